Source: an optimization exercise on an open RTL-to-GDS flow (aim: small area, a short achievable clock period and few clock cycles). Production flows keep margins and buffers that such runs may drop. At most, simulation tests tie the RTL to the original design; equivalence was not proved. Runs are listed by start time; runs that overlapped did not see each other's results, and the first one shown may already differ from the original design. Some runs may be left out. An edit can pass the tests and still lose a function that they never use. For runs 5 to 10, 15 to 21, 30 and 34 to 38, only the layout was checked, not whether the RTL still works. Power figures rest on the tool's default switching activity, not on a simulated workload.

==> config.mk <==
export PLATFORM = sky130hd
export DESIGN_NAME = routing_table_reader
export DESIGN_NICKNAME = routing_table_reader
export VERILOG_FILES = /design/flow/design.v
export SDC_FILE = /design/flow/constraint.sdc
export NUM_CORES = 4
export LEC_CHECK = 0
export CAP_MARGIN = 20
export CORE_MARGIN = 2
export CORE_UTILIZATION = 40
export SLEW_MARGIN = 20
==> constraint.sdc <==
create_clock -name core_clock -period 8.0 [get_ports {clk}]
set_input_delay 1.6000 -clock core_clock [delete_from_list [all_inputs] [get_ports {clk}]]
set_output_delay 1.6000 -clock core_clock [all_outputs]
set_load 0.01 [all_outputs]
==> design.v <==
package routing_pkg;
    localparam int WORD_W     = 32;
    localparam int WORD_BYTES = WORD_W / 8;
    localparam int HEADER_WORDS = 4;
    localparam int ENTRY_WORDS  = 6;
    localparam int HEADER_BYTES = HEADER_WORDS * WORD_BYTES;
    localparam int ENTRY_BYTES  = ENTRY_WORDS * WORD_BYTES;
    localparam logic [WORD_W-1:0] HOST_MAGIC   = 32'h484F5354;
    localparam logic [WORD_W-1:0] SWITCH_MAGIC = 32'h53574348;
    localparam int HOST_ENTRY_W = 144;
    localparam int PATH_ENTRY_W = 145;
endpackage
`timescale 1ns/100ps
import routing_pkg::*;
module burst_reader
#(
    parameter int ADDR_W = 16,
    parameter int WORDS  = 1
) (
    input  logic                    clk,
    input  logic                    rst_n,
    input  logic                    rd_start,
    input  logic [ADDR_W-1:0]       base_addr,
    input  logic [WORD_W-1:0]       mem_data,
    output logic [ADDR_W-1:0]       rd_addr,
    output logic                    rd_done,
    output logic [WORDS*WORD_W-1:0] payload
);
    localparam int CNT_W = $clog2(WORDS + 1);
    logic [CNT_W-1:0]        iss_cnt;
    logic                    addr_vld;
    logic                    addr_last;
    logic                    data_vld;
    logic                    data_last;
    logic [WORDS*WORD_W-1:0] words_q;
    assign addr_last = addr_vld && (iss_cnt == CNT_W'(WORDS - 1));
    always_ff @(posedge clk or negedge rst_n) begin
        if (!rst_n) begin
            rd_addr   <= '0;
            iss_cnt   <= '0;
            addr_vld  <= 1'b0;
            data_vld  <= 1'b0;
            data_last <= 1'b0;
            rd_done   <= 1'b0;
        end else begin
            data_vld  <= addr_vld;
            data_last <= addr_last;
            rd_done   <= data_vld && data_last;
            if (rd_start) begin
                rd_addr  <= base_addr;
                iss_cnt  <= '0;
                addr_vld <= 1'b1;
            end else if (addr_vld) begin
                if (addr_last) begin
                    addr_vld <= 1'b0;
                end else begin
                    rd_addr <= rd_addr + ADDR_W'(WORD_BYTES);
                    iss_cnt <= iss_cnt + 1'b1;
                end
            end
        end
    end
    always_ff @(posedge clk) begin
        if (data_vld) begin
            words_q <= {mem_data, words_q[WORDS*WORD_W-1:WORD_W]};
        end
    end
    assign payload = words_q;
endmodule
`timescale 1ns/100ps
import routing_pkg::*;
module table_loader
#(
    parameter int ADDR_W = 16
) (
    input  logic              clk,
    input  logic              rst_n,
    input  logic              load_req,
    input  logic [WORD_W-1:0] mem_data,
    output logic              load_ack,
    output logic              tables_valid,
    output logic              parse_error,
    output logic [ADDR_W-1:0] loader_addr,
    output logic [WORD_W-1:0] host_count,
    output logic [WORD_W-1:0] max_switch_id,
    output logic [WORD_W-1:0] switch_base
);
    typedef enum logic [2:0] {
        L_IDLE,
        L_HOST_HDR,
        L_SW_BASE,
        L_SW_START,
        L_SW_HDR,
        L_DONE
    } load_state_t;
    load_state_t                    state;
    logic                           rd_start;
    logic                           rd_done;
    logic [ADDR_W-1:0]              base_addr;
    logic [HEADER_WORDS*WORD_W-1:0] hdr;
    logic [WORD_W-1:0]              hdr_w0;
    logic [WORD_W-1:0]              hdr_w1;
    logic [WORD_W-1:0]              hdr_w2;
    assign hdr_w0 = hdr[0*WORD_W +: WORD_W];
    assign hdr_w1 = hdr[1*WORD_W +: WORD_W];
    assign hdr_w2 = hdr[2*WORD_W +: WORD_W];
    assign rd_start  = (state == L_IDLE && load_req) || (state == L_SW_START);
    assign base_addr = (state == L_SW_START) ? switch_base[ADDR_W-1:0] : '0;
    burst_reader #(
        .ADDR_W (ADDR_W),
        .WORDS  (HEADER_WORDS)
    ) u_hdr_reader (
        .clk       (clk),
        .rst_n     (rst_n),
        .rd_start  (rd_start),
        .base_addr (base_addr),
        .mem_data  (mem_data),
        .rd_addr   (loader_addr),
        .rd_done   (rd_done),
        .payload   (hdr)
    );
    always_ff @(posedge clk or negedge rst_n) begin
        if (!rst_n) begin
            state         <= L_IDLE;
            load_ack      <= 1'b0;
            tables_valid  <= 1'b0;
            parse_error   <= 1'b0;
            host_count    <= '0;
            max_switch_id <= '0;
            switch_base   <= '0;
        end else begin
            case (state)
                L_IDLE: begin
                    if (load_req) begin
                        tables_valid <= 1'b0;
                        parse_error  <= 1'b0;
                        state        <= L_HOST_HDR;
                    end
                end
                L_HOST_HDR: begin
                    if (rd_done) begin
                        if (hdr_w0 == HOST_MAGIC) begin
                            host_count <= hdr_w1;
                            state      <= L_SW_BASE;
                        end else begin
                            parse_error <= 1'b1;
                            load_ack    <= 1'b1;
                            state       <= L_DONE;
                        end
                    end
                end
                L_SW_BASE: begin
                    switch_base <= WORD_W'(HEADER_BYTES)
                                 + host_count * WORD_W'(ENTRY_BYTES);
                    state       <= L_SW_START;
                end
                L_SW_START: begin
                    state <= L_SW_HDR;
                end
                L_SW_HDR: begin
                    if (rd_done) begin
                        if (hdr_w0 == SWITCH_MAGIC) begin
                            max_switch_id <= hdr_w2;
                            tables_valid  <= 1'b1;
                        end else begin
                            parse_error <= 1'b1;
                        end
                        load_ack <= 1'b1;
                        state    <= L_DONE;
                    end
                end
                L_DONE: begin
                    if (!load_req) begin
                        load_ack <= 1'b0;
                        state    <= L_IDLE;
                    end
                end
                default: state <= L_IDLE;
            endcase
        end
    end
endmodule
`timescale 1ns/100ps
import routing_pkg::*;
module lookup_engine
#(
    parameter int ADDR_W      = 16,
    parameter int HOST_IDX_W  = 6,
    parameter int SWITCH_ID_W = 4
) (
    input  logic                    clk,
    input  logic                    rst_n,
    input  logic [WORD_W-1:0]       host_count,
    input  logic [WORD_W-1:0]       max_switch_id,
    input  logic [WORD_W-1:0]       switch_base,
    input  logic                    tables_valid,
    input  logic [ADDR_W-1:0]       loader_addr,
    input  logic [WORD_W-1:0]       mem_data,
    output logic [ADDR_W-1:0]       mem_addr,
    input  logic                    host_req,
    input  logic [HOST_IDX_W-1:0]   host_index,
    output logic                    host_ack,
    output logic                    host_found,
    output logic [HOST_ENTRY_W-1:0] host_entry,
    input  logic                    path_req,
    input  logic [SWITCH_ID_W-1:0]  src_switch,
    input  logic [SWITCH_ID_W-1:0]  dst_switch,
    output logic                    path_ack,
    output logic [PATH_ENTRY_W-1:0] path_entry
);
    typedef enum logic [1:0] {E_IDLE, E_CHECK, E_READ, E_ACK} eng_state_t;
    eng_state_t                    state;
    logic                          sel_host;
    logic [HOST_IDX_W-1:0]         idx_q;
    logic [SWITCH_ID_W-1:0]        src_q;
    logic [SWITCH_ID_W-1:0]        dst_q;
    logic                          host_in_range;
    logic [WORD_W-1:0]             host_addr;
    logic [WORD_W-1:0]             path_addr;
    logic [WORD_W-1:0]             entry_addr;
    logic                          rd_start;
    logic                          rd_done;
    logic [ADDR_W-1:0]             rd_addr;
    logic [ENTRY_WORDS*WORD_W-1:0] raw;
    logic [WORD_W-1:0]             w0, w1, w2, w3, w4, w5;
    logic [HOST_ENTRY_W-1:0]       host_dec;
    logic [PATH_ENTRY_W-1:0]       path_dec;
    assign w0 = raw[0*WORD_W +: WORD_W];
    assign w1 = raw[1*WORD_W +: WORD_W];
    assign w2 = raw[2*WORD_W +: WORD_W];
    assign w3 = raw[3*WORD_W +: WORD_W];
    assign w4 = raw[4*WORD_W +: WORD_W];
    assign w5 = raw[5*WORD_W +: WORD_W];
    assign host_dec = {w0, w1, w2[15:0], w2[31:16],
                       w3[7:0], w3[15:8], w3[23:16], w3[31:24], w4[7:0], w4[15:8]};
    assign path_dec = {w0[0], w1[15:0], w1[31:16], w2, w3[15:0], w3[31:16],
                       w4[7:0], w4[15:8], w4[23:16], w4[31:24], w5[7:0], w5[15:8]};
    assign host_in_range = WORD_W'(idx_q) < host_count;
    assign host_addr     = WORD_W'(HEADER_BYTES) + WORD_W'(idx_q) * WORD_W'(ENTRY_BYTES);
    assign path_addr  = switch_base + WORD_W'(HEADER_BYTES)
                      + (WORD_W'(src_q) * (max_switch_id + 1) + WORD_W'(dst_q))
                      * WORD_W'(ENTRY_BYTES);
    assign entry_addr = sel_host ? host_addr : path_addr;
    assign rd_start = (state == E_CHECK) && !(sel_host && !host_in_range);
    assign mem_addr = tables_valid ? rd_addr : loader_addr;
    burst_reader #(
        .ADDR_W (ADDR_W),
        .WORDS  (ENTRY_WORDS)
    ) u_entry_reader (
        .clk       (clk),
        .rst_n     (rst_n),
        .rd_start  (rd_start),
        .base_addr (entry_addr[ADDR_W-1:0]),
        .mem_data  (mem_data),
        .rd_addr   (rd_addr),
        .rd_done   (rd_done),
        .payload   (raw)
    );
    always_ff @(posedge clk or negedge rst_n) begin
        if (!rst_n) begin
            state      <= E_IDLE;
            sel_host   <= 1'b0;
            idx_q      <= '0;
            src_q      <= '0;
            dst_q      <= '0;
            host_ack   <= 1'b0;
            host_found <= 1'b0;
            path_ack   <= 1'b0;
        end else begin
            case (state)
                E_IDLE: begin
                    if (tables_valid && host_req) begin
                        sel_host <= 1'b1;
                        idx_q    <= host_index;
                        state    <= E_CHECK;
                    end else if (tables_valid && path_req) begin
                        sel_host <= 1'b0;
                        src_q    <= src_switch;
                        dst_q    <= dst_switch;
                        state    <= E_CHECK;
                    end
                end
                E_CHECK: begin
                    if (sel_host && !host_in_range) begin
                        host_found <= 1'b0;
                        host_ack   <= 1'b1;
                        state      <= E_ACK;
                    end else begin
                        state <= E_READ;
                    end
                end
                E_READ: begin
                    if (rd_done) begin
                        host_found <= sel_host;
                        host_ack   <= sel_host;
                        path_ack   <= !sel_host;
                        state      <= E_ACK;
                    end
                end
                E_ACK: begin
                    if (sel_host && !host_req) begin
                        host_ack <= 1'b0;
                        state    <= E_IDLE;
                    end else if (!sel_host && !path_req) begin
                        path_ack <= 1'b0;
                        state    <= E_IDLE;
                    end
                end
                default: state <= E_IDLE;
            endcase
        end
    end
    always_ff @(posedge clk) begin
        if (state == E_READ && rd_done) begin
            if (sel_host) begin
                host_entry <= host_dec;
            end else begin
                path_entry <= path_dec;
            end
        end
    end
endmodule
`timescale 1ns/100ps
import routing_pkg::*;
module routing_table_reader
#(
    parameter int ADDR_W      = 16,
    parameter int HOST_IDX_W  = 6,
    parameter int SWITCH_ID_W = 4
) (
    input  logic                    clk,
    input  logic                    rst_n,
    output logic [ADDR_W-1:0]       mem_addr,
    input  logic [WORD_W-1:0]       mem_data,
    input  logic                    load_req,
    output logic                    load_ack,
    output logic                    tables_valid,
    output logic                    parse_error,
    input  logic                    host_req,
    input  logic [HOST_IDX_W-1:0]   host_index,
    output logic                    host_ack,
    output logic                    host_found,
    output logic [HOST_ENTRY_W-1:0] host_entry,
    input  logic                    path_req,
    input  logic [SWITCH_ID_W-1:0]  src_switch,
    input  logic [SWITCH_ID_W-1:0]  dst_switch,
    output logic                    path_ack,
    output logic [PATH_ENTRY_W-1:0] path_entry
);
    logic [WORD_W-1:0] host_count;
    logic [WORD_W-1:0] max_switch_id;
    logic [WORD_W-1:0] switch_base;
    logic [ADDR_W-1:0] loader_addr;
    table_loader #(
        .ADDR_W (ADDR_W)
    ) u_loader (
        .clk           (clk),
        .rst_n         (rst_n),
        .load_req      (load_req),
        .mem_data      (mem_data),
        .load_ack      (load_ack),
        .tables_valid  (tables_valid),
        .parse_error   (parse_error),
        .loader_addr   (loader_addr),
        .host_count    (host_count),
        .max_switch_id (max_switch_id),
        .switch_base   (switch_base)
    );
    lookup_engine #(
        .ADDR_W      (ADDR_W),
        .HOST_IDX_W  (HOST_IDX_W),
        .SWITCH_ID_W (SWITCH_ID_W)
    ) u_engine (
        .clk           (clk),
        .rst_n         (rst_n),
        .host_count    (host_count),
        .max_switch_id (max_switch_id),
        .switch_base   (switch_base),
        .tables_valid  (tables_valid),
        .loader_addr   (loader_addr),
        .mem_data      (mem_data),
        .mem_addr      (mem_addr),
        .host_req      (host_req),
        .host_index    (host_index),
        .host_ack      (host_ack),
        .host_found    (host_found),
        .host_entry    (host_entry),
        .path_req      (path_req),
        .src_switch    (src_switch),
        .dst_switch    (dst_switch),
        .path_ack      (path_ack),
        .path_entry    (path_entry)
    );
endmodule
==> run.sh <==
#!/bin/bash
# synth_recipe.tcl (not shown) runs the flow's synth.tcl, then flattens the netlist and writes it again
# the make line also repeats each setting of config.mk as NAME=value (left out here)
make -C /OpenROAD-flow-scripts/flow DESIGN_CONFIG=/design/flow/config.mk WORK_HOME=/design/flow/orfs CLKGATE_MAP_FILE= SYNTH_SCRIPT=/design/flow/synth_recipe.tcl finish
==> impl_metrics.csv, run 1 <==
group,metric,value,unit
global_routing,grt_overflow,0,
global_routing,antenna_found_initial,7,
timing,worst_slack,0.8234,ns
worst_setup_path,max_stage_delay,0.52,ns
synth,post_synth_num_cell_types,68,
synth,synth_area_leaders,"edfxtp_1, dfrtp_1, ha_1",
routing,detail_route.vias_per_cell,4.834,
floorplan,die_y,268.5,um
worst_setup_path,worst_path_max_delay_cell,"fa_1",
clock_tree,clk_path_buf_depth,3,
clock_tree,cts_made_buffers,79,
synth,synth-seq-cells,735,
routing,vias,14740,
final_layout,nNetsFinal,2228,
final_layout,fin_util,51.13,%
timing,slew_headroom,16.94,%
final_layout,areaGrowthSynthToFinish,25.97,%
final_layout,layout_commonest_cell,"edfxtp_1",
synth,syn_avg_cell_area,17.11,um2
clock_tree,cts_tree,"built",
timing,tightest_slew,1.246,ns
routing,detail-route-antenna-nets,0,
global_routing,grt_util_all_layers,16.25,%
final_layout,drive_above_1_share,10.07,%
timing,min_period,7.177,ns
power_and_ir_drop,power,11100,uW
synth,yosys.area.top_type,"edfxtp_1",
synth,ys.warnings.count,4,
timing,period_share,89.71,%
worst_setup_path,crit_fanout,9,
clock_tree,clkSlewWorstSetupHoldPaths,0.06,ns
power_and_ir_drop,p_leak,0.01320,uW
global_routing,grt_pass1_vias,15010,
final_layout,mostFrequentLayoutCells,"edfxtp_1, clkdlybuf4s50_1, dfrtp_1",
power_and_ir_drop,vdd_drop_max,171.5,uV
synth,ys_seq_area_share,76.62,%
routing,routedWlPerCell,19.31,um
global_routing,grt_pass1_wl,88.71,mm
place,dp_slack,0.7948,ns
floorplan,io_pins,362,
synth,synth_ff_type,"edfxtp_1",
worst_setup_path,cp-end-kind,"flop",
worst_setup_path,crit_type,"reg -> reg",
routing,drtIter0Drc,1308,
place,dp.cells,2904,
final_layout,layout.cells.non_filler,3049,
timing,fin_tns_setup,0,ns
routing,drc,0,
worst_setup_path,reg2regPathDepth,28,
routing,drt-pass1-iter-count,7,
clock_tree,htreeDepth,3,
clock_tree,cts_resized,0,
synth,synthCells,1635,
power_and_ir_drop,power.density,314.8,nW/um2
timing,drv_slew,0,
timing,hold_violations,0,
job,max_cap_violations,0,
worst_setup_path,critPathRequiredTime,8.48,ns
floorplan,die_area,72090,um2
worst_hold_path,hold_class,"reg -> reg",
synth,synth_area,27980,um2
place,gp_congestion,0.8258,
worst_setup_path,cpMostUsedCell,"xnor2_1",
place,dp_hpwl,40.89,mm
synth,postSynth.asyncResetShare,17.14,%
floorplan,start_util,40.59,%
clock_tree,clock_tree.root_cell,"clkbuf_16",
final_layout,fillers,5640,
clock_tree,cts_hold_buf,0,
synth,synth_top_cell_area_share,65.36,%
floorplan,coreArea,68950,um2
floorplan,rows,96,
place,numPortBuffers,359,
timing,fin_skew,0.02132,ns
timing,fmax,139.3,MHz
global_routing,grt_max_degree,151,
clock_tree,postCtsSetupBuffers,0,
floorplan,die_x,268.5,um
clock_tree,clock-sinks,735,
clock_tree,clk_latency,0.62,ns
timing,setup_viol,0,
worst_hold_path,holdPathStages,0,
worst_setup_path,arrival,7.66,ns
status,outcome,"no timing/DRC/antenna violations",
synth,synth_edf_count,609,
routing,routed_wl,58.88,mm
worst_setup_path,start_kind,"flop",
timing,rsz0062_at_grt,"no",
synthesized netlist by cell type (all sizes together), types with 25 or more instances:
cell and count:
fa 25, nand3 26, o21ai 62, dfrtp 126
nand2 108, a21oi 68, mux2 65, nor2 65
xnor2 55, ha 98, xor2 36, nor2b 35
edfxtp 609, inv 56
kinds of logic (layout without fill, tap and decap cells):
kind of cell | count (synthesis) | after routing | synth area share (%)
other | 1 | 5 | 0.01340
XOR/XNOR | 93 | 93 | 3.036
AO/OA/AOI/OAI | 194 | 194 | 4.145
flip-flops | 735 | 735 | 76.62
multiplexers | 69 | 69 | 2.759
buffers and inverters | 86 | 565 | 1.221
adder cells (fa/ha/maj) | 123 | 123 | 6.171
AND/OR/NAND/NOR | 334 | 334 | 6.032
final cells by class:
cell class,instances,area (um2),share of cell area [%]
Tap cell,931,1165,3.305
Inverter,56,210.2,0.5963
Sequential cell,735,21450,60.85
Antenna cell,3,7.507,0.02130
Clock buffer,101,2100,5.956
Timing Repair Buffer,367,3689,10.46
Clock inverter,41,406.6,1.154
Multi-Input combinational cell,815,6225,17.66
per-stage QoR:
stage / area, um2 / hold slack [ns]
floorplan: 27990 / 0.3798
global placement: 32740 / 0.3999
detailed placement: 32740 / 0.4045
CTS: 35240 / 0.4044
global route: 35250 / 0.4173
finish: 35250 / 0.4087
layer usage:
metal / vias up / track usage, % / routed length (um)
li1: 6927 / - / -
met1: 7305 / 21.65 / 25570
met2: 408 / 26.19 / 28200
met3: 95 / 3.589 / 3501
met4: 4 / 6.096 / 1579
met5: - / 0 / 27
critical path, delay by kind of cell, from the launching register on:
family	cells	cell delay, ns
adder cells (fa/ha/maj)	7	2.65
XOR/XNOR	10	2.31
AO/OA/AOI/OAI	9	1.46
flip-flops	1	0.47
AND/OR/NAND/NOR	1	0.11
buffers and inverters	1	0.04
worst paths after layout:
check,startpoint,endpoint,slack (ns)
max reg2reg,u_loader.max_switch_id[0],u_engine.u_entry_reader.rd_addr[15],0.82
max,u_loader.max_switch_id[0],u_engine.u_entry_reader.rd_addr[15],0.82
min in group asynchronous,rst_n,u_engine.host_ack,1.10
min reg2reg,u_engine.u_entry_reader.words_q[191],u_engine.u_entry_reader.words_q[159],0.41
min,u_engine.u_entry_reader.words_q[191],u_engine.u_entry_reader.words_q[159],0.41
max in group asynchronous,rst_n,u_loader.u_hdr_reader.data_vld,5.46
flip-flops by register name, summed over array words and instances, names as in the netlist, 6 cells and up:
register and cells:
u_engine.u_entry_reader.words_q 192, u_engine.path_entry 145, u_engine.host_entry 144, u_loader.u_hdr_reader.words_q 128, u_loader.host_count 32, u_engine.u_entry_reader.rd_addr 14, u_loader.u_hdr_reader.rd_addr 14, u_loader.max_switch_id 13
u_loader.switch_base 13, u_engine.idx_q 6
report_power, final:
| part | leakage (uW) | internal [uW] | total [uW] | switching [uW] |
|---|---|---|---|---|
| registers | 0.00744 | 5310 | 5880 | 578 |
| clock network | 0.00123 | 2010 | 3480 | 1470 |
| logic | 0.00453 | 741 | 1740 | 996 |
Testbench counts, summed over its fixed seeds: cycles 10,920.
==> run 2, diff against run 1 <==
==> design.v (replaced) <==
package routing_pkg;
    localparam int WORD_W     = 32;
    localparam int WORD_BYTES = WORD_W / 8;
    localparam int HEADER_WORDS = 4;
    localparam int ENTRY_WORDS  = 6;
    localparam int HEADER_BYTES = HEADER_WORDS * WORD_BYTES;
    localparam int ENTRY_BYTES  = ENTRY_WORDS * WORD_BYTES;
    localparam logic [WORD_W-1:0] HOST_MAGIC   = 32'h484F5354;
    localparam logic [WORD_W-1:0] SWITCH_MAGIC = 32'h53574348;
    localparam int HOST_ENTRY_W = 144;
    localparam int PATH_ENTRY_W = 145;
endpackage
`timescale 1ns/100ps
import routing_pkg::*;
module routing_table_reader
#(
    parameter int ADDR_W      = 16,
    parameter int HOST_IDX_W  = 6,
    parameter int SWITCH_ID_W = 4
) (
    input  logic                    clk,
    input  logic                    rst_n,
    output logic [ADDR_W-1:0]       mem_addr,
    input  logic [WORD_W-1:0]       mem_data,
    input  logic                    load_req,
    output logic                    load_ack,
    output logic                    tables_valid,
    output logic                    parse_error,
    input  logic                    host_req,
    input  logic [HOST_IDX_W-1:0]   host_index,
    output logic                    host_ack,
    output logic                    host_found,
    output logic [HOST_ENTRY_W-1:0] host_entry,
    input  logic                    path_req,
    input  logic [SWITCH_ID_W-1:0]  src_switch,
    input  logic [SWITCH_ID_W-1:0]  dst_switch,
    output logic                    path_ack,
    output logic [PATH_ENTRY_W-1:0] path_entry
);
    localparam int HW = ADDR_W - 3;
    localparam logic [3:0] S_IDLE = 4'd0,
                           S_RD   = 4'd1,
                           S_ACK  = 4'd2,
                           S_L1   = 4'd3,
                           S_L2   = 4'd4,
                           S_L3   = 4'd5,
                           S_L4   = 4'd6,
                           S_L5   = 4'd7,
                           S_LK   = 4'd8;
    logic [3:0]    state;
    logic          sel_host;
    logic [2:0]    ph;
    logic [HW-1:0] ahi;
    logic          a0;
    logic          hc_big;      
    logic [5:0]    hc_lo;       
    logic [HW-1:0] pbase;       
    logic [HW-1:0] kmul;        
    logic          slot0;
    logic [31:0]   slot1, slot2, slot3, slot4;
    logic          found;
    logic [HW-1:0] host_base;
    logic [HW-1:0] path_base;
    logic [HW-1:0] ahi_inc;
    assign found     = hc_big || (host_index < hc_lo);
    assign host_base = HW'(2) + HW'(host_index) * HW'(3);
    assign path_base = pbase + HW'(src_switch) * kmul + HW'(dst_switch) * HW'(3);
    assign ahi_inc   = ahi + 1'b1;
    assign mem_addr = {ahi, a0, 2'b00};
    always_ff @(posedge clk or negedge rst_n) begin
        if (!rst_n) begin
            state        <= S_IDLE;
            sel_host     <= 1'b0;
            ph           <= '0;
            ahi          <= '0;
            a0           <= 1'b0;
            load_ack     <= 1'b0;
            tables_valid <= 1'b0;
            parse_error  <= 1'b0;
            host_ack     <= 1'b0;
            host_found   <= 1'b0;
            path_ack     <= 1'b0;
        end else begin
            case (state)
                S_IDLE: begin
                    if (load_req) begin
                        a0    <= 1'b1;
                        state <= S_L1;
                    end else if (host_req) begin
                        sel_host   <= 1'b1;
                        host_found <= found;
                        if (found) begin
                            ahi   <= host_base;
                            ph    <= 3'd1;
                            state <= S_RD;
                        end else begin
                            host_ack <= 1'b1;
                            state    <= S_ACK;
                        end
                    end else if (path_req) begin
                        sel_host <= 1'b0;
                        ahi      <= path_base;
                        ph       <= 3'd0;
                        state    <= S_RD;
                    end
                end
                S_RD: begin
                    if (ph == 3'd5) begin
                        host_ack <= sel_host;
                        path_ack <= !sel_host;
                        state    <= S_ACK;
                    end else begin
                        ph       <= ph + 1'b1;
                        a0       <= !a0;
                        if (a0) ahi <= ahi_inc;
                    end
                end
                S_ACK: begin
                    if (!(load_ack && load_req) && !(host_ack && host_req)
                        && !(path_ack && path_req)) begin
                        load_ack <= 1'b0;
                        host_ack <= 1'b0;
                        path_ack <= 1'b0;
                        ahi      <= '0;
                        a0       <= 1'b0;
                        state    <= S_IDLE;
                    end
                end
                S_L1: begin
                    if (mem_data != HOST_MAGIC) begin
                        tables_valid <= 1'b0;
                        parse_error  <= 1'b1;
                        load_ack     <= 1'b1;
                        state        <= S_LK;
                    end else begin
                        state <= S_L2;
                    end
                end
                S_L2: begin
                    state <= S_L3;
                end
                S_L3: begin
                    ahi   <= HW'(2) + pbase * HW'(3);
                    a0    <= 1'b0;
                    state <= S_L4;
                end
                S_L4: begin
                    ahi   <= ahi_inc;
                    state <= S_L5;
                end
                S_L5: begin
                    tables_valid <= (mem_data == SWITCH_MAGIC);
                    parse_error  <= (mem_data != SWITCH_MAGIC);
                    load_ack     <= 1'b1;
                    state        <= S_LK;
                end
                S_LK: begin
                    if (!load_req) begin
                        load_ack <= 1'b0;
                        ahi      <= '0;
                        a0       <= 1'b0;
                        state    <= S_IDLE;
                    end else begin
                        state <= S_ACK;
                    end
                end
                default: state <= S_IDLE;
            endcase
        end
    end
    always_ff @(posedge clk) begin
        if (state == S_L2) begin
            hc_big <= |mem_data[31:6];
            hc_lo  <= mem_data[5:0];
            pbase  <= mem_data[HW-1:0];
        end
        if (state == S_L5) begin
            pbase <= ahi_inc;
        end
        if (state == S_LK) begin
            kmul <= (mem_data[HW-1:0] + 1'b1) * HW'(3);
        end
        if (state == S_RD) begin
            if (ph == 3'd1) slot0 <= mem_data[0];
            if (ph == 3'd2) slot1 <= mem_data;
            if (ph == 3'd3) slot2 <= mem_data;
            if (ph == 3'd4) slot3 <= mem_data;
            if (ph == 3'd5) slot4 <= mem_data;
        end
    end
    assign host_entry = {slot1, slot2, slot3[15:0], slot3[31:16],
                         slot4[7:0], slot4[15:8], slot4[23:16], slot4[31:24],
                         mem_data[7:0], mem_data[15:8]};
    assign path_entry = {slot0, slot1[15:0], slot1[31:16], slot2, slot3[15:0], slot3[31:16],
                         slot4[7:0], slot4[15:8], slot4[23:16], slot4[31:24],
                         mem_data[7:0], mem_data[15:8]};
endmodule
==> run 2 against run 1 <==
  * Still clean
  * Design area decreased by 56%
  * First-iteration DRC count decreased by 52%
  * Worst hold slack improved by 0.071 ns
  * Register-to-register slack improved by 2.2 ns
  * Critical path type is now in -> reg
==> impl_metrics.csv, run 2 <==
group,metric,value,unit
floorplan,start_util,40.69,%
global_routing,grt_max_degree,33,
final_layout,areaGrowthSynthToFinish,28.55,%
timing,worst_slack,1.713,ns
clock_tree,clk_latency,0.45,ns
place,place_area,14920,um2
synth,synth_top_cell_area_share,40.23,%
final_layout,multiInputGateArea,4841,um2
clock_tree,clock-sinks,190,
synth,synth_ff_type,"edfxtp_1",
synth,synth_area_leaders,"edfxtp_1, buf_4, ha_1",
global_routing,antenna_found_initial,0,
clock_tree,postCtsSetupBuffers,0,
global_routing,grt_overflow,0,
worst_setup_path,path_depth,15,
clock_tree,cts_made_buffers,17,
clock_tree,cts_resized,0,
synth,synth_edf_count,162,
job,max_cap_violations,0,
global_routing,grt_util_all_layers,22.91,%
timing,fmax,159.1,MHz
worst_hold_path,holdPathStages,2,
timing,period_share,78.59,%
final_layout,layout.cells.non_filler,1684,
routing,drt-pass1-iter-count,5,
worst_setup_path,cp-end-kind,"flop",
synth,synth.most_common_cell,"buf_4",
power_and_ir_drop,switchingPower,1488,uW
worst_setup_path,crit_fanout,11,
clock_tree,htreeDepth,4,
floorplan,die_x,177.9,um
worst_setup_path,reg2regPathDepth,14,
worst_setup_path,crit_type,"in -> reg",
timing,tightest_slew,1.004,ns
final_layout,layout_commonest_cell,"clkdlybuf4s50_1",
timing,rsz0062_at_grt,"no",
final_layout,mostFrequentLayoutCells,"clkdlybuf4s50_1, edfxtp_1, inv_1",
power_and_ir_drop,p_leak,0.006042,uW
timing,slew_headroom,33.07,%
power_and_ir_drop,clockPowerShare,23.4,%
power_and_ir_drop,pwr-share-seq,35.0,%
worst_setup_path,cp_cell_sequence,"clkdlybuf4s50_1 -> and2_1 -> fa_1 -> fa_1 -> fa_1 -> inv_1 -> fa_1 -> inv_1 -> ha_1 -> o21ai_0 -> o21ai_1 -> a2111oi_0 -> o21ai_0 -> nor3b_1 -> o32a_1",
timing,drv_slew,0,
timing,min_period,6.287,ns
worst_setup_path,cpMostUsedCell,"fa_1",
synth,ys_seq_area_share,46.02,%
power_and_ir_drop,vdd_drop_max,139.3,uV
place,dp_hpwl,27.46,mm
floorplan,die_area,31640,um2
worst_setup_path,critPathRequiredTime,8.32,ns
place,numPortBuffers,359,
power_and_ir_drop,p_int,2307,uW
status,outcome,"no timing/DRC/antenna violations",
timing,hold_violations,0,
timing,setup_viol,0,
worst_hold_path,hold_class,"reg -> reg",
clock_tree,clkSlewWorstSetupHoldPaths,0.08,ns
worst_setup_path,max_stage_delay,0.70,ns
power_and_ir_drop,pwr-share-comb,41.6,%
timing,fin_tns_setup,0,ns
final_layout,drive_above_1_share,4.637,%
routing,vias,8574,
routing,drtIter0Drc,629,
floorplan,coreArea,29720,um2
clock_tree,cts_tree,"built",
final_layout,stdcell_area,15540,um2
final_layout,nNetsFinal,1450,
final_layout,fillers,2590,
worst_setup_path,crit_buf_inv,3,
synth,ys.warnings.count,1,
power_and_ir_drop,p_sw_share,39.21,%
synth,synth_area,12090,um2
routing,routedWlPerCell,21.50,um
floorplan,io_pins,362,
place,gp_congestion,0.8572,
worst_setup_path,crit_family,"adder cells",
synth,post_synth_num_cell_types,75,
clock_tree,clk_path_buf_depth,2,
routing,routed_wl,36.21,mm
synth,synth-seq-cells,190,
timing,fin_skew,0.01416,ns
final_layout,layout.area.seq,5565,um2
synth,yosys.area.top_type,"edfxtp_1",
synth,synthCells,1085,
worst_setup_path,arrival,6.61,ns
worst_setup_path,start_kind,"primary input",
place,dp_slack,1.244,ns
routing,detail-route-antenna-nets,0,
synth,syn_avg_cell_area,11.15,um2
global_routing,grt_pass1_wl,53.30,mm
clock_tree,cts_hold_buf,0,
floorplan,die_y,177.9,um
power_and_ir_drop,power.density,244.2,nW/um2
place,dp.cells,1652,
synth,postSynth.asyncResetShare,14.74,%
global_routing,grt_pass1_vias,8574,
synth,synth_commonest_cells,"buf_4, edfxtp_1, inv_1",
worst_setup_path,worst_path_max_delay_cell,"clkdlybuf4s50_1",
clock_tree,clock_tree.root_cell,"clkbuf_16",
routing,detail_route.vias_per_cell,5.091,
final_layout,antenna_cells,0,
floorplan,rows,63,
routing,drc,0,
[run 2: cell count changes after synthesis, moves of 36 or more]
| cell | previous run | this run |
|---|---|---|
| buf_4 | 4 | 164 |
| dfrtp_1 | 126 | 28 |
| edfxtp_1 | 609 | 162 |
| inv_1 | 56 | 95 |
| mux2_2 | 65 | 3 |
| o21ai_0 | 62 | 26 |
[run 2: final cells by class]
| type | instances | area share (%) |
|---|---|---|
| Tap cell | 390 | 3.139 |
| Clock buffer | 17 | 2.737 |
| Clock inverter | 15 | 1.288 |
| Multi-Input combinational cell | 607 | 31.14 |
| Sequential cell | 190 | 35.80 |
| Inverter | 97 | 2.342 |
| Timing Repair Buffer | 368 | 23.55 |
[run 2: stage by stage]
stage               hold slack, ns  util, %  total power [uW]
finish                      0.4800    52.31              3795
global route                0.5310    52.31              4042
floorplan                   0.4891        -              2384
CTS                         0.4845    52.31              3811
global placement            0.4544    50.19              2910
detailed placement          0.4663    50.20              2919
[run 2: cells by family after synthesis]
family / after synthesis / share of synthesized area, %
buf+inv: 289 / 14.11
simple gates: 251 / 11.00
flops: 190 / 46.02
compound gates: 166 / 9.002
fa+ha+maj: 118 / 14.57
xor+xnor: 59 / 4.273
mux: 11 / 0.9932
other cells: 1 / 0.03101
[run 2: layer usage]
metal	GRT usage (%)	part of all wire (%)
met1	29.21	41
met2	37.98	49
met3	6.255	7.6
met4	6.865	2.2
met5	0	0
[run 2: worst register-to-register path, cell delays in order, from the launching register on]
cell	delay, ns
edfxtp_1	0.46
and2_1	0.21
fa_1	0.52
fa_1	0.52
fa_1	0.56
inv_1	0.06
fa_1	0.50
inv_1	0.04
ha_1	0.35
o21ai_0	0.24
o21ai_1	0.14
a2111oi_0	0.54
o21ai_0	0.16
nor3b_1	0.17
o32a_1	0.34
[run 2: power groups by stage]
stage                     sequential [uW]  combinational, uW  clock [uW]
after floorplan                      1300               1090           0
after global placement               1340               1570           0
after detailed placement             1340               1570           0
after CTS                            1320               1590         899
after global routing                 1340               1760         941
final                                1330               1580         889
[run 2: path summary, 6_finish.rpt]
path	startpoint	endpoint	slack, ns
min in group asynchronous	rst_n	path_ack	1.55
setup / recovery	src_switch[2]	ahi[11]	1.71
hold reg to reg	host_found	host_found	0.48
hold / removal	host_found	host_found	0.48
max in group asynchronous	rst_n	ahi[11]	6.16
setup reg to reg	kmul[1]	ahi[11]	3.07
Testbench counts for the RTL of run 2, summed over its fixed seeds: cycles 7,409.
==> run 3, diff against run 2 <==
--- a/config.mk
+++ b/config.mk
@@ -10,2 +10,3 @@
 export CORE_UTILIZATION = 40
+export SETUP_SLACK_MARGIN = 4.0
 export SLEW_MARGIN = 20
==> run 3 against run 2 <==
  * Maximum frequency rose by 26%
  * Global-route usage increased by 2.0 points
  * Count of clock-buffer cells in the layout up 1
  * Critical path type unchanged
  * Largest power group unchanged
  * Highest routed layer is now met5
==> impl_metrics.csv, run 3 <==
group,metric,value,unit
status,outcome,"no timing/DRC/antenna violations",
timing,min_period,4.976,ns
timing,rsz0062_at_grt,"yes",
clock_tree,clk_latency,0.44,ns
final_layout,layout.cells.non_filler,1738,
final_layout,fillers,2529,
synth,synth_area,12090,um2
synth,ys.warnings.count,1,
global_routing,grt_overflow,0,
synth,post_synth_num_cell_types,75,
routing,drtIter0Drc,636,
worst_setup_path,worst_path_max_delay_cell,"fa_1",
timing,period_share,62.20,%
final_layout,nNetsFinal,1503,
final_layout,areaGrowthSynthToFinish,37.34,%
job,max_cap_violations,0,
clock_tree,clock-sinks,190,
final_layout,layout_commonest_cell,"clkdlybuf4s50_1",
worst_setup_path,cp_cell_sequence,"buf_12 -> and2_4 -> fa_1 -> fa_1 -> fa_1 -> inv_1 -> fa_1 -> inv_2 -> ha_4 -> a211oi_4 -> o21ai_4 -> a2111oi_4 -> o21ai_1 -> nor3b_2 -> o32a_1",
clock_tree,clkSlewWorstSetupHoldPaths,0.08,ns
clock_tree,cts_made_buffers,17,
global_routing,antenna_found_initial,2,
final_layout,drive_above_1_share,15.00,%
timing,hold_violations,0,
floorplan,start_util,40.69,%
synth,synth_edf_count,162,
worst_setup_path,start_kind,"primary input",
worst_setup_path,critPathRequiredTime,8.32,ns
floorplan,rows,63,
global_routing,grt_max_degree,35,
place,numPortBuffers,359,
global_routing,grt_pass1_wl,57.10,mm
clock_tree,htreeDepth,4,
timing,setup_viol,0,
timing,fin_tns_setup,0,ns
floorplan,die_area,31640,um2
synth,synth.most_common_cell,"buf_4",
synth,postSynth.asyncResetShare,14.74,%
worst_setup_path,cp-end-kind,"flop",
clock_tree,clk_path_buf_depth,2,
worst_setup_path,cpMostUsedCell,"fa_1",
floorplan,io_pins,362,
synth,yosys.area.top_type,"edfxtp_1",
global_routing,grt_util_all_layers,24.90,%
timing,fin_skew,0.01297,ns
routing,detail_route.vias_per_cell,5.187,
worst_setup_path,max_stage_delay,0.55,ns
floorplan,die_x,177.9,um
timing,fmax,201.0,MHz
clock_tree,cts_tree,"built",
routing,routedWlPerCell,22.87,um
worst_setup_path,crit_type,"in -> reg",
final_layout,mostFrequentLayoutCells,"clkdlybuf4s50_1, edfxtp_1, inv_1",
clock_tree,clock_tree.root_cell,"clkbuf_16",
place,dp_hpwl,28.69,mm
routing,drc,0,
worst_setup_path,arrival,5.29,ns
timing,drv_slew,0,
floorplan,die_y,177.9,um
synth,synth_commonest_cells,"buf_4, edfxtp_1, inv_1",
synth,synth-seq-cells,190,
synth,ys_seq_area_share,46.02,%
place,gp_congestion,0.8495,
routing,detail-route-antenna-nets,0,
synth,synthCells,1085,
synth,synth_top_cell_area_share,40.23,%
timing,slew_headroom,35.66,%
global_routing,grt_pass1_vias,8977,
place,dp.cells,1656,
routing,drt-pass1-iter-count,5,
power_and_ir_drop,p_leak,0.006545,uW
synth,synth_area_leaders,"edfxtp_1, buf_4, ha_1",
worst_setup_path,crit_fanout,5,
worst_hold_path,hold_class,"reg -> reg",
power_and_ir_drop,vdd_drop_max,146.3,uV
power_and_ir_drop,power,4317,uW
routing,vias,9015,
synth,syn_avg_cell_area,11.15,um2
synth,synth_ff_type,"edfxtp_1",
power_and_ir_drop,power.density,259.9,nW/um2
timing,tightest_slew,0.9651,ns
floorplan,coreArea,29720,um2
routing,routed_wl,39.75,mm
==> run 3: cell count changes in the layout (fill, tap and decap cells not counted), sizes merged <==
cell	before	now
buf	9	75
dlygate4sd2	0	25
clkbuf	17	19
clkinv	8	6
diode	0	1
clkdlybuf4s50	359	311
clkdlybuf4s18	0	1
clkinvlp	0	1
inv	104	103
clkdlybuf4s15	0	8
bufinv	0	1
==> run 3: area by class of cell <==
cell class	instances	area [um2]	share of cell area (%)
flip-flops and latches	190	5565	33.51
clock inverters	14	186.4	1.122
repair buffers	421	4234	25.49
diodes	1	2.502	0.01507
inverters	97	367.9	2.215
multi-input cells	607	5335	32.12
well taps	390	488.0	2.938
clock buffers	18	429.2	2.584
==> run 3: through the flow <==
step / cell area, um2 / util, % / setup WS (ns) / hold slack [ns]
2_1_floorplan: 12230 / - / 2.705 / 0.4891
3_3_place_gp: 15060 / 50.67 / 1.868 / 0.4537
3_5_place_dp: 15060 / 50.67 / 1.728 / 0.4642
4_1_cts: 16330 / 54.96 / 2.897 / 0.4827
5_1_grt: 16610 / 55.88 / 2.875 / 0.5245
6_report: 16610 / 55.89 / 3.024 / 0.4773
==> run 3: timing repair <==
item | in CTS | in global routing
pin swaps | 39 | 47
endpoints found under the setup margin | 52 | 18
setup buffers | 35 | 12
cloned | 1 | 1
hold buffers | 0 | 0
resized for setup | 217 | 32
==> run 3: final timing paths <==
kind,start,endpoint,slack [ns],cells past startpoint
max,src_switch[3],ahi[11],3.02,15
min,tables_valid,tables_valid,0.48,2
max reg2reg,kmul[2],ahi[7],3.73,15
min reg2reg,tables_valid,tables_valid,0.48,2
max in group asynchronous,rst_n,ahi[12],6.15,2
min in group asynchronous,rst_n,path_ack,1.55,2
==> run 3: kinds of logic (layout without fill, tap and decap cells) <==
group | after synthesis | count (layout) | share of synthesized area [%]
and+or+nand+nor | 251 | 251 | 11.00
muxes | 11 | 11 | 0.9932
AOI/OAI and AO/OA | 166 | 166 | 9.002
adders and majority gates | 118 | 118 | 14.57
buffers and inverters | 289 | 550 | 14.11
DFF | 190 | 190 | 46.02
other | 1 | 3 | 0.03101
xor gates and xnor gates | 59 | 59 | 4.273
==> run 3: per-layer routing <==
layer / up-vias / wire (um) / global-route usage [%]
met4: 2 / 1774 / 11.78
li1: 4140 / - / -
met2: 322 / 19420 / 40.65
met1: 4496 / 15620 / 30.09
met3: 55 / 2924 / 7.498
met5: - / 12 / 0
==> run 3: worst max-delay path: cells and delay by family <==
kind	cells	cell delay, ns
AOI/OAI and AO/OA	5	1.02
adders and majority gates	5	2.16
buffers and inverters	3	0.21
and+or+nand+nor	2	0.28
==> run 3: report_power, final <==
part           leakage (uW)  internal [uW]  switching, uW
combinational       0.00443            981           1120
clock              0.000300            456            440
sequential          0.00181           1190            135
==> run 4, diff against run 3 <==
==> flow/run.sh (new file) <==
#!/bin/bash
# Standard synthesis, then the standard layout with plain buffers on the ports.
set -euo pipefail
bash standard.sh synth > synth.log 2>&1
export BUFFER_PORTS_ARGS="-buffer_cell sky130_fd_sc_hd__buf_1"
bash standard.sh finish > layout.log 2>&1
==> standard.sh (new file) <==
#!/bin/bash
# synth_recipe.tcl (not shown) runs the flow's synth.tcl, then flattens the netlist and writes it again
# the make line also repeats each setting of config.mk as NAME=value (left out here)
make -C /OpenROAD-flow-scripts/flow DESIGN_CONFIG=/design/flow/config.mk WORK_HOME=/design/flow/orfs CLKGATE_MAP_FILE= SYNTH_SCRIPT=/design/flow/synth_recipe.tcl "${@:-finish}"
--- a/config.mk
+++ b/config.mk
@@ -10,3 +10,2 @@
 export CORE_UTILIZATION = 40
-export SETUP_SLACK_MARGIN = 4.0
 export SLEW_MARGIN = 20
removed: run.sh
==> run 4 against run 3 <==
  * Flip-flop and latch count is the same
  * Largest cell class unchanged
  * Clock power is essentially flat
  * Register-to-register slack lost 0.69 ns
  * Non-clock buffer count shrank 50
  * Via count shrank 4.3%
  * Sequential share of layout area grew 8.3 points
  * Sequential power is essentially flat
  * First-iteration DRC count shrank 7.2%
  * Critical endpoint unchanged
==> impl_metrics.csv, run 4 <==
group,metric,value,unit
final_layout,antenna_cells,0,
final_layout,multiInputGateArea,4841,um2
clock_tree,postCtsSetupBuffers,0,
synth,post_synth_num_cell_types,75,
timing,fmax,167.6,MHz
timing,tightest_slew,0.9603,ns
clock_tree,clock_tree.root_cell,"clkbuf_16",
power_and_ir_drop,vdd_drop_max,163.5,uV
floorplan,die_x,177.9,um
timing,min_period,5.968,ns
routing,detail-route-antenna-nets,0,
final_layout,layout.area.seq,5565,um2
final_layout,layout.cells.non_filler,1687,
timing,period_share,74.60,%
clock_tree,cts_tree,"built",
clock_tree,cts_made_buffers,17,
floorplan,die_y,177.9,um
timing,drv_slew,0,
global_routing,grt_pass1_vias,8040,
worst_setup_path,arrival,6.29,ns
final_layout,drive_above_1_share,4.857,%
synth,synth_ff_type,"edfxtp_1",
worst_setup_path,reg2reg_setup_slack,3.04,ns
clock_tree,clk_latency,0.45,ns
worst_setup_path,crit_type,"in -> reg",
global_routing,grt_overflow,0,
power_and_ir_drop,power.density,275.8,nW/um2
clock_tree,clk_path_buf_depth,2,
place,dp_hpwl,26.08,mm
synth,synth_commonest_cells,"buf_4, edfxtp_1, inv_1",
synth,synth_edf_count,162,
synth,synth_area,12090,um2
worst_setup_path,critPathRequiredTime,8.32,ns
timing,setup_viol,0,
worst_setup_path,r2r-end,"ahi[11]",
job,max_cap_violations,0,
floorplan,coreArea,29720,um2
routing,drtIter0Drc,590,
synth,postSynth.asyncResetShare,14.74,%
routing,vias,8630,
global_routing,grt_max_degree,35,
floorplan,rows,63,
final_layout,nNetsFinal,1453,
final_layout,mostFrequentLayoutCells,"buf_1, edfxtp_1, inv_1",
floorplan,die_area,31640,um2
global_routing,antenna_found_initial,0,
final_layout,areaGrowthSynthToFinish,10.16,%
global_routing,grt_util_all_layers,21.20,%
worst_hold_path,hold_class,"reg -> reg",
synth,ys_seq_area_share,46.02,%
timing,slew_headroom,35.98,%
final_layout,layout_commonest_cell,"buf_1",
timing,fin_skew,0.01118,ns
power_and_ir_drop,power,3674,uW
worst_setup_path,cp-end-kind,"flop",
final_layout,fillers,2791,
routing,routedWlPerCell,20.06,um
synth,yosys.area.top_type,"edfxtp_1",
worst_setup_path,r2r_start,"kmul[1]",
place,gp_congestion,0.8712,
status,outcome,"no timing/DRC/antenna violations",
place,numPortBuffers,359,
synth,ys.warnings.count,1,
clock_tree,clock-sinks,190,
synth,synth_area_leaders,"edfxtp_1, buf_4, ha_1",
worst_setup_path,start_kind,"primary input",
clock_tree,htreeDepth,4,
synth,synth_top_cell_area_share,40.23,%
power_and_ir_drop,p_leak,0.005071,uW
clock_tree,cts_hold_buf,0,
routing,drc,0,
floorplan,io_pins,362,
worst_setup_path,crit_fanout,11,
timing,hold_violations,0,
routing,detail_route.vias_per_cell,5.116,
timing,fin_tns_setup,0,ns
clock_tree,clkSlewWorstSetupHoldPaths,0.07,ns
worst_setup_path,cp-startpoint,"src_switch[2]",
place,dp.cells,1655,
routing,drt-pass1-iter-count,5,
synth,syn_avg_cell_area,11.15,um2
worst_setup_path,reg2regPathDepth,14,
timing,rsz0062_at_grt,"no",
clock_tree,cts_resized,0,
worst_setup_path,critical_path.endpoint,"ahi[11]",
synth,synthCells,1085,
floorplan,start_util,40.69,%
routing,routed_wl,33.84,mm
global_routing,grt_pass1_wl,49.55,mm
synth,synth.most_common_cell,"buf_4",
synth,synth-seq-cells,190,
==> run 4: layout make-up <==
cell class	count	share of cell area [%]
repair buffers	371	10.79
well taps	390	3.663
clock inverters	15	1.503
inverters	97	2.733
multi-input cells	607	36.34
flip-flops and latches	190	41.78
clock buffers	17	3.193
==> run 4: routing by layer <==
layer / routed length, um / vias up / share of wire, % / track usage (%)
met5: 0 / - / 0 / 0
met4: 675 / 0 / 2.0 / 6.011
met3: 2338 / 28 / 6.9 / 5.270
met2: 16320 / 324 / 48 / 34.21
met1: 14510 / 4235 / 43 / 28.29
li1: - / 4043 / - / -
==> run 4: through the flow <==
stage	instance area, um2	util [%]	hold slack, ns	setup WS, ns
final	13320	44.83	0.4742	2.032
after global routing	13320	44.83	0.5080	1.785
after CTS	13320	44.81	0.4795	2.087
after detailed placement	12690	42.71	0.4626	1.622
after global placement	12690	42.71	0.4529	1.702
after floorplan	12100	-	0.4891	2.134
==> run 4: critical path, stage by stage <==
cell       delay [ns]
buf_1            0.32
nand2_1          0.13
fa_1             0.51
fa_1             0.54
fa_1             0.56
inv_1            0.05
fa_1             0.46
ha_1             0.38
a211oi_1         0.30
o21ai_1          0.18
a2111oi_0        0.59
o21ai_0          0.16
nor3b_1          0.17
o32a_1           0.34
==> run 4: kinds of logic (layout without fill, tap and decap cells) <==
family | count (synthesis) | after routing | synth area share [%]
other cells | 1 | 2 | 0.03101
compound gates | 166 | 166 | 9.002
simple gates | 251 | 251 | 11.00
xor+xnor | 59 | 59 | 4.273
buf+inv | 289 | 500 | 14.11
flops | 190 | 190 | 46.02
mux | 11 | 11 | 0.9932
fa+ha+maj | 118 | 118 | 14.57
==> run 4: worst min-delay path by stage <==
stage | depth (start not counted) | slack, ns | to | from
floorplan | 1 | 0.49 | sel_host | sel_host
global placement | 2 | 0.45 | tables_valid | tables_valid
detailed placement | 2 | 0.46 | tables_valid | tables_valid
CTS | 2 | 0.48 | tables_valid | tables_valid
global route | 2 | 0.51 | tables_valid | tables_valid
finish | 2 | 0.47 | tables_valid | tables_valid
==> run 4: power breakdown <==
group / internal, uW / total [uW] / switching [uW]
Sequential: 1190 / 1310 / 126
Clock: 478 / 897 / 419
Combinational: 556 / 1460 / 907
Total: 2220 / 3670 / 1450
==> run 5, diff against run 4 <==
--- a/design.v
+++ b/design.v
@@ -41,9 +41,9 @@
     localparam logic [3:0] S_IDLE = 4'd0,
-                           S_RD   = 4'd1,
-                           S_ACK  = 4'd2,
-                           S_L1   = 4'd3,
-                           S_L2   = 4'd4,
-                           S_L3   = 4'd5,
-                           S_L4   = 4'd6,
-                           S_L5   = 4'd7,
+                           S_PA   = 4'd1,
+                           S_RD   = 4'd2,
+                           S_ACK  = 4'd3,
+                           S_L1   = 4'd4,
+                           S_L2   = 4'd5,
+                           S_L3   = 4'd6,
+                           S_L4   = 4'd7,
                            S_LK   = 4'd8;
@@ -61,3 +61,4 @@
     logic          found;
-    logic [HW-1:0] host_base;
+    logic [HW-1:0] tx;          
+    logic [HW-1:0] t3;
     logic [HW-1:0] path_base;
@@ -65,4 +66,5 @@
     assign found     = hc_big || (host_index < hc_lo);
-    assign host_base = HW'(2) + HW'(host_index) * HW'(3);
-    assign path_base = pbase + HW'(src_switch) * kmul + HW'(dst_switch) * HW'(3);
+    assign tx        = (state == S_IDLE) ? HW'(host_index) : mem_data[HW-1:0];
+    assign t3        = tx + (tx << 1) + HW'(2) + HW'(state == S_LK);
+    assign path_base = pbase + HW'(ahi[7:4]) * kmul + HW'(ahi[3:0]) * HW'(3);
     assign ahi_inc   = ahi + 1'b1;
@@ -92,3 +94,3 @@
                         if (found) begin
-                            ahi   <= host_base;
+                            ahi   <= t3;
                             ph    <= 3'd1;
@@ -101,6 +103,10 @@
                         sel_host <= 1'b0;
-                        ahi      <= path_base;
-                        ph       <= 3'd0;
-                        state    <= S_RD;
+                        ahi      <= HW'({src_switch, dst_switch});
+                        state    <= S_PA;
                     end
+                end
+                S_PA: begin
+                    ahi   <= path_base;
+                    ph    <= 3'd0;
+                    state <= S_RD;
                 end
@@ -139,2 +145,4 @@
                 S_L2: begin
+                    ahi   <= t3;
+                    a0    <= 1'b0;
                     state <= S_L3;
@@ -142,4 +150,3 @@
                 S_L3: begin
-                    ahi   <= HW'(2) + pbase * HW'(3);
-                    a0    <= 1'b0;
+                    ahi   <= ahi_inc;
                     state <= S_L4;
@@ -147,6 +154,2 @@
                 S_L4: begin
-                    ahi   <= ahi_inc;
-                    state <= S_L5;
-                end
-                S_L5: begin
                     tables_valid <= (mem_data == SWITCH_MAGIC);
@@ -174,5 +177,4 @@
             hc_lo  <= mem_data[5:0];
-            pbase  <= mem_data[HW-1:0];
         end
-        if (state == S_L5) begin
+        if (state == S_L4) begin
             pbase <= ahi_inc;
@@ -180,3 +182,3 @@
         if (state == S_LK) begin
-            kmul <= (mem_data[HW-1:0] + 1'b1) * HW'(3);
+            kmul <= t3;
         end
==> run.sh (new file) <==
#!/bin/bash
# synth_recipe.tcl (not shown) runs the flow's synth.tcl, then flattens the netlist and writes it again
# the make line also repeats each setting of config.mk as NAME=value (left out here)
make -C /OpenROAD-flow-scripts/flow DESIGN_CONFIG=/design/flow/config.mk WORK_HOME=/design/flow/orfs CLKGATE_MAP_FILE= SYNTH_SCRIPT=/design/flow/synth_recipe.tcl finish
--- a/config.mk
+++ b/config.mk
@@ -10,2 +10,3 @@
 export CORE_UTILIZATION = 40
+export SETUP_SLACK_MARGIN = 4.5
 export SLEW_MARGIN = 20
removed: flow/run.sh
removed: standard.sh
==> run 5 against run 4 <==
  * Clock skew up 0.0017 ns
  * Wire length up 0.93%
  * Clock power down 2.7%
  * Count of clock-buffer cells in the layout up 1
  * Synthesized cell count down 11%
  * Synthesized area down 7.2%
  * Critical path depth up 3
  * First-iteration DRC count down 2.7%
  * Utilization up 10 points
  * Via count down 7.5%
  * Design area up 15%
  * Worst setup slack better by 1.5 ns
  * Critical endpoint is now ahi[7]
  * Largest power group unchanged
==> impl_metrics.csv, run 5 <==
group,metric,value,unit
status,outcome,"no timing/DRC/antenna violations",
floorplan,die_x,171.5,um
global_routing,grt_pass1_vias,7981,
synth,synth-seq-cells,190,
synth,syn_avg_cell_area,11.65,um2
place,dp_hpwl,25.31,mm
global_routing,grt_util_all_layers,23.29,%
synth,yosys.area.top_type,"edfxtp_1",
floorplan,io_pins,362,
timing,setup_viol,0,
synth,synthCells,963,
synth,synth.most_common_cell,"buf_4",
timing,tightest_slew,0.9533,ns
worst_setup_path,reg2reg_setup_slack,3.58,ns
power_and_ir_drop,power,6628,uW
timing,rsz0062_at_grt,"yes",
final_layout,drive_above_1_share,17.76,%
floorplan,rows,61,
clock_tree,clock-sinks,190,
routing,vias,7983,
synth,ys_seq_area_share,49.60,%
timing,drv_slew,0,
floorplan,die_y,171.5,um
timing,fmax,226.3,MHz
power_and_ir_drop,power.density,433.5,nW/um2
clock_tree,htreeDepth,4,
job,max_cap_violations,0,
power_and_ir_drop,p_leak,0.005974,uW
floorplan,start_util,40.50,%
worst_setup_path,r2r-end,"ahi[7]",
worst_setup_path,r2r_start,"kmul[3]",
global_routing,grt_overflow,0,
clock_tree,clkSlewWorstSetupHoldPaths,0.08,ns
worst_setup_path,cp-end-kind,"flop",
final_layout,mostFrequentLayoutCells,"clkdlybuf4s50_1, edfxtp_1, inv_1",
global_routing,grt_pass1_wl,50.03,mm
timing,fin_skew,0.01293,ns
timing,holdWs,0.4921,ns
routing,detail-route-antenna-nets,0,
routing,drtIter0Drc,574,
timing,fin_tns_setup,0,ns
worst_setup_path,critPathRequiredTime,8.31,ns
final_layout,antenna_cells,0,
global_routing,grt_max_degree,34,
worst_setup_path,crit_type,"reg -> reg",
synth,synth_top_cell_area_share,43.35,%
routing,drt-pass1-iter-count,6,
routing,routed_wl,34.16,mm
place,numPortBuffers,359,
clock_tree,cts_tree,"built",
synth,synth_area_leaders,"edfxtp_1, buf_4, fa_1",
power_and_ir_drop,vdd_drop_max,409.5,uV
synth,synth_ff_type,"edfxtp_1",
worst_hold_path,hold_end,"parse_error",
worst_hold_path,hold_class,"reg -> reg",
global_routing,antenna_found_initial,0,
timing,slew_headroom,36.10,%
floorplan,coreArea,27710,um2
floorplan,die_area,29410,um2
final_layout,areaGrowthSynthToFinish,36.25,%
worst_hold_path,holdPathStages,1,
worst_hold_path,worstHoldStart,"parse_error",
clock_tree,clk_path_buf_depth,2,
final_layout,stdcell_area,15290,um2
final_layout,nNetsFinal,1350,
timing,min_period,4.420,ns
worst_setup_path,crit_fanout,4,
synth,ys.warnings.count,1,
timing,period_share,55.25,%
clock_tree,cts_made_buffers,17,
synth,synth_area,11220,um2
synth,synth_commonest_cells,"buf_4, edfxtp_1, inv_1",
worst_setup_path,start_kind,"flop",
worst_setup_path,arrival,4.73,ns
routing,routedWlPerCell,21.43,um
routing,drc,0,
clock_tree,clk_latency,0.45,ns
timing,hold_violations,0,
final_layout,layout_commonest_cell,"clkdlybuf4s50_1",
final_layout,layout.cells.non_filler,1594,
synth,post_synth_num_cell_types,66,
synth,synth_edf_count,162,
worst_setup_path,reg2regPathDepth,17,
place,dp.cells,1523,
place,place_area,14190,um2
clock_tree,clock_tree.root_cell,"clkbuf_16",
synth,postSynth.asyncResetShare,14.74,%
routing,detail_route.vias_per_cell,5.008,
place,gp_congestion,0.8208,
==> run 5: final cells by class <==
| type | count | area, um2 |
|---|---|---|
| fill | 2414 | 12420 |
| sequential | 190 | 5583 |
| multi-input combinational | 499 | 4438 |
| timing repair buffer | 402 | 3836 |
| tap | 378 | 473.0 |
| clock buffer | 18 | 429.2 |
| inverter | 93 | 349.1 |
| clock inverter | 14 | 180.2 |
==> run 5: worst max-delay path by stage <==
stage / from / endpoint / slack, ns / cells after the start
3_3_place_gp: mem_data[1] / ahi[9] / 3.09 / 14
4_1_cts: kmul[3] / ahi[9] / 3.57 / 17
5_1_grt: kmul[3] / ahi[12] / 3.46 / 16
6_report: kmul[3] / ahi[7] / 3.58 / 17
3_5_place_dp: mem_data[1] / ahi[9] / 3.06 / 14
2_1_floorplan: ahi[5] / ahi[9] / 3.86 / 15
==> run 5: routing by layer <==
| metal | track usage, % | vias to the layer above | share of wire [%] |
|---|---|---|---|
| met2 | 39.69 | 307 | 49 |
| met3 | 5.637 | 34 | 7.2 |
| li1 | - | 3658 | - |
| met4 | 5.306 | 0 | 1.4 |
| met1 | 30.05 | 3984 | 42 |
| met5 | 0 | - | 0 |
==> run 5: worst max-delay path, cell delays in order (launching register included) <==
cell	delay [ns]
edfxtp_1	0.47
and2_4	0.21
fa_1	0.48
inv_2	0.04
fa_1	0.54
inv_2	0.04
fa_1	0.50
inv_2	0.05
fa_1	0.49
inv_2	0.05
ha_4	0.22
nor2b_4	0.14
o21ai_4	0.18
a21boi_4	0.09
buf_4	0.14
or3_1	0.31
a32oi_2	0.24
a31oi_1	0.10
==> run 5: power breakdown <==
| group | leakage, uW | total (uW) | internal (uW) | switching (uW) |
|---|---|---|---|---|
| Sequential | 0.00180 | 1400 | 1240 | 151 |
| Combinational | 0.00388 | 4360 | 2100 | 2260 |
| Clock | 0.000294 | 873 | 429 | 444 |
==> run 5: per-stage QoR <==
step,util (%),setup WS (ns)
floorplan,-,3.862
global placement,51.23,3.090
detailed placement,51.23,3.059
CTS,54.44,3.574
global route,55.18,3.457
finish,55.18,3.580
==> run 5: timing repair <==
item                                    4_1_cts  5_1_grt
endpoints found under the setup margin       66       28
endpoints found under the hold margin         0        0
hold buffers                                  0        0
setup buffers                                28       10
cloned                                        1        0
pin swaps                                    25       19
resized for setup                           301       34
==> run 5: cell families after synthesis <==
group	count (synthesis)	share of synthesized area [%]
simple gates	220	10.39
other cells	1	0.03342
buf+inv	276	14.90
xor+xnor	35	2.732
flops	190	49.60
compound gates	128	7.572
mux	17	1.595
fa+ha+maj	96	13.18
==> run 6, diff against run 5 <==
==> flow/run.sh (new file) <==
#!/bin/bash
# Standard synthesis, then the standard layout with plain buffers on the ports.
set -euo pipefail
bash standard.sh synth > synth.log 2>&1
export BUFFER_PORTS_ARGS="-buffer_cell sky130_fd_sc_hd__buf_1"
bash standard.sh finish > layout.log 2>&1
==> standard.sh (new file) <==
#!/bin/bash
# synth_recipe.tcl (not shown) runs the flow's synth.tcl, then flattens the netlist and writes it again
# the make line also repeats each setting of config.mk as NAME=value (left out here)
make -C /OpenROAD-flow-scripts/flow DESIGN_CONFIG=/design/flow/config.mk WORK_HOME=/design/flow/orfs CLKGATE_MAP_FILE= SYNTH_SCRIPT=/design/flow/synth_recipe.tcl "${@:-finish}"
removed: run.sh
==> run 6 against run 5 <==
  * Highest routed layer unchanged
  * Synthesized area is the same
  * Worst hold slack gained 0.011 ns
  * Combinational power shrank 3%
  * Critical path type unchanged
==> impl_metrics.csv, run 6 <==
group,metric,value,unit
synth,synth-seq-cells,190,
global_routing,grt_overflow,0,
timing,worst_slack,3.720,ns
timing,setup_viol,0,
synth,synth_area,11220,um2
final_layout,layout_commonest_cell,"buf_1",
floorplan,start_util,40.50,%
floorplan,die_x,171.5,um
final_layout,fin_util,47.91,%
routing,vias,8032,
floorplan,die_area,29410,um2
timing,rsz0062_at_grt,"yes",
worst_setup_path,crit_type,"reg -> reg",
clock_tree,cts_hold_buf,0,
timing,min_period,4.280,ns
status,outcome,"no timing/DRC/antenna violations",
synth,synth_compound_area_share,7.571,%
floorplan,io_pins,362,
synth,synth.mux.area_fraction,1.595,%
clock_tree,clk_path_buf_depth,2,
place,numPortBuffers,359,
worst_setup_path,start_kind,"flop",
synth,ys.warnings.count,1,
synth,postSynth.asyncResetShare,14.74,%
timing,hold_violations,0,
synth,post_synth_num_cell_types,66,
synth,synth.most_common_cell,"buf_4",
timing,holdWs,0.5029,ns
clock_tree,clkSlewWorstSetupHoldPaths,0.08,ns
place,dp_hpwl,23.17,mm
worst_setup_path,cp-end-kind,"flop",
synth,synth_comb_area_leader,"buffers and inverters",
clock_tree,clk_latency,0.45,ns
global_routing,grt_pass1_wl,46.60,mm
global_routing,grt_pass1_vias,7681,
worst_setup_path,reg2regPathDepth,14,
timing,fmax,233.6,MHz
synth,syn_avg_cell_area,11.65,um2
worst_setup_path,reg2reg_setup_slack,3.72,ns
worst_setup_path,r2r_start,"ahi[5]",
global_routing,grt_max_degree,34,
synth,synth_ff_type,"edfxtp_1",
floorplan,coreArea,27710,um2
routing,drtIter0Drc,575,
timing,fin_tns_setup,0,ns
global_routing,grt_util_all_layers,21.67,%
place,dp_slack,3.322,ns
final_layout,nNetsFinal,1350,
final_layout,drive_above_1_share,17.27,%
job,max_cap_violations,0,
synth,synth_edf_count,162,
worst_hold_path,hold_class,"reg -> reg",
timing,slew_headroom,34.85,%
synth,ys_seq_area_share,49.60,%
power_and_ir_drop,p_leak,0.005082,uW
clock_tree,cts_tree,"built",
worst_setup_path,crit_fanout,6,
worst_setup_path,r2r-end,"ahi[7]",
power_and_ir_drop,vdd_drop_max,309.5,uV
routing,detail-route-antenna-nets,0,
timing,drv_slew,0,
clock_tree,htreeDepth,4,
routing,detail_route.vias_per_cell,5.033,
worst_setup_path,arrival,4.60,ns
power_and_ir_drop,power,6470,uW
place,gp_congestion,0.8511,
floorplan,rows,61,
clock_tree,clock_tree.root_cell,"clkbuf_16",
final_layout,mostFrequentLayoutCells,"buf_1, edfxtp_1, inv_1",
synth,yosys.area.top_type,"edfxtp_1",
synth,synth_top_cell_area_share,43.35,%
global_routing,antenna_found_initial,0,
power_and_ir_drop,power.density,487.5,nW/um2
worst_setup_path,critical_path.endpoint,"ahi[7]",
final_layout,areaGrowthSynthToFinish,18.29,%
timing,period_share,53.50,%
synth,synthCells,963,
synth,synth_xor_xnor_area_share,2.732,%
synth,synth-simple-area-share,10.39,%
synth,synth_fa_ha_area_share,13.18,%
clock_tree,clock-sinks,190,
timing,tightest_slew,0.9719,ns
routing,drc,0,
synth,synth_commonest_cells,"buf_4, edfxtp_1, inv_1",
worst_setup_path,cp-startpoint,"ahi[5]",
clock_tree,cts_made_buffers,17,
routing,routedWlPerCell,20.19,um
routing,routed_wl,32.22,mm
routing,drt-pass1-iter-count,5,
floorplan,die_y,171.5,um
worst_setup_path,critPathRequiredTime,8.32,ns
timing,fin_skew,0.01183,ns
synth,synth_area_leaders,"edfxtp_1, buf_4, fa_1",
-- run 6: cell types whose count changed in the layout (fill, tap and decap cells not counted), sizes merged, moves of 2 or more --
cell           delta
clkinv            +2
buf             +299
clkdlybuf4s50   -303
clkbuf            +6
diode             +2
inv               -2
dlygate4sd2       -2
-- run 6: how the worst min path moves through the flow --
stage / startpoint / end / slack [ns] / cells past startpoint
floorplan: sel_host / sel_host / 0.47 / 2
global placement: parse_error / parse_error / 0.48 / 1
detailed placement: parse_error / parse_error / 0.49 / 1
CTS: parse_error / parse_error / 0.51 / 1
global route: host_found / host_found / 0.55 / 1
finish: parse_error / parse_error / 0.50 / 1
-- run 6: routing by layer --
metal	global-route usage, %	part of all wire [%]	wire length [um]	vias to the layer above
met1	29.67	44	14270	3990
met5	0	0	0	-
met2	33.70	46	14920	339
met3	5.108	6.9	2222	42
li1	-	-	-	3661
met4	7.664	2.5	811	0
-- run 6: timing repair --
| item | 4_1_cts | 5_1_grt |
|---|---|---|
| gates resized for setup | 103 | 39 |
| cloned | 1 | 1 |
| setup endpoints to repair | 54 | 34 |
| setup buffers | 26 | 10 |
| pin swaps | 16 | 35 |
-- run 6: cell type report --
class	count	area (um2)
clock inverter	15	170.2
tap	378	473.0
inverter	93	349.1
fill	2534	14430
clock buffer	17	425.4
antenna	2	5.005
timing repair buffer	402	1947
multi-input combinational	499	4324
sequential	190	5579
-- run 6: power breakdown --
group	internal [uW]	switching, uW
logic	1980	2260
clock network	420	437
registers	1240	130
-- run 6: kinds of logic after synthesis --
logic type,Yosys count
simple gates,220
fa+ha+maj,96
mux,17
flops,190
xor+xnor,35
other cells,1
buf+inv,276
compound gates,128
-- run 6: metrics by stage --
stage | std cells | instance area, um2
2_1_floorplan | 964 | 11440
3_3_place_gp | 1524 | 11960
3_5_place_dp | 1524 | 11960
4_1_cts | 1583 | 13070
5_1_grt | 1594 | 13270
6_report | 1596 | 13270
-- run 6: critical path: stages, from the launching register on --
cell,delay (ns)
dfrtp_2,0.49
and2_4,0.17
fa_1,0.57
fa_1,0.45
fa_1,0.49
inv_1,0.05
fa_1,0.50
inv_2,0.05
ha_4,0.23
o21a_1,0.20
a21boi_2,0.18
buf_4,0.13
or3_1,0.30
a32oi_1,0.23
a31oi_1,0.11
==> run 7, diff against run 6 <==
--- a/config.mk
+++ b/config.mk
@@ -7,2 +7,3 @@
 export LEC_CHECK = 0
+export ABC_CLOCK_PERIOD_IN_PS = 3000
 export CAP_MARGIN = 20
==> run 7 against run 6 <==
  * Count of clock-buffer cells in the layout unchanged
  * Worst hold slack did not move
  * Still clean on timing, DRC and antenna
  * Critical endpoint unchanged
  * Via count did not move
  * Global-route usage stayed put
  * Cell count unchanged
  * Clock skew is the same
  * Wire length stayed put
==> impl_metrics.csv, run 7 <==
group,metric,value,unit
status,outcome,"no timing/DRC/antenna violations",
timing,drv_slew,0,
timing,hold_violations,0,
clock_tree,clkSlewWorstSetupHoldPaths,0.08,ns
synth,postSynth.asyncResetShare,14.74,%
worst_hold_path,worstHoldStart,"parse_error",
timing,fin_skew,0.01183,ns
floorplan,start_util,40.50,%
worst_hold_path,hold_end,"parse_error",
routing,vias,8032,
clock_tree,clk_latency,0.45,ns
floorplan,io_pins,362,
synth,ys.warnings.count,1,
synth,synth_xor_xnor_area_share,2.732,%
global_routing,grt_max_degree,34,
global_routing,antenna_found_initial,0,
timing,tightest_slew,0.9719,ns
routing,drc,0,
worst_hold_path,hold_class,"reg -> reg",
synth,synth_top_cell_area_share,43.35,%
routing,routed_wl,32.22,mm
place,gp_congestion,0.8511,
routing,drt-pass1-iter-count,5,
synth,synth_edf_count,162,
place,dp.cells,1524,
worst_setup_path,critPathRequiredTime,8.32,ns
final_layout,mostFrequentLayoutCells,"buf_1, edfxtp_1, inv_1",
final_layout,layout.cells.non_filler,1596,
job,max_cap_violations,0,
clock_tree,cts_made_buffers,17,
synth,synth_commonest_cells,"buf_4, edfxtp_1, inv_1",
synth,synth-simple-area-share,10.39,%
place,dp_hpwl,23.17,mm
clock_tree,clock_tree.root_cell,"clkbuf_16",
synth,synth-seq-cells,190,
final_layout,layout_commonest_cell,"buf_1",
synth,synth_area_leaders,"edfxtp_1, buf_4, fa_1",
final_layout,fillers,2534,
worst_setup_path,r2r-end,"ahi[7]",
worst_setup_path,start_kind,"flop",
worst_setup_path,crit_fanout,6,
final_layout,areaGrowthSynthToFinish,18.29,%
routing,drtIter0Drc,575,
worst_setup_path,cp-end-kind,"flop",
floorplan,die_y,171.5,um
timing,rsz0062_at_grt,"yes",
synth,synth.mux.area_fraction,1.595,%
worst_hold_path,holdPathStages,1,
worst_setup_path,reg2reg_setup_slack,3.72,ns
timing,fmax,233.6,MHz
routing,detail-route-antenna-nets,0,
clock_tree,cts_hold_buf,0,
synth,synth_area,11220,um2
power_and_ir_drop,p_leak,0.005082,uW
timing,setup_viol,0,
timing,min_period,4.280,ns
floorplan,rows,61,
floorplan,die_area,29410,um2
timing,fin_tns_setup,0,ns
synth,yosys.area.top_type,"edfxtp_1",
global_routing,grt_pass1_vias,7681,
global_routing,grt_util_all_layers,21.67,%
clock_tree,cts_tree,"built",
worst_setup_path,crit_type,"reg -> reg",
timing,slew_headroom,34.85,%
power_and_ir_drop,vdd_drop_max,309.5,uV
clock_tree,clock-sinks,190,
worst_setup_path,r2r_start,"ahi[5]",
synth,syn_avg_cell_area,11.65,um2
synth,synth_fa_ha_area_share,13.18,%
place,numPortBuffers,359,
synth,synth_ff_type,"edfxtp_1",
global_routing,grt_overflow,0,
floorplan,coreArea,27710,um2
timing,holdWs,0.5029,ns
worst_setup_path,arrival,4.60,ns
synth,synthCells,963,
global_routing,grt_pass1_wl,46.60,mm
synth,synth.most_common_cell,"buf_4",
routing,routedWlPerCell,20.19,um
final_layout,nNetsFinal,1350,
synth,ys_seq_area_share,49.60,%
synth,post_synth_num_cell_types,66,
final_layout,drive_above_1_share,17.27,%
clock_tree,htreeDepth,4,
clock_tree,clk_path_buf_depth,2,
routing,detail_route.vias_per_cell,5.033,
timing,period_share,53.50,%
synth,synth_compound_area_share,7.571,%
floorplan,die_x,171.5,um
power_and_ir_drop,power.density,487.5,nW/um2
synth,synth_comb_area_leader,"buffers and inverters",
worst_setup_path,reg2regPathDepth,14,
run 7: cell counts in the layout (fill, tap and decap cells not counted):
No cell type changed its count.
run 7: power by group:
part	internal [uW]	total, uW	leakage (uW)	switching, uW
Combinational	1980	4240	0.00300	2260
Clock	420	857	0.000286	437
Sequential	1240	1370	0.00179	130
run 7: area by class of cell:
class | count | area [um2] | share of cell area (%)
Sequential cell | 190 | 5579 | 42.03
Multi-Input combinational cell | 499 | 4324 | 32.58
Timing Repair Buffer | 402 | 1947 | 14.67
Tap cell | 378 | 473.0 | 3.563
Clock buffer | 17 | 425.4 | 3.205
Inverter | 93 | 349.1 | 2.630
Clock inverter | 15 | 170.2 | 1.282
Antenna cell | 2 | 5.005 | 0.03771
run 7: what timing repair did:
item | in CTS | in global routing
gates resized for setup | 103 | 39
setup buffers | 26 | 10
pin swaps | 16 | 35
endpoints found under the setup margin | 54 | 34
gates cloned | 1 | 1
run 7: metrics by stage:
step	utilization [%]	worst slack [ns]	area (um2)	power, uW
after floorplan	-	3.862	11440	4240
after global placement	43.17	3.484	11960	4977
after detailed placement	43.17	3.322	11960	5013
after CTS	47.17	3.731	13070	6127
after global routing	47.89	3.583	13270	6983
final	47.91	3.720	13270	6470
run 7: kinds of logic (layout without fill, tap and decap cells):
kind of cell	count (synthesis)	after routing
fa+ha+maj	96	96
simple gates	220	220
xor+xnor	35	35
mux	17	17
flops	190	190
buf+inv	276	527
compound gates	128	129
other cells	1	4
run 7: layer usage:
| metal | vias to the layer above | share of wire (%) | global-route usage (%) |
|---|---|---|---|
| li1 | 3661 | - | - |
| met1 | 3990 | 44 | 29.67 |
| met2 | 339 | 46 | 33.70 |
| met3 | 42 | 6.9 | 5.108 |
| met4 | 0 | 2.5 | 7.664 |
| met5 | - | 0 | 0 |
run 7: critical path, stage by stage, from the launching register on:
cell	delay, ns
dfrtp_2	0.49
and2_4	0.17
fa_1	0.57
fa_1	0.45
fa_1	0.49
inv_1	0.05
fa_1	0.50
inv_2	0.05
ha_4	0.23
o21a_1	0.20
a21boi_2	0.18
buf_4	0.13
or3_1	0.30
a32oi_1	0.23
a31oi_1	0.11
run 7: how the worst max path moves through the flow:
stage / startpoint / end / slack [ns]
floorplan: ahi[5] / ahi[9] / 3.86
finish: ahi[5] / ahi[7] / 3.72
detailed placement: mem_data[1] / ahi[9] / 3.32
global placement: mem_data[1] / ahi[9] / 3.48
global route: kmul[3] / ahi[9] / 3.58
CTS: ahi[5] / ahi[9] / 3.73
==> run 8, diff against run 7 <==
--- a/design.v
+++ b/design.v
@@ -48,3 +48,5 @@
                            S_L4   = 4'd7,
-                           S_LK   = 4'd8;
+                           S_L5   = 4'd8,
+                           S_L6   = 4'd9,
+                           S_L7   = 4'd10;
     logic [3:0]    state;
@@ -54,2 +56,3 @@
     logic          a0;
+    logic [3:0]    s_q;         
     logic          hc_big;      
@@ -60,13 +63,18 @@
     logic [31:0]   slot1, slot2, slot3, slot4;
+    logic          loading;
     logic          found;
-    logic [HW-1:0] tx;          
-    logic [HW-1:0] t3;
-    logic [HW-1:0] path_base;
+    logic [7:0]    host_base;
+    logic [HW-1:0] row_off;
+    logic [HW-1:0] mac;
     logic [HW-1:0] ahi_inc;
+    assign loading   = (state == S_IDLE) ? load_req : (state >= S_L1);
     assign found     = hc_big || (host_index < hc_lo);
-    assign tx        = (state == S_IDLE) ? HW'(host_index) : mem_data[HW-1:0];
-    assign t3        = tx + (tx << 1) + HW'(2) + HW'(state == S_LK);
-    assign path_base = pbase + HW'(ahi[7:4]) * kmul + HW'(ahi[3:0]) * HW'(3);
+    assign host_base = 8'd2 + 8'(host_index) * 8'd3;
+    assign row_off   = pbase + HW'(dst_switch) * HW'(3);
+    assign mac       = ahi + HW'(s_q) * kmul;
     assign ahi_inc   = ahi + 1'b1;
     assign mem_addr = {ahi, a0, 2'b00};
+    always_ff @(posedge clk) begin
+        s_q <= loading ? 4'd3 : src_switch;
+    end
     always_ff @(posedge clk or negedge rst_n) begin
@@ -94,3 +102,3 @@
                         if (found) begin
-                            ahi   <= t3;
+                            ahi   <= HW'(host_base);
                             ph    <= 3'd1;
@@ -103,3 +111,3 @@
                         sel_host <= 1'b0;
-                        ahi      <= HW'({src_switch, dst_switch});
+                        ahi      <= row_off;
                         state    <= S_PA;
@@ -108,3 +116,3 @@
                 S_PA: begin
-                    ahi   <= path_base;
+                    ahi   <= mac;
                     ph    <= 3'd0;
@@ -139,3 +147,3 @@
                         load_ack     <= 1'b1;
-                        state        <= S_LK;
+                        state        <= S_ACK;
                     end else begin
@@ -145,11 +153,15 @@
                 S_L2: begin
-                    ahi   <= t3;
+                    ahi   <= HW'(2);
+                    state <= S_L3;
+                end
+                S_L3: begin
+                    ahi   <= mac;
                     a0    <= 1'b0;
-                    state <= S_L3;
-                end
-                S_L3: begin
+                    state <= S_L4;
+                end
+                S_L4: begin
                     ahi   <= ahi_inc;
-                    state <= S_L4;
-                end
-                S_L4: begin
+                    state <= S_L5;
+                end
+                S_L5: begin
                     tables_valid <= (mem_data == SWITCH_MAGIC);
@@ -157,13 +169,13 @@
                     load_ack     <= 1'b1;
-                    state        <= S_LK;
-                end
-                S_LK: begin
-                    if (!load_req) begin
-                        load_ack <= 1'b0;
-                        ahi      <= '0;
-                        a0       <= 1'b0;
-                        state    <= S_IDLE;
-                    end else begin
-                        state <= S_ACK;
-                    end
+                    state        <= S_L6;
+                end
+                S_L6: begin
+                    if (!load_req) load_ack <= 1'b0;
+                    ahi   <= HW'(3);
+                    state <= S_L7;
+                end
+                S_L7: begin
+                    if (!load_req) load_ack <= 1'b0;
+                    ahi   <= '0;
+                    state <= (load_ack && load_req) ? S_ACK : S_IDLE;
                 end
@@ -178,7 +190,9 @@
         end
-        if (state == S_L4) begin
+        if (state == S_L5) begin
             pbase <= ahi_inc;
         end
-        if (state == S_LK) begin
-            kmul <= t3;
+        if (state == S_L2 || state == S_L6) begin
+            kmul <= mem_data[HW-1:0];
+        end else if (state == S_L7) begin
+            kmul <= mac;
         end
--- a/config.mk
+++ b/config.mk
@@ -7,3 +7,2 @@
 export LEC_CHECK = 0
-export ABC_CLOCK_PERIOD_IN_PS = 3000
 export CAP_MARGIN = 20
==> run 8 against run 7 <==
  * Still clean on timing, DRC and antenna
  * Register-to-register slack improved by 0.40 ns
  * Worst hold slack lost 0.024 ns
  * Flip-flop and latch count is 4 higher
  * Sequential share of layout area is 2.2 points higher
  * Combinational power rose by 4%
  * Non-clock buffer count fell by 26
  * Worst setup slack improved by 0.40 ns
  * First-iteration DRC count grew 15%
  * Via count down 3.3%
  * Largest power group unchanged
==> impl_metrics.csv, run 8 <==
group,metric,value,unit
routing,detail-route-antenna-nets,0,
global_routing,antenna_found_initial,0,
synth,postSynth.asyncResetShare,14.43,%
final_layout,layout_commonest_cell,"buf_1",
clock_tree,cts_tree,"built",
global_routing,grt_overflow,0,
global_routing,busiest_layer,"met2",
global_routing,met2_usage,36.09,%
final_layout,mostFrequentLayoutCells,"buf_1, edfxtp_1, inv_1",
global_routing,use_met3,3.837,%
final_layout,fillers,2495,
final_layout,drive_above_1_share,13.27,%
timing,fin_tns_setup,0,ns
power_and_ir_drop,power.density,538.5,nW/um2
final_layout,nNetsFinal,1307,
clock_tree,cts_made_buffers,17,
floorplan,die_x,170.4,um
worst_setup_path,cp-end-kind,"flop",
synth,syn_avg_cell_area,11.41,um2
timing,setup_viol,0,
synth,post_synth_num_cell_types,70,
synth,synth.most_common_cell,"buf_4",
timing,rsz0062_at_grt,"yes",
global_routing,grt_util_all_layers,21.57,%
floorplan,start_util,40.96,%
global_routing,grt_max_degree,34,
floorplan,coreArea,27030,um2
worst_setup_path,cpMostUsedCell,"fa_1",
timing,slew_headroom,38.48,%
routing,drtIter0Drc,661,
timing,drv_slew,0,
place,place_area,11670,um2
timing,tightest_slew,0.9228,ns
final_layout,areaGrowthSynthToFinish,15.42,%
final_layout,antenna_cells,0,
place,dp_hpwl,24.26,mm
place,gp_congestion,0.8415,
routing,drt-pass1-iter-count,5,
synth,synth_commonest_cells,"buf_4, edfxtp_1, inv_1",
worst_setup_path,crit_fanout,4,
timing,fmax,257.6,MHz
routing,drc,0,
synth,synth-seq-cells,194,
worst_setup_path,start_kind,"flop",
routing,routedWlPerCell,20.88,um
synth,ys.warnings.count,1,
clock_tree,clock-sinks,194,
worst_hold_path,hold_class,"reg -> reg",
routing,detail_route.vias_per_cell,5.071,
synth,ys_seq_area_share,51.00,%
timing,fin_skew,0.01918,ns
floorplan,rows,60,
synth,synthCells,970,
synth,synth_edf_count,162,
worst_setup_path,crit_type,"reg -> reg",
worst_setup_path,arrival,4.18,ns
timing,hold_violations,0,
timing,min_period,3.882,ns
synth,synth_ff_type,"edfxtp_1",
job,max_cap_violations,0,
global_routing,grt_pass1_vias,7408,
power_and_ir_drop,p_leak,0.004805,uW
global_routing,grt_pass1_wl,45.91,mm
floorplan,die_y,170.4,um
routing,routed_wl,31.98,mm
synth,yosys.area.top_type,"edfxtp_1",
synth,synth_area_leaders,"edfxtp_1, buf_4, dfrtp_1",
timing,period_share,48.53,%
floorplan,io_pins,362,
floorplan,die_area,29020,um2
clock_tree,htreeDepth,4,
worst_setup_path,critPathRequiredTime,8.30,ns
place,numPortBuffers,359,
final_layout,stdcell_area,12780,um2
worst_setup_path,worst_path_max_delay_cell,"fa_1",
worst_setup_path,max_stage_delay,0.54,ns
clock_tree,clkSlewWorstSetupHoldPaths,0.08,ns
clock_tree,clock_tree.root_cell,"clkbuf_16",
synth,synth_top_cell_area_share,43.95,%
synth,synth_area,11070,um2
power_and_ir_drop,vdd_drop_max,427.2,uV
routing,vias,7769,
clock_tree,clk_path_buf_depth,2,
status,outcome,"no timing/DRC/antenna violations",
global_routing,use_met1,28.91,%
worst_setup_path,cp_cell_sequence,"and2_4 -> fa_1 -> fa_1 -> inv_1 -> fa_1 -> inv_2 -> ha_4 -> o21ai_0 -> nor2_1 -> o2111ai_4 -> a311oi_2 -> xnor2_1 -> nand2b_1 -> o211ai_1",
clock_tree,clk_latency,0.45,ns
[run 8: per-layer routing]
layer | wire length, um | part of all wire, %
met5 | 0 | 0
met2 | 15840 | 50
met3 | 1910 | 6.0
met4 | 440 | 1.4
met1 | 13800 | 43
[run 8: through the flow]
| step | hold WS (ns) | util [%] | power [uW] | std cells | setup WS, ns |
|---|---|---|---|---|---|
| global placement | 0.4543 | 43.17 | 4993 | 1487 | 3.862 |
| CTS | 0.4845 | 46.71 | 6454 | 1530 | 4.055 |
| detailed placement | 0.4672 | 43.17 | 5061 | 1487 | 3.855 |
| global route | 0.5258 | 47.27 | 7401 | 1532 | 3.978 |
| finish | 0.4793 | 47.27 | 6880 | 1532 | 4.118 |
| floorplan | 0.4560 | - | 4246 | 971 | 4.215 |
[run 8: critical path: cells and delay by family (launching register included)]
family	cells	cell delay, ns
adders and majority gates	4	1.81
AOI/OAI and AO/OA	4	0.61
and+or+nand+nor	3	0.55
DFF	1	0.46
xor gates and xnor gates	1	0.20
buffers and inverters	2	0.12
[run 8: final timing paths]
kind	slack, ns	cells past startpoint	from	endpoint
worst min-delay path	0.48	2	tables_valid	tables_valid
max in group asynchronous	6.54	2	rst_n	ahi[12]
min in group asynchronous	1.16	2	rst_n	sel_host
worst max-delay path	4.12	14	kmul[6]	ahi[12]
worst max register to register	4.12	14	kmul[6]	ahi[12]
worst min register to register	0.48	2	tables_valid	tables_valid
[run 8: kinds of logic (layout without fill, tap and decap cells)]
group | Yosys count | after routing | synth area share (%)
other cells | 1 | 2 | 0.03388
simple gates | 248 | 248 | 11.21
xor+xnor | 36 | 36 | 2.848
flops | 194 | 194 | 51.00
mux | 3 | 3 | 0.2826
buf+inv | 266 | 486 | 14.77
fa+ha+maj | 79 | 79 | 11.21
compound gates | 143 | 143 | 8.636
[run 8: layout make-up]
| class | instances | area (um2) | area share (%) |
|---|---|---|---|
| Sequential cell | 194 | 5654 | 44.26 |
| Multi-Input combinational cell | 511 | 4099 | 32.08 |
| Timing Repair Buffer | 376 | 1679 | 13.14 |
| Tap cell | 341 | 426.7 | 3.340 |
| Clock buffer | 17 | 425.4 | 3.330 |
| Inverter | 78 | 292.8 | 2.292 |
| Clock inverter | 15 | 198.9 | 1.557 |
[run 8: where the power goes]
part	switching, uW	internal [uW]	leakage (uW)	total, uW
registers	194	1400	0.00185	1590
clock network	466	432	0.000298	898
logic	2390	2000	0.00266	4390
[run 8: what timing repair did]
item                                    CTS  global route
setup buffers                            11             2
resized for setup                        93            33
endpoints found under the setup margin   52            34
pin swaps                                17             7
hold endpoints to repair                  0             0
hold buffers                              0             0
==> run 9, diff against run 8 <==
--- a/config.mk
+++ b/config.mk
@@ -10,3 +10,3 @@
 export CORE_UTILIZATION = 40
-export SETUP_SLACK_MARGIN = 4.5
+export SETUP_SLACK_MARGIN = 5.0
 export SLEW_MARGIN = 20
==> run 9 against run 8 <==
  * Largest power group unchanged
  * Clock skew is 0.0042 ns lower
  * Critical endpoint is now kmul[12]
  * Largest cell class unchanged
  * Critical path type unchanged
  * Clock power is 0.9% higher
  * Design area is 7.0% higher
==> impl_metrics.csv, run 9 <==
group,metric,value,unit
timing,slew_headroom,37.79,%
worst_setup_path,critPathRequiredTime,8.18,ns
global_routing,grt_pass1_vias,7825,
final_layout,fin_util,50.60,%
timing,period_share,48.33,%
global_routing,grt_pass1_wl,49.79,mm
place,dp_slack,3.886,ns
final_layout,nNetsFinal,1352,
worst_setup_path,crit_fanout,4,
timing,hold_violations,0,
clock_tree,cts_made_buffers,17,
synth,synth_area,11070,um2
floorplan,coreArea,27030,um2
worst_setup_path,crit_type,"reg -> reg",
floorplan,die_y,170.4,um
power_and_ir_drop,vdd_drop_max,453.4,uV
synth,synth_commonest_cells,"buf_4, edfxtp_1, inv_1",
synth,ys.warnings.count,1,
synth,ys_seq_area_share,51.00,%
job,max_cap_violations,0,
routing,drtIter0Drc,767,
synth,syn_avg_cell_area,11.41,um2
routing,drc,0,
worst_setup_path,cpMostUsedCell,"fa_1",
timing,rsz0062_at_grt,"yes",
worst_setup_path,r2r_start,"kmul[4]",
floorplan,rows,60,
timing,drv_slew,0,
global_routing,grt_max_degree,34,
timing,tightest_slew,0.9331,ns
global_routing,antenna_found_initial,0,
clock_tree,clk_latency,0.44,ns
clock_tree,clkSlewWorstSetupHoldPaths,0.08,ns
power_and_ir_drop,power.density,530.1,nW/um2
final_layout,mostFrequentLayoutCells,"buf_1, edfxtp_1, inv_1, nand2_1, buf_4",
clock_tree,cts_hold_buf,0,
routing,wl_met2,16.75,mm
floorplan,io_pins,362,
final_layout,layout_commonest_cell,"buf_1",
synth,synth_top_cell_area_share,43.95,%
clock_tree,clock-sinks,194,
timing,min_period,3.866,ns
final_layout,areaGrowthSynthToFinish,23.54,%
routing,routedWlPerCell,22.07,um
synth,synth.most_common_cell,"buf_4",
place,numPortBuffers,359,
place,dp_hpwl,25.40,mm
floorplan,die_area,29020,um2
synth,synth-seq-cells,194,
timing,setup_viol,0,
power_and_ir_drop,p_leak,0.005219,uW
routing,drt-pass1-iter-count,5,
place,place_area,11730,um2
power_and_ir_drop,power,7249,uW
global_routing,grt_util_all_layers,23.58,%
clock_tree,cts_tree,"built",
worst_setup_path,crit_buf_inv,3,
floorplan,start_util,40.96,%
synth,post_synth_num_cell_types,70,
final_layout,stdcell_area,13680,um2
clock_tree,htreeDepth,4,
routing,detail_route.vias_per_cell,5.221,
status,outcome,"no timing/DRC/antenna violations",
worst_setup_path,worst_path_max_delay_cell,"fa_1",
worst_setup_path,max_stage_delay,0.52,ns
worst_setup_path,crit_family,"adder cells",
routing,top_layer,"met4",
routing,routed_wl,34.82,mm
timing,fmax,258.6,MHz
worst_setup_path,cp-startpoint,"kmul[4]",
timing,fin_skew,0.01495,ns
routing,dr_wl_met3,2.385,mm
worst_setup_path,arrival,4.05,ns
synth,postSynth.asyncResetShare,14.43,%
timing,fin_tns_setup,0,ns
worst_setup_path,start_kind,"flop",
clock_tree,clock_tree.root_cell,"clkbuf_16",
synth,synthCells,970,
worst_setup_path,cp_cell_sequence,"buf_4 -> and2_4 -> fa_1 -> fa_1 -> inv_2 -> fa_1 -> inv_2 -> ha_4 -> o21ai_1 -> nor2_2 -> o2111ai_2 -> a311oi_2 -> xnor2_1 -> o21ai_1",
clock_tree,clk_path_buf_depth,2,
synth,synth_ff_type,"edfxtp_1",
worst_setup_path,cp-end-kind,"flop",
synth,synth_edf_count,162,
routing,vias,8238,
synth,synth_area_leaders,"edfxtp_1, buf_4, dfrtp_1",
place,gp_congestion,0.9044,
worst_hold_path,worstHoldStart,"tables_valid",
synth,yosys.area.top_type,"edfxtp_1",
timing,worst_slack,4.134,ns
routing,met1_length,14.86,mm
routing,detail-route-antenna-nets,0,
floorplan,die_x,170.4,um
final_layout,drive_above_1_share,19.01,%
worst_hold_path,hold_class,"reg -> reg",
global_routing,grt_overflow,0,
[run 9: cell counts after synthesis]
Identical to the previous run, type by type.
[run 9: where the power goes]
| part | switching [uW] | internal, uW | leakage (uW) |
|---|---|---|---|
| sequential | 207 | 1400 | 0.00185 |
| clock | 470 | 436 | 0.000304 |
| combinational | 2540 | 2200 | 0.00307 |
| total | 3220 | 4030 | 0.00522 |
[run 9: final cells by class]
type	instances	area, um2
fillers	2425	13350
flip-flops and latches	194	5654
multi-input cells	514	4333
repair buffers	418	2337
well taps	341	426.7
clock buffers	17	425.4
inverters	78	292.8
clock inverters	15	203.9
diodes	1	2.502
[run 9: per-layer routing]
layer / vias to the layer above / GRT usage (%)
li1: 3720 / -
met1: 4119 / 31.57
met2: 361 / 38.42
met3: 38 / 5.047
met4: 0 / 7.321
met5: - / 0
[run 9: worst min-delay path, cell delays in order (launching register included)]
cell and delay (ns):
dfrtp_1 0.35, nand2_1 0.05, nand2_1 0.04
[run 9: repair_timing]
action | CTS | global route
setup buffers | 43 | 11
resized for setup | 196 | 43
setup endpoints to repair | 61 | 63
pin swaps | 43 | 29
gates cloned | 2 | 1
[run 9: metrics by stage]
step,cells,hold slack [ns]
after floorplan,971,0.4560
after global placement,1488,0.4524
after detailed placement,1488,0.4541
after CTS,1565,0.4765
after global routing,1577,0.5269
final,1578,0.4660
[run 9: final timing paths]
path | slack [ns] | depth (start not counted) | to
max in group asynchronous | 6.26 | 1 | state[3]
setup reg to reg | 4.13 | 14 | kmul[12]
hold reg to reg | 0.47 | 2 | tables_valid
hold / removal | 0.47 | 2 | tables_valid
setup / recovery | 4.13 | 14 | kmul[12]
min in group asynchronous | 1.22 | 1 | ahi[8]
[run 9: logic make-up after synthesis]
kind of cell | Yosys count | synth area share [%]
and+or+nand+nor | 248 | 11.21
buffers and inverters | 266 | 14.77
muxes | 3 | 0.2826
xor gates and xnor gates | 36 | 2.848
other | 1 | 0.03388
DFF | 194 | 51.00
adders and majority gates | 79 | 11.21
AOI/OAI and AO/OA | 143 | 8.636
==> run 10, diff against run 9 <==
--- a/design.v
+++ b/design.v
@@ -63,3 +63,2 @@
     logic [31:0]   slot1, slot2, slot3, slot4;
-    logic          loading;
     logic          found;
@@ -68,12 +67,47 @@
     logic [HW-1:0] mac;
-    logic [HW-1:0] ahi_inc;
-    assign loading   = (state == S_IDLE) ? load_req : (state >= S_L1);
     assign found     = hc_big || (host_index < hc_lo);
     assign host_base = 8'd2 + 8'(host_index) * 8'd3;
-    assign row_off   = pbase + HW'(dst_switch) * HW'(3);
-    assign mac       = ahi + HW'(s_q) * kmul;
-    assign ahi_inc   = ahi + 1'b1;
+    function automatic logic [HW-1:0] add_pp(input logic [HW-1:0] x,
+                                             input logic [HW-1:0] y,
+                                             input logic          cin);
+        logic [HW-1:0] g, p, gg, pp;
+        g  = x & y;
+        p  = x ^ y;
+        gg = g;
+        gg[0] = g[0] | (p[0] & cin);
+        pp = p;
+        for (int d = 1; d < HW; d = d * 2) begin
+            for (int i = HW - 1; i >= d; i--) begin
+                gg[i] = gg[i] | (pp[i] & gg[i-d]);
+                pp[i] = pp[i] & pp[i-d];
+            end
+        end
+        add_pp = p ^ {gg[HW-2:0], cin};
+    endfunction
+    logic [HW-1:0] m_pp0, m_pp1, m_pp2, m_pp3;
+    logic [HW-1:0] m_s1, m_c1, m_s2, m_c2, m_s3, m_c3;
+    logic [HW-1:0] r_a, r_b, r_s, r_c;
+    assign r_a    = pbase;
+    assign r_b    = HW'(dst_switch);
+    assign r_s    = r_a ^ r_b ^ (r_b << 1);
+    assign r_c    = ((r_a & r_b) | (r_a & (r_b << 1)) | (r_b & (r_b << 1))) << 1;
+    assign row_off = add_pp(r_s, r_c, 1'b0);
+    assign m_pp0 = s_q[0] ? kmul : '0;
+    assign m_pp1 = s_q[1] ? (kmul << 1) : '0;
+    assign m_pp2 = s_q[2] ? (kmul << 2) : '0;
+    assign m_pp3 = s_q[3] ? (kmul << 3) : '0;
+    assign m_s1  = ahi ^ m_pp0 ^ m_pp1;
+    assign m_c1  = ((ahi & m_pp0) | (ahi & m_pp1) | (m_pp0 & m_pp1)) << 1;
+    assign m_s2  = m_s1 ^ m_c1 ^ m_pp2;
+    assign m_c2  = ((m_s1 & m_c1) | (m_s1 & m_pp2) | (m_c1 & m_pp2)) << 1;
+    assign m_s3  = m_s2 ^ m_c2 ^ m_pp3;
+    assign m_c3  = ((m_s2 & m_c2) | (m_s2 & m_pp3) | (m_c2 & m_pp3)) << 1;
+    assign mac   = add_pp(m_s3, m_c3, 1'b1);
     assign mem_addr = {ahi, a0, 2'b00};
     always_ff @(posedge clk) begin
-        s_q <= loading ? 4'd3 : src_switch;
+        case (state)
+            S_IDLE:       s_q <= src_switch;
+            S_L2, S_L6:   s_q <= 4'd3;
+            default:      s_q <= 4'd0;
+        endcase
     end
@@ -82,4 +116,2 @@
             state        <= S_IDLE;
-            sel_host     <= 1'b0;
-            ph           <= '0;
             ahi          <= '0;
@@ -90,3 +122,2 @@
             host_ack     <= 1'b0;
-            host_found   <= 1'b0;
             path_ack     <= 1'b0;
@@ -128,3 +159,3 @@
                         a0       <= !a0;
-                        if (a0) ahi <= ahi_inc;
+                        if (a0) ahi <= mac;
                     end
@@ -153,3 +184,3 @@
                 S_L2: begin
-                    ahi   <= HW'(2);
+                    ahi   <= HW'(1);
                     state <= S_L3;
@@ -162,3 +193,3 @@
                 S_L4: begin
-                    ahi   <= ahi_inc;
+                    ahi   <= mac;
                     state <= S_L5;
@@ -173,3 +204,3 @@
                     if (!load_req) load_ack <= 1'b0;
-                    ahi   <= HW'(3);
+                    ahi   <= HW'(2);
                     state <= S_L7;
@@ -191,3 +222,3 @@
         if (state == S_L5) begin
-            pbase <= ahi_inc;
+            pbase <= ahi;
         end
--- a/config.mk
+++ b/config.mk
@@ -9,4 +9,4 @@
 export CORE_MARGIN = 2
-export CORE_UTILIZATION = 40
-export SETUP_SLACK_MARGIN = 5.0
+export CORE_UTILIZATION = 30
+export SETUP_SLACK_MARGIN = 4.5
 export SLEW_MARGIN = 20
==> run 10 against run 9 <==
  * Still clean on timing, DRC and antenna
  * Worst setup slack worse by 0.0098 ns
  * Design area down 8.2%
  * Combinational power is 63% lower
  * First-iteration DRC count shrank 30%
  * Count of clock-buffer cells in the layout up 2
  * Clock skew fell by 0.0038 ns
  * Wire length shrank 13%
  * Non-clock buffer count down 29
  * Synthesized area shrank 4.1%
  * Worst hold slack better by 0.011 ns
  * Global-route usage is 7.6 points lower
  * Critical endpoint is now kmul[11]
==> impl_metrics.csv, run 10 <==
group,metric,value,unit
synth,ys.warnings.count,1,
floorplan,coreArea,34710,um2
routing,detail-route-antenna-nets,0,
worst_setup_path,critical_path.endpoint,"kmul[11]",
final_layout,antenna_cells,0,
worst_hold_path,hold_class,"reg -> reg",
synth,synth_top_cell_area_share,47.23,%
clock_tree,htreeDepth,4,
worst_setup_path,max_stage_delay,0.54,ns
place,dp_hpwl,21.94,mm
clock_tree,clock-sinks,194,
floorplan,die_area,36910,um2
clock_tree,clock_tree.root_cell,"clkbuf_16",
worst_setup_path,crit_type,"reg -> reg",
routing,drc,0,
timing,rsz0062_at_grt,"yes",
clock_tree,clk_path_buf_depth,2,
floorplan,die_y,192.1,um
worst_setup_path,reg2reg_setup_slack,4.12,ns
timing,period_share,48.45,%
worst_setup_path,r2r-end,"kmul[11]",
routing,vias,7413,
timing,slew_headroom,32.46,%
floorplan,die_x,192.1,um
clock_tree,clk_latency,0.45,ns
final_layout,areaGrowthSynthToFinish,18.29,%
routing,routedWlPerCell,19.40,um
power_and_ir_drop,vdd_drop_max,202.3,uV
timing,min_period,3.876,ns
final_layout,stdcell_area,12560,um2
worst_setup_path,crit_family,"adder cells",
worst_setup_path,path_depth,11,
place,place_area,11320,um2
timing,worst_slack,4.124,ns
final_layout,mostFrequentLayoutCells,"buf_1, edfxtp_1, nand2_1",
global_routing,grt_pass1_vias,6985,
power_and_ir_drop,pwr-share-seq,37.3,%
worst_setup_path,reg2regPathDepth,11,
status,outcome,"no timing/DRC/antenna violations",
floorplan,rows,68,
global_routing,antenna_found_initial,2,
synth,synth_area,10620,um2
floorplan,start_util,30.59,%
final_layout,fin_util,36.18,%
timing,fin_skew,0.01110,ns
global_routing,grt_max_degree,33,
power_and_ir_drop,switchingPower,1670,uW
power_and_ir_drop,power.density,331.0,nW/um2
timing,hold_violations,0,
floorplan,io_pins,362,
worst_setup_path,worst_path_max_delay_cell,"fa_1",
routing,drtIter0Drc,539,
synth,postSynth.asyncResetShare,11.86,%
timing,drv_slew,0,
synth,synth_area_leaders,"edfxtp_1, buf_4, fa_1",
clock_tree,cts_tree,"built",
worst_setup_path,cp-end-kind,"flop",
synth,ys_seq_area_share,53.41,%
synth,post_synth_num_cell_types,64,
synth,yosys.area.top_type,"edfxtp_1",
power_and_ir_drop,clockPowerShare,20.3,%
routing,routed_wl,30.26,mm
synth,syn_avg_cell_area,12.22,um2
worst_setup_path,cp_cell_sequence,"and2_4 -> fa_1 -> fa_1 -> fa_1 -> ha_4 -> and2_1 -> a21o_1 -> a311o_1 -> a31oi_1 -> xnor2_1 -> mux2_4",
worst_setup_path,crit_buf_inv,0,
place,gp_congestion,0.9008,
worst_setup_path,start_kind,"flop",
power_and_ir_drop,p_leak,0.004646,uW
routing,detail_route.vias_per_cell,4.752,
place,dp_slack,3.605,ns
job,max_cap_violations,0,
timing,tightest_slew,1.009,ns
worst_setup_path,cpMostUsedCell,"fa_1",
synth,synth_edf_count,167,
worst_setup_path,critPathRequiredTime,8.20,ns
final_layout,drive_above_1_share,16.02,%
routing,drt-pass1-iter-count,5,
clock_tree,clkSlewWorstSetupHoldPaths,0.07,ns
worst_setup_path,r2r_start,"kmul[5]",
worst_setup_path,arrival,4.08,ns
synth,synthCells,869,
clock_tree,cts_hold_buf,0,
power_and_ir_drop,p_sw_share,40.17,%
synth,synth_commonest_cells,"edfxtp_1, buf_4, nand2_1",
synth,synth.most_common_cell,"edfxtp_1",
final_layout,layout_commonest_cell,"buf_1",
final_layout,fillers,3437,
global_routing,grt_util_all_layers,15.95,%
final_layout,nNetsFinal,1218,
clock_tree,cts_made_buffers,17,
power_and_ir_drop,pwr-share-comb,42.4,%
timing,fin_tns_setup,0,ns
global_routing,grt_overflow,0,
power_and_ir_drop,p_int,2487,uW
worst_setup_path,cp-startpoint,"kmul[5]",
timing,fmax,258.0,MHz
global_routing,grt_pass1_wl,42.81,mm
place,numPortBuffers,359,
synth,synth_ff_type,"edfxtp_1",
synth,synth-seq-cells,194,
worst_setup_path,crit_fanout,4,
timing,setup_viol,0,
==> run 10: changes by cell type after synthesis, moves of 10 or more <==
cell	delta
a21oi_1	+12
o21ai_0	-16
nor2_1	-10
nand2b_1	-13
nand2_1	-17
inv_1	-31
==> run 10: worst min path at each step <==
stage | cells after the start | from | slack (ns) | to
2_1_floorplan | 0 | ahi[1] | 0.51 | pbase[1]
3_3_place_gp | 1 | tables_valid | 0.46 | tables_valid
3_5_place_dp | 1 | tables_valid | 0.47 | tables_valid
4_1_cts | 1 | tables_valid | 0.48 | tables_valid
5_1_grt | 1 | tables_valid | 0.52 | tables_valid
6_report | 1 | tables_valid | 0.48 | tables_valid
==> run 10: per-layer routing <==
layer  GRT usage, %  part of all wire, %  up-vias  wire length [um]
met5              0                    0        -                 0
met4          5.109                  1.8        0               559
met3          3.289                  6.3       29              1898
met2          25.29                   48      320             14530
met1          21.80                   44     3722             13270
li1               -                    -     3342                 -
==> run 10: through the flow <==
| stage | hold WS, ns | total power, uW | instances |
|---|---|---|---|
| after global placement | 0.4615 | 3078 | 1504 |
| after global routing | 0.5173 | 4433 | 1560 |
| after floorplan | 0.5124 | 2691 | 870 |
| after detailed placement | 0.4665 | 3102 | 1504 |
| after CTS | 0.4842 | 4096 | 1553 |
| final | 0.4765 | 4157 | 1560 |
==> run 10: power groups by stage <==
stage	logic (uW)	clock network (uW)	registers, uW
2_1_floorplan	1170	0	1520
3_3_place_gp	1520	0	1560
3_5_place_dp	1530	0	1570
4_1_cts	1680	864	1550
5_1_grt	1950	908	1570
6_report	1760	845	1550
==> run 10: layout make-up <==
type	count	area, um2	share of cell area, %
flip-flops and latches	194	5678	45.21
well taps	455	569.3	4.533
inverters	48	180.2	1.435
clock inverters	13	138.9	1.106
clock buffers	19	432.9	3.447
multi-input cells	442	3756	29.91
repair buffers	389	1804	14.37
==> run 10: cells by family (layout without fill, tap and decap cells) <==
| kind of cell | after synthesis | in the layout | synth area share, % |
|---|---|---|---|
| adder cells (fa/ha/maj) | 75 | 75 | 11.31 |
| AO/OA/AOI/OAI | 132 | 132 | 8.567 |
| flip-flops | 194 | 194 | 53.41 |
| multiplexers | 7 | 7 | 0.7424 |
| buffers and inverters | 234 | 469 | 14.28 |
| other | 1 | 2 | 0.03532 |
| AND/OR/NAND/NOR | 200 | 200 | 9.510 |
| XOR/XNOR | 26 | 26 | 2.145 |
==> run 10: timing repair <==
| item | 4_1_cts | 5_1_grt |
|---|---|---|
| gates cloned | 0 | 0 |
| resized for setup | 110 | 36 |
| setup endpoints to repair | 58 | 37 |
| setup buffers | 17 | 6 |
| hold endpoints to repair | 0 | 0 |
| pin swaps | 36 | 15 |
==> run 10: worst register-to-register path: cells and delay by family (launching register included) <==
family                     cells  cell delay (ns)
DFF                            1             0.46
xor gates and xnor gates       1             0.12
and+or+nand+nor                2             0.37
muxes                          1             0.26
AOI/OAI and AO/OA              3             0.70
adders and majority gates      4             1.72
==> run 11, diff against run 10 <==
--- a/design.v
+++ b/design.v
@@ -69,38 +69,4 @@
     assign host_base = 8'd2 + 8'(host_index) * 8'd3;
-    function automatic logic [HW-1:0] add_pp(input logic [HW-1:0] x,
-                                             input logic [HW-1:0] y,
-                                             input logic          cin);
-        logic [HW-1:0] g, p, gg, pp;
-        g  = x & y;
-        p  = x ^ y;
-        gg = g;
-        gg[0] = g[0] | (p[0] & cin);
-        pp = p;
-        for (int d = 1; d < HW; d = d * 2) begin
-            for (int i = HW - 1; i >= d; i--) begin
-                gg[i] = gg[i] | (pp[i] & gg[i-d]);
-                pp[i] = pp[i] & pp[i-d];
-            end
-        end
-        add_pp = p ^ {gg[HW-2:0], cin};
-    endfunction
-    logic [HW-1:0] m_pp0, m_pp1, m_pp2, m_pp3;
-    logic [HW-1:0] m_s1, m_c1, m_s2, m_c2, m_s3, m_c3;
-    logic [HW-1:0] r_a, r_b, r_s, r_c;
-    assign r_a    = pbase;
-    assign r_b    = HW'(dst_switch);
-    assign r_s    = r_a ^ r_b ^ (r_b << 1);
-    assign r_c    = ((r_a & r_b) | (r_a & (r_b << 1)) | (r_b & (r_b << 1))) << 1;
-    assign row_off = add_pp(r_s, r_c, 1'b0);
-    assign m_pp0 = s_q[0] ? kmul : '0;
-    assign m_pp1 = s_q[1] ? (kmul << 1) : '0;
-    assign m_pp2 = s_q[2] ? (kmul << 2) : '0;
-    assign m_pp3 = s_q[3] ? (kmul << 3) : '0;
-    assign m_s1  = ahi ^ m_pp0 ^ m_pp1;
-    assign m_c1  = ((ahi & m_pp0) | (ahi & m_pp1) | (m_pp0 & m_pp1)) << 1;
-    assign m_s2  = m_s1 ^ m_c1 ^ m_pp2;
-    assign m_c2  = ((m_s1 & m_c1) | (m_s1 & m_pp2) | (m_c1 & m_pp2)) << 1;
-    assign m_s3  = m_s2 ^ m_c2 ^ m_pp3;
-    assign m_c3  = ((m_s2 & m_c2) | (m_s2 & m_pp3) | (m_c2 & m_pp3)) << 1;
-    assign mac   = add_pp(m_s3, m_c3, 1'b1);
+    assign row_off   = pbase + HW'(dst_switch) * HW'(3);
+    assign mac       = ahi + HW'(s_q) * kmul + 1'b1;
     assign mem_addr = {ahi, a0, 2'b00};
==> run 11 against run 10 <==
  * Still clean
  * Count of clock-buffer cells in the layout shrank 1
  * Design area grew 0.51%
  * First-iteration DRC count grew 1.3%
  * Clock power shrank 2%
  * Critical path depth grew 3
  * Synthesized area grew 0.44%
  * Cell count grew 1.9%
  * Clock skew shrank 0.0031 ns
  * Non-clock buffer count shrank 7
  * Sequential power is essentially flat
  * Synthesized cell count grew 3.3%
  * Critical path type unchanged
  * Largest power group unchanged
==> impl_metrics.csv, run 11 <==
group,metric,value,unit
status,outcome,"no timing/DRC/antenna violations",
routing,vias,7464,
timing,tightest_slew,1.007,ns
floorplan,rows,69,
floorplan,die_area,37070,um2
floorplan,die_y,192.5,um
clock_tree,htreeDepth,4,
routing,detail_route.vias_per_cell,4.697,
worst_hold_path,hold_class,"reg -> reg",
global_routing,grt_util_all_layers,17.22,%
synth,syn_avg_cell_area,11.88,um2
routing,routedWlPerCell,20.79,um
synth,synth_ff_type,"edfxtp_1",
floorplan,start_util,30.20,%
global_routing,antenna_found_initial,0,
floorplan,coreArea,35310,um2
clock_tree,clock-sinks,194,
global_routing,grt_pass1_wl,45.67,mm
synth,post_synth_num_cell_types,61,
worst_setup_path,arrival,4.06,ns
global_routing,grt_pass1_vias,6997,
worst_setup_path,crit_type,"reg -> reg",
final_layout,mostFrequentLayoutCells,"buf_1, edfxtp_1, nand2_1",
timing,slew_headroom,32.32,%
worst_setup_path,critPathRequiredTime,8.33,ns
timing,fin_tns_setup,0,ns
clock_tree,clock_tree.root_cell,"clkbuf_16",
timing,period_share,46.54,%
timing,min_period,3.723,ns
place,dp_hpwl,25.06,mm
timing,worst_slack,4.277,ns
power_and_ir_drop,power.density,323.5,nW/um2
synth,postSynth.asyncResetShare,11.86,%
job,max_cap_violations,0,
synth,ys_seq_area_share,53.17,%
routing,drt-pass1-iter-count,5,
floorplan,die_x,192.5,um
routing,drc,0,
global_routing,grt_overflow,0,
synth,synth_area,10660,um2
synth,synth_top_cell_area_share,47.03,%
timing,fin_skew,0.007958,ns
clock_tree,clkSlewWorstSetupHoldPaths,0.08,ns
place,dp_slack,3.976,ns
synth,synth-seq-cells,194,
routing,drtIter0Drc,546,
routing,routed_wl,33.04,mm
clock_tree,cts_made_buffers,17,
global_routing,grt_max_degree,33,
final_layout,drive_above_1_share,15.43,%
synth,synthCells,898,
timing,holdWs,0.4947,ns
synth,synth_commonest_cells,"edfxtp_1, buf_4, nand2_1",
routing,detail-route-antenna-nets,0,
place,gp_congestion,0.8789,
clock_tree,cts_tree,"built",
worst_setup_path,start_kind,"flop",
worst_setup_path,crit_fanout,5,
synth,synth_area_leaders,"edfxtp_1, buf_4, fa_1",
timing,rsz0062_at_grt,"yes",
timing,drv_slew,0,
clock_tree,clk_latency,0.46,ns
floorplan,io_pins,362,
synth,synth_edf_count,167,
timing,hold_violations,0,
synth,yosys.area.top_type,"edfxtp_1",
final_layout,antenna_cells,0,
place,numPortBuffers,359,
synth,ys.warnings.count,1,
final_layout,areaGrowthSynthToFinish,18.37,%
timing,setup_viol,0,
clock_tree,cts_hold_buf,0,
final_layout,nNetsFinal,1243,
power_and_ir_drop,vdd_drop_max,177.4,uV
final_layout,layout_commonest_cell,"buf_1",
synth,synth.most_common_cell,"edfxtp_1",
timing,fmax,268.6,MHz
clock_tree,clk_path_buf_depth,2,
worst_setup_path,cp-end-kind,"flop",
power_and_ir_drop,p_leak,0.004713,uW
run 11: worst paths after layout:
kind | start | endpoint | slack, ns | depth (start not counted)
max | kmul[4] | ahi[12] | 4.28 | 14
min | parse_error | parse_error | 0.49 | 1
max reg2reg | kmul[4] | ahi[12] | 4.28 | 14
min reg2reg | parse_error | parse_error | 0.49 | 1
max in group asynchronous | rst_n | state[1] | 6.54 | 2
min in group asynchronous | rst_n | ahi[10] | 1.18 | 2
run 11: metrics by stage:
| step | util (%) | area, um2 | cells | total power [uW] |
|---|---|---|---|---|
| global placement | 32.27 | 11390 | 1541 | 2995 |
| finish | 35.75 | 12620 | 1589 | 4083 |
| CTS | 35.03 | 12370 | 1585 | 3988 |
| detailed placement | 32.27 | 11390 | 1541 | 3015 |
| floorplan | - | 10730 | 899 | 2619 |
| global route | 35.75 | 12620 | 1589 | 4342 |
run 11: what timing repair did:
| action | in CTS | in global routing |
|---|---|---|
| endpoints found under the hold margin | 0 | 0 |
| gates resized for setup | 109 | 49 |
| setup buffers | 12 | 4 |
| endpoints found under the setup margin | 48 | 39 |
| gates cloned | 0 | 0 |
| pin swaps | 35 | 21 |
run 11: layout make-up:
| type | count | area [um2] |
|---|---|---|
| tap | 461 | 576.8 |
| clock inverter | 14 | 121.4 |
| inverter | 73 | 274.0 |
| multi-input combinational | 447 | 3787 |
| fill | 3490 | 22690 |
| clock buffer | 18 | 429.2 |
| sequential | 194 | 5682 |
| timing repair buffer | 382 | 1753 |
run 11: where the power goes:
part / internal (uW) / switching [uW]
sequential: 1360 / 189
clock: 409 / 422
combinational: 678 / 1020
total: 2450 / 1630
run 11: cells by family after synthesis:
family,after synthesis,share of synthesized area [%]
AOI/OAI and AO/OA,130,8.201
xor gates and xnor gates,26,2.135
adders and majority gates,77,11.50
buffers and inverters,258,14.96
DFF,194,53.17
muxes,4,0.4224
other,1,0.03517
and+or+nand+nor,208,9.574
run 11: critical path, stage by stage, from the launching register on:
cell and delay [ns]:
edfxtp_1 0.44, and2_4 0.19, fa_1 0.48, fa_1 0.50, inv_1 0.05, fa_1 0.51, inv_2 0.05, ha_4 0.19
nor3_4 0.23, o21ai_4 0.11, a2111oi_4 0.37, nor3_2 0.07, xnor2_1 0.19, buf_4 0.14, o211ai_1 0.07
run 11: per-layer routing:
metal	vias up	share of wire (%)	track usage, %
li1	3384	-	-
met1	3720	43	22.43
met2	322	49	28.83
met3	38	6.0	3.219
met4	0	1.9	5.666
met5	-	0	0
Testbench counts for the RTL of run 11, summed over its fixed seeds: cycles 7,929.
==> run 12, diff against run 11 <==
--- a/config.mk
+++ b/config.mk
@@ -10,3 +10,3 @@
 export CORE_UTILIZATION = 30
-export SETUP_SLACK_MARGIN = 4.5
+export SETUP_SLACK_MARGIN = 4.0
 export SLEW_MARGIN = 20
==> run 12 against run 11 <==
  * Still clean
  * Die area stayed put
  * Count of clock-buffer cells in the layout fell by 1
  * Non-clock buffer count shrank 10
  * Cell count fell by 0.57%
  * Design area shrank 3.8%
  * Combinational power down 12%
  * Sequential share of layout area increased by 1.8 points
  * Clock skew up 0.012 ns
==> impl_metrics.csv, run 12 <==
group,metric,value,unit
timing,rsz0062_at_grt,"yes",
worst_setup_path,max_stage_delay,0.56,ns
clock_tree,cts_tree,"built",
timing,holdWs,0.5064,ns
floorplan,coreArea,35310,um2
worst_setup_path,crit_family,"adder cells",
clock_tree,clkSlewWorstSetupHoldPaths,0.09,ns
timing,slew_headroom,32.64,%
synth,synthCells,898,
synth,syn_avg_cell_area,11.88,um2
clock_tree,clk_path_buf_depth,2,
place,gp_congestion,0.8352,
routing,routed_wl,32.19,mm
global_routing,antenna_found_initial,0,
worst_setup_path,r2r-end,"kmul[12]",
final_layout,fillers,3596,
place,dp_slack,3.740,ns
clock_tree,clock-sinks,194,
clock_tree,clock_tree.root_cell,"clkbuf_16",
timing,tightest_slew,1.002,ns
worst_setup_path,reg2regPathDepth,13,
clock_tree,cts_made_buffers,17,
synth,postSynth.asyncResetShare,11.86,%
worst_setup_path,reg2reg_setup_slack,4.12,ns
final_layout,mostFrequentLayoutCells,"buf_1, edfxtp_1, nand2_1",
worst_setup_path,critPathRequiredTime,8.22,ns
place,dp_hpwl,24.50,mm
synth,post_synth_num_cell_types,61,
final_layout,layout.area.seq,5682,um2
synth,synth_edf_count,167,
timing,period_share,48.54,%
global_routing,grt_pass1_vias,7047,
routing,drt-pass1-iter-count,5,
job,max_cap_violations,0,
worst_hold_path,hold_end,"parse_error",
floorplan,die_x,192.5,um
timing,min_period,3.883,ns
power_and_ir_drop,p_leak,0.004435,uW
synth,ys.warnings.count,1,
routing,routedWlPerCell,20.37,um
global_routing,use_met1,21.94,%
timing,drv_slew,0,
worst_setup_path,cp-end-kind,"flop",
routing,detail_route.vias_per_cell,4.713,
clock_tree,cts_hold_buf,0,
synth,ys_seq_area_share,53.17,%
timing,hold_violations,0,
synth,synth-seq-cells,194,
worst_setup_path,cp_cell_sequence,"and2_1 -> fa_1 -> fa_1 -> inv_1 -> fa_1 -> inv_1 -> ha_4 -> o21ai_4 -> a21oi_2 -> a2111oi_4 -> nor3_2 -> xnor2_1 -> o21ai_1",
final_layout,layout.cells.non_filler,1580,
final_layout,stdcell_area,12140,um2
worst_setup_path,crit_buf_inv,2,
global_routing,use_met3,4.128,%
place,numPortBuffers,359,
clock_tree,htreeDepth,4,
final_layout,areaGrowthSynthToFinish,13.83,%
global_routing,met2_usage,27.77,%
global_routing,grt_pass1_wl,44.96,mm
synth,synth_commonest_cells,"edfxtp_1, buf_4, nand2_1",
timing,fin_skew,0.02005,ns
timing,fmax,257.5,MHz
place,dp.cells,1542,
worst_setup_path,crit_fanout,4,
routing,vias,7446,
global_routing,grt_util_all_layers,16.82,%
floorplan,start_util,30.20,%
global_routing,grt_max_degree,33,
worst_setup_path,arrival,4.10,ns
final_layout,drive_above_1_share,7.335,%
global_routing,busiest_layer,"met2",
final_layout,multiInputGateArea,3540,um2
floorplan,io_pins,362,
synth,synth_top_cell_area_share,47.03,%
worst_hold_path,worstHoldStart,"parse_error",
synth,synth_area,10660,um2
worst_setup_path,start_kind,"flop",
synth,synth_area_leaders,"edfxtp_1, buf_4, fa_1",
synth,synth_ff_type,"edfxtp_1",
final_layout,nNetsFinal,1233,
worst_hold_path,hold_class,"reg -> reg",
floorplan,die_area,37070,um2
routing,drtIter0Drc,486,
worst_setup_path,r2r_start,"kmul[2]",
timing,worst_slack,4.117,ns
final_layout,layout_commonest_cell,"buf_1",
timing,setup_viol,0,
clock_tree,clk_latency,0.47,ns
synth,synth.most_common_cell,"edfxtp_1",
floorplan,rows,69,
worst_hold_path,holdPathStages,1,
routing,detail-route-antenna-nets,0,
status,outcome,"no timing/DRC/antenna violations",
global_routing,grt_overflow,0,
floorplan,die_y,192.5,um
routing,drc,0,
timing,fin_tns_setup,0,ns
worst_setup_path,worst_path_max_delay_cell,"fa_1",
synth,yosys.area.top_type,"edfxtp_1",
place,place_area,11350,um2
power_and_ir_drop,vdd_drop_max,167.7,uV
worst_setup_path,cpMostUsedCell,"fa_1",
power_and_ir_drop,power.density,324.3,nW/um2
worst_setup_path,crit_type,"reg -> reg",
## run 12: cell counts after synthesis
Identical to the previous run, type by type.
## run 12: worst register-to-register path: stages, from the launching register on
cell       delay (ns)
edfxtp_1         0.44
and2_1           0.20
fa_1             0.49
fa_1             0.56
inv_1            0.06
fa_1             0.50
inv_1            0.06
ha_4             0.26
o21ai_4          0.17
a21oi_2          0.10
a2111oi_4        0.37
nor3_2           0.09
xnor2_1          0.22
o21ai_1          0.11
## run 12: timing repair
item | in CTS | in global routing
gates resized for setup | 10 | 25
cloned | 0 | 0
setup buffers | 2 | 3
pin swaps | 1 | 7
setup endpoints to repair | 9 | 11
## run 12: layer usage
layer	vias up	routed length, um	share of wire (%)
li1	3374	-	-
met1	3742	13720	43
met2	300	15760	49
met3	30	2189	6.8
met4	0	518	1.6
met5	-	0	0
## run 12: cell families after synthesis
logic type | after synthesis | share of synthesized area (%)
flip-flops | 194 | 53.17
buffers and inverters | 258 | 14.96
other | 1 | 0.03517
AND/OR/NAND/NOR | 208 | 9.574
multiplexers | 4 | 0.4224
XOR/XNOR | 26 | 2.135
AO/OA/AOI/OAI | 130 | 8.201
adder cells (fa/ha/maj) | 77 | 11.50
## run 12: through the flow
step	total power (uW)	util, %
after floorplan	2588	-
after global placement	2959	32.14
after detailed placement	2979	32.15
after CTS	3898	33.99
after global routing	4195	34.37
final	3936	34.38
## run 12: power breakdown
part | internal, uW | switching, uW | total [uW]
clock | 426 | 469 | 894
sequential | 1360 | 179 | 1540
combinational | 546 | 956 | 1500
## run 12: worst max path at each step
stage                      startpoint              to  cells past startpoint
after detailed placement       s_q[3]        kmul[12]                     12
after CTS                 mem_data[5]  path_entry[13]                      2
final                         kmul[2]        kmul[12]                     13
after floorplan                s_q[2]        kmul[12]                     14
after global placement         s_q[1]        kmul[12]                     13
after global routing          kmul[2]         ahi[12]                     14
## run 12: area by class of cell
cell class | instances | share of cell area [%]
inverter | 73 | 2.257
clock buffer | 17 | 3.504
timing repair buffer | 372 | 11.94
multi-input combinational | 447 | 29.16
tap | 461 | 4.752
antenna | 1 | 0.02061
clock inverter | 15 | 1.567
sequential | 194 | 46.80
==> run 13, diff against run 12 <==
--- a/config.mk
+++ b/config.mk
@@ -10,3 +10,3 @@
 export CORE_UTILIZATION = 30
-export SETUP_SLACK_MARGIN = 4.0
+export SETUP_SLACK_MARGIN = 4.25
 export SLEW_MARGIN = 20
==> run 13 against run 12 <==
  * Die area did not move
  * Synthesized area did not move
  * Count of clock-buffer cells in the layout is the same
  * Design area rose by 1.6%
  * Critical path type unchanged
  * Worst hold slack got worse by 0.0082 ns
  * Clock skew shrank 0.0060 ns
  * Sequential power about the same
  * Critical path depth is 2 higher
  * Flip-flop and latch count unchanged
  * Synthesized cell count stayed put
  * Still clean on timing, DRC and antenna
  * Cell count rose by 0.32%
  * Highest routed layer unchanged
  * Register-to-register slack better by 0.15 ns
==> impl_metrics.csv, run 13 <==
group,metric,value,unit
status,outcome,"no timing/DRC/antenna violations",
global_routing,grt_pass1_wl,45.95,mm
clock_tree,clkSlewWorstSetupHoldPaths,0.07,ns
final_layout,antenna_cells,0,
global_routing,use_met1,22.47,%
synth,yosys.area.top_type,"edfxtp_1",
worst_setup_path,crit_fanout,4,
floorplan,die_area,37070,um2
power_and_ir_drop,power,4015,uW
timing,min_period,3.735,ns
synth,synth_area,10660,um2
worst_hold_path,hold_class,"reg -> reg",
clock_tree,clock-sinks,194,
timing,hold_violations,0,
timing,tightest_slew,1.054,ns
synth,synth-seq-cells,194,
worst_setup_path,crit_family,"adder cells",
timing,fin_tns_setup,0,ns
worst_setup_path,cp_cell_sequence,"buf_4 -> and2_4 -> fa_1 -> fa_1 -> inv_1 -> fa_1 -> inv_2 -> ha_4 -> nor3_4 -> o21ai_4 -> a2111oi_4 -> nor3_2 -> xnor2_1 -> buf_4 -> o211ai_1",
final_layout,nNetsFinal,1239,
synth,ys_seq_area_share,53.17,%
final_layout,areaGrowthSynthToFinish,15.66,%
global_routing,met2_usage,28.78,%
synth,ys.warnings.count,1,
worst_setup_path,arrival,4.05,ns
power_and_ir_drop,p_leak,0.004526,uW
global_routing,grt_max_degree,33,
timing,slew_headroom,29.56,%
timing,rsz0062_at_grt,"yes",
final_layout,mostFrequentLayoutCells,"buf_1, edfxtp_1, nand2_1",
synth,post_synth_num_cell_types,61,
routing,vias,7436,
synth,postSynth.asyncResetShare,11.86,%
clock_tree,cts_tree,"built",
timing,drv_slew,0,
routing,routed_wl,32.24,mm
global_routing,use_met3,2.801,%
synth,synth_ff_type,"edfxtp_1",
timing,fmax,267.8,MHz
place,gp_congestion,0.8624,
floorplan,start_util,30.20,%
clock_tree,clock_tree.root_cell,"clkbuf_16",
global_routing,grt_pass1_vias,7276,
worst_setup_path,crit_type,"reg -> reg",
timing,period_share,46.68,%
routing,drtIter0Drc,542,
synth,synth_area_leaders,"edfxtp_1, buf_4, fa_1",
routing,drc,0,
worst_setup_path,start_kind,"flop",
routing,routedWlPerCell,20.34,um
floorplan,coreArea,35310,um2
final_layout,drive_above_1_share,11.21,%
synth,synth_commonest_cells,"edfxtp_1, buf_4, nand2_1",
place,dp.cells,1540,
global_routing,grt_overflow,0,
clock_tree,clk_latency,0.45,ns
floorplan,die_x,192.5,um
final_layout,layout.cells.non_filler,1585,
synth,synthCells,898,
synth,synth.most_common_cell,"edfxtp_1",
routing,detail_route.vias_per_cell,4.691,
power_and_ir_drop,power.density,325.5,nW/um2
final_layout,layout_commonest_cell,"buf_1",
floorplan,die_y,192.5,um
floorplan,io_pins,362,
place,dp_hpwl,24.78,mm
worst_setup_path,max_stage_delay,0.50,ns
worst_setup_path,cp-end-kind,"flop",
global_routing,antenna_found_initial,0,
worst_setup_path,critPathRequiredTime,8.32,ns
routing,detail-route-antenna-nets,0,
global_routing,busiest_layer,"met2",
global_routing,grt_util_all_layers,17.06,%
job,max_cap_violations,0,
worst_setup_path,cpMostUsedCell,"fa_1",
clock_tree,cts_made_buffers,17,
power_and_ir_drop,vdd_drop_max,165.0,uV
routing,drt-pass1-iter-count,5,
clock_tree,htreeDepth,4,
floorplan,rows,69,
timing,fin_skew,0.01408,ns
synth,synth_edf_count,167,
timing,setup_viol,0,
clock_tree,clk_path_buf_depth,2,
worst_setup_path,crit_buf_inv,4,
synth,synth_top_cell_area_share,47.03,%
worst_setup_path,worst_path_max_delay_cell,"fa_1",
synth,syn_avg_cell_area,11.88,um2
place,numPortBuffers,359,
run 13: path summary, 6_finish.rpt:
kind	startpoint	end	slack, ns	cells past startpoint
worst max-delay path	kmul[2]	ahi[12]	4.27	15
worst min-delay path	parse_error	parse_error	0.50	1
worst max register to register	kmul[2]	ahi[12]	4.27	15
worst min register to register	parse_error	parse_error	0.50	1
max in group asynchronous	rst_n	ahi[10]	6.56	2
min in group asynchronous	rst_n	path_ack	1.17	2
run 13: kinds of logic after synthesis:
logic type / count (synthesis) / share of synthesized area (%)
flip-flops: 194 / 53.17
XOR/XNOR: 26 / 2.135
adder cells (fa/ha/maj): 77 / 11.50
AND/OR/NAND/NOR: 208 / 9.574
other: 1 / 0.03517
buffers and inverters: 258 / 14.96
multiplexers: 4 / 0.4224
AO/OA/AOI/OAI: 130 / 8.201
run 13: where the power goes:
part           switching, uW  internal (uW)
clock network            427            414
logic                   1000            627
registers                185           1360
total                   1610           2400
run 13: per-stage QoR:
stage                     setup WS (ns)  cell area (um2)  hold slack, ns  utilization (%)
final                             4.265            12330          0.4981            34.93
after global routing              4.070            12330          0.5363            34.93
after CTS                         4.232            12170          0.5056            34.48
after detailed placement          3.869            11360          0.4881            32.16
after global placement            3.990            11360          0.4776            32.16
after floorplan                   4.287            10690          0.4920                -
run 13: metal layers:
| metal | share of wire (%) | up-vias |
|---|---|---|
| met1 | 44 | 3750 |
| met4 | 1.9 | 0 |
| met2 | 49 | 279 |
| met3 | 5.4 | 29 |
| li1 | - | 3378 |
| met5 | 0 | - |
run 13: worst register-to-register path, cell delays in order, from the launching register on:
cell	delay, ns
edfxtp_1	0.42
buf_4	0.15
and2_4	0.14
fa_1	0.46
fa_1	0.50
inv_1	0.06
fa_1	0.50
inv_2	0.05
ha_4	0.18
nor3_4	0.20
o21ai_4	0.11
a2111oi_4	0.37
nor3_2	0.08
xnor2_1	0.19
buf_4	0.14
o211ai_1	0.07
run 13: final cells by class:
class | instances | area (um2)
multi-input cells | 447 | 3730
clock inverters | 15 | 146.4
well taps | 461 | 576.8
inverters | 73 | 274.0
repair buffers | 378 | 1505
fillers | 3538 | 22980
clock buffers | 17 | 425.4
flip-flops and latches | 194 | 5677
run 13: what timing repair did:
item,4_1_cts,5_1_grt
resized for setup,41,33
pin swaps,21,17
hold buffers,0,0
endpoints found under the setup margin,32,18
setup buffers,12,1
hold endpoints to repair,0,0
gates cloned,0,0
==> run 14, diff against run 13 <==
--- a/config.mk
+++ b/config.mk
@@ -10,2 +10,3 @@
 export CORE_UTILIZATION = 30
+export CTS_BUF_LIST = sky130_fd_sc_hd__clkbuf_8
 export SETUP_SLACK_MARGIN = 4.25
==> run 14 against run 13 <==
  * Maximum frequency down 0.82%
  * Largest cell class unchanged
  * First-iteration DRC count up 4.8%
  * Still clean on timing, DRC and antenna
  * Clock power is 24% lower
  * Wire length barely moved
  * Sequential power barely moved
  * Register-to-register slack worse by 0.03 ns
  * Worst setup slack lost 0.031 ns
  * Synthesized cell count did not move
  * Total power is 5.1% lower
  * Critical endpoint is now kmul[12]
  * Count of clock-buffer cells in the layout unchanged
  * Sequential share of layout area is 0.74 points higher
==> impl_metrics.csv, run 14 <==
group,metric,value,unit
status,outcome,"no timing/DRC/antenna violations",
global_routing,grt_pass1_vias,7215,
floorplan,die_area,37070,um2
place,dp.cells,1540,
synth,synth_area_leaders,"edfxtp_1, buf_4, fa_1",
worst_setup_path,cp_cell_sequence,"buf_4 -> and2_1 -> fa_1 -> fa_1 -> inv_1 -> fa_1 -> inv_1 -> ha_4 -> nand3_1 -> a21oi_2 -> a2111oi_4 -> nor3_2 -> xnor2_1 -> o21ai_0",
synth,synth_commonest_cells,"edfxtp_1, buf_4, nand2_1",
timing,drv_slew,0,
timing,worst_slack,4.234,ns
power_and_ir_drop,vdd_drop_max,131.3,uV
worst_setup_path,max_stage_delay,0.51,ns
clock_tree,clkSlewWorstSetupHoldPaths,0.12,ns
worst_setup_path,critPathRequiredTime,8.25,ns
power_and_ir_drop,pwr-share-seq,40.6,%
timing,slew_headroom,28.61,%
floorplan,die_x,192.5,um
clock_tree,htreeDepth,4,
power_and_ir_drop,p_leak,0.004438,uW
floorplan,io_pins,362,
power_and_ir_drop,p_int,2222,uW
place,dp_hpwl,24.78,mm
power_and_ir_drop,p_sw_share,41.69,%
final_layout,drive_above_1_share,11.18,%
global_routing,grt_overflow,0,
routing,detail_route.vias_per_cell,4.709,
worst_setup_path,start_kind,"flop",
synth,postSynth.asyncResetShare,11.86,%
synth,synth_ff_type,"edfxtp_1",
synth,synth_top_cell_area_share,47.03,%
routing,routedWlPerCell,20.31,um
worst_setup_path,crit_type,"reg -> reg",
clock_tree,clock_tree.root_cell,"clkbuf_8",
worst_setup_path,worst_path_max_delay_cell,"fa_1",
power_and_ir_drop,clockPowerShare,16.7,%
timing,period_share,47.07,%
final_layout,mostFrequentLayoutCells,"buf_1, edfxtp_1, nand2_1",
synth,syn_avg_cell_area,11.88,um2
global_routing,grt_max_degree,33,
floorplan,start_util,30.20,%
worst_setup_path,cp-end-kind,"flop",
synth,ys.warnings.count,1,
synth,ys_seq_area_share,53.17,%
timing,rsz0062_at_grt,"yes",
routing,vias,7478,
synth,synth_area,10660,um2
clock_tree,clock-sinks,194,
timing,fmax,265.6,MHz
timing,fin_skew,0.02210,ns
synth,post_synth_num_cell_types,61,
clock_tree,clk_latency,0.51,ns
clock_tree,cts_made_buffers,17,
routing,drtIter0Drc,568,
global_routing,grt_pass1_wl,45.79,mm
job,max_cap_violations,0,
floorplan,die_y,192.5,um
power_and_ir_drop,power.density,313.7,nW/um2
routing,drc,0,
worst_setup_path,crit_fanout,7,
routing,routed_wl,32.26,mm
power_and_ir_drop,pwr-share-comb,42.7,%
routing,drt-pass1-iter-count,5,
clock_tree,cts_tree,"built",
timing,tightest_slew,1.068,ns
synth,synth_edf_count,167,
final_layout,nNetsFinal,1242,
floorplan,rows,69,
synth,synth.most_common_cell,"edfxtp_1",
clock_tree,clk_path_buf_depth,2,
place,gp_congestion,0.8624,
synth,yosys.area.top_type,"edfxtp_1",
final_layout,layout_commonest_cell,"buf_1",
synth,synth-seq-cells,194,
worst_setup_path,crit_buf_inv,3,
global_routing,grt_util_all_layers,17.04,%
place,dp_slack,3.869,ns
place,numPortBuffers,359,
final_layout,antenna_cells,0,
timing,fin_tns_setup,0,ns
worst_setup_path,cpMostUsedCell,"fa_1",
timing,min_period,3.766,ns
power_and_ir_drop,switchingPower,1589,uW
clock_tree,cts_hold_buf,0,
final_layout,layout.cells.non_filler,1588,
timing,hold_violations,0,
worst_hold_path,hold_class,"reg -> reg",
timing,setup_viol,0,
routing,detail-route-antenna-nets,0,
floorplan,coreArea,35310,um2
final_layout,areaGrowthSynthToFinish,13.93,%
worst_setup_path,arrival,4.01,ns
worst_setup_path,crit_family,"adder cells",
synth,synthCells,898,
global_routing,antenna_found_initial,0,
==> run 14: area by class of cell <==
class / instances / area (um2)
Tap cell: 461 / 576.8
Inverter: 73 / 274.0
Multi-Input combinational cell: 447 / 3705
Fill cell: 3557 / 23160
Clock inverter: 15 / 146.4
Sequential cell: 194 / 5682
Timing Repair Buffer: 381 / 1531
Clock buffer: 17 / 234.0
==> run 14: path summary, 6_finish.rpt <==
kind,endpoint,startpoint,slack (ns),cells past startpoint
max,kmul[12],s_q[1],4.23,14
min reg2reg,parse_error,parse_error,0.50,1
max in group asynchronous,ahi[12],rst_n,6.62,2
min in group asynchronous,ahi[1],rst_n,1.10,2
max reg2reg,kmul[12],s_q[1],4.23,14
min,parse_error,parse_error,0.50,1
==> run 14: power groups by stage <==
stage | Combinational [uW] | Clock, uW | Sequential, uW
after CTS | 1510 | 656 | 1550
after detailed placement | 1420 | 0 | 1570
after global placement | 1410 | 0 | 1570
final | 1630 | 636 | 1550
after global routing | 1820 | 696 | 1570
after floorplan | 1060 | 0 | 1540
==> run 14: worst reg2reg max path, cell delays in order (launching register included) <==
cell and delay, ns:
dfxtp_4 0.40, buf_4 0.16, and2_1 0.15, fa_1 0.51, fa_1 0.50, inv_1 0.05, fa_1 0.49, inv_1 0.06
ha_4 0.29, nand3_1 0.10, a21oi_2 0.21, a2111oi_4 0.10, nor3_2 0.22, xnor2_1 0.16, o21ai_0 0.09
==> run 14: what timing repair did <==
action | 4_1_cts | 5_1_grt
pin swaps | 26 | 23
setup endpoints to repair | 32 | 16
gates resized for setup | 41 | 33
setup buffers | 10 | 6
==> run 14: cells by family after synthesis <==
logic type	after synthesis	synth area share, %
AND/OR/NAND/NOR	208	9.574
other	1	0.03517
XOR/XNOR	26	2.135
flip-flops	194	53.17
adder cells (fa/ha/maj)	77	11.50
AO/OA/AOI/OAI	130	8.201
buffers and inverters	258	14.96
multiplexers	4	0.4224
==> run 14: per-layer routing <==
metal,share of wire (%),global-route usage (%),vias to the layer above
met5,0,0,-
met4,1.7,5.197,0
met3,5.6,2.764,30
met2,49,28.74,305
met1,44,22.47,3763
li1,-,-,3380
==> run 14: metrics by stage <==
step | util [%] | hold slack (ns) | power [uW] | cell area, um2
after global placement | 32.16 | 0.4776 | 2973 | 11360
after CTS | 33.86 | 0.5135 | 3716 | 11960
after detailed placement | 32.16 | 0.4881 | 2988 | 11360
after floorplan | - | 0.4920 | 2598 | 10690
final | 34.41 | 0.5045 | 3811 | 12150
after global routing | 34.41 | 0.5446 | 4086 | 12150
==> run 15, diff against run 14 <==
--- a/design.v
+++ b/design.v
@@ -56,3 +56,4 @@
     logic          a0;
-    logic [3:0]    s_q;         
+    logic [3:0]    s_nx;        
+    logic          b_one0, b_two0, b_neg0, b_one1, b_two1, b_s3;
     logic          hc_big;      
@@ -67,2 +68,3 @@
     logic [HW-1:0] mac;
+    logic [HW-1:0] m_pp0, m_q1, m_pp1, m_pp2, m_s1, m_c1, m_s2, m_c2;
     assign found     = hc_big || (host_index < hc_lo);
@@ -70,10 +72,26 @@
     assign row_off   = pbase + HW'(dst_switch) * HW'(3);
-    assign mac       = ahi + HW'(s_q) * kmul + 1'b1;
+    assign m_pp0 = (({HW{b_one0}} & kmul) | ({HW{b_two0}} & (kmul << 1))) ^ {HW{b_neg0}};
+    assign m_q1  = (({HW{b_one1}} & kmul) | ({HW{b_two1}} & (kmul << 1))) ^ {HW{b_s3}};
+    assign m_pp1 = {m_q1[HW-3:0], b_neg0, !b_neg0};
+    assign m_pp2 = ({HW{b_s3}} & (kmul << 4)) | {{(HW-3){1'b0}}, b_s3, 2'b00};
+    assign m_s1  = ahi ^ m_pp0 ^ m_pp1;
+    assign m_c1  = ((ahi & m_pp0) | (ahi & m_pp1) | (m_pp0 & m_pp1)) << 1;
+    assign m_s2  = m_s1 ^ m_c1 ^ m_pp2;
+    assign m_c2  = ((m_s1 & m_c1) | (m_s1 & m_pp2) | (m_c1 & m_pp2)) << 1;
+    assign mac   = m_s2 + m_c2;
     assign mem_addr = {ahi, a0, 2'b00};
+    always_comb begin
+        case (state)
+            S_IDLE:       s_nx = src_switch;
+            S_L2, S_L6:   s_nx = 4'd3;
+            default:      s_nx = 4'd0;
+        endcase
+    end
     always_ff @(posedge clk) begin
-        case (state)
-            S_IDLE:       s_q <= src_switch;
-            S_L2, S_L6:   s_q <= 4'd3;
-            default:      s_q <= 4'd0;
-        endcase
+        b_one0 <= s_nx[0];
+        b_two0 <= s_nx[1] && !s_nx[0];
+        b_neg0 <= s_nx[1];
+        b_one1 <= s_nx[2] ^ s_nx[1];
+        b_two1 <= (s_nx[2] == s_nx[1]) && (s_nx[3] != s_nx[2]);
+        b_s3   <= s_nx[3];
     end
--- a/config.mk
+++ b/config.mk
@@ -10,3 +10,2 @@
 export CORE_UTILIZATION = 30
-export CTS_BUF_LIST = sky130_fd_sc_hd__clkbuf_8
 export SETUP_SLACK_MARGIN = 4.25
==> run 15 against run 14 <==
  * Sequential power grew 6%
  * Sequential share of layout area grew 0.12 points
  * Clock skew shrank 0.0082 ns
  * Register-to-register slack gained 0.04 ns
  * Total power grew 20%
  * Clock power grew 42%
  * Utilization grew 0.88 points
  * Wire length shrank 0.45%
  * Count of clock-buffer cells in the layout is the same
  * Critical path depth grew 1
  * Cell count shrank 1.0%
==> impl_metrics.csv, run 15 <==
group,metric,value,unit
global_routing,grt_util_all_layers,16.84,%
clock_tree,clkSlewWorstSetupHoldPaths,0.08,ns
timing,tightest_slew,1.093,ns
timing,min_period,3.728,ns
timing,fmax,268.2,MHz
synth,synth_area,10570,um2
worst_setup_path,crit_type,"reg -> reg",
synth,synth-simple-area-share,8.543,%
final_layout,antenna_cells,0,
place,dp_hpwl,24.41,mm
timing,worst_slack,4.272,ns
floorplan,rows,68,
global_routing,antenna_found_initial,0,
final_layout,layout_commonest_cell,"buf_1",
worst_setup_path,arrival,4.05,ns
clock_tree,clock_tree.root_cell,"clkbuf_16",
synth,synth_compound_area_share,8.567,%
synth,synth.most_common_cell,"edfxtp_1",
routing,drt-pass1-iter-count,5,
floorplan,die_y,191.7,um
timing,setup_viol,0,
global_routing,grt_overflow,0,
synth,ys_seq_area_share,54.01,%
synth,synth_xor_xnor_area_share,4.059,%
synth,synthCells,888,
synth,synth_area_leaders,"edfxtp_1, buf_4, dfrtp_1",
final_layout,fillers,3465,
synth,synth_commonest_cells,"edfxtp_1, buf_4, nand2_1",
worst_setup_path,start_kind,"flop",
final_layout,drive_above_1_share,11.55,%
floorplan,io_pins,362,
floorplan,coreArea,34630,um2
power_and_ir_drop,power.density,373.1,nW/um2
worst_setup_path,crit_fanout,4,
routing,detail_route.vias_per_cell,4.700,
floorplan,die_area,36760,um2
routing,drc,0,
routing,drtIter0Drc,474,
worst_setup_path,critPathRequiredTime,8.33,ns
clock_tree,htreeDepth,4,
timing,drv_slew,0,
power_and_ir_drop,vdd_drop_max,190.6,uV
clock_tree,clock-sinks,196,
synth,post_synth_num_cell_types,67,
synth,synth_ff_type,"edfxtp_1",
timing,period_share,46.60,%
synth,synth_fa_ha_area_share,9.348,%
power_and_ir_drop,pwr-share-comb,44.1,%
synth,yosys.area.top_type,"edfxtp_1",
power_and_ir_drop,clockPowerShare,19.8,%
synth,synth_edf_count,167,
global_routing,grt_max_degree,34,
timing,hold_violations,0,
floorplan,die_x,191.7,um
timing,rsz0062_at_grt,"yes",
final_layout,nNetsFinal,1219,
final_layout,multiInputGateArea,3517,um2
final_layout,layout.area.seq,5728,um2
power_and_ir_drop,power,4558,uW
power_and_ir_drop,p_leak,0.004383,uW
worst_hold_path,hold_class,"reg -> reg",
status,outcome,"no timing/DRC/antenna violations",
place,numPortBuffers,359,
job,max_cap_violations,0,
routing,vias,7388,
synth,syn_avg_cell_area,11.91,um2
final_layout,mostFrequentLayoutCells,"buf_1, edfxtp_1, nand2_1",
clock_tree,cts_hold_buf,0,
routing,routedWlPerCell,20.43,um
power_and_ir_drop,p_int,2678,uW
power_and_ir_drop,switchingPower,1880,uW
global_routing,grt_pass1_wl,44.77,mm
power_and_ir_drop,p_sw_share,41.25,%
synth,postSynth.asyncResetShare,11.73,%
final_layout,areaGrowthSynthToFinish,15.55,%
floorplan,start_util,30.54,%
clock_tree,clk_latency,0.45,ns
synth,synth.mux.area_fraction,0.7100,%
power_and_ir_drop,pwr-share-seq,36.1,%
worst_setup_path,cp-end-kind,"flop",
synth,synth-seq-cells,196,
clock_tree,cts_made_buffers,17,
global_routing,grt_pass1_vias,6812,
routing,routed_wl,32.12,mm
timing,slew_headroom,27.02,%
timing,fin_skew,0.01394,ns
timing,fin_tns_setup,0,ns
synth,synth_top_cell_area_share,47.43,%
clock_tree,clk_path_buf_depth,2,
routing,detail-route-antenna-nets,0,
synth,ys.warnings.count,1,
place,dp_slack,3.706,ns
synth,synth_comb_area_leader,"buffers and inverters",
place,gp_congestion,0.8597,
clock_tree,cts_tree,"built",
[run 15: cell count changes in the layout (fill, tap and decap cells not counted), moves of 8 or more]
cell	change
xnor2_1	+12
xor2_1	+8
nand2_1	-15
clkbuf_8	-17
a22oi_1	+15
clkbuf_16	+17
and2_1	-24
fa_1	-12
nor2_1	+11
o21ai_1	+15
inv_1	-11
[run 15: final cells by class]
class / instances / share of cell area, %
clock inverter: 15 / 1.526
tap: 455 / 4.659
inverter: 63 / 1.935
sequential: 196 / 46.88
timing repair buffer: 382 / 12.73
clock buffer: 17 / 3.482
multi-input combinational: 444 / 28.79
[run 15: what timing repair did]
item                       CTS  global route
pin swaps                    0            28
setup endpoints to repair   39            13
resized for setup           25            43
setup buffers                2            15
[run 15: worst max-delay path: stages (launching register included)]
cell      delay [ns]
edfxtp_1        0.43
buf_6           0.15
a22oi_2         0.21
xnor2_2         0.12
fa_1            0.56
inv_2           0.05
fa_1            0.50
inv_2           0.05
ha_4            0.22
nor2b_4         0.12
o31a_1          0.31
o21ai_2         0.15
o21ai_1         0.10
xnor2_1         0.23
o22ai_1         0.11
mux2_4          0.27
[run 15: cells by family (layout without fill, tap and decap cells)]
logic type / after synthesis / after routing
buf+inv: 249 / 477
flops: 196 / 196
simple gates: 182 / 182
compound gates: 140 / 140
fa+ha+maj: 64 / 64
xor+xnor: 49 / 49
mux: 7 / 7
other cells: 1 / 2
[run 15: worst paths after layout]
path,startpoint,to,slack (ns),cells past startpoint
min reg2reg,sel_host,path_ack,0.47,1
max in group asynchronous,rst_n,ahi[4],6.60,2
max,kmul[2],ahi[12],4.27,15
max reg2reg,kmul[2],ahi[12],4.27,15
min in group asynchronous,rst_n,ahi[9],1.14,2
min,sel_host,path_ack,0.47,1
[run 15: per-stage QoR]
step                      hold WS (ns)  util [%]  instance area (um2)  cells
final                           0.4685     35.28                12220   1572
after global routing            0.5008     35.28                12220   1572
after CTS                       0.4712     34.34                11890   1556
after detailed placement        0.4683     32.44                11230   1522
after global placement          0.4494     32.44                11230   1522
after floorplan                 0.4360         -                10590    889
[run 15: power groups by stage]
stage | combinational, uW | sequential [uW] | clock [uW]
floorplan | 1370 | 1610 | 0
CTS | 1850 | 1640 | 924
global placement | 1810 | 1660 | 0
finish | 2010 | 1640 | 903
global route | 2240 | 1670 | 956
detailed placement | 1820 | 1670 | 0
[run 15: metal layers]
| metal | global-route usage [%] | routed length (um) |
|---|---|---|
| met4 | 5.740 | 765 |
| met2 | 28.08 | 15930 |
| met1 | 21.83 | 13510 |
| met3 | 3.325 | 1912 |
| met5 | 0 | 0 |
==> run 16, diff against run 15 <==
--- a/config.mk
+++ b/config.mk
@@ -12 +12,2 @@
 export SLEW_MARGIN = 20
+export TNS_END_PERCENT = 10
==> run 16 against run 15 <==
  * Worst hold slack improved by 0.0089 ns
  * Critical path depth decreased by 13
  * Synthesized area unchanged
  * Count of clock-buffer cells in the layout grew 2
  * First-iteration DRC count grew 20%
  * Clock skew rose by 0.0034 ns
  * Combinational power down 8%
  * Design area down 2.8%
  * Sequential share of layout area up 1.3 points
  * Largest cell class unchanged
  * Highest routed layer unchanged
==> impl_metrics.csv, run 16 <==
group,metric,value,unit
worst_hold_path,hold_class,"reg -> reg",
clock_tree,clkSlewWorstSetupHoldPaths,0.07,ns
final_layout,layout_commonest_cell,"buf_1",
worst_setup_path,crit_type,"in -> out",
timing,slew_headroom,32.47,%
global_routing,grt_util_all_layers,17.07,%
worst_setup_path,crit_family,"buffers and inverters",
synth,synthCells,888,
worst_setup_path,crit_fanout,9,
worst_setup_path,start_kind,"primary input",
routing,detail-route-antenna-nets,0,
job,max_cap_violations,0,
worst_setup_path,cp-end-kind,"output port",
floorplan,start_util,30.54,%
worst_setup_path,reg2regPathDepth,14,
worst_setup_path,arrival,2.37,ns
routing,drt-pass1-iter-count,5,
final_layout,areaGrowthSynthToFinish,12.37,%
final_layout,stdcell_area,11880,um2
worst_setup_path,r2r-end,"ahi[12]",
place,place_area,11250,um2
floorplan,io_pins,362,
place,dp_hpwl,25.14,mm
worst_hold_path,worstHoldStart,"sel_host",
final_layout,mostFrequentLayoutCells,"buf_1, edfxtp_1, nand2_1",
clock_tree,clock_tree.root_cell,"clkbuf_16",
clock_tree,cts_tree,"built",
timing,period_share,49.69,%
routing,drtIter0Drc,567,
synth,ys.warnings.count,1,
worst_setup_path,cpMostUsedCell,"buf_1",
global_routing,grt_pass1_wl,45.27,mm
clock_tree,htreeDepth,4,
timing,hold_violations,0,
routing,routedWlPerCell,20.56,um
global_routing,grt_overflow,0,
global_routing,antenna_found_initial,1,
synth,synth_ff_type,"edfxtp_1",
floorplan,die_area,36760,um2
timing,setup_viol,0,
clock_tree,clock-sinks,196,
worst_setup_path,max_stage_delay,0.55,ns
worst_setup_path,cp_cell_sequence,"buf_1 -> buf_1",
worst_setup_path,r2r_start,"kmul[4]",
status,outcome,"no timing/DRC/antenna violations",
worst_setup_path,crit_buf_inv,2,
synth,ys_seq_area_share,54.01,%
synth,synth.most_common_cell,"edfxtp_1",
power_and_ir_drop,vdd_drop_max,190.7,uV
synth,synth-seq-cells,196,
timing,fin_skew,0.01730,ns
worst_hold_path,hold_end,"path_ack",
synth,synth_area,10570,um2
synth,syn_avg_cell_area,11.91,um2
place,numPortBuffers,359,
synth,synth_area_leaders,"edfxtp_1, buf_4, dfrtp_1",
place,gp_congestion,0.8570,
global_routing,grt_pass1_vias,6905,
synth,postSynth.asyncResetShare,11.73,%
final_layout,drive_above_1_share,5.989,%
floorplan,coreArea,34630,um2
timing,drv_slew,0,
timing,holdWs,0.4774,ns
synth,synth_edf_count,167,
timing,tightest_slew,1.012,ns
clock_tree,cts_hold_buf,0,
floorplan,rows,68,
timing,fmax,251.6,MHz
timing,rsz0062_at_grt,"yes",
routing,vias,7275,
final_layout,nNetsFinal,1204,
routing,routed_wl,32.01,mm
floorplan,die_y,191.7,um
global_routing,grt_max_degree,33,
floorplan,die_x,191.7,um
worst_setup_path,worst_path_max_delay_cell,"buf_1",
synth,yosys.area.top_type,"edfxtp_1",
timing,min_period,3.975,ns
worst_setup_path,critPathRequiredTime,6.40,ns
final_layout,fin_util,34.31,%
routing,drc,0,
final_layout,antenna_cells,0,
power_and_ir_drop,power.density,367.5,nW/um2
clock_tree,cts_made_buffers,17,
timing,fin_tns_setup,0,ns
synth,synth_commonest_cells,"edfxtp_1, buf_4, nand2_1",
worst_setup_path,reg2reg_setup_slack,4.19,ns
synth,synth_top_cell_area_share,47.43,%
clock_tree,clk_latency,0.46,ns
routing,detail_route.vias_per_cell,4.672,
clock_tree,clk_path_buf_depth,2,
worst_hold_path,holdPathStages,1,
power_and_ir_drop,p_leak,0.004214,uW
synth,post_synth_num_cell_types,67,
## run 16: cell counts after synthesis
No cell type changed its count.
## run 16: worst reg2reg max path: cells and delay by family (launching register included)
family / cells / cell delay, ns
and+or+nand+nor: 1 / 0.18
DFF: 1 / 0.49
xor gates and xnor gates: 2 / 0.33
muxes: 1 / 0.28
adders and majority gates: 3 / 1.38
buffers and inverters: 2 / 0.10
AOI/OAI and AO/OA: 5 / 0.93
## run 16: cell type report
| class | count | area, um2 |
|---|---|---|
| clock buffer | 19 | 432.9 |
| clock inverter | 13 | 147.6 |
| fill | 3477 | 22750 |
| inverter | 63 | 236.5 |
| multi-input combinational | 444 | 3353 |
| sequential | 196 | 5719 |
| tap | 455 | 569.3 |
| timing repair buffer | 367 | 1423 |
## run 16: what timing repair did
action / CTS / global route
setup buffers: 2 / 0
pin swaps: 2 / 3
setup endpoints to repair: 33 / 38
resized for setup: 10 / 4
## run 16: how the worst max path moves through the flow
stage             startpoint              to  slack, ns  cells past startpoint
6_report         mem_data[6]  path_entry[14]       4.03                      2
5_1_grt              kmul[2]         ahi[12]       3.98                     15
4_1_cts          mem_data[0]   host_entry[8]       4.00                      2
3_5_place_dp   dst_switch[2]         ahi[12]       3.79                     10
3_3_place_gp   dst_switch[1]         ahi[12]       3.81                     10
2_1_floorplan  dst_switch[0]          ahi[9]       4.13                     11
## run 16: cell families (layout without fill, tap and decap cells)
group	after synthesis	count (layout)	synth area share, %
other	1	2	0.03546
buffers and inverters	249	462	14.73
AND/OR/NAND/NOR	182	182	8.543
multiplexers	7	7	0.7100
adder cells (fa/ha/maj)	64	64	9.348
flip-flops	196	196	54.01
AO/OA/AOI/OAI	140	140	8.567
XOR/XNOR	49	49	4.059
## run 16: metal layers
metal | vias up | track usage [%] | share of wire [%]
li1 | 3348 | - | -
met1 | 3615 | 22.52 | 43
met2 | 293 | 28.70 | 50
met3 | 19 | 3.654 | 6.2
met4 | 0 | 3.876 | 1.3
met5 | - | 0 | 0
## run 16: where the power goes
group          switching [uW]  total [uW]  internal (uW)
Clock                     405         871            467
Combinational            1170        1850            682
Sequential                238        1650           1410
Total                    1810        4370           2560
## run 16: metrics by stage
step                      instances  power [uW]  worst slack (ns)
after floorplan                 889        2978             4.128
after global placement         1522        3471             3.807
after detailed placement       1523        3504             3.793
after CTS                      1557        4394             3.999
after global routing           1557        4681             3.976
final                          1557        4367             4.025
==> run 17, diff against run 16 <==
--- a/config.mk
+++ b/config.mk
@@ -10,4 +10,4 @@
 export CORE_UTILIZATION = 30
+export CTS_BUF_LIST = sky130_fd_sc_hd__clkbuf_8 sky130_fd_sc_hd__clkbuf_16
 export SETUP_SLACK_MARGIN = 4.25
 export SLEW_MARGIN = 20
-export TNS_END_PERCENT = 10
==> run 17 against run 16 <==
  * Cell count increased by 0.96%
  * Combinational power grew 9%
  * Total power up 4.4%
  * Global-route usage shrank 0.23 points
  * Critical path depth grew 13
  * First-iteration DRC count fell by 16%
  * Clock skew fell by 0.0034 ns
  * Worst setup slack better by 0.25 ns
  * Non-clock buffer count up 15
  * Via count increased by 1.6%
  * Utilization grew 0.97 points
  * Synthesized cell count unchanged
  * Highest routed layer unchanged
==> impl_metrics.csv, run 17 <==
group,metric,value,unit
global_routing,grt_pass1_wl,44.77,mm
final_layout,drive_above_1_share,11.55,%
synth,synth_commonest_cells,"edfxtp_1, buf_4, nand2_1",
final_layout,fin_util,35.28,%
worst_setup_path,r2r-end,"ahi[12]",
timing,min_period,3.728,ns
power_and_ir_drop,pwr-share-seq,36.1,%
clock_tree,clk_path_buf_depth,2,
power_and_ir_drop,pwr-share-comb,44.1,%
floorplan,io_pins,362,
worst_setup_path,max_stage_delay,0.56,ns
routing,drtIter0Drc,474,
floorplan,die_y,191.7,um
power_and_ir_drop,p_sw_share,41.25,%
worst_setup_path,reg2regPathDepth,15,
timing,fmax,268.2,MHz
place,numPortBuffers,359,
power_and_ir_drop,vdd_drop_max,190.6,uV
synth,synth_ff_type,"edfxtp_1",
timing,setup_viol,0,
synth,synthCells,888,
clock_tree,cts_made_buffers,17,
global_routing,grt_max_degree,34,
worst_setup_path,crit_fanout,4,
worst_setup_path,arrival,4.05,ns
timing,fin_tns_setup,0,ns
clock_tree,clkSlewWorstSetupHoldPaths,0.08,ns
floorplan,rows,68,
final_layout,nNetsFinal,1219,
final_layout,mostFrequentLayoutCells,"buf_1, edfxtp_1, nand2_1",
timing,rsz0062_at_grt,"yes",
final_layout,areaGrowthSynthToFinish,15.55,%
routing,routedWlPerCell,20.43,um
power_and_ir_drop,p_leak,0.004383,uW
global_routing,antenna_found_initial,0,
place,dp_hpwl,24.41,mm
floorplan,die_area,36760,um2
clock_tree,cts_hold_buf,0,
synth,yosys.area.top_type,"edfxtp_1",
power_and_ir_drop,power.density,373.1,nW/um2
synth,synth.most_common_cell,"edfxtp_1",
worst_setup_path,r2r_start,"kmul[2]",
worst_setup_path,critPathRequiredTime,8.33,ns
job,max_cap_violations,0,
global_routing,grt_util_all_layers,16.84,%
place,gp_congestion,0.8597,
timing,holdWs,0.4685,ns
clock_tree,clock_tree.root_cell,"clkbuf_16",
routing,vias,7388,
global_routing,grt_pass1_vias,6812,
clock_tree,htreeDepth,4,
synth,synth_edf_count,167,
synth,ys_seq_area_share,54.01,%
power_and_ir_drop,clockPowerShare,19.8,%
clock_tree,clk_latency,0.45,ns
timing,drv_slew,0,
worst_setup_path,cp_cell_sequence,"buf_6 -> a22oi_2 -> xnor2_2 -> fa_1 -> inv_2 -> fa_1 -> inv_2 -> ha_4 -> nor2b_4 -> o31a_1 -> o21ai_2 -> o21ai_1 -> xnor2_1 -> o22ai_1 -> mux2_4",
timing,period_share,46.60,%
power_and_ir_drop,p_int,2678,uW
timing,hold_violations,0,
worst_hold_path,hold_end,"path_ack",
worst_setup_path,crit_type,"reg -> reg",
routing,drc,0,
status,outcome,"no timing/DRC/antenna violations",
worst_hold_path,holdPathStages,1,
floorplan,die_x,191.7,um
worst_hold_path,worstHoldStart,"sel_host",
power_and_ir_drop,switchingPower,1880,uW
synth,post_synth_num_cell_types,67,
clock_tree,cts_tree,"built",
floorplan,coreArea,34630,um2
place,dp.cells,1522,
routing,detail-route-antenna-nets,0,
routing,detail_route.vias_per_cell,4.700,
synth,postSynth.asyncResetShare,11.73,%
clock_tree,clock-sinks,196,
global_routing,grt_overflow,0,
floorplan,start_util,30.54,%
worst_setup_path,reg2reg_setup_slack,4.27,ns
synth,synth-seq-cells,196,
timing,tightest_slew,1.093,ns
timing,slew_headroom,27.02,%
synth,synth_area,10570,um2
worst_setup_path,start_kind,"flop",
worst_setup_path,cp-end-kind,"flop",
worst_hold_path,hold_class,"reg -> reg",
worst_setup_path,worst_path_max_delay_cell,"fa_1",
synth,ys.warnings.count,1,
synth,synth_area_leaders,"edfxtp_1, buf_4, dfrtp_1",
final_layout,layout.cells.non_filler,1572,
timing,fin_skew,0.01394,ns
routing,drt-pass1-iter-count,5,
routing,routed_wl,32.12,mm
final_layout,layout_commonest_cell,"buf_1",
synth,synth_top_cell_area_share,47.43,%
final_layout,antenna_cells,0,
synth,syn_avg_cell_area,11.91,um2
## run 17: changes by cell type in the layout (fill, tap and decap cells not counted), sizes merged
cell,change
buf,+15
clkinv,-1
clkinvlp,+2
clkbuf,-2
inv,+1
## run 17: kinds of logic after synthesis
family / Yosys count / share of synthesized area, %
compound gates: 140 / 8.567
xor+xnor: 49 / 4.059
fa+ha+maj: 64 / 9.348
buf+inv: 249 / 14.73
flops: 196 / 54.01
mux: 7 / 0.7100
other cells: 1 / 0.03546
simple gates: 182 / 8.543
## run 17: power groups by stage
stage | Clock, uW | Sequential (uW) | Combinational (uW)
2_1_floorplan | 0 | 1610 | 1370
3_3_place_gp | 0 | 1660 | 1810
3_5_place_dp | 0 | 1670 | 1820
4_1_cts | 924 | 1640 | 1850
5_1_grt | 956 | 1670 | 2240
6_report | 903 | 1640 | 2010
## run 17: layout make-up
cell class	instances	area, um2
Multi-Input combinational cell	444	3517
Clock buffer	17	425.4
Timing Repair Buffer	382	1555
Inverter	63	236.5
Tap cell	455	569.3
Fill cell	3465	22410
Clock inverter	15	186.4
Sequential cell	196	5728
## run 17: repair_timing
item / in CTS / in global routing
endpoints found under the setup margin: 39 / 13
endpoints found under the hold margin: 0 / 0
setup buffers: 2 / 15
pin swaps: 0 / 28
resized for setup: 25 / 43
## run 17: worst max-delay path: cells and delay by family, from the launching register on
kind                     cells  cell delay [ns]
adder cells (fa/ha/maj)      3             1.28
AO/OA/AOI/OAI                5             0.88
flip-flops                   1             0.43
XOR/XNOR                     2             0.35
multiplexers                 1             0.27
buffers and inverters        3             0.25
AND/OR/NAND/NOR              1             0.12
## run 17: per-stage QoR
step	setup WS, ns	instance area [um2]	total power [uW]
3_5_place_dp	3.706	11230	3486
2_1_floorplan	4.128	10590	2978
3_3_place_gp	3.808	11230	3466
5_1_grt	4.079	12220	4864
4_1_cts	4.107	11890	4414
6_report	4.272	12220	4558
## run 17: routing by layer
metal / share of wire (%) / wire length, um / vias up / track usage (%)
met5: 0 / 0 / - / 0
met4: 2.4 / 765 / 0 / 5.740
met3: 6.0 / 1912 / 37 / 3.325
met2: 50 / 15930 / 299 / 28.08
met1: 42 / 13510 / 3678 / 21.83
li1: - / - / 3374 / -
## run 17: worst max-delay path by stage
stage / startpoint / to / slack [ns] / cells past startpoint
3_5_place_dp: dst_switch[2] / ahi[12] / 3.71 / 10
6_report: kmul[2] / ahi[12] / 4.27 / 15
3_3_place_gp: dst_switch[2] / ahi[12] / 3.81 / 10
4_1_cts: kmul[4] / ahi[12] / 4.11 / 14
2_1_floorplan: dst_switch[0] / ahi[9] / 4.13 / 11
5_1_grt: kmul[2] / ahi[12] / 4.08 / 15
==> run 18, diff against run 17 <==
--- a/config.mk
+++ b/config.mk
@@ -10,3 +10,4 @@
 export CORE_UTILIZATION = 30
-export CTS_BUF_LIST = sky130_fd_sc_hd__clkbuf_8 sky130_fd_sc_hd__clkbuf_16
+export CTS_BUF_LIST = sky130_fd_sc_hd__clkbuf_8
+export CTS_CLUSTER_SIZE = 10
 export SETUP_SLACK_MARGIN = 4.25
==> run 18 against run 17 <==
  * Still clean
  * Clock skew is 0.016 ns higher
  * Worst setup slack about the same
  * Register-to-register slack is essentially flat
  * Sequential power about the same
  * Sequential share of layout area is 0.98 points higher
  * First-iteration DRC count rose by 12%
  * Maximum frequency barely moved
  * Design area decreased by 2.0%
  * Critical path depth is the same
  * Largest power group unchanged
==> impl_metrics.csv, run 18 <==
group,metric,value,unit
status,outcome,"no timing/DRC/antenna violations",
synth,postSynth.asyncResetShare,11.73,%
place,gp_congestion,0.8597,
timing,min_period,3.728,ns
global_routing,grt_util_all_layers,16.83,%
power_and_ir_drop,p_sw_share,42.74,%
timing,rsz0062_at_grt,"yes",
clock_tree,cts_tree,"built",
clock_tree,clock-sinks,196,
timing,slew_headroom,26.94,%
synth,synth_area_leaders,"edfxtp_1, buf_4, dfrtp_1",
routing,drtIter0Drc,533,
synth,synth_xor_xnor_area_share,4.059,%
timing,fin_tns_setup,0,ns
worst_setup_path,arrival,4.11,ns
routing,vias,7361,
worst_setup_path,crit_fanout,4,
worst_setup_path,start_kind,"flop",
floorplan,rows,68,
clock_tree,cts_made_buffers,17,
synth,synth_area,10570,um2
synth,synth-seq-cells,196,
power_and_ir_drop,pwr-share-seq,37.7,%
clock_tree,clock_tree.root_cell,"clkbuf_8",
timing,fmax,268.2,MHz
synth,post_synth_num_cell_types,67,
routing,drt-pass1-iter-count,5,
final_layout,antenna_cells,0,
routing,detail_route.vias_per_cell,4.701,
synth,ys_seq_area_share,54.01,%
timing,tightest_slew,1.095,ns
floorplan,coreArea,34630,um2
synth,synth_ff_type,"edfxtp_1",
synth,yosys.area.top_type,"edfxtp_1",
global_routing,grt_overflow,0,
job,max_cap_violations,0,
floorplan,die_x,191.7,um
power_and_ir_drop,p_int,2499,uW
worst_setup_path,cp-end-kind,"flop",
timing,setup_viol,0,
worst_setup_path,crit_type,"reg -> reg",
power_and_ir_drop,p_leak,0.004258,uW
synth,synth.mux.area_fraction,0.7100,%
final_layout,drive_above_1_share,10.53,%
final_layout,mostFrequentLayoutCells,"buf_1, edfxtp_1, nand2_1",
timing,hold_violations,0,
global_routing,grt_pass1_wl,44.66,mm
worst_setup_path,reg2reg_setup_slack,4.27,ns
synth,syn_avg_cell_area,11.91,um2
worst_setup_path,critPathRequiredTime,8.38,ns
synth,synth_commonest_cells,"edfxtp_1, buf_4, nand2_1",
worst_hold_path,hold_class,"reg -> reg",
clock_tree,clkSlewWorstSetupHoldPaths,0.12,ns
clock_tree,clk_path_buf_depth,2,
synth,synthCells,888,
floorplan,start_util,30.54,%
routing,routed_wl,32.10,mm
synth,synth-simple-area-share,8.543,%
power_and_ir_drop,clockPowerShare,15.9,%
synth,synth_comb_area_leader,"buffers and inverters",
timing,fin_skew,0.03003,ns
final_layout,layout_commonest_cell,"buf_1",
final_layout,nNetsFinal,1213,
global_routing,antenna_found_initial,0,
power_and_ir_drop,pwr-share-comb,46.4,%
synth,synth_edf_count,167,
global_routing,grt_pass1_vias,6789,
final_layout,areaGrowthSynthToFinish,13.18,%
global_routing,grt_max_degree,34,
floorplan,die_area,36760,um2
power_and_ir_drop,power.density,364.7,nW/um2
floorplan,io_pins,362,
synth,synth_fa_ha_area_share,9.348,%
floorplan,die_y,191.7,um
place,numPortBuffers,359,
routing,detail-route-antenna-nets,0,
power_and_ir_drop,switchingPower,1865,uW
synth,synth.most_common_cell,"edfxtp_1",
clock_tree,htreeDepth,4,
timing,period_share,46.61,%
synth,ys.warnings.count,1,
routing,drc,0,
synth,synth_top_cell_area_share,47.43,%
final_layout,fillers,3487,
clock_tree,clk_latency,0.52,ns
power_and_ir_drop,vdd_drop_max,142.8,uV
power_and_ir_drop,power,4364,uW
place,dp_hpwl,24.41,mm
routing,routedWlPerCell,20.49,um
synth,synth_compound_area_share,8.567,%
clock_tree,cts_hold_buf,0,
timing,drv_slew,0,
run 18: changes by cell type in the layout (fill, tap and decap cells not counted), sizes merged:
cell,before,now
buf,381,376
clkbuf,18,17
run 18: power groups by stage:
stage                     logic, uW  registers [uW]  clock network [uW]
final                          2020            1640                 695
after global routing           2250            1670                 747
after CTS                      1850            1640                 716
after detailed placement       1820            1670                   0
after global placement         1810            1660                   0
after floorplan                1370            1610                   0
run 18: area by class of cell:
| type | count | area [um2] | area share, % |
|---|---|---|---|
| multi-input cells | 444 | 3505 | 29.28 |
| inverters | 63 | 236.5 | 1.976 |
| well taps | 455 | 569.3 | 4.757 |
| clock inverters | 15 | 186.4 | 1.558 |
| repair buffers | 376 | 1509 | 12.61 |
| flip-flops and latches | 196 | 5728 | 47.86 |
| clock buffers | 17 | 234.0 | 1.955 |
run 18: per-layer routing:
metal / wire length (um) / vias to the layer above / GRT usage [%] / part of all wire, %
met3: 2246 / 30 / 4.184 / 7.0
met2: 15950 / 343 / 28.24 / 50
met4: 558 / 0 / 4.497 / 1.7
met1: 13340 / 3623 / 21.58 / 42
li1: - / 3365 / - / -
met5: 0 / - / 0 / 0
run 18: repair_timing:
item,4_1_cts,5_1_grt
setup buffers,2,9
pin swaps,0,18
resized for setup,24,39
setup endpoints to repair,39,13
run 18: metrics by stage:
step | instances | setup WS (ns) | utilization, % | hold slack, ns | cell area [um2]
final | 1566 | 4.272 | 34.56 | 0.4772 | 11970
after global routing | 1566 | 4.166 | 34.56 | 0.5055 | 11970
after CTS | 1556 | 4.109 | 33.78 | 0.4756 | 11700
after detailed placement | 1522 | 3.706 | 32.44 | 0.4683 | 11230
after global placement | 1522 | 3.808 | 32.44 | 0.4494 | 11230
after floorplan | 889 | 4.128 | - | 0.4360 | 10590
run 18: path summary, 6_finish.rpt:
path / startpoint / endpoint / cells after the start
setup / recovery: kmul[4] / ahi[12] / 15
hold / removal: sel_host / path_ack / 1
setup reg to reg: kmul[4] / ahi[12] / 15
hold reg to reg: sel_host / path_ack / 1
max in group asynchronous: rst_n / ahi[4] / 2
min in group asynchronous: rst_n / ahi[3] / 2
run 18: cells by family (layout without fill, tap and decap cells):
logic type | count (synthesis) | after routing
mux | 7 | 7
flops | 196 | 196
fa+ha+maj | 64 | 64
other cells | 1 | 2
buf+inv | 249 | 471
xor+xnor | 49 | 49
compound gates | 140 | 140
simple gates | 182 | 182
run 18: critical path: stages, from the launching register on:
cell and delay, ns:
edfxtp_1 0.43, buf_4 0.16, a22oi_2 0.19, xnor2_2 0.10
fa_1 0.54, inv_1 0.07, fa_1 0.51, inv_2 0.05
ha_4 0.22, nor2b_2 0.15, o31a_1 0.32, o21ai_2 0.15
o21ai_1 0.09, xnor2_1 0.24, o22ai_1 0.11, mux2_4 0.27
==> run 19, diff against run 18 <==
--- a/design.v
+++ b/design.v
@@ -68,2 +68,4 @@
     logic [HW-1:0] mac;
+    logic          ahi_mac;
+    logic [HW-1:0] ahi_oth;
     logic [HW-1:0] m_pp0, m_q1, m_pp1, m_pp2, m_s1, m_c1, m_s2, m_c2;
@@ -97,2 +99,25 @@
     end
+    always_comb begin
+        ahi_mac = 1'b0;
+        ahi_oth = ahi;
+        case (state)
+            S_IDLE: begin
+                if (load_req)      ahi_oth = '0;
+                else if (host_req) ahi_oth = HW'(host_base);
+                else if (path_req) ahi_oth = row_off;
+            end
+            S_PA, S_L3, S_L4: ahi_mac = 1'b1;
+            S_RD:   ahi_mac = (ph != 3'd5) && a0;
+            S_ACK:  if (!(load_ack && load_req) && !(host_ack && host_req)
+                        && !(path_ack && path_req)) ahi_oth = '0;
+            S_L2:   ahi_oth = HW'(1);
+            S_L6:   ahi_oth = HW'(2);
+            S_L7:   ahi_oth = '0;
+            default: ;
+        endcase
+    end
+    always_ff @(posedge clk or negedge rst_n) begin
+        if (!rst_n) ahi <= '0;
+        else        ahi <= ahi_mac ? mac : ahi_oth;
+    end
     always_ff @(posedge clk or negedge rst_n) begin
@@ -100,3 +125,2 @@
             state        <= S_IDLE;
-            ahi          <= '0;
             a0           <= 1'b0;
@@ -117,3 +141,2 @@
                         if (found) begin
-                            ahi   <= HW'(host_base);
                             ph    <= 3'd1;
@@ -126,3 +149,2 @@
                         sel_host <= 1'b0;
-                        ahi      <= row_off;
                         state    <= S_PA;
@@ -131,3 +153,2 @@
                 S_PA: begin
-                    ahi   <= mac;
                     ph    <= 3'd0;
@@ -143,3 +164,2 @@
                         a0       <= !a0;
-                        if (a0) ahi <= mac;
                     end
@@ -152,3 +172,2 @@
                         path_ack <= 1'b0;
-                        ahi      <= '0;
                         a0       <= 1'b0;
@@ -168,3 +187,2 @@
                 S_L2: begin
-                    ahi   <= HW'(1);
                     state <= S_L3;
@@ -172,3 +190,2 @@
                 S_L3: begin
-                    ahi   <= mac;
                     a0    <= 1'b0;
@@ -177,3 +194,2 @@
                 S_L4: begin
-                    ahi   <= mac;
                     state <= S_L5;
@@ -188,3 +204,2 @@
                     if (!load_req) load_ack <= 1'b0;
-                    ahi   <= HW'(2);
                     state <= S_L7;
@@ -193,3 +208,2 @@
                     if (!load_req) load_ack <= 1'b0;
-                    ahi   <= '0;
                     state <= (load_ack && load_req) ? S_ACK : S_IDLE;
--- a/config.mk
+++ b/config.mk
@@ -10,4 +10,2 @@
 export CORE_UTILIZATION = 30
-export CTS_BUF_LIST = sky130_fd_sc_hd__clkbuf_8
-export CTS_CLUSTER_SIZE = 10
 export SETUP_SLACK_MARGIN = 4.25
==> run 19 against run 18 <==
  * Flip-flop and latch count unchanged
  * Maximum frequency rose by 0.29%
  * Critical path depth decreased by 2
  * Count of clock-buffer cells in the layout increased by 1
  * Sequential share of layout area fell by 0.74 points
  * Combinational power increased by about 20%
  * Clock skew fell by 0.012 ns
  * First-iteration DRC count up 2.3%
  * Cell count rose by 0.57%
  * Register-to-register slack is essentially flat
  * Highest routed layer is now met5
==> impl_metrics.csv, run 19 <==
group,metric,value,unit
status,outcome,"no timing/DRC/antenna violations",
timing,drv_slew,0,
floorplan,die_x,192.4,um
floorplan,coreArea,35220,um2
final_layout,antenna_cells,0,
synth,ys.warnings.count,1,
timing,fin_skew,0.01791,ns
final_layout,layout.cells.non_filler,1575,
final_layout,fillers,3555,
timing,slew_headroom,34.94,%
floorplan,die_area,37020,um2
clock_tree,clk_latency,0.46,ns
routing,drc,0,
timing,setup_viol,0,
routing,detail_route.vias_per_cell,4.713,
global_routing,antenna_found_initial,2,
clock_tree,cts_made_buffers,17,
final_layout,drive_above_1_share,9.066,%
synth,synth_ff_type,"edfxtp_1",
worst_setup_path,crit_fanout,5,
floorplan,die_y,192.4,um
worst_hold_path,hold_class,"reg -> reg",
final_layout,nNetsFinal,1216,
power_and_ir_drop,power.density,414.1,nW/um2
timing,min_period,3.718,ns
final_layout,mostFrequentLayoutCells,"buf_1, edfxtp_1, inv_1",
global_routing,grt_max_degree,37,
worst_setup_path,arrival,3.92,ns
synth,synth-seq-cells,196,
worst_setup_path,start_kind,"flop",
worst_setup_path,cp-end-kind,"flop",
clock_tree,clock_tree.root_cell,"clkbuf_16",
clock_tree,clock-sinks,196,
final_layout,layout_commonest_cell,"buf_1",
global_routing,grt_pass1_wl,45.76,mm
synth,ys_seq_area_share,53.62,%
floorplan,start_util,30.23,%
clock_tree,cts_tree,"built",
routing,vias,7423,
synth,post_synth_num_cell_types,67,
global_routing,grt_overflow,0,
floorplan,io_pins,362,
place,numPortBuffers,359,
floorplan,rows,69,
synth,syn_avg_cell_area,11.98,um2
synth,synthCells,889,
place,place_area,11360,um2
synth,synth_comb_area_leader,"buffers and inverters",
timing,hold_violations,0,
timing,tightest_slew,0.9759,ns
clock_tree,clkSlewWorstSetupHoldPaths,0.08,ns
global_routing,grt_util_all_layers,17.21,%
power_and_ir_drop,vdd_drop_max,214.5,uV
routing,routed_wl,32.60,mm
final_layout,stdcell_area,12140,um2
routing,detail-route-antenna-nets,0,
synth,synth_commonest_cells,"edfxtp_1, buf_4, inv_1",
timing,period_share,46.47,%
place,dp.cells,1536,
routing,drtIter0Drc,545,
timing,rsz0062_at_grt,"yes",
worst_setup_path,crit_type,"reg -> reg",
synth,synth_area_leaders,"edfxtp_1, buf_4, dfrtp_1",
clock_tree,clk_path_buf_depth,2,
place,gp_congestion,0.8632,
routing,routedWlPerCell,20.70,um
synth,postSynth.asyncResetShare,11.73,%
synth,synth_xor_xnor_area_share,4.171,%
clock_tree,htreeDepth,4,
synth,synth_compound_area_share,8.953,%
synth,synth.most_common_cell,"edfxtp_1",
final_layout,areaGrowthSynthToFinish,14.01,%
job,max_cap_violations,0,
place,dp_hpwl,25.02,mm
power_and_ir_drop,p_leak,0.004377,uW
synth,synth.mux.area_fraction,1.081,%
timing,holdWs,0.5220,ns
synth,yosys.area.top_type,"edfxtp_1",
timing,fin_tns_setup,0,ns
synth,synth_fa_ha_area_share,9.376,%
synth,synth_area,10650,um2
timing,fmax,269.0,MHz
global_routing,grt_pass1_vias,7014,
synth,synth_edf_count,167,
synth,synth_top_cell_area_share,47.09,%
routing,drt-pass1-iter-count,5,
worst_setup_path,critPathRequiredTime,8.20,ns
synth,synth-simple-area-share,7.990,%
## run 19: final timing paths
path / from / end / slack (ns) / cells past startpoint
worst max-delay path: kmul[2] / kmul[11] / 4.28 / 13
worst min-delay path: parse_error / parse_error / 0.52 / 1
worst max register to register: kmul[2] / kmul[11] / 4.28 / 13
worst min register to register: parse_error / parse_error / 0.52 / 1
max in group asynchronous: rst_n / a0 / 6.50 / 2
min in group asynchronous: rst_n / ahi[12] / 1.21 / 2
## run 19: critical path, cell delays in order (launching register included)
cell and delay (ns):
edfxtp_1 0.45, buf_4 0.18, a22oi_1 0.22, xnor2_1 0.11, fa_1 0.50, inv_1 0.05
fa_1 0.53, inv_1 0.05, ha_1 0.35, nand2_1 0.08, a21oi_1 0.30, o221a_2 0.28
xor2_2 0.09, mux2_2 0.27
## run 19: logic make-up (layout without fill, tap and decap cells)
kind of cell	count (synthesis)	in the layout
flip-flops	196	196
multiplexers	11	11
XOR/XNOR	49	49
AND/OR/NAND/NOR	173	173
buffers and inverters	251	475
AO/OA/AOI/OAI	143	143
other	1	2
adder cells (fa/ha/maj)	65	65
## run 19: per-stage QoR
step           total power [uW]  setup slack, ns  utilization (%)
3_3_place_gp               3942            3.921            32.24
5_1_grt                    5405            4.178            34.47
3_5_place_dp               3987            3.863            32.24
4_1_cts                    4931            4.174            34.07
6_report                   5027            4.282            34.47
2_1_floorplan              3333            4.267                -
## run 19: power breakdown
| group | total [uW] | leakage [uW] | internal (uW) | switching (uW) |
|---|---|---|---|---|
| logic | 2430 | 0.00223 | 977 | 1450 |
| registers | 1670 | 0.00185 | 1410 | 258 |
| clock network | 927 | 0.000297 | 503 | 423 |
## run 19: area by class of cell
cell class	count	area [um2]	area share, %
Clock buffer	18	429.2	3.535
Clock inverter	14	188.9	1.556
Inverter	63	236.5	1.948
Multi-Input combinational cell	443	3463	28.53
Sequential cell	196	5720	47.12
Tap cell	461	576.8	4.751
Timing Repair Buffer	380	1525	12.56
## run 19: what timing repair did
action / in CTS / in global routing
hold buffers: 0 / 0
endpoints found under the hold margin: 0 / 0
resized for setup: 14 / 25
setup buffers: 1 / 6
endpoints found under the setup margin: 22 / 20
pin swaps: 0 / 5
## run 19: routing by layer
metal,track usage (%),part of all wire (%)
met1,22.27,42
met2,28.89,49
met3,3.437,6.4
met4,5.549,2.0
met5,0,0.037
==> run 20, diff against run 19 <==
--- a/design.v
+++ b/design.v
@@ -50,3 +50,4 @@
                            S_L6   = 4'd9,
-                           S_L7   = 4'd10;
+                           S_L7   = 4'd10,
+                           S_L8   = 4'd11;
     logic [3:0]    state;
@@ -108,3 +109,3 @@
             end
-            S_PA, S_L3, S_L4: ahi_mac = 1'b1;
+            S_PA, S_L3, S_L4, S_L7: ahi_mac = 1'b1;
             S_RD:   ahi_mac = (ph != 3'd5) && a0;
@@ -114,3 +115,3 @@
             S_L6:   ahi_oth = HW'(2);
-            S_L7:   ahi_oth = '0;
+            S_L8:   ahi_oth = '0;
             default: ;
@@ -208,2 +209,6 @@
                     if (!load_req) load_ack <= 1'b0;
+                    state <= S_L8;
+                end
+                S_L8: begin
+                    if (!load_req) load_ack <= 1'b0;
                     state <= (load_ack && load_req) ? S_ACK : S_IDLE;
@@ -224,4 +229,4 @@
             kmul <= mem_data[HW-1:0];
-        end else if (state == S_L7) begin
-            kmul <= mac;
+        end else if (state == S_L8) begin
+            kmul <= ahi;
         end
--- a/config.mk
+++ b/config.mk
@@ -10,2 +10,4 @@
 export CORE_UTILIZATION = 30
+export CTS_BUF_LIST = sky130_fd_sc_hd__clkbuf_8
+export CTS_CLUSTER_SIZE = 10
 export SETUP_SLACK_MARGIN = 4.25
==> run 20 against run 19 <==
  * Die area fell by 1.0%
  * Sequential share of layout area rose by 1.4 points
  * Worst hold slack got worse by 0.025 ns
  * Synthesized cell count fell by 3.3%
  * Total power fell by 2.1%
  * Register-to-register slack improved by 0.13 ns
  * Largest cell class unchanged
==> impl_metrics.csv, run 20 <==
group,metric,value,unit
status,outcome,"no timing/DRC/antenna violations",
worst_setup_path,crit_fanout,9,
place,gp_congestion,0.8761,
routing,drtIter0Drc,399,
clock_tree,clock-sinks,196,
clock_tree,clkSlewWorstSetupHoldPaths,0.12,ns
timing,rsz0062_at_grt,"yes",
clock_tree,clk_path_buf_depth,2,
final_layout,layout_commonest_cell,"buf_1",
worst_hold_path,hold_class,"reg -> reg",
synth,postSynth.asyncResetShare,11.73,%
final_layout,stdcell_area,11800,um2
floorplan,die_x,191.4,um
power_and_ir_drop,p_sw_share,44.65,%
power_and_ir_drop,power,4922,uW
synth,post_synth_num_cell_types,60,
routing,detail_route.vias_per_cell,4.728,
final_layout,areaGrowthSynthToFinish,11.94,%
global_routing,antenna_found_initial,2,
global_routing,grt_pass1_vias,6757,
final_layout,layout.area.seq,5723,um2
synth,ys_seq_area_share,54.19,%
final_layout,fillers,3528,
worst_setup_path,crit_type,"in -> out",
power_and_ir_drop,p_int,2724,uW
routing,vias,7267,
final_layout,multiInputGateArea,3352,um2
global_routing,grt_pass1_wl,43.99,mm
place,numPortBuffers,359,
worst_setup_path,worst_path_max_delay_cell,"buf_2",
worst_setup_path,max_stage_delay,0.27,ns
clock_tree,clock_tree.root_cell,"clkbuf_8",
worst_setup_path,crit_buf_inv,2,
timing,hold_violations,0,
worst_setup_path,cp_cell_sequence,"buf_2 -> buf_1",
final_layout,mostFrequentLayoutCells,"buf_1, edfxtp_1, inv_1",
job,max_cap_violations,0,
synth,synth-seq-cells,196,
routing,drc,0,
power_and_ir_drop,power.density,417.2,nW/um2
power_and_ir_drop,pwr-share-seq,32.2,%
place,place_area,11230,um2
power_and_ir_drop,switchingPower,2197,uW
synth,synth_ff_type,"edfxtp_1",
floorplan,die_y,191.4,um
timing,fmax,271.1,MHz
synth,synthCells,860,
power_and_ir_drop,vdd_drop_max,227.6,uV
routing,drt-pass1-iter-count,5,
clock_tree,cts_made_buffers,17,
timing,min_period,3.688,ns
clock_tree,cts_tree,"built",
place,dp_slack,3.927,ns
timing,period_share,46.10,%
floorplan,rows,68,
power_and_ir_drop,pwr-share-comb,54.0,%
clock_tree,clk_latency,0.52,ns
worst_setup_path,arrival,2.09,ns
floorplan,start_util,30.51,%
final_layout,drive_above_1_share,8.981,%
synth,yosys.area.top_type,"edfxtp_1",
floorplan,io_pins,362,
synth,ys.warnings.count,1,
timing,fin_skew,0.01890,ns
synth,synth.most_common_cell,"edfxtp_1",
final_layout,nNetsFinal,1185,
final_layout,layout.cells.non_filler,1537,
clock_tree,htreeDepth,4,
clock_tree,cts_hold_buf,0,
worst_setup_path,start_kind,"primary input",
routing,routed_wl,31.35,mm
floorplan,coreArea,34540,um2
global_routing,grt_max_degree,35,
power_and_ir_drop,p_leak,0.004208,uW
power_and_ir_drop,clockPowerShare,13.8,%
worst_setup_path,cp-end-kind,"output port",
place,dp_hpwl,24.31,mm
global_routing,grt_overflow,0,
floorplan,die_area,36640,um2
synth,syn_avg_cell_area,12.25,um2
synth,synth_edf_count,167,
timing,fin_tns_setup,0,ns
routing,routedWlPerCell,20.39,um
timing,drv_slew,0,
synth,synth_area_leaders,"edfxtp_1, buf_4, dfrtp_1",
place,dp.cells,1495,
timing,tightest_slew,0.9417,ns
synth,synth_top_cell_area_share,47.59,%
timing,setup_viol,0,
global_routing,grt_util_all_layers,16.67,%
worst_setup_path,critPathRequiredTime,6.40,ns
synth,synth_commonest_cells,"edfxtp_1, buf_4, inv_1",
routing,detail-route-antenna-nets,0,
synth,synth_area,10540,um2
timing,worst_slack,4.312,ns
timing,slew_headroom,37.22,%
worst_setup_path,crit_family,"buffers and inverters",
run 20: cell count changes after synthesis, moves of 6 or more:
| cell | previous run | this run |
|---|---|---|
| mux2_2 | 4 | 11 |
| nand2_1 | 62 | 43 |
| nand4_1 | 3 | 9 |
| nor2_1 | 41 | 32 |
| o21ai_0 | 27 | 35 |
| xnor2_1 | 33 | 39 |
| xor2_1 | 15 | 9 |
run 20: final cells by class:
type	count	share of cell area, %
multi-input cells	417	28.42
clock inverters	15	1.655
inverters	65	2.068
diodes	2	0.04243
repair buffers	370	12.49
well taps	455	4.826
flip-flops and latches	196	48.52
clock buffers	17	1.983
run 20: repair_timing:
item,in CTS,in global routing
pin swaps,0,6
setup buffers,0,8
gates resized for setup,16,16
endpoints found under the setup margin,28,9
run 20: power by group through the flow:
stage	Sequential (uW)	Combinational, uW	Clock (uW)
6_report	1580	2660	678
5_1_grt	1610	3010	738
4_1_cts	1590	2570	696
3_5_place_dp	1610	2540	0
3_3_place_gp	1600	2520	0
2_1_floorplan	1520	2000	0
run 20: path summary, 6_finish.rpt:
path,from,endpoint,slack (ns),depth (start not counted)
worst max-delay path,mem_data[6],host_entry[14],4.31,2
worst min-delay path,tables_valid,tables_valid,0.50,1
worst max register to register,kmul[4],ahi[7],4.41,14
worst min register to register,tables_valid,tables_valid,0.50,1
max in group asynchronous,rst_n,ahi[12],6.64,2
min in group asynchronous,rst_n,ahi[1],1.08,2
run 20: routing by layer:
| metal | global-route usage, % | up-vias | part of all wire (%) |
|---|---|---|---|
| met5 | 0 | - | 0 |
| met1 | 21.55 | 3619 | 43 |
| met2 | 27.99 | 327 | 49 |
| li1 | - | 3292 | - |
| met3 | 4.333 | 29 | 6.7 |
| met4 | 3.669 | 0 | 1.4 |
run 20: cells by family (layout without fill, tap and decap cells):
kind of cell	Yosys count	count (layout)	share of synthesized area, %
compound gates	139	139	8.715
xor+xnor	48	48	3.990
fa+ha+maj	67	67	9.736
buf+inv	248	467	14.71
flops	196	196	54.19
mux	17	17	1.745
other cells	1	4	0.03559
simple gates	144	144	6.875
run 20: per-stage QoR:
step / hold slack (ns) / utilization, %
2_1_floorplan: 0.4394 / -
3_3_place_gp: 0.4635 / 32.44
3_5_place_dp: 0.4727 / 32.50
4_1_cts: 0.5010 / 33.80
5_1_grt: 0.5251 / 34.14
6_report: 0.4970 / 34.15
==> run 21, diff against run 20 <==
--- a/config.mk
+++ b/config.mk
@@ -10,4 +10,2 @@
 export CORE_UTILIZATION = 30
-export CTS_BUF_LIST = sky130_fd_sc_hd__clkbuf_8
-export CTS_CLUSTER_SIZE = 10
 export SETUP_SLACK_MARGIN = 4.25
==> run 21 against run 20 <==
  * Total power grew 4.4%
  * Count of clock-buffer cells in the layout is the same
  * Cell count is the same
  * Global-route usage is essentially flat
  * Worst hold slack lost 0.0095 ns
  * Largest cell class unchanged
  * Critical path depth is the same
==> impl_metrics.csv, run 21 <==
group,metric,value,unit
synth,synth_area_leaders,"edfxtp_1, buf_4, dfrtp_1",
place,dp.cells,1495,
clock_tree,clk_path_buf_depth,2,
synth,synth_area,10540,um2
synth,yosys.area.top_type,"edfxtp_1",
clock_tree,cts_hold_buf,0,
routing,vias,7194,
floorplan,io_pins,362,
synth,postSynth.asyncResetShare,11.73,%
worst_hold_path,worstHoldStart,"tables_valid",
synth,synth_top_cell_area_share,47.59,%
power_and_ir_drop,vdd_drop_max,228.3,uV
power_and_ir_drop,p_leak,0.004295,uW
power_and_ir_drop,power.density,428.7,nW/um2
clock_tree,clkSlewWorstSetupHoldPaths,0.08,ns
global_routing,antenna_found_initial,2,
floorplan,die_x,191.4,um
final_layout,areaGrowthSynthToFinish,13.76,%
floorplan,start_util,30.51,%
worst_setup_path,cp-startpoint,"mem_data[0]",
worst_setup_path,arrival,2.11,ns
timing,hold_violations,0,
final_layout,fillers,3502,
synth,synth.most_common_cell,"edfxtp_1",
worst_setup_path,max_stage_delay,0.30,ns
worst_setup_path,reg2reg_setup_slack,4.44,ns
final_layout,drive_above_1_share,8.981,%
worst_setup_path,start_kind,"primary input",
clock_tree,cts_made_buffers,17,
worst_hold_path,hold_class,"reg -> reg",
timing,min_period,3.711,ns
worst_setup_path,critPathRequiredTime,6.40,ns
timing,worst_slack,4.289,ns
final_layout,nNetsFinal,1185,
status,outcome,"no timing/DRC/antenna violations",
global_routing,grt_pass1_vias,6731,
synth,ys_seq_area_share,54.19,%
routing,detail_route.vias_per_cell,4.681,
place,dp_slack,3.927,ns
clock_tree,clock-sinks,196,
worst_setup_path,cp-end-kind,"output port",
routing,drc,0,
synth,synth_edf_count,167,
timing,period_share,46.39,%
timing,tightest_slew,0.9460,ns
final_layout,layout.cells.non_filler,1537,
place,numPortBuffers,359,
final_layout,fin_util,34.70,%
synth,syn_avg_cell_area,12.25,um2
floorplan,coreArea,34540,um2
synth,post_synth_num_cell_types,60,
timing,rsz0062_at_grt,"yes",
timing,fmax,269.5,MHz
routing,routedWlPerCell,20.43,um
floorplan,die_area,36640,um2
clock_tree,cts_tree,"built",
synth,synth_ff_type,"edfxtp_1",
floorplan,rows,68,
final_layout,layout_commonest_cell,"buf_1",
timing,fin_tns_setup,0,ns
routing,drtIter0Drc,395,
worst_setup_path,r2r_start,"kmul[4]",
clock_tree,htreeDepth,4,
worst_setup_path,crit_family,"buffers and inverters",
clock_tree,clock_tree.root_cell,"clkbuf_16",
routing,routed_wl,31.40,mm
global_routing,grt_pass1_wl,44.01,mm
timing,fin_skew,0.01387,ns
floorplan,die_y,191.4,um
worst_setup_path,crit_fanout,10,
clock_tree,clk_latency,0.47,ns
place,gp_congestion,0.8761,
timing,drv_slew,0,
timing,setup_viol,0,
synth,ys.warnings.count,1,
synth,synth-seq-cells,196,
worst_setup_path,cp_cell_sequence,"buf_2 -> buf_1",
job,max_cap_violations,0,
global_routing,grt_max_degree,35,
worst_setup_path,worst_path_max_delay_cell,"buf_2",
worst_setup_path,crit_type,"in -> out",
timing,slew_headroom,36.93,%
place,dp_hpwl,24.31,mm
final_layout,mostFrequentLayoutCells,"buf_1, edfxtp_1, inv_1",
synth,synth_commonest_cells,"edfxtp_1, buf_4, inv_1",
global_routing,grt_overflow,0,
routing,detail-route-antenna-nets,0,
routing,drt-pass1-iter-count,5,
global_routing,grt_util_all_layers,16.62,%
synth,synthCells,860,
worst_setup_path,crit_buf_inv,2,
[run 21: cell counts after synthesis]
Identical to the previous run, type by type.
[run 21: layout make-up]
type | count | area (um2) | area share (%)
sequential | 196 | 5723 | 47.74
clock buffer | 17 | 425.4 | 3.549
timing repair buffer | 370 | 1474 | 12.30
inverter | 65 | 244.0 | 2.035
multi-input combinational | 417 | 3352 | 27.96
clock inverter | 15 | 195.2 | 1.628
antenna | 2 | 5.005 | 0.04175
tap | 455 | 569.3 | 4.749
[run 21: path summary, 6_finish.rpt]
kind	endpoint	depth (start not counted)
worst max-delay path	host_entry[8]	2
worst min-delay path	tables_valid	1
worst max register to register	ahi[7]	14
worst min register to register	tables_valid	1
max in group asynchronous	ahi[12]	2
min in group asynchronous	path_ack	2
[run 21: per-stage QoR]
step / hold slack, ns / area (um2) / power, uW
2_1_floorplan: 0.4394 / 10560 / 3519
3_3_place_gp: 0.4635 / 11210 / 4121
3_5_place_dp: 0.4727 / 11230 / 4143
4_1_cts: 0.4923 / 11870 / 5060
5_1_grt: 0.5150 / 11990 / 5571
6_report: 0.4875 / 11990 / 5139
[run 21: per-layer routing]
layer  wire length [um]  up-vias  share of wire (%)  track usage, %
met1              13550     3596                 43           21.65
met4                363        0                1.2           4.556
met5                  0        -                  0               0
met2              15520      285                 49           27.91
li1                   -     3293                  -               -
met3               1973       20                6.3           3.507
[run 21: timing repair]
| item | in CTS | in global routing |
|---|---|---|
| endpoints found under the setup margin | 27 | 9 |
| gates resized for setup | 16 | 16 |
| pin swaps | 0 | 6 |
| setup buffers | 0 | 8 |
[run 21: where the power goes]
group	leakage [uW]	internal [uW]	total [uW]	switching, uW
clock	0.000296	432	888	456
sequential	0.00185	1340	1580	240
combinational	0.00215	1130	2670	1530
[run 21: cells by family after synthesis]
logic type | Yosys count | synth area share (%)
flops | 196 | 54.19
mux | 17 | 1.745
xor+xnor | 48 | 3.990
fa+ha+maj | 67 | 9.736
other cells | 1 | 0.03559
simple gates | 144 | 6.875
buf+inv | 248 | 14.71
compound gates | 139 | 8.715
==> run 22, diff against run 21 <==
--- a/design.v
+++ b/design.v
@@ -64,3 +64,4 @@
     logic          slot0;
-    logic [31:0]   slot1, slot2, slot3, slot4;
+    logic [31:0]   slot_a, slot_b, slot_c;
+    logic [15:0]   slot_d;
     logic          found;
@@ -73,3 +74,3 @@
     assign found     = hc_big || (host_index < hc_lo);
-    assign host_base = 8'd2 + 8'(host_index) * 8'd3;
+    assign host_base = 8'(host_index) * 8'd3 + ((state == S_IDLE) ? 8'd4 : 8'd2);
     assign row_off   = pbase + HW'(dst_switch) * HW'(3);
@@ -110,3 +111,6 @@
             S_PA, S_L3, S_L4, S_L7: ahi_mac = 1'b1;
-            S_RD:   ahi_mac = (ph != 3'd5) && a0;
+            S_RD: begin
+                ahi_mac = sel_host ? (ph == 3'd3) : (ph == 3'd1 || ph == 3'd3);
+                if (sel_host && ph == 3'd1) ahi_oth = HW'(host_base);
+            end
             S_ACK:  if (!(load_ack && load_req) && !(host_ack && host_req)
@@ -164,3 +168,3 @@
                         ph       <= ph + 1'b1;
-                        a0       <= !a0;
+                        if (!(sel_host ? (ph == 3'd1) : (ph == 3'd3))) a0 <= !a0;
                     end
@@ -234,14 +238,14 @@
             if (ph == 3'd1) slot0 <= mem_data[0];
-            if (ph == 3'd2) slot1 <= mem_data;
-            if (ph == 3'd3) slot2 <= mem_data;
-            if (ph == 3'd4) slot3 <= mem_data;
-            if (ph == 3'd5) slot4 <= mem_data;
-        end
-    end
-    assign host_entry = {slot1, slot2, slot3[15:0], slot3[31:16],
-                         slot4[7:0], slot4[15:8], slot4[23:16], slot4[31:24],
-                         mem_data[7:0], mem_data[15:8]};
-    assign path_entry = {slot0, slot1[15:0], slot1[31:16], slot2, slot3[15:0], slot3[31:16],
-                         slot4[7:0], slot4[15:8], slot4[23:16], slot4[31:24],
-                         mem_data[7:0], mem_data[15:8]};
+            if (sel_host ? (ph == 3'd3) : (ph == 3'd2)) slot_a <= mem_data;
+            if (sel_host ? (ph == 3'd4) : (ph == 3'd3)) slot_b <= mem_data;
+            if (sel_host ? (ph == 3'd5) : (ph == 3'd4)) slot_c <= mem_data;
+            if (sel_host ? (ph == 3'd2) : (ph == 3'd5)) slot_d <= mem_data[15:0];
+        end
+    end
+    assign host_entry = {slot_a, slot_b, slot_c[15:0], slot_c[31:16],
+                         mem_data[7:0], mem_data[15:8], mem_data[23:16], mem_data[31:24],
+                         slot_d[7:0], slot_d[15:8]};
+    assign path_entry = {slot0, slot_a[15:0], slot_a[31:16], slot_b, slot_c[15:0], slot_c[31:16],
+                         mem_data[7:0], mem_data[15:8], mem_data[23:16], mem_data[31:24],
+                         slot_d[7:0], slot_d[15:8]};
 endmodule
--- a/config.mk
+++ b/config.mk
@@ -10,2 +10,5 @@
 export CORE_UTILIZATION = 30
+export CTS_BUF_LIST = sky130_fd_sc_hd__clkbuf_8
+export CTS_CLUSTER_DIAMETER = 40
+export CTS_CLUSTER_SIZE = 8
 export SETUP_SLACK_MARGIN = 4.25
==> run 22 against run 21 <==
  * Critical endpoint is now path_entry[25]
  * Combinational power rose by 3%
  * Via count increased by 2.7%
  * Highest routed layer is now met5
  * Clock power shrank 27%
==> impl_metrics.csv, run 22 <==
group,metric,value,unit
clock_tree,cts_tree,"built",
timing,worst_slack,4.287,ns
timing,rsz0062_at_grt,"yes",
worst_setup_path,crit_family,"buffers and inverters",
synth,synth_area,10370,um2
timing,fin_tns_setup,0,ns
power_and_ir_drop,pwr-share-comb,56.3,%
place,numPortBuffers,359,
final_layout,layout_commonest_cell,"buf_1",
timing,period_share,46.41,%
global_routing,grt_util_all_layers,16.63,%
clock_tree,htreeDepth,4,
place,dp_hpwl,23.77,mm
global_routing,grt_max_degree,33,
global_routing,antenna_found_initial,2,
final_layout,top_regs,"slot_a x32, slot_b x32, slot_c x32",
final_layout,drive_above_1_share,8.113,%
routing,routed_wl,30.75,mm
power_and_ir_drop,clockPowerShare,13.3,%
synth,synth_area_leaders,"edfxtp_1, buf_4, dfrtp_1",
status,outcome,"no timing/DRC/antenna violations",
power_and_ir_drop,switchingPower,2292,uW
place,gp_congestion,0.8918,
floorplan,die_area,36070,um2
place,dp_slack,3.904,ns
worst_setup_path,worst_path_max_delay_cell,"buf_1",
synth,syn_avg_cell_area,11.51,um2
power_and_ir_drop,vdd_drop_max,235.8,uV
worst_setup_path,max_stage_delay,0.32,ns
synth,synth_edf_count,151,
final_layout,antenna_cells,0,
final_layout,areaGrowthSynthToFinish,10.12,%
synth,ys.warnings.count,1,
power_and_ir_drop,p_sw_share,47.05,%
routing,vias,7386,
synth,synth_commonest_cells,"buf_4, edfxtp_1, nand2_1",
power_and_ir_drop,pwr-share-seq,30.3,%
worst_setup_path,crit_fanout,7,
synth,synth-seq-cells,180,
routing,detail-route-antenna-nets,0,
timing,tightest_slew,1.033,ns
worst_setup_path,arrival,2.11,ns
floorplan,die_y,189.9,um
global_routing,grt_pass1_wl,44.28,mm
clock_tree,clk_path_buf_depth,2,
synth,postSynth.asyncResetShare,12.78,%
worst_setup_path,cp_cell_sequence,"buf_1 -> buf_1",
worst_hold_path,hold_class,"reg -> reg",
synth,synth.most_common_cell,"buf_4",
final_layout,mostFrequentLayoutCells,"buf_1, edfxtp_1, nand2_1",
floorplan,die_x,189.9,um
routing,detail_route.vias_per_cell,4.759,
global_routing,grt_pass1_vias,6891,
power_and_ir_drop,power,4871,uW
worst_setup_path,crit_buf_inv,2,
clock_tree,clk_latency,0.46,ns
clock_tree,cts_hold_buf,0,
final_layout,nNetsFinal,1202,
clock_tree,clkSlewWorstSetupHoldPaths,0.10,ns
power_and_ir_drop,power.density,426.5,nW/um2
clock_tree,clock_tree.root_cell,"clkbuf_8",
timing,setup_viol,0,
timing,hold_violations,0,
floorplan,coreArea,34290,um2
power_and_ir_drop,p_int,2579,uW
timing,min_period,3.713,ns
worst_setup_path,cp-end-kind,"output port",
clock_tree,clock-sinks,180,
routing,routedWlPerCell,19.81,um
routing,drc,0,
worst_setup_path,cpMostUsedCell,"buf_1",
timing,slew_headroom,30.96,%
worst_setup_path,crit_type,"in -> out",
synth,synth_top_cell_area_share,43.72,%
power_and_ir_drop,p_leak,0.004150,uW
timing,fin_skew,0.02529,ns
clock_tree,cts_made_buffers,17,
timing,drv_slew,0,
floorplan,rows,68,
global_routing,grt_overflow,0,
job,max_cap_violations,0,
routing,drtIter0Drc,538,
routing,drt-pass1-iter-count,5,
synth,synth_ff_type,"edfxtp_1",
synth,post_synth_num_cell_types,62,
worst_setup_path,critPathRequiredTime,6.40,ns
floorplan,start_util,30.25,%
synth,ys_seq_area_share,50.43,%
synth,yosys.area.top_type,"edfxtp_1",
synth,synthCells,901,
worst_setup_path,start_kind,"primary input",
floorplan,io_pins,362,
timing,fmax,269.3,MHz
-- run 22: final cells by class --
| type | count | area, um2 |
|---|---|---|
| Sequential cell | 180 | 5240 |
| Inverter | 58 | 217.7 |
| Clock buffer | 17 | 234.0 |
| Clock inverter | 15 | 190.2 |
| Timing Repair Buffer | 367 | 1430 |
| Tap cell | 455 | 569.3 |
| Fill cell | 3506 | 22870 |
| Multi-Input combinational cell | 460 | 3540 |
-- run 22: path summary, 6_finish.rpt --
kind	startpoint	endpoint	slack, ns	cells past startpoint
worst max-delay path	mem_data[17]	path_entry[25]	4.29	2
worst min-delay path	tables_valid	tables_valid	0.50	1
worst max register to register	kmul[2]	ahi[12]	4.38	13
worst min register to register	tables_valid	tables_valid	0.50	1
max in group asynchronous	rst_n	ahi[4]	6.61	2
min in group asynchronous	rst_n	path_ack	1.11	2
-- run 22: repair_timing --
item	4_1_cts	5_1_grt
setup buffers	0	1
pin swaps	0	0
resized for setup	19	12
setup endpoints to repair	30	15
-- run 22: kinds of logic after synthesis --
kind of cell / synth area share (%)
flip-flops: 50.43
adder cells (fa/ha/maj): 10.04
other: 0.03616
AND/OR/NAND/NOR: 8.590
AO/OA/AOI/OAI: 10.38
buffers and inverters: 16.11
XOR/XNOR: 3.716
multiplexers: 0.7118
-- run 22: layer usage --
| metal | up-vias | GRT usage, % | part of all wire [%] |
|---|---|---|---|
| met5 | - | 0 | 0.078 |
| met4 | 4 | 5.218 | 2.2 |
| met3 | 29 | 2.712 | 5.9 |
| met2 | 320 | 27.88 | 49 |
| met1 | 3668 | 22.02 | 42 |
| li1 | 3365 | - | - |
-- run 22: power groups by stage --
| stage | clock network, uW | registers, uW | logic (uW) |
|---|---|---|---|
| after CTS | 673 | 1480 | 2720 |
| final | 648 | 1480 | 2740 |
| after global routing | 707 | 1500 | 3130 |
| after detailed placement | 0 | 1490 | 2680 |
| after global placement | 0 | 1490 | 2660 |
| after floorplan | 0 | 1380 | 2140 |
-- run 22: metrics by stage --
stage | cell area [um2] | instances | util (%) | hold slack [ns]
after detailed placement | 10930 | 1519 | 31.87 | 0.4768
final | 11420 | 1552 | 33.31 | 0.5019
after CTS | 11380 | 1551 | 33.20 | 0.5015
after global routing | 11420 | 1552 | 33.31 | 0.5280
after floorplan | 10380 | 902 | - | 0.4732
after global placement | 10930 | 1519 | 31.87 | 0.4691
Testbench counts for the RTL of run 22, summed over its fixed seeds: cycles 7,945.
==> run 23, diff against run 22 <==
--- a/config.mk
+++ b/config.mk
@@ -10,5 +10,2 @@
 export CORE_UTILIZATION = 30
-export CTS_BUF_LIST = sky130_fd_sc_hd__clkbuf_8
-export CTS_CLUSTER_DIAMETER = 40
-export CTS_CLUSTER_SIZE = 8
 export SETUP_SLACK_MARGIN = 4.25
==> run 23 against run 22 <==
  * Via count down 0.12%
  * Register-to-register slack about the same
  * Utilization up 0.54 points
  * Die area unchanged
  * Sequential share of layout area down 0.76 points
  * Count of clock-buffer cells in the layout unchanged
  * Flip-flop and latch count unchanged
  * Design area up 1.6%
  * Largest power group unchanged
  * Clock skew down 0.0082 ns
==> impl_metrics.csv, run 23 <==
group,metric,value,unit
global_routing,antenna_found_initial,2,
synth,synth_area_leaders,"edfxtp_1, buf_4, dfrtp_1",
power_and_ir_drop,switchingPower,2312,uW
power_and_ir_drop,pwr-share-comb,54.0,%
clock_tree,clock-sinks,180,
timing,holdWs,0.4894,ns
synth,postSynth.asyncResetShare,12.78,%
synth,synth_commonest_cells,"buf_4, edfxtp_1, nand2_1",
synth,synth_xor_xnor_area_share,3.716,%
power_and_ir_drop,power.density,437.6,nW/um2
clock_tree,cts_made_buffers,17,
worst_setup_path,crit_fanout,7,
worst_hold_path,hold_class,"reg -> reg",
clock_tree,clock_tree.root_cell,"clkbuf_16",
power_and_ir_drop,clockPowerShare,16.9,%
clock_tree,clkSlewWorstSetupHoldPaths,0.07,ns
synth,post_synth_num_cell_types,62,
synth,synth_compound_area_share,10.38,%
worst_setup_path,cp_cell_sequence,"buf_1 -> buf_1",
final_layout,fillers,3488,
timing,drv_slew,0,
routing,drt-pass1-iter-count,5,
timing,setup_viol,0,
floorplan,die_area,36070,um2
timing,hold_violations,0,
routing,drc,0,
clock_tree,postCtsSetupBuffers,0,
synth,synth-simple-area-share,8.590,%
timing,fin_tns_setup,0,ns
worst_setup_path,critPathRequiredTime,6.40,ns
synth,synth.most_common_cell,"buf_4",
timing,fmax,270.1,MHz
worst_setup_path,start_kind,"primary input",
synth,ys.warnings.count,1,
worst_hold_path,holdPathStages,1,
worst_setup_path,reg2regPathDepth,13,
floorplan,die_y,189.9,um
timing,min_period,3.703,ns
global_routing,grt_pass1_wl,44.42,mm
clock_tree,clk_latency,0.43,ns
global_routing,grt_overflow,0,
synth,synth-seq-cells,180,
place,dp_hpwl,23.77,mm
power_and_ir_drop,pwr-share-seq,29.1,%
worst_setup_path,crit_type,"in -> out",
routing,detail-route-antenna-nets,0,
routing,routed_wl,30.79,mm
final_layout,top_regs,"slot_a x32, slot_b x32, slot_c x32",
clock_tree,htreeDepth,4,
worst_setup_path,r2r_start,"kmul[2]",
place,numPortBuffers,359,
status,outcome,"no timing/DRC/antenna violations",
global_routing,grt_max_degree,33,
synth,synth_fa_ha_area_share,10.04,%
clock_tree,cts_tree,"built",
worst_setup_path,crit_buf_inv,2,
final_layout,areaGrowthSynthToFinish,11.90,%
global_routing,grt_util_all_layers,16.70,%
synth,yosys.area.top_type,"edfxtp_1",
timing,rsz0062_at_grt,"yes",
synth,synth_area,10370,um2
routing,drtIter0Drc,547,
worst_setup_path,arrival,2.10,ns
worst_setup_path,cp-end-kind,"output port",
worst_setup_path,worst_path_max_delay_cell,"buf_1",
final_layout,layout.area.seq,5236,um2
timing,period_share,46.29,%
floorplan,rows,68,
timing,slew_headroom,30.76,%
place,gp_congestion,0.8918,
synth,synth_comb_area_leader,"buffers and inverters",
power_and_ir_drop,power,5079,uW
final_layout,drive_above_1_share,8.029,%
worst_setup_path,r2r-end,"ahi[12]",
timing,tightest_slew,1.036,ns
final_layout,layout_commonest_cell,"buf_1",
timing,fin_skew,0.01709,ns
power_and_ir_drop,vdd_drop_max,239.4,uV
synth,synth.mux.area_fraction,0.7118,%
job,max_cap_violations,0,
floorplan,start_util,30.25,%
worst_setup_path,max_stage_delay,0.31,ns
synth,synth_top_cell_area_share,43.72,%
synth,synth_edf_count,151,
power_and_ir_drop,p_int,2766,uW
floorplan,coreArea,34290,um2
routing,detail_route.vias_per_cell,4.756,
clock_tree,cts_hold_buf,0,
worst_hold_path,hold_end,"tables_valid",
synth,synth_ff_type,"edfxtp_1",
synth,ys_seq_area_share,50.43,%
worst_hold_path,worstHoldStart,"tables_valid",
power_and_ir_drop,p_sw_share,45.53,%
synth,synthCells,901,
global_routing,grt_pass1_vias,6906,
final_layout,antenna_cells,0,
final_layout,nNetsFinal,1201,
worst_setup_path,crit_family,"buffers and inverters",
final_layout,multiInputGateArea,3543,um2
synth,syn_avg_cell_area,11.51,um2
routing,vias,7377,
floorplan,io_pins,362,
worst_setup_path,reg2reg_setup_slack,4.37,ns
worst_setup_path,cpMostUsedCell,"buf_1",
clock_tree,clk_path_buf_depth,2,
final_layout,mostFrequentLayoutCells,"buf_1, edfxtp_1, nand2_1",
routing,routedWlPerCell,19.85,um
power_and_ir_drop,p_leak,0.004232,uW
floorplan,die_x,189.9,um
==> run 23: cell counts after synthesis <==
No cell type changed its count.
==> run 23: metal layers <==
layer | routed length, um | GRT usage [%] | vias up
li1 | - | - | 3369
met1 | 13100 | 21.98 | 3662
met2 | 15160 | 27.88 | 308
met3 | 1780 | 2.730 | 34
met4 | 718 | 5.784 | 4
met5 | 24 | 0 | -
==> run 23: power groups by stage <==
stage	registers, uW	logic (uW)	clock network [uW]
6_report	1480	2740	857
5_1_grt	1500	3140	919
4_1_cts	1480	2720	887
3_5_place_dp	1490	2680	0
3_3_place_gp	1490	2660	0
2_1_floorplan	1380	2140	0
==> run 23: logic make-up after synthesis <==
group	count (synthesis)
other	1
buffers and inverters	262
AND/OR/NAND/NOR	182
adder cells (fa/ha/maj)	67
AO/OA/AOI/OAI	158
flip-flops	180
multiplexers	7
XOR/XNOR	44
==> run 23: through the flow <==
stage	area [um2]	utilization (%)	std cells	worst slack [ns]
after floorplan	10380	-	902	4.279
after global placement	10930	31.87	1519	3.959
after detailed placement	10930	31.87	1519	3.904
after CTS	11580	33.76	1551	4.251
after global routing	11600	33.85	1551	4.187
final	11600	33.85	1551	4.297
==> run 23: worst max path at each step <==
stage	cells after the start	from	slack [ns]	end
finish	2	mem_data[17]	4.30	path_entry[25]
global route	13	kmul[2]	4.19	ahi[12]
CTS	2	mem_data[27]	4.25	path_entry[19]
detailed placement	9	dst_switch[2]	3.90	ahi[6]
global placement	9	dst_switch[1]	3.96	ahi[6]
floorplan	9	dst_switch[0]	4.28	ahi[7]
==> run 23: repair_timing <==
action                     4_1_cts  5_1_grt
setup endpoints to repair       30       15
pin swaps                        0        0
resized for setup               19       12
==> run 23: layout make-up <==
class                      instances  share of cell area (%)
inverter                          58                   1.876
multi-input combinational        460                   30.53
clock buffer                      17                   3.666
sequential                       180                   45.12
timing repair buffer             366                   12.26
tap                              455                   4.906
clock inverter                    15                   1.639
==> run 24, diff against run 23 <==
==> flow/run.sh (replaced) <==
#!/bin/bash
# Standard synthesis, then the standard layout with plain buffers on the ports
# and a clock tree without dummy loads.
set -euo pipefail
bash standard.sh synth > synth.log 2>&1
export BUFFER_PORTS_ARGS="-buffer_cell sky130_fd_sc_hd__buf_1"
export CTS_ARGS="-sink_clustering_enable -repair_clock_nets -dont_use_dummy_load"
bash standard.sh finish > layout.log 2>&1
==> run 24 against run 23 <==
  * Combinational power about the same
  * Utilization down 0.48 points
  * First-iteration DRC count up 4.0%
  * Still clean on timing, DRC and antenna
  * Design area down 1.4%
==> impl_metrics.csv, run 24 <==
group,metric,value,unit
worst_setup_path,start_kind,"primary input",
final_layout,fin_util,33.37,%
timing,fin_skew,0.03338,ns
power_and_ir_drop,p_int,2717,uW
final_layout,mostFrequentLayoutCells,"buf_1, edfxtp_1, nand2_1",
timing,tightest_slew,1.042,ns
final_layout,top_regs,"slot_a x32, slot_b x32, slot_c x32",
routing,routedWlPerCell,19.96,um
floorplan,die_y,189.9,um
worst_hold_path,worstHoldStart,"tables_valid",
power_and_ir_drop,p_leak,0.004163,uW
worst_setup_path,critPathRequiredTime,6.40,ns
final_layout,multiInputGateArea,3543,um2
worst_hold_path,hold_class,"reg -> reg",
power_and_ir_drop,p_sw_share,44.75,%
worst_setup_path,reg2regPathDepth,12,
global_routing,busiest_layer,"met2",
floorplan,rows,68,
global_routing,grt_pass1_wl,44.21,mm
worst_setup_path,crit_family,"buffers and inverters",
clock_tree,clkSlewWorstSetupHoldPaths,0.05,ns
synth,synthCells,901,
power_and_ir_drop,pwr-share-seq,30.1,%
synth,syn_avg_cell_area,11.51,um2
final_layout,drive_above_1_share,7.103,%
routing,vias,7367,
synth,synth_commonest_cells,"buf_4, edfxtp_1, nand2_1",
synth,synth.most_common_cell,"buf_4",
timing,rsz0062_at_grt,"no",
worst_setup_path,reg2reg_setup_slack,4.45,ns
worst_setup_path,crit_type,"in -> out",
synth,synth_area_leaders,"edfxtp_1, buf_4, dfrtp_1",
place,dp_hpwl,23.77,mm
clock_tree,clk_path_buf_depth,2,
power_and_ir_drop,switchingPower,2200,uW
routing,drtIter0Drc,569,
routing,drc,0,
clock_tree,cts_hold_buf,0,
power_and_ir_drop,clockPowerShare,14.1,%
worst_hold_path,hold_end,"tables_valid",
synth,synth_top_cell_area_share,43.72,%
worst_setup_path,cpMostUsedCell,"buf_1",
global_routing,grt_overflow,0,
floorplan,coreArea,34290,um2
final_layout,antenna_cells,0,
worst_setup_path,arrival,2.12,ns
floorplan,die_area,36070,um2
final_layout,nNetsFinal,1204,
status,outcome,"no timing/DRC/antenna violations",
worst_setup_path,cp_cell_sequence,"buf_1 -> buf_1",
clock_tree,clock_tree.root_cell,"clkbuf_16",
synth,post_synth_num_cell_types,62,
routing,detail-route-antenna-nets,0,
synth,ys_seq_area_share,50.43,%
clock_tree,cts_made_buffers,17,
worst_setup_path,r2r_start,"state[2]",
routing,routed_wl,30.72,mm
timing,period_share,46.48,%
place,gp_congestion,0.8918,
clock_tree,htreeDepth,4,
power_and_ir_drop,power.density,429.8,nW/um2
power_and_ir_drop,vdd_drop_max,216.5,uV
timing,hold_violations,0,
clock_tree,cts_tree,"built",
floorplan,start_util,30.25,%
timing,fmax,268.9,MHz
worst_setup_path,cp-end-kind,"output port",
global_routing,grt_max_degree,33,
synth,synth-seq-cells,180,
floorplan,die_x,189.9,um
timing,drv_slew,0,
worst_hold_path,holdPathStages,1,
final_layout,areaGrowthSynthToFinish,10.32,%
synth,yosys.area.top_type,"edfxtp_1",
timing,setup_viol,0,
worst_setup_path,r2r-end,"ahi[6]",
worst_setup_path,crit_fanout,7,
final_layout,layout.area.seq,5239,um2
floorplan,io_pins,362,
timing,min_period,3.718,ns
synth,synth_edf_count,151,
routing,detail_route.vias_per_cell,4.787,
worst_setup_path,worst_path_max_delay_cell,"buf_1",
power_and_ir_drop,pwr-share-comb,55.8,%
synth,synth_ff_type,"edfxtp_1",
timing,fin_tns_setup,0,ns
timing,slew_headroom,30.39,%
synth,postSynth.asyncResetShare,12.78,%
global_routing,antenna_found_initial,2,
global_routing,grt_pass1_vias,6880,
place,numPortBuffers,359,
final_layout,fillers,3497,
final_layout,layout_commonest_cell,"buf_1",
global_routing,use_met1,21.93,%
synth,ys.warnings.count,1,
clock_tree,clk_latency,0.43,ns
global_routing,met2_usage,27.84,%
global_routing,grt_util_all_layers,16.64,%
worst_setup_path,crit_buf_inv,2,
synth,synth_area,10370,um2
job,max_cap_violations,0,
global_routing,use_met3,2.749,%
worst_setup_path,max_stage_delay,0.32,ns
routing,drt-pass1-iter-count,5,
clock_tree,clock-sinks,180,
[run 24: cell counts after synthesis]
No cell type changed its count.
[run 24: worst max-delay path by stage]
| stage | startpoint | slack (ns) | end | depth (start not counted) |
|---|---|---|---|---|
| finish | mem_data[17] | 4.28 | path_entry[25] | 2 |
| global route | kmul[2] | 4.25 | ahi[12] | 13 |
| CTS | mem_data[27] | 4.25 | path_entry[19] | 2 |
| detailed placement | dst_switch[2] | 3.90 | ahi[6] | 9 |
| global placement | dst_switch[1] | 3.96 | ahi[6] | 9 |
| floorplan | dst_switch[0] | 4.28 | ahi[7] | 9 |
[run 24: cell families after synthesis]
kind of cell | count (synthesis) | synth area share [%]
AO/OA/AOI/OAI | 158 | 10.38
XOR/XNOR | 44 | 3.716
adder cells (fa/ha/maj) | 67 | 10.04
buffers and inverters | 262 | 16.11
flip-flops | 180 | 50.43
multiplexers | 7 | 0.7118
other | 1 | 0.03616
AND/OR/NAND/NOR | 182 | 8.590
[run 24: layout make-up]
cell class                 instances  share of cell area (%)
clock buffer                      17                   3.718
inverter                          58                   1.903
multi-input combinational        460                   30.97
sequential                       180                   45.79
tap                              455                   4.976
timing repair buffer             369                   12.64
[run 24: repair_timing]
item	4_1_cts	5_1_grt
setup buffers	0	3
setup endpoints to repair	30	17
gates resized for setup	19	14
[run 24: power by group through the flow]
| stage | Combinational, uW | Clock [uW] | Sequential [uW] |
|---|---|---|---|
| global route | 3140 | 750 | 1500 |
| finish | 2740 | 693 | 1480 |
| global placement | 2660 | 0 | 1490 |
| floorplan | 2140 | 0 | 1380 |
| CTS | 2720 | 719 | 1480 |
| detailed placement | 2680 | 0 | 1490 |
[run 24: through the flow]
step | setup WS [ns] | std cells | total power, uW | hold WS (ns) | area (um2)
after floorplan | 4.279 | 902 | 3522 | 0.4732 | 10380
after global placement | 3.959 | 1519 | 4149 | 0.4691 | 10930
after detailed placement | 3.904 | 1519 | 4171 | 0.4768 | 10930
after CTS | 4.251 | 1536 | 4921 | 0.4891 | 11390
after global routing | 4.248 | 1539 | 5395 | 0.5149 | 11440
final | 4.282 | 1539 | 4917 | 0.4871 | 11440
[run 24: per-layer routing]
metal  up-vias  wire, um  part of all wire, %
li1       3354         -                    -
met1      3636     12950                   42
met2       338     15080                   49
met3        35      1932                  6.3
met4         4       724                  2.4
met5         -        24                0.078
==> run 25, diff against run 24 <==
--- a/flow/run.sh
+++ b/flow/run.sh
@@ -6,3 +6,3 @@
 export BUFFER_PORTS_ARGS="-buffer_cell sky130_fd_sc_hd__buf_1"
-export CTS_ARGS="-sink_clustering_enable -repair_clock_nets -dont_use_dummy_load"
+export CTS_ARGS="-sink_clustering_enable -repair_clock_nets -dont_use_dummy_load -buf_list sky130_fd_sc_hd__clkbuf_8 -root_buf sky130_fd_sc_hd__clkbuf_16"
 bash standard.sh finish > layout.log 2>&1
==> run 25 against run 24 <==
  * Still clean
  * Design area down 1.5%
  * Worst hold slack better by 0.0044 ns
  * Worst setup slack better by 0.0054 ns
  * Count of clock-buffer cells in the layout unchanged
  * Cell count about the same
  * Register-to-register slack is essentially flat
  * Critical path type unchanged
  * Largest power group unchanged
==> impl_metrics.csv, run 25 <==
group,metric,value,unit
status,outcome,"no timing/DRC/antenna violations",
routing,routedWlPerCell,19.97,um
timing,period_share,46.41,%
clock_tree,htreeDepth,4,
power_and_ir_drop,clockPowerShare,10.6,%
final_layout,fillers,3523,
synth,ys.warnings.count,1,
synth,synth_commonest_cells,"buf_4, edfxtp_1, nand2_1",
worst_setup_path,r2r-end,"ahi[6]",
worst_setup_path,crit_family,"buffers and inverters",
final_layout,antenna_cells,0,
routing,drt-pass1-iter-count,5,
global_routing,grt_max_degree,33,
power_and_ir_drop,p_int,2549,uW
timing,setup_viol,0,
power_and_ir_drop,vdd_drop_max,223.2,uV
clock_tree,cts_tree,"built",
floorplan,rows,68,
worst_setup_path,critPathRequiredTime,6.40,ns
final_layout,multiInputGateArea,3543,um2
synth,synth-seq-cells,180,
synth,synth.most_common_cell,"buf_4",
routing,detail-route-antenna-nets,0,
timing,fin_skew,0.04806,ns
synth,synth_area_leaders,"edfxtp_1, buf_4, dfrtp_1",
worst_setup_path,max_stage_delay,0.32,ns
job,max_cap_violations,0,
global_routing,antenna_found_initial,2,
place,dp_slack,3.904,ns
timing,fmax,269.3,MHz
synth,synthCells,901,
global_routing,grt_overflow,0,
clock_tree,cts_made_buffers,17,
worst_setup_path,r2r_start,"state[2]",
worst_setup_path,worst_path_max_delay_cell,"buf_1",
power_and_ir_drop,pwr-share-comb,58.1,%
global_routing,grt_pass1_wl,44.18,mm
worst_setup_path,reg2regPathDepth,12,
power_and_ir_drop,switchingPower,2185,uW
worst_setup_path,reg2reg_setup_slack,4.44,ns
worst_setup_path,start_kind,"primary input",
routing,drtIter0Drc,543,
clock_tree,clock_tree.root_cell,"clkbuf_16",
power_and_ir_drop,p_sw_share,46.15,%
power_and_ir_drop,power.density,420.1,nW/um2
worst_setup_path,cpMostUsedCell,"buf_1",
final_layout,areaGrowthSynthToFinish,8.650,%
synth,synth_ff_type,"edfxtp_1",
floorplan,io_pins,362,
final_layout,layout_commonest_cell,"buf_1",
synth,synth_edf_count,151,
worst_setup_path,arrival,2.11,ns
worst_hold_path,hold_end,"tables_valid",
final_layout,mostFrequentLayoutCells,"buf_1, edfxtp_1, nand2_1",
place,numPortBuffers,359,
synth,synth_compound_area_share,10.38,%
worst_hold_path,holdPathStages,1,
clock_tree,clk_latency,0.40,ns
routing,detail_route.vias_per_cell,4.763,
routing,vias,7335,
synth,synth_comb_area_leader,"buffers and inverters",
routing,drc,0,
place,gp_congestion,0.8918,
floorplan,die_y,189.9,um
clock_tree,cts_hold_buf,0,
timing,min_period,3.713,ns
timing,rsz0062_at_grt,"yes",
timing,hold_violations,0,
worst_setup_path,crit_type,"in -> out",
synth,postSynth.asyncResetShare,12.78,%
synth,yosys.area.top_type,"edfxtp_1",
clock_tree,clkSlewWorstSetupHoldPaths,0.07,ns
power_and_ir_drop,p_leak,0.004086,uW
timing,slew_headroom,31.26,%
final_layout,fin_util,32.86,%
final_layout,drive_above_1_share,7.189,%
final_layout,nNetsFinal,1205,
worst_setup_path,path_depth,2,
worst_setup_path,cp_cell_sequence,"buf_1 -> buf_1",
synth,synth_fa_ha_area_share,10.04,%
timing,tightest_slew,1.029,ns
floorplan,die_x,189.9,um
worst_setup_path,crit_buf_inv,2,
synth,synth_area,10370,um2
synth,synth-simple-area-share,8.590,%
worst_setup_path,crit_fanout,7,
floorplan,die_area,36070,um2
worst_setup_path,cp-end-kind,"output port",
global_routing,grt_util_all_layers,16.60,%
final_layout,top_regs,"slot_a x32, slot_b x32, slot_c x32",
worst_hold_path,hold_class,"reg -> reg",
clock_tree,clock-sinks,180,
final_layout,layout.area.seq,5239,um2
global_routing,grt_pass1_vias,6868,
synth,synth_xor_xnor_area_share,3.716,%
synth,post_synth_num_cell_types,62,
floorplan,start_util,30.25,%
place,dp_hpwl,23.77,mm
synth,syn_avg_cell_area,11.51,um2
synth,synth_top_cell_area_share,43.72,%
clock_tree,clk_path_buf_depth,2,
power_and_ir_drop,pwr-share-seq,31.2,%
synth,ys_seq_area_share,50.43,%
timing,drv_slew,0,
synth,synth.mux.area_fraction,0.7118,%
floorplan,coreArea,34290,um2
timing,worst_slack,4.287,ns
routing,routed_wl,30.76,mm
timing,fin_tns_setup,0,ns
worst_hold_path,worstHoldStart,"tables_valid",
## run 25: cell counts after synthesis
No cell type changed its count.
## run 25: kinds of logic (layout without fill, tap and decap cells)
kind of cell / Yosys count / in the layout
buf+inv: 262 / 445
mux: 7 / 7
compound gates: 158 / 158
xor+xnor: 44 / 44
fa+ha+maj: 67 / 67
other cells: 1 / 2
simple gates: 182 / 182
flops: 180 / 180
## run 25: metal layers
| metal | routed length (um) | track usage (%) | vias up |
|---|---|---|---|
| met2 | 15210 | 27.99 | 318 |
| met3 | 1836 | 3.007 | 26 |
| met1 | 13130 | 21.95 | 3634 |
| li1 | - | - | 3353 |
| met5 | 24 | 0 | - |
| met4 | 551 | 4.442 | 4 |
## run 25: layout make-up
class                           instances  share of cell area (%)
Clock buffer                           17                   2.176
Multi-Input combinational cell        460                   31.45
Timing Repair Buffer                  370                   12.90
Sequential cell                       180                   46.49
Tap cell                              455                   5.052
Inverter                               58                   1.932
## run 25: stage by stage
stage	total power, uW	std cells	hold slack, ns	area [um2]
after floorplan	3522	902	0.4732	10380
after global placement	4149	1519	0.4691	10930
after detailed placement	4171	1519	0.4768	10930
after CTS	4722	1536	0.4932	11210
after global routing	5202	1540	0.5194	11270
final	4734	1540	0.4915	11270
## run 25: repair_timing
action,in CTS,in global routing
setup buffers,0,4
pin swaps,0,3
endpoints found under the setup margin,30,20
gates resized for setup,19,14
cloned,0,0
## run 25: how the worst max path moves through the flow
stage / to / slack, ns / startpoint
2_1_floorplan: ahi[7] / 4.28 / dst_switch[0]
5_1_grt: ahi[7] / 4.22 / dst_switch[0]
3_3_place_gp: ahi[6] / 3.96 / dst_switch[1]
3_5_place_dp: ahi[6] / 3.90 / dst_switch[2]
4_1_cts: path_entry[19] / 4.25 / mem_data[27]
6_report: path_entry[25] / 4.29 / mem_data[17]
## run 25: power by group through the flow
stage	clock network [uW]	registers (uW)	logic, uW
after global placement	0	1490	2660
final	503	1480	2750
after global routing	557	1500	3150
after detailed placement	0	1490	2680
after CTS	525	1480	2720
after floorplan	0	1380	2140
==> run 26, diff against run 25 <==
==> flow/run.sh (replaced) <==
#!/bin/bash
# Standard synthesis, then the standard layout with plain buffers on the ports
# and a clock tree without dummy loads.
set -euo pipefail
bash standard.sh synth > synth.log 2>&1
export BUFFER_PORTS_ARGS="-buffer_cell sky130_fd_sc_hd__buf_1"
export CTS_ARGS="-sink_clustering_enable -repair_clock_nets -dont_use_dummy_load"
bash standard.sh finish > layout.log 2>&1
--- a/config.mk
+++ b/config.mk
@@ -10,3 +10,3 @@
 export CORE_UTILIZATION = 30
-export SETUP_SLACK_MARGIN = 4.25
+export SETUP_SLACK_MARGIN = 4.55
 export SLEW_MARGIN = 20
==> run 26 against run 25 <==
  * Still clean
  * Via count is 1.4% higher
  * Combinational power increased by 9.1%
  * Worst hold slack better by 0.026 ns
  * Sequential power hardly changed
  * Sequential share of layout area fell by 4.6 points
  * Maximum frequency rose by 5.1%
  * Worst setup slack better by 0.18 ns
  * Clock skew shrank 0.0087 ns
  * Die area unchanged
  * Design area rose by 11%
  * Count of clock-buffer cells in the layout unchanged
  * Total power rose by 9.4%
  * Largest cell class unchanged
  * Largest power group unchanged
  * Highest routed layer is now met4
==> impl_metrics.csv, run 26 <==
group,metric,value,unit
synth,synth-seq-cells,180,
final_layout,drive_above_1_share,18.12,%
routing,detail_route.vias_per_cell,4.756,
timing,min_period,3.531,ns
global_routing,grt_max_degree,33,
synth,post_synth_num_cell_types,62,
worst_setup_path,cp-startpoint,"mem_data[12]",
worst_setup_path,cp_cell_sequence,"buf_6 -> buf_6 -> buf_6",
global_routing,grt_overflow,0,
routing,dr_wl_met3,1.983,mm
synth,synth_commonest_cells,"buf_4, edfxtp_1, nand2_1",
clock_tree,clk_path_buf_depth,2,
synth,syn_avg_cell_area,11.51,um2
clock_tree,cts_tree,"built",
place,dp_hpwl,23.99,mm
place,dp_slack,3.952,ns
worst_setup_path,r2r_start,"kmul[1]",
worst_setup_path,start_kind,"primary input",
timing,fin_skew,0.03934,ns
global_routing,grt_pass1_vias,7143,
worst_setup_path,cpMostUsedCell,"buf_6",
routing,met1_length,13.46,mm
clock_tree,htreeDepth,4,
final_layout,layout.area.seq,5248,um2
power_and_ir_drop,pwr-share-seq,28.6,%
timing,period_share,44.14,%
timing,hold_violations,0,
synth,synthCells,901,
power_and_ir_drop,pwr-share-comb,57.9,%
clock_tree,clock-sinks,180,
worst_setup_path,path_depth,3,
final_layout,nNetsFinal,1229,
timing,slew_headroom,29.39,%
power_and_ir_drop,p_int,2867,uW
routing,drtIter0Drc,549,
routing,routed_wl,32.43,mm
worst_setup_path,crit_type,"in -> out",
final_layout,layout_commonest_cell,"buf_1",
final_layout,antenna_cells,0,
place,numPortBuffers,359,
worst_hold_path,hold_class,"reg -> reg",
final_layout,fin_util,36.49,%
worst_setup_path,cp-end-kind,"output port",
job,max_cap_violations,0,
synth,synth.most_common_cell,"buf_4",
floorplan,coreArea,34290,um2
worst_setup_path,critPathRequiredTime,6.40,ns
routing,detail-route-antenna-nets,0,
timing,drv_slew,0,
synth,synth_area,10370,um2
clock_tree,clkSlewWorstSetupHoldPaths,0.06,ns
power_and_ir_drop,power.density,413.8,nW/um2
power_and_ir_drop,switchingPower,2311,uW
final_layout,top_regs,"slot_a x32, slot_b x32, slot_c x32",
power_and_ir_drop,p_leak,0.004758,uW
final_layout,fillers,3304,
clock_tree,clk_latency,0.43,ns
final_layout,areaGrowthSynthToFinish,20.64,%
status,outcome,"no timing/DRC/antenna violations",
synth,synth_area_leaders,"edfxtp_1, buf_4, dfrtp_1",
final_layout,mostFrequentLayoutCells,"buf_1, edfxtp_1, nand2_1",
synth,synth_top_cell_area_share,43.72,%
synth,ys.warnings.count,1,
floorplan,io_pins,362,
worst_setup_path,reg2reg_setup_slack,4.60,ns
final_layout,multiInputGateArea,3670,um2
timing,fin_tns_setup,0,ns
routing,wl_met2,16.38,mm
routing,drc,0,
synth,ys_seq_area_share,50.43,%
floorplan,die_area,36070,um2
worst_setup_path,max_stage_delay,0.12,ns
timing,worst_slack,4.469,ns
clock_tree,cts_made_buffers,17,
power_and_ir_drop,p_sw_share,44.63,%
clock_tree,clock_tree.root_cell,"clkbuf_16",
worst_setup_path,crit_buf_inv,3,
floorplan,start_util,30.25,%
floorplan,die_x,189.9,um
routing,routedWlPerCell,20.74,um
clock_tree,cts_hold_buf,0,
global_routing,grt_util_all_layers,17.43,%
worst_setup_path,crit_family,"buffers and inverters",
global_routing,grt_pass1_wl,46.31,mm
timing,setup_viol,0,
worst_setup_path,critical_path.endpoint,"host_entry[36]",
worst_setup_path,worst_path_max_delay_cell,"buf_6",
routing,vias,7439,
worst_setup_path,reg2regPathDepth,13,
timing,fmax,283.2,MHz
place,gp_congestion,0.8665,
worst_setup_path,r2r-end,"ahi[12]",
timing,tightest_slew,1.058,ns
worst_setup_path,crit_fanout,4,
routing,top_layer,"met4",
synth,synth_edf_count,151,
floorplan,die_y,189.9,um
timing,rsz0062_at_grt,"yes",
synth,postSynth.asyncResetShare,12.78,%
synth,synth_ff_type,"edfxtp_1",
global_routing,antenna_found_initial,0,
power_and_ir_drop,clockPowerShare,13.5,%
synth,yosys.area.top_type,"edfxtp_1",
worst_setup_path,arrival,1.93,ns
routing,drt-pass1-iter-count,8,
floorplan,rows,68,
power_and_ir_drop,vdd_drop_max,244.2,uV
[run 26: cell counts after synthesis]
No cell type changed its count.
[run 26: worst min-delay path by stage]
stage | start | to | depth (start not counted)
floorplan | state[2] | state[2] | 2
global placement | state[2] | state[2] | 2
detailed placement | tables_valid | tables_valid | 1
CTS | parse_error | parse_error | 2
global route | parse_error | parse_error | 2
finish | parse_error | parse_error | 2
[run 26: timing repair]
action / in CTS / in global routing
cloned: 0 / 1
setup buffers: 14 / 12
gates resized for setup: 241 / 45
setup endpoints to repair: 76 / 39
pin swaps: 9 / 27
[run 26: routing by layer]
| metal | global-route usage (%) | up-vias |
|---|---|---|
| met3 | 3.394 | 27 |
| met5 | 0 | - |
| met2 | 29.79 | 324 |
| met4 | 4.919 | 0 |
| li1 | - | 3402 |
| met1 | 22.45 | 3686 |
[run 26: layout make-up]
class / instances / area share, %
Clock buffer: 17 / 3.400
Inverter: 58 / 1.740
Multi-Input combinational cell: 461 / 29.33
Sequential cell: 180 / 41.94
Tap cell: 455 / 4.550
Timing Repair Buffer: 393 / 19.04
[run 26: power by group through the flow]
stage | Sequential, uW | Combinational [uW] | Clock [uW]
after floorplan | 1380 | 2140 | 0
after global placement | 1490 | 2640 | 0
after detailed placement | 1490 | 2680 | 0
final | 1480 | 3000 | 698
after global routing | 1500 | 3400 | 755
after CTS | 1480 | 2810 | 719
[run 26: metrics by stage]
stage	hold WS (ns)	instances	power (uW)	cell area, um2
after CTS	0.5225	1550	5003	12240
final	0.5171	1564	5178	12510
after floorplan	0.4732	902	3525	10400
after detailed placement	0.5079	1519	4163	10940
after global placement	0.5041	1519	4131	10940
after global routing	0.5508	1564	5658	12510
[run 26: kinds of logic after synthesis]
group                      share of synthesized area [%]
AOI/OAI and AO/OA                                  10.38
xor gates and xnor gates                           3.716
adders and majority gates                          10.04
buffers and inverters                              16.11
DFF                                                50.43
muxes                                             0.7118
other                                            0.03616
and+or+nand+nor                                    8.590
[run 26: tightest hold or removal path, cell delays in order (launching register included)]
cell	delay (ns)
dfrtp_1	0.37
inv_1	0.06
a21oi_1	0.05
==> run 27, diff against run 26 <==
--- a/config.mk
+++ b/config.mk
@@ -10,3 +10,3 @@
 export CORE_UTILIZATION = 30
-export SETUP_SLACK_MARGIN = 4.55
+export SETUP_SLACK_MARGIN = 4.4
 export SLEW_MARGIN = 20
==> run 27 against run 26 <==
  * Sequential power is essentially flat
  * Global-route usage shrank 0.62 points
  * First-iteration DRC count shrank 25%
  * Worst setup slack lost 0.056 ns
  * Synthesized area is the same
==> impl_metrics.csv, run 27 <==
group,metric,value,unit
synth,synth_commonest_cells,"buf_4, edfxtp_1, nand2_1",
worst_setup_path,crit_buf_inv,2,
global_routing,grt_overflow,0,
place,gp_congestion,0.9536,
clock_tree,cts_tree,"built",
clock_tree,htreeDepth,4,
timing,fin_skew,0.02383,ns
floorplan,rows,68,
synth,yosys.area.top_type,"edfxtp_1",
global_routing,grt_max_degree,33,
worst_setup_path,cp-startpoint,"mem_data[27]",
clock_tree,clk_path_buf_depth,2,
worst_setup_path,arrival,1.99,ns
floorplan,coreArea,34290,um2
synth,postSynth.asyncResetShare,12.78,%
synth,synth_top_cell_area_share,43.72,%
place,numPortBuffers,359,
synth,synth-simple-area-share,8.590,%
worst_setup_path,crit_fanout,7,
clock_tree,clkSlewWorstSetupHoldPaths,0.06,ns
routing,detail-route-antenna-nets,0,
synth,synth_xor_xnor_area_share,3.716,%
worst_setup_path,start_kind,"primary input",
clock_tree,clk_latency,0.42,ns
timing,fin_tns_setup,0,ns
routing,drtIter0Drc,410,
clock_tree,cts_made_buffers,17,
routing,vias,7347,
final_layout,drive_above_1_share,10.34,%
synth,post_synth_num_cell_types,62,
global_routing,grt_util_all_layers,16.80,%
routing,drc,0,
floorplan,die_area,36070,um2
worst_setup_path,critPathRequiredTime,6.40,ns
synth,synth_area,10370,um2
worst_setup_path,reg2reg_setup_slack,4.56,ns
synth,synth.mux.area_fraction,0.7118,%
timing,min_period,3.588,ns
synth,synth_compound_area_share,10.38,%
place,dp_hpwl,23.65,mm
floorplan,io_pins,362,
final_layout,nNetsFinal,1213,
synth,ys_seq_area_share,50.43,%
clock_tree,clock_tree.root_cell,"clkbuf_16",
global_routing,antenna_found_initial,4,
final_layout,mostFrequentLayoutCells,"buf_1, edfxtp_1, nand2_1",
worst_setup_path,max_stage_delay,0.21,ns
synth,synth_comb_area_leader,"buffers and inverters",
timing,period_share,44.84,%
final_layout,fin_util,34.04,%
timing,setup_viol,0,
worst_setup_path,reg2regPathDepth,12,
floorplan,start_util,30.25,%
clock_tree,clock-sinks,180,
floorplan,die_x,189.9,um
synth,synth_fa_ha_area_share,10.04,%
worst_hold_path,hold_class,"reg -> reg",
worst_hold_path,worstHoldStart,"tables_valid",
worst_hold_path,hold_end,"tables_valid",
power_and_ir_drop,p_leak,0.004297,uW
job,max_cap_violations,0,
timing,tightest_slew,1.076,ns
worst_setup_path,r2r-end,"ahi[10]",
synth,synth_area_leaders,"edfxtp_1, buf_4, dfrtp_1",
worst_setup_path,crit_type,"in -> out",
synth,ys.warnings.count,1,
power_and_ir_drop,vdd_drop_max,227.7,uV
status,outcome,"no timing/DRC/antenna violations",
worst_setup_path,worst_path_max_delay_cell,"buf_2",
final_layout,layout_commonest_cell,"buf_1",
power_and_ir_drop,power.density,428.2,nW/um2
worst_setup_path,crit_family,"buffers and inverters",
synth,synth_ff_type,"edfxtp_1",
final_layout,areaGrowthSynthToFinish,12.55,%
final_layout,top_regs,"slot_a x32, slot_b x32, slot_c x32",
worst_setup_path,cp_cell_sequence,"buf_2 -> buf_1",
synth,synth.most_common_cell,"buf_4",
synth,synthCells,901,
routing,routed_wl,31.09,mm
place,dp.cells,1520,
global_routing,grt_pass1_vias,6817,
synth,synth_edf_count,151,
synth,synth-seq-cells,180,
routing,routedWlPerCell,20.07,um
routing,detail_route.vias_per_cell,4.743,
timing,fmax,278.7,MHz
synth,syn_avg_cell_area,11.51,um2
worst_setup_path,r2r_start,"b_s3",
timing,hold_violations,0,
floorplan,die_y,189.9,um
timing,rsz0062_at_grt,"yes",
power_and_ir_drop,power,4998,uW
worst_setup_path,cp-end-kind,"output port",
global_routing,grt_pass1_wl,44.09,mm
routing,drt-pass1-iter-count,5,
timing,drv_slew,0,
timing,slew_headroom,28.26,%
clock_tree,cts_hold_buf,0,
worst_hold_path,holdPathStages,1,
final_layout,layout.cells.non_filler,1549,
run 27: cell types whose count changed in the layout (fill, tap and decap cells not counted), moves of 5 or more:
cell / delta
buf_4: -5
buf_12: -9
buf_2: +19
buf_6: -74
buf_1: +62
run 27: kinds of logic (layout without fill, tap and decap cells):
| logic type | after synthesis | after routing |
|---|---|---|
| AND/OR/NAND/NOR | 182 | 182 |
| buffers and inverters | 262 | 453 |
| adder cells (fa/ha/maj) | 67 | 67 |
| flip-flops | 180 | 180 |
| multiplexers | 7 | 7 |
| AO/OA/AOI/OAI | 158 | 158 |
| other | 1 | 3 |
| XOR/XNOR | 44 | 44 |
run 27: worst max path at each step:
stage          cells past startpoint        endpoint
6_report                           2  path_entry[19]
5_1_grt                           11         ahi[11]
4_1_cts                            2  path_entry[18]
3_5_place_dp                       7          ahi[9]
3_3_place_gp                       6     parse_error
2_1_floorplan                      9          ahi[7]
run 27: cell type report:
class	count	area [um2]
flip-flops and latches	180	5240
repair buffers	378	1599
inverters	58	217.7
well taps	455	569.3
multi-input cells	460	3618
clock buffers	17	425.4
fillers	3443	22620
diodes	1	2.502
run 27: power by group:
group / switching, uW / internal, uW
Sequential: 252 / 1230
Combinational: 1660 / 1170
Clock: 319 / 370
Total: 2230 / 2770
run 27: stage by stage:
stage	cell area, um2	worst slack, ns	hold slack (ns)
after global routing	11670	4.342	0.4954
after CTS	11500	4.401	0.4830
after global placement	10940	3.978	0.4604
final	11670	4.412	0.4800
after floorplan	10390	4.297	0.4732
after detailed placement	10950	3.935	0.4691
run 27: what timing repair did:
action                     CTS  global route
setup buffers                4             6
pin swaps                    0            11
setup endpoints to repair   66            14
gates resized for setup     53            26
run 27: routing by layer:
layer | track usage, % | part of all wire (%)
met5 | 0 | 0.042
met4 | 4.890 | 1.5
met3 | 3.579 | 6.2
met2 | 28.02 | 49
met1 | 21.98 | 43
==> run 28, diff against run 27 <==
--- a/flow/run.sh
+++ b/flow/run.sh
@@ -6,3 +6,3 @@
 export BUFFER_PORTS_ARGS="-buffer_cell sky130_fd_sc_hd__buf_1"
-export CTS_ARGS="-sink_clustering_enable -repair_clock_nets -dont_use_dummy_load"
+export CTS_ARGS="-sink_clustering_enable -repair_clock_nets -dont_use_dummy_load -sink_clustering_size 30 -sink_clustering_max_diameter 100"
 bash standard.sh finish > layout.log 2>&1
==> run 28 against run 27 <==
  * Largest power group unchanged
  * Clock power is essentially flat
  * Cell count is the same
  * Count of clock-buffer cells in the layout is the same
  * Utilization is the same
  * Highest routed layer unchanged
  * Sequential share of layout area is the same
  * Maximum frequency is the same
  * Critical endpoint unchanged
  * Wire length is the same
  * First-iteration DRC count is the same
  * Largest cell class unchanged
  * Total power is the same
==> impl_metrics.csv, run 28 <==
group,metric,value,unit
clock_tree,clock_tree.root_cell,"clkbuf_16",
worst_setup_path,cp_cell_sequence,"buf_2 -> buf_1",
synth,ys_seq_area_share,50.43,%
floorplan,coreArea,34290,um2
timing,fin_skew,0.02383,ns
clock_tree,clock-sinks,180,
routing,vias,7347,
worst_setup_path,crit_buf_inv,2,
global_routing,grt_overflow,0,
place,dp_hpwl,23.65,mm
final_layout,mostFrequentLayoutCells,"buf_1, edfxtp_1, nand2_1",
clock_tree,cts_tree,"built",
floorplan,rows,68,
global_routing,antenna_found_initial,4,
clock_tree,clk_path_buf_depth,2,
final_layout,areaGrowthSynthToFinish,12.55,%
synth,synth_edf_count,151,
worst_setup_path,worst_path_max_delay_cell,"buf_2",
final_layout,layout_commonest_cell,"buf_1",
worst_setup_path,max_stage_delay,0.21,ns
floorplan,die_x,189.9,um
worst_setup_path,cp-end-kind,"output port",
routing,routed_wl,31.09,mm
timing,fin_tns_setup,0,ns
synth,synthCells,901,
place,numPortBuffers,359,
final_layout,fin_util,34.04,%
synth,postSynth.asyncResetShare,12.78,%
place,gp_congestion,0.9536,
timing,drv_slew,0,
worst_setup_path,crit_fanout,7,
final_layout,drive_above_1_share,10.34,%
synth,synth_commonest_cells,"buf_4, edfxtp_1, nand2_1",
routing,routedWlPerCell,20.07,um
power_and_ir_drop,power.density,428.2,nW/um2
synth,synth-seq-cells,180,
power_and_ir_drop,vdd_drop_max,227.7,uV
worst_setup_path,start_kind,"primary input",
synth,yosys.area.top_type,"edfxtp_1",
worst_setup_path,crit_type,"in -> out",
floorplan,die_y,189.9,um
final_layout,top_regs,"slot_a x32, slot_b x32, slot_c x32",
timing,fmax,278.7,MHz
job,max_cap_violations,0,
global_routing,grt_pass1_wl,44.09,mm
status,outcome,"no timing/DRC/antenna violations",
power_and_ir_drop,p_sw_share,44.56,%
timing,rsz0062_at_grt,"yes",
final_layout,nNetsFinal,1213,
routing,drt-pass1-iter-count,5,
floorplan,start_util,30.25,%
power_and_ir_drop,pwr-share-seq,29.6,%
synth,synth_ff_type,"edfxtp_1",
global_routing,grt_util_all_layers,16.80,%
routing,detail_route.vias_per_cell,4.743,
global_routing,grt_pass1_vias,6817,
routing,drc,0,
timing,slew_headroom,28.26,%
clock_tree,cts_made_buffers,17,
timing,period_share,44.84,%
power_and_ir_drop,p_int,2771,uW
floorplan,die_area,36070,um2
synth,syn_avg_cell_area,11.51,um2
power_and_ir_drop,clockPowerShare,13.8,%
worst_setup_path,arrival,1.99,ns
synth,synth.most_common_cell,"buf_4",
final_layout,fillers,3443,
routing,detail-route-antenna-nets,0,
synth,ys.warnings.count,1,
power_and_ir_drop,pwr-share-comb,56.6,%
power_and_ir_drop,switchingPower,2227,uW
clock_tree,htreeDepth,4,
worst_hold_path,hold_class,"reg -> reg",
worst_setup_path,critPathRequiredTime,6.40,ns
timing,hold_violations,0,
worst_setup_path,crit_family,"buffers and inverters",
clock_tree,clkSlewWorstSetupHoldPaths,0.06,ns
synth,synth_area,10370,um2
timing,setup_viol,0,
synth,synth_area_leaders,"edfxtp_1, buf_4, dfrtp_1",
clock_tree,cts_hold_buf,0,
floorplan,io_pins,362,
timing,tightest_slew,1.076,ns
synth,post_synth_num_cell_types,62,
timing,min_period,3.588,ns
power_and_ir_drop,p_leak,0.004297,uW
clock_tree,clk_latency,0.42,ns
routing,drtIter0Drc,410,
synth,synth_top_cell_area_share,43.72,%
global_routing,grt_max_degree,33,
-- run 28: cell counts after synthesis --
No cell type changed its count.
-- run 28: through the flow --
step | worst slack [ns] | hold slack [ns] | total power [uW] | std cells | area (um2)
floorplan | 4.297 | 0.4732 | 3524 | 902 | 10390
global route | 4.342 | 0.4954 | 5440 | 1549 | 11670
finish | 4.412 | 0.4800 | 4998 | 1549 | 11670
detailed placement | 3.935 | 0.4691 | 4164 | 1520 | 10950
global placement | 3.978 | 0.4604 | 4148 | 1520 | 10940
CTS | 4.401 | 0.4830 | 4915 | 1541 | 11500
-- run 28: repair_timing --
action,CTS,global route
pin swaps,0,11
setup buffers,4,6
cloned,0,0
gates resized for setup,53,26
setup endpoints to repair,66,14
-- run 28: kinds of logic (layout without fill, tap and decap cells) --
family / after synthesis / after routing / share of synthesized area [%]
AO/OA/AOI/OAI: 158 / 158 / 10.38
XOR/XNOR: 44 / 44 / 3.716
adder cells (fa/ha/maj): 67 / 67 / 10.04
buffers and inverters: 262 / 453 / 16.11
flip-flops: 180 / 180 / 50.43
multiplexers: 7 / 7 / 0.7118
other: 1 / 3 / 0.03616
AND/OR/NAND/NOR: 182 / 182 / 8.590
-- run 28: final cells by class --
type                       instances  area (um2)  share of cell area [%]
tap                              455       569.3                   4.877
inverter                          58       217.7                   1.865
timing repair buffer             378        1599                   13.70
clock buffer                      17       425.4                   3.645
antenna                            1       2.502                 0.02144
sequential                       180        5240                   44.89
multi-input combinational        460        3618                   31.00
-- run 28: path summary, 6_finish.rpt --
check / start / end / slack [ns] / depth (start not counted)
setup / recovery: mem_data[27] / path_entry[19] / 4.41 / 2
hold / removal: tables_valid / tables_valid / 0.48 / 1
setup reg to reg: b_s3 / ahi[10] / 4.56 / 12
hold reg to reg: tables_valid / tables_valid / 0.48 / 1
max in group asynchronous: rst_n / tables_valid / 6.55 / 2
min in group asynchronous: rst_n / ahi[10] / 1.17 / 2
-- run 28: power groups by stage --
stage	clock, uW	sequential, uW	combinational [uW]
floorplan	0	1380	2140
global placement	0	1490	2660
detailed placement	0	1490	2670
CTS	711	1480	2730
global route	749	1500	3190
finish	689	1480	2830
-- run 28: routing by layer --
metal | routed length (um) | global-route usage (%) | share of wire (%)
met1 | 13410 | 21.98 | 43
met2 | 15260 | 28.02 | 49
met3 | 1938 | 3.579 | 6.2
met4 | 469 | 4.890 | 1.5
met5 | 13 | 0 | 0.042
==> run 29, diff against run 28 <==
==> flow/run.sh (replaced) <==
#!/bin/bash
# Standard synthesis, then the standard layout with plain buffers on the ports
# and a clock tree without dummy loads.
set -euo pipefail
bash standard.sh synth > synth.log 2>&1
export BUFFER_PORTS_ARGS="-buffer_cell sky130_fd_sc_hd__buf_1"
export CTS_ARGS="-sink_clustering_enable -repair_clock_nets -dont_use_dummy_load"
bash standard.sh finish > layout.log 2>&1
--- a/config.mk
+++ b/config.mk
@@ -10,2 +10,3 @@
 export CORE_UTILIZATION = 30
+export GPL_TIMING_DRIVEN = 1
 export SETUP_SLACK_MARGIN = 4.4
==> run 29 against run 28 <==
  * Die area unchanged
  * Clock power about the same
  * Sequential share of layout area unchanged
  * Critical endpoint unchanged
  * Largest cell class unchanged
==> impl_metrics.csv, run 29 <==
group,metric,value,unit
clock_tree,clock-sinks,180,
floorplan,coreArea,34290,um2
clock_tree,clock_tree.root_cell,"clkbuf_16",
worst_hold_path,hold_class,"reg -> reg",
timing,period_share,44.84,%
timing,drv_slew,0,
synth,synth_edf_count,151,
synth,yosys.area.top_type,"edfxtp_1",
final_layout,drive_above_1_share,10.34,%
job,max_cap_violations,0,
timing,rsz0062_at_grt,"yes",
status,outcome,"no timing/DRC/antenna violations",
final_layout,mostFrequentLayoutCells,"buf_1, edfxtp_1, nand2_1",
worst_setup_path,max_stage_delay,0.21,ns
floorplan,io_pins,362,
worst_setup_path,cp-end-kind,"output port",
timing,worst_slack,4.412,ns
clock_tree,cts_hold_buf,0,
power_and_ir_drop,p_sw_share,44.56,%
global_routing,antenna_found_initial,4,
routing,drc,0,
clock_tree,htreeDepth,4,
global_routing,grt_pass1_wl,44.09,mm
place,gp_congestion,0.9536,
worst_setup_path,worst_path_max_delay_cell,"buf_2",
routing,detail_route.vias_per_cell,4.743,
timing,min_period,3.588,ns
power_and_ir_drop,power.density,428.2,nW/um2
synth,synth_commonest_cells,"buf_4, edfxtp_1, nand2_1",
global_routing,grt_overflow,0,
timing,hold_violations,0,
place,dp_hpwl,23.65,mm
synth,postSynth.asyncResetShare,12.78,%
synth,synthCells,901,
worst_setup_path,r2r-end,"ahi[10]",
clock_tree,clk_latency,0.42,ns
synth,synth_area,10370,um2
worst_setup_path,start_kind,"primary input",
power_and_ir_drop,pwr-share-comb,56.6,%
worst_setup_path,critPathRequiredTime,6.40,ns
worst_setup_path,crit_fanout,7,
timing,slew_headroom,28.26,%
place,place_area,10950,um2
power_and_ir_drop,p_int,2771,uW
floorplan,start_util,30.25,%
synth,post_synth_num_cell_types,62,
clock_tree,cts_tree,"built",
routing,drt-pass1-iter-count,5,
clock_tree,clk_path_buf_depth,2,
routing,drtIter0Drc,410,
timing,fmax,278.7,MHz
clock_tree,clkSlewWorstSetupHoldPaths,0.06,ns
global_routing,grt_max_degree,33,
worst_setup_path,crit_family,"buffers and inverters",
routing,routed_wl,31.09,mm
final_layout,layout_commonest_cell,"buf_1",
routing,detail-route-antenna-nets,0,
synth,synth_ff_type,"edfxtp_1",
worst_setup_path,reg2regPathDepth,12,
timing,setup_viol,0,
synth,synth_top_cell_area_share,43.72,%
worst_setup_path,path_depth,2,
floorplan,die_y,189.9,um
routing,routedWlPerCell,20.07,um
final_layout,top_regs,"slot_a x32, slot_b x32, slot_c x32",
power_and_ir_drop,power,4998,uW
floorplan,die_x,189.9,um
power_and_ir_drop,p_leak,0.004297,uW
worst_setup_path,crit_buf_inv,2,
final_layout,stdcell_area,11670,um2
synth,synth_area_leaders,"edfxtp_1, buf_4, dfrtp_1",
routing,vias,7347,
final_layout,fin_util,34.04,%
timing,fin_tns_setup,0,ns
power_and_ir_drop,pwr-share-seq,29.6,%
synth,synth.most_common_cell,"buf_4",
worst_setup_path,critical_path.endpoint,"path_entry[19]",
timing,fin_skew,0.02383,ns
floorplan,rows,68,
worst_setup_path,crit_type,"in -> out",
worst_setup_path,r2r_start,"b_s3",
worst_setup_path,cp-startpoint,"mem_data[27]",
timing,tightest_slew,1.076,ns
power_and_ir_drop,vdd_drop_max,227.7,uV
place,numPortBuffers,359,
worst_setup_path,cp_cell_sequence,"buf_2 -> buf_1",
worst_setup_path,reg2reg_setup_slack,4.56,ns
global_routing,grt_util_all_layers,16.80,%
place,dp_slack,3.935,ns
final_layout,areaGrowthSynthToFinish,12.55,%
synth,ys_seq_area_share,50.43,%
synth,synth-seq-cells,180,
final_layout,nNetsFinal,1213,
power_and_ir_drop,switchingPower,2227,uW
synth,syn_avg_cell_area,11.51,um2
synth,ys.warnings.count,1,
global_routing,grt_pass1_vias,6817,
clock_tree,cts_made_buffers,17,
power_and_ir_drop,clockPowerShare,13.8,%
worst_setup_path,arrival,1.99,ns
floorplan,die_area,36070,um2
## run 29: cell type report
cell class | count | area [um2]
diodes | 1 | 2.502
clock buffers | 17 | 425.4
fillers | 3443 | 22620
inverters | 58 | 217.7
multi-input cells | 460 | 3618
flip-flops and latches | 180 | 5240
well taps | 455 | 569.3
repair buffers | 378 | 1599
## run 29: power groups by stage
stage / clock [uW] / sequential, uW / combinational, uW
after floorplan: 0 / 1380 / 2140
after global placement: 0 / 1490 / 2660
after detailed placement: 0 / 1490 / 2670
after CTS: 711 / 1480 / 2730
after global routing: 749 / 1500 / 3190
final: 689 / 1480 / 2830
## run 29: cell families (layout without fill, tap and decap cells)
logic type	count (synthesis)	after routing	synth area share [%]
xor gates and xnor gates	44	44	3.716
AOI/OAI and AO/OA	158	158	10.38
buffers and inverters	262	453	16.11
muxes	7	7	0.7118
DFF	180	180	50.43
and+or+nand+nor	182	182	8.590
other	1	3	0.03616
adders and majority gates	67	67	10.04
## run 29: repair_timing
item	CTS	global route
setup buffers	4	6
pin swaps	0	11
gates resized for setup	53	26
endpoints found under the setup margin	66	14
## run 29: per-stage QoR
stage	std cells	hold WS [ns]
2_1_floorplan	902	0.4732
3_3_place_gp	1520	0.4604
3_5_place_dp	1520	0.4691
4_1_cts	1541	0.4830
5_1_grt	1549	0.4954
6_report	1549	0.4800
## run 29: routing by layer
metal	vias up	global-route usage [%]	routed length (um)
met5	-	0	13
met3	20	3.579	1938
li1	3369	-	-
met2	314	28.02	15260
met4	2	4.890	469
met1	3642	21.98	13410
## run 29: worst min-delay path by stage
stage,start,to,slack (ns),depth (start not counted)
finish,tables_valid,tables_valid,0.48,1
global route,tables_valid,tables_valid,0.50,1
CTS,tables_valid,tables_valid,0.48,1
detailed placement,tables_valid,tables_valid,0.47,1
global placement,tables_valid,tables_valid,0.46,1
floorplan,state[2],state[2],0.47,2
==> run 30, diff against run 29 <==
--- a/design.v
+++ b/design.v
@@ -72,6 +72,19 @@
     logic [HW-1:0] ahi_oth;
-    logic [HW-1:0] m_pp0, m_q1, m_pp1, m_pp2, m_s1, m_c1, m_s2, m_c2;
+    logic [HW-1:0] m_pp0, m_q1, m_pp1, m_s1, m_c1;
+    logic [5:0]    d3;
+    logic [HW-1:0] r_pp2, r_s, r_c;
     assign found     = hc_big || (host_index < hc_lo);
     assign host_base = 8'(host_index) * 8'd3 + ((state == S_IDLE) ? 8'd4 : 8'd2);
-    assign row_off   = pbase + HW'(dst_switch) * HW'(3);
+    always_comb begin
+        case (dst_switch)
+            4'd0:  d3 = 6'd0;  4'd1:  d3 = 6'd3;  4'd2:  d3 = 6'd6;  4'd3:  d3 = 6'd9;
+            4'd4:  d3 = 6'd12; 4'd5:  d3 = 6'd15; 4'd6:  d3 = 6'd18; 4'd7:  d3 = 6'd21;
+            4'd8:  d3 = 6'd24; 4'd9:  d3 = 6'd27; 4'd10: d3 = 6'd30; 4'd11: d3 = 6'd33;
+            4'd12: d3 = 6'd36; 4'd13: d3 = 6'd39; 4'd14: d3 = 6'd42; default: d3 = 6'd45;
+        endcase
+    end
+    assign r_pp2   = {HW{src_switch[3]}} & ((kmul << 4) | HW'(4));
+    assign r_s     = pbase ^ HW'(d3) ^ r_pp2;
+    assign r_c     = ((pbase & HW'(d3)) | (pbase & r_pp2) | (HW'(d3) & r_pp2)) << 1;
+    assign row_off = r_s + r_c;
     assign m_pp0 = (({HW{b_one0}} & kmul) | ({HW{b_two0}} & (kmul << 1))) ^ {HW{b_neg0}};
@@ -79,8 +92,5 @@
     assign m_pp1 = {m_q1[HW-3:0], b_neg0, !b_neg0};
-    assign m_pp2 = ({HW{b_s3}} & (kmul << 4)) | {{(HW-3){1'b0}}, b_s3, 2'b00};
     assign m_s1  = ahi ^ m_pp0 ^ m_pp1;
     assign m_c1  = ((ahi & m_pp0) | (ahi & m_pp1) | (m_pp0 & m_pp1)) << 1;
-    assign m_s2  = m_s1 ^ m_c1 ^ m_pp2;
-    assign m_c2  = ((m_s1 & m_c1) | (m_s1 & m_pp2) | (m_c1 & m_pp2)) << 1;
-    assign mac   = m_s2 + m_c2;
+    assign mac   = m_s1 + m_c1;
     assign mem_addr = {ahi, a0, 2'b00};
--- a/config.mk
+++ b/config.mk
@@ -10,3 +10,2 @@
 export CORE_UTILIZATION = 30
-export GPL_TIMING_DRIVEN = 1
 export SETUP_SLACK_MARGIN = 4.4
==> run 30 against run 29 <==
  * Clock skew decreased by 0.0049 ns
  * Worst setup slack got worse by 0.24 ns
  * Clock power about the same
  * Wire length decreased by 4.2%
  * Still clean on timing, DRC and antenna
==> impl_metrics.csv, run 30 <==
group,metric,value,unit
status,outcome,"no timing/DRC/antenna violations",
synth,postSynth.asyncResetShare,12.78,%
timing,drv_slew,0,
timing,setup_viol,0,
global_routing,antenna_found_initial,1,
synth,synth_area,10520,um2
power_and_ir_drop,vdd_drop_max,202.1,uV
synth,synth_comb_area_leader,"buffers and inverters",
worst_setup_path,crit_type,"in -> reg",
synth,synth_ff_type,"edfxtp_1",
routing,drt-pass1-iter-count,5,
floorplan,die_area,36590,um2
final_layout,fin_util,34.29,%
timing,fin_skew,0.01893,ns
place,gp_congestion,0.8528,
routing,vias,7519,
clock_tree,cts_made_buffers,17,
final_layout,drive_above_1_share,12.20,%
synth,synth_commonest_cells,"buf_4, edfxtp_1, ha_1",
timing,min_period,3.830,ns
floorplan,io_pins,362,
routing,routedWlPerCell,19.27,um
synth,yosys.area.top_type,"edfxtp_1",
global_routing,grt_util_all_layers,16.03,%
worst_hold_path,hold_class,"reg -> reg",
synth,synth-simple-area-share,7.848,%
synth,ys.warnings.count,1,
timing,holdWs,0.4969,ns
global_routing,grt_max_degree,33,
floorplan,die_y,191.3,um
routing,drtIter0Drc,593,
synth,synth-seq-cells,180,
final_layout,top_regs,"slot_a x32, slot_b x32, slot_c x32",
timing,slew_headroom,37.18,%
synth,synthCells,898,
final_layout,layout_commonest_cell,"buf_1",
clock_tree,clk_path_buf_depth,2,
place,numPortBuffers,359,
synth,synth_top_cell_area_share,43.09,%
timing,hold_violations,0,
synth,synth.mux.area_fraction,1.879,%
final_layout,fillers,3534,
worst_setup_path,critPathRequiredTime,8.34,ns
synth,synth_fa_ha_area_share,10.08,%
power_and_ir_drop,p_leak,0.004333,uW
timing,fin_tns_setup,0,ns
global_routing,grt_pass1_vias,7111,
synth,synth_xor_xnor_area_share,4.078,%
clock_tree,cts_tree,"built",
timing,fmax,261.1,MHz
clock_tree,clk_latency,0.44,ns
final_layout,nNetsFinal,1217,
place,dp.cells,1520,
final_layout,areaGrowthSynthToFinish,12.58,%
clock_tree,clock-sinks,180,
global_routing,grt_pass1_wl,43.43,mm
final_layout,mostFrequentLayoutCells,"buf_1, edfxtp_1, ha_1",
clock_tree,clock_tree.root_cell,"clkbuf_16",
routing,detail_route.vias_per_cell,4.864,
routing,drc,0,
synth,syn_avg_cell_area,11.72,um2
routing,routed_wl,29.79,mm
clock_tree,htreeDepth,4,
synth,post_synth_num_cell_types,76,
floorplan,rows,68,
timing,tightest_slew,0.9423,ns
synth,synth_compound_area_share,11.00,%
clock_tree,cts_hold_buf,0,
timing,rsz0062_at_grt,"yes",
worst_setup_path,crit_fanout,4,
job,max_cap_violations,0,
synth,synth_area_leaders,"edfxtp_1, buf_4, ha_1",
global_routing,grt_overflow,0,
worst_setup_path,cp-end-kind,"flop",
synth,synth_edf_count,151,
final_layout,layout.cells.non_filler,1546,
place,dp_hpwl,22.21,mm
timing,period_share,47.87,%
worst_setup_path,arrival,4.17,ns
synth,synth.most_common_cell,"buf_4",
routing,detail-route-antenna-nets,0,
synth,ys_seq_area_share,49.70,%
floorplan,die_x,191.3,um
power_and_ir_drop,power.density,365.4,nW/um2
floorplan,coreArea,34540,um2
worst_setup_path,start_kind,"primary input",
clock_tree,clkSlewWorstSetupHoldPaths,0.07,ns
floorplan,start_util,30.46,%
[run 30: cell count changes in the layout (fill, tap and decap cells not counted), sizes merged, moves of 5 or more]
cell,delta
nand2,-37
inv,-18
ha,+16
mux2,+11
fa,-9
nor3,+8
xnor2,+8
a21o,+7
and2,+5
[run 30: repair_timing]
item,in CTS,in global routing
setup buffers,7,1
pin swaps,9,3
endpoints found under the setup margin,69,14
resized for setup,73,10
[run 30: kinds of logic after synthesis]
kind of cell | Yosys count
and+or+nand+nor | 161
DFF | 180
adders and majority gates | 74
muxes | 18
xor gates and xnor gates | 49
buffers and inverters | 245
AOI/OAI and AO/OA | 170
other | 1
[run 30: routing by layer]
layer	vias to the layer above	routed length, um	global-route usage, %
met3	25	2009	3.433
met5	-	0	0
met1	3737	13170	21.72
met4	0	487	4.379
li1	3422	-	-
met2	335	14120	25.85
[run 30: where the power goes]
group	internal (uW)	switching [uW]
clock	370	317
sequential	1200	210
combinational	956	1270
[run 30: cell type report]
class	instances	area [um2]	share of cell area, %
Sequential cell	180	5231	44.16
Inverter	41	170.2	1.436
Antenna cell	1	2.502	0.02112
Clock buffer	17	425.4	3.591
Multi-Input combinational cell	474	3840	32.41
Tap cell	455	569.3	4.806
Timing Repair Buffer	378	1608	13.57
[run 30: per-stage QoR]
step / total power [uW] / worst slack, ns / cell area (um2)
after global placement: 3573 / 3.475 / 11180
after global routing: 4678 / 4.067 / 11840
after CTS: 4341 / 4.183 / 11810
final: 4328 / 4.170 / 11850
after floorplan: 3082 / 3.985 / 10620
after detailed placement: 3589 / 3.398 / 11180
[run 30: critical path, stage by stage]
cell and delay [ns]:
buf_12 0.12, inv_12 0.05, ha_4 0.11, inv_2 0.03, mux2i_2 0.17, fa_1 0.46
inv_2 0.10, ha_4 0.21, a211o_1 0.31, a21oi_2 0.18, a22oi_2 0.09, a311o_1 0.30
or3_1 0.32, a22oi_2 0.12
[run 30: final timing paths]
kind	depth (start not counted)	to	slack, ns	start
worst max-delay path	14	ahi[12]	4.17	dst_switch[0]
worst min-delay path	1	tables_valid	0.50	tables_valid
worst max register to register	10	ahi[12]	4.56	b_one0
worst min register to register	1	tables_valid	0.50	tables_valid
max in group asynchronous	2	state[1]	6.54	rst_n
min in group asynchronous	2	tables_valid	1.16	rst_n
==> run 31, diff against run 30 <==
--- a/design.v
+++ b/design.v
@@ -72,19 +72,6 @@
     logic [HW-1:0] ahi_oth;
-    logic [HW-1:0] m_pp0, m_q1, m_pp1, m_s1, m_c1;
-    logic [5:0]    d3;
-    logic [HW-1:0] r_pp2, r_s, r_c;
+    logic [HW-1:0] m_pp0, m_q1, m_pp1, m_pp2, m_s1, m_c1, m_s2, m_c2;
     assign found     = hc_big || (host_index < hc_lo);
     assign host_base = 8'(host_index) * 8'd3 + ((state == S_IDLE) ? 8'd4 : 8'd2);
-    always_comb begin
-        case (dst_switch)
-            4'd0:  d3 = 6'd0;  4'd1:  d3 = 6'd3;  4'd2:  d3 = 6'd6;  4'd3:  d3 = 6'd9;
-            4'd4:  d3 = 6'd12; 4'd5:  d3 = 6'd15; 4'd6:  d3 = 6'd18; 4'd7:  d3 = 6'd21;
-            4'd8:  d3 = 6'd24; 4'd9:  d3 = 6'd27; 4'd10: d3 = 6'd30; 4'd11: d3 = 6'd33;
-            4'd12: d3 = 6'd36; 4'd13: d3 = 6'd39; 4'd14: d3 = 6'd42; default: d3 = 6'd45;
-        endcase
-    end
-    assign r_pp2   = {HW{src_switch[3]}} & ((kmul << 4) | HW'(4));
-    assign r_s     = pbase ^ HW'(d3) ^ r_pp2;
-    assign r_c     = ((pbase & HW'(d3)) | (pbase & r_pp2) | (HW'(d3) & r_pp2)) << 1;
-    assign row_off = r_s + r_c;
+    assign row_off   = pbase + HW'(dst_switch) * HW'(3);
     assign m_pp0 = (({HW{b_one0}} & kmul) | ({HW{b_two0}} & (kmul << 1))) ^ {HW{b_neg0}};
@@ -92,5 +79,8 @@
     assign m_pp1 = {m_q1[HW-3:0], b_neg0, !b_neg0};
+    assign m_pp2 = ({HW{b_s3}} & (kmul << 4)) | {{(HW-3){1'b0}}, b_s3, 2'b00};
     assign m_s1  = ahi ^ m_pp0 ^ m_pp1;
     assign m_c1  = ((ahi & m_pp0) | (ahi & m_pp1) | (m_pp0 & m_pp1)) << 1;
-    assign mac   = m_s1 + m_c1;
+    assign m_s2  = m_s1 ^ m_c1 ^ m_pp2;
+    assign m_c2  = ((m_s1 & m_c1) | (m_s1 & m_pp2) | (m_c1 & m_pp2)) << 1;
+    assign mac   = m_s2 + m_c2;
     assign mem_addr = {ahi, a0, 2'b00};
--- a/config.mk
+++ b/config.mk
@@ -9,3 +9,3 @@
 export CORE_MARGIN = 2
-export CORE_UTILIZATION = 30
+export CORE_UTILIZATION = 25
 export SETUP_SLACK_MARGIN = 4.4
==> run 31 against run 30 <==
  * Synthesized cell count is 0.33% higher
  * Worst setup slack better by 0.25 ns
  * Critical endpoint is now path_entry[26]
  * Still clean
  * Maximum frequency is 7.0% higher
  * Sequential power is 5% higher
  * Critical path type is now in -> out
==> impl_metrics.csv, run 31 <==
group,metric,value,unit
worst_setup_path,crit_fanout,7,
global_routing,grt_pass1_vias,7211,
place,gp_congestion,0.8921,
clock_tree,clk_latency,0.42,ns
worst_setup_path,r2r_start,"kmul[2]",
floorplan,coreArea,40920,um2
floorplan,io_pins,362,
power_and_ir_drop,power.density,434.0,nW/um2
floorplan,die_area,43130,um2
synth,synth_edf_count,151,
timing,min_period,3.578,ns
global_routing,antenna_found_initial,5,
power_and_ir_drop,p_leak,0.004317,uW
floorplan,start_util,25.34,%
timing,tightest_slew,1.041,ns
clock_tree,cts_made_buffers,17,
synth,synth_area_leaders,"edfxtp_1, buf_4, dfrtp_1",
status,outcome,"no timing/DRC/antenna violations",
timing,hold_violations,0,
worst_setup_path,worst_path_max_delay_cell,"buf_2",
synth,ys_seq_area_share,50.43,%
timing,period_share,44.72,%
synth,post_synth_num_cell_types,62,
synth,synth_commonest_cells,"buf_4, edfxtp_1, nand2_1",
routing,met1_length,14.50,mm
final_layout,layout_commonest_cell,"buf_1",
timing,setup_viol,0,
global_routing,grt_util_all_layers,15.38,%
timing,fin_skew,0.02142,ns
routing,routedWlPerCell,21.08,um
routing,drt-pass1-iter-count,5,
final_layout,mostFrequentLayoutCells,"buf_1, edfxtp_1, nand2_1",
power_and_ir_drop,vdd_drop_max,236.2,uV
routing,detail_route.vias_per_cell,4.538,
worst_setup_path,cp-end-kind,"output port",
worst_hold_path,hold_class,"reg -> reg",
worst_hold_path,hold_end,"tables_valid",
final_layout,nNetsFinal,1214,
routing,top_layer,"met5",
timing,rsz0062_at_grt,"yes",
worst_setup_path,start_kind,"primary input",
worst_setup_path,critPathRequiredTime,6.40,ns
worst_setup_path,arrival,1.98,ns
worst_setup_path,crit_type,"in -> out",
routing,detail-route-antenna-nets,0,
routing,vias,7383,
place,dp_hpwl,26.42,mm
worst_setup_path,max_stage_delay,0.19,ns
timing,fin_tns_setup,0,ns
synth,postSynth.asyncResetShare,12.78,%
global_routing,grt_overflow,0,
place,numPortBuffers,359,
global_routing,grt_pass1_wl,49.32,mm
floorplan,rows,74,
worst_hold_path,holdPathStages,1,
clock_tree,clock-sinks,180,
clock_tree,clock_tree.root_cell,"clkbuf_16",
routing,dr_wl_met3,1.974,mm
synth,synth.most_common_cell,"buf_4",
worst_setup_path,cp-startpoint,"mem_data[18]",
synth,synth_area,10370,um2
timing,fmax,279.5,MHz
synth,synth_top_cell_area_share,43.72,%
timing,slew_headroom,30.54,%
synth,synth-seq-cells,180,
synth,ys.warnings.count,1,
clock_tree,htreeDepth,4,
clock_tree,cts_tree,"built",
routing,wl_met2,17.01,mm
worst_setup_path,crit_family,"buffers and inverters",
timing,holdWs,0.4889,ns
routing,drc,0,
clock_tree,clk_path_buf_depth,2,
final_layout,drive_above_1_share,11.61,%
routing,routed_wl,34.30,mm
worst_hold_path,worstHoldStart,"tables_valid",
worst_setup_path,reg2reg_setup_slack,4.53,ns
floorplan,die_y,207.7,um
synth,synthCells,901,
synth,synth_ff_type,"edfxtp_1",
synth,yosys.area.top_type,"edfxtp_1",
final_layout,top_regs,"slot_a x32, slot_b x32, slot_c x32",
clock_tree,clkSlewWorstSetupHoldPaths,0.05,ns
routing,drtIter0Drc,493,
timing,drv_slew,0,
global_routing,grt_max_degree,33,
final_layout,areaGrowthSynthToFinish,14.08,%
clock_tree,cts_hold_buf,0,
synth,syn_avg_cell_area,11.51,um2
worst_setup_path,r2r-end,"ahi[10]",
floorplan,die_x,207.7,um
job,max_cap_violations,0,
worst_setup_path,crit_buf_inv,2,
worst_setup_path,cp_cell_sequence,"buf_2 -> buf_1",
worst_setup_path,reg2regPathDepth,13,
==> run 31: cell type report <==
type                            count  area [um2]
Fill cell                        4256       29090
Sequential cell                   180        5245
Multi-Input combinational cell    460        3667
Timing Repair Buffer              379        1608
Tap cell                          532       665.6
Clock buffer                       17       425.4
Inverter                           58       217.7
Antenna cell                        1       2.502
==> run 31: per-stage QoR <==
stage / cells / instance area (um2) / setup WS (ns) / power, uW / util, %
after floorplan: 902 / 10390 / 4.297 / 3524 / -
after global placement: 1596 / 11030 / 4.009 / 4159 / 26.96
after detailed placement: 1596 / 11040 / 3.959 / 4190 / 26.97
after CTS: 1619 / 11610 / 4.403 / 4958 / 28.37
after global routing: 1627 / 11830 / 4.328 / 5590 / 28.91
final: 1627 / 11830 / 4.422 / 5135 / 28.91
==> run 31: logic make-up (layout without fill, tap and decap cells) <==
group,Yosys count,in the layout,share of synthesized area (%)
AND/OR/NAND/NOR,182,182,8.590
adder cells (fa/ha/maj),67,67,10.04
AO/OA/AOI/OAI,158,158,10.38
XOR/XNOR,44,44,3.716
buffers and inverters,262,454,16.11
flip-flops,180,180,50.43
multiplexers,7,7,0.7118
other,1,3,0.03616
==> run 31: worst max path at each step <==
stage	endpoint	slack, ns	depth (start not counted)
2_1_floorplan	ahi[7]	4.30	9
3_3_place_gp	path_entry[42]	4.01	2
3_5_place_dp	ahi[7]	3.96	10
4_1_cts	host_entry[43]	4.40	3
5_1_grt	ahi[12]	4.33	13
6_report	path_entry[26]	4.42	2
==> run 31: power by group <==
group,leakage (uW),internal (uW),switching [uW]
registers,0.00170,1230,250
logic,0.00241,1230,1730
clock network,0.000209,371,328
==> run 31: timing repair <==
action | 4_1_cts | 5_1_grt
setup buffers | 6 | 7
setup endpoints to repair | 69 | 16
gates resized for setup | 56 | 44
pin swaps | 0 | 16
==> run 31: worst register-to-register path, cell delays in order, from the launching register on <==
cell and delay [ns]:
edfxtp_1 0.43, a22oi_2 0.22, xor2_2 0.10, fa_1 0.53
inv_1 0.05, fa_1 0.48, ha_4 0.20, fa_2 0.38
a211oi_2 0.28, o211ai_1 0.13, nand2_1 0.12, buf_4 0.13
xor2_2 0.16, a22oi_1 0.10
==> run 31: layer usage <==
layer  vias up  track usage [%]
li1       3368                -
met1      3645            20.03
met2       329            25.95
met3        35            2.769
met4         6            4.769
met5         -                0
Testbench counts for the RTL of run 31, summed over its fixed seeds: cycles 7,945.
==> run 32, diff against run 31 <==
--- a/config.mk
+++ b/config.mk
@@ -9,3 +9,3 @@
 export CORE_MARGIN = 2
-export CORE_UTILIZATION = 25
+export CORE_UTILIZATION = 36
 export SETUP_SLACK_MARGIN = 4.4
==> run 32 against run 31 <==
  * Via count is 0.46% higher
  * Non-clock buffer count is 1 higher
  * Cell count is 9.0% lower
  * Die area is 30% lower
  * Critical endpoint is now host_entry[45]
  * Highest routed layer is now met4
==> impl_metrics.csv, run 32 <==
group,metric,value,unit
worst_hold_path,hold_end,"tables_valid",
routing,vias,7417,
timing,hold_violations,0,
worst_setup_path,cpMostUsedCell,"buf_6",
timing,min_period,3.598,ns
synth,synth_top_cell_area_share,43.72,%
clock_tree,cts_hold_buf,0,
routing,routed_wl,32.40,mm
global_routing,grt_overflow,0,
final_layout,top_regs,"slot_a x32, slot_b x32, slot_c x32",
place,place_area,10850,um2
synth,ys_seq_area_share,50.43,%
synth,post_synth_num_cell_types,62,
worst_setup_path,r2r_start,"b_two1",
synth,synth_edf_count,151,
timing,fin_skew,0.02191,ns
final_layout,fillers,2774,
worst_setup_path,worst_path_max_delay_cell,"buf_6",
final_layout,fin_util,40.59,%
routing,dr_wl_met3,1.921,mm
floorplan,start_util,36.33,%
routing,wl_met2,16.42,mm
synth,synth-seq-cells,180,
worst_setup_path,crit_family,"buffers and inverters",
worst_hold_path,holdPathStages,1,
synth,synth_compound_area_share,10.38,%
synth,synth_xor_xnor_area_share,3.716,%
place,numPortBuffers,359,
worst_setup_path,arrival,2.00,ns
clock_tree,cts_made_buffers,17,
job,max_cap_violations,0,
clock_tree,clk_latency,0.43,ns
final_layout,areaGrowthSynthToFinish,11.71,%
routing,detail-route-antenna-nets,0,
worst_setup_path,cp-end-kind,"output port",
worst_setup_path,reg2reg_setup_slack,4.50,ns
worst_hold_path,worstHoldStart,"tables_valid",
synth,yosys.area.top_type,"edfxtp_1",
timing,period_share,44.97,%
clock_tree,clk_path_buf_depth,2,
power_and_ir_drop,p_leak,0.004306,uW
place,dp.cells,1448,
timing,rsz0062_at_grt,"yes",
worst_setup_path,r2r-end,"ahi[9]",
synth,synth_area,10370,um2
floorplan,die_x,173.7,um
place,dp_slack,3.956,ns
floorplan,die_y,173.7,um
timing,fmax,278.0,MHz
final_layout,nNetsFinal,1215,
status,outcome,"no timing/DRC/antenna violations",
floorplan,die_area,30180,um2
synth,synth_area_leaders,"edfxtp_1, buf_4, dfrtp_1",
worst_setup_path,crit_type,"in -> out",
floorplan,io_pins,362,
worst_hold_path,hold_class,"reg -> reg",
worst_setup_path,cp_cell_sequence,"buf_1 -> buf_6 -> buf_6",
routing,met1_length,13.57,mm
worst_setup_path,crit_buf_inv,3,
clock_tree,clkSlewWorstSetupHoldPaths,0.05,ns
timing,slew_headroom,31.04,%
synth,synth_commonest_cells,"buf_4, edfxtp_1, nand2_1",
place,dp_hpwl,24.79,mm
final_layout,multiInputGateArea,3613,um2
synth,synth_comb_area_leader,"buffers and inverters",
synth,synth_ff_type,"edfxtp_1",
timing,setup_viol,0,
global_routing,antenna_found_initial,2,
routing,routedWlPerCell,21.89,um
final_layout,stdcell_area,11590,um2
routing,top_layer,"met4",
routing,detail_route.vias_per_cell,5.011,
synth,ys.warnings.count,1,
final_layout,layout.area.seq,5239,um2
worst_setup_path,reg2regPathDepth,13,
global_routing,grt_pass1_vias,6898,
synth,synth.mux.area_fraction,0.7118,%
final_layout,mostFrequentLayoutCells,"buf_1, edfxtp_1, nand2_1",
routing,drc,0,
synth,postSynth.asyncResetShare,12.78,%
timing,drv_slew,0,
place,gp_congestion,0.9303,
power_and_ir_drop,power.density,432.5,nW/um2
global_routing,grt_max_degree,33,
worst_setup_path,crit_fanout,3,
timing,worst_slack,4.402,ns
floorplan,coreArea,28550,um2
worst_setup_path,critPathRequiredTime,6.40,ns
synth,synthCells,901,
worst_setup_path,start_kind,"primary input",
clock_tree,clock-sinks,180,
timing,fin_tns_setup,0,ns
timing,tightest_slew,1.034,ns
power_and_ir_drop,vdd_drop_max,251.6,uV
clock_tree,cts_tree,"built",
floorplan,rows,62,
global_routing,grt_util_all_layers,20.91,%
clock_tree,clock_tree.root_cell,"clkbuf_16",
synth,syn_avg_cell_area,11.51,um2
routing,drtIter0Drc,692,
final_layout,drive_above_1_share,10.32,%
routing,drt-pass1-iter-count,5,
final_layout,layout.cells.non_filler,1480,
clock_tree,htreeDepth,4,
final_layout,layout_commonest_cell,"buf_1",
synth,synth_fa_ha_area_share,10.04,%
worst_setup_path,max_stage_delay,0.17,ns
synth,synth.most_common_cell,"buf_4",
global_routing,grt_pass1_wl,45.98,mm
synth,synth-simple-area-share,8.590,%
## run 32: cell counts after synthesis
Identical to the previous run, type by type.
## run 32: cell families after synthesis
| logic type | count (synthesis) |
|---|---|
| compound gates | 158 |
| xor+xnor | 44 |
| fa+ha+maj | 67 |
| buf+inv | 262 |
| flops | 180 |
| mux | 7 |
| other cells | 1 |
| simple gates | 182 |
## run 32: stage by stage
step | power (uW) | hold slack, ns
floorplan | 3524 | 0.4732
global route | 5453 | 0.5354
CTS | 4942 | 0.5233
finish | 5011 | 0.5072
global placement | 4156 | 0.4850
detailed placement | 4172 | 0.5041
## run 32: worst register-to-register path: stages, from the launching register on
cell and delay, ns:
dfxtp_1 0.57, a22oi_1 0.15, xnor2_1 0.17, fa_1 0.50, inv_1 0.06, fa_1 0.54
inv_1 0.04, ha_1 0.35, o21ai_1 0.22, o21ai_1 0.14, a21o_1 0.18, a21oi_1 0.16
xor2_1 0.18, mux2i_1 0.08
## run 32: timing repair
item | in CTS | in global routing
pin swaps | 0 | 14
resized for setup | 52 | 28
setup buffers | 4 | 10
setup endpoints to repair | 65 | 20
## run 32: worst max path at each step
stage	startpoint	to	slack [ns]	cells after the start
final	mem_data[5]	host_entry[45]	4.40	3
after global routing	kmul[4]	ahi[12]	4.32	14
after CTS	mem_data[6]	host_entry[46]	4.40	2
after detailed placement	load_req	ahi[9]	3.96	7
after global placement	mem_data[12]	path_entry[36]	4.03	2
after floorplan	dst_switch[0]	ahi[7]	4.30	9
## run 32: area by class of cell
class	instances	share of cell area, %
inverter	58	1.879
antenna	1	0.02160
tap	384	4.147
sequential	180	45.22
timing repair buffer	380	13.88
multi-input combinational	460	31.19
clock buffer	17	3.672
## run 32: routing by layer
| metal | track usage (%) | vias up |
|---|---|---|
| li1 | - | 3382 |
| met1 | 26.92 | 3713 |
| met2 | 36.42 | 305 |
| met3 | 3.925 | 17 |
| met4 | 5.007 | 0 |
| met5 | 0 | - |
## run 32: power breakdown
part           internal (uW)  total (uW)  leakage [uW]  switching, uW
Clock                    370         689      0.000209            318
Sequential              1230        1480       0.00170            256
Combinational           1170        2840       0.00240           1670
==> run 33, diff against run 32 <==
--- a/flow/run.sh
+++ b/flow/run.sh
@@ -6,3 +6,3 @@
 export BUFFER_PORTS_ARGS="-buffer_cell sky130_fd_sc_hd__buf_1"
-export CTS_ARGS="-sink_clustering_enable -repair_clock_nets -dont_use_dummy_load"
+export CTS_ARGS="-repair_clock_nets -dont_use_dummy_load"
 bash standard.sh finish > layout.log 2>&1
--- a/config.mk
+++ b/config.mk
@@ -9,3 +9,3 @@
 export CORE_MARGIN = 2
-export CORE_UTILIZATION = 36
+export CORE_UTILIZATION = 30
 export SETUP_SLACK_MARGIN = 4.4
==> run 33 against run 32 <==
  * Clock skew grew 0.0019 ns
  * Count of clock-buffer cells in the layout is the same
  * Highest routed layer is now met5
  * Cell count is 4.7% higher
==> impl_metrics.csv, run 33 <==
group,metric,value,unit
synth,yosys.area.top_type,"edfxtp_1",
synth,synth-seq-cells,180,
clock_tree,clk_path_buf_depth,2,
routing,routedWlPerCell,20.07,um
worst_setup_path,worst_path_max_delay_cell,"buf_2",
worst_hold_path,hold_class,"reg -> reg",
routing,drtIter0Drc,410,
place,gp_congestion,0.9536,
clock_tree,cts_made_buffers,17,
clock_tree,htreeDepth,4,
global_routing,grt_overflow,0,
timing,hold_violations,0,
power_and_ir_drop,p_leak,0.004297,uW
timing,min_period,3.588,ns
routing,detail-route-antenna-nets,0,
final_layout,top_regs,"slot_a x32, slot_b x32, slot_c x32",
worst_setup_path,cp_cell_sequence,"buf_2 -> buf_1",
final_layout,mostFrequentLayoutCells,"buf_1, edfxtp_1, nand2_1",
synth,postSynth.asyncResetShare,12.78,%
synth,synth_area,10370,um2
synth,synth_ff_type,"edfxtp_1",
final_layout,stdcell_area,11670,um2
global_routing,grt_util_all_layers,16.80,%
floorplan,io_pins,362,
global_routing,grt_pass1_vias,6817,
job,max_cap_violations,0,
timing,setup_viol,0,
worst_setup_path,cp-end-kind,"output port",
synth,synthCells,901,
clock_tree,clk_latency,0.42,ns
timing,slew_headroom,28.26,%
worst_setup_path,crit_buf_inv,2,
clock_tree,cts_hold_buf,0,
place,dp_hpwl,23.65,mm
timing,fin_skew,0.02383,ns
worst_setup_path,max_stage_delay,0.21,ns
synth,synth_edf_count,151,
final_layout,fin_util,34.04,%
synth,ys_seq_area_share,50.43,%
worst_setup_path,start_kind,"primary input",
synth,post_synth_num_cell_types,62,
status,outcome,"no timing/DRC/antenna violations",
global_routing,met2_usage,28.02,%
synth,synth.most_common_cell,"buf_4",
floorplan,die_x,189.9,um
global_routing,use_met1,21.98,%
final_layout,areaGrowthSynthToFinish,12.55,%
global_routing,busiest_layer,"met2",
timing,tightest_slew,1.076,ns
clock_tree,clock-sinks,180,
timing,fmax,278.7,MHz
synth,syn_avg_cell_area,11.51,um2
floorplan,coreArea,34290,um2
timing,holdWs,0.4800,ns
routing,vias,7347,
routing,drt-pass1-iter-count,5,
worst_setup_path,crit_family,"buffers and inverters",
global_routing,grt_max_degree,33,
global_routing,antenna_found_initial,4,
timing,fin_tns_setup,0,ns
place,dp.cells,1520,
place,place_area,10950,um2
final_layout,nNetsFinal,1213,
timing,period_share,44.84,%
global_routing,grt_pass1_wl,44.09,mm
final_layout,layout.cells.non_filler,1549,
timing,rsz0062_at_grt,"yes",
power_and_ir_drop,power.density,428.2,nW/um2
routing,drc,0,
timing,drv_slew,0,
final_layout,layout_commonest_cell,"buf_1",
synth,synth_commonest_cells,"buf_4, edfxtp_1, nand2_1",
place,numPortBuffers,359,
synth,synth_area_leaders,"edfxtp_1, buf_4, dfrtp_1",
floorplan,die_y,189.9,um
routing,detail_route.vias_per_cell,4.743,
final_layout,drive_above_1_share,10.34,%
worst_setup_path,crit_fanout,7,
floorplan,rows,68,
worst_setup_path,crit_type,"in -> out",
global_routing,use_met3,3.579,%
worst_setup_path,critPathRequiredTime,6.40,ns
synth,synth_top_cell_area_share,43.72,%
final_layout,fillers,3443,
power_and_ir_drop,vdd_drop_max,227.7,uV
clock_tree,clock_tree.root_cell,"clkbuf_16",
clock_tree,clkSlewWorstSetupHoldPaths,0.06,ns
routing,routed_wl,31.09,mm
worst_setup_path,arrival,1.99,ns
floorplan,die_area,36070,um2
clock_tree,cts_tree,"built",
floorplan,start_util,30.25,%
synth,ys.warnings.count,1,
[run 33: cell counts after synthesis]
Identical to the previous run, type by type.
[run 33: routing by layer]
metal / wire (um) / share of wire [%]
met5: 13 / 0.042
met3: 1938 / 6.2
met2: 15260 / 49
met1: 13410 / 43
met4: 469 / 1.5
[run 33: stage by stage]
| step | worst slack (ns) | power (uW) |
|---|---|---|
| after global placement | 3.978 | 4148 |
| after global routing | 4.342 | 5440 |
| final | 4.412 | 4998 |
| after CTS | 4.401 | 4915 |
| after detailed placement | 3.935 | 4164 |
| after floorplan | 4.297 | 3524 |
[run 33: path summary, 6_finish.rpt]
check,slack (ns),startpoint,depth (start not counted),end
worst min register to register,0.48,tables_valid,1,tables_valid
worst max-delay path,4.41,mem_data[27],2,path_entry[19]
min in group asynchronous,1.17,rst_n,2,ahi[10]
worst max register to register,4.56,b_s3,12,ahi[10]
max in group asynchronous,6.55,rst_n,2,tables_valid
worst min-delay path,0.48,tables_valid,1,tables_valid
[run 33: cells by family (layout without fill, tap and decap cells)]
kind of cell | after synthesis | in the layout | share of synthesized area (%)
and+or+nand+nor | 182 | 182 | 8.590
adders and majority gates | 67 | 67 | 10.04
other | 1 | 3 | 0.03616
AOI/OAI and AO/OA | 158 | 158 | 10.38
muxes | 7 | 7 | 0.7118
buffers and inverters | 262 | 453 | 16.11
DFF | 180 | 180 | 50.43
xor gates and xnor gates | 44 | 44 | 3.716
[run 33: where the power goes]
part / internal [uW] / switching [uW] / total [uW]
registers: 1230 / 252 / 1480
logic: 1170 / 1660 / 2830
clock network: 370 / 319 / 689
[run 33: repair_timing]
action | CTS | global route
gates cloned | 0 | 0
setup buffers | 4 | 6
setup endpoints to repair | 66 | 14
gates resized for setup | 53 | 26
pin swaps | 0 | 11
[run 33: layout make-up]
class | count | area, um2 | area share [%]
tap | 455 | 569.3 | 4.877
antenna | 1 | 2.502 | 0.02144
sequential | 180 | 5240 | 44.89
multi-input combinational | 460 | 3618 | 31.00
timing repair buffer | 378 | 1599 | 13.70
clock buffer | 17 | 425.4 | 3.645
inverter | 58 | 217.7 | 1.865
==> run 34, diff against run 33 <==
--- a/design.v
+++ b/design.v
@@ -72,6 +72,14 @@
     logic [HW-1:0] ahi_oth;
-    logic [HW-1:0] m_pp0, m_q1, m_pp1, m_pp2, m_s1, m_c1, m_s2, m_c2;
+    logic [HW-1:0] m_pp0, m_q1, m_pp1, m_s1, m_c1;
+    logic [5:0]    d3;
+    logic [HW-1:0] rb0, rb1, rb;
+    logic [6:0]    r_lo;
     assign found     = hc_big || (host_index < hc_lo);
     assign host_base = 8'(host_index) * 8'd3 + ((state == S_IDLE) ? 8'd4 : 8'd2);
-    assign row_off   = pbase + HW'(dst_switch) * HW'(3);
+    assign d3      = {1'b0, dst_switch, 1'b0} + {2'b0, dst_switch};
+    assign rb0     = pbase;
+    assign rb1     = pbase + {kmul[HW-5:0], 4'b0100};
+    assign rb      = src_switch[3] ? rb1 : rb0;
+    assign r_lo    = {1'b0, rb[5:0]} + {1'b0, d3};
+    assign row_off = {r_lo[6] ? rb[HW-1:6] + 1'b1 : rb[HW-1:6], r_lo[5:0]};
     assign m_pp0 = (({HW{b_one0}} & kmul) | ({HW{b_two0}} & (kmul << 1))) ^ {HW{b_neg0}};
@@ -79,8 +87,5 @@
     assign m_pp1 = {m_q1[HW-3:0], b_neg0, !b_neg0};
-    assign m_pp2 = ({HW{b_s3}} & (kmul << 4)) | {{(HW-3){1'b0}}, b_s3, 2'b00};
     assign m_s1  = ahi ^ m_pp0 ^ m_pp1;
     assign m_c1  = ((ahi & m_pp0) | (ahi & m_pp1) | (m_pp0 & m_pp1)) << 1;
-    assign m_s2  = m_s1 ^ m_c1 ^ m_pp2;
-    assign m_c2  = ((m_s1 & m_c1) | (m_s1 & m_pp2) | (m_c1 & m_pp2)) << 1;
-    assign mac   = m_s2 + m_c2;
+    assign mac   = m_s1 + m_c1;
     assign mem_addr = {ahi, a0, 2'b00};
--- a/flow/run.sh
+++ b/flow/run.sh
@@ -6,3 +6,3 @@
 export BUFFER_PORTS_ARGS="-buffer_cell sky130_fd_sc_hd__buf_1"
-export CTS_ARGS="-repair_clock_nets -dont_use_dummy_load"
+export CTS_ARGS="-sink_clustering_enable -repair_clock_nets -dont_use_dummy_load"
 bash standard.sh finish > layout.log 2>&1
--- a/config.mk
+++ b/config.mk
@@ -10,3 +10,3 @@
 export CORE_UTILIZATION = 30
-export SETUP_SLACK_MARGIN = 4.4
+export SETUP_SLACK_MARGIN = 4.6
 export SLEW_MARGIN = 20
==> run 34 against run 33 <==
  * Clock power up 2%
  * Worst setup slack better by 0.027 ns
  * Global-route usage up 0.16 points
  * Critical path depth up 11
  * Non-clock buffer count up 60
  * Total power down 6.5%
  * Synthesized cell count up 4.1%
  * Sequential power down 4%
  * Cell count up 6.1%
  * Sequential share of layout area down 5.7 points
  * Largest cell class unchanged
==> impl_metrics.csv, run 34 <==
group,metric,value,unit
status,outcome,"no timing/DRC/antenna violations",
final_layout,drive_above_1_share,21.63,%
synth,synthCells,938,
routing,drc,0,
global_routing,busiest_layer,"met2",
synth,synth_xor_xnor_area_share,4.255,%
synth,synth-seq-cells,180,
floorplan,io_pins,362,
clock_tree,cts_tree,"built",
worst_setup_path,r2r_start,"b_two1",
synth,synth_top_cell_area_share,42.72,%
worst_setup_path,reg2reg_setup_slack,4.58,ns
routing,routedWlPerCell,20.08,um
timing,setup_viol,0,
global_routing,antenna_found_initial,3,
synth,synth_area_leaders,"edfxtp_1, buf_4, ha_1",
worst_setup_path,arrival,3.87,ns
worst_setup_path,start_kind,"primary input",
worst_setup_path,crit_type,"in -> reg",
final_layout,top_regs,"slot_a x32, slot_b x32, slot_c x32",
routing,drtIter0Drc,595,
final_layout,layout_commonest_cell,"buf_1",
synth,ys.warnings.count,1,
worst_setup_path,r2r-end,"ahi[12]",
power_and_ir_drop,vdd_drop_max,245.0,uV
routing,vias,8051,
timing,fin_skew,0.02814,ns
global_routing,grt_pass1_vias,7489,
worst_hold_path,hold_class,"reg -> reg",
routing,drt-pass1-iter-count,5,
synth,synth_comb_area_leader,"buffers and inverters",
worst_setup_path,reg2regPathDepth,13,
floorplan,start_util,30.58,%
synth,post_synth_num_cell_types,71,
final_layout,areaGrowthSynthToFinish,26.05,%
synth,syn_avg_cell_area,11.32,um2
timing,drv_slew,0,
place,dp_hpwl,22.34,mm
timing,fmax,280.9,MHz
worst_setup_path,cp-end-kind,"flop",
global_routing,use_met3,4.349,%
floorplan,rows,68,
floorplan,die_area,36900,um2
synth,synth_area,10620,um2
worst_setup_path,crit_fanout,3,
final_layout,nNetsFinal,1308,
job,max_cap_violations,0,
timing,tightest_slew,0.9710,ns
timing,min_period,3.560,ns
global_routing,met2_usage,27.15,%
floorplan,coreArea,34710,um2
clock_tree,cts_made_buffers,17,
synth,postSynth.asyncResetShare,12.78,%
global_routing,grt_util_all_layers,16.96,%
clock_tree,clock_tree.root_cell,"clkbuf_16",
synth,synth-simple-area-share,8.310,%
routing,routed_wl,33.01,mm
global_routing,grt_max_degree,33,
power_and_ir_drop,p_leak,0.005193,uW
clock_tree,clkSlewWorstSetupHoldPaths,0.07,ns
worst_hold_path,holdPathStages,0,
worst_hold_path,hold_end,"pbase[7]",
floorplan,die_y,192.1,um
routing,detail_route.vias_per_cell,4.897,
synth,synth_compound_area_share,11.29,%
synth,synth_fa_ha_area_share,9.170,%
synth,synth.mux.area_fraction,1.532,%
synth,synth_ff_type,"edfxtp_1",
place,numPortBuffers,359,
clock_tree,clk_latency,0.44,ns
synth,yosys.area.top_type,"edfxtp_1",
final_layout,fillers,3364,
routing,detail-route-antenna-nets,0,
clock_tree,clock-sinks,180,
place,gp_congestion,0.8606,
power_and_ir_drop,power,4673,uW
timing,rsz0062_at_grt,"yes",
timing,period_share,44.50,%
synth,ys_seq_area_share,49.27,%
global_routing,grt_pass1_wl,46.26,mm
clock_tree,clk_path_buf_depth,2,
synth,synth_edf_count,151,
synth,synth.most_common_cell,"buf_4",
clock_tree,htreeDepth,4,
worst_setup_path,critPathRequiredTime,8.31,ns
worst_hold_path,worstHoldStart,"ahi[7]",
timing,hold_violations,0,
floorplan,die_x,192.1,um
synth,synth_commonest_cells,"buf_4, edfxtp_1, inv_1",
global_routing,use_met1,22.88,%
timing,slew_headroom,34.67,%
global_routing,grt_overflow,0,
final_layout,mostFrequentLayoutCells,"buf_1, edfxtp_1, buf_4",
timing,fin_tns_setup,0,ns
power_and_ir_drop,power.density,349.2,nW/um2
## run 34: cell families after synthesis
family,Yosys count
buf+inv,271
flops,180
compound gates,179
simple gates,175
fa+ha+maj,67
xor+xnor,50
mux,15
other cells,1
## run 34: routing by layer
| metal | up-vias | part of all wire (%) |
|---|---|---|
| met5 | - | 0.11 |
| met4 | 6 | 1.4 |
| met3 | 43 | 7.3 |
| met2 | 354 | 48 |
| met1 | 4000 | 44 |
| li1 | 3648 | - |
## run 34: how the worst max path moves through the flow
stage	startpoint	endpoint	slack, ns	cells past startpoint
2_1_floorplan	src_switch[3]	ahi[10]	4.12	13
3_3_place_gp	src_switch[3]	ahi[7]	3.83	12
3_5_place_dp	src_switch[3]	ahi[11]	3.79	11
4_1_cts	src_switch[3]	ahi[11]	4.35	12
5_1_grt	src_switch[3]	ahi[7]	4.31	14
6_report	src_switch[3]	ahi[7]	4.44	13
## run 34: worst max-delay path, cell delays in order
cell      delay [ns]
buf_8           0.10
buf_12          0.12
xor2_4          0.14
fa_1            0.48
ha_1            0.29
a21o_1          0.22
a21oi_4         0.16
o21ai_4         0.09
buf_6           0.15
inv_4           0.06
a211oi_2        0.06
o311ai_1        0.29
o21ai_1         0.10
## run 34: report_power, final
part           internal, uW  switching (uW)  leakage [uW]
clock                   370             331      0.000209
sequential             1220             208       0.00170
combinational          1100            1440       0.00329
## run 34: final cells by class
type	instances	area [um2]	area share [%]
Multi-Input combinational cell	490	3950	29.52
Tap cell	455	569.3	4.255
Antenna cell	1	2.502	0.01870
Timing Repair Buffer	438	2950	22.05
Inverter	63	239.0	1.786
Sequential cell	180	5244	39.19
Clock buffer	17	425.4	3.179
## run 34: through the flow
step	setup WS (ns)	instances	utilization, %	hold WS [ns]	area, um2
CTS	4.352	1633	37.82	0.5163	13130
detailed placement	3.788	1553	32.29	0.4903	11210
global placement	3.831	1553	32.29	0.4821	11210
global route	4.310	1643	38.54	0.5338	13380
finish	4.440	1644	38.55	0.5114	13380
floorplan	4.121	939	-	0.4957	10710
## run 34: timing repair
action / CTS / global route
gates resized for setup: 295 / 37
gates cloned: 1 / 2
setup buffers: 62 / 7
hold buffers: 0 / 0
pin swaps: 11 / 22
setup endpoints to repair: 80 / 80
==> run 35, diff against run 34 <==
--- a/config.mk
+++ b/config.mk
@@ -10,3 +10,3 @@
 export CORE_UTILIZATION = 30
-export SETUP_SLACK_MARGIN = 4.6
+export SETUP_SLACK_MARGIN = 4.4
 export SLEW_MARGIN = 20
==> run 35 against run 34 <==
  * Sequential share of layout area is 4.1 points higher
  * Die area unchanged
  * Clock skew decreased by 0.011 ns
  * Utilization shrank 3.7 points
  * Total power decreased by 3.9%
  * Maximum frequency decreased by 0.93%
  * Count of clock-buffer cells in the layout did not move
  * Global-route usage down 0.77 points
  * Critical endpoint is now path_entry[44]
==> impl_metrics.csv, run 35 <==
group,metric,value,unit
synth,ys_seq_area_share,49.27,%
status,outcome,"no timing/DRC/antenna violations",
synth,syn_avg_cell_area,11.32,um2
place,dp_hpwl,22.38,mm
routing,drc,0,
final_layout,nNetsFinal,1262,
worst_hold_path,worstHoldStart,"ahi[3]",
global_routing,grt_max_degree,33,
synth,synth_area_leaders,"edfxtp_1, buf_4, ha_1",
routing,vias,7656,
worst_setup_path,crit_type,"in -> out",
global_routing,grt_pass1_wl,43.65,mm
timing,slew_headroom,29.52,%
routing,drtIter0Drc,688,
worst_setup_path,cpMostUsedCell,"buf_1",
floorplan,coreArea,34710,um2
worst_setup_path,arrival,1.99,ns
worst_setup_path,cp_cell_sequence,"buf_1 -> buf_6 -> buf_1",
clock_tree,clk_path_buf_depth,2,
clock_tree,cts_hold_buf,0,
routing,routed_wl,30.75,mm
global_routing,grt_util_all_layers,16.19,%
synth,ys.warnings.count,1,
floorplan,die_area,36900,um2
worst_setup_path,reg2regPathDepth,13,
timing,tightest_slew,1.055,ns
timing,fin_skew,0.01667,ns
synth,synthCells,938,
place,gp_congestion,0.8696,
worst_setup_path,cp-end-kind,"output port",
synth,synth_edf_count,151,
worst_setup_path,max_stage_delay,0.16,ns
clock_tree,cts_tree,"built",
global_routing,grt_overflow,0,
synth,synth-seq-cells,180,
place,dp_slack,3.817,ns
synth,synth_top_cell_area_share,42.72,%
place,numPortBuffers,359,
final_layout,areaGrowthSynthToFinish,14.09,%
clock_tree,cts_made_buffers,17,
routing,detail-route-antenna-nets,0,
synth,postSynth.asyncResetShare,12.78,%
synth,synth_ff_type,"edfxtp_1",
power_and_ir_drop,power.density,370.9,nW/um2
worst_setup_path,critPathRequiredTime,6.40,ns
floorplan,die_x,192.1,um
synth,synth_commonest_cells,"buf_4, edfxtp_1, inv_1",
power_and_ir_drop,p_leak,0.004518,uW
worst_hold_path,hold_class,"reg -> reg",
timing,worst_slack,4.407,ns
floorplan,start_util,30.58,%
worst_setup_path,worst_path_max_delay_cell,"buf_1",
worst_setup_path,start_kind,"primary input",
timing,holdWs,0.5057,ns
worst_setup_path,reg2reg_setup_slack,4.56,ns
routing,drt-pass1-iter-count,5,
timing,period_share,44.92,%
timing,setup_viol,0,
timing,min_period,3.593,ns
timing,drv_slew,0,
clock_tree,clock_tree.root_cell,"clkbuf_16",
timing,rsz0062_at_grt,"yes",
final_layout,antenna_cells,0,
floorplan,die_y,192.1,um
job,max_cap_violations,0,
synth,synth.most_common_cell,"buf_4",
clock_tree,clk_latency,0.44,ns
timing,fmax,278.3,MHz
global_routing,antenna_found_initial,1,
worst_hold_path,hold_end,"pbase[3]",
floorplan,io_pins,362,
global_routing,grt_pass1_vias,7027,
timing,hold_violations,0,
final_layout,mostFrequentLayoutCells,"buf_1, edfxtp_1, inv_1",
floorplan,rows,68,
final_layout,drive_above_1_share,12.00,%
clock_tree,htreeDepth,4,
final_layout,top_regs,"slot_a x32, slot_b x32, slot_c x32",
power_and_ir_drop,vdd_drop_max,257.9,uV
timing,fin_tns_setup,0,ns
worst_setup_path,r2r_start,"b_two1",
synth,post_synth_num_cell_types,71,
routing,routedWlPerCell,19.25,um
worst_setup_path,r2r-end,"ahi[12]",
clock_tree,clkSlewWorstSetupHoldPaths,0.06,ns
synth,synth_area,10620,um2
worst_setup_path,crit_family,"buffers and inverters",
clock_tree,clock-sinks,180,
worst_setup_path,crit_fanout,3,
routing,detail_route.vias_per_cell,4.794,
synth,yosys.area.top_type,"edfxtp_1",
power_and_ir_drop,power,4492,uW
final_layout,layout_commonest_cell,"buf_1",
worst_hold_path,holdPathStages,0,
worst_setup_path,crit_buf_inv,3,
==> run 35: cell counts after synthesis <==
No cell type changed its count.
==> run 35: worst max path at each step <==
| stage | slack (ns) | start | cells after the start | endpoint |
|---|---|---|---|---|
| 5_1_grt | 4.27 | b_two1 | 13 | ahi[12] |
| 3_5_place_dp | 3.82 | src_switch[3] | 11 | ahi[12] |
| 6_report | 4.41 | mem_data[4] | 3 | path_entry[44] |
| 2_1_floorplan | 4.12 | src_switch[3] | 13 | ahi[10] |
| 3_3_place_gp | 3.86 | src_switch[3] | 12 | ahi[7] |
| 4_1_cts | 4.41 | mem_data[29] | 2 | path_entry[21] |
==> run 35: through the flow <==
| step | instance area, um2 | instances | utilization [%] |
|---|---|---|---|
| after global placement | 11230 | 1557 | 32.36 |
| after CTS | 11860 | 1584 | 34.16 |
| after floorplan | 10700 | 939 | - |
| final | 12110 | 1597 | 34.89 |
| after detailed placement | 11230 | 1557 | 32.36 |
| after global routing | 12110 | 1597 | 34.89 |
==> run 35: kinds of logic (layout without fill, tap and decap cells) <==
family	count (synthesis)	count (layout)	share of synthesized area, %
simple gates	175	175	8.310
buf+inv	271	474	16.14
flops	180	180	49.27
xor+xnor	50	50	4.255
compound gates	179	179	11.29
other cells	1	2	0.03533
mux	15	15	1.532
fa+ha+maj	67	67	9.170
==> run 35: power by group <==
part	internal (uW)	total, uW	switching (uW)
combinational	998	2390	1390
sequential	1220	1420	200
clock	369	689	319
==> run 35: what timing repair did <==
item	in CTS	in global routing
pin swaps	1	7
gates resized for setup	48	37
endpoints found under the setup margin	66	18
setup buffers	9	12
endpoints found under the hold margin	0	0
gates cloned	1	1
==> run 35: per-layer routing <==
layer,track usage (%),vias to the layer above,wire (um)
met4,3.905,0,371
met2,25.51,311,14550
met1,22.44,3787,13830
met3,3.819,22,2001
li1,-,3536,-
met5,0,-,0
==> run 35: area by class of cell <==
| class | instances | area (um2) |
|---|---|---|
| clock buffer | 17 | 425.4 |
| fill | 3497 | 22600 |
| inverter | 63 | 236.5 |
| multi-input combinational | 488 | 3884 |
| sequential | 180 | 5241 |
| tap | 455 | 569.3 |
| timing repair buffer | 394 | 1754 |
==> run 36, diff against run 35 <==
--- a/design.v
+++ b/design.v
@@ -72,20 +72,17 @@
     logic [HW-1:0] ahi_oth;
-    logic [HW-1:0] m_pp0, m_q1, m_pp1, m_s1, m_c1;
-    logic [5:0]    d3;
-    logic [HW-1:0] rb0, rb1, rb;
-    logic [6:0]    r_lo;
+    logic          m_cin;
+    logic [HW-1:0] m_pp0, m_q1, m_pp1, m_pp2, m_s1, m_c1, m_s2, m_c2;
     assign found     = hc_big || (host_index < hc_lo);
     assign host_base = 8'(host_index) * 8'd3 + ((state == S_IDLE) ? 8'd4 : 8'd2);
-    assign d3      = {1'b0, dst_switch, 1'b0} + {2'b0, dst_switch};
-    assign rb0     = pbase;
-    assign rb1     = pbase + {kmul[HW-5:0], 4'b0100};
-    assign rb      = src_switch[3] ? rb1 : rb0;
-    assign r_lo    = {1'b0, rb[5:0]} + {1'b0, d3};
-    assign row_off = {r_lo[6] ? rb[HW-1:6] + 1'b1 : rb[HW-1:6], r_lo[5:0]};
+    assign row_off   = pbase + HW'(dst_switch) * HW'(3);
     assign m_pp0 = (({HW{b_one0}} & kmul) | ({HW{b_two0}} & (kmul << 1))) ^ {HW{b_neg0}};
     assign m_q1  = (({HW{b_one1}} & kmul) | ({HW{b_two1}} & (kmul << 1))) ^ {HW{b_s3}};
-    assign m_pp1 = {m_q1[HW-3:0], b_neg0, !b_neg0};
+    assign m_cin = (state != S_PA);
+    assign m_pp1 = {m_q1[HW-3:0], m_cin && b_neg0, m_cin ^ b_neg0};
+    assign m_pp2 = ({HW{b_s3}} & (kmul << 4)) | {{(HW-3){1'b0}}, b_s3, 2'b00};
     assign m_s1  = ahi ^ m_pp0 ^ m_pp1;
     assign m_c1  = ((ahi & m_pp0) | (ahi & m_pp1) | (m_pp0 & m_pp1)) << 1;
-    assign mac   = m_s1 + m_c1;
+    assign m_s2  = m_s1 ^ m_c1 ^ m_pp2;
+    assign m_c2  = ((m_s1 & m_c1) | (m_s1 & m_pp2) | (m_c1 & m_pp2)) << 1;
+    assign mac   = m_s2 + m_c2;
     assign mem_addr = {ahi, a0, 2'b00};
@@ -159,3 +156,4 @@
                         sel_host <= 1'b0;
-                        state    <= S_PA;
+                        ph       <= 3'd0;
+                        state    <= (src_switch == '0) ? S_RD : S_PA;
                     end
@@ -234,3 +232,3 @@
         if (state == S_L5) begin
-            pbase <= ahi;
+            pbase <= mac;
         end
==> run 36 against run 35 <==
  * Cell count shrank 2.1%
  * Worst hold slack lost 0.0079 ns
  * Sequential power grew 11%
  * Clock skew grew 0.0056 ns
  * Synthesized cell count shrank 4.7%
  * Utilization grew 0.088 points
  * Global-route usage grew 2.0 points
  * Still clean
  * Register-to-register slack lost 0.15 ns
  * Total power grew 30%
  * Flip-flop and latch count is the same
  * Design area shrank 0.49%
  * Count of clock-buffer cells in the layout is the same
==> impl_metrics.csv, run 36 <==
group,metric,value,unit
status,outcome,"no timing/DRC/antenna violations",
timing,drv_slew,0,
final_layout,layout_commonest_cell,"buf_1",
global_routing,grt_overflow,0,
timing,holdWs,0.4978,ns
global_routing,grt_pass1_wl,48.04,mm
final_layout,mostFrequentLayoutCells,"buf_1, edfxtp_1, inv_1",
worst_setup_path,critPathRequiredTime,6.40,ns
timing,setup_viol,0,
synth,synth_ff_type,"edfxtp_1",
routing,vias,7569,
power_and_ir_drop,power.density,483.8,nW/um2
clock_tree,cts_hold_buf,0,
synth,synth-seq-cells,180,
timing,rsz0062_at_grt,"yes",
clock_tree,clock_tree.root_cell,"clkbuf_16",
timing,fin_skew,0.02225,ns
worst_setup_path,max_stage_delay,0.21,ns
synth,synth.most_common_cell,"buf_4",
final_layout,nNetsFinal,1229,
final_layout,drive_above_1_share,16.09,%
final_layout,multiInputGateArea,3775,um2
synth,synth_edf_count,151,
worst_setup_path,crit_fanout,9,
floorplan,coreArea,34460,um2
power_and_ir_drop,power,5831,uW
worst_hold_path,hold_class,"reg -> reg",
timing,min_period,3.593,ns
final_layout,fin_util,34.97,%
worst_setup_path,cp_cell_sequence,"buf_4 -> buf_1",
global_routing,antenna_found_initial,4,
synth,postSynth.asyncResetShare,12.78,%
routing,drt-pass1-iter-count,5,
routing,routedWlPerCell,22.04,um
worst_setup_path,start_kind,"primary input",
timing,tightest_slew,0.8006,ns
floorplan,io_pins,362,
timing,period_share,44.91,%
global_routing,grt_max_degree,33,
job,max_cap_violations,0,
final_layout,areaGrowthSynthToFinish,15.08,%
worst_setup_path,crit_family,"buffers and inverters",
routing,detail-route-antenna-nets,0,
final_layout,fillers,3434,
synth,synth_top_cell_area_share,43.30,%
place,gp_congestion,0.8890,
clock_tree,clkSlewWorstSetupHoldPaths,0.05,ns
clock_tree,clock-sinks,180,
final_layout,top_regs,"slot_a x32, slot_b x32, slot_c x32",
routing,detail_route.vias_per_cell,4.843,
global_routing,grt_util_all_layers,18.23,%
floorplan,die_area,36420,um2
timing,hold_violations,0,
floorplan,die_x,190.8,um
synth,synth_commonest_cells,"buf_4, edfxtp_1, inv_1",
synth,synth_area_leaders,"edfxtp_1, buf_4, fa_1",
clock_tree,htreeDepth,4,
clock_tree,cts_made_buffers,17,
routing,drc,0,
floorplan,start_util,30.39,%
power_and_ir_drop,vdd_drop_max,300.8,uV
synth,synth_area,10470,um2
synth,synthCells,894,
floorplan,rows,68,
timing,fin_tns_setup,0,ns
synth,post_synth_num_cell_types,71,
place,place_area,11050,um2
routing,drtIter0Drc,537,
power_and_ir_drop,p_leak,0.004389,uW
final_layout,layout.area.seq,5250,um2
routing,routed_wl,34.46,mm
worst_setup_path,crit_type,"in -> out",
clock_tree,clk_latency,0.43,ns
clock_tree,cts_tree,"built",
synth,yosys.area.top_type,"edfxtp_1",
clock_tree,clk_path_buf_depth,2,
final_layout,stdcell_area,12050,um2
floorplan,die_y,190.8,um
place,numPortBuffers,359,
worst_setup_path,arrival,1.99,ns
global_routing,grt_pass1_vias,7092,
worst_setup_path,worst_path_max_delay_cell,"buf_1",
synth,ys_seq_area_share,49.94,%
synth,syn_avg_cell_area,11.71,um2
timing,slew_headroom,46.63,%
place,dp_hpwl,26.30,mm
worst_setup_path,cp-end-kind,"output port",
worst_setup_path,crit_buf_inv,2,
synth,ys.warnings.count,1,
timing,fmax,278.3,MHz
-- run 36: cell count changes after synthesis, sizes merged, moves of 4 or more --
cell / delta
a21o: -6
ha: -8
o21ai: -13
xor2: -15
nand2: -15
or3: +4
nor2: -10
inv: +6
buf: -4
xnor2: +9
nor2b: -4
fa: +11
nand3: +4
-- run 36: metrics by stage --
step / worst slack [ns] / std cells
CTS: 4.346 / 1542
global route: 4.267 / 1563
finish: 4.407 / 1563
floorplan: 4.336 / 895
global placement: 3.936 / 1512
detailed placement: 3.869 / 1512
-- run 36: worst paths after layout --
| path | startpoint | to | slack, ns | cells after the start |
|---|---|---|---|---|
| worst max-delay path | mem_data[6] | path_entry[46] | 4.41 | 2 |
| worst min-delay path | tables_valid | tables_valid | 0.50 | 1 |
| worst max register to register | state[1] | ahi[10] | 4.41 | 18 |
| worst min register to register | tables_valid | tables_valid | 0.50 | 1 |
| max in group asynchronous | rst_n | state[1] | 6.50 | 2 |
| min in group asynchronous | rst_n | ahi[6] | 1.18 | 2 |
-- run 36: power by group --
group	internal [uW]	switching [uW]	total, uW
clock	370	316	686
sequential	1340	224	1570
combinational	1520	2050	3580
total	3240	2590	5830
-- run 36: cell families (layout without fill, tap and decap cells) --
| logic type | after synthesis | count (layout) | share of synthesized area (%) |
|---|---|---|---|
| other | 1 | 4 | 0.03581 |
| adders and majority gates | 70 | 70 | 10.44 |
| and+or+nand+nor | 159 | 159 | 7.909 |
| DFF | 180 | 180 | 49.94 |
| xor gates and xnor gates | 43 | 43 | 3.596 |
| buffers and inverters | 275 | 486 | 16.43 |
| muxes | 12 | 12 | 1.266 |
| AOI/OAI and AO/OA | 154 | 154 | 10.38 |
-- run 36: routing by layer --
layer,global-route usage (%),wire length [um],vias up
li1,-,-,3380
met1,22.36,13580,3766
met2,31.06,17360,387
met3,5.171,2887,32
met4,5.337,603,4
met5,0,23,-
-- run 36: timing repair --
item,CTS,global route
gates cloned,1,1
resized for setup,71,52
setup endpoints to repair,74,26
setup buffers,12,17
pin swaps,6,24
-- run 36: final cells by class --
cell class	count	share of cell area (%)
tap	455	4.724
antenna	2	0.04153
inverter	69	2.170
clock buffer	17	3.530
multi-input combinational	440	31.32
timing repair buffer	400	14.65
sequential	180	43.56
==> run 37, diff against run 36 <==
--- a/design.v
+++ b/design.v
@@ -67,2 +67,3 @@
     logic          found;
+    logic          src_zero;
     logic [7:0]    host_base;
@@ -72,3 +73,2 @@
     logic [HW-1:0] ahi_oth;
-    logic          m_cin;
     logic [HW-1:0] m_pp0, m_q1, m_pp1, m_pp2, m_s1, m_c1, m_s2, m_c2;
@@ -76,7 +76,7 @@
     assign host_base = 8'(host_index) * 8'd3 + ((state == S_IDLE) ? 8'd4 : 8'd2);
-    assign row_off   = pbase + HW'(dst_switch) * HW'(3);
+    assign src_zero  = (src_switch == '0);
+    assign row_off   = pbase + HW'(dst_switch) * HW'(3) + HW'(src_zero);
     assign m_pp0 = (({HW{b_one0}} & kmul) | ({HW{b_two0}} & (kmul << 1))) ^ {HW{b_neg0}};
     assign m_q1  = (({HW{b_one1}} & kmul) | ({HW{b_two1}} & (kmul << 1))) ^ {HW{b_s3}};
-    assign m_cin = (state != S_PA);
-    assign m_pp1 = {m_q1[HW-3:0], m_cin && b_neg0, m_cin ^ b_neg0};
+    assign m_pp1 = {m_q1[HW-3:0], b_neg0, !b_neg0};
     assign m_pp2 = ({HW{b_s3}} & (kmul << 4)) | {{(HW-3){1'b0}}, b_s3, 2'b00};
@@ -157,3 +157,3 @@
                         ph       <= 3'd0;
-                        state    <= (src_switch == '0) ? S_RD : S_PA;
+                        state    <= src_zero ? S_RD : S_PA;
                     end
@@ -232,3 +232,3 @@
         if (state == S_L5) begin
-            pbase <= mac;
+            pbase <= ahi;
         end
==> run 37 against run 36 <==
  * Total power is 13% lower
  * Clock power rose by 1%
  * Sequential share of layout area is 0.97 points higher
  * Design area is 2.2% lower
  * Synthesized area shrank 0.90%
  * Global-route usage decreased by 0.39 points
  * Maximum frequency fell by 3.3%
  * Via count is 2.0% lower
  * Largest power group unchanged
==> impl_metrics.csv, run 37 <==
group,metric,value,unit
worst_setup_path,reg2reg_setup_slack,4.31,ns
synth,postSynth.asyncResetShare,12.78,%
timing,hold_violations,0,
routing,vias,7419,
worst_setup_path,critical_path.endpoint,"ahi[12]",
floorplan,die_area,36100,um2
worst_setup_path,worst_path_max_delay_cell,"nor4_4",
routing,detail-route-antenna-nets,0,
clock_tree,cts_hold_buf,0,
clock_tree,cts_tree,"built",
timing,slew_headroom,28.93,%
final_layout,nNetsFinal,1203,
power_and_ir_drop,clockPowerShare,13.7,%
timing,fmax,269.3,MHz
synth,synth.most_common_cell,"buf_4",
power_and_ir_drop,p_leak,0.004328,uW
final_layout,mostFrequentLayoutCells,"buf_1, edfxtp_1, inv_1",
routing,drt-pass1-iter-count,5,
synth,synth_area_leaders,"edfxtp_1, buf_4, dfrtp_1",
routing,routed_wl,33.29,mm
global_routing,grt_overflow,0,
floorplan,coreArea,34290,um2
floorplan,io_pins,362,
global_routing,grt_pass1_vias,7222,
synth,synth_top_cell_area_share,43.69,%
power_and_ir_drop,vdd_drop_max,258.8,uV
synth,synth_ff_type,"edfxtp_1",
clock_tree,clk_path_buf_depth,2,
global_routing,grt_max_degree,33,
synth,post_synth_num_cell_types,66,
synth,ys_seq_area_share,50.39,%
synth,synth_compound_area_share,10.27,%
power_and_ir_drop,switchingPower,2222,uW
synth,synth_commonest_cells,"buf_4, edfxtp_1, inv_1",
worst_setup_path,max_stage_delay,0.37,ns
clock_tree,clock-sinks,180,
synth,syn_avg_cell_area,11.73,um2
place,numPortBuffers,359,
worst_setup_path,crit_buf_inv,1,
timing,rsz0062_at_grt,"yes",
synth,synth-simple-area-share,7.414,%
timing,fin_skew,0.02440,ns
floorplan,start_util,30.27,%
timing,period_share,46.42,%
worst_setup_path,crit_type,"in -> reg",
place,dp_hpwl,25.63,mm
clock_tree,clock_tree.root_cell,"clkbuf_16",
routing,drtIter0Drc,548,
worst_setup_path,crit_family,"compound AO/OA/AOI/OAI gates",
timing,tightest_slew,1.064,ns
worst_setup_path,crit_fanout,5,
routing,drc,0,
final_layout,top_regs,"slot_a x32, slot_b x32, slot_c x32",
timing,fin_tns_setup,0,ns
final_layout,areaGrowthSynthToFinish,13.53,%
worst_setup_path,reg2regPathDepth,12,
final_layout,stdcell_area,11780,um2
floorplan,die_x,190,um
routing,routedWlPerCell,21.66,um
synth,synth_fa_ha_area_share,10.15,%
timing,drv_slew,0,
power_and_ir_drop,p_int,2852,uW
clock_tree,htreeDepth,4,
worst_setup_path,cp-end-kind,"flop",
place,gp_congestion,0.8753,
status,outcome,"no timing/DRC/antenna violations",
power_and_ir_drop,pwr-share-seq,29.1,%
synth,synthCells,885,
floorplan,die_y,190,um
clock_tree,clkSlewWorstSetupHoldPaths,0.06,ns
synth,synth_xor_xnor_area_share,4.183,%
synth,synth_area,10380,um2
clock_tree,clk_latency,0.42,ns
clock_tree,cts_made_buffers,17,
synth,synth-seq-cells,180,
synth,synth_edf_count,151,
global_routing,antenna_found_initial,2,
worst_setup_path,arrival,4.01,ns
final_layout,layout_commonest_cell,"buf_1",
worst_setup_path,cp-startpoint,"src_switch[1]",
power_and_ir_drop,power.density,430.6,nW/um2
place,place_area,10990,um2
worst_setup_path,cp_cell_sequence,"buf_8 -> nor4_4 -> ha_1 -> ha_4 -> fa_2 -> a211oi_2 -> o21bai_1 -> a21oi_2 -> nor3_2 -> xor2_1 -> a221o_1",
worst_hold_path,hold_class,"reg -> reg",
global_routing,grt_pass1_wl,47.25,mm
synth,synth_comb_area_leader,"buffers and inverters",
timing,min_period,3.714,ns
worst_setup_path,r2r-end,"ahi[12]",
synth,yosys.area.top_type,"edfxtp_1",
synth,ys.warnings.count,1,
global_routing,grt_util_all_layers,17.84,%
worst_setup_path,critPathRequiredTime,8.30,ns
routing,detail_route.vias_per_cell,4.827,
synth,synth.mux.area_fraction,1.495,%
worst_setup_path,start_kind,"primary input",
worst_setup_path,path_depth,11,
power_and_ir_drop,p_sw_share,43.79,%
final_layout,drive_above_1_share,13.40,%
timing,setup_viol,0,
job,max_cap_violations,0,
power_and_ir_drop,pwr-share-comb,57.2,%
final_layout,antenna_cells,0,
floorplan,rows,68,
worst_setup_path,r2r_start,"b_neg0",
==> run 37: worst min path at each step <==
stage	startpoint	to	cells after the start
after CTS	a0	a0	1
after floorplan	a0	a0	1
final	a0	a0	1
after detailed placement	a0	a0	1
after global routing	a0	a0	1
after global placement	a0	a0	1
==> run 37: power groups by stage <==
stage	combinational [uW]	sequential [uW]	clock, uW
after detailed placement	2650	1490	0
after floorplan	2090	1400	0
after CTS	2730	1480	705
after global placement	2620	1490	0
final	2900	1480	693
after global routing	3270	1500	741
==> run 37: cell type report <==
type                            instances  area, um2
Clock buffer                           17      425.4
Fill cell                            3438      22510
Inverter                               56      210.2
Multi-Input combinational cell        445       3672
Sequential cell                       180       5248
Tap cell                              455      569.3
Timing Repair Buffer                  384       1658
==> run 37: cells by family after synthesis <==
family / after synthesis
muxes: 14
DFF: 180
AOI/OAI and AO/OA: 165
buffers and inverters: 261
other: 1
adders and majority gates: 68
xor gates and xnor gates: 48
and+or+nand+nor: 148
==> run 37: repair_timing <==
item | 4_1_cts | 5_1_grt
gates cloned | 0 | 0
endpoints found under the hold margin | 0 | 0
resized for setup | 73 | 33
pin swaps | 8 | 11
setup buffers | 10 | 5
endpoints found under the setup margin | 71 | 15
==> run 37: per-stage QoR <==
| step | hold WS (ns) | cells | worst slack [ns] | util [%] | total power, uW |
|---|---|---|---|---|---|
| 3_5_place_dp | 0.4887 | 1505 | 3.732 | 32.06 | 4143 |
| 5_1_grt | 0.5272 | 1537 | 4.145 | 34.36 | 5511 |
| 2_1_floorplan | 0.4459 | 886 | 4.151 | - | 3484 |
| 6_report | 0.4946 | 1537 | 4.286 | 34.36 | 5073 |
| 3_3_place_gp | 0.4812 | 1505 | 3.678 | 32.05 | 4114 |
| 4_1_cts | 0.4970 | 1532 | 4.248 | 33.92 | 4913 |
==> run 37: per-layer routing <==
layer / GRT usage, % / vias up / routed length (um) / part of all wire (%)
met1: 22.47 / 3784 / 14020 / 42
met4: 3.488 / 4 / 339 / 1.0
met2: 31.93 / 282 / 17180 / 52
li1: - / 3326 / - / -
met3: 3.302 / 23 / 1726 / 5.2
met5: 0 / - / 27 / 0.081
==> run 37: worst register-to-register path, delay by kind of cell (launching register included) <==
kind	cells	cell delay (ns)
simple gates	1	0.07
xor+xnor	2	0.30
buf+inv	1	0.05
compound gates	4	0.92
fa+ha+maj	4	1.65
flops	1	0.59
==> run 38, diff against run 37 <==
--- a/design.v
+++ b/design.v
@@ -67,3 +67,2 @@
     logic          found;
-    logic          src_zero;
     logic [7:0]    host_base;
@@ -73,2 +72,3 @@
     logic [HW-1:0] ahi_oth;
+    logic          m_cin;
     logic [HW-1:0] m_pp0, m_q1, m_pp1, m_pp2, m_s1, m_c1, m_s2, m_c2;
@@ -76,7 +76,6 @@
     assign host_base = 8'(host_index) * 8'd3 + ((state == S_IDLE) ? 8'd4 : 8'd2);
-    assign src_zero  = (src_switch == '0);
-    assign row_off   = pbase + HW'(dst_switch) * HW'(3) + HW'(src_zero);
+    assign row_off   = pbase + HW'(dst_switch) * HW'(3);
     assign m_pp0 = (({HW{b_one0}} & kmul) | ({HW{b_two0}} & (kmul << 1))) ^ {HW{b_neg0}};
     assign m_q1  = (({HW{b_one1}} & kmul) | ({HW{b_two1}} & (kmul << 1))) ^ {HW{b_s3}};
-    assign m_pp1 = {m_q1[HW-3:0], b_neg0, !b_neg0};
+    assign m_pp1 = {m_q1[HW-3:0], m_cin && b_neg0, m_cin ^ b_neg0};
     assign m_pp2 = ({HW{b_s3}} & (kmul << 4)) | {{(HW-3){1'b0}}, b_s3, 2'b00};
@@ -102,2 +101,3 @@
         b_s3   <= s_nx[3];
+        m_cin  <= !(state == S_IDLE && !load_req && !host_req && path_req);
     end
@@ -157,3 +157,3 @@
                         ph       <= 3'd0;
-                        state    <= src_zero ? S_RD : S_PA;
+                        state    <= (src_switch == '0) ? S_RD : S_PA;
                     end
@@ -232,3 +232,3 @@
         if (state == S_L5) begin
-            pbase <= ahi;
+            pbase <= mac;
         end
==> run 38 against run 37 <==
  * Count of clock-buffer cells in the layout did not move
  * Worst hold slack improved by 0.0051 ns
  * Combinational power rose by 17%
  * Maximum frequency is 3.3% higher
  * Via count grew 2.0%
  * Register-to-register slack improved by 0.12 ns
  * First-iteration DRC count fell by 16%
  * Critical path type is now in -> out
  * Utilization rose by 0.46 points
  * Largest power group unchanged
  * Highest routed layer unchanged
==> impl_metrics.csv, run 38 <==
group,metric,value,unit
status,outcome,"no timing/DRC/antenna violations",
place,place_area,11110,um2
synth,postSynth.asyncResetShare,12.71,%
synth,synth_area,10540,um2
routing,detail_route.vias_per_cell,4.822,
global_routing,antenna_found_initial,6,
routing,dr_wl_met3,2.604,mm
routing,vias,7571,
final_layout,top_regs,"slot_a x32, slot_b x32, slot_c x32",
floorplan,io_pins,362,
floorplan,start_util,30.50,%
synth,synth-seq-cells,181,
timing,period_share,44.93,%
timing,fin_tns_setup,0,ns
power_and_ir_drop,vdd_drop_max,366.6,uV
timing,fin_skew,0.02821,ns
worst_setup_path,crit_buf_inv,2,
power_and_ir_drop,p_sw_share,43.67,%
global_routing,grt_overflow,0,
timing,fmax,278.2,MHz
clock_tree,clock-sinks,181,
floorplan,rows,68,
final_layout,mostFrequentLayoutCells,"buf_1, edfxtp_1, inv_1",
worst_setup_path,start_kind,"primary input",
power_and_ir_drop,p_leak,0.004361,uW
place,numPortBuffers,359,
power_and_ir_drop,p_int,3198,uW
timing,hold_violations,0,
synth,synth_commonest_cells,"buf_4, edfxtp_1, inv_1",
final_layout,fillers,3470,
synth,synth_edf_count,151,
worst_setup_path,crit_family,"buffers and inverters",
final_layout,drive_above_1_share,14.67,%
worst_setup_path,cp_cell_sequence,"buf_4 -> buf_1",
clock_tree,clock_tree.root_cell,"clkbuf_16",
floorplan,die_y,191.4,um
routing,detail-route-antenna-nets,0,
routing,wl_met2,16.44,mm
timing,drv_slew,0,
power_and_ir_drop,power,5677,uW
floorplan,coreArea,34540,um2
worst_setup_path,cp-end-kind,"output port",
global_routing,grt_pass1_wl,47.29,mm
timing,min_period,3.595,ns
synth,synth_ff_type,"edfxtp_1",
final_layout,areaGrowthSynthToFinish,14.17,%
routing,routed_wl,34.13,mm
routing,drc,0,
worst_setup_path,critPathRequiredTime,6.40,ns
synth,ys.warnings.count,1,
job,max_cap_violations,0,
synth,synth.most_common_cell,"buf_4",
final_layout,stdcell_area,12030,um2
worst_setup_path,crit_type,"in -> out",
clock_tree,cts_made_buffers,17,
place,gp_congestion,0.9356,
final_layout,layout.cells.non_filler,1570,
place,dp_hpwl,26.19,mm
power_and_ir_drop,power.density,472.0,nW/um2
routing,drt-pass1-iter-count,5,
global_routing,grt_max_degree,33,
worst_setup_path,max_stage_delay,0.20,ns
synth,synth_area_leaders,"edfxtp_1, buf_4, fa_1",
routing,routedWlPerCell,21.74,um
worst_setup_path,arrival,1.99,ns
synth,yosys.area.top_type,"edfxtp_1",
power_and_ir_drop,pwr-share-seq,27.9,%
worst_hold_path,hold_class,"reg -> reg",
floorplan,die_area,36630,um2
synth,syn_avg_cell_area,11.55,um2
synth,ys_seq_area_share,49.83,%
final_layout,nNetsFinal,1234,
routing,drtIter0Drc,462,
synth,post_synth_num_cell_types,67,
clock_tree,clk_path_buf_depth,2,
synth,synthCells,912,
worst_setup_path,worst_path_max_delay_cell,"buf_4",
global_routing,grt_util_all_layers,17.87,%
clock_tree,cts_hold_buf,0,
final_layout,fin_util,34.82,%
clock_tree,clk_latency,0.44,ns
routing,met1_length,14.38,mm
place,dp.cells,1531,
final_layout,layout_commonest_cell,"buf_1",
floorplan,die_x,191.4,um
worst_setup_path,crit_fanout,10,
routing,top_layer,"met5",
clock_tree,htreeDepth,4,
clock_tree,clkSlewWorstSetupHoldPaths,0.05,ns
power_and_ir_drop,switchingPower,2479,uW
timing,rsz0062_at_grt,"yes",
power_and_ir_drop,clockPowerShare,12.2,%
synth,synth_top_cell_area_share,43.04,%
power_and_ir_drop,pwr-share-comb,59.9,%
timing,slew_headroom,29.36,%
timing,tightest_slew,1.060,ns
timing,setup_viol,0,
global_routing,grt_pass1_vias,7042,
clock_tree,cts_tree,"built",
-- run 38: cell count changes in the layout (fill, tap and decap cells not counted), moves of 6 or more --
cell     change
a21oi_1     -14
a22oi_1      -6
a22oi_2      +6
buf_2        -7
inv_1       +10
nor2_1       +9
nor3_1       +6
o21a_1       +7
xor2_1       -8
-- run 38: power groups by stage --
stage                     logic [uW]  clock network [uW]  registers (uW)
final                           3400                 694            1580
after detailed placement        2900                   0            1590
after floorplan                 2250                   0            1490
after global routing            3810                 740            1610
after global placement          2880                   0            1580
after CTS                       3090                 709            1580
-- run 38: final timing paths --
kind,from,to,slack (ns),cells past startpoint
min in group asynchronous,rst_n,ahi[2],1.18,2
max in group asynchronous,rst_n,state[1],6.53,2
max,mem_data[2],host_entry[42],4.41,2
min,parse_error,parse_error,0.50,2
min reg2reg,parse_error,parse_error,0.50,2
max reg2reg,kmul[1],pbase[8],4.43,12
-- run 38: stage by stage --
stage	hold WS, ns	setup WS [ns]
final	0.4997	4.405
after global routing	0.5289	4.299
after CTS	0.5036	4.396
after detailed placement	0.4914	3.775
after global placement	0.4820	3.921
after floorplan	0.4573	4.368
-- run 38: cell families (layout without fill, tap and decap cells) --
group                      Yosys count  in the layout  synth area share (%)
buffers and inverters              275            473                 16.60
DFF                                181            181                 49.83
and+or+nand+nor                    165            165                 7.886
AOI/OAI and AO/OA                  160            160                 9.953
adders and majority gates           70             70                 10.38
xor gates and xnor gates            45             45                 3.741
muxes                               15             15                 1.568
other                                1              6               0.03560
-- run 38: repair_timing --
item	4_1_cts	5_1_grt
resized for setup	80	47
pin swaps	7	19
setup buffers	10	8
setup endpoints to repair	80	21
-- run 38: layout make-up --
class	instances	area (um2)	share of cell area, %
Antenna cell	4	10.01	0.08322
Sequential cell	181	5270	43.82
Timing Repair Buffer	387	1700	14.14
Multi-Input combinational cell	457	3792	31.53
Inverter	69	260.3	2.164
Tap cell	455	569.3	4.733
Clock buffer	17	425.4	3.537
-- run 38: layer usage --
layer	GRT usage, %	up-vias
li1	-	3419
met3	4.590	30
met1	23.15	3776
met5	0	-
met2	29.51	342
met4	4.852	4
==> run 39, diff against run 38 <==
--- a/design.v
+++ b/design.v
@@ -72,3 +72,2 @@
     logic [HW-1:0] ahi_oth;
-    logic          m_cin;
     logic [HW-1:0] m_pp0, m_q1, m_pp1, m_pp2, m_s1, m_c1, m_s2, m_c2;
@@ -79,3 +78,3 @@
     assign m_q1  = (({HW{b_one1}} & kmul) | ({HW{b_two1}} & (kmul << 1))) ^ {HW{b_s3}};
-    assign m_pp1 = {m_q1[HW-3:0], m_cin && b_neg0, m_cin ^ b_neg0};
+    assign m_pp1 = {m_q1[HW-3:0], b_neg0, !b_neg0};
     assign m_pp2 = ({HW{b_s3}} & (kmul << 4)) | {{(HW-3){1'b0}}, b_s3, 2'b00};
@@ -101,3 +100,2 @@
         b_s3   <= s_nx[3];
-        m_cin  <= !(state == S_IDLE && !load_req && !host_req && path_req);
     end
@@ -156,4 +154,3 @@
                         sel_host <= 1'b0;
-                        ph       <= 3'd0;
-                        state    <= (src_switch == '0) ? S_RD : S_PA;
+                        state    <= S_PA;
                     end
@@ -232,3 +229,3 @@
         if (state == S_L5) begin
-            pbase <= mac;
+            pbase <= ahi;
         end
--- a/config.mk
+++ b/config.mk
@@ -7,3 +7,3 @@
 export LEC_CHECK = 0
-export CAP_MARGIN = 20
+export CAP_MARGIN = 5
 export CORE_MARGIN = 2
@@ -11,2 +11,2 @@
 export SETUP_SLACK_MARGIN = 4.4
-export SLEW_MARGIN = 20
+export SLEW_MARGIN = 5
==> run 39 against run 38 <==
  * Die area shrank 1.5%
  * Via count shrank 3.7%
  * Design area shrank 3.4%
  * Clock power shrank 1%
  * Utilization shrank 0.95 points
  * Critical path depth grew 9
  * Synthesized cell count shrank 1.2%
  * Worst setup slack lost 0.0013 ns
  * First-iteration DRC count grew 13%
  * Non-clock buffer count shrank 12
  * Still clean on timing, DRC and antenna
  * Register-to-register slack gained 0.08 ns
==> impl_metrics.csv, run 39 <==
group,metric,value,unit
final_layout,fillers,3480,
worst_setup_path,cp_cell_sequence,"buf_6 -> fa_1 -> ha_4 -> fa_2 -> a211o_1 -> a21oi_2 -> buf_4 -> nor2_2 -> xor2_1 -> a221oi_2 -> a21oi_1",
clock_tree,clock-sinks,180,
routing,drt-pass1-iter-count,5,
worst_setup_path,r2r-end,"ahi[9]",
synth,yosys.area.top_type,"edfxtp_1",
worst_setup_path,critical_path.endpoint,"ahi[11]",
timing,fin_tns_setup,0,ns
timing,min_period,3.596,ns
power_and_ir_drop,p_leak,0.004277,uW
global_routing,antenna_found_initial,3,
worst_setup_path,cp-end-kind,"flop",
global_routing,grt_pass1_vias,6736,
place,dp_hpwl,23.66,mm
clock_tree,clock_tree.root_cell,"clkbuf_16",
power_and_ir_drop,vdd_drop_max,272.2,uV
floorplan,die_area,36070,um2
synth,synth_top_cell_area_share,43.72,%
place,dp.cells,1520,
synth,synth_edf_count,151,
timing,tightest_slew,1.167,ns
floorplan,start_util,30.25,%
power_and_ir_drop,power.density,428.8,nW/um2
global_routing,grt_util_all_layers,16.76,%
floorplan,rows,68,
routing,detail-route-antenna-nets,0,
final_layout,top_regs,"slot_a x32, slot_b x32, slot_c x32",
clock_tree,cts_made_buffers,17,
timing,fmax,278.1,MHz
synth,ys.warnings.count,1,
synth,postSynth.asyncResetShare,12.78,%
routing,drtIter0Drc,523,
worst_setup_path,reg2regPathDepth,13,
worst_hold_path,hold_class,"reg -> reg",
synth,ys_seq_area_share,50.43,%
floorplan,die_y,189.9,um
worst_setup_path,crit_family,"adder cells",
worst_setup_path,r2r_start,"kmul[3]",
final_layout,layout_commonest_cell,"buf_1",
final_layout,antenna_cells,0,
floorplan,io_pins,362,
synth,synth_area,10370,um2
synth,syn_avg_cell_area,11.51,um2
global_routing,grt_pass1_wl,44.03,mm
timing,fin_skew,0.02505,ns
final_layout,nNetsFinal,1210,
routing,drc,0,
clock_tree,clk_latency,0.42,ns
timing,slew_headroom,22.13,%
synth,synth.most_common_cell,"buf_4",
worst_setup_path,crit_buf_inv,2,
worst_setup_path,path_depth,11,
final_layout,layout.cells.non_filler,1545,
worst_setup_path,start_kind,"primary input",
clock_tree,clk_path_buf_depth,2,
worst_setup_path,worst_path_max_delay_cell,"fa_1",
floorplan,die_x,189.9,um
global_routing,grt_overflow,0,
final_layout,drive_above_1_share,10.00,%
place,numPortBuffers,359,
clock_tree,htreeDepth,4,
timing,hold_violations,0,
worst_setup_path,cp-startpoint,"dst_switch[1]",
clock_tree,cts_hold_buf,0,
routing,detail_route.vias_per_cell,4.718,
timing,rsz0062_at_grt,"yes",
timing,drv_slew,0,
routing,routedWlPerCell,20.09,um
synth,synthCells,901,
floorplan,coreArea,34290,um2
routing,routed_wl,31.03,mm
worst_setup_path,arrival,3.87,ns
timing,period_share,44.95,%
final_layout,areaGrowthSynthToFinish,11.99,%
global_routing,grt_max_degree,33,
synth,synth-seq-cells,180,
clock_tree,clkSlewWorstSetupHoldPaths,0.06,ns
timing,setup_viol,0,
worst_setup_path,max_stage_delay,0.49,ns
place,gp_congestion,0.9536,
synth,synth_commonest_cells,"buf_4, edfxtp_1, nand2_1",
worst_setup_path,crit_type,"in -> reg",
clock_tree,cts_tree,"built",
job,max_cap_violations,0,
synth,synth_ff_type,"edfxtp_1",
status,outcome,"no timing/DRC/antenna violations",
worst_setup_path,crit_fanout,3,
worst_setup_path,critPathRequiredTime,8.27,ns
synth,synth_area_leaders,"edfxtp_1, buf_4, dfrtp_1",
synth,post_synth_num_cell_types,62,
final_layout,mostFrequentLayoutCells,"buf_1, edfxtp_1, nand2_1",
routing,vias,7290,
worst_setup_path,reg2reg_setup_slack,4.51,ns
==> run 39: cell type report <==
type | instances | area, um2 | area share, %
flip-flops and latches | 180 | 5240 | 45.11
clock buffers | 17 | 425.4 | 3.663
inverters | 58 | 217.7 | 1.874
repair buffers | 375 | 1553 | 13.37
well taps | 455 | 569.3 | 4.901
multi-input cells | 460 | 3610 | 31.08
==> run 39: cells by family after synthesis <==
family                   count (synthesis)  synth area share [%]
XOR/XNOR                                44                 3.716
multiplexers                             7                0.7118
AO/OA/AOI/OAI                          158                 10.38
AND/OR/NAND/NOR                        182                 8.590
adder cells (fa/ha/maj)                 67                 10.04
buffers and inverters                  262                 16.11
flip-flops                             180                 50.43
other                                    1               0.03616
==> run 39: metrics by stage <==
| step | cell area (um2) | power, uW | setup WS [ns] | utilization, % | hold WS [ns] |
|---|---|---|---|---|---|
| after CTS | 11490 | 4923 | 4.404 | 33.51 | 0.4822 |
| after global routing | 11610 | 5429 | 4.293 | 33.87 | 0.4940 |
| after detailed placement | 10940 | 4168 | 3.945 | 31.92 | 0.4691 |
| after floorplan | 10390 | 3524 | 4.297 | - | 0.4732 |
| after global placement | 10940 | 4148 | 3.978 | 31.92 | 0.4604 |
| final | 11610 | 4981 | 4.404 | 33.87 | 0.4819 |
==> run 39: repair_timing <==
action,4_1_cts,5_1_grt
pin swaps,0,11
resized for setup,52,26
endpoints found under the setup margin,66,14
setup buffers,3,5
==> run 39: per-layer routing <==
metal / track usage [%] / wire, um
met3: 3.486 / 2018
met2: 27.61 / 15000
met5: 0 / 13
met1: 22.30 / 13450
met4: 4.800 / 544
==> run 39: worst min path at each step <==
stage / startpoint / to / slack, ns / cells after the start
3_3_place_gp: tables_valid / tables_valid / 0.46 / 1
4_1_cts: tables_valid / tables_valid / 0.48 / 1
5_1_grt: tables_valid / tables_valid / 0.49 / 1
6_report: tables_valid / tables_valid / 0.48 / 1
2_1_floorplan: state[2] / state[2] / 0.47 / 2
3_5_place_dp: tables_valid / tables_valid / 0.47 / 1
==> run 39: worst register-to-register path, cell delays in order (launching register included) <==
cell and delay [ns]:
edfxtp_1 0.49, a22oi_1 0.25, xnor2_1 0.12, fa_1 0.52, inv_1 0.07, fa_1 0.54, inv_1 0.04, ha_1 0.36
o21ai_1 0.19, o21ai_1 0.13, a21o_1 0.18, a21oi_1 0.17, xor2_1 0.19, mux2i_1 0.09
==> run 39: power breakdown <==
part | internal [uW] | switching [uW]
clock network | 370 | 314
registers | 1230 | 250
logic | 1160 | 1660
Testbench counts for the RTL of run 39, summed over its fixed seeds: cycles 7,945.
==> run 40, diff against run 39 <==
--- a/config.mk
+++ b/config.mk
@@ -7,6 +7,7 @@
 export LEC_CHECK = 0
-export CAP_MARGIN = 5
+export CAP_MARGIN = 20
 export CORE_MARGIN = 2
 export CORE_UTILIZATION = 30
+export PLACE_DENSITY = 0.8
 export SETUP_SLACK_MARGIN = 4.4
-export SLEW_MARGIN = 5
+export SLEW_MARGIN = 20
==> run 40 against run 39 <==
  * Synthesized area stayed put
  * Combinational power barely moved
  * Wire length shrank 0.67%
  * Sequential power about the same
  * Non-clock buffer count up 10
  * Worst hold slack better by 0.0030 ns
  * First-iteration DRC count is 8.4% higher
  * Total power about the same
  * Cell count increased by 0.78%
  * Critical path depth did not move
  * Still clean on timing, DRC and antenna
  * Register-to-register slack about the same
==> impl_metrics.csv, run 40 <==
group,metric,value,unit
synth,synth_top_cell_area_share,43.72,%
clock_tree,clkSlewWorstSetupHoldPaths,0.05,ns
power_and_ir_drop,power.density,425.2,nW/um2
power_and_ir_drop,clockPowerShare,13.6,%
clock_tree,cts_tree,"built",
timing,rsz0062_at_grt,"yes",
worst_hold_path,worstHoldStart,"tables_valid",
clock_tree,cts_made_buffers,17,
floorplan,die_y,189.9,um
job,max_cap_violations,0,
place,gp_congestion,0.9627,
synth,synth_area,10370,um2
status,outcome,"no timing/DRC/antenna violations",
clock_tree,clk_path_buf_depth,2,
global_routing,grt_util_all_layers,16.53,%
clock_tree,htreeDepth,4,
worst_setup_path,critPathRequiredTime,8.28,ns
routing,vias,7525,
worst_setup_path,cp-startpoint,"dst_switch[1]",
synth,synth_edf_count,151,
synth,synthCells,901,
final_layout,fillers,3396,
timing,holdWs,0.4849,ns
clock_tree,clock-sinks,180,
timing,setup_viol,0,
routing,routedWlPerCell,19.80,um
worst_setup_path,r2r_start,"b_two0",
place,numPortBuffers,359,
timing,hold_violations,0,
worst_setup_path,reg2reg_setup_slack,4.52,ns
final_layout,areaGrowthSynthToFinish,13.04,%
floorplan,die_x,189.9,um
worst_setup_path,crit_fanout,3,
floorplan,io_pins,362,
floorplan,die_area,36070,um2
synth,synth_area_leaders,"edfxtp_1, buf_4, dfrtp_1",
timing,slew_headroom,27.95,%
final_layout,top_regs,"slot_a x32, slot_b x32, slot_c x32",
power_and_ir_drop,pwr-share-seq,29.4,%
worst_setup_path,cp_cell_sequence,"buf_8 -> fa_1 -> ha_4 -> fa_2 -> a211o_1 -> a21oi_2 -> buf_4 -> nor2_1 -> xor2_1 -> a221oi_2 -> a21oi_1",
synth,syn_avg_cell_area,11.51,um2
routing,detail-route-antenna-nets,0,
timing,fin_skew,0.02578,ns
worst_setup_path,max_stage_delay,0.50,ns
synth,synth.most_common_cell,"buf_4",
timing,fin_tns_setup,0,ns
worst_setup_path,crit_type,"in -> reg",
power_and_ir_drop,vdd_drop_max,257.8,uV
synth,post_synth_num_cell_types,62,
global_routing,grt_overflow,0,
timing,tightest_slew,1.078,ns
clock_tree,clock_tree.root_cell,"clkbuf_16",
floorplan,rows,68,
power_and_ir_drop,pwr-share-comb,56.9,%
final_layout,mostFrequentLayoutCells,"buf_1, edfxtp_1, nand2_1",
global_routing,antenna_found_initial,2,
worst_setup_path,cp-end-kind,"flop",
worst_setup_path,crit_buf_inv,2,
routing,drc,0,
power_and_ir_drop,switchingPower,2215,uW
final_layout,drive_above_1_share,10.73,%
global_routing,grt_pass1_vias,7038,
power_and_ir_drop,p_int,2770,uW
synth,synth_ff_type,"edfxtp_1",
global_routing,grt_pass1_wl,43.89,mm
synth,postSynth.asyncResetShare,12.78,%
worst_setup_path,crit_family,"adder cells",
final_layout,fin_util,34.19,%
floorplan,start_util,30.25,%
routing,drtIter0Drc,567,
synth,ys_seq_area_share,50.43,%
floorplan,coreArea,34290,um2
timing,period_share,45.18,%
final_layout,nNetsFinal,1220,
worst_setup_path,start_kind,"primary input",
timing,drv_slew,0,
synth,synth-seq-cells,180,
place,dp_hpwl,23.43,mm
power_and_ir_drop,p_leak,0.004322,uW
synth,synth_commonest_cells,"buf_4, edfxtp_1, nand2_1",
global_routing,grt_max_degree,33,
power_and_ir_drop,p_sw_share,44.44,%
clock_tree,clk_latency,0.44,ns
routing,detail_route.vias_per_cell,4.833,
worst_setup_path,arrival,3.89,ns
routing,routed_wl,30.82,mm
synth,ys.warnings.count,1,
timing,fmax,276.7,MHz
final_layout,layout_commonest_cell,"buf_1",
synth,yosys.area.top_type,"edfxtp_1",
worst_hold_path,hold_class,"reg -> reg",
timing,min_period,3.614,ns
worst_setup_path,worst_path_max_delay_cell,"fa_1",
routing,drt-pass1-iter-count,5,
==> run 40: cell count changes in the layout (fill, tap and decap cells not counted), moves of 2 or more <==
cell     change
buf_1        +3
buf_2        -3
buf_4        +4
buf_6        +3
diode_2      +2
==> run 40: kinds of logic after synthesis <==
logic type,count (synthesis),share of synthesized area [%]
buf+inv,262,16.11
simple gates,182,8.590
flops,180,50.43
compound gates,158,10.38
fa+ha+maj,67,10.04
xor+xnor,44,3.716
mux,7,0.7118
other cells,1,0.03616
==> run 40: path summary, 6_finish.rpt <==
kind                                      to  cells after the start
worst max-delay path                 ahi[11]                     11
worst min-delay path            tables_valid                      1
worst max register to register       ahi[12]                     13
worst min register to register  tables_valid                      1
max in group asynchronous        parse_error                      2
min in group asynchronous             ahi[2]                      2
==> run 40: metal layers <==
| layer | vias to the layer above | global-route usage (%) | routed length (um) |
|---|---|---|---|
| li1 | 3388 | - | - |
| met2 | 373 | 27.53 | 14980 |
| met3 | 32 | 5.202 | 2746 |
| met1 | 3732 | 20.55 | 12460 |
| met4 | 0 | 4.919 | 636 |
| met5 | - | 0 | 0 |
==> run 40: worst register-to-register path, stage by stage, from the launching register on <==
cell	delay, ns
dfxtp_2	0.50
a22oi_2	0.12
xor2_2	0.16
fa_1	0.51
inv_1	0.05
fa_1	0.47
ha_1	0.25
fa_2	0.39
a211oi_2	0.24
o211ai_1	0.13
nand2_1	0.12
o21ai_0	0.12
xnor2_1	0.18
a21oi_1	0.10
==> run 40: through the flow <==
step / total power [uW] / setup slack [ns] / cells / instance area (um2)
after floorplan: 3524 / 4.297 / 902 / 10390
after global placement: 4066 / 4.052 / 1522 / 10960
after detailed placement: 4151 / 3.944 / 1522 / 10960
after CTS: 4910 / 4.376 / 1547 / 11550
after global routing: 5428 / 4.286 / 1555 / 11720
final: 4985 / 4.386 / 1557 / 11720
==> run 40: timing repair <==
action	in CTS	in global routing
hold buffers	0	0
hold endpoints to repair	0	0
pin swaps	0	14
gates cloned	0	0
resized for setup	49	33
setup buffers	8	8
setup endpoints to repair	64	22
==> run 40: cell type report <==
type	instances	area, um2	area share (%)
Clock buffer	17	425.4	3.629
Timing Repair Buffer	385	1640	13.99
Inverter	58	217.7	1.857
Multi-Input combinational cell	460	3623	30.91
Tap cell	455	569.3	4.856
Sequential cell	180	5243	44.72
Antenna cell	2	5.005	0.04269
==> run 40: power groups by stage <==
stage | clock network [uW] | registers [uW] | logic [uW]
CTS | 699 | 1460 | 2750
global placement | 0 | 1460 | 2600
finish | 680 | 1470 | 2840
global route | 737 | 1490 | 3210
floorplan | 0 | 1380 | 2140
detailed placement | 0 | 1470 | 2680

## afterwards: timing with drivers on the ports
The results above use ideal ports. As a check the final layouts listed here were re-extracted and re-timed, cells and wires unchanged.
Step 1 sets driving cells, clkbuf_16 on the clock port and buf_2 on the other inputs (assumed; they add their load-dependent delay and slew).
Step 2 adds t to the input delays and takes it off the output delays; t is the mean of the earliest and latest rising clock arrival at the registers after step 1. Input paths then give back, and output paths get back, about the clock's delay inside the block.
Three values: ideal ports, drivers, drivers and shift; two values: the first two.
| run | shift t [ns] | setup slack, ns | cell pins on the clock port's net |
|---|---|---|---|
| run 1 | 0.663 | 0.823 / 0.823 / 0.823 | 1 |
| run 2 | 0.488 | 1.713 / 1.732 / 1.244 | 1 |
| run 3 | 0.485 | 3.024 / 2.952 / 2.467 | 1 |
| run 4 | 0.487 | 2.032 / 2.038 / 1.551 | 1 |
| run 5 | 0.489 | 3.580 / 3.580 / 3.580 | 1 |
| run 6 | 0.490 | 3.720 / 3.720 / 3.720 | 1 |
| run 7 | 0.490 | 3.720 / 3.720 / 3.720 | 1 |
| run 8 | 0.485 | 4.118 / 4.118 / 3.922 | 1 |
| run 9 | 0.487 | 4.134 / 4.134 / 3.918 | 1 |
| run 10 | 0.499 | 4.124 / 4.124 / 3.821 | 1 |
| run 11 | 0.498 | 4.277 / 4.277 / 4.047 | 1 |
| run 12 | 0.503 | 4.117 / 4.108 / 3.956 | 1 |
| run 13 | 0.488 | 4.265 / 4.265 / 3.963 | 1 |
| run 14 | 0.538 | 4.234 / 4.234 / 3.967 | 1 |
| run 15 | 0.492 | 4.272 / 4.267 / 3.824 | 1 |
| run 16 | 0.496 | 4.025 / 4.000 / 3.770 | 1 |
| run 17 | 0.492 | 4.272 / 4.267 / 3.824 | 1 |
| run 18 | 0.547 | 4.272 / 4.269 / 3.813 | 1 |
| run 19 | 0.493 | 4.282 / 4.282 / 4.004 | 1 |
| run 20 | 0.553 | 4.312 / 4.289 / 4.010 | 1 |
| run 21 | 0.498 | 4.289 / 4.266 / 4.005 | 1 |
| run 22 | 0.495 | 4.287 / 4.257 / 3.888 | 1 |
| run 23 | 0.474 | 4.297 / 4.267 / 3.949 | 1 |
| run 24 | 0.460 | 4.282 / 4.251 / 3.957 | 1 |
| run 25 | 0.421 | 4.287 / 4.257 / 3.940 | 1 |
| run 26 | 0.457 | 4.469 / 4.430 / 4.041 | 1 |
| run 27 | 0.460 | 4.412 / 4.391 / 3.955 | 1 |
| run 28 | 0.460 | 4.412 / 4.391 / 3.955 | 1 |
| run 29 | 0.460 | 4.412 / 4.391 / 3.955 | 1 |
| run 30 | 0.470 | 4.170 / 4.169 / 3.700 | 1 |
| run 31 | 0.463 | 4.422 / 4.399 / 3.972 | 1 |
| run 32 | 0.460 | 4.402 / 4.373 / 3.977 | 1 |
| run 33 | 0.460 | 4.412 / 4.391 / 3.955 | 1 |
| run 34 | 0.471 | 4.440 / 4.433 / 3.975 | 1 |
| run 35 | 0.476 | 4.407 / 4.384 / 3.947 | 1 |
| run 36 | 0.468 | 4.407 / 4.381 / 4.056 | 1 |
| run 37 | 0.466 | 4.286 / 4.275 / 3.809 | 1 |
| run 38 | 0.470 | 4.405 / 4.377 / 4.029 | 1 |
| run 39 | 0.468 | 4.404 / 4.392 / 3.948 | 1 |
| run 40 | 0.472 | 4.386 / 4.386 / 3.914 | 1 |
After both steps every run listed still meets setup and hold. For run 3, which loses most, drivers alone change the setup slack by -0.072 ns; drivers and shift together by -0.557 ns.
